This is an optimization exercise on Yosys and OpenROAD, whose aim is small area, a short achievable clock period and few clock cycles, not a production implementation. Where RTL was checked, it was by simulation tests only, not by an equivalence proof against the original. Runs are listed by start time; runs that overlapped did not see each other's results, and the first one shown may already differ from the original design. Some runs may be left out. An edit can pass the tests and still lose a function that they never use. The RTL of runs 2 to 15, 19, 23, 26 and 28 was laid out without a check of its function. Power is estimated from default activity; no workload was simulated.

[flow/run.sh]
#!/bin/bash
# synth_recipe.tcl (not shown) runs the flow's synth.tcl, then flattens the netlist and writes it again
# the make line also repeats each setting of config.mk as NAME=value (left out here)
make -C /OpenROAD-flow-scripts/flow DESIGN_CONFIG=/design/flow/config.mk WORK_HOME=/design/flow/orfs CLKGATE_MAP_FILE= SYNTH_SCRIPT=/design/flow/synth_recipe.tcl finish
[flow/config.mk]
export PLATFORM = sky130hd
export DESIGN_NAME = ppc_relocation_patcher_top
export DESIGN_NICKNAME = ppc_relocation_patcher_top
export VERILOG_FILES = /design/flow/design.v
export SDC_FILE = /design/flow/constraint.sdc
export NUM_CORES = 4
export LEC_CHECK = 0
export CAP_MARGIN = 20
export CORE_MARGIN = 2
export CORE_UTILIZATION = 40
export SLEW_MARGIN = 20
[flow/constraint.sdc]
create_clock -name core_clock -period 6.0 [get_ports {clk}]
set_input_delay 1.2000 -clock core_clock [delete_from_list [all_inputs] [get_ports {clk}]]
set_output_delay 1.2000 -clock core_clock [all_outputs]
set_load 0.01 [all_outputs]
[flow/design.v]
package ppcrp_pkg;
	typedef struct packed {
		logic               op;
		logic [7:0]         reloc_type;
		logic [31:0]        section_base;
		logic [31:0]        place_offset;
		logic signed [31:0] addend;
		logic [31:0]        symbol_value;
		logic [31:0]        old_word;
	} req_t;
	typedef struct packed {
		logic [2:0]  status;
		logic [1:0]  write_size;
		logic [31:0] write_addr;
		logic [31:0] write_data;
		logic        last;
	} res_t;
	typedef struct packed {
		logic        far;      
		logic        is14;     
		logic [2:0]  status;
		logic [1:0]  size;
		logic [31:0] addr;
		logic [31:0] data;     
		logic [31:0] target;   
		logic [31:0] adj;      
	} cmd_t;
	localparam logic OP_APPLY = 1'b0;
	localparam logic OP_SIZE  = 1'b1;
	localparam logic [2:0] ST_OK     = 3'd0;
	localparam logic [2:0] ST_CACHE  = 3'd1;
	localparam logic [2:0] ST_ADD    = 3'd2;
	localparam logic [2:0] ST_NOROOM = 3'd3;
	localparam logic [2:0] ST_UNSUP  = 3'd4;
	localparam logic [1:0] SZ_NONE = 2'd0;
	localparam logic [1:0] SZ_HALF = 2'd1;
	localparam logic [1:0] SZ_WORD = 2'd2;
	localparam logic [7:0] R_NONE       = 8'd0;
	localparam logic [7:0] R_ADDR32     = 8'd1;
	localparam logic [7:0] R_ADDR24     = 8'd2;
	localparam logic [7:0] R_ADDR16_LO  = 8'd4;
	localparam logic [7:0] R_ADDR16_HI  = 8'd5;
	localparam logic [7:0] R_ADDR16_HA  = 8'd6;
	localparam logic [7:0] R_ADDR14     = 8'd7;
	localparam logic [7:0] R_REL24      = 8'd10;
	localparam logic [7:0] R_REL14      = 8'd11;
	localparam logic [7:0] R_REL32      = 8'd26;
	localparam logic [7:0] R_SDAREL16   = 8'd32;
	localparam logic [7:0] R_TPREL16_LO = 8'd70;
	localparam logic [7:0] R_TPREL16_HI = 8'd71;
	localparam logic [7:0] R_TPREL16_HA = 8'd72;
	localparam logic [1:0] CFG_SMALL_BASE  = 2'd0;
	localparam logic [1:0] CFG_TRAMP_START = 2'd1;
	localparam logic [1:0] CFG_TRAMP_END   = 2'd2;
	localparam logic [31:0] INSN_LIS   = 32'h3d800000;
	localparam logic [31:0] INSN_ORI   = 32'h618c0000;
	localparam logic [31:0] INSN_MTCTR = 32'h7d8903a6;
	localparam logic [31:0] INSN_BCTR  = 32'h4e800420;
	localparam logic [31:0] MASK14     = 32'h0000fffc;
	localparam logic [31:0] MASK24     = 32'h03fffffc;
	localparam logic [32:0] VENEER_BYTES = 33'd16;
	localparam logic [2:0] VS_LIS    = 3'd0;
	localparam logic [2:0] VS_ORI    = 3'd1;
	localparam logic [2:0] VS_MTCTR  = 3'd2;
	localparam logic [2:0] VS_BCTR   = 3'd3;
	localparam logic [2:0] VS_BRANCH = 3'd4;
	localparam int QDEPTH = 2;
	localparam int QPTR_W = $clog2(QDEPTH);
endpackage
module ppcrp_front (
	input  logic               clk,
	input  logic               arst_n,
	input  logic               push,
	output logic               full,
	input  ppcrp_pkg::req_t    req,
	input  logic [31:0]        small_base,
	output logic               cmd_push,
	input  logic               cmd_full,
	output ppcrp_pkg::cmd_t    cmd
);
	logic            valid_s1;
	ppcrp_pkg::req_t req_s1;
	logic [31:0]     p_s1;
	logic [31:0]     sa_s1;
	logic        adv;
	logic        accept;
	logic        sizing;
	logic        rel;
	logic        is14;
	logic        far;
	logic        half;
	logic [15:0] hw;
	logic [31:0] d;
	logic [31:0] sda;
	logic [15:0] ha;
	logic [31:0] mask;
	logic [31:0] field;
	assign adv      = !valid_s1 || !cmd_full;
	assign full     = !adv;
	assign accept   = push && !full;
	assign cmd_push = valid_s1 && !cmd_full;
	always_ff @(posedge clk or negedge arst_n) begin
		if (!arst_n) begin
			valid_s1 <= 1'b0;
		end else if (adv) begin
			valid_s1 <= accept;
		end
	end
	always_ff @(posedge clk) begin
		if (accept) begin
			req_s1 <= req;
			p_s1   <= req.section_base + req.place_offset;
			sa_s1  <= req.symbol_value + req.addend;
		end
	end
	always_comb begin
		sizing = (req_s1.op == ppcrp_pkg::OP_SIZE);
		d      = sa_s1 - p_s1;
		sda    = sa_s1 - small_base;
		ha     = sa_s1[31:16] + {15'd0, sa_s1[15]};
		rel    = (req_s1.reloc_type == ppcrp_pkg::R_REL24) || (req_s1.reloc_type == ppcrp_pkg::R_REL14);
		is14   = (req_s1.reloc_type == ppcrp_pkg::R_ADDR14) || (req_s1.reloc_type == ppcrp_pkg::R_REL14);
		mask   = is14 ? ppcrp_pkg::MASK14 : ppcrp_pkg::MASK24;
		field  = rel ? d : sa_s1;
		if (rel) begin
			far = is14 ? !((&d[31:15]) || !(|d[31:15]))
				: !((&d[31:25]) || !(|d[31:25]));
		end else begin
			far = is14 ? (|sa_s1[31:16]) : (|sa_s1[31:26]);
		end
		half = 1'b0;
		hw   = 16'd0;
		cmd        = '0;
		cmd.status = ppcrp_pkg::ST_OK;
		cmd.size   = ppcrp_pkg::SZ_NONE;
		cmd.is14   = is14;
		case (req_s1.reloc_type)
			ppcrp_pkg::R_NONE: begin
				cmd.status = ppcrp_pkg::ST_OK;
			end
			ppcrp_pkg::R_ADDR32, ppcrp_pkg::R_REL32: begin
				if (!sizing) begin
					cmd.size = ppcrp_pkg::SZ_WORD;
					cmd.addr = p_s1;
					cmd.data = (req_s1.reloc_type == ppcrp_pkg::R_ADDR32) ? sa_s1 : d;
				end
			end
			ppcrp_pkg::R_ADDR16_LO, ppcrp_pkg::R_TPREL16_LO: begin
				half = 1'b1;
				hw   = sa_s1[15:0];
			end
			ppcrp_pkg::R_ADDR16_HI, ppcrp_pkg::R_TPREL16_HI: begin
				half = 1'b1;
				hw   = sa_s1[31:16];
			end
			ppcrp_pkg::R_ADDR16_HA, ppcrp_pkg::R_TPREL16_HA: begin
				half = 1'b1;
				hw   = ha;
			end
			ppcrp_pkg::R_SDAREL16: begin
				half = 1'b1;
				hw   = sda[15:0];
			end
			ppcrp_pkg::R_ADDR24, ppcrp_pkg::R_ADDR14,
			ppcrp_pkg::R_REL24, ppcrp_pkg::R_REL14: begin
				if (sizing && (req_s1.section_base == 32'd0)) begin
					cmd.status = ppcrp_pkg::ST_CACHE;
				end else if (sizing) begin
					cmd.status = far ? ppcrp_pkg::ST_ADD : ppcrp_pkg::ST_OK;
				end else if (!far) begin
					cmd.size = ppcrp_pkg::SZ_WORD;
					cmd.addr = p_s1;
					cmd.data = (req_s1.old_word & ~mask) | (field & mask);
				end else begin
					cmd.far    = 1'b1;
					cmd.size   = ppcrp_pkg::SZ_WORD;
					cmd.addr   = p_s1;
					cmd.data   = req_s1.old_word & ~mask;
					cmd.target = sa_s1;
					cmd.adj    = rel ? (req_s1.addend - p_s1) : req_s1.addend;
				end
			end
			default: begin
				cmd.status = ppcrp_pkg::ST_UNSUP;
			end
		endcase
		if (half && !sizing) begin
			cmd.size = ppcrp_pkg::SZ_HALF;
			cmd.addr = p_s1;
			cmd.data = {16'd0, hw};
		end
	end
endmodule
module ppcrp_queue (
	input  logic            clk,
	input  logic            arst_n,
	input  logic            push,
	output logic            full,
	input  ppcrp_pkg::cmd_t wdata,
	input  logic            pop,
	output logic            empty,
	output ppcrp_pkg::cmd_t head
);
	logic [134:0]                      mem_q [0:ppcrp_pkg::QDEPTH-1];
	logic [ppcrp_pkg::QPTR_W-1:0]      wr_ptr_q;
	logic [ppcrp_pkg::QPTR_W-1:0]      rd_ptr_q;
	logic [ppcrp_pkg::QPTR_W:0]        cnt_q;
	logic                              do_push;
	logic                              do_pop;
	assign empty   = (cnt_q == '0);
	assign full    = (cnt_q == (ppcrp_pkg::QPTR_W+1)'(ppcrp_pkg::QDEPTH));
	assign do_push = push && !full;
	assign do_pop  = pop && !empty;
	assign head    = mem_q[rd_ptr_q];
	always_ff @(posedge clk or negedge arst_n) begin
		if (!arst_n) begin
			wr_ptr_q <= '0;
			rd_ptr_q <= '0;
			cnt_q    <= '0;
		end else begin
			if (do_push) begin
				wr_ptr_q <= wr_ptr_q + 1'b1;
			end
			if (do_pop) begin
				rd_ptr_q <= rd_ptr_q + 1'b1;
			end
			if (do_push && !do_pop) begin
				cnt_q <= cnt_q + 1'b1;
			end else if (do_pop && !do_push) begin
				cnt_q <= cnt_q - 1'b1;
			end
		end
	end
	always_ff @(posedge clk) begin
		if (do_push) begin
			mem_q[wr_ptr_q] <= wdata;
		end
	end
endmodule
module ppcrp_back (
	input  logic            clk,
	input  logic            arst_n,
	input  logic            cmd_empty,
	output logic            cmd_pop,
	input  ppcrp_pkg::cmd_t cmd,
	input  logic            tnext_load,
	input  logic [31:0]     tnext_value,
	input  logic [31:0]     tramp_end,
	output logic            empty,
	input  logic            pop,
	output ppcrp_pkg::res_t res
);
	logic [31:0]     tnext_q;
	logic [2:0]      step_q;
	logic            out_valid_q;
	ppcrp_pkg::res_t out_q;
	logic            adv;
	logic            go;
	logic            room;
	logic            done;
	logic [31:0]     mask;
	logic [31:0]     field;
	ppcrp_pkg::res_t nxt;
	assign adv     = !out_valid_q || pop;
	assign go      = !cmd_empty && adv;
	assign cmd_pop = go && done;
	assign empty   = !out_valid_q;
	assign res     = out_q;
	always_comb begin
		room  = ({1'b0, tnext_q} + ppcrp_pkg::VENEER_BYTES) <= {1'b0, tramp_end};
		mask  = cmd.is14 ? ppcrp_pkg::MASK14 : ppcrp_pkg::MASK24;
		field = tnext_q + cmd.adj;
		done  = 1'b1;
		nxt            = '0;
		nxt.status     = cmd.status;
		nxt.write_size = cmd.size;
		nxt.write_addr = cmd.addr;
		nxt.write_data = cmd.data;
		nxt.last       = 1'b1;
		if (cmd.far) begin
			nxt.status     = ppcrp_pkg::ST_OK;
			nxt.write_size = ppcrp_pkg::SZ_WORD;
			nxt.write_addr = tnext_q + {27'd0, step_q, 2'b00};
			nxt.last       = 1'b0;
			done           = 1'b0;
			case (step_q)
				ppcrp_pkg::VS_LIS: begin
					if (!room) begin
						nxt.status     = ppcrp_pkg::ST_NOROOM;
						nxt.write_size = ppcrp_pkg::SZ_NONE;
						nxt.write_addr = 32'd0;
						nxt.write_data = 32'd0;
						nxt.last       = 1'b1;
						done           = 1'b1;
					end else begin
						nxt.write_data = ppcrp_pkg::INSN_LIS | {16'd0, cmd.target[31:16]};
					end
				end
				ppcrp_pkg::VS_ORI: begin
					nxt.write_data = ppcrp_pkg::INSN_ORI | {16'd0, cmd.target[15:0]};
				end
				ppcrp_pkg::VS_MTCTR: begin
					nxt.write_data = ppcrp_pkg::INSN_MTCTR;
				end
				ppcrp_pkg::VS_BCTR: begin
					nxt.write_data = ppcrp_pkg::INSN_BCTR;
				end
				default: begin
					nxt.write_addr = cmd.addr;
					nxt.write_data = cmd.data | (field & mask);
					nxt.last       = 1'b1;
					done           = 1'b1;
				end
			endcase
		end
	end
	always_ff @(posedge clk or negedge arst_n) begin
		if (!arst_n) begin
			tnext_q     <= 32'd0;
			step_q      <= ppcrp_pkg::VS_LIS;
			out_valid_q <= 1'b0;
		end else begin
			if (tnext_load) begin
				tnext_q <= tnext_value;
			end else if (go && cmd.far && (step_q == ppcrp_pkg::VS_BRANCH)) begin
				tnext_q <= tnext_q + ppcrp_pkg::VENEER_BYTES[31:0];
			end
			if (go && cmd.far) begin
				step_q <= done ? ppcrp_pkg::VS_LIS : step_q + 3'd1;
			end
			if (adv) begin
				out_valid_q <= go;
			end
		end
	end
	always_ff @(posedge clk) begin
		if (go) begin
			out_q <= nxt;
		end
	end
endmodule
module ppc_relocation_patcher_top (
	input  logic            clk,
	input  logic            arst_n,
	input  logic            push,
	output logic            full,
	input  logic [168:0]    req,
	output logic            empty,
	input  logic            pop,
	output logic [69:0]     res,
	input  logic            cfg_valid,
	output logic            cfg_ready,
	input  logic [1:0]      cfg_index,
	input  logic [31:0]     cfg_data
);
	ppcrp_pkg::req_t req_w;
	ppcrp_pkg::res_t res_w;
	logic [31:0]     small_base_q;
	logic [31:0]     tramp_end_q;
	logic            cfg_wr;
	logic            tnext_load;
	logic            q_push;
	logic            q_full;
	logic            q_pop;
	logic            q_empty;
	ppcrp_pkg::cmd_t q_wdata;
	ppcrp_pkg::cmd_t q_head;
	assign req_w      = req;
	assign res        = res_w;
	assign cfg_ready  = 1'b1;
	assign cfg_wr     = cfg_valid && cfg_ready;
	assign tnext_load = cfg_wr && (cfg_index == ppcrp_pkg::CFG_TRAMP_START);
	always_ff @(posedge clk or negedge arst_n) begin
		if (!arst_n) begin
			small_base_q <= 32'd0;
			tramp_end_q  <= 32'd0;
		end else if (cfg_wr) begin
			case (cfg_index)
				ppcrp_pkg::CFG_SMALL_BASE: small_base_q <= cfg_data;
				ppcrp_pkg::CFG_TRAMP_END:  tramp_end_q  <= cfg_data;
				default: ;
			endcase
		end
	end
	ppcrp_front u_front (
		.clk        (clk),
		.arst_n     (arst_n),
		.push       (push),
		.full       (full),
		.req        (req_w),
		.small_base (small_base_q),
		.cmd_push   (q_push),
		.cmd_full   (q_full),
		.cmd        (q_wdata)
	);
	ppcrp_queue u_queue (
		.clk    (clk),
		.arst_n (arst_n),
		.push   (q_push),
		.full   (q_full),
		.wdata  (q_wdata),
		.pop    (q_pop),
		.empty  (q_empty),
		.head   (q_head)
	);
	ppcrp_back u_back (
		.clk         (clk),
		.arst_n      (arst_n),
		.cmd_empty   (q_empty),
		.cmd_pop     (q_pop),
		.cmd         (q_head),
		.tnext_load  (tnext_load),
		.tnext_value (cfg_data),
		.tramp_end   (tramp_end_q),
		.empty       (empty),
		.pop         (pop),
		.res         (res_w)
	);
endmodule
==> results of run 1 <==
worst max-delay path: stages (launching register included):
cell,delay (ns)
edfxtp_1,0.65
ha_1,0.48
and3_1,0.25
a31oi_1,0.50
a211o_1,0.22
o211ai_2,0.16
a2111oi_1,0.50
o21ai_1,0.20
a2111o_1,0.43
nand4_1,0.17
nand3_2,0.49
o31ai_1,0.89
state kept, by name, indices dropped and copies added, names as in the netlist, 16 cells and up:
register,flops
u_queue.mem_q,258
u_front.req_s1,85
u_back.out_q,70
tramp_end_q,32
u_back.tnext_q,32
u_front.p_s1,32
u_front.sa_s1,32
small_base_q,16
cells in the final DEF, fill, tap and decap left out, types with 57 or more instances in the layout:
cell type	n
nand2_1	211
inv_1	133
nand3_1	57
nor3_1	64
ha_1	201
mux2i_1	94
nor2_1	237
a21o_1	77
clkbuf_16	69
xnor2_1	143
edfxtp_1	477
a211oi_1	65
o21ai_0	152
xor2_1	78
dfrtp_1	88
a21oi_1	244
clkdlybuf4s50_1	264
mux2_2	89
layer usage:
metal  track usage [%]  routed length, um  vias up  share of wire (%)
li1                  -                  -    11644                  -
met1             33.13              45320    11922                 45
met2             37.71              46440      822                 46
met3             2.906               6146      135                6.1
met4             7.696               3055        0                3.0
met5                 0                  0        -                  0
layout make-up:
class                      count  area, sq um  area share [%]
clock buffer                  83         1789           4.602
clock inverter                37        434.2           1.117
tap                         1070         1339           3.444
timing repair buffer         303         2960           7.615
sequential                   566        16550           42.58
multi-input combinational   2187        15290           39.32
inverter                     136        513.0           1.320
metrics by stage:
step / worst slack [ns] / instances / instance area [sq um] / utilization, % / hold WS, ns
3_3_place_gp: 0.9518 / 4262 / 36650 / 44.85 / 0.4875
3_5_place_dp: 0.8955 / 4262 / 36650 / 44.85 / 0.4933
2_1_floorplan: 0.8725 / 3015 / 32850 / - / 0.4788
5_1_grt: 0.6294 / 4382 / 38880 / 47.57 / 0.5190
6_report: 0.7013 / 4382 / 38880 / 47.57 / 0.5029
4_1_cts: 0.8766 / 4382 / 38880 / 47.57 / 0.5059
cell families (layout without fill, tap and decap cells):
group / count (synthesis) / count (layout)
muxes: 183 / 183
adders and majority gates: 207 / 207
and+or+nand+nor: 839 / 839
buffers and inverters: 262 / 559
DFF: 566 / 566
xor gates and xnor gates: 221 / 221
AOI/OAI and AO/OA: 736 / 736
other: 1 / 1
worst min-delay path by stage:
stage,startpoint,to,cells past startpoint
after global placement,tramp_end_q[10],tramp_end_q[10],1
final,tramp_end_q[17],tramp_end_q[17],1
after detailed placement,tramp_end_q[5],tramp_end_q[5],1
after floorplan,u_queue.wr_ptr_q,u_queue.wr_ptr_q,1
after CTS,tramp_end_q[5],tramp_end_q[5],1
after global routing,tramp_end_q[17],tramp_end_q[17],1
report_power, final:
group	total, mW	internal (mW)	leakage [nW]	switching (mW)
Combinational	7.41	2.86	8.20	4.56
Sequential	6.41	5.75	5.66	0.661
Clock	4.13	2.48	1.08	1.66
==> impl_metrics.toml, run 1 <==
[timing]
period_needed_ns = 5.299
slew_headroom_pct = 22.23
hold_violations = 0
setup_viol = 0
final-max-slew-violation-count = 0
finalCritPeriodShare_pct = 88.31
finalClockSkew_ns = 0.02189
fin_tns_setup_ns = 0
max_freq_ghz = 0.1887
rsz0062_at_grt = "false"
tightest_slew_ns = 1.154

[final_layout]
antenna-diode-count = 0
drive_gt1_share_pct = 8.213
nFillCells = 7559
nets = 3675
area_growth_pct = 18.38

[worst_setup_path]
cp-startpoint = "u_front.sa_s1[10]"
cp.arrival_ns = 5.59
r2r_end = "u_queue.mem_q[1][89]"
critPathKind = "flop to flop"
endpoint_kind = "flop"
cp.required_ns = 6.29
r2r_cells = 11
cp_max_fo = 24
critPathCapture = "u_queue.mem_q[1][89]"
rrSetupSlack_ns = 0.70
reg2reg_from = "u_front.sa_s1[10]"
critPathLaunchType = "flop"

[synthesis]
synth_simple_gate_area_share_pct = 12.39
synthFlopType = "edfxtp_1"
ys_ff_latch = 566
yosysWarnings = 4
synth_fa_ha_area_share_pct = 8.024
synth_edf_count = 477
synth_cells = 3015
synth_area_sq_um = 32840
yosys.area.top_type = "edfxtp_1"
synth_area_leaders = "edfxtp_1, ha_1, dfrtp_1, xnor2_1, a21oi_1"
synthTopCellsByCount = "edfxtp_1, a21oi_1, nor2_1"
synth_seq_area_share_pct = 50.40
avgSynthCellArea_sq_um = 10.89
synth.area.mux_share_pct = 5.917
synth.most_common_cell = "edfxtp_1"
synth_top_area_share_pct = 43.62
synthArstFlopShare_pct = 15.72
synth_xor_area_share_pct = 5.894
synth_cell_type_count = 85
synth_comb_area_leader = "compound AO/OA/AOI/OAI gates"
synth-compound-area-share_pct = 14.18

[job]
max-cap-violations = 0

[power_and_ir_drop]
static-leakage-power_nw = 14.94
power.density_nw_per_um2 = 461.9
max-vdd-ir-drop_v = 0.0003822
total_power_mw = 17.96

[global_route]
grt_use_total_pct = 23.52
grt_pass1_wl_um = 149400
grt_overflow = 0
grt_max_degree = 130
grt_pass1_vias = 23633
antenna_found_initial = 1

[route]
route.detailed.drc = 0
drt_pass1_iterations = 6
routed_wl_um = 101000
vias = 24523
ant_nets = 0
routedWlPerCell_um = 23.04
drt_iter0_markers = 2295
vias_per_cell = 5.596

[clock_network]
htree_levels = 3
cts_tree = "built"
cts-hold-fix-buffers = 0
cts_root_buf = "clkbuf_16"
cts_buffers = 66
path_clk_slew_ns = 0.07
cts-resized-gates = 0
clk_latency_ns = 0.62
cts.path.max_buffers = 3
post_cts_buffers = 0
cts_sinks = 566

[worst_hold_path]
hp-class = "flop to flop"

[floorplanning]
start_util_pct = 40.19
dieArea_sq_um = 84410
pin_count = 281
row_count = 105
coreArea_sq_um = 81720
die_height_um = 290.5
die_w_um = 290.5

[placed_design]
port_buffers = 265
place.gp.congestion = 0.9485
dp_hpwl_um = 76340

[run_status]
status = "no timing/DRC/antenna violations"
Testbench counts, summed over its fixed seeds: cycles 24,680.
==> run 2: changes to the inputs <==
==> flow/design.v (replaced) <==
package ppcrp_pkg;
	typedef struct packed {
		logic               op;
		logic [7:0]         reloc_type;
		logic [31:0]        section_base;
		logic [31:0]        place_offset;
		logic signed [31:0] addend;
		logic [31:0]        symbol_value;
		logic [31:0]        old_word;
	} req_t;
	typedef struct packed {
		logic [2:0]  status;
		logic [1:0]  write_size;
		logic [31:0] write_addr;
		logic [31:0] write_data;
		logic        last;
	} res_t;
	typedef struct packed {
		logic        sizing;   
		logic        base0;    
		logic        unsup;    
		logic        w32;      
		logic        half;     
		logic [1:0]  hsel;     
		logic        br;       
		logic        rel;      
		logic        is14;     
		logic [31:0] p;        
		logic [31:0] sa;       
		logic [25:0] adj;      
		logic [17:0] old;      
	} cmd_t;
	localparam logic OP_APPLY = 1'b0;
	localparam logic OP_SIZE  = 1'b1;
	localparam logic [2:0] ST_OK     = 3'd0;
	localparam logic [2:0] ST_CACHE  = 3'd1;
	localparam logic [2:0] ST_ADD    = 3'd2;
	localparam logic [2:0] ST_NOROOM = 3'd3;
	localparam logic [2:0] ST_UNSUP  = 3'd4;
	localparam logic [1:0] SZ_NONE = 2'd0;
	localparam logic [1:0] SZ_HALF = 2'd1;
	localparam logic [1:0] SZ_WORD = 2'd2;
	localparam logic [7:0] R_NONE       = 8'd0;
	localparam logic [7:0] R_ADDR32     = 8'd1;
	localparam logic [7:0] R_ADDR24     = 8'd2;
	localparam logic [7:0] R_ADDR16_LO  = 8'd4;
	localparam logic [7:0] R_ADDR16_HI  = 8'd5;
	localparam logic [7:0] R_ADDR16_HA  = 8'd6;
	localparam logic [7:0] R_ADDR14     = 8'd7;
	localparam logic [7:0] R_REL24      = 8'd10;
	localparam logic [7:0] R_REL14      = 8'd11;
	localparam logic [7:0] R_REL32      = 8'd26;
	localparam logic [7:0] R_SDAREL16   = 8'd32;
	localparam logic [7:0] R_TPREL16_LO = 8'd70;
	localparam logic [7:0] R_TPREL16_HI = 8'd71;
	localparam logic [7:0] R_TPREL16_HA = 8'd72;
	localparam logic [1:0] CFG_SMALL_BASE  = 2'd0;
	localparam logic [1:0] CFG_TRAMP_START = 2'd1;
	localparam logic [1:0] CFG_TRAMP_END   = 2'd2;
	localparam logic [31:0] INSN_LIS   = 32'h3d800000;
	localparam logic [31:0] INSN_ORI   = 32'h618c0000;
	localparam logic [31:0] INSN_MTCTR = 32'h7d8903a6;
	localparam logic [31:0] INSN_BCTR  = 32'h4e800420;
	localparam logic [31:0] MASK14     = 32'h0000fffc;
	localparam logic [31:0] MASK24     = 32'h03fffffc;
	localparam logic [32:0] VENEER_BYTES = 33'd16;
endpackage
module ppcrp_front (
	input  ppcrp_pkg::req_t req,
	output ppcrp_pkg::cmd_t cmd
);
	logic [7:0] t;
	always_comb begin
		t          = req.reloc_type;
		cmd.sizing = (req.op == ppcrp_pkg::OP_SIZE);
		cmd.base0  = (req.section_base == 32'd0);
		cmd.w32    = (t == ppcrp_pkg::R_ADDR32) || (t == ppcrp_pkg::R_REL32);
		cmd.half   = (t == ppcrp_pkg::R_ADDR16_LO) || (t == ppcrp_pkg::R_TPREL16_LO) ||
		             (t == ppcrp_pkg::R_ADDR16_HI) || (t == ppcrp_pkg::R_TPREL16_HI) ||
		             (t == ppcrp_pkg::R_ADDR16_HA) || (t == ppcrp_pkg::R_TPREL16_HA) ||
		             (t == ppcrp_pkg::R_SDAREL16);
		cmd.hsel[0] = (t == ppcrp_pkg::R_ADDR16_HI) || (t == ppcrp_pkg::R_TPREL16_HI) ||
		              (t == ppcrp_pkg::R_SDAREL16);
		cmd.hsel[1] = (t == ppcrp_pkg::R_ADDR16_HA) || (t == ppcrp_pkg::R_TPREL16_HA) ||
		              (t == ppcrp_pkg::R_SDAREL16);
		cmd.br     = (t == ppcrp_pkg::R_ADDR24) || (t == ppcrp_pkg::R_ADDR14) ||
		             (t == ppcrp_pkg::R_REL24) || (t == ppcrp_pkg::R_REL14);
		cmd.rel    = (t == ppcrp_pkg::R_REL24) || (t == ppcrp_pkg::R_REL14) ||
		             (t == ppcrp_pkg::R_REL32);
		cmd.is14   = (t == ppcrp_pkg::R_ADDR14) || (t == ppcrp_pkg::R_REL14);
		cmd.unsup  = !(cmd.w32 || cmd.half || cmd.br || (t == ppcrp_pkg::R_NONE));
		cmd.p      = req.section_base + req.place_offset;
		cmd.sa     = req.symbol_value + req.addend;
		cmd.adj    = cmd.rel ? 26'(req.addend - req.section_base - req.place_offset)
		                     : req.addend[25:0];
		cmd.old    = {req.old_word[31:16], req.old_word[1:0]};
	end
endmodule
module ppcrp_queue (
	input  logic            clk,
	input  logic            arst_n,
	input  logic            push,
	output logic            full,
	input  ppcrp_pkg::cmd_t wdata,
	input  logic            take,
	output logic            valid,
	output ppcrp_pkg::cmd_t head
);
	logic valid_q;
	logic accept;
	assign full   = valid_q && !take;
	assign accept = push && !full;
	assign valid  = valid_q;
	always_ff @(posedge clk or negedge arst_n) begin
		if (!arst_n) begin
			valid_q <= 1'b0;
		end else if (accept) begin
			valid_q <= 1'b1;
		end else if (take) begin
			valid_q <= 1'b0;
		end
	end
	always_ff @(posedge clk) begin
		if (accept) begin
			head <= wdata;
		end
	end
endmodule
module ppcrp_back (
	input  logic            clk,
	input  logic            arst_n,
	input  logic            cmd_valid,
	output logic            cmd_take,
	input  ppcrp_pkg::cmd_t cmd,
	input  logic            tnext_load,
	input  logic [31:0]     tnext_value,
	input  logic [31:0]     tramp_end,
	input  logic [31:0]     small_base,
	output logic            empty,
	input  logic            pop,
	output ppcrp_pkg::res_t res
);
	logic [31:0]     tnext_q;
	logic [2:0]      step_q;
	logic            out_valid_q;
	ppcrp_pkg::res_t out_q;
	logic            adv;
	logic            go;
	logic            room;
	logic            far;
	logic            ven;
	logic [31:0]     d;
	logic [15:0]     hw;
	logic [31:0]     mask;
	logic [31:0]     field;
	logic [31:0]     oldw;
	ppcrp_pkg::res_t nxt;
	assign adv      = !out_valid_q || pop;
	assign go       = cmd_valid && adv;
	assign cmd_take = go && nxt.last;
	assign empty    = !out_valid_q;
	assign res      = out_q;
	always_comb begin
		room  = ({1'b0, tnext_q} + ppcrp_pkg::VENEER_BYTES) <= {1'b0, tramp_end};
		d     = cmd.sa - cmd.p;
		mask  = cmd.is14 ? ppcrp_pkg::MASK14 : ppcrp_pkg::MASK24;
		oldw  = {cmd.old[17:2], 14'd0, cmd.old[1:0]};
		if (cmd.rel) begin
			far = cmd.is14 ? !((&d[31:15]) || !(|d[31:15]))
				: !((&d[31:25]) || !(|d[31:25]));
		end else begin
			far = cmd.is14 ? (|cmd.sa[31:16]) : (|cmd.sa[31:26]);
		end
		if (step_q == 3'd4) begin
			field = tnext_q - 32'd16 + {{6{cmd.adj[25]}}, cmd.adj};
		end else begin
			field = cmd.rel ? d : cmd.sa;
		end
		case (cmd.hsel)
			2'd0:    hw = cmd.sa[15:0];
			2'd1:    hw = cmd.sa[31:16];
			2'd2:    hw = cmd.sa[31:16] + {15'd0, cmd.sa[15]};
			default: hw = cmd.sa[15:0] - small_base[15:0];
		endcase
		ven = cmd.br && !cmd.sizing && far && ((step_q == 3'd0) ? room : (step_q != 3'd4));
		nxt            = '0;
		nxt.status     = ppcrp_pkg::ST_OK;
		nxt.write_size = ppcrp_pkg::SZ_NONE;
		nxt.last       = 1'b1;
		if (cmd.unsup) begin
			nxt.status = ppcrp_pkg::ST_UNSUP;
		end else if (cmd.sizing) begin
			if (cmd.br) begin
				nxt.status = cmd.base0 ? ppcrp_pkg::ST_CACHE
				           : far ? ppcrp_pkg::ST_ADD : ppcrp_pkg::ST_OK;
			end
		end else if (cmd.w32) begin
			nxt.write_size = ppcrp_pkg::SZ_WORD;
			nxt.write_addr = cmd.p;
			nxt.write_data = cmd.rel ? d : cmd.sa;
		end else if (cmd.half) begin
			nxt.write_size = ppcrp_pkg::SZ_HALF;
			nxt.write_addr = cmd.p;
			nxt.write_data = {16'd0, hw};
		end else if (cmd.br) begin
			if (ven) begin
				nxt.write_size = ppcrp_pkg::SZ_WORD;
				nxt.write_addr = tnext_q;
				nxt.last       = 1'b0;
				case (step_q[1:0])
					2'd0:    nxt.write_data = ppcrp_pkg::INSN_LIS | {16'd0, cmd.sa[31:16]};
					2'd1:    nxt.write_data = ppcrp_pkg::INSN_ORI | {16'd0, cmd.sa[15:0]};
					2'd2:    nxt.write_data = ppcrp_pkg::INSN_MTCTR;
					default: nxt.write_data = ppcrp_pkg::INSN_BCTR;
				endcase
			end else if (far && (step_q != 3'd4)) begin
				nxt.status = ppcrp_pkg::ST_NOROOM;
			end else begin
				nxt.write_size = ppcrp_pkg::SZ_WORD;
				nxt.write_addr = cmd.p;
				nxt.write_data = (oldw & ~mask) | (field & mask);
			end
		end
	end
	always_ff @(posedge clk or negedge arst_n) begin
		if (!arst_n) begin
			tnext_q     <= 32'd0;
			step_q      <= 3'd0;
			out_valid_q <= 1'b0;
		end else begin
			if (tnext_load) begin
				tnext_q <= tnext_value;
			end else if (go && ven) begin
				tnext_q <= tnext_q + 32'd4;
			end
			if (go) begin
				step_q <= nxt.last ? 3'd0 : step_q + 3'd1;
			end
			if (adv) begin
				out_valid_q <= go;
			end
		end
	end
	always_ff @(posedge clk) begin
		if (go) begin
			out_q <= nxt;
		end
	end
endmodule
module ppc_relocation_patcher_top (
	input  logic            clk,
	input  logic            arst_n,
	input  logic            push,
	output logic            full,
	input  logic [168:0]    req,
	output logic            empty,
	input  logic            pop,
	output logic [69:0]     res,
	input  logic            cfg_valid,
	output logic            cfg_ready,
	input  logic [1:0]      cfg_index,
	input  logic [31:0]     cfg_data
);
	ppcrp_pkg::req_t req_w;
	ppcrp_pkg::res_t res_w;
	logic [31:0]     small_base_q;
	logic [31:0]     tramp_end_q;
	logic            cfg_wr;
	logic            tnext_load;
	logic            q_take;
	logic            q_valid;
	ppcrp_pkg::cmd_t q_wdata;
	ppcrp_pkg::cmd_t q_head;
	assign req_w      = req;
	assign res        = res_w;
	assign cfg_ready  = 1'b1;
	assign cfg_wr     = cfg_valid && cfg_ready;
	assign tnext_load = cfg_wr && (cfg_index == ppcrp_pkg::CFG_TRAMP_START);
	always_ff @(posedge clk or negedge arst_n) begin
		if (!arst_n) begin
			small_base_q <= 32'd0;
			tramp_end_q  <= 32'd0;
		end else if (cfg_wr) begin
			case (cfg_index)
				ppcrp_pkg::CFG_SMALL_BASE: small_base_q <= cfg_data;
				ppcrp_pkg::CFG_TRAMP_END:  tramp_end_q  <= cfg_data;
				default: ;
			endcase
		end
	end
	ppcrp_front u_front (
		.req (req_w),
		.cmd (q_wdata)
	);
	ppcrp_queue u_queue (
		.clk    (clk),
		.arst_n (arst_n),
		.push   (push),
		.full   (full),
		.wdata  (q_wdata),
		.take   (q_take),
		.valid  (q_valid),
		.head   (q_head)
	);
	ppcrp_back u_back (
		.clk         (clk),
		.arst_n      (arst_n),
		.cmd_valid   (q_valid),
		.cmd_take    (q_take),
		.cmd         (q_head),
		.tnext_load  (tnext_load),
		.tnext_value (cfg_data),
		.tramp_end   (tramp_end_q),
		.small_base  (small_base_q),
		.empty       (empty),
		.pop         (pop),
		.res         (res_w)
	);
endmodule
==> run 2 against run 1 <==
Clock-buffer cell count is 44 lower. Flip-flop and latch count is 293 lower. First-iteration DRC count is 33% lower. Critical endpoint is now full. Wire length is 21% lower. Die area is 29% lower. Core utilization is 2.9 points higher. Synthesized cell count is 14% lower. Critical path type is now flop to output pin. Combinational power is 56% lower. Final area is 25% lower. Final cell count is 15% lower. Global-route usage is 2.6 points higher.
==> impl_metrics.toml, run 2 <==
[clock_network]
clk_latency_ns = 0.58
cts_buffers = 30
cts-hold-fix-buffers = 0
cts_root_buf = "clkbuf_16"
htree_levels = 1
cts_sinks = 273
cts.path.max_buffers = 3
path_clk_slew_ns = 0.06
cts_tree = "built"

[global_route]
grt_max_degree = 72
grt_use_total_pct = 26.11
grt_pass1_vias = 20482
grt_pass1_wl_um = 120000
antenna_found_initial = 0
grt_overflow = 0

[floorplanning]
dieArea_sq_um = 60150
pin_count = 281
die_height_um = 245.3
start_util_pct = 40.43
row_count = 88
die_w_um = 245.3
coreArea_sq_um = 57590

[final_layout]
area_growth_pct = 24.79
largest_reg_flops = 118
layout_commonest_cell = "inv_1"
nFillCells = 5313
antenna-diode-count = 0
top_regs = "u_queue.head (118), u_back.out_q (70)"
final_util_pct = 50.46
mostFrequentLayoutCells = "inv_1, clkdlybuf4s50_1, ha_1, nand2_1, edfxtp_1"
drive_gt1_share_pct = 11.04
multi_input_area_sq_um = 14420
regArea_sq_um = 7772
nets = 3434
fin_area_sq_um = 29060
top_register = "u_queue.head"

[placed_design]
place_ws_ns = -0.1565
dp_hpwl_um = 65240
place_area_sq_um = 27590
place.gp.congestion = 0.9007
port_buffers = 265

[worst_setup_path]
cp_max_fo = 2
critPathCapture = "full"
cp.arrival_ns = 4.58
cp.required_ns = 4.80
r2r_cells = 35
critPathLaunchType = "flop"
cp-startpoint = "u_back.tnext_q[5]"
r2r_end = "u_back.out_q[17]"
endpoint_kind = "output pin"
critPathKind = "flop to output pin"
reg2reg_from = "u_back.tnext_q[5]"
rrSetupSlack_ns = 0.24

[synthesis]
synth_top_area_share_pct = 24.25
avgSynthCellArea_sq_um = 9.018
synth_cell_type_count = 83
ys_ff_latch = 273
synthArstFlopShare_pct = 31.14
synth_seq_area_share_pct = 33.38
synthFlopType = "edfxtp_1"
yosys.area.top_type = "edfxtp_1"
synthTopCellsByCount = "inv_1, ha_1, nand2_1"
synth.most_common_cell = "inv_1"
yosysWarnings = 4
synth_cells = 2582
synth_area_sq_um = 23280
synth_area_leaders = "edfxtp_1, ha_1, dfrtp_1, xnor2_1, inv_1"
synth_edf_count = 188

[timing]
slew_headroom_pct = 28.36
finalCritPeriodShare_pct = 96.34
max_freq_ghz = 0.1730
final-max-slew-violation-count = 0
period_needed_ns = 5.781
hold_violations = 0
holdWs_ns = 0.4701
tightest_slew_ns = 1.065
setup_viol = 0
finalClockSkew_ns = 0.01354
timing.final.ws_setup_ns = 0.2195

[power_and_ir_drop]
seqPwrFrac_pct = 32.9
power.density_nw_per_um2 = 259.3
power_frac_comb_pct = 43.2
p_clk_share_pct = 23.9
static-leakage-power_nw = 12.42
sw_frac_of_total_pct = 37.15
max-vdd-ir-drop_v = 0.0002527
switchingPower_mw = 2.799
total_power_mw = 7.534
power.internal_mw = 4.735

[route]
route.detailed.drc = 0
vias_per_cell = 5.543
ant_nets = 0
drt_pass1_iterations = 5
routedWlPerCell_um = 21.39
vias = 20710
routed_wl_um = 79930
drt_iter0_markers = 1543

[job]
max-cap-violations = 0

[run_status]
status = "no timing/DRC/antenna violations"

[worst_hold_path]
hp-class = "input pin to asynchronous set/reset pin"
[run 2: routing by layer]
| metal | vias to the layer above | GRT usage [%] | part of all wire [%] |
|---|---|---|---|
| met1 | 9858 | 36.76 | 46 |
| met5 | - | 0 | 0 |
| met4 | 0 | 9.039 | 3.4 |
| met2 | 705 | 42.04 | 45 |
| li1 | 10027 | - | - |
| met3 | 120 | 2.230 | 5.7 |
[run 2: what timing repair did]
item	in CTS	in global routing
hold endpoints to repair	0	0
setup endpoints to repair	1	4
gates resized for setup	29	42
setup buffers	22	7
pin swaps	8	25
[run 2: logic make-up (layout without fill, tap and decap cells)]
logic type | count (synthesis) | after routing | share of synthesized area, %
AND/OR/NAND/NOR | 726 | 726 | 15.20
AO/OA/AOI/OAI | 668 | 668 | 18.85
other | 1 | 1 | 0.01611
adder cells (fa/ha/maj) | 280 | 280 | 16.00
flip-flops | 273 | 273 | 33.38
buffers and inverters | 376 | 765 | 6.115
multiplexers | 76 | 76 | 3.595
XOR/XNOR | 182 | 182 | 6.846
[run 2: worst max-delay path: stages, from the launching register on]
cell	delay [ns]
dfrtp_1	0.36
ha_2	0.19
and3_4	0.19
and3_4	0.19
and3_4	0.21
nand3_4	0.09
buf_4	0.15
xnor2_2	0.12
ha_1	0.29
a21o_1	0.16
a21o_1	0.19
a21oi_2	0.14
o21ai_1	0.09
a22oi_2	0.18
o211ai_1	0.17
a2111oi_4	0.46
o21ai_4	0.08
inv_2	0.09
nand4_1	0.16
nor2_4	0.22
o21ai_2	0.08
inv_1	0.07
buf_2	0.12
[run 2: worst min-delay path by stage]
| stage | from | endpoint | slack, ns | cells after the start |
|---|---|---|---|---|
| finish | arst_n | small_base_q[3] | 0.47 | 1 |
| global route | arst_n | small_base_q[2] | 0.48 | 1 |
| CTS | arst_n | tramp_end_q[4] | 0.45 | 1 |
| detailed placement | u_queue.valid_q | u_back.out_valid_q | 0.47 | 1 |
| global placement | u_queue.valid_q | u_back.out_valid_q | 0.47 | 1 |
| floorplan | u_queue.valid_q | u_back.out_valid_q | 0.45 | 1 |
[run 2: per-stage QoR]
stage                     setup TNS [ns]  instances
after floorplan                        0       2582
after global placement           -0.1377       3655
after detailed placement         -0.1565       3655
after CTS                              0       3733
after global routing            -0.01230       3736
final                                  0       3736
[run 2: cell type report]
class,count,share of cell area [%]
clock buffers,39,2.877
clock inverters,17,0.4392
inverters,282,3.647
multi-input cells,1933,49.63
flip-flops and latches,273,26.75
well taps,765,3.294
repair buffers,427,13.36
[run 2: power by group through the flow]
| stage | sequential [mW] | combinational (mW) | clock, mW |
|---|---|---|---|
| 3_5_place_dp | 2.51 | 3.12 | 0 |
| 3_3_place_gp | 2.50 | 3.06 | 0 |
| 5_1_grt | 2.49 | 3.59 | 1.90 |
| 6_report | 2.48 | 3.26 | 1.80 |
| 4_1_cts | 2.47 | 3.18 | 1.84 |
| 2_1_floorplan | 2.46 | 2.02 | 0 |
==> run 3: changes to the inputs <==
==> flow/design.v (replaced) <==
package ppcrp_pkg;
	typedef struct packed {
		logic               op;
		logic [7:0]         reloc_type;
		logic [31:0]        section_base;
		logic [31:0]        place_offset;
		logic signed [31:0] addend;
		logic [31:0]        symbol_value;
		logic [31:0]        old_word;
	} req_t;
	typedef struct packed {
		logic [2:0]  status;
		logic [1:0]  write_size;
		logic [31:0] write_addr;
		logic [31:0] write_data;
		logic        last;
	} res_t;
	typedef struct packed {
		logic        sizing;   
		logic        base0;    
		logic        none;     
		logic        a32;      
		logic        r32;      
		logic        half;     
		logic [1:0]  hsel;     
		logic        br;       
		logic        rel;      
		logic        is14;     
		logic [31:0] p;        
		logic [31:0] sa;       
		logic [25:0] add;      
		logic [17:0] old;      
	} slot_t;
	typedef struct packed {
		logic        far;      
		logic [2:0]  status;
		logic [1:0]  size;
		logic [31:0] addr;     
		logic [31:0] data;     
		logic [31:0] target;   
	} cmd_t;
	localparam logic OP_APPLY = 1'b0;
	localparam logic OP_SIZE  = 1'b1;
	localparam logic [2:0] ST_OK     = 3'd0;
	localparam logic [2:0] ST_CACHE  = 3'd1;
	localparam logic [2:0] ST_ADD    = 3'd2;
	localparam logic [2:0] ST_NOROOM = 3'd3;
	localparam logic [2:0] ST_UNSUP  = 3'd4;
	localparam logic [1:0] SZ_NONE = 2'd0;
	localparam logic [1:0] SZ_HALF = 2'd1;
	localparam logic [1:0] SZ_WORD = 2'd2;
	localparam logic [7:0] R_NONE       = 8'd0;
	localparam logic [7:0] R_ADDR32     = 8'd1;
	localparam logic [7:0] R_ADDR24     = 8'd2;
	localparam logic [7:0] R_ADDR16_LO  = 8'd4;
	localparam logic [7:0] R_ADDR16_HI  = 8'd5;
	localparam logic [7:0] R_ADDR16_HA  = 8'd6;
	localparam logic [7:0] R_ADDR14     = 8'd7;
	localparam logic [7:0] R_REL24      = 8'd10;
	localparam logic [7:0] R_REL14      = 8'd11;
	localparam logic [7:0] R_REL32      = 8'd26;
	localparam logic [7:0] R_SDAREL16   = 8'd32;
	localparam logic [7:0] R_TPREL16_LO = 8'd70;
	localparam logic [7:0] R_TPREL16_HI = 8'd71;
	localparam logic [7:0] R_TPREL16_HA = 8'd72;
	localparam logic [1:0] CFG_SMALL_BASE  = 2'd0;
	localparam logic [1:0] CFG_TRAMP_START = 2'd1;
	localparam logic [1:0] CFG_TRAMP_END   = 2'd2;
	localparam logic [31:0] INSN_LIS   = 32'h3d800000;
	localparam logic [31:0] INSN_ORI   = 32'h618c0000;
	localparam logic [31:0] INSN_MTCTR = 32'h7d8903a6;
	localparam logic [31:0] INSN_BCTR  = 32'h4e800420;
	localparam logic [31:0] MASK14     = 32'h0000fffc;
	localparam logic [31:0] MASK24     = 32'h03fffffc;
	localparam logic [32:0] VENEER_BYTES = 33'd16;
	function automatic logic [63:0] csa(input logic [31:0] a, input logic [31:0] b,
			input logic [31:0] c, input logic cin);
		logic [31:0] s;
		logic [31:0] k;
		s = a ^ b ^ c;
		k = (a & b) | (a & c) | (b & c);
		csa = {s, k[30:0], cin};
	endfunction
endpackage
module ppcrp_front (
	input  logic            clk,
	input  logic            arst_n,
	input  logic            push,
	output logic            full,
	input  ppcrp_pkg::req_t req,
	input  logic            take,
	output logic            valid,
	output ppcrp_pkg::slot_t slot
);
	logic             valid_q;
	logic             accept;
	logic [7:0]       t;
	ppcrp_pkg::slot_t s;
	assign full   = valid_q && !take;
	assign accept = push && !full;
	assign valid  = valid_q;
	always_comb begin
		t        = req.reloc_type;
		s.sizing = (req.op == ppcrp_pkg::OP_SIZE);
		s.base0  = (req.section_base == 32'd0);
		s.none   = (t == ppcrp_pkg::R_NONE);
		s.a32    = (t == ppcrp_pkg::R_ADDR32);
		s.r32    = (t == ppcrp_pkg::R_REL32);
		s.half   = (t == ppcrp_pkg::R_ADDR16_LO) || (t == ppcrp_pkg::R_TPREL16_LO) ||
		           (t == ppcrp_pkg::R_ADDR16_HI) || (t == ppcrp_pkg::R_TPREL16_HI) ||
		           (t == ppcrp_pkg::R_ADDR16_HA) || (t == ppcrp_pkg::R_TPREL16_HA) ||
		           (t == ppcrp_pkg::R_SDAREL16);
		s.hsel[0] = (t == ppcrp_pkg::R_ADDR16_HI) || (t == ppcrp_pkg::R_TPREL16_HI) ||
		            (t == ppcrp_pkg::R_SDAREL16);
		s.hsel[1] = (t == ppcrp_pkg::R_ADDR16_HA) || (t == ppcrp_pkg::R_TPREL16_HA) ||
		            (t == ppcrp_pkg::R_SDAREL16);
		s.rel    = (t == ppcrp_pkg::R_REL24) || (t == ppcrp_pkg::R_REL14);
		s.br     = (t == ppcrp_pkg::R_ADDR24) || (t == ppcrp_pkg::R_ADDR14) || s.rel;
		s.is14   = (t == ppcrp_pkg::R_ADDR14) || (t == ppcrp_pkg::R_REL14);
		s.p      = req.section_base + req.place_offset;
		s.sa     = req.symbol_value + req.addend;
		s.add    = req.addend[25:0];
		s.old    = {req.old_word[31:16], req.old_word[1:0]};
	end
	always_ff @(posedge clk or negedge arst_n) begin
		if (!arst_n) begin
			valid_q <= 1'b0;
		end else if (accept) begin
			valid_q <= 1'b1;
		end else if (take) begin
			valid_q <= 1'b0;
		end
	end
	always_ff @(posedge clk) begin
		if (accept) begin
			slot <= s;
		end
	end
endmodule
module ppcrp_classify (
	input  ppcrp_pkg::slot_t slot,
	input  logic [15:0]      small_base,
	input  logic [31:0]      tnext,
	input  logic             room,
	output ppcrp_pkg::cmd_t  cmd
);
	logic        far;
	logic [31:0] d;
	logic [31:0] f;
	logic [63:0] f1;
	logic [31:0] add;
	logic [15:0] hw;
	logic [15:0] sda;
	logic [15:0] ha;
	logic [31:0] mask;
	logic [31:0] oldw;
	logic [31:0] field;
	always_comb begin
		d    = slot.sa - slot.p;
		add  = {6'd0, slot.add};
		f1   = ppcrp_pkg::csa(tnext, add, slot.rel ? ~slot.p : 32'd0, slot.rel);
		f    = f1[63:32] + f1[31:0];
		sda  = slot.sa[15:0] - small_base;
		ha   = slot.sa[31:16] + {15'd0, slot.sa[15]};
		mask = slot.is14 ? ppcrp_pkg::MASK14 : ppcrp_pkg::MASK24;
		oldw = {slot.old[17:2], 14'd0, slot.old[1:0]};
		if (slot.rel) begin
			far = slot.is14 ? !((&d[31:15]) || !(|d[31:15]))
				: !((&d[31:25]) || !(|d[31:25]));
		end else begin
			far = slot.is14 ? (|slot.sa[31:16]) : (|slot.sa[31:26]);
		end
		field = far ? f : (slot.rel ? d : slot.sa);
		case (slot.hsel)
			2'd0:    hw = slot.sa[15:0];
			2'd1:    hw = slot.sa[31:16];
			2'd2:    hw = ha;
			default: hw = sda;
		endcase
		cmd.far    = 1'b0;
		cmd.status = ppcrp_pkg::ST_OK;
		cmd.size   = ppcrp_pkg::SZ_NONE;
		cmd.addr   = slot.p;
		cmd.target = slot.sa;
		if (slot.a32) begin
			cmd.data = slot.sa;
		end else if (slot.r32) begin
			cmd.data = d;
		end else if (slot.half) begin
			cmd.data = {16'd0, hw};
		end else begin
			cmd.data = (oldw & ~mask) | (field & mask);
		end
		if (!(slot.a32 || slot.r32 || slot.half || slot.br || slot.none)) begin
			cmd.status = ppcrp_pkg::ST_UNSUP;
		end else if (slot.sizing) begin
			if (slot.br) begin
				cmd.status = slot.base0 ? ppcrp_pkg::ST_CACHE
				           : far ? ppcrp_pkg::ST_ADD : ppcrp_pkg::ST_OK;
			end
		end else if (slot.a32 || slot.r32 || (slot.br && !far)) begin
			cmd.size = ppcrp_pkg::SZ_WORD;
		end else if (slot.half) begin
			cmd.size = ppcrp_pkg::SZ_HALF;
		end else if (slot.br) begin
			if (room) begin
				cmd.far  = 1'b1;
				cmd.size = ppcrp_pkg::SZ_WORD;
			end else begin
				cmd.status = ppcrp_pkg::ST_NOROOM;
			end
		end
	end
endmodule
module ppcrp_queue (
	input  logic            clk,
	input  logic            arst_n,
	input  logic            push,
	output logic            full,
	input  ppcrp_pkg::cmd_t wdata,
	input  logic            pop,
	output logic            empty,
	output ppcrp_pkg::cmd_t head,
	output logic            ven,
	output logic [1:0]      step,
	output logic            ven_pop
);
	logic            valid_q;
	logic            ven_q;
	logic [1:0]      step_q;
	ppcrp_pkg::cmd_t cmd_q;
	logic            last_pop;
	logic            accept;
	assign empty    = !valid_q;
	assign last_pop = valid_q && !ven_q && pop;
	assign ven_pop  = valid_q && ven_q && pop;
	assign full     = valid_q && !last_pop;
	assign accept   = push && !full;
	assign head     = cmd_q;
	assign ven      = ven_q;
	assign step     = step_q;
	always_ff @(posedge clk or negedge arst_n) begin
		if (!arst_n) begin
			valid_q <= 1'b0;
			ven_q   <= 1'b0;
			step_q  <= 2'd0;
		end else if (accept) begin
			valid_q <= 1'b1;
			ven_q   <= wdata.far;
			step_q  <= 2'd0;
		end else if (last_pop) begin
			valid_q <= 1'b0;
		end else if (ven_pop) begin
			step_q <= step_q + 2'd1;
			if (step_q == 2'd3) begin
				ven_q <= 1'b0;
			end
		end
	end
	always_ff @(posedge clk) begin
		if (accept) begin
			cmd_q <= wdata;
		end
	end
endmodule
module ppcrp_back (
	input  ppcrp_pkg::cmd_t cmd,
	input  logic            ven,
	input  logic [1:0]      step,
	input  logic [31:0]     tnext,
	output ppcrp_pkg::res_t res
);
	logic wr;
	always_comb begin
		wr             = (cmd.size != ppcrp_pkg::SZ_NONE);
		res.status     = cmd.status;
		res.write_size = cmd.size;
		res.write_addr = wr ? cmd.addr : 32'd0;
		res.write_data = wr ? cmd.data : 32'd0;
		res.last       = 1'b1;
		if (ven) begin
			res.status     = ppcrp_pkg::ST_OK;
			res.write_size = ppcrp_pkg::SZ_WORD;
			res.write_addr = tnext;
			res.last       = 1'b0;
			case (step)
				2'd0:    res.write_data = ppcrp_pkg::INSN_LIS | {16'd0, cmd.target[31:16]};
				2'd1:    res.write_data = ppcrp_pkg::INSN_ORI | {16'd0, cmd.target[15:0]};
				2'd2:    res.write_data = ppcrp_pkg::INSN_MTCTR;
				default: res.write_data = ppcrp_pkg::INSN_BCTR;
			endcase
		end
	end
endmodule
module ppc_relocation_patcher_top (
	input  logic            clk,
	input  logic            arst_n,
	input  logic            push,
	output logic            full,
	input  logic [168:0]    req,
	output logic            empty,
	input  logic            pop,
	output logic [69:0]     res,
	input  logic            cfg_valid,
	output logic            cfg_ready,
	input  logic [1:0]      cfg_index,
	input  logic [31:0]     cfg_data
);
	ppcrp_pkg::req_t  req_w;
	ppcrp_pkg::res_t  res_w;
	logic [15:0]      small_base_q;   
	logic [31:0]      tramp_end_q;
	logic [31:0]      tnext_q;
	logic             cfg_wr;
	logic             ven_pop;
	logic             room;
	logic             s_valid;
	logic             s_take;
	logic             c_full;
	ppcrp_pkg::slot_t slot;
	ppcrp_pkg::cmd_t  cmd_d;
	ppcrp_pkg::cmd_t  cmd_q;
	logic             ven_q;
	logic [1:0]       step_q;
	assign req_w     = req;
	assign res       = res_w;
	assign cfg_ready = 1'b1;
	assign cfg_wr    = cfg_valid && cfg_ready;
	assign s_take    = s_valid && !c_full;
	always_ff @(posedge clk or negedge arst_n) begin
		if (!arst_n) begin
			small_base_q <= 16'd0;
			tramp_end_q  <= 32'd0;
		end else if (cfg_wr) begin
			case (cfg_index)
				ppcrp_pkg::CFG_SMALL_BASE: small_base_q <= cfg_data[15:0];
				ppcrp_pkg::CFG_TRAMP_END:  tramp_end_q  <= cfg_data;
				default: ;
			endcase
		end
	end
	always_ff @(posedge clk or negedge arst_n) begin
		if (!arst_n) begin
			tnext_q <= 32'd0;
		end else if (cfg_wr && (cfg_index == ppcrp_pkg::CFG_TRAMP_START)) begin
			tnext_q <= cfg_data;
		end else if (ven_pop) begin
			tnext_q <= tnext_q + 32'd4;
		end
	end
	assign room = ({1'b0, tnext_q} + ppcrp_pkg::VENEER_BYTES) <= {1'b0, tramp_end_q};
	ppcrp_front u_front (
		.clk    (clk),
		.arst_n (arst_n),
		.push   (push),
		.full   (full),
		.req    (req_w),
		.take   (s_take),
		.valid  (s_valid),
		.slot   (slot)
	);
	ppcrp_classify u_classify (
		.slot       (slot),
		.small_base (small_base_q),
		.tnext      (tnext_q),
		.room       (room),
		.cmd        (cmd_d)
	);
	ppcrp_queue u_queue (
		.clk     (clk),
		.arst_n  (arst_n),
		.push    (s_valid),
		.full    (c_full),
		.wdata   (cmd_d),
		.pop     (pop),
		.empty   (empty),
		.head    (cmd_q),
		.ven     (ven_q),
		.step    (step_q),
		.ven_pop (ven_pop)
	);
	ppcrp_back u_back (
		.cmd   (cmd_q),
		.ven   (ven_q),
		.step  (step_q),
		.tnext (tnext_q),
		.res   (res_w)
	);
endmodule
--- a/flow/config.mk
+++ b/flow/config.mk
@@ -10,2 +10,3 @@
 export CORE_UTILIZATION = 40
+export SETUP_SLACK_MARGIN = 3.0
 export SLEW_MARGIN = 20
==> run 3 against run 2 <==
Via count decreased by 0.86%. Final area increased by 11%. First-iteration DRC count increased by 28%. Critical path depth decreased by 7. Synthesized cell count decreased by 10%.
==> impl_metrics.toml, run 3 <==
[floorplanning]
dieArea_sq_um = 56990
start_util_pct = 40.24
pin_count = 281
die_w_um = 238.7
die_height_um = 238.7
row_count = 86
coreArea_sq_um = 54770

[placed_design]
port_buffers = 265
dp_hpwl_um = 59910
place.gp.congestion = 0.9180

[worst_setup_path]
critPathLaunchType = "flop"
slowest_stage = "edfxtp_1"
cp_max_fo = 6
cp.required_ns = 6.34
endpoint_kind = "flop"
critPathKind = "flop to flop"
cp.arrival_ns = 4.45
crit_path_cell_trace = "ha_4, fa_2, nand2b_4, a21o_1, a211oi_4, nor2_2, o21ba_4, o31ai_4, xor2_2, or4_4, and4_4, nor2_4, buf_4, o2111ai_2, a22o_1"
slowest_delay_ns = 0.50

[final_layout]
top_regs = "u_front.slot (119), u_queue.cmd_q (101)"
antenna-diode-count = 0
final_util_pct = 59.07
area_growth_pct = 46.78
drive_gt1_share_pct = 34.31
nets = 3259
nFillCells = 4479
layout_commonest_cell = "edfxtp_1"
largest_reg_flops = 119
mostFrequentLayoutCells = "edfxtp_1, buf_4, nor2_1, nand2_1, inv_1"
top_register = "u_front.slot"

[job]
max-cap-violations = 0

[route]
vias_per_cell = 5.734
ant_nets = 0
routedWlPerCell_um = 23.73
drt_pass1_iterations = 9
routed_wl_um = 84970
drt_iter0_markers = 1970
vias = 20532
route.detailed.drc = 0

[power_and_ir_drop]
total_power_mw = 9.584
power.density_nw_per_um2 = 296.2
static-leakage-power_nw = 13.10
max-vdd-ir-drop_v = 0.0001874

[global_route]
grt_pass1_wl_um = 124400
antenna_found_initial = 2
grt_use_total_pct = 29.04
grt_max_degree = 70
grt_overflow = 0
grt_pass1_vias = 20437

[timing]
setup_viol = 0
holdWs_ns = 0.4613
tightest_slew_ns = 1.039
slew_headroom_pct = 30.71
period_needed_ns = 4.112
fin_tns_setup_ns = 0
hold_violations = 0
final-max-slew-violation-count = 0
finalClockSkew_ns = 0.03370
finalCritPeriodShare_pct = 68.54
max_freq_ghz = 0.2432
rsz0062_at_grt = "true"

[synthesis]
synth_edf_count = 220
yosysWarnings = 5
synthFlopType = "edfxtp_1"
synth_top_area_share_pct = 29.97
synth_area_sq_um = 22040
synth_seq_area_share_pct = 39.63
synth.most_common_cell = "edfxtp_1"
synth_cells = 2315
synthTopCellsByCount = "edfxtp_1, nand2_1, nor2_1"
yosys.area.top_type = "edfxtp_1"
synth_cell_type_count = 92
ys_ff_latch = 305
synth_area_leaders = "edfxtp_1, ha_1, dfrtp_1, a21oi_1, xnor2_1"
synthArstFlopShare_pct = 27.87
avgSynthCellArea_sq_um = 9.520

[clock_network]
cts-hold-fix-buffers = 0
clk_latency_ns = 0.58
cts_root_buf = "clkbuf_16"
path_clk_slew_ns = 0.06
cts_tree = "built"
htree_levels = 2
cts.path.max_buffers = 3
cts_sinks = 305
cts_buffers = 38

[worst_hold_path]
hp-class = "flop to flop"

[run_status]
status = "no timing/DRC/antenna violations"
[run 3: layout make-up]
cell class              instances  area [sq um]  share of cell area [%]
multi-input cells            1760         15380                   47.55
flip-flops and latches        305          8742                   27.02
repair buffers                580          5479                   16.94
clock buffers                  53          1090                   3.369
well taps                     704         880.8                   2.723
inverters                     162         643.1                   1.988
clock inverters                16         128.9                  0.3984
repair inverters                1         5.005                 0.01547
[run 3: cells by family (layout without fill, tap and decap cells)]
logic type	Yosys count	count (layout)	synth area share, %
AOI/OAI and AO/OA	627	627	18.44
xor gates and xnor gates	167	167	6.636
adders and majority gates	203	203	12.51
buffers and inverters	255	812	4.547
DFF	305	305	39.63
muxes	52	52	2.714
other	1	1	0.01701
and+or+nand+nor	705	710	15.50
[run 3: path summary, 6_finish.rpt]
check / startpoint / to / slack [ns] / cells after the start
setup / recovery: u_front.slot[76] / u_queue.cmd_q[45] / 1.89 / 15
max in group asynchronous: arst_n / u_queue.step_q[0] / 4.27 / 2
setup reg to reg: u_front.slot[76] / u_queue.cmd_q[45] / 1.89 / 15
hold reg to reg: u_front.slot[83] / u_queue.cmd_q[71] / 0.46 / 0
min in group asynchronous: arst_n / tramp_end_q[4] / 0.50 / 1
hold / removal: u_front.slot[83] / u_queue.cmd_q[71] / 0.46 / 0
[run 3: where the power goes]
part | switching (mW) | total (mW) | internal, mW
Sequential | 0.261 | 2.88 | 2.62
Clock | 0.957 | 2.27 | 1.32
Combinational | 2.42 | 4.43 | 2.01
[run 3: per-layer routing]
metal	vias up	GRT usage [%]	wire (um)
met1	10067	38.55	36110
met4	0	11.10	3563
li1	9496	-	-
met3	173	3.949	5296
met2	796	48.18	40000
met5	-	0	0
[run 3: metrics by stage]
step | instance area, sq um | worst slack [ns] | instances
floorplan | 22800 | 2.134 | 2315
global placement | 26090 | 1.064 | 3223
detailed placement | 26090 | 1.036 | 3223
CTS | 31030 | 1.977 | 3530
global route | 32350 | 1.781 | 3581
finish | 32350 | 1.888 | 3581
[run 3: critical path: cells and delay by family (launching register included)]
kind	cells	cell delay (ns)
buf+inv	1	0.15
flops	1	0.50
compound gates	6	1.33
xor+xnor	1	0.12
simple gates	5	1.21
fa+ha+maj	2	0.56
[run 3: repair_timing]
| action | in CTS | in global routing |
|---|---|---|
| setup buffers | 223 | 49 |
| setup endpoints to repair | 218 | 132 |
| pin swaps | 208 | 136 |
| cloned | 15 | 2 |
| gates resized for setup | 880 | 235 |
==> run 4: changes to the inputs <==
--- a/flow/config.mk
+++ b/flow/config.mk
@@ -10,3 +10,3 @@
 export CORE_UTILIZATION = 40
-export SETUP_SLACK_MARGIN = 3.0
+export SETUP_SLACK_MARGIN = 2.0
 export SLEW_MARGIN = 20
==> run 4 against run 3 <==
Power down 5.7%. Final area shrank 8.8%. Still clean on timing, DRC and antenna. Sequential share of layout area grew 2.6 points. First-iteration DRC count shrank 26%. Register-to-register slack lost 0.11 ns. Synthesized area unchanged. Combinational power is 9.3% lower. Global-route usage fell by 2.0 points. Die area stayed put. Core utilization fell by 5.2 points. Final cell count decreased by 4.7%.
==> impl_metrics.toml, run 4 <==
[worst_setup_path]
r2r_cells = 15
rrSetupSlack_ns = 1.78
critPathCapture = "u_queue.cmd_q[46]"
cp_max_fo = 7
cp_num_buf_inv = 2
cp.required_ns = 6.33
crit_cells = 15
cp.arrival_ns = 4.56
crit_path_cell_trace = "buf_4, fa_2, nand2b_4, a21o_1, a211oi_4, nor2_1, o21ba_4, o31ai_4, xor2_2, or4_4, and4_4, buf_12, nor3_4, a211oi_2, o41ai_2"
reg2reg_from = "u_front.slot[77]"
critPathKind = "flop to flop"
endpoint_kind = "flop"
cp-startpoint = "u_front.slot[77]"
crit_family = "compound AO/OA/AOI/OAI gates"
slowest_delay_ns = 0.58
r2r_end = "u_queue.cmd_q[46]"
critPathLaunchType = "flop"
slowest_stage = "or4_4"

[final_layout]
largest_reg_flops = 119
final_util_pct = 53.86
top_register = "u_front.slot"
top_regs = "u_front.slot (119), u_queue.cmd_q (101)"
fin_area_sq_um = 29500
layout_commonest_cell = "clkdlybuf4s50_1"
nets = 3096
drive_gt1_share_pct = 19.82
mostFrequentLayoutCells = "clkdlybuf4s50_1, edfxtp_1, nand2_1, nor2_1, inv_1"
area_growth_pct = 33.83

[placed_design]
port_buffers = 265
dp_hpwl_um = 60090
place_area_sq_um = 25570
place.gp.congestion = 0.9310

[clock_network]
cts_buffers = 36
cts_sinks = 305
cts-hold-fix-buffers = 0
clk_latency_ns = 0.56
path_clk_slew_ns = 0.06
cts_root_buf = "clkbuf_16"
cts.path.max_buffers = 3
htree_levels = 2
cts_tree = "built"

[synthesis]
synth_cells = 2315
yosysWarnings = 5
synth_xor_area_share_pct = 6.636
avgSynthCellArea_sq_um = 9.520
ys_ff_latch = 305
synth_area_leaders = "edfxtp_1, ha_1, dfrtp_1, a21oi_1, xnor2_1"
synth_area_sq_um = 22040
synth_fa_ha_area_share_pct = 12.51
synthTopCellsByCount = "edfxtp_1, nand2_1, nor2_1"
yosys.area.top_type = "edfxtp_1"
synth_cell_type_count = 92
synth_top_area_share_pct = 29.97
synth.area.mux_share_pct = 2.714
synth_seq_area_share_pct = 39.63
synth-compound-area-share_pct = 18.44
synthFlopType = "edfxtp_1"
synth.most_common_cell = "edfxtp_1"
synth_simple_gate_area_share_pct = 15.50
synth_comb_area_leader = "compound AO/OA/AOI/OAI gates"
synthArstFlopShare_pct = 27.87
synth_edf_count = 220

[timing]
setup_viol = 0
finalClockSkew_ns = 0.01736
period_needed_ns = 4.224
slew_headroom_pct = 31.63
finalCritPeriodShare_pct = 70.40
final-max-slew-violation-count = 0
hold_violations = 0
rsz0062_at_grt = "true"
max_freq_ghz = 0.2367
tightest_slew_ns = 1.022
fin_tns_setup_ns = 0

[floorplanning]
coreArea_sq_um = 54770
row_count = 86
dieArea_sq_um = 56990
die_height_um = 238.7
die_w_um = 238.7
pin_count = 281
start_util_pct = 40.24

[power_and_ir_drop]
power.internal_mw = 5.637
p_clk_share_pct = 23.9
power.density_nw_per_um2 = 306.5
switchingPower_mw = 3.402
sw_frac_of_total_pct = 37.64
static-leakage-power_nw = 11.73
max-vdd-ir-drop_v = 0.0001786
seqPwrFrac_pct = 31.6
power_frac_comb_pct = 44.5

[route]
routed_wl_um = 78260
ant_nets = 0
routedWlPerCell_um = 22.92
vias_per_cell = 5.740
route.detailed.drc = 0
drt_pass1_iterations = 5
vias = 19596
drt_iter0_markers = 1462

[global_route]
grt_max_degree = 78
grt_use_total_pct = 27.00
grt_pass1_vias = 19643
grt_overflow = 0
antenna_found_initial = 1
grt_pass1_wl_um = 116500

[job]
max-cap-violations = 0

[worst_hold_path]
hp-class = "input pin to asynchronous set/reset pin"

[run_status]
status = "no timing/DRC/antenna violations"
[run 4: area by class of cell]
class	instances	area, sq um
well taps	704	880.8
clock inverters	18	185.2
repair buffers	423	4013
flip-flops and latches	305	8742
clock buffers	44	950.9
diodes	1	2.502
inverters	162	616.8
multi-input cells	1757	14110
fillers	4907	25270
[run 4: per-stage QoR]
stage               hold WS, ns  setup WS (ns)  power [mW]  instances
floorplan                0.4264          2.003       4.890       2315
global placement         0.4404         0.5891       6.096       3236
CTS                      0.4428          1.815       8.751       3369
finish                   0.4654          1.776       9.040       3414
global route             0.4588          1.705       9.498       3413
detailed placement       0.4507         0.5229       6.146       3236
[run 4: cells by family (layout without fill, tap and decap cells)]
kind of cell	Yosys count	after routing
AND/OR/NAND/NOR	705	707
AO/OA/AOI/OAI	627	627
flip-flops	305	305
buffers and inverters	255	647
adder cells (fa/ha/maj)	203	203
XOR/XNOR	167	167
multiplexers	52	52
other	1	2
[run 4: worst min-delay path by stage]
stage	startpoint	endpoint	slack [ns]	depth (start not counted)
6_report	arst_n	tramp_end_q[4]	0.47	1
5_1_grt	arst_n	tramp_end_q[4]	0.46	1
4_1_cts	arst_n	tramp_end_q[4]	0.44	1
3_5_place_dp	u_front.slot[82]	u_queue.cmd_q[70]	0.45	0
3_3_place_gp	u_front.slot[83]	u_queue.cmd_q[71]	0.44	0
2_1_floorplan	u_front.slot[78]	u_queue.cmd_q[66]	0.43	0
[run 4: per-layer routing]
| metal | vias up | wire length (um) | GRT usage [%] |
|---|---|---|---|
| met5 | - | 0 | 0 |
| met4 | 0 | 2930 | 9.697 |
| met3 | 141 | 4611 | 3.626 |
| met2 | 660 | 37610 | 45.91 |
| met1 | 9627 | 33100 | 35.16 |
| li1 | 9168 | - | - |
[run 4: what timing repair did]
item	4_1_cts	5_1_grt
gates cloned	4	0
resized for setup	266	149
setup buffers	67	44
pin swaps	101	83
endpoints found under the setup margin	108	44
[run 4: power by group through the flow]
stage	logic, mW	clock network, mW	registers, mW
after global routing	4.35	2.27	2.88
after CTS	3.71	2.20	2.85
after floorplan	2.10	0	2.79
final	4.02	2.16	2.86
after detailed placement	3.22	0	2.92
after global placement	3.18	0	2.92
==> run 5: changes to the inputs <==
--- a/flow/design.v
+++ b/flow/design.v
@@ -83,2 +83,19 @@
 	endfunction
+	function automatic logic [32:0] sk_carry(input logic [31:0] a, input logic [31:0] b,
+			input logic cin);
+		logic [31:0] g;
+		logic [31:0] p;
+		g    = a & b;
+		p    = a ^ b;
+		g[0] = g[0] | (p[0] & cin);
+		for (int l = 0; l < 5; l++) begin
+			for (int i = 0; i < 32; i++) begin
+				if (((i >> l) & 1) == 1) begin
+					g[i] = g[i] | (p[i] & g[((i >> l) << l) - 1]);
+					p[i] = p[i] & p[((i >> l) << l) - 1];
+				end
+			end
+		end
+		sk_carry = {g, cin};
+	endfunction
 endpackage
@@ -147,3 +164,10 @@
 	logic        far;
+	logic        far_rel;
+	logic        far_abs;
 	logic [31:0] d;
+	logic [31:0] nb;
+	logic [31:0] x;
+	logic [31:0] o;
+	logic [31:0] n;
+	logic [32:0] dc;
 	logic [31:0] f;
@@ -156,7 +180,34 @@
 	logic [31:0] oldw;
-	logic [31:0] field;
+	logic [31:0] keep;
+	logic [31:0] near_data;
+	logic [31:0] far_data;
+	logic [31:0] other_data;
+	logic        c15;
+	logic        c25;
+	logic        z14;
+	logic        o14;
+	logic        z24;
+	logic        o24;
+	logic        in14;
+	logic        in24;
 	always_comb begin
-		d    = slot.sa - slot.p;
+		nb   = ~slot.p;
+		dc   = ppcrp_pkg::sk_carry(slot.sa, nb, 1'b1);
+		d    = slot.sa ^ nb ^ dc[31:0];
+		x    = slot.sa ^ nb;
+		o    = slot.sa | nb;
+		n    = slot.sa & nb;
+		c15  = dc[15];
+		c25  = dc[25];
+		z14  = &(x[31:16] ~^ o[30:15]);
+		o14  = &(x[31:16] ^ n[30:15]);
+		z24  = &(x[31:26] ~^ o[30:25]);
+		o24  = &(x[31:26] ^ n[30:25]);
+		in14 = (x[15] ^ c15) ? o14 : z14;
+		in24 = (x[25] ^ c25) ? o24 : z24;
+		far_rel = slot.is14 ? !in14 : !in24;
+		far_abs = slot.is14 ? (|slot.sa[31:16]) : (|slot.sa[31:26]);
+		far     = slot.rel ? far_rel : far_abs;
 		add  = {6'd0, slot.add};
-		f1   = ppcrp_pkg::csa(tnext, add, slot.rel ? ~slot.p : 32'd0, slot.rel);
+		f1   = ppcrp_pkg::csa(tnext, add, slot.rel ? nb : 32'd0, slot.rel);
 		f    = f1[63:32] + f1[31:0];
@@ -166,9 +217,3 @@
 		oldw = {slot.old[17:2], 14'd0, slot.old[1:0]};
-		if (slot.rel) begin
-			far = slot.is14 ? !((&d[31:15]) || !(|d[31:15]))
-				: !((&d[31:25]) || !(|d[31:25]));
-		end else begin
-			far = slot.is14 ? (|slot.sa[31:16]) : (|slot.sa[31:26]);
-		end
-		field = far ? f : (slot.rel ? d : slot.sa);
+		keep = oldw & ~mask;
 		case (slot.hsel)
@@ -179,16 +224,19 @@
 		endcase
-		cmd.far    = 1'b0;
-		cmd.status = ppcrp_pkg::ST_OK;
-		cmd.size   = ppcrp_pkg::SZ_NONE;
-		cmd.addr   = slot.p;
-		cmd.target = slot.sa;
+		near_data = keep | ((slot.rel ? d : slot.sa) & mask);
+		far_data  = keep | (f & mask);
 		if (slot.a32) begin
-			cmd.data = slot.sa;
+			other_data = slot.sa;
 		end else if (slot.r32) begin
-			cmd.data = d;
+			other_data = d;
 		end else if (slot.half) begin
-			cmd.data = {16'd0, hw};
+			other_data = {16'd0, hw};
 		end else begin
-			cmd.data = (oldw & ~mask) | (field & mask);
+			other_data = near_data;
 		end
+		cmd.far    = 1'b0;
+		cmd.status = ppcrp_pkg::ST_OK;
+		cmd.size   = ppcrp_pkg::SZ_NONE;
+		cmd.addr   = slot.p;
+		cmd.target = slot.sa;
+		cmd.data   = (slot.br && far) ? far_data : other_data;
 		if (!(slot.a32 || slot.r32 || slot.half || slot.br || slot.none)) begin
--- a/flow/config.mk
+++ b/flow/config.mk
@@ -10,3 +10,3 @@
 export CORE_UTILIZATION = 40
-export SETUP_SLACK_MARGIN = 2.0
+export SETUP_SLACK_MARGIN = 3.0
 export SLEW_MARGIN = 20
==> run 5 against run 4 <==
Fmax grew 11%. Core utilization is 4.3 points higher. Final area grew 8.6%. Non-clock buffer count is 128 higher. Clock power up 2%. Synthesized cell count is 2.6% lower. Synthesized area grew 1.1%. Global-route usage rose by 2.4 points. Sequential power grew 5%. Sequential share of layout area decreased by 2.4 points. Worst setup slack better by 0.42 ns. Hold slack improved by 0.044 ns.
==> impl_metrics.toml, run 5 <==
[timing]
rsz0062_at_grt = "true"
slew_headroom_pct = 29.99
final-max-slew-violation-count = 0
fin_tns_setup_ns = 0
finalClockSkew_ns = 0.01679
timing.final.ws_setup_ns = 2.197
period_needed_ns = 3.803
holdWs_ns = 0.5095
hold_violations = 0
setup_viol = 0
finalCritPeriodShare_pct = 63.38
max_freq_ghz = 0.2630
tightest_slew_ns = 1.049

[placed_design]
place.gp.congestion = 0.9213
port_buffers = 265
dp_hpwl_um = 60130
place_area_sq_um = 26440
place_ws_ns = 1.514

[floorplanning]
start_util_pct = 40.43
coreArea_sq_um = 55090
die_height_um = 240.0
pin_count = 281
die_w_um = 240.0
dieArea_sq_um = 57590
row_count = 86

[global_route]
grt_overflow = 0
grt_pass1_wl_um = 125600
grt_pass1_vias = 20337
grt_max_degree = 120
grt_use_total_pct = 29.41
antenna_found_initial = 1

[route]
route.detailed.drc = 0
vias = 20082
routedWlPerCell_um = 24.24
routed_wl_um = 85670
ant_nets = 0
vias_per_cell = 5.683
drt_iter0_markers = 1689
drt_pass1_iterations = 5

[clock_network]
htree_levels = 2
cts_tree = "built"
cts_root_buf = "clkbuf_16"
cts_sinks = 305
clk_latency_ns = 0.58
path_clk_slew_ns = 0.07
cts.path.max_buffers = 3
cts-hold-fix-buffers = 0
cts_buffers = 37

[worst_setup_path]
r2r_cells = 14
endpoint_kind = "flop"
critPathKind = "flop to flop"
critPathLaunchType = "flop"
cp_max_fo = 7
cp.arrival_ns = 4.22
cp.required_ns = 6.41
r2r_end = "u_queue.cmd_q[57]"
rrSetupSlack_ns = 2.20
reg2reg_from = "u_front.slot[109]"

[power_and_ir_drop]
sw_frac_of_total_pct = 37.91
seqPwrFrac_pct = 30.2
switchingPower_mw = 3.760
power.internal_mw = 6.159
power.density_nw_per_um2 = 309.6
static-leakage-power_nw = 12.93
max-vdd-ir-drop_v = 0.0001970
p_clk_share_pct = 22.3
power_frac_comb_pct = 47.6

[synthesis]
synthFlopType = "edfxtp_1"
synth.area.mux_share_pct = 2.517
synth_top_area_share_pct = 29.66
avgSynthCellArea_sq_um = 9.877
synth_cell_type_count = 90
synthTopCellsByCount = "edfxtp_1, ha_1, a21oi_1, nor2_1, nand2_1"
yosys.area.top_type = "edfxtp_1"
ys_ff_latch = 305
synth_cells = 2255
synth_seq_area_share_pct = 39.21
synthArstFlopShare_pct = 27.87
yosysWarnings = 5
synth_edf_count = 220
synth_comb_area_leader = "compound AO/OA/AOI/OAI gates"
synth_simple_gate_area_share_pct = 14.09
synth.most_common_cell = "edfxtp_1"
synth_area_sq_um = 22270
synth_fa_ha_area_share_pct = 14.21
synth_area_leaders = "edfxtp_1, ha_1, dfrtp_1, xnor2_1, a21oi_1"
synth-compound-area-share_pct = 18.22
synth_xor_area_share_pct = 7.584

[final_layout]
mostFrequentLayoutCells = "edfxtp_1, buf_4, nor2_1, inv_1, clkdlybuf4s50_1"
area_growth_pct = 43.83
top_regs = "u_front.slot (119), u_queue.cmd_q (101)"
nets = 3195
layout_commonest_cell = "edfxtp_1"
antenna-diode-count = 0
drive_gt1_share_pct = 31.16
fin_area_sq_um = 32040
largest_reg_flops = 119
top_register = "u_front.slot"

[worst_hold_path]
hp-class = "flop to flop"
hold_start = "tramp_end_q[22]"
holdPathStages = 1
hold_end = "tramp_end_q[22]"

[job]
max-cap-violations = 0

[run_status]
status = "no timing/DRC/antenna violations"
==> run 5: changes by cell type in the layout (fill, tap and decap cells not counted), sizes merged, moves of 15 or more <==
cell	delta
ha	+15
nor2b	+20
clkdlybuf4s50	-107
buf	+216
nand2	-41
o21ai	-31
xnor2	+28
nor2	-38
==> run 5: metrics by stage <==
stage	total power, mW	utilization (%)	std cells
detailed placement	6.488	47.99	3220
global route	10.41	58.15	3534
CTS	9.425	55.46	3476
floorplan	5.201	-	2255
finish	9.920	58.15	3534
global placement	6.424	47.99	3220
==> run 5: final cells by class <==
class | count | area [sq um]
multi-input combinational | 1709 | 15250
clock buffer | 45 | 977.2
sequential | 305 | 8741
inverter | 154 | 594.3
clock inverter | 22 | 195.2
tap | 748 | 935.9
fill | 4658 | 23060
timing repair buffer | 551 | 5338
==> run 5: worst max-delay path, cell delays in order, from the launching register on <==
cell       delay [ns]
edfxtp_1         0.44
buf_12           0.18
buf_4            0.14
nor2b_4          0.12
fa_1             0.53
ha_4             0.23
a21o_1           0.16
a21o_1           0.17
a21o_1           0.21
a2111oi_4        0.40
a21oi_4          0.14
o211ai_1         0.30
a21oi_1          0.13
nor3_2           0.26
a2bb2oi_2        0.22
==> run 5: how the worst max path moves through the flow <==
| stage | from | endpoint | slack, ns | depth (start not counted) |
|---|---|---|---|---|
| after detailed placement | u_front.slot[109] | u_queue.cmd_q[57] | 1.51 | 12 |
| after CTS | u_front.slot[109] | u_queue.cmd_q[57] | 2.25 | 15 |
| after global routing | tnext_q[9] | u_queue.cmd_q[97] | 2.04 | 18 |
| final | u_front.slot[109] | u_queue.cmd_q[57] | 2.20 | 14 |
| after global placement | req[128] | u_front.slot[106] | 1.59 | 13 |
| after floorplan | u_front.slot[109] | u_queue.cmd_q[57] | 2.41 | 15 |
==> run 5: logic make-up after synthesis <==
group	Yosys count
AOI/OAI and AO/OA	608
other	1
muxes	49
DFF	305
xor gates and xnor gates	192
and+or+nand+nor	630
buffers and inverters	241
adders and majority gates	229
==> run 5: timing repair <==
item / 4_1_cts / 5_1_grt
gates cloned: 12 / 0
setup buffers: 177 / 58
pin swaps: 147 / 112
gates resized for setup: 747 / 236
setup endpoints to repair: 207 / 128
==> run 5: power by group through the flow <==
stage	registers (mW)	logic [mW]	clock network [mW]
floorplan	2.86	2.34	0
global placement	3.04	3.38	0
detailed placement	3.05	3.44	0
CTS	2.96	4.22	2.24
global route	3.02	5.06	2.33
finish	2.99	4.72	2.21
==> run 5: per-layer routing <==
metal,vias up,GRT usage (%),share of wire [%]
li1,9261,-,-
met1,9866,38.81,42
met2,799,48.55,47
met3,156,5.488,7.1
met4,0,9.806,3.8
met5,-,0,0
==> run 6: changes to the inputs <==
--- a/flow/design.v
+++ b/flow/design.v
@@ -363,3 +363,4 @@
 	logic             ven_pop;
-	logic             room;
+	logic             room_q;
+	logic [33:0]      tspace;
 	logic             s_valid;
@@ -398,3 +399,10 @@
 	end
-	assign room = ({1'b0, tnext_q} + ppcrp_pkg::VENEER_BYTES) <= {1'b0, tramp_end_q};
+	assign tspace = {2'b00, tramp_end_q} - {2'b00, tnext_q};
+	always_ff @(posedge clk or negedge arst_n) begin
+		if (!arst_n) begin
+			room_q <= 1'b0;
+		end else begin
+			room_q <= ven_pop ? ($signed(tspace) >= 34'sd20) : ($signed(tspace) >= 34'sd16);
+		end
+	end
 	ppcrp_front u_front (
@@ -413,3 +421,3 @@
 		.tnext      (tnext_q),
-		.room       (room),
+		.room       (room_q),
 		.cmd        (cmd_d)
==> flow/flow/run.sh (new file) <==
#!/bin/bash
# Standard layout with smaller port buffers and power (area) recovery after
# global routing. Each ORFS step keeps its own log under orfs/logs.
set -o pipefail
bash standard.sh \
	BUFFER_PORTS_ARGS="-buffer_cell sky130_fd_sc_hd__buf_1" \
	RECOVER_POWER=100 \
	finish > flow.log 2>&1
==> flow/standard.sh (new file) <==
#!/bin/bash
# synth_recipe.tcl (not shown) runs the flow's synth.tcl, then flattens the netlist and writes it again
# the make line also repeats each setting of config.mk as NAME=value (left out here)
make -C /OpenROAD-flow-scripts/flow DESIGN_CONFIG=/design/flow/config.mk WORK_HOME=/design/flow/orfs CLKGATE_MAP_FILE= SYNTH_SCRIPT=/design/flow/synth_recipe.tcl "${@:-finish}"
removed: flow/run.sh
==> run 6 against run 5 <==
Now fails the layout checks on capacitance limit, slew limit. Sequential power fell by 2%. Register-to-register slack got worse by 1.1 ns. Final cell count rose by 4.0%. Largest cell class unchanged. Wire length rose by 6.0%. Fmax fell by 22%.
==> impl_metrics.toml, run 6 <==
[global_route]
antenna_found_initial = 1
grt_use_total_pct = 29.52
grt_util_met3_pct = 3.578
grt_overflow = 0
grt_max_degree = 80
gr-usage-met2_pct = 48.09
grt_pass1_vias = 21383
busiest_layer = "met2"
grt_pass1_wl_um = 131700
use_met1_pct = 38.73

[worst_setup_path]
slowest_delay_ns = 0.64
crit_top_cell = "clkbuf_1"
rrSetupSlack_ns = 1.11
crit_path_cell_trace = "clkbuf_1, clkinvlp_2, ha_1, nand4_1, nor2_1, nand3_1, o2111ai_2, nor4bb_1, buf_4, buf_6, clkbuf_1, o31a_1, clkbuf_1, o21ai_2"
r2r_end = "u_queue.cmd_q[49]"
endpoint_kind = "flop"
critPathKind = "flop to flop"
r2r_cells = 14
cp_max_fo = 10
cp.required_ns = 6.30
reg2reg_from = "u_front.slot[62]"
slowest_stage = "ha_1"
cp.arrival_ns = 5.19
critPathLaunchType = "flop"

[clock_network]
clk_latency_ns = 0.57
cts_sinks = 306
cts_tree = "built"
cts.path.max_buffers = 3
cts_buffers = 36
path_clk_slew_ns = 0.07
cts_root_buf = "clkbuf_16"
htree_levels = 2

[synthesis]
avgSynthCellArea_sq_um = 9.478
synth_fa_ha_area_share_pct = 13.75
synth.area.mux_share_pct = 2.494
synth_edf_count = 220
synthArstFlopShare_pct = 28.10
yosys.area.top_type = "edfxtp_1"
synth_cell_type_count = 95
synth_seq_area_share_pct = 37.95
synth_simple_gate_area_share_pct = 14.92
synth_area_leaders = "edfxtp_1, ha_1, dfrtp_1, xnor2_1, a21oi_1"
synthFlopType = "edfxtp_1"
synth_area_sq_um = 23080
yosysWarnings = 5
synth_xor_area_share_pct = 6.983
synth_comb_area_leader = "compound AO/OA/AOI/OAI gates"
synthTopCellsByCount = "edfxtp_1, nand2_1, a21oi_1"
ys_ff_latch = 306
synth_top_area_share_pct = 28.63
synth-compound-area-share_pct = 19.51
synth.most_common_cell = "edfxtp_1"
synth_cells = 2435

[timing]
holdWs_ns = 0.4888
period_needed_ns = 4.893
rsz0062_at_grt = "true"
setup_viol = 0
finalClockSkew_ns = 0.03242
max_freq_ghz = 0.2044
timing.final.ws_setup_ns = 1.107
tightest_slew_ns = 2.995
hold_violations = 0
slew_headroom_pct = -99.67
finalCritPeriodShare_pct = 81.54
final-max-slew-violation-count = 258
fin_tns_setup_ns = 0

[placed_design]
place.gp.congestion = 0.9427
dp_hpwl_um = 65700
port_buffers = 265
place_area_sq_um = 25470
place_ws_ns = 1.606
dp_cells = 3399

[worst_hold_path]
hold_start = "u_front.valid_q"
hold_end = "u_queue.valid_q"
hp-class = "flop to flop"
holdPathStages = 1

[floorplanning]
coreArea_sq_um = 57370
die_height_um = 244.2
pin_count = 281
row_count = 88
start_util_pct = 40.23
dieArea_sq_um = 59630
die_w_um = 244.2

[route]
vias = 21329
routed_wl_um = 90780
routedWlPerCell_um = 24.69
drt_pass1_iterations = 8
drt_iter0_markers = 1620
ant_nets = 0
route.detailed.drc = 0
vias_per_cell = 5.801

[final_layout]
layout_commonest_cell = "edfxtp_1"
area_growth_pct = 29.38
mostFrequentLayoutCells = "edfxtp_1, nor2_1, buf_1, a21oi_1, nand2_1"
nets = 3323
top_regs = "u_front.slot (119), u_queue.cmd_q (101)"
nFillCells = 5252
layout.cells.non_filler = 3677
largest_reg_flops = 119
top_register = "u_front.slot"
drive_gt1_share_pct = 21.98
antenna-diode-count = 0
fin_area_sq_um = 29860
final_util_pct = 52.05

[power_and_ir_drop]
static-leakage-power_nw = 11.82
max-vdd-ir-drop_v = 0.0001615
total_power_mw = 9.611
power.density_nw_per_um2 = 321.9

[run_status]
status = "failed layout checks"
so.violations = "capacitance limit, slew limit"

[job]
max-cap-violations = 6
[run 6: cell type report]
type	count	area, sq um	share of cell area, %
Sequential cell	306	8767	29.36
Clock inverter	21	269.0	0.9009
Inverter	167	644.4	2.158
Clock buffer	43	968.4	3.243
Multi-Input combinational cell	1880	15150	50.74
Timing Repair Buffer	495	3103	10.39
Tap cell	765	957.2	3.206
[run 6: where the power goes]
group          leakage, nW  total, mW  internal [mW]  switching (mW)
sequential            3.11       2.93           2.64           0.282
combinational         8.11       4.36           1.86            2.50
clock                0.600       2.32           1.38           0.937
[run 6: routing by layer]
metal | vias up | share of wire [%]
li1 | 9831 | -
met1 | 10472 | 42
met2 | 810 | 46
met3 | 216 | 5.9
met4 | 0 | 5.7
met5 | - | 0
[run 6: critical path, delay by kind of cell, from the launching register on]
kind | cells | cell delay [ns]
AOI/OAI and AO/OA | 3 | 0.69
adders and majority gates | 1 | 0.64
buffers and inverters | 6 | 1.83
DFF | 1 | 0.31
and+or+nand+nor | 4 | 1.18
[run 6: cells by family after synthesis]
| kind of cell | count (synthesis) |
|---|---|
| simple gates | 713 |
| compound gates | 693 |
| flops | 306 |
| buf+inv | 259 |
| fa+ha+maj | 229 |
| xor+xnor | 184 |
| mux | 50 |
| other cells | 1 |
[run 6: how the worst max path moves through the flow]
stage / end / startpoint / cells after the start / slack [ns]
finish: u_queue.cmd_q[49] / u_front.slot[62] / 14 / 1.11
global route: u_queue.cmd_q[46] / u_front.slot[62] / 13 / 1.01
CTS: room_q / tramp_end_q[0] / 15 / 2.20
detailed placement: u_queue.cmd_q[38] / u_front.slot[76] / 15 / 1.61
global placement: u_queue.cmd_q[38] / u_front.slot[78] / 15 / 1.62
floorplan: u_front.slot[104] / req[96] / 14 / 2.34
[run 6: timing repair]
| action | CTS | global route |
|---|---|---|
| pin swaps | 134 | 97 |
| setup buffers | 144 | 54 |
| gates resized for setup | 443 | 215 |
| gates cloned | 14 | 2 |
| endpoints found under the setup margin | 150 | 150 |
| hold buffers | 0 | 0 |
==> run 7: changes to the inputs <==
==> flow/run.sh (new file) <==
#!/bin/bash
# synth_recipe.tcl (not shown) runs the flow's synth.tcl, then flattens the netlist and writes it again
# the make line also repeats each setting of config.mk as NAME=value (left out here)
make -C /OpenROAD-flow-scripts/flow DESIGN_CONFIG=/design/flow/config.mk WORK_HOME=/design/flow/orfs CLKGATE_MAP_FILE= SYNTH_SCRIPT=/design/flow/synth_recipe.tcl finish
removed: flow/flow/run.sh
removed: flow/standard.sh
==> run 7 against run 6 <==
The run now finishes clean. Sequential power about the same. Power rose by 3.1%. Synthesized cell count did not move. Worst setup slack gained 0.99 ns. Hold slack improved by 0.021 ns. Final area increased by 11%. Fmax rose by 25%. Non-clock buffer count rose by 40.
==> impl_metrics.toml, run 7 <==
[worst_setup_path]
r2r_cells = 14
slowest_delay_ns = 0.51
r2r_end = "u_queue.cmd_q[62]"
critPathLaunchType = "flop"
rrSetupSlack_ns = 2.10
reg2reg_from = "u_front.slot[104]"
cp.required_ns = 6.28
cp.arrival_ns = 4.18
slowest_stage = "fa_1"
cp-startpoint = "u_front.slot[104]"
crit_family = "simple AND/OR/NAND/NOR gates"
critPathKind = "flop to flop"
cp_max_fo = 5
cp_num_buf_inv = 4
crit_path_cell_trace = "inv_1, ha_2, inv_2, fa_1, or3_4, nor4_4, buf_4, nand3_2, or4b_4, nand4_1, o31a_4, buf_12, nand2b_4, a221o_1"
endpoint_kind = "flop"

[clock_network]
cts.path.max_buffers = 3
cts_sinks = 306
cts_tree = "built"
cts_buffers = 36
path_clk_slew_ns = 0.06
htree_levels = 2
cts-hold-fix-buffers = 0
cts_root_buf = "clkbuf_16"
clk_latency_ns = 0.57

[synthesis]
yosysWarnings = 5
synth_comb_area_leader = "compound AO/OA/AOI/OAI gates"
ys_ff_latch = 306
synth_fa_ha_area_share_pct = 13.75
synth.area.mux_share_pct = 2.494
synthFlopType = "edfxtp_1"
synthTopCellsByCount = "edfxtp_1, nand2_1, a21oi_1"
synth_edf_count = 220
synth-compound-area-share_pct = 19.51
synth_xor_area_share_pct = 6.983
synth_seq_area_share_pct = 37.95
synth.most_common_cell = "edfxtp_1"
synth_area_sq_um = 23080
synthArstFlopShare_pct = 28.10
synth_cell_type_count = 95
yosys.area.top_type = "edfxtp_1"
synth_cells = 2435
synth_area_leaders = "edfxtp_1, ha_1, dfrtp_1, xnor2_1, a21oi_1"
synth_simple_gate_area_share_pct = 14.92
synth_top_area_share_pct = 28.63
avgSynthCellArea_sq_um = 9.478

[floorplanning]
pin_count = 281
die_w_um = 244.2
row_count = 88
die_height_um = 244.2
dieArea_sq_um = 59630
start_util_pct = 40.23
coreArea_sq_um = 57370

[timing]
rsz0062_at_grt = "true"
slew_headroom_pct = 24.38
setup_viol = 0
period_needed_ns = 3.901
tightest_slew_ns = 1.126
hold_violations = 0
final-max-slew-violation-count = 0
max_freq_ghz = 0.2563
fin_tns_setup_ns = 0
finalCritPeriodShare_pct = 65.02
finalClockSkew_ns = 0.03066

[route]
vias = 21331
ant_nets = 0
routed_wl_um = 91540
drt_pass1_iterations = 5
vias_per_cell = 5.739
routedWlPerCell_um = 24.63
drt_iter0_markers = 1583
route.detailed.drc = 0

[run_status]
status = "no timing/DRC/antenna violations"

[final_layout]
final_util_pct = 57.61
antenna-diode-count = 0
fin_area_sq_um = 33050
nets = 3362
nFillCells = 4837
layout_commonest_cell = "edfxtp_1"
mostFrequentLayoutCells = "edfxtp_1, buf_4, nor2_1, nand2_1, a21oi_1"
layout.cells.non_filler = 3717
largest_reg_flops = 119
multi_input_area_sq_um = 16220
drive_gt1_share_pct = 30.56
top_regs = "u_front.slot (119), u_queue.cmd_q (101)"
top_register = "u_front.slot"
regArea_sq_um = 8767
area_growth_pct = 43.20

[placed_design]
port_buffers = 265
place.gp.congestion = 0.9355
dp_hpwl_um = 65240
dp_cells = 3398
place_area_sq_um = 27090

[global_route]
grt_pass1_wl_um = 130600
grt_pass1_vias = 20744
grt_use_total_pct = 29.26
grt_max_degree = 87
grt_overflow = 0
antenna_found_initial = 2

[power_and_ir_drop]
max-vdd-ir-drop_v = 0.0001595
power.density_nw_per_um2 = 299.8
total_power_mw = 9.908
static-leakage-power_nw = 13.27

[worst_hold_path]
hold_end = "tramp_end_q[0]"
hp-class = "flop to flop"
hold_start = "tramp_end_q[0]"
holdPathStages = 1

[job]
max-cap-violations = 0
## run 7: changes by cell type in the layout (fill, tap and decap cells not counted), sizes merged
cell           delta
dlygate4sd2      +40
a21oi             +1
bufbuf            -1
clkinvlp          -2
clkbuf           -87
clkdlybuf4s50   +125
clkdlybuf4s25     -7
inv               +1
clkinv            +1
buf              -38
clkdlybuf4s15     +8
nand2b            -1
o31a              -2
dlymetal6s2s      +2
## run 7: cell type report
class                   count  area share, %
repair buffers            535          15.93
clock buffers              45          2.828
flip-flops and latches    306          26.53
repair inverters            1        0.03407
clock inverters            20         0.7269
well taps                 765          2.896
inverters                 167          1.972
multi-input cells        1878          49.08
## run 7: power by group
| group | internal [mW] | switching [mW] |
|---|---|---|
| Sequential | 2.64 | 0.297 |
| Clock | 1.33 | 0.916 |
| Combinational | 2.14 | 2.59 |
| Total | 6.11 | 3.80 |
## run 7: kinds of logic (layout without fill, tap and decap cells)
logic type      after synthesis  after routing
fa+ha+maj                   229            229
xor+xnor                    184            184
mux                          50             50
simple gates                713            720
flops                       306            306
compound gates              693            694
other cells                   1              1
buf+inv                     259            768
## run 7: layer usage
layer	track usage [%]	wire (um)	vias up
met5	0	0	-
met2	48.81	43390	794
met3	4.368	5666	170
met1	38.46	38280	10461
li1	-	-	9906
met4	10.85	4206	0
## run 7: what timing repair did
item	CTS	global route
resized for setup	851	258
pin swaps	157	146
cloned	11	6
endpoints found under the setup margin	245	147
setup buffers	157	79
## run 7: worst register-to-register path, cell delays in order, from the launching register on
cell and delay [ns]:
edfxtp_1 0.49, inv_1 0.11, ha_2 0.17, inv_2 0.05, fa_1 0.51, or3_4 0.39, nor4_4 0.12, buf_4 0.18
nand3_2 0.10, or4b_4 0.22, nand4_1 0.15, o31a_4 0.41, buf_12 0.14, nand2b_4 0.16, a221o_1 0.44
## run 7: per-stage QoR
stage                     hold slack, ns  setup WS, ns
after CTS                         0.5108         2.082
final                             0.5095         2.099
after global placement            0.4637         1.401
after floorplan                   0.4473         2.340
after detailed placement          0.4792         1.360
after global routing              0.5295         1.973
## run 7: worst max path at each step
stage | to | slack [ns] | cells past startpoint
3_3_place_gp | u_front.slot[74] | 1.40 | 15
4_1_cts | u_queue.cmd_q[62] | 2.08 | 14
2_1_floorplan | u_front.slot[104] | 2.34 | 14
5_1_grt | u_queue.cmd_q[44] | 1.97 | 18
6_report | u_queue.cmd_q[62] | 2.10 | 14
3_5_place_dp | u_front.slot[74] | 1.36 | 15
==> run 8: changes to the inputs <==
--- a/flow/design.v
+++ b/flow/design.v
@@ -35,2 +35,5 @@
 		logic        far;      
+		logic        rel;      
+		logic        is14;     
+		logic [1:0]  addlo;    
 		logic [2:0]  status;
@@ -100,2 +103,8 @@
 	endfunction
+	function automatic logic [31:0] sk_add(input logic [31:0] a, input logic [31:0] b,
+			input logic cin);
+		logic [32:0] c;
+		c      = sk_carry(a, b, cin);
+		sk_add = a ^ b ^ c[31:0];
+	endfunction
 endpackage
@@ -136,4 +145,4 @@
 		s.is14   = (t == ppcrp_pkg::R_ADDR14) || (t == ppcrp_pkg::R_REL14);
-		s.p      = req.section_base + req.place_offset;
-		s.sa     = req.symbol_value + req.addend;
+		s.p      = ppcrp_pkg::sk_add(req.section_base, req.place_offset, 1'b0);
+		s.sa     = ppcrp_pkg::sk_add(req.symbol_value, req.addend, 1'b0);
 		s.add    = req.addend[25:0];
@@ -159,3 +168,2 @@
 	input  logic [15:0]      small_base,
-	input  logic [31:0]      tnext,
 	input  logic             room,
@@ -172,4 +180,2 @@
 	logic [32:0] dc;
-	logic [31:0] f;
-	logic [63:0] f1;
 	logic [31:0] add;
@@ -211,4 +217,2 @@
 		add  = {6'd0, slot.add};
-		f1   = ppcrp_pkg::csa(tnext, add, slot.rel ? nb : 32'd0, slot.rel);
-		f    = f1[63:32] + f1[31:0];
 		sda  = slot.sa[15:0] - small_base;
@@ -225,3 +229,3 @@
 		near_data = keep | ((slot.rel ? d : slot.sa) & mask);
-		far_data  = keep | (f & mask);
+		far_data  = keep | (add & mask);
 		if (slot.a32) begin
@@ -236,2 +240,5 @@
 		cmd.far    = 1'b0;
+		cmd.rel    = slot.rel;
+		cmd.is14   = slot.is14;
+		cmd.addlo  = slot.add[1:0];
 		cmd.status = ppcrp_pkg::ST_OK;
@@ -268,2 +275,3 @@
 	input  ppcrp_pkg::cmd_t wdata,
+	input  logic [31:0]     tnext,
 	input  logic            pop,
@@ -281,2 +289,7 @@
 	logic            accept;
+	logic            fix_q;
+	logic [31:0]     mask;
+	logic [63:0]     f1;
+	logic [31:0]     f;
+	logic [31:0]     fixed;
 	assign empty    = !valid_q;
@@ -289,2 +302,16 @@
 	assign step     = step_q;
+	always_comb begin
+		mask  = cmd_q.is14 ? ppcrp_pkg::MASK14 : ppcrp_pkg::MASK24;
+		f1    = ppcrp_pkg::csa(tnext, {cmd_q.data[31:2], cmd_q.addlo},
+		                       cmd_q.rel ? ~cmd_q.addr : 32'd0, cmd_q.rel);
+		f     = ppcrp_pkg::sk_add(f1[63:32], f1[31:0], 1'b0);
+		fixed = (cmd_q.data & ~mask) | (f & mask);
+	end
+	always_ff @(posedge clk or negedge arst_n) begin
+		if (!arst_n) begin
+			fix_q <= 1'b0;
+		end else begin
+			fix_q <= accept && wdata.far;
+		end
+	end
 	always_ff @(posedge clk or negedge arst_n) begin
@@ -310,2 +337,4 @@
 			cmd_q <= wdata;
+		end else if (fix_q) begin
+			cmd_q.data <= fixed;
 		end
@@ -420,3 +449,2 @@
 		.small_base (small_base_q),
-		.tnext      (tnext_q),
 		.room       (room_q),
@@ -430,2 +458,3 @@
 		.wdata   (cmd_d),
+		.tnext   (tnext_q),
 		.pop     (pop),
==> flow/flow/run.sh (new file) <==
#!/bin/bash
# Standard layout with smaller port buffers. Each ORFS step keeps its own
# log under orfs/logs; make's output goes to flow.log.
set -o pipefail
bash standard.sh \
	BUFFER_PORTS_ARGS="-buffer_cell sky130_fd_sc_hd__buf_2" \
	finish > flow.log 2>&1
==> flow/standard.sh (new file) <==
#!/bin/bash
# synth_recipe.tcl (not shown) runs the flow's synth.tcl, then flattens the netlist and writes it again
# the make line also repeats each setting of config.mk as NAME=value (left out here)
make -C /OpenROAD-flow-scripts/flow DESIGN_CONFIG=/design/flow/config.mk WORK_HOME=/design/flow/orfs CLKGATE_MAP_FILE= SYNTH_SCRIPT=/design/flow/synth_recipe.tcl "${@:-finish}"
removed: flow/run.sh
==> run 8 against run 7 <==
Still clean on timing, DRC and antenna. First-iteration DRC count increased by 11%. Via count decreased by 8.4%. Clock power decreased by 8%. Final cell count decreased by 7.0%. Register-to-register slack got worse by 0.09 ns. Power decreased by 1.8%. Final area decreased by 11%. Clock-buffer cell count increased by 3. Non-clock buffer count decreased by 97. Wire length decreased by 8.6%. Largest cell class unchanged. Largest power group unchanged. Highest routed layer unchanged.
==> impl_metrics.toml, run 8 <==
[run_status]
status = "no timing/DRC/antenna violations"

[job]
max-cap-violations = 0

[placed_design]
dp_hpwl_um = 61420
place_ws_ns = 1.411
place.gp.congestion = 0.9173
dp_cells = 3241
port_buffers = 265

[timing]
setup_viol = 0
finalCritPeriodShare_pct = 66.47
hold_violations = 0
tightest_slew_ns = 0.9914
max_freq_ghz = 0.2508
rsz0062_at_grt = "true"
slew_headroom_pct = 33.30
fin_tns_setup_ns = 0
final-max-slew-violation-count = 0
finalClockSkew_ns = 0.03342
timing.final.ws_setup_ns = 2.012
period_needed_ns = 3.988

[synthesis]
synth.most_common_cell = "edfxtp_1"
synth_area_leaders = "edfxtp_1, ha_1, dfrtp_1, fa_1, xnor2_1"
synth_comb_area_leader = "compound AO/OA/AOI/OAI gates"
synth_top_area_share_pct = 29.78
synth_cells = 2288
synth_fa_ha_area_share_pct = 15.05
synth.area.mux_share_pct = 2.996
synth_edf_count = 224
yosysWarnings = 5
synth_cell_type_count = 87
synth_seq_area_share_pct = 39.41
synth_xor_area_share_pct = 6.475
ys_ff_latch = 311
synth-compound-area-share_pct = 17.61
synthArstFlopShare_pct = 27.97
synthTopCellsByCount = "edfxtp_1, ha_1, nand2_1"
synthFlopType = "edfxtp_1"
avgSynthCellArea_sq_um = 9.873
synth_simple_gate_area_share_pct = 14.11
synth_area_sq_um = 22590
yosys.area.top_type = "edfxtp_1"

[route]
drt_iter0_markers = 1763
drt_pass1_iterations = 6
vias = 19549
routedWlPerCell_um = 24.19
ant_nets = 0
route.detailed.drc = 0
vias_per_cell = 5.653
routed_wl_um = 83660

[final_layout]
nets = 3124
mostFrequentLayoutCells = "buf_2, edfxtp_1, ha_1, nor2_1, inv_1"
final_util_pct = 52.20
drive_gt1_share_pct = 31.79
top_regs = "u_front.slot (119), u_queue.cmd_q (95)"
antenna-diode-count = 0
top_register = "u_front.slot"
layout_commonest_cell = "buf_2"
largest_reg_flops = 119
layout.cells.non_filler = 3458
area_growth_pct = 29.55

[global_route]
antenna_found_initial = 0
grt_max_degree = 89
grt_pass1_vias = 19462
grt_use_total_pct = 27.89
grt_pass1_wl_um = 122800
grt_overflow = 0

[worst_setup_path]
endpoint_kind = "flop"
cp.required_ns = 6.30
cp_max_fo = 8
cp.arrival_ns = 4.29
critPathKind = "flop to flop"
critPathLaunchType = "flop"

[floorplanning]
row_count = 87
dieArea_sq_um = 58390
die_height_um = 241.6
die_w_um = 241.6
coreArea_sq_um = 56060
start_util_pct = 40.30
pin_count = 281

[clock_network]
cts_sinks = 311
cts_buffers = 34
cts.path.max_buffers = 3
htree_levels = 2
cts_root_buf = "clkbuf_16"
cts_tree = "built"
path_clk_slew_ns = 0.07
clk_latency_ns = 0.57

[power_and_ir_drop]
power.density_nw_per_um2 = 332.3
static-leakage-power_nw = 12.41
total_power_mw = 9.726
max-vdd-ir-drop_v = 0.0001936

[worst_hold_path]
hp-class = "flop to flop"
[run 8: changes by cell type after synthesis, moves of 22 or more]
cell     previous run  this run
a21oi_1           193       154
o21ai_0           171       132
xnor2_1           145       106
nor2_1            188       151
nand2_1           209       176
xor2_1             39        61
[run 8: cell type report]
| type | instances | area, sq um |
|---|---|---|
| Clock inverter | 14 | 117.6 |
| Tap cell | 756 | 945.9 |
| Multi-Input combinational cell | 1729 | 14510 |
| Timing Repair Buffer | 438 | 3192 |
| Clock buffer | 48 | 964.7 |
| Inverter | 162 | 621.8 |
| Sequential cell | 311 | 8914 |
| Fill cell | 5016 | 26790 |
[run 8: where the power goes]
group          internal [mW]  switching (mW)
Clock                   1.17           0.892
Sequential              2.73           0.322
Combinational           2.04            2.57
[run 8: what timing repair did]
| item | CTS | global route |
|---|---|---|
| setup buffers | 102 | 42 |
| hold buffers | 0 | 0 |
| resized for setup | 334 | 144 |
| cloned | 10 | 1 |
| setup endpoints to repair | 148 | 140 |
| pin swaps | 132 | 96 |
[run 8: path summary, 6_finish.rpt]
kind	cells past startpoint	slack, ns	start	end
min reg2reg	0	0.42	u_front.slot[18]	u_queue.cmd_q[101]
min	0	0.42	u_front.slot[18]	u_queue.cmd_q[101]
max reg2reg	18	2.01	u_front.slot[44]	flop
min in group asynchronous	1	0.52	arst_n	tramp_end_q[1]
max in group asynchronous	2	4.19	arst_n	u_queue.step_q[0]
max	18	2.01	u_front.slot[44]	flop
[run 8: critical path: stages, from the launching register on]
cell and delay (ns):
edfxtp_1 0.41, inv_2 0.10, ha_4 0.12, inv_2 0.03, fa_2 0.36, a211oi_4 0.29
o211ai_1 0.14, o211a_1 0.22, or3_4 0.40, a21o_4 0.25, a2111oi_4 0.34, nand2_2 0.14
nor2_4 0.14, buf_6 0.13, buf_6 0.11, nor2_4 0.06, buf_12 0.18, o211ai_1 0.16
o211ai_1 0.15
[run 8: per-layer routing]
metal	up-vias	track usage, %	wire (um)
met3	139	3.762	5089
met4	0	10.16	3083
li1	9139	-	-
met1	9575	37.86	36230
met5	-	0	0
met2	696	45.51	39250
[run 8: cell families after synthesis]
kind of cell | Yosys count
other | 1
DFF | 311
and+or+nand+nor | 646
xor gates and xnor gates | 167
buffers and inverters | 255
AOI/OAI and AO/OA | 608
adders and majority gates | 240
muxes | 60
[run 8: per-stage QoR]
step / hold slack (ns) / instance area (sq um)
2_1_floorplan: 0.4003 / 22820
6_report: 0.4185 / 29270
4_1_cts: 0.4194 / 28210
5_1_grt: 0.4385 / 29270
3_5_place_dp: 0.4054 / 24940
3_3_place_gp: 0.4113 / 24940
==> run 9: changes to the inputs <==
==> flow/run.sh (new file) <==
#!/bin/bash
# synth_recipe.tcl (not shown) runs the flow's synth.tcl, then flattens the netlist and writes it again
# the make line also repeats each setting of config.mk as NAME=value (left out here)
make -C /OpenROAD-flow-scripts/flow DESIGN_CONFIG=/design/flow/config.mk WORK_HOME=/design/flow/orfs CLKGATE_MAP_FILE= SYNTH_SCRIPT=/design/flow/synth_recipe.tcl finish
removed: flow/flow/run.sh
removed: flow/standard.sh
==> run 9 against run 8 <==
Final area increased by 8.2%. Wire length decreased by 0.17%. Hold slack improved by 0.0064 ns. Fmax decreased by 0.65%. Critical path type unchanged.
==> impl_metrics.toml, run 9 <==
[timing]
period_needed_ns = 4.014
timing.final.ws_setup_ns = 1.986
max_freq_ghz = 0.2491
finalClockSkew_ns = 0.03177
finalCritPeriodShare_pct = 66.90
tightest_slew_ns = 0.9366
slew_headroom_pct = 37.33
setup_viol = 0
hold_violations = 0
fin_tns_setup_ns = 0
final-max-slew-violation-count = 0
rsz0062_at_grt = "true"
holdWs_ns = 0.4250

[synthesis]
ys_ff_latch = 311
synthFlopType = "edfxtp_1"
yosysWarnings = 5
synth_area_sq_um = 22590
synth_cells = 2288
synth_cell_type_count = 87
yosys.area.top_type = "edfxtp_1"
synthTopCellsByCount = "edfxtp_1, ha_1, nand2_1"
avgSynthCellArea_sq_um = 9.873
synth_area_leaders = "edfxtp_1, ha_1, dfrtp_1, fa_1, xnor2_1"
synth_seq_area_share_pct = 39.41
synthArstFlopShare_pct = 27.97
synth.most_common_cell = "edfxtp_1"
synth_top_area_share_pct = 29.78
synth_edf_count = 224

[final_layout]
area_growth_pct = 40.13
layout_commonest_cell = "edfxtp_1"
nFillCells = 4794
mostFrequentLayoutCells = "edfxtp_1, buf_4, ha_1, nor2_1, clkdlybuf4s50_1"
nets = 3197
multi_input_area_sq_um = 14930
drive_gt1_share_pct = 28.47
largest_reg_flops = 119
regArea_sq_um = 8912
layout.cells.non_filler = 3533
top_register = "u_front.slot"
top_regs = "u_front.slot (119), u_queue.cmd_q (95)"

[worst_hold_path]
hold_start = "u_front.slot[19]"
hp-class = "flop to flop"

[route]
drt_pass1_iterations = 6
drt_iter0_markers = 1470
ant_nets = 0
vias_per_cell = 5.667
route.detailed.drc = 0
vias = 20020
routed_wl_um = 83510
routedWlPerCell_um = 23.64

[floorplanning]
die_height_um = 241.6
pin_count = 281
coreArea_sq_um = 56060
start_util_pct = 40.30
dieArea_sq_um = 58390
row_count = 87
die_w_um = 241.6

[worst_setup_path]
reg2reg_from = "u_front.slot[60]"
critPathLaunchType = "flop"
r2r_cells = 15
endpoint_kind = "flop"
critPathKind = "flop to flop"
cp-startpoint = "u_front.slot[60]"
cp.required_ns = 6.29
cp.arrival_ns = 4.31
rrSetupSlack_ns = 1.99
cp_max_fo = 8

[placed_design]
dp_cells = 3248
place.gp.congestion = 0.9877
port_buffers = 265
dp_hpwl_um = 60940
place_ws_ns = 1.359

[global_route]
grt_use_total_pct = 27.47
antenna_found_initial = 0
grt_pass1_wl_um = 122200
grt_max_degree = 72
grt_pass1_vias = 19751
grt_overflow = 0

[clock_network]
clk_latency_ns = 0.58
cts_tree = "built"
cts_buffers = 36
cts_root_buf = "clkbuf_16"
cts_sinks = 311
path_clk_slew_ns = 0.07
cts.path.max_buffers = 3
htree_levels = 2

[power_and_ir_drop]
static-leakage-power_nw = 13.13
max-vdd-ir-drop_v = 0.0002048
power.density_nw_per_um2 = 323.0

[run_status]
status = "no timing/DRC/antenna violations"

[job]
max-cap-violations = 0
[run 9: cell types whose count changed in the layout (fill, tap and decap cells not counted), sizes merged, moves of 2 or more]
cell	change
diode	+2
dlygate4sd2	+34
clkdlybuf4s50	+143
clkinvlp	+2
dlymetal6s2s	+4
clkdlybuf4s15	+3
inv	+2
clkinv	-4
clkbuf	-2
and2	-4
bufinv	+6
buf	-112
[run 9: how the worst min path moves through the flow]
| stage | cells past startpoint | endpoint | slack (ns) |
|---|---|---|---|
| finish | 0 | u_queue.cmd_q[102] | 0.42 |
| global route | 0 | u_queue.cmd_q[102] | 0.44 |
| CTS | 0 | u_queue.cmd_q[102] | 0.43 |
| detailed placement | 0 | u_queue.cmd_q[102] | 0.41 |
| global placement | 0 | u_queue.cmd_q[101] | 0.41 |
| floorplan | 0 | u_queue.cmd_q[101] | 0.40 |
[run 9: layout make-up]
cell class / count / area share (%)
multi-input combinational: 1726 / 47.18
sequential: 311 / 28.15
timing repair buffer: 512 / 15.70
tap: 756 / 2.988
clock buffer: 44 / 2.972
inverter: 162 / 1.984
clock inverter: 20 / 1.008
antenna: 2 / 0.01581
[run 9: layer usage]
| metal | global-route usage [%] | vias up | share of wire [%] | wire, um |
|---|---|---|---|---|
| met5 | 0 | - | 0 | 0 |
| met4 | 10.61 | 0 | 4.2 | 3490 |
| met3 | 3.430 | 150 | 5.5 | 4595 |
| met2 | 44.94 | 736 | 46 | 38790 |
| met1 | 37.15 | 9819 | 44 | 36640 |
| li1 | - | 9315 | - | - |
[run 9: cells by family (layout without fill, tap and decap cells)]
logic type / Yosys count / after routing / synth area share, %
adders and majority gates: 240 / 240 / 15.05
muxes: 60 / 60 / 2.996
and+or+nand+nor: 646 / 650 / 14.11
other: 1 / 3 / 0.01660
xor gates and xnor gates: 167 / 167 / 6.475
AOI/OAI and AO/OA: 608 / 608 / 17.61
buffers and inverters: 255 / 738 / 4.331
DFF: 311 / 311 / 39.41
[run 9: per-stage QoR]
step	utilization [%]	power (mW)	area (sq um)
after CTS	53.34	9.797	29900
after floorplan	-	5.681	22820
after global placement	46.89	6.961	26280
final	56.47	10.23	31660
after detailed placement	46.89	7.025	26280
after global routing	56.46	10.77	31650
[run 9: where the power goes]
group          leakage (nW)  switching [mW]  internal (mW)  total, mW
Sequential             3.17           0.350           2.73       3.08
Combinational          9.35            2.59           2.18       4.76
Clock                 0.613           0.954           1.43       2.39
[run 9: repair_timing]
item | 4_1_cts | 5_1_grt
pin swaps | 104 | 116
gates resized for setup | 714 | 263
hold buffers | 0 | 0
cloned | 6 | 1
setup buffers | 146 | 66
endpoints found under the setup margin | 243 | 143
hold endpoints to repair | 0 | 0
[run 9: critical path, cell delays in order, from the launching register on]
cell       delay, ns
edfxtp_1        0.52
ha_1            0.27
fa_1            0.43
a31oi_2         0.21
o21bai_1        0.10
a31o_2          0.27
and2_1          0.28
a21o_4          0.26
a2111oi_4       0.36
nand2_2         0.15
nor2_4          0.16
buf_12          0.16
nor2_4          0.10
buf_6           0.18
o211ai_1        0.14
o211ai_1        0.15
==> run 10: changes to the inputs <==
--- a/flow/design.v
+++ b/flow/design.v
@@ -37,3 +37,3 @@
 		logic        is14;     
-		logic [1:0]  addlo;    
+		logic [25:0] add;      
 		logic [2:0]  status;
@@ -180,3 +180,2 @@
 	logic [32:0] dc;
-	logic [31:0] add;
 	logic [15:0] hw;
@@ -188,3 +187,2 @@
 	logic [31:0] near_data;
-	logic [31:0] far_data;
 	logic [31:0] other_data;
@@ -216,3 +214,2 @@
 		far     = slot.rel ? far_rel : far_abs;
-		add  = {6'd0, slot.add};
 		sda  = slot.sa[15:0] - small_base;
@@ -229,3 +226,2 @@
 		near_data = keep | ((slot.rel ? d : slot.sa) & mask);
-		far_data  = keep | (add & mask);
 		if (slot.a32) begin
@@ -242,3 +238,3 @@
 		cmd.is14   = slot.is14;
-		cmd.addlo  = slot.add[1:0];
+		cmd.add    = slot.add;
 		cmd.status = ppcrp_pkg::ST_OK;
@@ -247,3 +243,3 @@
 		cmd.target = slot.sa;
-		cmd.data   = (slot.br && far) ? far_data : other_data;
+		cmd.data   = other_data;
 		if (!(slot.a32 || slot.r32 || slot.half || slot.br || slot.none)) begin
@@ -304,3 +300,3 @@
 		mask  = cmd_q.is14 ? ppcrp_pkg::MASK14 : ppcrp_pkg::MASK24;
-		f1    = ppcrp_pkg::csa(tnext, {cmd_q.data[31:2], cmd_q.addlo},
+		f1    = ppcrp_pkg::csa(tnext, {6'd0, cmd_q.add},
 		                       cmd_q.rel ? ~cmd_q.addr : 32'd0, cmd_q.rel);
==> flow/flow/run.sh (new file) <==
#!/bin/bash
# Standard layout with smaller port buffers. Each ORFS step keeps its own
# log under orfs/logs; make's output goes to flow.log.
set -o pipefail
bash standard.sh \
	BUFFER_PORTS_ARGS="-buffer_cell sky130_fd_sc_hd__buf_2" \
	finish > flow.log 2>&1
==> flow/standard.sh (new file) <==
#!/bin/bash
# synth_recipe.tcl (not shown) runs the flow's synth.tcl, then flattens the netlist and writes it again
# the make line also repeats each setting of config.mk as NAME=value (left out here)
make -C /OpenROAD-flow-scripts/flow DESIGN_CONFIG=/design/flow/config.mk WORK_HOME=/design/flow/orfs CLKGATE_MAP_FILE= SYNTH_SCRIPT=/design/flow/synth_recipe.tcl "${@:-finish}"
--- a/flow/config.mk
+++ b/flow/config.mk
@@ -10,3 +10,3 @@
 export CORE_UTILIZATION = 40
-export SETUP_SLACK_MARGIN = 3.0
+export SETUP_SLACK_MARGIN = 2.5
 export SLEW_MARGIN = 20
removed: flow/run.sh
==> run 10 against run 9 <==
Core utilization is 8.2 points lower. Final cell count is 3.0% lower. Register-to-register slack better by 0.48 ns. Fmax is 13% higher. Combinational power is 14% lower. Non-clock buffer count is 192 lower. Clock-buffer cell count is 2 higher.
==> impl_metrics.toml, run 10 <==
[run_status]
status = "no timing/DRC/antenna violations"

[clock_network]
path_clk_slew_ns = 0.06
cts_buffers = 39
cts_sinks = 335
clk_latency_ns = 0.57
htree_levels = 2
cts.path.max_buffers = 3
cts_tree = "built"
cts_root_buf = "clkbuf_16"

[worst_setup_path]
r2r_cells = 14
cp.arrival_ns = 3.85
cp.required_ns = 6.32
crit_cells = 14
endpoint_kind = "flop"
cp_num_buf_inv = 2
slowest_stage = "edfxtp_1"
crit_path_cell_trace = "inv_2, ha_4, inv_2, fa_2, a211oi_4, o211a_4, nor4_4, o211ai_2, a21oi_2, a31oi_4, mux2i_2, nor4_4, a31oi_4, o31a_1"
critPathLaunchType = "flop"
slowest_delay_ns = 0.42
cp_max_fo = 4
crit_family = "compound AO/OA/AOI/OAI gates"
critPathKind = "flop to flop"

[synthesis]
avgSynthCellArea_sq_um = 9.969
synth_cells = 2365
synth.most_common_cell = "edfxtp_1"
synth_area_sq_um = 23580
yosysWarnings = 5
synthFlopType = "edfxtp_1"
synth_area_leaders = "edfxtp_1, ha_1, dfrtp_1, fa_1, xnor2_1"
synth_seq_area_share_pct = 40.82
synthTopCellsByCount = "edfxtp_1, ha_1, nand2_1"
synth_cell_type_count = 91
synth_top_area_share_pct = 31.59
synthArstFlopShare_pct = 25.97
yosys.area.top_type = "edfxtp_1"
ys_ff_latch = 335
synth_edf_count = 248

[floorplanning]
start_util_pct = 40.63
die_w_um = 246.8
row_count = 88
die_height_um = 246.8
coreArea_sq_um = 58030
pin_count = 281
dieArea_sq_um = 60900

[route]
vias_per_cell = 5.737
route.detailed.drc = 0
drt_pass1_iterations = 6
routedWlPerCell_um = 23.87
ant_nets = 0
drt_iter0_markers = 1586
vias = 19656
routed_wl_um = 81770

[timing]
fin_tns_setup_ns = 0
finalCritPeriodShare_pct = 58.96
finalClockSkew_ns = 0.01772
hold_violations = 0
slew_headroom_pct = 31.89
final-max-slew-violation-count = 0
holdWs_ns = 0.4173
setup_viol = 0
period_needed_ns = 3.538
tightest_slew_ns = 1.020
rsz0062_at_grt = "true"
max_freq_ghz = 0.2827

[final_layout]
mostFrequentLayoutCells = "buf_2, edfxtp_1, nand2_1, nor2_1, ha_1"
area_growth_pct = 18.79
top_regs = "u_front.slot (119), u_queue.cmd_q (119)"
drive_gt1_share_pct = 22.70
layout_commonest_cell = "buf_2"
antenna-diode-count = 0
final_util_pct = 48.27
nets = 3080
layout.cells.non_filler = 3426

[placed_design]
port_buffers = 265
dp_cells = 3320
place.gp.congestion = 0.9440
dp_hpwl_um = 62620

[worst_hold_path]
holdPathStages = 0
hp-class = "flop to flop"

[power_and_ir_drop]
static-leakage-power_nw = 11.66
sw_frac_of_total_pct = 38.59
power.internal_mw = 5.958
seqPwrFrac_pct = 33.3
power.density_nw_per_um2 = 346.4
power_frac_comb_pct = 42.3
p_clk_share_pct = 24.4
max-vdd-ir-drop_v = 0.0001567
switchingPower_mw = 3.744

[job]
max-cap-violations = 0

[global_route]
grt_pass1_wl_um = 119600
grt_use_total_pct = 26.44
grt_max_degree = 120
grt_overflow = 0
antenna_found_initial = 2
grt_pass1_vias = 19402
[run 10: cell types whose count changed after synthesis, moves of 7 or more]
| cell | delta |
|---|---|
| nor2_1 | +21 |
| o221ai_1 | -7 |
| a21o_1 | -7 |
| nand2b_1 | +8 |
| edfxtp_1 | +24 |
| o21ai_0 | +17 |
| a31oi_1 | +8 |
| xnor2_1 | +7 |
| nand3_1 | +15 |
| or3_1 | +10 |
| a221o_1 | -9 |
[run 10: metrics by stage]
| stage | setup slack (ns) | total power, mW | cell area (sq um) |
|---|---|---|---|
| floorplan | 2.461 | 5.632 | 23610 |
| global placement | 1.660 | 6.850 | 25690 |
| detailed placement | 1.652 | 6.889 | 25690 |
| CTS | 2.483 | 9.537 | 27600 |
| global route | 2.319 | 10.22 | 28010 |
| finish | 2.462 | 9.701 | 28010 |
[run 10: logic make-up (layout without fill, tap and decap cells)]
kind of cell    Yosys count  count (layout)  share of synthesized area, %
flops                   335             335                         40.82
other cells               1               1                       0.01591
xor+xnor                170             170                         6.347
compound gates          611             611                         16.72
fa+ha+maj               240             240                         14.42
simple gates            684             686                         14.41
mux                      61              61                         2.988
buf+inv                 263             557                         4.267
[run 10: path summary, 6_finish.rpt]
kind / from / to / slack (ns)
min: u_front.slot[40] / u_queue.cmd_q[123] / 0.42
min reg2reg: u_front.slot[40] / u_queue.cmd_q[123] / 0.42
min in group asynchronous: arst_n / tramp_end_q[5] / 0.56
max: u_front.slot[44] / u_queue.cmd_q[97] / 2.46
max in group asynchronous: arst_n / u_queue.step_q[0] / 4.20
max reg2reg: u_front.slot[44] / u_queue.cmd_q[97] / 2.46
[run 10: power groups by stage]
stage | registers [mW] | logic [mW] | clock network, mW
floorplan | 3.11 | 2.52 | 0
global placement | 3.27 | 3.58 | 0
detailed placement | 3.28 | 3.61 | 0
CTS | 3.22 | 3.90 | 2.42
global route | 3.26 | 4.47 | 2.50
finish | 3.23 | 4.11 | 2.36
[run 10: final cells by class]
cell class,instances,area [sq um]
fill,5398,30020
multi-input combinational,1769,13750
sequential,335,9633
timing repair buffer,320,1774
clock buffer,46,1080
tap,765,957.2
inverter,167,629.4
clock inverter,24,178.9
[run 10: what timing repair did]
action / CTS / global route
hold buffers: 0 / 0
setup buffers: 19 / 15
resized for setup: 115 / 67
endpoints found under the hold margin: 0 / 0
setup endpoints to repair: 95 / 61
pin swaps: 25 / 38
cloned: 2 / 0
[run 10: layer usage]
metal / up-vias / part of all wire [%] / track usage, %
li1: 9151 / - / -
met1: 9610 / 43 / 35.76
met2: 753 / 46 / 43.23
met3: 142 / 6.9 / 3.288
met4: 0 / 3.9 / 10.21
met5: - / 0 / 0
==> run 11: changes to the inputs <==
--- a/flow/config.mk
+++ b/flow/config.mk
@@ -10,3 +10,3 @@
 export CORE_UTILIZATION = 40
-export SETUP_SLACK_MARGIN = 2.5
+export SETUP_SLACK_MARGIN = 3.0
 export SLEW_MARGIN = 20
==> run 11 against run 10 <==
Clock power is 3% higher. Synthesized cell count stayed put. Worst setup slack worse by 0.070 ns. Clock skew is 0.0032 ns lower. Largest power group unchanged.
==> impl_metrics.toml, run 11 <==
[run_status]
status = "no timing/DRC/antenna violations"

[floorplanning]
dieArea_sq_um = 60900
coreArea_sq_um = 58030
die_w_um = 246.8
start_util_pct = 40.63
row_count = 88
pin_count = 281
die_height_um = 246.8

[global_route]
grt_pass1_vias = 20668
antenna_found_initial = 2
grt_max_degree = 63
grt_pass1_wl_um = 129400
grt_overflow = 0
grt_use_total_pct = 28.61

[power_and_ir_drop]
static-leakage-power_nw = 13.16
max-vdd-ir-drop_v = 0.0001850
power.density_nw_per_um2 = 337.2

[clock_network]
cts.path.max_buffers = 3
cts_sinks = 335
cts_root_buf = "clkbuf_16"
cts_tree = "built"
cts-hold-fix-buffers = 0
cts_buffers = 39
clk_latency_ns = 0.58
htree_levels = 2
path_clk_slew_ns = 0.06

[final_layout]
layout_commonest_cell = "edfxtp_1"
nets = 3234
top_regs = "u_front.slot (119), u_queue.cmd_q (119)"
area_growth_pct = 36.49
drive_gt1_share_pct = 36.07
mostFrequentLayoutCells = "edfxtp_1, buf_2, nor2_1, buf_4, inv_1"

[worst_setup_path]
cp_max_fo = 9
slowest_delay_ns = 0.53
critPathLaunchType = "flop"
critPathKind = "flop to flop"
endpoint_kind = "flop"
cp.required_ns = 6.33
crit_family = "compound AO/OA/AOI/OAI gates"
slowest_stage = "fa_1"
cp_num_buf_inv = 3
crit_path_cell_trace = "buf_12, buf_6, buf_12, nor2b_2, fa_1, ha_4, a21o_1, a21oi_2, o22ai_2, or3_4, a21oi_4, xor2_2, o22ai_1, a21o_1"
cp.arrival_ns = 3.94

[route]
drt_iter0_markers = 1454
wl_met2_um = 42280
routed_wl_um = 89440
vias_per_cell = 5.819
route.detailed.drc = 0
top_layer = "met5"
wl_met3_um = 6154
drt_pass1_iterations = 6
drt-met1-wl_um = 36850
routedWlPerCell_um = 24.96
ant_nets = 0
vias = 20850

[placed_design]
place.gp.congestion = 0.9411
place_ws_ns = 1.613
port_buffers = 265
dp_hpwl_um = 63320

[synthesis]
synth_xor_area_share_pct = 6.347
yosys.area.top_type = "edfxtp_1"
synth_area_leaders = "edfxtp_1, ha_1, dfrtp_1, fa_1, xnor2_1"
synthArstFlopShare_pct = 25.97
synth_top_area_share_pct = 31.59
synth_area_sq_um = 23580
synth.most_common_cell = "edfxtp_1"
synth_edf_count = 248
synthFlopType = "edfxtp_1"
synth-compound-area-share_pct = 16.72
synth_cells = 2365
synth_cell_type_count = 91
synth_simple_gate_area_share_pct = 14.41
avgSynthCellArea_sq_um = 9.969
synth_comb_area_leader = "compound AO/OA/AOI/OAI gates"
yosysWarnings = 5
synth_seq_area_share_pct = 40.82
synth_fa_ha_area_share_pct = 14.42
synthTopCellsByCount = "edfxtp_1, ha_1, nand2_1"
ys_ff_latch = 335
synth.area.mux_share_pct = 2.988

[job]
max-cap-violations = 0

[timing]
max_freq_ghz = 0.2772
final-max-slew-violation-count = 0
hold_violations = 0
period_needed_ns = 3.608
tightest_slew_ns = 0.9883
slew_headroom_pct = 33.42
finalClockSkew_ns = 0.01453
finalCritPeriodShare_pct = 60.13
fin_tns_setup_ns = 0
setup_viol = 0
rsz0062_at_grt = "true"
timing.final.ws_setup_ns = 2.392

[worst_hold_path]
hp-class = "flop to flop"
==> run 11: changes by cell type in the layout (fill, tap and decap cells not counted), moves of 29 or more <==
cell     previous run  this run
buf_4              52       144
buf_6               2        83
nand2_1           178       120
buf_2             264       210
nand2_4             0        51
o21ai_0           129        82
o21ai_4             1        36
ha_1              165       136
==> run 11: stage by stage <==
stage          util [%]  power, mW  hold WS, ns  area, sq um  std cells
6_report          55.46      10.85       0.4176        32180       3583
4_1_cts           52.88      10.33       0.4173        30680       3523
5_1_grt           55.45      11.37       0.4237        32180       3582
3_5_place_dp      44.63      6.970       0.4045        25900       3319
2_1_floorplan         -      5.689       0.4003        23840       2365
3_3_place_gp      44.63      6.932       0.4040        25900       3319
==> run 11: worst register-to-register path, cell delays in order, from the launching register on <==
cell	delay, ns
edfxtp_1	0.45
buf_12	0.18
buf_6	0.14
buf_12	0.14
nor2b_2	0.16
fa_1	0.53
ha_4	0.23
a21o_1	0.17
a21oi_2	0.17
o22ai_2	0.12
or3_4	0.41
a21oi_4	0.16
xor2_2	0.21
o22ai_1	0.12
a21o_1	0.17
==> run 11: cell families (layout without fill, tap and decap cells) <==
group           after synthesis  after routing
compound gates              611            611
xor+xnor                    170            170
fa+ha+maj                   240            240
buf+inv                     263            712
flops                       335            335
mux                          61             61
other cells                   1              2
simple gates                684            687
==> run 11: repair_timing <==
item / in CTS / in global routing
setup buffers: 117 / 57
setup endpoints to repair: 279 / 143
pin swaps: 139 / 109
gates cloned: 15 / 2
gates resized for setup: 539 / 199
==> run 11: area by class of cell <==
class                      instances  area, sq um
tap                              765        957.2
inverter                         167        646.9
timing repair buffer             473         3847
clock buffer                      51         1052
clock inverter                    21        231.5
fill                            4952        25850
multi-input combinational       1770        15790
sequential                       335         9648
antenna                            1        2.502
==> run 11: power by group <==
part | internal [mW] | total (mW) | switching, mW | leakage, nW
sequential | 2.92 | 3.27 | 0.344 | 3.38
combinational | 2.28 | 5.15 | 2.87 | 9.15
clock | 1.42 | 2.43 | 1.01 | 0.618
total | 6.63 | 10.9 | 4.22 | 13.2
==> run 11: worst paths after layout <==
kind | startpoint | endpoint | slack, ns | cells past startpoint
worst max-delay path | u_queue.cmd_q[128] | flop | 2.39 | 14
worst min-delay path | u_front.slot[39] | u_queue.cmd_q[122] | 0.42 | 0
worst max register to register | u_queue.cmd_q[128] | flop | 2.39 | 14
worst min register to register | u_front.slot[39] | u_queue.cmd_q[122] | 0.42 | 0
max in group asynchronous | arst_n | u_queue.ven_q | 4.18 | 2
min in group asynchronous | arst_n | tramp_end_q[5] | 0.54 | 1
==> run 11: routing by layer <==
metal | up-vias | global-route usage [%]
li1 | 9470 | -
met1 | 10324 | 37.57
met2 | 841 | 47.09
met3 | 213 | 4.222
met4 | 2 | 12.17
met5 | - | 0
==> run 12: changes to the inputs <==
--- a/flow/design.v
+++ b/flow/design.v
@@ -168,3 +168,2 @@
 	input  logic [15:0]      small_base,
-	input  logic             room,
 	output ppcrp_pkg::cmd_t  cmd
@@ -256,8 +255,4 @@
 		end else if (slot.br) begin
-			if (room) begin
-				cmd.far  = 1'b1;
-				cmd.size = ppcrp_pkg::SZ_WORD;
-			end else begin
-				cmd.status = ppcrp_pkg::ST_NOROOM;
-			end
+			cmd.far  = 1'b1;
+			cmd.size = ppcrp_pkg::SZ_WORD;
 		end
@@ -272,2 +267,3 @@
 	input  logic [31:0]     tnext,
+	input  logic            room,
 	input  logic            pop,
@@ -276,2 +272,3 @@
 	output logic            ven,
+	output logic            noroom,
 	output logic [1:0]      step,
@@ -280,3 +277,4 @@
 	logic            valid_q;
-	logic            ven_q;
+	logic            far_q;
+	logic            ven_c;
 	logic [1:0]      step_q;
@@ -290,5 +288,7 @@
 	logic [31:0]     fixed;
+	assign ven_c    = far_q && ((step_q != 2'd0) || room);
+	assign noroom   = far_q && (step_q == 2'd0) && !room;
 	assign empty    = !valid_q;
-	assign last_pop = valid_q && !ven_q && pop;
-	assign ven_pop  = valid_q && ven_q && pop;
+	assign last_pop = valid_q && !ven_c && pop;
+	assign ven_pop  = valid_q && ven_c && pop;
 	assign full     = valid_q && !last_pop;
@@ -296,3 +296,3 @@
 	assign head     = cmd_q;
-	assign ven      = ven_q;
+	assign ven      = ven_c;
 	assign step     = step_q;
@@ -315,3 +315,3 @@
 			valid_q <= 1'b0;
-			ven_q   <= 1'b0;
+			far_q   <= 1'b0;
 			step_q  <= 2'd0;
@@ -319,3 +319,3 @@
 			valid_q <= 1'b1;
-			ven_q   <= wdata.far;
+			far_q   <= wdata.far;
 			step_q  <= 2'd0;
@@ -326,3 +326,3 @@
 			if (step_q == 2'd3) begin
-				ven_q <= 1'b0;
+				far_q <= 1'b0;
 			end
@@ -341,2 +341,3 @@
 	input  logic            ven,
+	input  logic            noroom,
 	input  logic [1:0]      step,
@@ -353,2 +354,8 @@
 		res.last       = 1'b1;
+		if (noroom) begin
+			res.status     = ppcrp_pkg::ST_NOROOM;
+			res.write_size = ppcrp_pkg::SZ_NONE;
+			res.write_addr = 32'd0;
+			res.write_data = 32'd0;
+		end
 		if (ven) begin
@@ -389,3 +396,3 @@
 	logic             room_q;
-	logic [33:0]      tspace;
+	logic             noroom;
 	logic             s_valid;
@@ -424,3 +431,2 @@
 	end
-	assign tspace = {2'b00, tramp_end_q} - {2'b00, tnext_q};
 	always_ff @(posedge clk or negedge arst_n) begin
@@ -429,3 +435,3 @@
 		end else begin
-			room_q <= ven_pop ? ($signed(tspace) >= 34'sd20) : ($signed(tspace) >= 34'sd16);
+			room_q <= ({1'b0, tnext_q} + ppcrp_pkg::VENEER_BYTES) <= {1'b0, tramp_end_q};
 		end
@@ -445,3 +451,2 @@
 		.small_base (small_base_q),
-		.room       (room_q),
 		.cmd        (cmd_d)
@@ -455,2 +460,3 @@
 		.tnext   (tnext_q),
+		.room    (room_q),
 		.pop     (pop),
@@ -459,2 +465,3 @@
 		.ven     (ven_q),
+		.noroom  (noroom),
 		.step    (step_q),
@@ -465,2 +472,3 @@
 		.ven   (ven_q),
+		.noroom (noroom),
 		.step  (step_q),
--- a/flow/config.mk
+++ b/flow/config.mk
@@ -10,3 +10,3 @@
 export CORE_UTILIZATION = 40
-export SETUP_SLACK_MARGIN = 3.0
+export SETUP_SLACK_MARGIN = 2.5
 export SLEW_MARGIN = 20
==> run 12 against run 11 <==
Still clean on timing, DRC and antenna. Power fell by 16%. Clock skew up 0.0099 ns. Synthesized area is 4.5% lower. Register-to-register slack got worse by 0.42 ns. Fmax fell by 11%. Largest power group unchanged.
==> impl_metrics.toml, run 12 <==
[run_status]
status = "no timing/DRC/antenna violations"

[timing]
period_needed_ns = 4.033
rsz0062_at_grt = "true"
finalClockSkew_ns = 0.02446
fin_tns_setup_ns = 0
tightest_slew_ns = 1.070
hold_violations = 0
holdWs_ns = 0.4115
max_freq_ghz = 0.2480
finalCritPeriodShare_pct = 67.21
setup_viol = 0
timing.final.ws_setup_ns = 1.967
final-max-slew-violation-count = 0
slew_headroom_pct = 28.64

[route]
drt_iter0_markers = 1519
vias = 18397
drt-met1-wl_um = 32880
route.detailed.drc = 0
wl_met3_um = 6076
routed_wl_um = 77490
routedWlPerCell_um = 23.50
drt_pass1_iterations = 6
ant_nets = 0
top_layer = "met4"
vias_per_cell = 5.578
wl_met2_um = 36350

[synthesis]
synth_simple_gate_area_share_pct = 12.60
synth_fa_ha_area_share_pct = 15.07
synth_xor_area_share_pct = 7.158
synth_top_area_share_pct = 33.08
synth_cells = 2169
synth_edf_count = 248
avgSynthCellArea_sq_um = 10.38
yosysWarnings = 5
synth_seq_area_share_pct = 42.75
synth_comb_area_leader = "compound AO/OA/AOI/OAI gates"
synth.area.mux_share_pct = 2.562
synthArstFlopShare_pct = 25.97
synth.most_common_cell = "edfxtp_1"
synthFlopType = "edfxtp_1"
synthTopCellsByCount = "edfxtp_1, ha_1, inv_1"
synth_area_leaders = "edfxtp_1, ha_1, dfrtp_1, fa_1, xnor2_1"
ys_ff_latch = 335
synth-compound-area-share_pct = 15.31
synth_area_sq_um = 22510
synth_cell_type_count = 95
yosys.area.top_type = "edfxtp_1"

[clock_network]
cts_root_buf = "clkbuf_16"
htree_levels = 2
cts_tree = "built"
clk_latency_ns = 0.57
path_clk_slew_ns = 0.06
cts_sinks = 335
cts_buffers = 39
cts.path.max_buffers = 3

[floorplanning]
start_util_pct = 40.63
pin_count = 281
coreArea_sq_um = 55420
die_w_um = 241.2
die_height_um = 241.2
row_count = 86
dieArea_sq_um = 58200

[final_layout]
area_growth_pct = 23.45
fin_area_sq_um = 27790
drive_gt1_share_pct = 26.20
multi_input_area_sq_um = 12880
layout_commonest_cell = "buf_2"
mostFrequentLayoutCells = "buf_2, edfxtp_1, ha_1, inv_1"
top_regs = "u_front.slot (119), u_queue.cmd_q (119)"
nets = 2968
regArea_sq_um = 9630
nFillCells = 5075
antenna-diode-count = 0

[global_route]
grt_overflow = 0
grt_pass1_wl_um = 112400
grt_use_total_pct = 26.30
antenna_found_initial = 2
grt_pass1_vias = 17996
grt_max_degree = 123

[worst_setup_path]
critPathKind = "flop to flop"
r2r_cells = 16
critPathLaunchType = "flop"
cp.arrival_ns = 4.46
cp_max_fo = 8
cp.required_ns = 6.43
endpoint_kind = "flop"

[placed_design]
place_area_sq_um = 24720
place_ws_ns = 1.360
dp_hpwl_um = 58110
port_buffers = 265
place.gp.congestion = 0.9382

[power_and_ir_drop]
max-vdd-ir-drop_v = 0.0002104
static-leakage-power_nw = 11.80
power.density_nw_per_um2 = 328.8

[worst_hold_path]
hp-class = "flop to flop"
holdPathStages = 0

[job]
max-cap-violations = 0
run 12: cell count changes after synthesis, sizes merged, moves of 11 or more:
cell,before,now
a21o,48,36
a21oi,161,134
a22o,8,27
inv,167,181
nand2,179,151
nand3,56,45
nor2,172,156
o21a,18,30
o21ai,156,127
xor2,57,80
run 12: kinds of logic after synthesis:
group / after synthesis
adder cells (fa/ha/maj): 240
other: 1
AO/OA/AOI/OAI: 523
multiplexers: 49
buffers and inverters: 260
XOR/XNOR: 184
AND/OR/NAND/NOR: 577
flip-flops: 335
run 12: final timing paths:
kind                               startpoint                  to  slack, ns
hold reg to reg              u_front.slot[28]  u_queue.cmd_q[111]       0.41
setup reg to reg           u_queue.cmd_q[128]                flop       1.97
setup / recovery           u_queue.cmd_q[128]                flop       1.97
min in group asynchronous              arst_n      tramp_end_q[5]       0.60
max in group asynchronous              arst_n     tramp_end_q[28]       4.27
hold / removal               u_front.slot[28]  u_queue.cmd_q[111]       0.41
run 12: cell type report:
class | instances | area share, %
timing repair buffer | 383 | 8.450
tap | 748 | 3.367
multi-input combinational | 1577 | 46.33
clock inverter | 28 | 1.094
sequential | 335 | 34.65
inverter | 184 | 2.548
clock buffer | 43 | 3.565
run 12: worst max-delay path: stages, from the launching register on:
cell      delay (ns)
edfxtp_1        0.40
buf_6           0.17
nor2b_4         0.13
fa_1            0.54
ha_4            0.22
a21o_1          0.15
a21o_1          0.18
a21oi_2         0.16
a21boi_2        0.11
o21a_1          0.22
o21a_1          0.21
o21a_1          0.18
or2_4           0.25
a21oi_4         0.13
fa_2            0.46
or3_1           0.35
o21ai_1         0.08
run 12: metrics by stage:
step                      util (%)  total power, mW  cells
after floorplan                  -            5.111   2169
after CTS                    48.86            8.905   3267
after global routing         50.16            9.591   3298
final                        50.16            9.140   3298
after detailed placement     44.60            6.163   3126
after global placement       44.60            6.114   3126
run 12: routing by layer:
metal	global-route usage, %	up-vias
met2	43.43	722
met1	35.87	9046
met4	6.940	0
met5	0	-
met3	4.444	121
li1	-	8508
run 12: repair_timing:
action / 4_1_cts / 5_1_grt
setup endpoints to repair: 382 / 94
hold buffers: 0 / 0
pin swaps: 42 / 82
setup buffers: 67 / 31
gates cloned: 3 / 0
gates resized for setup: 128 / 106
run 12: power breakdown:
part           internal (mW)  switching (mW)
clock                   1.42            1.02
sequential              2.90           0.346
combinational           1.51            1.95
==> run 13: changes to the inputs <==
--- a/flow/config.mk
+++ b/flow/config.mk
@@ -10,3 +10,3 @@
 export CORE_UTILIZATION = 40
-export SETUP_SLACK_MARGIN = 2.5
+export SETUP_SLACK_MARGIN = 2.0
 export SLEW_MARGIN = 20
==> run 13 against run 12 <==
Still clean on timing, DRC and antenna. Combinational power down 12%. Clock-buffer cell count down 2. Die area unchanged. Critical path type unchanged. Largest cell class unchanged.
==> impl_metrics.toml, run 13 <==
[run_status]
status = "no timing/DRC/antenna violations"

[worst_setup_path]
critPathLaunchType = "flop"
endpoint_kind = "flop"
cp.arrival_ns = 4.52
slowest_stage = "fa_1"
crit_family = "compound AO/OA/AOI/OAI gates"
rrSetupSlack_ns = 1.90
cp.required_ns = 6.42
crit_path_cell_trace = "buf_6, nor2b_4, fa_1, ha_4, a21o_1, a21o_1, a21oi_2, a21boi_2, o21a_1, o21a_1, o21a_1, or2_4, a21oi_4, fa_1, or3_1, o21ai_1"
cp_num_buf_inv = 1
crit_top_cell = "o21a_1"
slowest_delay_ns = 0.56
cp_max_fo = 7
critPathKind = "flop to flop"

[global_route]
grt_pass1_wl_um = 109000
grt_pass1_vias = 17718
grt_use_total_pct = 25.48
grt_max_degree = 70
antenna_found_initial = 1
grt_overflow = 0

[clock_network]
htree_levels = 2
cts_root_buf = "clkbuf_16"
cts_buffers = 40
cts.path.max_buffers = 3
clk_latency_ns = 0.57
cts_sinks = 335
path_clk_slew_ns = 0.06
cts_tree = "built"

[timing]
holdWs_ns = 0.4166
final-max-slew-violation-count = 0
rsz0062_at_grt = "true"
hold_violations = 0
max_freq_ghz = 0.2438
finalClockSkew_ns = 0.02336
finalCritPeriodShare_pct = 68.35
setup_viol = 0
slew_headroom_pct = 29.92
tightest_slew_ns = 1.042
fin_tns_setup_ns = 0
period_needed_ns = 4.101

[synthesis]
synth_edf_count = 248
synth.area.mux_share_pct = 2.562
synth_area_sq_um = 22510
synthArstFlopShare_pct = 25.97
synth_xor_area_share_pct = 7.158
synth_fa_ha_area_share_pct = 15.07
synth_cell_type_count = 95
synth_comb_area_leader = "compound AO/OA/AOI/OAI gates"
yosysWarnings = 5
synthFlopType = "edfxtp_1"
ys_ff_latch = 335
synth_area_leaders = "edfxtp_1, ha_1, dfrtp_1, fa_1, xnor2_1"
synth.most_common_cell = "edfxtp_1"
synth_top_area_share_pct = 33.08
synth-compound-area-share_pct = 15.31
synth_seq_area_share_pct = 42.75
synth_simple_gate_area_share_pct = 12.60
yosys.area.top_type = "edfxtp_1"
synth_cells = 2169
avgSynthCellArea_sq_um = 10.38
synthTopCellsByCount = "edfxtp_1, ha_1, inv_1"

[route]
routedWlPerCell_um = 22.96
vias = 17966
route.detailed.drc = 0
ant_nets = 0
vias_per_cell = 5.567
drt_iter0_markers = 1809
routed_wl_um = 74100
drt_pass1_iterations = 6

[floorplanning]
die_w_um = 241.2
pin_count = 281
die_height_um = 241.2
dieArea_sq_um = 58200
coreArea_sq_um = 55420
start_util_pct = 40.63
row_count = 86

[final_layout]
multi_input_area_sq_um = 12110
nFillCells = 5180
fin_area_sq_um = 26400
mostFrequentLayoutCells = "buf_2, edfxtp_1, ha_1, inv_1, nor2_1"
area_growth_pct = 17.27
nets = 2897
antenna-diode-count = 0
top_regs = "u_front.slot (119), u_queue.cmd_q (119)"
regArea_sq_um = 9630
layout_commonest_cell = "buf_2"
drive_gt1_share_pct = 20.29

[placed_design]
place.gp.congestion = 0.9664
port_buffers = 265
place_area_sq_um = 24650
dp_hpwl_um = 57110

[power_and_ir_drop]
static-leakage-power_nw = 11.29
max-vdd-ir-drop_v = 0.0001919
power.density_nw_per_um2 = 331.1

[worst_hold_path]
hp-class = "flop to flop"

[job]
max-cap-violations = 0
## run 13: power breakdown
group          leakage, nW  switching [mW]  total, mW  internal, mW
registers             3.40           0.360       3.26          2.90
logic                 7.24            1.73       3.02          1.29
clock network        0.642            1.04       2.46          1.41
total                 11.3            3.14       8.74          5.60
## run 13: final timing paths
check / cells past startpoint / start / end
setup / recovery: 16 / u_queue.cmd_q[128] / flop
hold / removal: 0 / u_front.slot[32] / u_queue.cmd_q[115]
setup reg to reg: 16 / u_queue.cmd_q[128] / flop
hold reg to reg: 0 / u_front.slot[32] / u_queue.cmd_q[115]
max in group asynchronous: 2 / arst_n / tnext_q[8]
min in group asynchronous: 1 / arst_n / tnext_q[3]
## run 13: per-stage QoR
stage / power, mW / utilization [%] / instances / worst slack, ns
after floorplan: 5.104 / - / 2169 / 2.048
after global placement: 6.090 / 44.49 / 3126 / 1.377
after detailed placement: 6.140 / 44.49 / 3126 / 1.379
after CTS: 8.688 / 47.30 / 3213 / 1.921
after global routing: 9.211 / 47.64 / 3227 / 1.805
final: 8.742 / 47.64 / 3227 / 1.899
## run 13: timing repair
| item | CTS | global route |
|---|---|---|
| setup buffers | 14 | 14 |
| hold endpoints to repair | 0 | 0 |
| pin swaps | 18 | 27 |
| cloned | 1 | 0 |
| setup endpoints to repair | 109 | 22 |
| resized for setup | 50 | 18 |
| hold buffers | 0 | 0 |
## run 13: layout make-up
| type | instances | area share [%] |
|---|---|---|
| Timing Repair Buffer | 313 | 6.507 |
| Sequential cell | 335 | 36.48 |
| Tap cell | 748 | 3.545 |
| Multi-Input combinational cell | 1575 | 45.86 |
| Clock inverter | 31 | 1.166 |
| Inverter | 184 | 2.644 |
| Clock buffer | 41 | 3.805 |
## run 13: kinds of logic (layout without fill, tap and decap cells)
| kind of cell | count (synthesis) | count (layout) |
|---|---|---|
| AOI/OAI and AO/OA | 523 | 523 |
| xor gates and xnor gates | 184 | 184 |
| adders and majority gates | 240 | 240 |
| buffers and inverters | 260 | 569 |
| DFF | 335 | 335 |
| muxes | 49 | 49 |
| other | 1 | 1 |
| and+or+nand+nor | 577 | 578 |
## run 13: worst register-to-register path, cell delays in order (launching register included)
cell,delay [ns]
edfxtp_1,0.41
buf_6,0.17
nor2b_4,0.13
fa_1,0.56
ha_4,0.22
a21o_1,0.16
a21o_1,0.19
a21oi_2,0.16
a21boi_2,0.10
o21a_1,0.20
o21a_1,0.19
o21a_1,0.18
or2_4,0.25
a21oi_4,0.14
fa_1,0.45
or3_1,0.38
o21ai_1,0.09
## run 13: per-layer routing
metal  vias up  global-route usage [%]  wire [um]
li1       8359                       -          -
met1      8751                   35.57      31950
met2       727                   40.83      34210
met3       129                   3.350       5408
met4         0                   8.829       2527
met5         -                       0          0
==> run 14: changes to the inputs <==
--- a/flow/design.v
+++ b/flow/design.v
@@ -271,5 +271,7 @@
 	output ppcrp_pkg::cmd_t head,
-	output logic            ven,
+	output logic [3:0]      vword,
+	output logic            vany,
 	output logic            noroom,
-	output logic [1:0]      step,
+	output logic            normal,
+	output logic            wr,
 	output logic            ven_pop
@@ -277,5 +279,7 @@
 	logic            valid_q;
-	logic            far_q;
-	logic            ven_c;
-	logic [1:0]      step_q;
+	logic [3:0]      v_q;       
+	logic            vany_q;    
+	logic            nor_q;     
+	logic            norm_q;    
+	logic            wr_q;      
 	ppcrp_pkg::cmd_t cmd_q;
@@ -283,2 +287,3 @@
 	logic            accept;
+	logic            ven_load;
 	logic            fix_q;
@@ -288,7 +293,5 @@
 	logic [31:0]     fixed;
-	assign ven_c    = far_q && ((step_q != 2'd0) || room);
-	assign noroom   = far_q && (step_q == 2'd0) && !room;
 	assign empty    = !valid_q;
-	assign last_pop = valid_q && !ven_c && pop;
-	assign ven_pop  = valid_q && ven_c && pop;
+	assign last_pop = valid_q && !vany_q && pop;
+	assign ven_pop  = valid_q && vany_q && pop;
 	assign full     = valid_q && !last_pop;
@@ -296,4 +299,8 @@
 	assign head     = cmd_q;
-	assign ven      = ven_c;
-	assign step     = step_q;
+	assign vword    = v_q;
+	assign vany     = vany_q;
+	assign noroom   = nor_q;
+	assign normal   = norm_q;
+	assign wr       = wr_q;
+	assign ven_load = wdata.far && room;
 	always_comb begin
@@ -307,22 +314,27 @@
 		if (!arst_n) begin
-			fix_q <= 1'b0;
-		end else begin
-			fix_q <= accept && wdata.far;
-		end
-	end
-	always_ff @(posedge clk or negedge arst_n) begin
-		if (!arst_n) begin
 			valid_q <= 1'b0;
-			far_q   <= 1'b0;
-			step_q  <= 2'd0;
-		end else if (accept) begin
-			valid_q <= 1'b1;
-			far_q   <= wdata.far;
-			step_q  <= 2'd0;
-		end else if (last_pop) begin
-			valid_q <= 1'b0;
-		end else if (ven_pop) begin
-			step_q <= step_q + 2'd1;
-			if (step_q == 2'd3) begin
-				far_q <= 1'b0;
+			v_q     <= 4'd0;
+			vany_q  <= 1'b0;
+			nor_q   <= 1'b0;
+			norm_q  <= 1'b0;
+			wr_q    <= 1'b0;
+			fix_q   <= 1'b0;
+		end else begin
+			fix_q <= accept && ven_load;
+			if (accept) begin
+				valid_q <= 1'b1;
+				v_q     <= {3'd0, ven_load};
+				vany_q  <= ven_load;
+				nor_q   <= wdata.far && !room;
+				norm_q  <= !wdata.far;
+				wr_q    <= !wdata.far && (wdata.size != ppcrp_pkg::SZ_NONE);
+			end else if (last_pop) begin
+				valid_q <= 1'b0;
+			end else if (ven_pop) begin
+				v_q    <= {v_q[2:0], 1'b0};
+				if (v_q[3]) begin
+					vany_q <= 1'b0;
+					norm_q <= 1'b1;
+					wr_q   <= 1'b1;
+				end
 			end
@@ -333,4 +345,5 @@
 			cmd_q <= wdata;
-		end else if (fix_q) begin
-			cmd_q.data <= fixed;
+		end
+		if (accept || fix_q) begin
+			cmd_q.data <= fix_q ? fixed : wdata.data;
 		end
@@ -340,5 +353,7 @@
 	input  ppcrp_pkg::cmd_t cmd,
-	input  logic            ven,
+	input  logic [3:0]      vword,
+	input  logic            vany,
 	input  logic            noroom,
-	input  logic [1:0]      step,
+	input  logic            normal,
+	input  logic            wr,
 	input  logic [31:0]     tnext,
@@ -346,28 +361,14 @@
 );
-	logic wr;
 	always_comb begin
-		wr             = (cmd.size != ppcrp_pkg::SZ_NONE);
-		res.status     = cmd.status;
-		res.write_size = cmd.size;
-		res.write_addr = wr ? cmd.addr : 32'd0;
-		res.write_data = wr ? cmd.data : 32'd0;
-		res.last       = 1'b1;
-		if (noroom) begin
-			res.status     = ppcrp_pkg::ST_NOROOM;
-			res.write_size = ppcrp_pkg::SZ_NONE;
-			res.write_addr = 32'd0;
-			res.write_data = 32'd0;
-		end
-		if (ven) begin
-			res.status     = ppcrp_pkg::ST_OK;
-			res.write_size = ppcrp_pkg::SZ_WORD;
-			res.write_addr = tnext;
-			res.last       = 1'b0;
-			case (step)
-				2'd0:    res.write_data = ppcrp_pkg::INSN_LIS | {16'd0, cmd.target[31:16]};
-				2'd1:    res.write_data = ppcrp_pkg::INSN_ORI | {16'd0, cmd.target[15:0]};
-				2'd2:    res.write_data = ppcrp_pkg::INSN_MTCTR;
-				default: res.write_data = ppcrp_pkg::INSN_BCTR;
-			endcase
-		end
+		res.status     = ({3{normal}} & cmd.status) |
+		                 ({3{noroom}} & ppcrp_pkg::ST_NOROOM);
+		res.write_size = ({2{normal}} & cmd.size) |
+		                 ({2{vany}} & ppcrp_pkg::SZ_WORD);
+		res.write_addr = ({32{wr}} & cmd.addr) | ({32{vany}} & tnext);
+		res.write_data = ({32{wr}} & cmd.data) |
+		                 ({32{vword[0]}} & (ppcrp_pkg::INSN_LIS | {16'd0, cmd.target[31:16]})) |
+		                 ({32{vword[1]}} & (ppcrp_pkg::INSN_ORI | {16'd0, cmd.target[15:0]})) |
+		                 ({32{vword[2]}} & ppcrp_pkg::INSN_MTCTR) |
+		                 ({32{vword[3]}} & ppcrp_pkg::INSN_BCTR);
+		res.last       = !vany;
 	end
@@ -395,4 +396,8 @@
 	logic             ven_pop;
-	logic             room_q;
+	logic             room;
+	logic [3:0]       vword;
+	logic             vany;
 	logic             noroom;
+	logic             normal;
+	logic             wr;
 	logic             s_valid;
@@ -403,4 +408,2 @@
 	ppcrp_pkg::cmd_t  cmd_q;
-	logic             ven_q;
-	logic [1:0]       step_q;
 	assign req_w     = req;
@@ -431,9 +434,3 @@
 	end
-	always_ff @(posedge clk or negedge arst_n) begin
-		if (!arst_n) begin
-			room_q <= 1'b0;
-		end else begin
-			room_q <= ({1'b0, tnext_q} + ppcrp_pkg::VENEER_BYTES) <= {1'b0, tramp_end_q};
-		end
-	end
+	assign room = ({1'b0, tnext_q} + ppcrp_pkg::VENEER_BYTES) <= {1'b0, tramp_end_q};
 	ppcrp_front u_front (
@@ -460,3 +457,3 @@
 		.tnext   (tnext_q),
-		.room    (room_q),
+		.room    (room),
 		.pop     (pop),
@@ -464,5 +461,7 @@
 		.head    (cmd_q),
-		.ven     (ven_q),
+		.vword   (vword),
+		.vany    (vany),
 		.noroom  (noroom),
-		.step    (step_q),
+		.normal  (normal),
+		.wr      (wr),
 		.ven_pop (ven_pop)
@@ -470,8 +469,10 @@
 	ppcrp_back u_back (
-		.cmd   (cmd_q),
-		.ven   (ven_q),
+		.cmd    (cmd_q),
+		.vword  (vword),
+		.vany   (vany),
 		.noroom (noroom),
-		.step  (step_q),
-		.tnext (tnext_q),
-		.res   (res_w)
+		.normal (normal),
+		.wr     (wr),
+		.tnext  (tnext_q),
+		.res    (res_w)
 	);
==> run 14 against run 13 <==
Still clean on timing, DRC and antenna. Sequential power about the same. Power up 0.61%. Non-clock buffer count down 4. First-iteration DRC count down 5.6%. Clock skew up 0.0022 ns. Via count down 0.67%. Synthesized area down 0.49%. Die area down 0.48%. Critical path type is now flop to output pin. Largest power group unchanged. Highest routed layer is now met5.
==> impl_metrics.toml, run 14 <==
[worst_setup_path]
critPathLaunchType = "flop"
cp_max_fo = 29
critPathKind = "flop to output pin"
endpoint_kind = "output pin"
cp.arrival_ns = 2.66
cp.required_ns = 4.80

[power_and_ir_drop]
max-vdd-ir-drop_v = 0.0001864
power.density_nw_per_um2 = 334.7
static-leakage-power_nw = 11.10

[synthesis]
avgSynthCellArea_sq_um = 10.58
synth_area_leaders = "edfxtp_1, dfrtp_1, ha_1, fa_1, xnor2_1"
synth.most_common_cell = "edfxtp_1"
synth_top_area_share_pct = 33.24
synth_edf_count = 248
synth_seq_area_share_pct = 43.40
ys_ff_latch = 339
yosysWarnings = 5
synth_cell_type_count = 87
synth_cells = 2117
synthFlopType = "edfxtp_1"
synthArstFlopShare_pct = 26.84
synthTopCellsByCount = "edfxtp_1, ha_1, inv_1"
yosys.area.top_type = "edfxtp_1"
synth_area_sq_um = 22400

[floorplanning]
die_height_um = 240.7
dieArea_sq_um = 57920
pin_count = 281
coreArea_sq_um = 55200
row_count = 86
die_w_um = 240.7
start_util_pct = 40.59

[route]
routedWlPerCell_um = 23.70
drt_pass1_iterations = 6
vias = 17845
routed_wl_um = 75010
route.detailed.drc = 0
drt_iter0_markers = 1707
ant_nets = 0
vias_per_cell = 5.638

[clock_network]
cts.path.max_buffers = 3
cts_sinks = 339
cts_root_buf = "clkbuf_16"
path_clk_slew_ns = 0.06
cts-hold-fix-buffers = 0
cts_buffers = 41
clk_latency_ns = 0.59
htree_levels = 2
cts_tree = "built"

[timing]
slew_headroom_pct = 27.08
tightest_slew_ns = 1.094
hold_violations = 0
max_freq_ghz = 0.2587
finalClockSkew_ns = 0.02555
period_needed_ns = 3.865
rsz0062_at_grt = "false"
final-max-slew-violation-count = 0
setup_viol = 0
timing.final.ws_setup_ns = 2.135
finalCritPeriodShare_pct = 64.41
fin_tns_setup_ns = 0

[final_layout]
nets = 2825
layout.cells.non_filler = 3165
mostFrequentLayoutCells = "buf_2, edfxtp_1, ha_1, inv_1, a21oi_1"
antenna-diode-count = 0
layout_commonest_cell = "buf_2"
area_growth_pct = 17.31
drive_gt1_share_pct = 19.82
top_regs = "u_front.slot (119), u_queue.cmd_q (119)"

[global_route]
grt_max_degree = 82
grt_overflow = 0
grt_pass1_wl_um = 110800
grt_use_total_pct = 25.89
grt_pass1_vias = 17439
antenna_found_initial = 2

[placed_design]
place_ws_ns = 1.192
port_buffers = 265
dp_cells = 3068
place.gp.congestion = 0.9338
dp_hpwl_um = 58180

[job]
max-cap-violations = 0

[worst_hold_path]
hp-class = "flop to flop"

[run_status]
status = "no timing/DRC/antenna violations"
[run 14: cell types whose count changed in the layout (fill, tap and decap cells not counted), sizes merged, moves of 8 or more]
cell	before	now
a211oi	16	25
a21o	36	44
a21oi	134	149
a222oi	0	11
clkbuf	41	49
inv	186	150
nand2	151	134
nor2	157	141
o21a	30	16
o21ai	127	91
xnor2	104	94
[run 14: cells by family after synthesis]
group           count (synthesis)  share of synthesized area [%]
other cells                     1                        0.01674
xor+xnor                      181                          7.109
fa+ha+maj                     233                          14.75
buf+inv                       236                          4.021
compound gates                529                          15.97
simple gates                  549                          12.21
flops                         339                          43.40
mux                            49                          2.513
[run 14: metrics by stage]
stage / power [mW] / util (%) / hold slack [ns] / instance area [sq um]
after floorplan: 5.040 / - / 0.4003 / 22410
after global placement: 5.998 / 44.42 / 0.4069 / 24520
after detailed placement: 6.050 / 44.42 / 0.4045 / 24520
after CTS: 8.751 / 47.15 / 0.4178 / 26030
after global routing: 9.267 / 47.61 / 0.4238 / 26280
final: 8.796 / 47.61 / 0.4148 / 26280
[run 14: area by class of cell]
cell class / instances / area [sq um]
Tap cell: 748 / 935.9
Clock inverter: 27 / 345.3
Timing Repair Buffer: 309 / 1670
Inverter: 151 / 569.3
Fill cell: 5212 / 28920
Clock buffer: 49 / 1077
Sequential cell: 339 / 9738
Multi-Input combinational cell: 1542 / 11950
[run 14: worst max-delay path, cell delays in order (launching register included)]
cell and delay (ns):
dfrtp_4 0.62, buf_4 0.31, a222oi_1 0.86, inv_1 0.10, buf_2 0.18
[run 14: metal layers]
layer  track usage [%]  wire (um)
met5                 0         11
met4             7.077       1987
met3             4.552       5460
met2             40.83      34120
met1             36.65      33430
[run 14: timing repair]
item / in CTS / in global routing
endpoints found under the hold margin: 0 / 0
resized for setup: 9 / 33
pin swaps: 2 / 8
setup buffers: 5 / 16
endpoints found under the setup margin: 20 / 22
[run 14: path summary, 6_finish.rpt]
check,start,endpoint,slack [ns],cells after the start
min,u_front.slot[22],u_queue.cmd_q[105],0.41,0
min in group asynchronous,arst_n,tramp_end_q[2],0.73,1
max reg2reg,u_queue.cmd_q[128],u_queue.cmd_q[41],2.17,14
min reg2reg,u_front.slot[22],u_queue.cmd_q[105],0.41,0
max in group asynchronous,arst_n,u_queue.wr_q,4.32,2
max,u_queue.wr_q,res[1],2.14,4
[run 14: power breakdown]
part / switching, mW / internal, mW
sequential: 0.348 / 2.89
combinational: 1.70 / 1.21
clock: 1.05 / 1.60
==> run 15: changes to the inputs <==
--- a/flow/config.mk
+++ b/flow/config.mk
@@ -10,3 +10,3 @@
 export CORE_UTILIZATION = 40
-export SETUP_SLACK_MARGIN = 2.0
+export SETUP_SLACK_MARGIN = 2.5
 export SLEW_MARGIN = 20
==> run 15 against run 14 <==
Highest routed layer is now met4. Final area up 3.7%. Largest power group is now combinational logic. Combinational power grew 14%. Core utilization up 1.7 points. Sequential power hardly changed. Hold slack improved by 0.0027 ns. First-iteration DRC count rose by 4.7%. Clock-buffer cell count shrank 2.
==> impl_metrics.toml, run 15 <==
[run_status]
status = "no timing/DRC/antenna violations"

[final_layout]
layout_commonest_cell = "buf_2"
drive_gt1_share_pct = 24.15
mostFrequentLayoutCells = "buf_2, edfxtp_1, ha_1, inv_1"
area_growth_pct = 21.60
nFillCells = 5114
top_regs = "u_front.slot (119), u_queue.cmd_q (119)"
layout.cells.non_filler = 3221
nets = 2882

[worst_setup_path]
crit_family = "compound AO/OA/AOI/OAI gates"
cp_num_buf_inv = 1
endpoint_kind = "flop"
critPathLaunchType = "flop"
rrSetupSlack_ns = 2.28
cp.arrival_ns = 4.06
cp_max_fo = 15
cp.required_ns = 6.34
slowest_delay_ns = 0.44
crit_path_cell_trace = "buf_12, nor2b_1, fa_1, ha_1, a31o_4, a21oi_4, o22ai_4, o21a_1, or2_2, fa_2, xor2_1, nand2_1, o21ai_1, a221o_1"
critPathKind = "flop to flop"
slowest_stage = "fa_1"

[placed_design]
place.gp.congestion = 0.9164
port_buffers = 265
dp_hpwl_um = 58050
dp_cells = 3067

[clock_network]
cts.path.max_buffers = 3
cts_buffers = 41
cts_sinks = 339
cts_tree = "built"
htree_levels = 2
path_clk_slew_ns = 0.06
clk_latency_ns = 0.59
cts_root_buf = "clkbuf_16"

[timing]
fin_tns_setup_ns = 0
setup_viol = 0
rsz0062_at_grt = "true"
slew_headroom_pct = 33.10
tightest_slew_ns = 0.9998
finalCritPeriodShare_pct = 62.02
max_freq_ghz = 0.2687
hold_violations = 0
final-max-slew-violation-count = 0
period_needed_ns = 3.721
finalClockSkew_ns = 0.01987

[floorplanning]
pin_count = 281
row_count = 86
die_w_um = 240.7
coreArea_sq_um = 55200
die_height_um = 240.7
start_util_pct = 40.59
dieArea_sq_um = 57920

[power_and_ir_drop]
static-leakage-power_nw = 11.48
max-vdd-ir-drop_v = 0.0001959
p_clk_share_pct = 28.8
seqPwrFrac_pct = 35.1
power.internal_mw = 5.915
power_frac_comb_pct = 36.1
switchingPower_mw = 3.233
sw_frac_of_total_pct = 35.34
power.density_nw_per_um2 = 335.8

[synthesis]
synth_cell_type_count = 87
synthFlopType = "edfxtp_1"
synthTopCellsByCount = "edfxtp_1, ha_1, inv_1"
synth_cells = 2117
avgSynthCellArea_sq_um = 10.58
synth_seq_area_share_pct = 43.40
synth_area_leaders = "edfxtp_1, dfrtp_1, ha_1, fa_1, xnor2_1"
yosys.area.top_type = "edfxtp_1"
synth.most_common_cell = "edfxtp_1"
synth_top_area_share_pct = 33.24
yosysWarnings = 5
synth_area_sq_um = 22400
ys_ff_latch = 339
synth_edf_count = 248
synthArstFlopShare_pct = 26.84

[job]
max-cap-violations = 0

[route]
vias = 18162
routedWlPerCell_um = 23.68
route.detailed.drc = 0
routed_wl_um = 76270
drt_pass1_iterations = 5
drt_iter0_markers = 1788
vias_per_cell = 5.639
ant_nets = 0

[global_route]
grt_overflow = 0
grt_max_degree = 87
grt_use_total_pct = 26.08
antenna_found_initial = 3
grt_pass1_vias = 17363
grt_pass1_wl_um = 110700

[worst_hold_path]
hp-class = "flop to flop"
[run 15: cell counts after synthesis]
Identical to the previous run, type by type.
[run 15: power by group through the flow]
stage                     logic (mW)  clock network (mW)  registers, mW
after global placement          2.73                   0           3.30
after floorplan                 1.98                   0           3.09
after global routing            3.60                2.77           3.23
after CTS                       3.11                2.68           3.21
final                           3.31                2.64           3.21
after detailed placement        2.77                   0           3.31
[run 15: cell families after synthesis]
group | share of synthesized area, %
other | 0.01674
adders and majority gates | 14.75
muxes | 2.513
xor gates and xnor gates | 7.109
buffers and inverters | 4.021
AOI/OAI and AO/OA | 15.97
and+or+nand+nor | 12.21
DFF | 43.40
[run 15: layout make-up]
class | instances | area, sq um | share of cell area (%)
clock inverter | 27 | 345.3 | 1.268
tap | 748 | 935.9 | 3.435
clock buffer | 47 | 1070 | 3.927
inverter | 151 | 571.8 | 2.099
timing repair buffer | 366 | 2190 | 8.037
sequential | 339 | 9746 | 35.77
antenna | 1 | 2.502 | 0.009185
multi-input combinational | 1542 | 12380 | 45.45
[run 15: final timing paths]
check | from | end | cells past startpoint
setup / recovery | u_queue.cmd_q[128] | u_queue.cmd_q[41] | 14
hold / removal | u_front.slot[33] | u_queue.cmd_q[116] | 0
setup reg to reg | u_queue.cmd_q[128] | u_queue.cmd_q[41] | 14
hold reg to reg | u_front.slot[33] | u_queue.cmd_q[116] | 0
max in group asynchronous | arst_n | u_queue.wr_q | 2
min in group asynchronous | arst_n | tramp_end_q[5] | 1
[run 15: repair_timing]
item / in CTS / in global routing
resized for setup: 71 / 56
pin swaps: 42 / 46
gates cloned: 1 / 0
endpoints found under the setup margin: 58 / 41
hold buffers: 0 / 0
setup buffers: 47 / 31
[run 15: metrics by stage]
stage	utilization, %	area (sq um)	power [mW]	hold WS (ns)	setup WS (ns)
floorplan	-	22490	5.065	0.4003	2.506
detailed placement	44.54	24580	6.080	0.4056	1.463
CTS	48.46	26750	9.002	0.4196	2.250
global placement	44.54	24580	6.030	0.4064	1.497
finish	49.35	27240	9.148	0.4176	2.279
global route	49.35	27240	9.606	0.4168	2.138
[run 15: per-layer routing]
metal  track usage [%]  vias to the layer above  wire, um
li1                  -                     8428         -
met1             37.30                     8839     33300
met2             39.94                      762     34180
met3             3.569                      133      5752
met4             10.46                        0      3033
met5                 0                        -         0
[run 15: worst reg2reg max path, cell delays in order, from the launching register on]
cell and delay [ns]:
edfxtp_1 0.41, buf_12 0.17, nor2b_1 0.15, fa_1 0.44
ha_1 0.31, a31o_4 0.27, a21oi_4 0.18, o22ai_4 0.11
o21a_1 0.19, or2_2 0.30, fa_2 0.34, xor2_1 0.17
nand2_1 0.09, o21ai_1 0.08, a221o_1 0.28
==> run 16: changes to the inputs <==
--- a/flow/design.v
+++ b/flow/design.v
@@ -168,2 +168,3 @@
 	input  logic [15:0]      small_base,
+	input  logic             room,
 	output ppcrp_pkg::cmd_t  cmd
@@ -255,4 +256,8 @@
 		end else if (slot.br) begin
-			cmd.far  = 1'b1;
-			cmd.size = ppcrp_pkg::SZ_WORD;
+			if (room) begin
+				cmd.far  = 1'b1;
+				cmd.size = ppcrp_pkg::SZ_WORD;
+			end else begin
+				cmd.status = ppcrp_pkg::ST_NOROOM;
+			end
 		end
@@ -267,3 +272,2 @@
 	input  logic [31:0]     tnext,
-	input  logic            room,
 	input  logic            pop,
@@ -271,7 +275,4 @@
 	output ppcrp_pkg::cmd_t head,
-	output logic [3:0]      vword,
-	output logic            vany,
-	output logic            noroom,
-	output logic            normal,
-	output logic            wr,
+	output logic            ven,
+	output logic [1:0]      step,
 	output logic            ven_pop
@@ -279,7 +280,4 @@
 	logic            valid_q;
-	logic [3:0]      v_q;       
-	logic            vany_q;    
-	logic            nor_q;     
-	logic            norm_q;    
-	logic            wr_q;      
+	logic            ven_q;
+	logic [1:0]      step_q;
 	ppcrp_pkg::cmd_t cmd_q;
@@ -287,3 +285,2 @@
 	logic            accept;
-	logic            ven_load;
 	logic            fix_q;
@@ -294,4 +291,4 @@
 	assign empty    = !valid_q;
-	assign last_pop = valid_q && !vany_q && pop;
-	assign ven_pop  = valid_q && vany_q && pop;
+	assign last_pop = valid_q && !ven_q && pop;
+	assign ven_pop  = valid_q && ven_q && pop;
 	assign full     = valid_q && !last_pop;
@@ -299,8 +296,4 @@
 	assign head     = cmd_q;
-	assign vword    = v_q;
-	assign vany     = vany_q;
-	assign noroom   = nor_q;
-	assign normal   = norm_q;
-	assign wr       = wr_q;
-	assign ven_load = wdata.far && room;
+	assign ven      = ven_q;
+	assign step     = step_q;
 	always_comb begin
@@ -314,27 +307,22 @@
 		if (!arst_n) begin
-			valid_q <= 1'b0;
-			v_q     <= 4'd0;
-			vany_q  <= 1'b0;
-			nor_q   <= 1'b0;
-			norm_q  <= 1'b0;
-			wr_q    <= 1'b0;
-			fix_q   <= 1'b0;
+			fix_q <= 1'b0;
 		end else begin
-			fix_q <= accept && ven_load;
-			if (accept) begin
-				valid_q <= 1'b1;
-				v_q     <= {3'd0, ven_load};
-				vany_q  <= ven_load;
-				nor_q   <= wdata.far && !room;
-				norm_q  <= !wdata.far;
-				wr_q    <= !wdata.far && (wdata.size != ppcrp_pkg::SZ_NONE);
-			end else if (last_pop) begin
-				valid_q <= 1'b0;
-			end else if (ven_pop) begin
-				v_q    <= {v_q[2:0], 1'b0};
-				if (v_q[3]) begin
-					vany_q <= 1'b0;
-					norm_q <= 1'b1;
-					wr_q   <= 1'b1;
-				end
+			fix_q <= accept && wdata.far;
+		end
+	end
+	always_ff @(posedge clk or negedge arst_n) begin
+		if (!arst_n) begin
+			valid_q <= 1'b0;
+			ven_q   <= 1'b0;
+			step_q  <= 2'd0;
+		end else if (accept) begin
+			valid_q <= 1'b1;
+			ven_q   <= wdata.far;
+			step_q  <= 2'd0;
+		end else if (last_pop) begin
+			valid_q <= 1'b0;
+		end else if (ven_pop) begin
+			step_q <= step_q + 2'd1;
+			if (step_q == 2'd3) begin
+				ven_q <= 1'b0;
 			end
@@ -345,5 +333,4 @@
 			cmd_q <= wdata;
-		end
-		if (accept || fix_q) begin
-			cmd_q.data <= fix_q ? fixed : wdata.data;
+		end else if (fix_q) begin
+			cmd_q.data <= fixed;
 		end
@@ -353,7 +340,4 @@
 	input  ppcrp_pkg::cmd_t cmd,
-	input  logic [3:0]      vword,
-	input  logic            vany,
-	input  logic            noroom,
-	input  logic            normal,
-	input  logic            wr,
+	input  logic            ven,
+	input  logic [1:0]      step,
 	input  logic [31:0]     tnext,
@@ -361,14 +345,22 @@
 );
+	logic wr;
 	always_comb begin
-		res.status     = ({3{normal}} & cmd.status) |
-		                 ({3{noroom}} & ppcrp_pkg::ST_NOROOM);
-		res.write_size = ({2{normal}} & cmd.size) |
-		                 ({2{vany}} & ppcrp_pkg::SZ_WORD);
-		res.write_addr = ({32{wr}} & cmd.addr) | ({32{vany}} & tnext);
-		res.write_data = ({32{wr}} & cmd.data) |
-		                 ({32{vword[0]}} & (ppcrp_pkg::INSN_LIS | {16'd0, cmd.target[31:16]})) |
-		                 ({32{vword[1]}} & (ppcrp_pkg::INSN_ORI | {16'd0, cmd.target[15:0]})) |
-		                 ({32{vword[2]}} & ppcrp_pkg::INSN_MTCTR) |
-		                 ({32{vword[3]}} & ppcrp_pkg::INSN_BCTR);
-		res.last       = !vany;
+		wr             = (cmd.size != ppcrp_pkg::SZ_NONE);
+		res.status     = cmd.status;
+		res.write_size = cmd.size;
+		res.write_addr = wr ? cmd.addr : 32'd0;
+		res.write_data = wr ? cmd.data : 32'd0;
+		res.last       = 1'b1;
+		if (ven) begin
+			res.status     = ppcrp_pkg::ST_OK;
+			res.write_size = ppcrp_pkg::SZ_WORD;
+			res.write_addr = tnext;
+			res.last       = 1'b0;
+			case (step)
+				2'd0:    res.write_data = ppcrp_pkg::INSN_LIS | {16'd0, cmd.target[31:16]};
+				2'd1:    res.write_data = ppcrp_pkg::INSN_ORI | {16'd0, cmd.target[15:0]};
+				2'd2:    res.write_data = ppcrp_pkg::INSN_MTCTR;
+				default: res.write_data = ppcrp_pkg::INSN_BCTR;
+			endcase
+		end
 	end
@@ -396,8 +388,4 @@
 	logic             ven_pop;
-	logic             room;
-	logic [3:0]       vword;
-	logic             vany;
-	logic             noroom;
-	logic             normal;
-	logic             wr;
+	logic             room_q;
+	logic [33:0]      tspace;
 	logic             s_valid;
@@ -408,2 +396,4 @@
 	ppcrp_pkg::cmd_t  cmd_q;
+	logic             ven_q;
+	logic [1:0]       step_q;
 	assign req_w     = req;
@@ -434,3 +424,10 @@
 	end
-	assign room = ({1'b0, tnext_q} + ppcrp_pkg::VENEER_BYTES) <= {1'b0, tramp_end_q};
+	assign tspace = {2'b00, tramp_end_q} - {2'b00, tnext_q};
+	always_ff @(posedge clk or negedge arst_n) begin
+		if (!arst_n) begin
+			room_q <= 1'b0;
+		end else begin
+			room_q <= !tspace[33] && (tspace[32:0] >= (ven_pop ? 33'd20 : 33'd16));
+		end
+	end
 	ppcrp_front u_front (
@@ -448,2 +445,3 @@
 		.small_base (small_base_q),
+		.room       (room_q),
 		.cmd        (cmd_d)
@@ -457,3 +455,2 @@
 		.tnext   (tnext_q),
-		.room    (room),
 		.pop     (pop),
@@ -461,7 +458,4 @@
 		.head    (cmd_q),
-		.vword   (vword),
-		.vany    (vany),
-		.noroom  (noroom),
-		.normal  (normal),
-		.wr      (wr),
+		.ven     (ven_q),
+		.step    (step_q),
 		.ven_pop (ven_pop)
@@ -469,10 +463,7 @@
 	ppcrp_back u_back (
-		.cmd    (cmd_q),
-		.vword  (vword),
-		.vany   (vany),
-		.noroom (noroom),
-		.normal (normal),
-		.wr     (wr),
-		.tnext  (tnext_q),
-		.res    (res_w)
+		.cmd   (cmd_q),
+		.ven   (ven_q),
+		.step  (step_q),
+		.tnext (tnext_q),
+		.res   (res_w)
 	);
==> run 16 against run 15 <==
Worst setup slack worse by 0.11 ns. Largest cell class unchanged. Still clean on timing, DRC and antenna. Highest routed layer unchanged. Clock skew is 0.0050 ns lower. Critical path depth rose by 1. Combinational power rose by 21%. Critical path type unchanged. Sequential power about the same. Clock power is 15% lower. Core utilization shrank 0.73 points. Synthesized area increased by 4.2%. Fmax decreased by 2.8%. First-iteration DRC count is 6.8% lower. Synthesized cell count grew 11%.
==> impl_metrics.toml, run 16 <==
[floorplanning]
start_util_pct = 40.48
coreArea_sq_um = 57700
dieArea_sq_um = 60340
pin_count = 281
die_height_um = 245.6
die_w_um = 245.6
row_count = 88

[route]
routedWlPerCell_um = 23.49
vias = 19641
drt_iter0_markers = 1667
vias_per_cell = 5.713
ant_nets = 0
drt-met1-wl_um = 34250
route.detailed.drc = 0
routed_wl_um = 80760
top_layer = "met4"
wl_met2_um = 37350
wl_met3_um = 5546
drt_pass1_iterations = 5

[power_and_ir_drop]
max-vdd-ir-drop_v = 0.0001592
total_power_mw = 9.427
p_clk_share_pct = 23.8
sw_frac_of_total_pct = 37.87
switchingPower_mw = 3.570
static-leakage-power_nw = 11.77
power.internal_mw = 5.857
power_frac_comb_pct = 42.4
power.density_nw_per_um2 = 336.1
seqPwrFrac_pct = 33.9

[synthesis]
yosys.area.top_type = "edfxtp_1"
synthTopCellsByCount = "edfxtp_1, ha_1, inv_1"
synth_cells = 2351
synth_top_area_share_pct = 31.89
yosysWarnings = 5
avgSynthCellArea_sq_um = 9.935
synth_cell_type_count = 87
synth_edf_count = 248
ys_ff_latch = 335
synth_seq_area_share_pct = 41.21
synth_area_leaders = "edfxtp_1, ha_1, dfrtp_1, fa_1, xnor2_1"
synthFlopType = "edfxtp_1"
synthArstFlopShare_pct = 25.97
synth.most_common_cell = "edfxtp_1"
synth_area_sq_um = 23360

[global_route]
grt_max_degree = 67
grt_overflow = 0
grt_use_total_pct = 26.16
grt_pass1_vias = 18976
antenna_found_initial = 10
grt_pass1_wl_um = 117800

[worst_setup_path]
cp.required_ns = 6.29
slowest_delay_ns = 0.50
cp_max_fo = 6
cp.arrival_ns = 4.12
reg2reg_from = "u_queue.cmd_q[128]"
crit_path_cell_trace = "buf_6, nand2b_4, fa_1, inv_1, ha_4, a31o_4, a21oi_4, o21ai_2, o31a_1, a221oi_2, o31a_1, o21bai_2, a21oi_2, xnor2_2, o22ai_1"
crit_top_cell = "o31a_1"
slowest_stage = "fa_1"
critPathLaunchType = "flop"
cp-startpoint = "u_queue.cmd_q[128]"
critPathKind = "flop to flop"
endpoint_kind = "flop"

[final_layout]
layout.cells.non_filler = 3438
nFillCells = 5368
top_regs = "u_front.slot (119), u_queue.cmd_q (119)"
final_util_pct = 48.62
mostFrequentLayoutCells = "buf_2, edfxtp_1, inv_1, ha_1, nor2_1"
area_growth_pct = 20.10
nets = 3093
drive_gt1_share_pct = 23.60
layout_commonest_cell = "buf_2"

[timing]
hold_violations = 0
fin_tns_setup_ns = 0
tightest_slew_ns = 1.023
finalCritPeriodShare_pct = 63.81
finalClockSkew_ns = 0.01487
setup_viol = 0
period_needed_ns = 3.829
max_freq_ghz = 0.2612
rsz0062_at_grt = "true"
slew_headroom_pct = 31.81
final-max-slew-violation-count = 0

[worst_hold_path]
hp-class = "flop to flop"
hold_start = "u_front.slot[34]"

[job]
max-cap-violations = 0

[run_status]
status = "no timing/DRC/antenna violations"

[clock_network]
path_clk_slew_ns = 0.06
htree_levels = 2
clk_latency_ns = 0.56
cts_sinks = 335
cts.path.max_buffers = 3
cts_tree = "built"
cts_buffers = 37
cts_root_buf = "clkbuf_16"

[placed_design]
place.gp.congestion = 0.9255
port_buffers = 265
dp_hpwl_um = 61830
dp_cells = 3316
## run 16: changes by cell type after synthesis, sizes merged, moves of 10 or more
cell,delta
nor2,+28
nand2b,+13
xor2,-28
a22o,-25
nand3,+16
nand2,+31
inv,+36
a222oi,-11
o21ai,+74
xnor2,+10
a21oi,+17
clkbuf,+14
## run 16: cell families (layout without fill, tap and decap cells)
logic type / count (synthesis) / count (layout) / synth area share, %
other cells: 1 / 4 / 0.01606
simple gates: 669 / 670 / 14.11
mux: 58 / 58 / 2.802
buf+inv: 275 / 593 / 4.441
compound gates: 609 / 609 / 16.67
xor+xnor: 163 / 163 / 6.145
fa+ha+maj: 241 / 241 / 14.61
flops: 335 / 335 / 41.21
## run 16: layer usage
layer	up-vias	global-route usage, %
li1	9137	-
met3	139	3.536
met1	9616	35.48
met5	-	0
met2	749	41.94
met4	0	11.14
## run 16: power groups by stage
stage               clock network, mW  registers [mW]  logic [mW]
floorplan                           0            3.07        2.34
global placement                    0            3.22        3.32
detailed placement                  0            3.23        3.36
CTS                              2.28            3.18        3.64
global route                     2.36            3.22        4.33
finish                           2.24            3.19        3.99
## run 16: what timing repair did
item                                    4_1_cts  5_1_grt
setup buffers                                25       27
pin swaps                                    52       61
resized for setup                           118      124
hold endpoints to repair                      0        0
cloned                                        2        0
hold buffers                                  0        0
endpoints found under the setup margin      104       74
## run 16: final timing paths
kind | cells after the start | to | slack (ns)
max | 15 | flop | 2.17
min | 0 | u_queue.cmd_q[117] | 0.42
max reg2reg | 15 | flop | 2.17
min reg2reg | 0 | u_queue.cmd_q[117] | 0.42
max in group asynchronous | 2 | u_queue.step_q[0] | 4.27
min in group asynchronous | 1 | tramp_end_q[1] | 0.57
## run 16: per-stage QoR
stage,cell area [sq um],hold slack (ns),setup slack [ns]
after CTS,27320,0.4237,2.118
after global placement,25550,0.4066,1.574
after global routing,28050,0.4276,2.046
after detailed placement,25550,0.4089,1.537
final,28050,0.4213,2.171
after floorplan,23400,0.4003,2.422
## run 16: area by class of cell
type / count / area (sq um) / share of cell area, %
Clock buffer: 43 / 968.4 / 3.452
Clock inverter: 22 / 198.9 / 0.7092
Timing Repair Buffer: 343 / 1993 / 7.105
Sequential cell: 335 / 9630 / 34.33
Tap cell: 765 / 957.2 / 3.412
Multi-Input combinational cell: 1742 / 13590 / 48.46
Antenna cell: 3 / 7.507 / 0.02676
Inverter: 185 / 701.9 / 2.502
## run 16: worst max-delay path: cells and delay by family, from the launching register on
kind,cells,cell delay (ns)
AND/OR/NAND/NOR,1,0.06
XOR/XNOR,1,0.15
AO/OA/AOI/OAI,9,1.86
buffers and inverters,2,0.27
adder cells (fa/ha/maj),2,0.72
flip-flops,1,0.49
Testbench counts for the RTL of run 16, summed over its fixed seeds: cycles 24,672.
==> run 17: changes to the inputs <==
--- a/flow/design.v
+++ b/flow/design.v
@@ -168,3 +168,2 @@
 	input  logic [15:0]      small_base,
-	input  logic             room,
 	output ppcrp_pkg::cmd_t  cmd
@@ -175,2 +174,3 @@
 	logic [31:0] d;
+	logic [31:0] adj;
 	logic [31:0] nb;
@@ -214,2 +214,3 @@
 		far     = slot.rel ? far_rel : far_abs;
+		adj     = ppcrp_pkg::sk_add({6'd0, slot.add}, slot.rel ? nb : 32'd0, slot.rel);
 		sda  = slot.sa[15:0] - small_base;
@@ -238,3 +239,3 @@
 		cmd.is14   = slot.is14;
-		cmd.add    = slot.add;
+		cmd.add    = adj[25:0];
 		cmd.status = ppcrp_pkg::ST_OK;
@@ -256,8 +257,4 @@
 		end else if (slot.br) begin
-			if (room) begin
-				cmd.far  = 1'b1;
-				cmd.size = ppcrp_pkg::SZ_WORD;
-			end else begin
-				cmd.status = ppcrp_pkg::ST_NOROOM;
-			end
+			cmd.far  = 1'b1;
+			cmd.size = ppcrp_pkg::SZ_WORD;
 		end
@@ -272,2 +269,3 @@
 	input  logic [31:0]     tnext,
+	input  logic            room,
 	input  logic            pop,
@@ -275,4 +273,7 @@
 	output ppcrp_pkg::cmd_t head,
-	output logic            ven,
-	output logic [1:0]      step,
+	output logic [3:0]      vword,
+	output logic            vany,
+	output logic            noroom,
+	output logic            normal,
+	output logic            wr,
 	output logic            ven_pop
@@ -280,4 +281,7 @@
 	logic            valid_q;
-	logic            ven_q;
-	logic [1:0]      step_q;
+	logic [3:0]      v_q;       
+	logic            vany_q;    
+	logic            nor_q;     
+	logic            norm_q;    
+	logic            wr_q;      
 	ppcrp_pkg::cmd_t cmd_q;
@@ -285,5 +289,5 @@
 	logic            accept;
+	logic            ven_load;
 	logic            fix_q;
 	logic [31:0]     mask;
-	logic [63:0]     f1;
 	logic [31:0]     f;
@@ -291,4 +295,4 @@
 	assign empty    = !valid_q;
-	assign last_pop = valid_q && !ven_q && pop;
-	assign ven_pop  = valid_q && ven_q && pop;
+	assign last_pop = valid_q && !vany_q && pop;
+	assign ven_pop  = valid_q && vany_q && pop;
 	assign full     = valid_q && !last_pop;
@@ -296,9 +300,11 @@
 	assign head     = cmd_q;
-	assign ven      = ven_q;
-	assign step     = step_q;
+	assign vword    = v_q;
+	assign vany     = vany_q;
+	assign noroom   = nor_q;
+	assign normal   = norm_q;
+	assign wr       = wr_q;
+	assign ven_load = wdata.far && room;
 	always_comb begin
 		mask  = cmd_q.is14 ? ppcrp_pkg::MASK14 : ppcrp_pkg::MASK24;
-		f1    = ppcrp_pkg::csa(tnext, {6'd0, cmd_q.add},
-		                       cmd_q.rel ? ~cmd_q.addr : 32'd0, cmd_q.rel);
-		f     = ppcrp_pkg::sk_add(f1[63:32], f1[31:0], 1'b0);
+		f     = ppcrp_pkg::sk_add(tnext, {6'd0, cmd_q.add}, 1'b0);
 		fixed = (cmd_q.data & ~mask) | (f & mask);
@@ -307,22 +313,27 @@
 		if (!arst_n) begin
-			fix_q <= 1'b0;
-		end else begin
-			fix_q <= accept && wdata.far;
-		end
-	end
-	always_ff @(posedge clk or negedge arst_n) begin
-		if (!arst_n) begin
 			valid_q <= 1'b0;
-			ven_q   <= 1'b0;
-			step_q  <= 2'd0;
-		end else if (accept) begin
-			valid_q <= 1'b1;
-			ven_q   <= wdata.far;
-			step_q  <= 2'd0;
-		end else if (last_pop) begin
-			valid_q <= 1'b0;
-		end else if (ven_pop) begin
-			step_q <= step_q + 2'd1;
-			if (step_q == 2'd3) begin
-				ven_q <= 1'b0;
+			v_q     <= 4'd0;
+			vany_q  <= 1'b0;
+			nor_q   <= 1'b0;
+			norm_q  <= 1'b0;
+			wr_q    <= 1'b0;
+			fix_q   <= 1'b0;
+		end else begin
+			fix_q <= accept && ven_load;
+			if (accept) begin
+				valid_q <= 1'b1;
+				v_q     <= {3'd0, ven_load};
+				vany_q  <= ven_load;
+				nor_q   <= wdata.far && !room;
+				norm_q  <= !wdata.far;
+				wr_q    <= !wdata.far && (wdata.size != ppcrp_pkg::SZ_NONE);
+			end else if (last_pop) begin
+				valid_q <= 1'b0;
+			end else if (ven_pop) begin
+				v_q    <= {v_q[2:0], 1'b0};
+				if (v_q[3]) begin
+					vany_q <= 1'b0;
+					norm_q <= 1'b1;
+					wr_q   <= 1'b1;
+				end
 			end
@@ -333,4 +344,5 @@
 			cmd_q <= wdata;
-		end else if (fix_q) begin
-			cmd_q.data <= fixed;
+		end
+		if (accept || fix_q) begin
+			cmd_q.data <= fix_q ? fixed : wdata.data;
 		end
@@ -340,4 +352,7 @@
 	input  ppcrp_pkg::cmd_t cmd,
-	input  logic            ven,
-	input  logic [1:0]      step,
+	input  logic [3:0]      vword,
+	input  logic            vany,
+	input  logic            noroom,
+	input  logic            normal,
+	input  logic            wr,
 	input  logic [31:0]     tnext,
@@ -345,22 +360,14 @@
 );
-	logic wr;
 	always_comb begin
-		wr             = (cmd.size != ppcrp_pkg::SZ_NONE);
-		res.status     = cmd.status;
-		res.write_size = cmd.size;
-		res.write_addr = wr ? cmd.addr : 32'd0;
-		res.write_data = wr ? cmd.data : 32'd0;
-		res.last       = 1'b1;
-		if (ven) begin
-			res.status     = ppcrp_pkg::ST_OK;
-			res.write_size = ppcrp_pkg::SZ_WORD;
-			res.write_addr = tnext;
-			res.last       = 1'b0;
-			case (step)
-				2'd0:    res.write_data = ppcrp_pkg::INSN_LIS | {16'd0, cmd.target[31:16]};
-				2'd1:    res.write_data = ppcrp_pkg::INSN_ORI | {16'd0, cmd.target[15:0]};
-				2'd2:    res.write_data = ppcrp_pkg::INSN_MTCTR;
-				default: res.write_data = ppcrp_pkg::INSN_BCTR;
-			endcase
-		end
+		res.status     = ({3{normal}} & cmd.status) |
+		                 ({3{noroom}} & ppcrp_pkg::ST_NOROOM);
+		res.write_size = ({2{normal}} & cmd.size) |
+		                 ({2{vany}} & ppcrp_pkg::SZ_WORD);
+		res.write_addr = ({32{wr}} & cmd.addr) | ({32{vany}} & tnext);
+		res.write_data = ({32{wr}} & cmd.data) |
+		                 ({32{vword[0]}} & (ppcrp_pkg::INSN_LIS | {16'd0, cmd.target[31:16]})) |
+		                 ({32{vword[1]}} & (ppcrp_pkg::INSN_ORI | {16'd0, cmd.target[15:0]})) |
+		                 ({32{vword[2]}} & ppcrp_pkg::INSN_MTCTR) |
+		                 ({32{vword[3]}} & ppcrp_pkg::INSN_BCTR);
+		res.last       = !vany;
 	end
@@ -388,4 +395,8 @@
 	logic             ven_pop;
-	logic             room_q;
-	logic [33:0]      tspace;
+	logic             room;
+	logic [3:0]       vword;
+	logic             vany;
+	logic             noroom;
+	logic             normal;
+	logic             wr;
 	logic             s_valid;
@@ -396,4 +407,2 @@
 	ppcrp_pkg::cmd_t  cmd_q;
-	logic             ven_q;
-	logic [1:0]       step_q;
 	assign req_w     = req;
@@ -424,10 +433,3 @@
 	end
-	assign tspace = {2'b00, tramp_end_q} - {2'b00, tnext_q};
-	always_ff @(posedge clk or negedge arst_n) begin
-		if (!arst_n) begin
-			room_q <= 1'b0;
-		end else begin
-			room_q <= !tspace[33] && (tspace[32:0] >= (ven_pop ? 33'd20 : 33'd16));
-		end
-	end
+	assign room = ({1'b0, tnext_q} + ppcrp_pkg::VENEER_BYTES) <= {1'b0, tramp_end_q};
 	ppcrp_front u_front (
@@ -445,3 +447,2 @@
 		.small_base (small_base_q),
-		.room       (room_q),
 		.cmd        (cmd_d)
@@ -455,2 +456,3 @@
 		.tnext   (tnext_q),
+		.room    (room),
 		.pop     (pop),
@@ -458,4 +460,7 @@
 		.head    (cmd_q),
-		.ven     (ven_q),
-		.step    (step_q),
+		.vword   (vword),
+		.vany    (vany),
+		.noroom  (noroom),
+		.normal  (normal),
+		.wr      (wr),
 		.ven_pop (ven_pop)
@@ -463,7 +468,10 @@
 	ppcrp_back u_back (
-		.cmd   (cmd_q),
-		.ven   (ven_q),
-		.step  (step_q),
-		.tnext (tnext_q),
-		.res   (res_w)
+		.cmd    (cmd_q),
+		.vword  (vword),
+		.vany   (vany),
+		.noroom (noroom),
+		.normal (normal),
+		.wr     (wr),
+		.tnext  (tnext_q),
+		.res    (res_w)
 	);
==> run 17 against run 16 <==
Sequential power rose by 3%. Largest power group is now sequential cells. Register-to-register slack improved by 0.25 ns. First-iteration DRC count fell by 7.1%.
==> impl_metrics.toml, run 17 <==
[synthesis]
synth_top_area_share_pct = 32.49
synth_cell_type_count = 97
yosys.area.top_type = "edfxtp_1"
synth_cells = 2243
synthArstFlopShare_pct = 26.92
synth_seq_area_share_pct = 42.47
synthTopCellsByCount = "edfxtp_1, ha_1, nor2_1"
synth_area_sq_um = 22830
synth_area_leaders = "edfxtp_1, ha_1, dfrtp_1, xnor2_1, a21oi_1"
synthFlopType = "edfxtp_1"
ys_ff_latch = 338
yosysWarnings = 5
avgSynthCellArea_sq_um = 10.18
synth.most_common_cell = "edfxtp_1"
synth_edf_count = 247

[power_and_ir_drop]
power.internal_mw = 5.521
total_power_mw = 8.615
power_frac_comb_pct = 34.7
switchingPower_mw = 3.095
static-leakage-power_nw = 11.65
p_clk_share_pct = 27.2
power.density_nw_per_um2 = 315.8
sw_frac_of_total_pct = 35.92
max-vdd-ir-drop_v = 0.0001947
seqPwrFrac_pct = 38.1

[worst_setup_path]
cp.required_ns = 6.31
cp.arrival_ns = 3.89
critPathLaunchType = "flop"
endpoint_kind = "flop"
critPathKind = "flop to flop"
slowest_stage = "edfxtp_1"
cp-startpoint = "u_front.slot[109]"
slowest_delay_ns = 0.37
reg2reg_from = "u_front.slot[109]"
crit_top_cell = "o21a_1"
cp_max_fo = 4
crit_path_cell_trace = "buf_6, inv_6, fa_1, inv_1, fa_2, a21o_1, a21o_1, a2111oi_4, nor3_2, o21a_1, o21a_1, o21a_1, nor2_2, o21ai_2, fa_2, xor2_1"

[clock_network]
cts_tree = "built"
clk_latency_ns = 0.57
cts_buffers = 41
cts.path.max_buffers = 3
htree_levels = 2
cts-hold-fix-buffers = 0
path_clk_slew_ns = 0.06
cts_root_buf = "clkbuf_16"
cts_sinks = 338

[global_route]
grt_max_degree = 87
grt_pass1_vias = 18730
grt_pass1_wl_um = 117200
antenna_found_initial = 3
grt_overflow = 0
grt_use_total_pct = 26.43

[final_layout]
mostFrequentLayoutCells = "buf_2, edfxtp_1, ha_1, nor2_1, inv_1"
layout.cells.non_filler = 3354
largest_reg_flops = 119
antenna-diode-count = 0
layout_commonest_cell = "buf_2"
drive_gt1_share_pct = 21.98
top_register = "u_front.slot"
nets = 3012
area_growth_pct = 19.50
nFillCells = 5375
fin_area_sq_um = 27280
top_regs = "u_front.slot (119), u_queue.cmd_q (118)"

[route]
vias = 18801
route.detailed.drc = 0
vias_per_cell = 5.606
ant_nets = 0
routed_wl_um = 78780
drt_iter0_markers = 1549
drt_pass1_iterations = 7
routedWlPerCell_um = 23.49

[placed_design]
dp_cells = 3214
place.gp.congestion = 0.9301
place_area_sq_um = 25110
dp_hpwl_um = 61270
port_buffers = 265

[floorplanning]
start_util_pct = 40.48
dieArea_sq_um = 58990
die_height_um = 242.9
pin_count = 281
die_w_um = 242.9
coreArea_sq_um = 56390
row_count = 87

[timing]
max_freq_ghz = 0.2791
finalClockSkew_ns = 0.02139
period_needed_ns = 3.583
final-max-slew-violation-count = 0
slew_headroom_pct = 28.46
finalCritPeriodShare_pct = 59.72
rsz0062_at_grt = "true"
fin_tns_setup_ns = 0
tightest_slew_ns = 1.060
hold_violations = 0
setup_viol = 0
holdWs_ns = 0.5076

[job]
max-cap-violations = 0

[worst_hold_path]
hp-class = "flop to flop"
hold_start = "tramp_end_q[11]"

[run_status]
status = "no timing/DRC/antenna violations"
[run 17: changes by cell type after synthesis, sizes merged, moves of 12 or more]
cell / change
nor2: +22
o21ai: -49
fa: -20
nand2b: -15
clkbuf: -20
ha: +16
buf: +14
inv: -14
nor2b: -32
mux2i: -12
a22o: +24
xor2: +22
[run 17: worst max-delay path, delay by kind of cell (launching register included)]
family,cells,cell delay (ns)
buffers and inverters,3,0.28
adder cells (fa/ha/maj),3,0.84
XOR/XNOR,1,0.17
flip-flops,1,0.37
AND/OR/NAND/NOR,2,0.26
AO/OA/AOI/OAI,7,1.42
[run 17: final cells by class]
| class | instances | area (sq um) | area share (%) |
|---|---|---|---|
| clock buffers | 45 | 1041 | 3.816 |
| clock inverters | 29 | 201.4 | 0.7385 |
| flip-flops and latches | 338 | 9706 | 35.58 |
| well taps | 756 | 945.9 | 3.468 |
| multi-input cells | 1650 | 12590 | 46.15 |
| repair buffers | 365 | 2141 | 7.848 |
| inverters | 171 | 654.4 | 2.399 |
[run 17: path summary, 6_finish.rpt]
kind                                      end  slack (ns)  cells after the start
hold / removal                tramp_end_q[11]        0.51                      1
max in group asynchronous        u_queue.wr_q        4.27                      2
setup reg to reg           u_queue.cmd_q[118]        2.42                     16
min in group asynchronous      tramp_end_q[5]        0.72                      1
hold reg to reg               tramp_end_q[11]        0.51                      1
setup / recovery           u_queue.cmd_q[118]        2.42                     16
[run 17: power by group through the flow]
stage          Clock, mW  Sequential [mW]  Combinational, mW
2_1_floorplan          0             3.12               1.92
3_3_place_gp           0             3.34               2.66
3_5_place_dp           0             3.35               2.71
4_1_cts             2.40             3.28               2.88
5_1_grt             2.49             3.30               3.30
6_report            2.34             3.28               2.99
[run 17: through the flow]
stage | util [%] | setup slack, ns
detailed placement | 44.54 | 1.394
global placement | 44.54 | 1.497
CTS | 47.71 | 2.389
finish | 48.38 | 2.417
global route | 48.38 | 2.280
floorplan | - | 2.253
[run 17: per-layer routing]
metal	vias up	track usage [%]	part of all wire, %
met3	110	3.881	6.0
met1	9209	36.80	45
li1	8859	-	-
met4	0	8.499	3.2
met2	623	42.35	46
met5	-	0	0
[run 17: repair_timing]
item,in CTS,in global routing
resized for setup,49,43
setup buffers,43,23
pin swaps,30,35
setup endpoints to repair,64,41
[run 17: kinds of logic after synthesis]
group,count (synthesis),share of synthesized area [%]
AND/OR/NAND/NOR,617,12.83
AO/OA/AOI/OAI,556,16.62
flip-flops,338,42.47
buffers and inverters,255,4.264
adder cells (fa/ha/maj),237,14.08
XOR/XNOR,195,7.482
multiplexers,44,2.242
other,1,0.01643
Testbench counts for the RTL of run 17, summed over its fixed seeds: cycles 24,672.
==> run 18: changes to the inputs <==
--- a/flow/config.mk
+++ b/flow/config.mk
@@ -10,3 +10,3 @@
 export CORE_UTILIZATION = 40
-export SETUP_SLACK_MARGIN = 2.5
+export SETUP_SLACK_MARGIN = 2.0
 export SLEW_MARGIN = 20
==> run 18 against run 17 <==
Synthesized area stayed put. Wire length is 4.1% lower. Hold slack worse by 0.0027 ns. Clock skew is 0.015 ns higher. Critical endpoint unchanged. Core utilization is 0.99 points lower.
==> impl_metrics.toml, run 18 <==
[run_status]
status = "no timing/DRC/antenna violations"

[synthesis]
synth_top_area_share_pct = 32.49
avgSynthCellArea_sq_um = 10.18
synth-compound-area-share_pct = 16.62
synth_edf_count = 247
synth_cell_type_count = 97
synth.area.mux_share_pct = 2.242
synth_area_sq_um = 22830
synthArstFlopShare_pct = 26.92
synth_fa_ha_area_share_pct = 14.08
synth_simple_gate_area_share_pct = 12.83
yosysWarnings = 5
synth_comb_area_leader = "compound AO/OA/AOI/OAI gates"
synth_xor_area_share_pct = 7.482
synth.most_common_cell = "edfxtp_1"
synth_cells = 2243
yosys.area.top_type = "edfxtp_1"
ys_ff_latch = 338
synthFlopType = "edfxtp_1"
synth_area_leaders = "edfxtp_1, ha_1, dfrtp_1, xnor2_1, a21oi_1"
synthTopCellsByCount = "edfxtp_1, ha_1, nor2_1"
synth_seq_area_share_pct = 42.47

[final_layout]
largest_reg_flops = 119
layout_commonest_cell = "buf_2"
drive_gt1_share_pct = 18.83
regArea_sq_um = 9703
nets = 2963
layout.cells.non_filler = 3308
top_register = "u_front.slot"
multi_input_area_sq_um = 12270
top_regs = "u_front.slot (119), u_queue.cmd_q (118)"
area_growth_pct = 17.04
nFillCells = 5331
mostFrequentLayoutCells = "buf_2, edfxtp_1, ha_1, nor2_1, inv_1"

[placed_design]
port_buffers = 265
place.gp.congestion = 0.9710
place_ws_ns = 1.370
dp_cells = 3211
dp_hpwl_um = 59620

[power_and_ir_drop]
max-vdd-ir-drop_v = 0.0001947
power.internal_mw = 5.656
power.density_nw_per_um2 = 324.4
static-leakage-power_nw = 11.41
seqPwrFrac_pct = 38.3
p_clk_share_pct = 29.8
sw_frac_of_total_pct = 34.74
power_frac_comb_pct = 31.9
switchingPower_mw = 3.010

[global_route]
grt_pass1_vias = 18529
grt_use_total_pct = 25.38
grt_overflow = 0
grt_max_degree = 120
antenna_found_initial = 3
grt_pass1_wl_um = 113200
use_met1_pct = 35.40
gr-usage-met2_pct = 40.43
busiest_layer = "met2"
grt_util_met3_pct = 3.008

[worst_setup_path]
critPathKind = "flop to flop"
cp.required_ns = 6.31
cp-startpoint = "u_front.slot[109]"
r2r_end = "u_queue.cmd_q[118]"
endpoint_kind = "flop"
cp.arrival_ns = 4.23
rrSetupSlack_ns = 2.08
critPathLaunchType = "flop"
critPathCapture = "u_queue.cmd_q[118]"
r2r_cells = 16
cp_max_fo = 4
reg2reg_from = "u_front.slot[109]"

[clock_network]
cts_sinks = 338
cts_root_buf = "clkbuf_16"
clk_latency_ns = 0.58
cts_buffers = 41
htree_levels = 2
cts_tree = "built"
cts.path.max_buffers = 3
path_clk_slew_ns = 0.06

[floorplanning]
die_height_um = 242.9
start_util_pct = 40.48
die_w_um = 242.9
coreArea_sq_um = 56390
row_count = 87
pin_count = 281
dieArea_sq_um = 58990

[timing]
finalCritPeriodShare_pct = 65.31
setup_viol = 0
final-max-slew-violation-count = 0
finalClockSkew_ns = 0.03603
max_freq_ghz = 0.2552
rsz0062_at_grt = "false"
hold_violations = 0
fin_tns_setup_ns = 0
slew_headroom_pct = 37.48
timing.final.ws_setup_ns = 2.081
period_needed_ns = 3.919
tightest_slew_ns = 0.9379

[route]
route.detailed.drc = 0
routed_wl_um = 75520
vias_per_cell = 5.643
routedWlPerCell_um = 22.83
ant_nets = 0
drt_pass1_iterations = 7
drt_iter0_markers = 1500
vias = 18666

[job]
max-cap-violations = 0

[worst_hold_path]
hold_start = "u_front.slot[86]"
hp-class = "flop to flop"
==> run 18: power groups by stage <==
| stage | registers, mW | clock network, mW | logic (mW) |
|---|---|---|---|
| after floorplan | 3.12 | 0 | 1.91 |
| after global placement | 3.34 | 0 | 2.62 |
| after detailed placement | 3.35 | 0 | 2.68 |
| after CTS | 3.30 | 2.64 | 2.73 |
| after global routing | 3.34 | 2.72 | 3.06 |
| final | 3.32 | 2.58 | 2.77 |
==> run 18: kinds of logic after synthesis <==
logic type / after synthesis
multiplexers: 44
buffers and inverters: 255
XOR/XNOR: 195
AND/OR/NAND/NOR: 617
other: 1
AO/OA/AOI/OAI: 556
adder cells (fa/ha/maj): 237
flip-flops: 338
==> run 18: stage by stage <==
stage | cell area [sq um] | total power [mW] | utilization, % | hold slack, ns
4_1_cts | 26550 | 8.668 | 47.09 | 0.5033
5_1_grt | 26720 | 9.130 | 47.38 | 0.5201
3_3_place_gp | 25040 | 5.968 | 44.41 | 0.4705
3_5_place_dp | 25040 | 6.032 | 44.41 | 0.4936
2_1_floorplan | 22840 | 5.028 | - | 0.4450
6_report | 26720 | 8.666 | 47.38 | 0.5049
==> run 18: worst min-delay path by stage <==
stage,endpoint,slack [ns],cells past startpoint
4_1_cts,u_queue.valid_q,0.50,1
3_5_place_dp,tramp_end_q[4],0.49,1
6_report,u_queue.cmd_q[74],0.50,0
2_1_floorplan,u_queue.cmd_q[64],0.44,0
3_3_place_gp,u_queue.valid_q,0.47,1
5_1_grt,tramp_end_q[31],0.52,1
==> run 18: layer usage <==
layer / share of wire (%) / routed length (um)
met1: 45 / 33720
met2: 45 / 34100
met5: 0 / 0
met4: 3.7 / 2818
met3: 6.5 / 4883
==> run 18: final cells by class <==
class / instances / share of cell area (%)
antenna: 3 / 0.02810
clock buffer: 53 / 4.159
clock inverter: 21 / 1.007
inverter: 171 / 2.417
multi-input combinational: 1650 / 45.93
sequential: 338 / 36.32
tap: 756 / 3.540
timing repair buffer: 316 / 6.603
==> run 18: worst max-delay path: stages, from the launching register on <==
cell	delay, ns
edfxtp_1	0.57
buf_6	0.20
nand2b_1	0.07
fa_1	0.16
inv_1	0.05
fa_2	0.35
a21o_1	0.17
a21o_1	0.21
a2111oi_4	0.39
nor3_2	0.12
o21a_1	0.21
o21a_1	0.24
o21a_4	0.23
nor2_4	0.09
o21ai_1	0.09
fa_2	0.35
xor2_1	0.16
==> run 18: repair_timing <==
item	4_1_cts	5_1_grt
resized for setup	16	18
setup buffers	9	10
pin swaps	6	10
setup endpoints to repair	12	15
endpoints found under the hold margin	0	0
hold buffers	0	0
==> run 19: changes to the inputs <==
--- a/flow/design.v
+++ b/flow/design.v
@@ -110,2 +110,14 @@
 endpackage
+module ppcrp_add32 (
+	input  logic [31:0] a,
+	input  logic [31:0] b,
+	input  logic        cin,
+	output logic [31:0] s,
+	output logic [32:0] c
+);
+	always_comb begin
+		c = ppcrp_pkg::sk_carry(a, b, cin);
+		s = a ^ b ^ c[31:0];
+	end
+endmodule
 module ppcrp_front (
@@ -127,2 +139,20 @@
 	assign valid  = valid_q;
+	logic [31:0]      p_sum;
+	logic [31:0]      sa_sum;
+	logic [32:0]      p_c;
+	logic [32:0]      sa_c;
+	ppcrp_add32 u_add_p (
+		.a   (req.section_base),
+		.b   (req.place_offset),
+		.cin (1'b0),
+		.s   (p_sum),
+		.c   (p_c)
+	);
+	ppcrp_add32 u_add_sa (
+		.a   (req.symbol_value),
+		.b   (req.addend),
+		.cin (1'b0),
+		.s   (sa_sum),
+		.c   (sa_c)
+	);
 	always_comb begin
@@ -145,4 +175,4 @@
 		s.is14   = (t == ppcrp_pkg::R_ADDR14) || (t == ppcrp_pkg::R_REL14);
-		s.p      = ppcrp_pkg::sk_add(req.section_base, req.place_offset, 1'b0);
-		s.sa     = ppcrp_pkg::sk_add(req.symbol_value, req.addend, 1'b0);
+		s.p      = p_sum;
+		s.sa     = sa_sum;
 		s.add    = req.addend[25:0];
@@ -196,6 +226,20 @@
 	logic        in24;
+	logic [31:0] adj_s;
+	logic [32:0] adj_c;
+	assign nb = ~slot.p;
+	ppcrp_add32 u_add_d (
+		.a   (slot.sa),
+		.b   (nb),
+		.cin (1'b1),
+		.s   (d),
+		.c   (dc)
+	);
+	ppcrp_add32 u_add_adj (
+		.a   ({6'd0, slot.add}),
+		.b   (slot.rel ? nb : 32'd0),
+		.cin (slot.rel),
+		.s   (adj_s),
+		.c   (adj_c)
+	);
 	always_comb begin
-		nb   = ~slot.p;
-		dc   = ppcrp_pkg::sk_carry(slot.sa, nb, 1'b1);
-		d    = slot.sa ^ nb ^ dc[31:0];
 		x    = slot.sa ^ nb;
@@ -214,3 +258,3 @@
 		far     = slot.rel ? far_rel : far_abs;
-		adj     = ppcrp_pkg::sk_add({6'd0, slot.add}, slot.rel ? nb : 32'd0, slot.rel);
+		adj     = adj_s;
 		sda  = slot.sa[15:0] - small_base;
@@ -306,5 +350,12 @@
 	assign ven_load = wdata.far && room;
+	logic [32:0]     f_c;
+	ppcrp_add32 u_add_f (
+		.a   (tnext),
+		.b   ({6'd0, cmd_q.add}),
+		.cin (1'b0),
+		.s   (f),
+		.c   (f_c)
+	);
 	always_comb begin
 		mask  = cmd_q.is14 ? ppcrp_pkg::MASK14 : ppcrp_pkg::MASK24;
-		f     = ppcrp_pkg::sk_add(tnext, {6'd0, cmd_q.add}, 1'b0);
 		fixed = (cmd_q.data & ~mask) | (f & mask);
@@ -396,2 +447,4 @@
 	logic             room;
+	logic [31:0]      tspace;
+	logic [32:0]      tspace_c;
 	logic [3:0]       vword;
@@ -433,3 +486,10 @@
 	end
-	assign room = ({1'b0, tnext_q} + ppcrp_pkg::VENEER_BYTES) <= {1'b0, tramp_end_q};
+	ppcrp_add32 u_add_room (
+		.a   (tramp_end_q),
+		.b   (~tnext_q),
+		.cin (1'b1),
+		.s   (tspace),
+		.c   (tspace_c)
+	);
+	assign room = tspace_c[32] && (|tspace[31:4]);
 	ppcrp_front u_front (
--- a/flow/config.mk
+++ b/flow/config.mk
@@ -10,3 +10,4 @@
 export CORE_UTILIZATION = 40
-export SETUP_SLACK_MARGIN = 2.0
+export SETUP_SLACK_MARGIN = 2.5
 export SLEW_MARGIN = 20
+export SYNTH_HIERARCHICAL = 1
==> run 19 against run 18 <==
Still clean. Via count is 11% higher. Die area is 11% higher. Power is 8.6% higher. Sequential share of layout area is 3.5 points lower. Combinational power is 33% higher. Hold slack better by 0.0048 ns. Critical path depth is 1 lower. Clock-buffer cell count stayed put. Non-clock buffer count is 45 higher. Synthesized cell count is 11% higher. Final area is 11% higher. Final cell count is 9.6% higher. Highest routed layer unchanged.
==> impl_metrics.toml, run 19 <==
[synthesis]
synth_cells = 2494
yosysWarnings = 12
avgSynthCellArea_sq_um = 10.18
synth_area_sq_um = 25390

[clock_network]
cts-hold-fix-buffers = 0
clk_latency_ns = 0.57
cts_tree = "built"
cts_buffers = 40
cts.path.max_buffers = 3
path_clk_slew_ns = 0.06
htree_levels = 2
cts_root_buf = "clkbuf_16"
cts_sinks = 338

[route]
routedWlPerCell_um = 22.72
vias = 20674
routed_wl_um = 82360
ant_nets = 0
route.detailed.drc = 0
vias_per_cell = 5.703
drt_iter0_markers = 1646
drt_pass1_iterations = 6

[worst_setup_path]
endpoint_kind = "flop"
cp.arrival_ns = 4.35
cp.required_ns = 6.44
crit_path_cell_trace = "ha_1, o211ai_1, or3_4, a31oi_1, nand2b_4, a41o_4, xor2_4, nand4_1, o32ai_2, mux2i_2, o21bai_4, nor4_4, buf_4, nor2b_1, mux2_4"
critPathLaunchType = "flop"
critPathKind = "flop to flop"
cp_max_fo = 6
slowest_delay_ns = 0.56
slowest_stage = "edfxtp_1"

[job]
max-cap-violations = 0

[global_route]
grt_max_degree = 64
grt_pass1_wl_um = 123100
antenna_found_initial = 0
grt_pass1_vias = 20501
grt_overflow = 0
grt_use_total_pct = 24.48

[timing]
hold_violations = 0
period_needed_ns = 3.913
setup_viol = 0
finalClockSkew_ns = 0.01955
finalCritPeriodShare_pct = 65.22
rsz0062_at_grt = "true"
max_freq_ghz = 0.2556
tightest_slew_ns = 1.081
final-max-slew-violation-count = 0
timing.final.ws_setup_ns = 2.087
fin_tns_setup_ns = 0
slew_headroom_pct = 27.91

[placed_design]
place_area_sq_um = 27050
place.gp.congestion = 0.9463
dp_hpwl_um = 63060
dp_cells = 3479
place_ws_ns = 1.439
port_buffers = 265

[final_layout]
nets = 3213
mostFrequentLayoutCells = "buf_2, edfxtp_1, ha_1, inv_1, a21oi_1"
antenna-diode-count = 0
area_growth_pct = 16.51
layout.cells.non_filler = 3625
largest_reg_flops = 119
drive_gt1_share_pct = 24.51
nFillCells = 5803
fin_area_sq_um = 29580
layout_commonest_cell = "buf_2"
top_regs = "u_front.slot (119), u_queue.cmd_q (118)"
top_register = "u_front.slot"

[floorplanning]
dieArea_sq_um = 65510
coreArea_sq_um = 62970
die_height_um = 255.9
row_count = 92
start_util_pct = 40.32
pin_count = 281
die_w_um = 255.9

[worst_hold_path]
hp-class = "flop to flop"

[power_and_ir_drop]
max-vdd-ir-drop_v = 0.0001915
power.density_nw_per_um2 = 318.2
static-leakage-power_nw = 12.79

[run_status]
status = "no timing/DRC/antenna violations"
==> run 19: final timing paths <==
path / from / to / slack [ns] / cells past startpoint
worst max register to register: u_front.slot[47] / u_queue.nor_q / 2.09 / 15
min in group asynchronous: arst_n / tnext_q[1] / 0.61 / 1
worst min register to register: small_base_q[7] / small_base_q[7] / 0.51 / 1
worst min-delay path: small_base_q[7] / small_base_q[7] / 0.51 / 1
worst max-delay path: u_front.slot[47] / u_queue.nor_q / 2.09 / 15
max in group asynchronous: arst_n / u_queue.v_q[0] / 4.21 / 2
==> run 19: final cells by class <==
cell class | instances | area [sq um] | share of cell area, %
Clock buffer | 53 | 1131 | 3.823
Timing Repair Buffer | 361 | 2133 | 7.211
Inverter | 200 | 755.7 | 2.555
Multi-Input combinational cell | 1810 | 14610 | 49.40
Tap cell | 846 | 1059 | 3.578
Sequential cell | 338 | 9703 | 32.80
Clock inverter | 17 | 187.7 | 0.6344
==> run 19: worst max-delay path, delay by kind of cell, from the launching register on <==
kind                     cells  cell delay (ns)
XOR/XNOR                     1             0.22
flip-flops                   1             0.56
adder cells (fa/ha/maj)      1             0.41
AND/OR/NAND/NOR              5             0.96
AO/OA/AOI/OAI                5             1.06
multiplexers                 2             0.42
buffers and inverters        1             0.16
==> run 19: metal layers <==
metal | part of all wire [%] | track usage, % | up-vias
met3 | 7.0 | 3.674 | 133
met2 | 47 | 40.38 | 805
met1 | 43 | 32.84 | 10156
met5 | 0 | 0 | -
met4 | 3.5 | 8.333 | 0
li1 | - | - | 9580
==> run 19: power by group <==
group,total (mW),switching [mW],internal [mW]
combinational,3.68,2.11,1.57
sequential,3.25,0.323,2.93
clock,2.48,0.992,1.49
total,9.41,3.43,5.99
==> run 19: timing repair <==
| item | CTS | global route |
|---|---|---|
| cloned | 1 | 0 |
| setup endpoints to repair | 40 | 40 |
| setup buffers | 49 | 26 |
| pin swaps | 39 | 40 |
| endpoints found under the hold margin | 0 | 0 |
| resized for setup | 61 | 95 |
==> run 19: through the flow <==
stage | utilization [%] | hold WS (ns) | power [mW]
global placement | 42.96 | 0.4918 | 6.475
floorplan | - | 0.4790 | 5.546
detailed placement | 42.96 | 0.4976 | 6.563
global route | 46.98 | 0.5219 | 9.900
finish | 46.98 | 0.5097 | 9.413
CTS | 46.09 | 0.5122 | 9.244
==> run 20: changes to the inputs <==
==> flow/design.v: back to that of run 17 <==
--- a/flow/config.mk
+++ b/flow/config.mk
@@ -7,2 +7,3 @@
 export LEC_CHECK = 0
+export ABC_AREA = 1
 export CAP_MARGIN = 20
@@ -12,2 +13 @@
 export SLEW_MARGIN = 20
-export SYNTH_HIERARCHICAL = 1
==> run 20 against run 19 <==
Die area fell by 6.5%. Clock-buffer cell count did not move. Combinational power is 13% lower. Via count grew 1.8%. Largest cell class unchanged. Clock skew rose by 0.017 ns. Synthesized area down 6.6%. Critical path type unchanged. Fmax up 16%. Still clean. Worst setup slack improved by 0.53 ns. Register-to-register slack gained 0.53 ns. Non-clock buffer count fell by 62.
==> impl_metrics.toml, run 20 <==
[synthesis]
synth_top_area_share_pct = 31.28
synth_cell_type_count = 62
ys_ff_latch = 338
synth_xor_area_share_pct = 5.467
synth-compound-area-share_pct = 12.52
synthArstFlopShare_pct = 26.92
synth_fa_ha_area_share_pct = 13.55
synth_comb_area_leader = "simple AND/OR/NAND/NOR gates"
synth_area_sq_um = 23710
synth_area_leaders = "edfxtp_1, ha_1, nand2_1, dfrtp_1, inv_1"
synthFlopType = "edfxtp_1"
synth_cells = 2812
synth_edf_count = 247
synthTopCellsByCount = "nand2_1, inv_1, edfxtp_1"
yosysWarnings = 5
synth.area.mux_share_pct = 0
synth_simple_gate_area_share_pct = 19.96
avgSynthCellArea_sq_um = 8.432
synth_seq_area_share_pct = 40.88
yosys.area.top_type = "edfxtp_1"
synth.most_common_cell = "nand2_1"

[final_layout]
largest_reg_flops = 119
mostFrequentLayoutCells = "nand2_1, inv_1, buf_2, edfxtp_1, nor2_1"
multi_input_area_sq_um = 12460
regArea_sq_um = 9709
nFillCells = 5825
final_util_pct = 46.98
drive_gt1_share_pct = 14.89
nets = 3522
layout.cells.non_filler = 3882
antenna-diode-count = 0
top_register = "u_front.slot"
layout_commonest_cell = "nand2_1"
top_regs = "u_front.slot (119), u_queue.cmd_q (118)"
area_growth_pct = 16.48

[route]
vias = 21054
drt_pass1_iterations = 5
ant_nets = 0
routed_wl_um = 83670
drt_iter0_markers = 2060
vias_per_cell = 5.423
route.detailed.drc = 0
routedWlPerCell_um = 21.55

[clock_network]
cts_root_buf = "clkbuf_16"
cts-hold-fix-buffers = 0
htree_levels = 2
cts.path.max_buffers = 3
cts_buffers = 41
clk_latency_ns = 0.61
path_clk_slew_ns = 0.06
cts_tree = "built"
cts_sinks = 338

[worst_setup_path]
slowest_delay_ns = 0.62
cp_num_buf_inv = 3
critPathKind = "flop to flop"
cp.arrival_ns = 3.85
critPathLaunchType = "flop"
crit_path_cell_trace = "nand2_1, nor2_1, inv_1, nor3_1, xor2_1, ha_1, inv_1, o311ai_0, a21oi_1, nand3_2, a21oi_2, inv_2, nand2_1"
cp.required_ns = 6.46
cp_max_fo = 7
crit_family = "simple AND/OR/NAND/NOR gates"
slowest_stage = "o311ai_0"
endpoint_kind = "flop"
rrSetupSlack_ns = 2.61

[global_route]
grt_overflow = 0
grt_pass1_wl_um = 124600
grt_use_total_pct = 27.33
grt_max_degree = 120
antenna_found_initial = 2
grt_pass1_vias = 20561

[timing]
rsz0062_at_grt = "false"
max_freq_ghz = 0.2953
tightest_slew_ns = 1.040
period_needed_ns = 3.386
fin_tns_setup_ns = 0
finalClockSkew_ns = 0.03665
final-max-slew-violation-count = 0
slew_headroom_pct = 30.38
finalCritPeriodShare_pct = 56.43
setup_viol = 0
hold_violations = 0

[power_and_ir_drop]
max-vdd-ir-drop_v = 0.0002247
power.density_nw_per_um2 = 331.1
static-leakage-power_nw = 12.88

[job]
max-cap-violations = 0

[placed_design]
place.gp.congestion = 0.9719
dp_cells = 3789
dp_hpwl_um = 66510
port_buffers = 265

[floorplanning]
start_util_pct = 40.33
pin_count = 281
die_w_um = 247.5
row_count = 89
die_height_um = 247.5
dieArea_sq_um = 61240
coreArea_sq_um = 58800

[run_status]
status = "no timing/DRC/antenna violations"

[worst_hold_path]
hp-class = "flop to flop"
run 20: changes by cell type in the layout (fill, tap and decap cells not counted), moves of 62 or more:
cell,change
mux2_2,-66
nand3_1,+86
nor2_1,+62
inv_1,+192
o21ai_0,+110
nand2_1,+475
run 20: where the power goes:
part           internal, mW  switching, mW  total (mW)  leakage, nW
Sequential             2.99          0.448        3.44         3.50
Clock                  1.44           1.08        2.52        0.672
Combinational          1.14           2.04        3.19         8.71
Total                  5.57           3.57        9.15         12.9
run 20: final cells by class:
cell class              instances  share of cell area, %
clock inverters                22                 0.8335
multi-input cells            2002                  45.11
well taps                     773                  3.502
inverters                     395                  5.418
clock buffers                  53                  4.100
flip-flops and latches        338                  35.15
repair buffers                299                  5.884
run 20: what timing repair did:
item	in CTS	in global routing
hold endpoints to repair	0	0
gates resized for setup	18	39
setup endpoints to repair	59	35
pin swaps	2	6
setup buffers	5	13
cloned	0	0
run 20: worst reg2reg max path, stage by stage (launching register included):
cell,delay [ns]
dfrtp_1,0.54
nand2_1,0.23
nor2_1,0.22
inv_1,0.16
nor3_1,0.41
xor2_1,0.17
ha_1,0.32
inv_1,0.06
o311ai_0,0.62
a21oi_1,0.19
nand3_2,0.14
a21oi_2,0.08
inv_2,0.07
nand2_1,0.05
run 20: through the flow:
| step | setup slack [ns] | hold WS [ns] | cell area (sq um) | total power, mW |
|---|---|---|---|---|
| floorplan | 2.055 | 0.4244 | 23760 | 5.336 |
| global placement | 1.658 | 0.4665 | 25880 | 6.493 |
| CTS | 2.500 | 0.4870 | 27350 | 9.122 |
| detailed placement | 1.555 | 0.4727 | 25880 | 6.555 |
| finish | 2.614 | 0.4839 | 27620 | 9.146 |
| global route | 2.480 | 0.5135 | 27620 | 9.709 |
run 20: worst paths after layout:
check	from	to	cells past startpoint
worst max-delay path	tnext_q[12]	u_queue.v_q[0]	13
worst min-delay path	tramp_end_q[14]	tramp_end_q[14]	2
worst max register to register	tnext_q[12]	u_queue.v_q[0]	13
worst min register to register	tramp_end_q[14]	tramp_end_q[14]	2
max in group asynchronous	arst_n	tnext_q[17]	2
min in group asynchronous	arst_n	tramp_end_q[3]	1
run 20: logic make-up after synthesis:
| family | Yosys count |
|---|---|
| flops | 338 |
| buf+inv | 472 |
| fa+ha+maj | 237 |
| other cells | 1 |
| compound gates | 502 |
| simple gates | 1114 |
| xor+xnor | 148 |
run 20: metal layers:
layer	share of wire (%)	track usage (%)
met5	0	0
met4	3.1	8.101
met3	6.6	3.785
met2	46	43.91
met1	45	38.33
Testbench counts for the RTL of run 20, summed over its fixed seeds: cycles 24,672.
==> run 21: changes to the inputs <==
--- a/flow/config.mk
+++ b/flow/config.mk
@@ -7,6 +7,5 @@
 export LEC_CHECK = 0
-export ABC_AREA = 1
 export CAP_MARGIN = 20
 export CORE_MARGIN = 2
-export CORE_UTILIZATION = 40
+export CORE_UTILIZATION = 55
 export SETUP_SLACK_MARGIN = 2.5
==> run 21 against run 20 <==
Die area is 30% lower. Fmax is 9.0% lower. Clock-buffer cell count is 7 lower. Register-to-register slack worse by 0.34 ns. Critical path depth is 2 higher. Final cell count is 20% lower. Final area is 1.9% lower. Sequential share of layout area is 0.66 points higher. Clock skew is 0.0081 ns lower. Critical path type unchanged. Critical endpoint is now u_queue.cmd_q[118]. Largest cell class unchanged.
==> impl_metrics.toml, run 21 <==
[run_status]
status = "no timing/DRC/antenna violations"

[timing]
rsz0062_at_grt = "true"
period_needed_ns = 3.723
finalCritPeriodShare_pct = 62.04
hold_violations = 0
timing.final.ws_setup_ns = 2.277
setup_viol = 0
final-max-slew-violation-count = 0
finalClockSkew_ns = 0.02858
tightest_slew_ns = 0.9580
holdWs_ns = 0.4896
fin_tns_setup_ns = 0
slew_headroom_pct = 35.90
max_freq_ghz = 0.2686

[synthesis]
synth_cell_type_count = 97
synth_area_leaders = "edfxtp_1, ha_1, dfrtp_1, xnor2_1, a21oi_1"
synth.most_common_cell = "edfxtp_1"
yosys.area.top_type = "edfxtp_1"
ys_ff_latch = 338
synth_edf_count = 247
synth_top_area_share_pct = 32.49
synthTopCellsByCount = "edfxtp_1, ha_1, nor2_1"
synthFlopType = "edfxtp_1"
yosysWarnings = 5
synth_cells = 2243
synth_seq_area_share_pct = 42.47
synthArstFlopShare_pct = 26.92
avgSynthCellArea_sq_um = 10.18
synth_area_sq_um = 22830

[job]
max-cap-violations = 0

[clock_network]
htree_levels = 2
cts_root_buf = "clkbuf_16"
cts_sinks = 338
clk_latency_ns = 0.57
path_clk_slew_ns = 0.06
cts_tree = "built"
cts-hold-fix-buffers = 0
cts.path.max_buffers = 3
cts_buffers = 39

[placed_design]
place.gp.congestion = 0.9853
place_ws_ns = 1.542
dp_hpwl_um = 55870
port_buffers = 265
dp_cells = 2979

[worst_setup_path]
cp.arrival_ns = 4.03
cp_max_fo = 4
slowest_stage = "edfxtp_1"
slowest_delay_ns = 0.48
endpoint_kind = "flop"
crit_family = "compound AO/OA/AOI/OAI gates"
critPathLaunchType = "flop"
cp_num_buf_inv = 2
crit_path_cell_trace = "bufinv_16, fa_2, inv_2, fa_2, a21o_1, a21o_1, a2111oi_4, nor3_2, o21a_1, o21a_1, o21a_1, nor2_2, o21ai_2, fa_2, xor2_1"
cp.required_ns = 6.31
critPathKind = "flop to flop"

[final_layout]
layout_commonest_cell = "buf_2"
nets = 3007
antenna-diode-count = 0
largest_reg_flops = 119
area_growth_pct = 18.70
top_register = "u_front.slot"
mostFrequentLayoutCells = "buf_2, edfxtp_1, ha_1, nor2_1, inv_1"
layout.cells.non_filler = 3125
drive_gt1_share_pct = 22.18
top_regs = "u_front.slot (119), u_queue.cmd_q (118)"
nFillCells = 3223

[route]
route.detailed.drc = 0
vias = 18954
routed_wl_um = 73430
drt_pass1_iterations = 6
routedWlPerCell_um = 23.50
ant_nets = 0
drt_iter0_markers = 1786
vias_per_cell = 6.065

[global_route]
antenna_found_initial = 1
grt_pass1_wl_um = 109100
grt_pass1_vias = 18346
grt_overflow = 0
grt_max_degree = 84
grt_use_total_pct = 33.33

[floorplanning]
row_count = 74
coreArea_sq_um = 40920
dieArea_sq_um = 43150
die_height_um = 207.7
start_util_pct = 55.78
pin_count = 281
die_w_um = 207.7

[power_and_ir_drop]
max-vdd-ir-drop_v = 0.0001790
static-leakage-power_nw = 11.69
total_power_mw = 8.659
power.density_nw_per_um2 = 319.6

[worst_hold_path]
hp-class = "flop to flop"
## run 21: cell count changes after synthesis, sizes merged, moves of 19 or more
cell	before	now
nand2	634	157
inv	393	171
nand3	145	43
xnor2	31	114
o21ai	173	116
mux2	0	37
xor2	117	81
a21oi	189	161
a21o	10	37
a22o	4	30
nor2	217	191
nand2b	0	19
## run 21: final timing paths
kind,to,slack [ns],depth (start not counted),from
max,u_queue.cmd_q[118],2.28,15,u_front.slot[109]
min,u_queue.cmd_q[74],0.49,0,u_front.slot[86]
max reg2reg,u_queue.cmd_q[118],2.28,15,u_front.slot[109]
min reg2reg,u_queue.cmd_q[74],0.49,0,u_front.slot[86]
max in group asynchronous,u_queue.wr_q,4.31,2,arst_n
min in group asynchronous,tramp_end_q[2],0.68,1,arst_n
## run 21: power by group
part	switching [mW]	internal, mW
Clock	0.980	1.41
Sequential	0.341	2.92
Combinational	1.74	1.26
Total	3.06	5.60
## run 21: metal layers
| layer | wire, um | vias up | track usage [%] |
|---|---|---|---|
| met4 | 3204 | 2 | 14.11 |
| met5 | 4 | - | 0 |
| met3 | 5992 | 139 | 6.475 |
| met2 | 32920 | 816 | 51.66 |
| met1 | 31310 | 9176 | 45.93 |
| li1 | - | 8821 | - |
## run 21: cell families (layout without fill, tap and decap cells)
kind of cell / after synthesis / after routing / share of synthesized area (%)
AOI/OAI and AO/OA: 556 / 556 / 16.62
xor gates and xnor gates: 195 / 195 / 7.482
adders and majority gates: 237 / 237 / 14.08
DFF: 338 / 338 / 42.47
buffers and inverters: 255 / 605 / 4.264
other: 1 / 1 / 0.01643
muxes: 44 / 44 / 2.242
and+or+nand+nor: 617 / 617 / 12.83
## run 21: cell type report
| cell class | instances | area [sq um] | share of cell area (%) |
|---|---|---|---|
| Inverter | 171 | 671.9 | 2.480 |
| Clock inverter | 26 | 251.5 | 0.9282 |
| Clock buffer | 46 | 1033 | 3.814 |
| Sequential cell | 338 | 9704 | 35.82 |
| Multi-Input combinational cell | 1650 | 12620 | 46.57 |
| Timing Repair inverter | 1 | 8.758 | 0.03233 |
| Tap cell | 532 | 665.6 | 2.457 |
| Timing Repair Buffer | 361 | 2142 | 7.906 |
## run 21: per-stage QoR
stage	util (%)	cell area [sq um]
3_5_place_dp	60.48	24750
2_1_floorplan	-	22940
4_1_cts	64.78	26510
3_3_place_gp	60.48	24750
6_report	66.21	27090
5_1_grt	66.21	27090
## run 21: repair_timing
| action | 4_1_cts | 5_1_grt |
|---|---|---|
| setup buffers | 38 | 34 |
| pin swaps | 20 | 41 |
| resized for setup | 33 | 64 |
| gates cloned | 2 | 0 |
| endpoints found under the setup margin | 38 | 49 |
==> run 22: changes to the inputs <==
--- a/flow/config.mk
+++ b/flow/config.mk
@@ -7,6 +7,7 @@
 export LEC_CHECK = 0
+export ABC_AREA = 1
 export CAP_MARGIN = 20
 export CORE_MARGIN = 2
-export CORE_UTILIZATION = 55
-export SETUP_SLACK_MARGIN = 2.5
+export CORE_UTILIZATION = 40
+export SETUP_SLACK_MARGIN = 3.1
 export SLEW_MARGIN = 20
==> run 22 against run 21 <==
Clock skew is 0.0047 ns lower. Largest cell class unchanged. Hold slack worse by 0.0084 ns. Register-to-register slack gained 0.60 ns. Via count grew 18%. Flip-flop and latch count unchanged.
==> impl_metrics.toml, run 22 <==
[worst_setup_path]
slowest_delay_ns = 0.39
critPathLaunchType = "flop"
endpoint_kind = "flop"
cp.required_ns = 6.38
slowest_stage = "fa_2"
cp.arrival_ns = 3.51
critPathKind = "flop to flop"
crit_path_cell_trace = "buf_6, inv_8, or2_4, fa_2, inv_2, fa_2, nand3_2, nand2_2, nand3_2, nand2_2, nand2_2, nand2_2, a21oi_4, o21bai_2, a21o_1, a21oi_2, xor2_2"
crit_top_cell = "nand2_2"
cp_max_fo = 4

[synthesis]
synth_area_leaders = "edfxtp_1, ha_1, nand2_1, dfrtp_1, inv_1"
synthFlopType = "edfxtp_1"
synth_cells = 2812
synth_seq_area_share_pct = 40.88
synthArstFlopShare_pct = 26.92
synth_cell_type_count = 62
ys_ff_latch = 338
avgSynthCellArea_sq_um = 8.432
synth.most_common_cell = "nand2_1"
synth_area_sq_um = 23710
synth_top_area_share_pct = 31.28
synthTopCellsByCount = "nand2_1, inv_1, edfxtp_1"
yosysWarnings = 5
synth_edf_count = 247
yosys.area.top_type = "edfxtp_1"

[floorplanning]
die_w_um = 247.5
coreArea_sq_um = 58800
start_util_pct = 40.33
dieArea_sq_um = 61240
pin_count = 281
die_height_um = 247.5
row_count = 89

[route]
drt_pass1_iterations = 7
routedWlPerCell_um = 22.10
vias_per_cell = 5.431
routed_wl_um = 90980
drt_iter0_markers = 2065
route.detailed.drc = 0
vias = 22355
ant_nets = 0

[power_and_ir_drop]
max-vdd-ir-drop_v = 0.0002397
static-leakage-power_nw = 14.80
switchingPower_mw = 4.055
sw_frac_of_total_pct = 39.17
power_frac_comb_pct = 43.5
p_clk_share_pct = 24.1
seqPwrFrac_pct = 32.4
power.internal_mw = 6.296
power.density_nw_per_um2 = 322.6

[final_layout]
largest_reg_flops = 119
mostFrequentLayoutCells = "nand2_1, inv_1, edfxtp_1, buf_2, buf_4"
area_growth_pct = 35.31
top_regs = "u_front.slot (119), u_queue.cmd_q (118)"
layout_commonest_cell = "nand2_1"
fin_area_sq_um = 32080
nets = 3756
nFillCells = 5343
top_register = "u_front.slot"
drive_gt1_share_pct = 31.50
antenna-diode-count = 0

[clock_network]
cts_buffers = 41
cts-hold-fix-buffers = 0
cts_root_buf = "clkbuf_16"
clk_latency_ns = 0.59
cts_tree = "built"
path_clk_slew_ns = 0.06
htree_levels = 2
cts_sinks = 338
cts.path.max_buffers = 3

[placed_design]
dp_hpwl_um = 66360
place_area_sq_um = 26170
port_buffers = 265
place.gp.congestion = 0.9793

[timing]
fin_tns_setup_ns = 0
holdWs_ns = 0.4812
finalCritPeriodShare_pct = 52.05
hold_violations = 0
setup_viol = 0
rsz0062_at_grt = "true"
max_freq_ghz = 0.3202
finalClockSkew_ns = 0.02392
slew_headroom_pct = 26.69
period_needed_ns = 3.123
final-max-slew-violation-count = 0
tightest_slew_ns = 1.096

[global_route]
grt_pass1_wl_um = 129400
antenna_found_initial = 4
grt_use_total_pct = 28.40
grt_pass1_vias = 21353
grt_overflow = 0
grt_max_degree = 66

[job]
max-cap-violations = 0

[run_status]
status = "no timing/DRC/antenna violations"

[worst_hold_path]
hp-class = "flop to flop"
## run 22: cell count changes after synthesis, sizes merged, moves of 27 or more
cell and delta:
nand2 +477, inv +222, nand3 +102, xnor2 -83, o21ai +57, mux2 -37, xor2 +36, a21oi +28
a21o -27
## run 22: layout make-up
class	count	area, sq um	area share [%]
multi-input combinational	2002	14520	45.25
inverter	395	1528	4.762
timing repair buffer	531	3993	12.44
clock inverter	25	231.5	0.7215
clock buffer	50	1101	3.432
tap	773	967.2	3.015
sequential	338	9737	30.35
timing repair inverter	2	10.01	0.03120
## run 22: repair_timing
item,in CTS,in global routing
gates resized for setup,242,393
setup endpoints to repair,231,151
pin swaps,77,130
setup buffers,144,95
cloned,1,8
## run 22: path summary, 6_finish.rpt
| path | start | to | slack [ns] | cells past startpoint |
|---|---|---|---|---|
| setup / recovery | u_front.slot[109] | u_queue.cmd_q[115] | 2.88 | 17 |
| hold / removal | tramp_end_q[14] | tramp_end_q[14] | 0.48 | 2 |
| setup reg to reg | u_front.slot[109] | u_queue.cmd_q[115] | 2.88 | 17 |
| hold reg to reg | tramp_end_q[14] | tramp_end_q[14] | 0.48 | 2 |
| max in group asynchronous | arst_n | u_queue.wr_q | 4.13 | 2 |
| min in group asynchronous | arst_n | tramp_end_q[2] | 0.57 | 1 |
## run 22: power groups by stage
stage	clock network (mW)	logic, mW	registers (mW)
2_1_floorplan	0	2.16	3.20
3_5_place_dp	0	3.14	3.45
4_1_cts	2.53	3.67	3.34
5_1_grt	2.63	4.89	3.38
6_report	2.49	4.50	3.35
3_3_place_gp	0	3.08	3.44
## run 22: cells by family after synthesis
kind of cell    after synthesis  synth area share [%]
simple gates               1114                 19.96
compound gates              502                 12.52
buf+inv                     472                 7.609
flops                       338                 40.88
fa+ha+maj                   237                 13.55
xor+xnor                    148                 5.467
other cells                   1               0.01582
## run 22: routing by layer
layer	track usage, %	vias to the layer above	routed length, um
li1	-	10474	-
met4	9.810	2	3340
met1	38.78	10864	38400
met5	0	-	18
met2	46.94	860	43040
met3	2.995	155	6189
## run 22: through the flow
step                      power, mW  setup WS, ns  utilization, %  instances
after floorplan               5.367         2.055               -       2812
after global placement        6.518         1.869           44.52       3793
after detailed placement      6.593         1.807           44.52       3793
after CTS                     9.540         2.935           50.23       4013
after global routing          10.89         2.807           54.57       4116
final                         10.35         2.877           54.57       4116
## run 22: critical path, delay by kind of cell, from the launching register on
kind	cells	cell delay, ns
compound gates	4	0.88
xor+xnor	1	0.29
fa+ha+maj	2	0.57
buf+inv	3	0.27
flops	1	0.37
simple gates	7	0.51
==> run 23: changes to the inputs <==
--- a/flow/design.v
+++ b/flow/design.v
@@ -174,3 +174,2 @@
 	logic [31:0] d;
-	logic [31:0] adj;
 	logic [31:0] nb;
@@ -214,3 +213,2 @@
 		far     = slot.rel ? far_rel : far_abs;
-		adj     = ppcrp_pkg::sk_add({6'd0, slot.add}, slot.rel ? nb : 32'd0, slot.rel);
 		sda  = slot.sa[15:0] - small_base;
@@ -239,3 +237,3 @@
 		cmd.is14   = slot.is14;
-		cmd.add    = adj[25:0];
+		cmd.add    = slot.add;
 		cmd.status = ppcrp_pkg::ST_OK;
@@ -292,2 +290,3 @@
 	logic [31:0]     mask;
+	logic [63:0]     f1;
 	logic [31:0]     f;
@@ -308,3 +307,5 @@
 		mask  = cmd_q.is14 ? ppcrp_pkg::MASK14 : ppcrp_pkg::MASK24;
-		f     = ppcrp_pkg::sk_add(tnext, {6'd0, cmd_q.add}, 1'b0);
+		f1    = ppcrp_pkg::csa(tnext, {6'd0, cmd_q.add},
+		                       cmd_q.rel ? ~cmd_q.addr : 32'd0, cmd_q.rel);
+		f     = ppcrp_pkg::sk_add(f1[63:32], f1[31:0], 1'b0);
 		fixed = (cmd_q.data & ~mask) | (f & mask);
--- a/flow/config.mk
+++ b/flow/config.mk
@@ -11,3 +11,3 @@
 export CORE_UTILIZATION = 40
-export SETUP_SLACK_MARGIN = 3.1
+export SETUP_SLACK_MARGIN = 2.8
 export SLEW_MARGIN = 20
==> run 23 against run 22 <==
Sequential share of layout area up 4.0 points. First-iteration DRC count decreased by 4.2%. Clock-buffer cell count shrank 5. Wire length shrank 5.9%. Sequential power about the same. Final cell count decreased by 5.3%. Fmax is 4.4% lower. Hold slack lost 0.068 ns. Die area decreased by 0.29%. Largest power group unchanged. Highest routed layer is now met4.
==> impl_metrics.toml, run 23 <==
[final_layout]
final_util_pct = 48.42
antenna-diode-count = 0
layout_commonest_cell = "nand2_1"
fin_area_sq_um = 28420
layout.cells.non_filler = 3899
nets = 3538
drive_gt1_share_pct = 20.19
area_growth_pct = 20.20
top_regs = "u_front.slot (119), u_queue.cmd_q (119)"
mostFrequentLayoutCells = "nand2_1, inv_1, buf_2, edfxtp_1, a21oi_1"

[clock_network]
cts_buffers = 39
cts.path.max_buffers = 3
cts_tree = "built"
clk_latency_ns = 0.58
cts_sinks = 339
cts-hold-fix-buffers = 0
path_clk_slew_ns = 0.07
htree_levels = 2
cts_root_buf = "clkbuf_16"

[route]
vias = 21169
route.detailed.drc = 0
vias_per_cell = 5.429
routedWlPerCell_um = 21.95
drt_iter0_markers = 1979
routed_wl_um = 85570
drt_pass1_iterations = 5
ant_nets = 0

[timing]
finalClockSkew_ns = 0.02484
slew_headroom_pct = 24.14
finalCritPeriodShare_pct = 54.43
period_needed_ns = 3.266
setup_viol = 0
tightest_slew_ns = 1.134
rsz0062_at_grt = "true"
fin_tns_setup_ns = 0
max_freq_ghz = 0.3062
hold_violations = 0
holdWs_ns = 0.4131
final-max-slew-violation-count = 0

[worst_setup_path]
r2r_cells = 14
cp.required_ns = 6.31
slowest_stage = "fa_1"
cp_max_fo = 7
slowest_delay_ns = 0.45
cp.arrival_ns = 3.58
critPathKind = "flop to flop"
crit_path_cell_trace = "buf_6, clkinv_8, nor2_4, fa_1, ha_1, a31o_2, nand3_2, nand2_2, nand4_1, o311ai_4, nand2_1, nand2_2, fa_2, a32o_1"
endpoint_kind = "flop"
crit_top_cell = "nand2_2"
critPathLaunchType = "flop"

[placed_design]
port_buffers = 265
place.gp.congestion = 0.9904
place_area_sq_um = 25870
dp_cells = 3746
dp_hpwl_um = 65740

[global_route]
use_met1_pct = 37.31
grt_max_degree = 71
grt_overflow = 0
grt_use_total_pct = 27.51
grt_pass1_vias = 20256
grt_util_met3_pct = 3.408
antenna_found_initial = 4
gr-usage-met2_pct = 45.27
grt_pass1_wl_um = 123900
busiest_layer = "met2"

[floorplanning]
coreArea_sq_um = 58690
pin_count = 281
dieArea_sq_um = 61060
row_count = 89
start_util_pct = 40.29
die_w_um = 247.1
die_height_um = 247.1

[synthesis]
synth_top_area_share_pct = 31.50
ys_ff_latch = 339
synth_seq_area_share_pct = 41.13
synth_area_sq_um = 23640
synth.most_common_cell = "nand2_1"
synthArstFlopShare_pct = 26.84
yosys.area.top_type = "edfxtp_1"
avgSynthCellArea_sq_um = 8.560
yosysWarnings = 5
synthFlopType = "edfxtp_1"
synth_cell_type_count = 66
synth_cells = 2762
synth_area_leaders = "edfxtp_1, dfrtp_1, ha_1, nand2_1, inv_1"
synthTopCellsByCount = "nand2_1, inv_1, edfxtp_1"
synth_edf_count = 248

[worst_hold_path]
hp-class = "flop to flop"
holdPathStages = 0

[run_status]
status = "no timing/DRC/antenna violations"

[job]
max-cap-violations = 0

[power_and_ir_drop]
power.density_nw_per_um2 = 339.8
static-leakage-power_nw = 13.17
max-vdd-ir-drop_v = 0.0001967
run 23: cell type report:
type	count	area, sq um
Timing Repair Buffer	362	2118
Fill cell	5589	30270
Clock buffer	45	1030
Clock inverter	25	294.0
Timing Repair inverter	4	37.54
Inverter	410	1565
Tap cell	773	967.2
Multi-Input combinational cell	1941	12650
Sequential cell	339	9756
run 23: kinds of logic (layout without fill, tap and decap cells):
group / after synthesis / count (layout) / share of synthesized area (%)
XOR/XNOR: 119 / 119 / 4.409
AND/OR/NAND/NOR: 1086 / 1086 / 20.06
AO/OA/AOI/OAI: 502 / 502 / 12.59
flip-flops: 339 / 339 / 41.13
other: 1 / 1 / 0.01586
buffers and inverters: 482 / 846 / 7.812
adder cells (fa/ha/maj): 233 / 233 / 13.98
run 23: worst paths after layout:
| path | startpoint | to | slack (ns) |
|---|---|---|---|
| worst max-delay path | u_queue.cmd_q[128] | flop | 2.73 |
| worst min-delay path | u_front.slot[22] | u_queue.cmd_q[105] | 0.41 |
| worst max register to register | u_queue.cmd_q[128] | flop | 2.73 |
| worst min register to register | u_front.slot[22] | u_queue.cmd_q[105] | 0.41 |
| max in group asynchronous | arst_n | tnext_q[18] | 4.20 |
| min in group asynchronous | arst_n | tnext_q[1] | 0.62 |
run 23: per-layer routing:
metal,up-vias,wire [um]
li1,9993,-
met1,10195,36860
met2,829,39940
met3,152,5697
met4,0,3075
met5,-,0
run 23: per-stage QoR:
| stage | worst slack [ns] | power, mW |
|---|---|---|
| final | 2.734 | 9.656 |
| after global routing | 2.644 | 10.22 |
| after CTS | 2.722 | 9.421 |
| after detailed placement | 1.763 | 6.744 |
| after global placement | 1.797 | 6.663 |
| after floorplan | 2.001 | 5.493 |
run 23: repair_timing:
action                     in CTS  in global routing
setup endpoints to repair     325                 84
setup buffers                  32                 47
gates cloned                    2                  2
resized for setup              65                 88
pin swaps                      12                 36
run 23: where the power goes:
group,internal (mW),switching (mW),leakage (nW)
clock network,1.46,1.04,0.626
registers,2.97,0.377,3.49
logic,1.41,2.40,9.06
total,5.84,3.81,13.2
run 23: critical path: cells and delay by family, from the launching register on:
family                     cells  cell delay [ns]
AOI/OAI and AO/OA              3             0.64
buffers and inverters          2             0.24
DFF                            1             0.42
and+or+nand+nor                6             0.50
adders and majority gates      3             1.20
==> run 24: changes to the inputs <==
--- a/flow/design.v
+++ b/flow/design.v
@@ -174,2 +174,3 @@
 	logic [31:0] d;
+	logic [31:0] adj;
 	logic [31:0] nb;
@@ -213,2 +214,3 @@
 		far     = slot.rel ? far_rel : far_abs;
+		adj     = ppcrp_pkg::sk_add({6'd0, slot.add}, slot.rel ? nb : 32'd0, slot.rel);
 		sda  = slot.sa[15:0] - small_base;
@@ -237,3 +239,3 @@
 		cmd.is14   = slot.is14;
-		cmd.add    = slot.add;
+		cmd.add    = adj[25:0];
 		cmd.status = ppcrp_pkg::ST_OK;
@@ -290,3 +292,2 @@
 	logic [31:0]     mask;
-	logic [63:0]     f1;
 	logic [31:0]     f;
@@ -307,5 +308,3 @@
 		mask  = cmd_q.is14 ? ppcrp_pkg::MASK14 : ppcrp_pkg::MASK24;
-		f1    = ppcrp_pkg::csa(tnext, {6'd0, cmd_q.add},
-		                       cmd_q.rel ? ~cmd_q.addr : 32'd0, cmd_q.rel);
-		f     = ppcrp_pkg::sk_add(f1[63:32], f1[31:0], 1'b0);
+		f     = ppcrp_pkg::sk_add(tnext, {6'd0, cmd_q.add}, 1'b0);
 		fixed = (cmd_q.data & ~mask) | (f & mask);
--- a/flow/flow/run.sh
+++ b/flow/flow/run.sh
@@ -5,3 +5,3 @@
 bash standard.sh \
-	BUFFER_PORTS_ARGS="-buffer_cell sky130_fd_sc_hd__buf_2" \
+	BUFFER_PORTS_ARGS="-buffer_cell sky130_fd_sc_hd__buf_1" \
 	finish > flow.log 2>&1
--- a/flow/config.mk
+++ b/flow/config.mk
@@ -11,2 +11,3 @@
 export CORE_UTILIZATION = 40
+export CTS_BUF_LIST = sky130_fd_sc_hd__clkbuf_8
 export SETUP_SLACK_MARGIN = 2.8
==> run 24 against run 23 <==
Still clean. Hold slack improved by 0.070 ns. Non-clock buffer count is 9 higher. Clock skew up 0.044 ns. Clock power is 19% lower. Global-route usage shrank 0.37 points.
==> impl_metrics.toml, run 24 <==
[run_status]
status = "no timing/DRC/antenna violations"

[global_route]
antenna_found_initial = 4
grt_overflow = 0
grt_max_degree = 80
grt_pass1_vias = 20581
grt_pass1_wl_um = 123700
grt_use_total_pct = 27.14

[route]
route.detailed.drc = 0
drt_iter0_markers = 2113
vias = 21413
routed_wl_um = 84390
drt_pass1_iterations = 6
vias_per_cell = 5.369
routedWlPerCell_um = 21.16
ant_nets = 0

[placed_design]
port_buffers = 265
place.gp.congestion = 0.9831
dp_hpwl_um = 65920
place_ws_ns = 1.895

[worst_setup_path]
cp.required_ns = 6.40
cp.arrival_ns = 3.59
cp_max_fo = 16
critPathLaunchType = "flop"
endpoint_kind = "flop"
critPathKind = "flop to flop"

[job]
max-cap-violations = 0

[timing]
fin_tns_setup_ns = 0
period_needed_ns = 3.186
tightest_slew_ns = 1.060
holdWs_ns = 0.4829
slew_headroom_pct = 29.05
max_freq_ghz = 0.3138
final-max-slew-violation-count = 0
finalClockSkew_ns = 0.06865
setup_viol = 0
timing.final.ws_setup_ns = 2.814
rsz0062_at_grt = "true"
hold_violations = 0
finalCritPeriodShare_pct = 53.10

[clock_network]
cts_tree = "built"
path_clk_slew_ns = 0.06
htree_levels = 2
cts_root_buf = "clkbuf_8"
cts-hold-fix-buffers = 0
cts_sinks = 338
cts_buffers = 60
clk_latency_ns = 0.74
cts.path.max_buffers = 3

[power_and_ir_drop]
power.density_nw_per_um2 = 313.8
static-leakage-power_nw = 12.57
max-vdd-ir-drop_v = 0.0001698

[synthesis]
synth_cell_type_count = 62
yosysWarnings = 5
synth_area_sq_um = 23710
synth_edf_count = 247
synth_seq_area_share_pct = 40.88
ys_ff_latch = 338
synth_area_leaders = "edfxtp_1, ha_1, nand2_1, dfrtp_1, inv_1"
synthTopCellsByCount = "nand2_1, inv_1, edfxtp_1"
synth.most_common_cell = "nand2_1"
yosys.area.top_type = "edfxtp_1"
avgSynthCellArea_sq_um = 8.432
synthFlopType = "edfxtp_1"
synthArstFlopShare_pct = 26.92
synth_top_area_share_pct = 31.28
synth_cells = 2812

[floorplanning]
coreArea_sq_um = 58800
die_w_um = 247.5
row_count = 89
die_height_um = 247.5
pin_count = 281
dieArea_sq_um = 61240
start_util_pct = 40.33

[final_layout]
nets = 3613
mostFrequentLayoutCells = "nand2_1, inv_1, buf_1, edfxtp_1, nor2_1"
area_growth_pct = 18.87
layout_commonest_cell = "nand2_1"
largest_reg_flops = 119
top_regs = "u_front.slot (119), u_queue.cmd_q (118)"
drive_gt1_share_pct = 12.20
top_register = "u_front.slot"

[worst_hold_path]
hp-class = "flop to flop"
-- run 24: through the flow --
step / area (sq um) / util, % / power [mW] / instances
detailed placement: 25640 / 43.61 / 6.520 / 3790
global route: 28180 / 47.94 / 9.398 / 3987
floorplan: 23840 / - / 5.344 / 2812
CTS: 27220 / 46.29 / 8.694 / 3921
global placement: 25640 / 43.61 / 6.448 / 3790
finish: 28190 / 47.94 / 8.844 / 3988
-- run 24: area by class of cell --
type / instances / area, sq um
clock inverter: 43 / 214.0
timing repair buffer: 371 / 1933
clock buffer: 64 / 880.8
sequential: 338 / 9723
fill: 5737 / 30610
multi-input combinational: 2002 / 12970
tap: 773 / 967.2
inverter: 395 / 1494
antenna: 2 / 5.005
-- run 24: routing by layer --
| layer | routed length [um] | up-vias | GRT usage (%) | share of wire, % |
|---|---|---|---|---|
| met5 | 0 | - | 0 | 0 |
| met4 | 3095 | 0 | 9.634 | 3.7 |
| met3 | 6162 | 153 | 4.444 | 7.3 |
| met2 | 38400 | 799 | 43.59 | 45 |
| met1 | 36740 | 10275 | 37.01 | 44 |
| li1 | - | 10186 | - | - |
-- run 24: logic make-up after synthesis --
family / after synthesis / share of synthesized area (%)
AOI/OAI and AO/OA: 502 / 12.52
xor gates and xnor gates: 148 / 5.467
adders and majority gates: 237 / 13.55
buffers and inverters: 472 / 7.609
DFF: 338 / 40.88
other: 1 / 0.01582
and+or+nand+nor: 1114 / 19.96
-- run 24: repair_timing --
item | in CTS | in global routing
pin swaps | 13 | 41
endpoints found under the setup margin | 84 | 64
endpoints found under the hold margin | 0 | 0
cloned | 0 | 0
resized for setup | 79 | 107
setup buffers | 24 | 64
-- run 24: report_power, final --
| group | internal [mW] | total (mW) | switching (mW) |
|---|---|---|---|
| clock network | 0.990 | 2.03 | 1.04 |
| logic | 1.23 | 3.47 | 2.23 |
| registers | 2.99 | 3.35 | 0.361 |
-- run 24: path summary, 6_finish.rpt --
kind	startpoint	to	slack [ns]	cells after the start
setup / recovery	u_front.slot[114]	u_queue.cmd_q[33]	2.81	6
hold / removal	tramp_end_q[8]	tramp_end_q[8]	0.48	2
setup reg to reg	u_front.slot[114]	u_queue.cmd_q[33]	2.81	6
hold reg to reg	tramp_end_q[8]	tramp_end_q[8]	0.48	2
max in group asynchronous	arst_n	tnext_q[24]	4.35	2
min in group asynchronous	arst_n	tramp_end_q[0]	0.59	1
-- run 24: critical path, stage by stage, from the launching register on --
cell and delay, ns:
edfxtp_1 0.74, nor2_1 0.96, inv_1 0.34, nor2_1 0.41, inv_1 0.20, a21oi_1 0.17
a221oi_1 0.10
Testbench counts for the RTL of run 24, summed over its fixed seeds: cycles 24,672.
==> run 25: changes to the inputs <==
--- a/flow/flow/run.sh
+++ b/flow/flow/run.sh
@@ -5,3 +5,3 @@
 bash standard.sh \
-	BUFFER_PORTS_ARGS="-buffer_cell sky130_fd_sc_hd__buf_1" \
+	BUFFER_PORTS_ARGS="-buffer_cell sky130_fd_sc_hd__buf_2" \
 	finish > flow.log 2>&1
--- a/flow/config.mk
+++ b/flow/config.mk
@@ -11,3 +11,2 @@
 export CORE_UTILIZATION = 40
-export CTS_BUF_LIST = sky130_fd_sc_hd__clkbuf_8
 export SETUP_SLACK_MARGIN = 2.8
==> run 25 against run 24 <==
Highest routed layer is now met5. Critical path type unchanged. Still clean on timing, DRC and antenna. Synthesized cell count unchanged. Flip-flop and latch count unchanged. Die area is the same. Sequential share of layout area is 0.70 points lower.
==> impl_metrics.toml, run 25 <==
[worst_setup_path]
cp-startpoint = "u_front.slot[109]"
endpoint_kind = "flop"
reg2reg_from = "u_front.slot[109]"
r2r_end = "u_queue.cmd_q[126]"
critPathLaunchType = "flop"
cp.required_ns = 6.33
critPathCapture = "u_queue.cmd_q[126]"
rrSetupSlack_ns = 2.86
cp.arrival_ns = 3.47
critPathKind = "flop to flop"
r2r_cells = 20
cp_max_fo = 5

[timing]
hold_violations = 0
finalClockSkew_ns = 0.01470
max_freq_ghz = 0.3182
period_needed_ns = 3.143
slew_headroom_pct = 33.64
tightest_slew_ns = 0.9917
rsz0062_at_grt = "true"
final-max-slew-violation-count = 0
timing.final.ws_setup_ns = 2.857
setup_viol = 0
fin_tns_setup_ns = 0
finalCritPeriodShare_pct = 52.38

[synthesis]
synthTopCellsByCount = "nand2_1, inv_1, edfxtp_1"
synth_cells = 2812
synth_xor_area_share_pct = 5.467
synth_cell_type_count = 62
avgSynthCellArea_sq_um = 8.432
synth_seq_area_share_pct = 40.88
synth.most_common_cell = "nand2_1"
ys_ff_latch = 338
yosysWarnings = 5
synth_area_sq_um = 23710
synth_area_leaders = "edfxtp_1, ha_1, nand2_1, dfrtp_1, inv_1"
synth_top_area_share_pct = 31.28
synthFlopType = "edfxtp_1"
synth_edf_count = 247
synth_simple_gate_area_share_pct = 19.96
synth_fa_ha_area_share_pct = 13.55
synth_comb_area_leader = "simple AND/OR/NAND/NOR gates"
synth-compound-area-share_pct = 12.52
synth.area.mux_share_pct = 0
yosys.area.top_type = "edfxtp_1"
synthArstFlopShare_pct = 26.92

[final_layout]
layout.cells.non_filler = 3937
drive_gt1_share_pct = 20.08
largest_reg_flops = 119
nFillCells = 5601
mostFrequentLayoutCells = "nand2_1, inv_1, buf_2, edfxtp_1, ha_1"
top_regs = "u_front.slot (119), u_queue.cmd_q (118)"
area_growth_pct = 21.31
multi_input_area_sq_um = 13010
top_register = "u_front.slot"
layout_commonest_cell = "nand2_1"
regArea_sq_um = 9721
nets = 3575

[route]
drt_iter0_markers = 1818
ant_nets = 0
route.detailed.drc = 0
drt_pass1_iterations = 7
vias_per_cell = 5.424
routed_wl_um = 85070
routedWlPerCell_um = 21.61
vias = 21356

[run_status]
status = "no timing/DRC/antenna violations"

[global_route]
grt_pass1_wl_um = 123200
antenna_found_initial = 7
grt_pass1_vias = 20342
grt_overflow = 0
grt_max_degree = 77
grt_use_total_pct = 27.19

[placed_design]
place_ws_ns = 1.953
place.gp.congestion = 0.9574
dp_hpwl_um = 66400
dp_cells = 3794
port_buffers = 265

[clock_network]
cts.path.max_buffers = 3
cts_tree = "built"
cts_sinks = 338
path_clk_slew_ns = 0.06
clk_latency_ns = 0.58
cts_buffers = 41
cts_root_buf = "clkbuf_16"
htree_levels = 2

[floorplanning]
start_util_pct = 40.33
coreArea_sq_um = 58800
die_height_um = 247.5
dieArea_sq_um = 61240
die_w_um = 247.5
row_count = 89
pin_count = 281

[job]
max-cap-violations = 0

[power_and_ir_drop]
max-vdd-ir-drop_v = 0.0002102
power.density_nw_per_um2 = 334.8
static-leakage-power_nw = 13.32

[worst_hold_path]
hp-class = "flop to flop"
-- run 25: critical path, stage by stage (launching register included) --
cell and delay (ns):
edfxtp_1 0.40, buf_12 0.14, clkinvlp_4 0.12, or2_4 0.25, fa_2 0.33, inv_2 0.06
fa_2 0.20, nand3_2 0.08, nand2_2 0.08, nand3_2 0.06, nand2_2 0.08, nand2_2 0.06
nand2_4 0.07, a21oi_4 0.09, o31ai_4 0.23, buf_12 0.18, nand4_1 0.10, nand2_2 0.14
nand2_2 0.07, nand3b_1 0.09, nand2_1 0.05
-- run 25: cell type report --
type | count | area share (%)
Clock inverter | 28 | 1.414
Timing Repair Buffer | 352 | 7.217
Inverter | 395 | 5.194
Antenna cell | 1 | 0.008700
Sequential cell | 338 | 33.79
Tap cell | 773 | 3.362
Clock buffer | 48 | 3.767
Multi-Input combinational cell | 2002 | 45.24
-- run 25: power by group --
group / switching [mW] / total (mW) / leakage (nW) / internal (mW)
Sequential: 0.377 / 3.37 / 3.49 / 2.99
Combinational: 2.23 / 3.51 / 9.12 / 1.28
Clock: 1.06 / 2.75 / 0.717 / 1.69
-- run 25: kinds of logic (layout without fill, tap and decap cells) --
kind of cell,Yosys count,after routing
other,1,2
and+or+nand+nor,1114,1114
adders and majority gates,237,237
DFF,338,338
xor gates and xnor gates,148,148
buffers and inverters,472,823
AOI/OAI and AO/OA,502,502
-- run 25: worst min-delay path by stage --
stage,from,end,cells after the start
5_1_grt,tramp_end_q[12],tramp_end_q[12],2
2_1_floorplan,u_front.slot[108],u_queue.cmd_q[127],0
3_5_place_dp,tramp_end_q[14],tramp_end_q[14],2
4_1_cts,tramp_end_q[14],tramp_end_q[14],2
6_report,tramp_end_q[14],tramp_end_q[14],2
3_3_place_gp,tramp_end_q[4],tramp_end_q[4],2
-- run 25: through the flow --
stage                     utilization (%)  instance area, sq um  hold WS [ns]  power, mW
after detailed placement            44.24                 26010        0.4738      6.574
after global routing                48.92                 28760        0.5051      10.17
final                               48.92                 28760        0.4895      9.630
after CTS                           47.64                 28010        0.4888      9.461
after floorplan                         -                 23840        0.4244      5.344
after global placement              44.21                 25990        0.4652      6.497
-- run 25: timing repair --
action / in CTS / in global routing
setup buffers: 27 / 39
resized for setup: 78 / 115
setup endpoints to repair: 84 / 62
hold buffers: 0 / 0
pin swaps: 12 / 45
-- run 25: routing by layer --
metal / up-vias / GRT usage [%] / wire (um) / part of all wire, %
li1: 10116 / - / - / -
met1: 10295 / 37.83 / 37460 / 44
met2: 802 / 43.40 / 38840 / 46
met4: 2 / 10.44 / 3054 / 3.6
met5: - / 0 / 13 / 0.015
met3: 141 / 3.147 / 5703 / 6.7
==> run 26: changes to the inputs <==
--- a/flow/design.v
+++ b/flow/design.v
@@ -174,3 +174,2 @@
 	logic [31:0] d;
-	logic [31:0] adj;
 	logic [31:0] nb;
@@ -214,3 +213,2 @@
 		far     = slot.rel ? far_rel : far_abs;
-		adj     = ppcrp_pkg::sk_add({6'd0, slot.add}, slot.rel ? nb : 32'd0, slot.rel);
 		sda  = slot.sa[15:0] - small_base;
@@ -239,3 +237,3 @@
 		cmd.is14   = slot.is14;
-		cmd.add    = adj[25:0];
+		cmd.add    = slot.add;
 		cmd.status = ppcrp_pkg::ST_OK;
@@ -290,3 +288,5 @@
 	logic            ven_load;
-	logic            fix_q;
+	logic            fix1_q;
+	logic            fix2_q;
+	logic [31:0]     fx;
 	logic [31:0]     mask;
@@ -308,3 +308,4 @@
 		mask  = cmd_q.is14 ? ppcrp_pkg::MASK14 : ppcrp_pkg::MASK24;
-		f     = ppcrp_pkg::sk_add(tnext, {6'd0, cmd_q.add}, 1'b0);
+		fx    = fix1_q ? tnext : (cmd_q.rel ? ~cmd_q.addr : 32'd0);
+		f     = ppcrp_pkg::sk_add(fx, {6'd0, cmd_q.add}, !fix1_q && cmd_q.rel);
 		fixed = (cmd_q.data & ~mask) | (f & mask);
@@ -319,5 +320,7 @@
 			wr_q    <= 1'b0;
-			fix_q   <= 1'b0;
+			fix1_q  <= 1'b0;
+			fix2_q  <= 1'b0;
 		end else begin
-			fix_q <= accept && ven_load;
+			fix1_q <= accept && ven_load;
+			fix2_q <= fix1_q;
 			if (accept) begin
@@ -345,4 +348,7 @@
 		end
-		if (accept || fix_q) begin
-			cmd_q.data <= fix_q ? fixed : wdata.data;
+		if (accept || fix1_q) begin
+			cmd_q.add <= fix1_q ? f[25:0] : wdata.add;
+		end
+		if (accept || fix2_q) begin
+			cmd_q.data <= fix2_q ? fixed : wdata.data;
 		end
==> run 26 against run 25 <==
Synthesized area down 1.5%. Critical path type unchanged. Clock power fell by 5%. First-iteration DRC count up 9.1%. Largest power group is now sequential cells. Worst setup slack worse by 0.19 ns.
==> impl_metrics.toml, run 26 <==
[final_layout]
nFillCells = 5606
layout_commonest_cell = "nand2_1"
drive_gt1_share_pct = 21.00
top_regs = "u_front.slot (119), u_queue.cmd_q (119)"
area_growth_pct = 21.68
final_util_pct = 49.25
nets = 3546
mostFrequentLayoutCells = "nand2_1, inv_1, buf_2, edfxtp_1, ha_1"
fin_area_sq_um = 28420
antenna-diode-count = 0

[floorplanning]
coreArea_sq_um = 57700
die_w_um = 245.6
row_count = 88
die_height_um = 245.6
start_util_pct = 40.48
pin_count = 281
dieArea_sq_um = 60330

[timing]
finalClockSkew_ns = 0.03848
final-max-slew-violation-count = 0
tightest_slew_ns = 1.098
rsz0062_at_grt = "true"
max_freq_ghz = 0.3005
finalCritPeriodShare_pct = 55.47
timing.final.ws_setup_ns = 2.672
period_needed_ns = 3.328
slew_headroom_pct = 26.73
setup_viol = 0
fin_tns_setup_ns = 0
hold_violations = 0

[synthesis]
synth_top_area_share_pct = 31.89
avgSynthCellArea_sq_um = 8.358
synth_area_sq_um = 23350
ys_ff_latch = 340
synthArstFlopShare_pct = 27.06
yosysWarnings = 5
synth.most_common_cell = "nand2_1"
synthTopCellsByCount = "nand2_1, inv_1, edfxtp_1"
synthFlopType = "edfxtp_1"
synth_seq_area_share_pct = 41.75
yosys.area.top_type = "edfxtp_1"
synth_area_leaders = "edfxtp_1, nand2_1, dfrtp_1, ha_1, inv_1"
synth_edf_count = 248
synth_cell_type_count = 62
synth_cells = 2794

[job]
max-cap-violations = 0

[global_route]
grt_use_total_pct = 27.34
antenna_found_initial = 6
grt_overflow = 0
grt_max_degree = 65
grt_pass1_vias = 20582
grt_pass1_wl_um = 123500

[placed_design]
dp_hpwl_um = 64110
place_ws_ns = 1.906
place.gp.congestion = 0.9522
port_buffers = 265
place_area_sq_um = 25650

[worst_setup_path]
r2r_end = "u_queue.cmd_q[41]"
critPathKind = "flop to flop"
reg2reg_from = "u_queue.fix1_q"
cp.required_ns = 6.39
critPathLaunchType = "flop"
rrSetupSlack_ns = 2.67
cp.arrival_ns = 3.72
r2r_cells = 19
cp_max_fo = 3
endpoint_kind = "flop"

[clock_network]
htree_levels = 2
path_clk_slew_ns = 0.07
cts.path.max_buffers = 3
clk_latency_ns = 0.60
cts_root_buf = "clkbuf_16"
cts_buffers = 41
cts_tree = "built"
cts_sinks = 340

[route]
routedWlPerCell_um = 21.51
vias_per_cell = 5.424
drt_iter0_markers = 1984
ant_nets = 0
vias = 21299
routed_wl_um = 84490
route.detailed.drc = 0
drt_pass1_iterations = 6

[worst_hold_path]
hold_start = "u_front.slot[85]"
holdPathStages = 0
hp-class = "flop to flop"
hold_end = "u_queue.cmd_q[73]"

[power_and_ir_drop]
max-vdd-ir-drop_v = 0.0002240
static-leakage-power_nw = 13.01
power.density_nw_per_um2 = 231.2

[run_status]
status = "no timing/DRC/antenna violations"
==> run 26: logic make-up after synthesis <==
family / after synthesis / share of synthesized area, %
buffers and inverters: 497 / 8.106
AND/OR/NAND/NOR: 1119 / 20.55
AO/OA/AOI/OAI: 492 / 12.35
other: 1 / 0.01606
XOR/XNOR: 136 / 5.100
flip-flops: 340 / 41.75
adder cells (fa/ha/maj): 209 / 12.13
==> run 26: what timing repair did <==
item / 4_1_cts / 5_1_grt
hold buffers: 0 / 0
endpoints found under the hold margin: 0 / 0
setup buffers: 34 / 51
gates cloned: 3 / 0
pin swaps: 22 / 37
endpoints found under the setup margin: 107 / 81
gates resized for setup: 85 / 110
==> run 26: stage by stage <==
stage	std cells	hold WS (ns)	total power, mW
after floorplan	2794	0.3685	3.496
after global placement	3763	0.4399	3.857
after detailed placement	3763	0.4580	3.887
after CTS	3876	0.4727	6.526
after global routing	3927	0.4983	6.854
final	3927	0.4742	6.569
==> run 26: worst max-delay path by stage <==
stage | startpoint | endpoint | slack [ns]
2_1_floorplan | pop | u_front.slot[0] | 2.18
3_3_place_gp | req[64] | u_front.slot[60] | 1.99
3_5_place_dp | req[64] | u_front.slot[60] | 1.91
4_1_cts | u_queue.fix1_q | flop | 2.69
5_1_grt | u_queue.fix1_q | u_queue.cmd_q[45] | 2.57
6_report | u_queue.fix1_q | u_queue.cmd_q[41] | 2.67
==> run 26: power by group <==
group / internal [mW] / leakage [nW] / switching (mW)
Sequential: 2.63 / 3.33 / 0.0977
Combinational: 0.487 / 9.00 / 0.753
Clock: 1.52 / 0.669 / 1.08
Total: 4.63 / 13.0 / 1.93
==> run 26: worst max-delay path, stage by stage, from the launching register on <==
cell	delay, ns
dfrtp_2	0.49
inv_16	0.06
buf_12	0.13
o22ai_4	0.14
fa_2	0.21
inv_2	0.04
fa_2	0.34
inv_2	0.07
nand3_2	0.07
nand2_2	0.09
nand3_2	0.07
nand2_2	0.08
nand2_2	0.08
a31oi_4	0.19
buf_4	0.15
inv_2	0.04
fa_2	0.35
xnor2_2	0.21
nor2_2	0.09
a21oi_2	0.23
==> run 26: final cells by class <==
class                   count  area, sq um  share of cell area (%)
clock buffers              50         1080                   3.800
clock inverters            26        317.8                   1.118
inverters                 421         1619                   5.698
multi-input cells        1958        12510                   44.01
flip-flops and latches    340         9768                   34.38
well taps                 765        957.2                   3.368
repair buffers            365         2150                   7.565
repair inverters            2        17.52                 0.06164
==> run 26: routing by layer <==
layer	up-vias	GRT usage (%)	wire length (um)	part of all wire, %
met4	2	8.556	2628	3.1
met2	813	45.57	39880	47
met3	146	2.914	5947	7.0
li1	10051	-	-	-
met5	-	0	13	0.015
met1	10287	37.30	36010	43
==> run 27: changes to the inputs <==
--- a/flow/design.v
+++ b/flow/design.v
@@ -174,2 +174,3 @@
 	logic [31:0] d;
+	logic [31:0] adj;
 	logic [31:0] nb;
@@ -213,2 +214,3 @@
 		far     = slot.rel ? far_rel : far_abs;
+		adj     = ppcrp_pkg::sk_add({6'd0, slot.add}, slot.rel ? nb : 32'd0, slot.rel);
 		sda  = slot.sa[15:0] - small_base;
@@ -237,3 +239,3 @@
 		cmd.is14   = slot.is14;
-		cmd.add    = slot.add;
+		cmd.add    = adj[25:0];
 		cmd.status = ppcrp_pkg::ST_OK;
@@ -288,5 +290,3 @@
 	logic            ven_load;
-	logic            fix1_q;
-	logic            fix2_q;
-	logic [31:0]     fx;
+	logic            fix_q;
 	logic [31:0]     mask;
@@ -308,4 +308,3 @@
 		mask  = cmd_q.is14 ? ppcrp_pkg::MASK14 : ppcrp_pkg::MASK24;
-		fx    = fix1_q ? tnext : (cmd_q.rel ? ~cmd_q.addr : 32'd0);
-		f     = ppcrp_pkg::sk_add(fx, {6'd0, cmd_q.add}, !fix1_q && cmd_q.rel);
+		f     = ppcrp_pkg::sk_add(tnext, {6'd0, cmd_q.add}, 1'b0);
 		fixed = (cmd_q.data & ~mask) | (f & mask);
@@ -320,7 +319,5 @@
 			wr_q    <= 1'b0;
-			fix1_q  <= 1'b0;
-			fix2_q  <= 1'b0;
+			fix_q   <= 1'b0;
 		end else begin
-			fix1_q <= accept && ven_load;
-			fix2_q <= fix1_q;
+			fix_q <= accept && ven_load;
 			if (accept) begin
@@ -348,7 +345,4 @@
 		end
-		if (accept || fix1_q) begin
-			cmd_q.add <= fix1_q ? f[25:0] : wdata.add;
-		end
-		if (accept || fix2_q) begin
-			cmd_q.data <= fix2_q ? fixed : wdata.data;
+		if (accept || fix_q) begin
+			cmd_q.data <= fix_q ? fixed : wdata.data;
 		end
--- a/flow/config.mk
+++ b/flow/config.mk
@@ -10,3 +10,3 @@
 export CORE_MARGIN = 2
-export CORE_UTILIZATION = 40
+export CORE_UTILIZATION = 30
 export SETUP_SLACK_MARGIN = 2.8
==> run 27 against run 26 <==
Still clean. Wire length decreased by 0.15%. Global-route usage is 7.2 points lower. Non-clock buffer count fell by 6. Clock skew fell by 0.014 ns. Register-to-register slack improved by 0.12 ns. First-iteration DRC count shrank 6.9%. Synthesized area increased by 1.5%. Flip-flop and latch count decreased by 2. Clock power is 7% lower. Critical path depth fell by 1. Largest cell class unchanged. Largest power group is now combinational logic.
==> impl_metrics.toml, run 27 <==
[run_status]
status = "no timing/DRC/antenna violations"

[global_route]
antenna_found_initial = 7
grt_overflow = 0
grt_use_total_pct = 20.14
grt_max_degree = 120
grt_pass1_vias = 19503
grt_pass1_wl_um = 122700

[synthesis]
synth_top_area_share_pct = 31.28
synthTopCellsByCount = "nand2_1, inv_1, edfxtp_1"
synth_area_leaders = "edfxtp_1, ha_1, nand2_1, dfrtp_1, inv_1"
yosysWarnings = 5
avgSynthCellArea_sq_um = 8.432
synthArstFlopShare_pct = 26.92
synthFlopType = "edfxtp_1"
synth.most_common_cell = "nand2_1"
synth_cells = 2812
synth_edf_count = 247
yosys.area.top_type = "edfxtp_1"
synth_seq_area_share_pct = 40.88
ys_ff_latch = 338
synth_area_sq_um = 23710
synth_cell_type_count = 62

[final_layout]
mostFrequentLayoutCells = "nand2_1, inv_1, buf_2, edfxtp_1, nor2_1"
top_register = "u_front.slot"
antenna-diode-count = 0
top_regs = "u_front.slot (119), u_queue.cmd_q (118)"
largest_reg_flops = 119
layout_commonest_cell = "nand2_1"
nets = 3583
area_growth_pct = 21.09
drive_gt1_share_pct = 18.76
fin_area_sq_um = 28710
nFillCells = 8140

[power_and_ir_drop]
max-vdd-ir-drop_v = 0.0002171
power.density_nw_per_um2 = 319.7
static-leakage-power_nw = 13.18
total_power_mw = 9.180

[route]
route.detailed.drc = 0
vias = 20838
drt_iter0_markers = 1848
ant_nets = 0
routed_wl_um = 84360
drt_pass1_iterations = 6
routedWlPerCell_um = 20.00
vias_per_cell = 4.941

[clock_network]
cts_sinks = 338
path_clk_slew_ns = 0.06
htree_levels = 2
cts.path.max_buffers = 3
cts-hold-fix-buffers = 0
clk_latency_ns = 0.58
cts_root_buf = "clkbuf_16"
cts_buffers = 41
cts_tree = "built"

[placed_design]
place_ws_ns = 1.960
port_buffers = 265
place_area_sq_um = 26330
place.gp.congestion = 0.9667
dp_hpwl_um = 66160

[timing]
timing.final.ws_setup_ns = 2.796
hold_violations = 0
final-max-slew-violation-count = 0
fin_tns_setup_ns = 0
setup_viol = 0
slew_headroom_pct = 27.13
max_freq_ghz = 0.3121
tightest_slew_ns = 1.089
rsz0062_at_grt = "true"
finalCritPeriodShare_pct = 53.41
period_needed_ns = 3.204
finalClockSkew_ns = 0.02455

[floorplanning]
die_height_um = 285.1
pin_count = 281
row_count = 103
die_w_um = 285.1
dieArea_sq_um = 81300
start_util_pct = 30.16
coreArea_sq_um = 78610

[worst_setup_path]
cp.arrival_ns = 3.57
cp.required_ns = 6.37
cp_max_fo = 6
endpoint_kind = "flop"
critPathKind = "flop to flop"
rrSetupSlack_ns = 2.80
critPathLaunchType = "flop"
r2r_cells = 18

[worst_hold_path]
holdPathStages = 2
hp-class = "flop to flop"

[job]
max-cap-violations = 0
run 27: changes by cell type after synthesis, sizes merged, moves of 7 or more:
| cell | delta |
|---|---|
| nor2 | +46 |
| nand2 | -27 |
| o22ai | -26 |
| ha | +24 |
| a21oi | +21 |
| inv | -21 |
| nand3 | -18 |
| o21ai | -16 |
| xnor2 | +9 |
| nor3 | -7 |
run 27: through the flow:
stage          util (%)  hold slack, ns  instances
2_1_floorplan         -          0.4244       2812
3_3_place_gp      33.50          0.4641       4069
3_5_place_dp      33.50          0.4722       4069
4_1_cts           35.68          0.4868       4170
5_1_grt           36.52          0.5060       4217
6_report          36.52          0.4811       4217
run 27: power breakdown:
| part | leakage (nW) | internal [mW] | switching (mW) |
|---|---|---|---|
| combinational | 9.07 | 1.25 | 2.16 |
| sequential | 3.49 | 2.99 | 0.379 |
| clock | 0.619 | 1.39 | 1.02 |
run 27: kinds of logic after synthesis:
| logic type | synth area share, % |
|---|---|
| flip-flops | 40.88 |
| adder cells (fa/ha/maj) | 13.55 |
| buffers and inverters | 7.609 |
| XOR/XNOR | 5.467 |
| AND/OR/NAND/NOR | 19.96 |
| other | 0.01582 |
| AO/OA/AOI/OAI | 12.52 |
run 27: metal layers:
| metal | part of all wire, % | wire length (um) | up-vias | track usage, % |
|---|---|---|---|---|
| met1 | 44 | 36920 | 9785 | 27.56 |
| li1 | - | - | 10129 | - |
| met2 | 45 | 38110 | 759 | 31.95 |
| met3 | 6.6 | 5599 | 163 | 2.672 |
| met5 | 0.013 | 11 | - | 0 |
| met4 | 4.4 | 3719 | 2 | 8.547 |
run 27: area by class of cell:
type / instances / area, sq um / area share, %
Timing Repair inverter: 1 / 7.507 / 0.02615
Multi-Input combinational cell: 2002 / 12790 / 44.55
Clock inverter: 17 / 140.1 / 0.4881
Timing Repair Buffer: 359 / 2128 / 7.412
Clock buffer: 55 / 1119 / 3.896
Inverter: 395 / 1495 / 5.207
Sequential cell: 338 / 9718 / 33.85
Tap cell: 1050 / 1314 / 4.576
run 27: final timing paths:
path	from	endpoint
worst max-delay path	u_front.slot[109]	u_queue.cmd_q[115]
worst min-delay path	tramp_end_q[1]	tramp_end_q[1]
worst max register to register	u_front.slot[109]	u_queue.cmd_q[115]
worst min register to register	tramp_end_q[1]	tramp_end_q[1]
max in group asynchronous	arst_n	u_queue.wr_q
min in group asynchronous	arst_n	tramp_end_q[1]
run 27: worst max-delay path, cell delays in order, from the launching register on:
cell	delay, ns
edfxtp_1	0.41
buf_12	0.16
clkinvlp_4	0.08
buf_6	0.13
fa_2	0.20
inv_2	0.04
fa_2	0.39
nand3_2	0.08
nand2_2	0.06
nand3_2	0.07
nand2_2	0.06
nand2_2	0.06
nand2_2	0.08
a21oi_4	0.26
buf_4	0.16
o21bai_2	0.08
a21o_1	0.21
a21oi_2	0.20
xor2_2	0.26
run 27: timing repair:
action | CTS | global route
gates resized for setup | 70 | 73
hold endpoints to repair | 0 | 0
cloned | 1 | 0
setup buffers | 28 | 47
setup endpoints to repair | 129 | 61
pin swaps | 7 | 26
Testbench counts for the RTL of run 27, summed over its fixed seeds: cycles 24,672.
==> run 28: changes to the inputs <==
--- a/flow/design.v
+++ b/flow/design.v
@@ -90,2 +90,4 @@
 		logic [31:0] p;
+		logic [31:0] g2;
+		logic [31:0] p2;
 		g    = a & b;
@@ -94,8 +96,10 @@
 		for (int l = 0; l < 5; l++) begin
-			for (int i = 0; i < 32; i++) begin
-				if (((i >> l) & 1) == 1) begin
-					g[i] = g[i] | (p[i] & g[((i >> l) << l) - 1]);
-					p[i] = p[i] & p[((i >> l) << l) - 1];
-				end
+			g2 = g;
+			p2 = p;
+			for (int i = (1 << l); i < 32; i++) begin
+				g2[i] = g[i] | (p[i] & g[i - (1 << l)]);
+				p2[i] = p[i] & p[i - (1 << l)];
 			end
+			g = g2;
+			p = p2;
 		end
--- a/flow/config.mk
+++ b/flow/config.mk
@@ -10,3 +10,3 @@
 export CORE_MARGIN = 2
-export CORE_UTILIZATION = 30
+export CORE_UTILIZATION = 40
 export SETUP_SLACK_MARGIN = 2.8
==> run 28 against run 27 <==
Still clean on timing, DRC and antenna. Clock-buffer cell count decreased by 3. Via count increased by 13%. Synthesized cell count increased by 13%. Combinational power decreased by about 50%. Highest routed layer is now met4.
==> impl_metrics.toml, run 28 <==
[run_status]
status = "no timing/DRC/antenna violations"

[job]
max-cap-violations = 0

[synthesis]
synth_area_leaders = "edfxtp_1, nand2_1, ha_1, dfrtp_1, inv_1"
synth_top_area_share_pct = 29.28
avgSynthCellArea_sq_um = 7.956
synthFlopType = "edfxtp_1"
synth_seq_area_share_pct = 38.27
synth_cell_type_count = 62
synth_area_sq_um = 25330
synth_edf_count = 247
ys_ff_latch = 338
synthTopCellsByCount = "nand2_1, inv_1, a21oi_1"
synthArstFlopShare_pct = 26.92
synth.most_common_cell = "nand2_1"
yosysWarnings = 5
yosys.area.top_type = "edfxtp_1"
synth_cells = 3184

[placed_design]
dp_hpwl_um = 72040
place_area_sq_um = 27620
port_buffers = 265
place.gp.congestion = 0.9647

[timing]
slew_headroom_pct = 41.46
max_freq_ghz = 0.3074
holdWs_ns = 0.4847
hold_violations = 0
tightest_slew_ns = 0.8759
setup_viol = 0
finalClockSkew_ns = 0.02202
final-max-slew-violation-count = 0
finalCritPeriodShare_pct = 54.21
fin_tns_setup_ns = 0
period_needed_ns = 3.253
rsz0062_at_grt = "true"

[route]
route.detailed.drc = 0
ant_nets = 0
drt_iter0_markers = 2105
vias = 23568
wl_met2_um = 43400
wl_met3_um = 5387
top_layer = "met4"
routedWlPerCell_um = 20.68
vias_per_cell = 5.318
drt-met1-wl_um = 39870
routed_wl_um = 91680
drt_pass1_iterations = 6

[power_and_ir_drop]
power.density_nw_per_um2 = 231.1
max-vdd-ir-drop_v = 0.0002069
static-leakage-power_nw = 14.10
total_power_mw = 7.009

[global_route]
antenna_found_initial = 1
grt_overflow = 0
grt_pass1_vias = 22642
grt_max_degree = 108
grt_pass1_wl_um = 136300
grt_use_total_pct = 27.40

[worst_setup_path]
r2r_end = "u_queue.vany_q"
slowest_stage = "dfrtp_2"
crit_path_cell_trace = "nand2_1, nor2_1, nand2_1, nor4_2, nand4_1, xor2_1, ha_1, nand4_1, nor4_1, nand3_1, o21ai_4, nand4_1, o21ai_1"
crit_top_cell = "nand4_1"
endpoint_kind = "flop"
rrSetupSlack_ns = 2.75
r2r_cells = 13
cp_max_fo = 6
critPathLaunchType = "flop"
critPathKind = "flop to flop"
cp.required_ns = 6.49
cp_num_buf_inv = 0
slowest_delay_ns = 0.47
crit_family = "simple AND/OR/NAND/NOR gates"
cp.arrival_ns = 3.75
reg2reg_from = "tnext_q[19]"

[clock_network]
clk_latency_ns = 0.59
cts_tree = "built"
cts-hold-fix-buffers = 0
cts_buffers = 40
path_clk_slew_ns = 0.06
cts.path.max_buffers = 3
cts_sinks = 338
htree_levels = 2
cts_root_buf = "clkbuf_16"

[final_layout]
nFillCells = 6283
regArea_sq_um = 9726
mostFrequentLayoutCells = "nand2_1, inv_1, buf_2, a21oi_1, edfxtp_1"
multi_input_area_sq_um = 13990
largest_reg_flops = 119
top_regs = "u_front.slot (119), u_queue.cmd_q (118)"
fin_area_sq_um = 30330
drive_gt1_share_pct = 17.80
area_growth_pct = 19.72
top_register = "u_front.slot"
final_util_pct = 48.25
layout_commonest_cell = "nand2_1"
nets = 3992

[floorplanning]
row_count = 92
die_height_um = 255.7
start_util_pct = 40.30
pin_count = 281
dieArea_sq_um = 65360
die_w_um = 255.7
coreArea_sq_um = 62850

[worst_hold_path]
hold_end = "tramp_end_q[17]"
hp-class = "flop to flop"
holdPathStages = 2
hold_start = "tramp_end_q[17]"
run 28: changes by cell type after synthesis, moves of 12 or more:
cell | previous run | this run
fa_1 | 33 | 21
xnor2_1 | 31 | 51
inv_1 | 389 | 451
nor2_1 | 212 | 235
o21ai_0 | 166 | 204
nand2_1 | 625 | 735
a21oi_1 | 182 | 255
run 28: kinds of logic after synthesis:
family	Yosys count	synth area share (%)
xor gates and xnor gates	161	5.567
adders and majority gates	229	11.93
and+or+nand+nor	1277	21.52
other	1	0.01480
DFF	338	38.27
AOI/OAI and AO/OA	644	14.69
buffers and inverters	534	8.006
run 28: repair_timing:
item | 4_1_cts | 5_1_grt
endpoints found under the setup margin | 69 | 36
endpoints found under the hold margin | 0 | 0
cloned | 1 | 0
gates resized for setup | 87 | 45
setup buffers | 36 | 78
pin swaps | 22 | 27
run 28: how the worst max path moves through the flow:
stage | startpoint | to | cells past startpoint
floorplan | pop | u_front.slot[0] | 6
finish | tnext_q[19] | u_queue.vany_q | 13
global placement | tnext_q[6] | u_queue.vany_q | 21
global route | tnext_q[4] | u_queue.vany_q | 21
CTS | tnext_q[4] | u_queue.vany_q | 22
detailed placement | tnext_q[6] | u_queue.vany_q | 21
run 28: through the flow:
step                instances  setup WS (ns)
floorplan                3184          2.100
global placement         4244          2.135
detailed placement       4244          2.122
CTS                      4353          2.712
global route             4431          2.548
finish                   4432          2.747
run 28: worst register-to-register path, cell delays in order (launching register included):
cell     delay, ns
dfrtp_2       0.47
nand2_1       0.14
nor2_1        0.22
nand2_1       0.21
nor4_2        0.29
nand4_1       0.23
xor2_1        0.20
ha_1          0.35
nand4_1       0.12
nor4_1        0.24
nand3_1       0.18
o21ai_4       0.15
nand4_1       0.23
o21ai_1       0.15
run 28: layer usage:
metal	track usage, %	vias up
li1	-	11474
met4	9.129	0
met1	36.42	11088
met3	3.129	128
met2	46.45	878
met5	0	-
run 28: area by class of cell:
cell class	instances	share of cell area, %
clock buffer	52	3.721
inverter	465	5.826
timing repair buffer	397	7.868
tap	846	3.490
timing repair inverter	1	0.02475
antenna	1	0.008252
sequential	338	32.07
multi-input combinational	2312	46.13
clock inverter	20	0.8582
run 28: where the power goes:
part           total (mW)  switching, mW  internal, mW  leakage, nW
Sequential           2.74          0.122          2.62         3.31
Clock                2.57           1.05          1.52        0.679
Combinational        1.69           1.03         0.663         10.1
Total                7.01           2.21          4.80         14.1
==> run 29: changes to the inputs <==
--- a/flow/design.v
+++ b/flow/design.v
@@ -90,4 +90,2 @@
 		logic [31:0] p;
-		logic [31:0] g2;
-		logic [31:0] p2;
 		g    = a & b;
@@ -96,10 +94,8 @@
 		for (int l = 0; l < 5; l++) begin
-			g2 = g;
-			p2 = p;
-			for (int i = (1 << l); i < 32; i++) begin
-				g2[i] = g[i] | (p[i] & g[i - (1 << l)]);
-				p2[i] = p[i] & p[i - (1 << l)];
+			for (int i = 0; i < 32; i++) begin
+				if (((i >> l) & 1) == 1) begin
+					g[i] = g[i] | (p[i] & g[((i >> l) << l) - 1]);
+					p[i] = p[i] & p[((i >> l) << l) - 1];
+				end
 			end
-			g = g2;
-			p = p2;
 		end
--- a/flow/config.mk
+++ b/flow/config.mk
@@ -11,3 +11,3 @@
 export CORE_UTILIZATION = 40
-export SETUP_SLACK_MARGIN = 2.8
+export SETUP_SLACK_MARGIN = 2.7
 export SLEW_MARGIN = 20
==> run 29 against run 28 <==
Worst setup slack gained 0.0089 ns. Sequential share of layout area grew 2.4 points. Register-to-register slack about the same. Wire length fell by 8.4%. Hold slack improved by 0.0014 ns. Largest power group unchanged. Highest routed layer is now met5.
==> impl_metrics.toml, run 29 <==
[synthesis]
synthArstFlopShare_pct = 26.92
avgSynthCellArea_sq_um = 8.432
synth_cell_type_count = 62
yosys.area.top_type = "edfxtp_1"
synth_area_leaders = "edfxtp_1, ha_1, nand2_1, dfrtp_1, inv_1"
synth.most_common_cell = "nand2_1"
synth_cells = 2812
synth_top_area_share_pct = 31.28
synth_seq_area_share_pct = 40.88
yosysWarnings = 5
synth_area_sq_um = 23710
ys_ff_latch = 338
synth_edf_count = 247
synthTopCellsByCount = "nand2_1, inv_1, edfxtp_1"
synthFlopType = "edfxtp_1"

[timing]
period_needed_ns = 3.244
finalCritPeriodShare_pct = 54.06
hold_violations = 0
rsz0062_at_grt = "true"
final-max-slew-violation-count = 0
finalClockSkew_ns = 0.01728
timing.final.ws_setup_ns = 2.756
setup_viol = 0
slew_headroom_pct = 21.36
tightest_slew_ns = 1.175
max_freq_ghz = 0.3083
fin_tns_setup_ns = 0

[clock_network]
path_clk_slew_ns = 0.06
cts_root_buf = "clkbuf_16"
cts_tree = "built"
htree_levels = 2
clk_latency_ns = 0.59
cts.path.max_buffers = 3
cts-hold-fix-buffers = 0
cts_sinks = 338
cts_buffers = 40

[placed_design]
port_buffers = 265
place_ws_ns = 1.895
dp_hpwl_um = 65740
dp_cells = 3792
place.gp.congestion = 0.9633

[final_layout]
top_register = "u_front.slot"
largest_reg_flops = 119
top_regs = "u_front.slot (119), u_queue.cmd_q (118)"
nets = 3556
layout_commonest_cell = "nand2_1"
drive_gt1_share_pct = 17.54
layout.cells.non_filler = 3916
mostFrequentLayoutCells = "nand2_1, inv_1, buf_2, edfxtp_1, nor2_1"
area_growth_pct = 18.88

[route]
ant_nets = 0
drt_iter0_markers = 1708
drt_pass1_iterations = 8
vias_per_cell = 5.419
route.detailed.drc = 0
vias = 21221
routed_wl_um = 83950
routedWlPerCell_um = 21.44

[global_route]
grt_pass1_wl_um = 123600
grt_pass1_vias = 20659
grt_max_degree = 65
grt_overflow = 0
grt_use_total_pct = 27.12
antenna_found_initial = 6

[floorplanning]
dieArea_sq_um = 61240
start_util_pct = 40.33
die_w_um = 247.5
die_height_um = 247.5
row_count = 89
pin_count = 281
coreArea_sq_um = 58800

[power_and_ir_drop]
max-vdd-ir-drop_v = 0.0002288
power.density_nw_per_um2 = 330.2
static-leakage-power_nw = 13.07

[run_status]
status = "no timing/DRC/antenna violations"

[job]
max-cap-violations = 0

[worst_hold_path]
hp-class = "flop to flop"

[worst_setup_path]
cp.arrival_ns = 3.57
crit_family = "adder cells"
cp.required_ns = 6.33
cp_max_fo = 5
crit_path_cell_trace = "buf_12, clkinvlp_4, or2_4, fa_2, inv_2, fa_2, nand3_2, nand2_2, nand3_2, nand2_1, nand2_1, nand2_2, a21oi_4, buf_12, o31ai_4, buf_12, fa_2"
critPathLaunchType = "flop"
slowest_delay_ns = 0.41
endpoint_kind = "flop"
cp_num_buf_inv = 5
slowest_stage = "fa_2"
critPathKind = "flop to flop"
## run 29: timing repair
item | in CTS | in global routing
setup buffers | 13 | 37
pin swaps | 5 | 20
setup endpoints to repair | 70 | 70
gates cloned | 0 | 0
endpoints found under the hold margin | 0 | 0
gates resized for setup | 52 | 54
## run 29: worst min-delay path: stages, from the launching register on
cell and delay (ns):
dfrtp_1 0.34, nand2_1 0.05, o21ai_0 0.06
## run 29: where the power goes
group	internal (mW)	total (mW)	switching (mW)
Sequential	2.99	3.38	0.389
Clock	1.51	2.57	1.06
Combinational	1.21	3.36	2.15
## run 29: worst paths after layout
path / startpoint / slack [ns] / cells past startpoint / endpoint
worst max-delay path: u_front.slot[109] / 2.76 / 17 / u_queue.cmd_q[117]
max in group asynchronous: arst_n / 4.22 / 2 / u_queue.wr_q
min in group asynchronous: arst_n / 0.62 / 1 / tramp_end_q[5]
worst min register to register: tramp_end_q[14] / 0.49 / 2 / tramp_end_q[14]
worst max register to register: u_front.slot[109] / 2.76 / 17 / u_queue.cmd_q[117]
worst min-delay path: tramp_end_q[14] / 0.49 / 2 / tramp_end_q[14]
## run 29: stage by stage
stage	instance area [sq um]	total power, mW	hold WS (ns)	utilization (%)
after floorplan	23840	5.344	0.4244	-
after global placement	25990	6.486	0.4652	44.20
after detailed placement	25990	6.559	0.4740	44.20
after CTS	27670	9.236	0.4889	47.07
after global routing	28190	9.856	0.5008	47.94
final	28190	9.307	0.4862	47.94
## run 29: cell type report
cell class / instances / area (sq um)
clock inverter: 24 / 290.3
multi-input combinational: 2002 / 12690
timing repair buffer: 334 / 1957
tap: 773 / 967.2
clock buffer: 49 / 1076
fill: 5697 / 30610
antenna: 1 / 2.502
sequential: 338 / 9714
inverter: 395 / 1494
## run 29: kinds of logic (layout without fill, tap and decap cells)
kind of cell    Yosys count  in the layout  synth area share, %
compound gates          502            502                12.52
xor+xnor                148            148                5.467
fa+ha+maj               237            237                13.55
buf+inv                 472            802                7.609
flops                   338            338                40.88
other cells               1              2              0.01582
simple gates           1114           1114                19.96
## run 29: per-layer routing
metal  up-vias  part of all wire [%]  global-route usage (%)
met1     10210                    44                   37.24
li1      10074                     -                       -
met3       143                   7.4                   4.509
met4         4                   3.5                   9.739
met5         -                 0.029                       0
met2       790                    45                   43.16
Testbench counts for the RTL of run 29, summed over its fixed seeds: cycles 24,672.
==> run 30: changes to the inputs <==
--- a/flow/config.mk
+++ b/flow/config.mk
@@ -11,3 +11,4 @@
 export CORE_UTILIZATION = 40
-export SETUP_SLACK_MARGIN = 2.7
+export CTS_BUF_LIST = sky130_fd_sc_hd__clkbuf_8
+export SETUP_SLACK_MARGIN = 2.8
 export SLEW_MARGIN = 20
==> run 30 against run 29 <==
Clock-buffer cell count is 21 higher. Flip-flop and latch count stayed put. Synthesized cell count unchanged. Hold slack better by 0.0015 ns. Clock power decreased by 13%. Final cell count rose by 1.6%. Sequential share of layout area fell by 0.37 points. Power down 2.2%. Global-route usage hardly changed. Wire length up 2.0%. Clock skew rose by 0.056 ns. Critical endpoint is now u_queue.cmd_q[33]. Largest power group is now combinational logic.
==> impl_metrics.toml, run 30 <==
[route]
ant_nets = 0
drt_iter0_markers = 1838
vias_per_cell = 5.381
vias = 21402
routed_wl_um = 85590
route.detailed.drc = 0
routedWlPerCell_um = 21.52
drt_pass1_iterations = 6

[power_and_ir_drop]
total_power_mw = 9.098
power.density_nw_per_um2 = 318.9
static-leakage-power_nw = 13.33
max-vdd-ir-drop_v = 0.0002008

[synthesis]
avgSynthCellArea_sq_um = 8.432
synth.most_common_cell = "nand2_1"
yosysWarnings = 5
ys_ff_latch = 338
synth_cells = 2812
synth_top_area_share_pct = 31.28
yosys.area.top_type = "edfxtp_1"
synthArstFlopShare_pct = 26.92
synthTopCellsByCount = "nand2_1, inv_1, edfxtp_1"
synth_edf_count = 247
synth_seq_area_share_pct = 40.88
synthFlopType = "edfxtp_1"
synth_area_sq_um = 23710
synth_area_leaders = "edfxtp_1, ha_1, nand2_1, dfrtp_1, inv_1"
synth_cell_type_count = 62

[global_route]
grt_pass1_wl_um = 123300
grt_pass1_vias = 20408
grt_max_degree = 77
grt_overflow = 0
grt_use_total_pct = 27.17
antenna_found_initial = 10

[timing]
setup_viol = 0
final-max-slew-violation-count = 0
timing.final.ws_setup_ns = 2.758
tightest_slew_ns = 1.196
rsz0062_at_grt = "true"
fin_tns_setup_ns = 0
max_freq_ghz = 0.3085
slew_headroom_pct = 19.98
hold_violations = 0
finalCritPeriodShare_pct = 54.03
period_needed_ns = 3.242
finalClockSkew_ns = 0.07288

[job]
max-cap-violations = 0

[floorplanning]
die_height_um = 247.5
start_util_pct = 40.33
row_count = 89
dieArea_sq_um = 61240
die_w_um = 247.5
pin_count = 281
coreArea_sq_um = 58800

[clock_network]
htree_levels = 2
path_clk_slew_ns = 0.06
cts.path.max_buffers = 3
clk_latency_ns = 0.71
cts_tree = "built"
cts_buffers = 60
cts_sinks = 338
cts_root_buf = "clkbuf_8"

[final_layout]
layout_commonest_cell = "nand2_1"
drive_gt1_share_pct = 20.26
nets = 3601
final_util_pct = 48.53
top_register = "u_front.slot"
nFillCells = 5657
largest_reg_flops = 119
mostFrequentLayoutCells = "nand2_1, inv_1, buf_2, edfxtp_1, ha_1"
fin_area_sq_um = 28530
top_regs = "u_front.slot (119), u_queue.cmd_q (118)"
area_growth_pct = 20.33

[worst_setup_path]
cp.arrival_ns = 3.65
crit_path_cell_trace = "buf_4, nor2_1, inv_1, nor2_1, inv_1, a21oi_1, a221oi_1"
cp_max_fo = 32
critPathKind = "flop to flop"
slowest_stage = "nor2_1"
cp.required_ns = 6.41
critPathLaunchType = "flop"
slowest_delay_ns = 0.96
endpoint_kind = "flop"

[placed_design]
place_ws_ns = 1.953
place.gp.congestion = 0.9574
place_area_sq_um = 26010
dp_hpwl_um = 66400
port_buffers = 265

[worst_hold_path]
hp-class = "flop to flop"

[run_status]
status = "no timing/DRC/antenna violations"
==> run 30: logic make-up after synthesis <==
family,synth area share [%]
AOI/OAI and AO/OA,12.52
xor gates and xnor gates,5.467
adders and majority gates,13.55
buffers and inverters,7.609
DFF,40.88
other,0.01582
and+or+nand+nor,19.96
==> run 30: final timing paths <==
| kind | to | start | cells after the start | slack (ns) |
|---|---|---|---|---|
| worst max-delay path | u_queue.cmd_q[33] | u_front.slot[115] | 7 | 2.76 |
| worst min-delay path | tramp_end_q[10] | tramp_end_q[10] | 2 | 0.49 |
| worst max register to register | u_queue.cmd_q[33] | u_front.slot[115] | 7 | 2.76 |
| worst min register to register | tramp_end_q[10] | tramp_end_q[10] | 2 | 0.49 |
| max in group asynchronous | u_queue.v_q[0] | arst_n | 2 | 4.28 |
| min in group asynchronous | tramp_end_q[0] | arst_n | 1 | 0.52 |
==> run 30: metal layers <==
metal  routed length [um]  share of wire [%]  GRT usage, %
met4                 3339                3.9         9.827
met5                   21              0.025             0
met2                38880                 45         43.61
met3                 6272                7.3         3.655
met1                37080                 43         37.51
==> run 30: cell type report <==
class	instances	area, sq um	area share (%)
Antenna cell	1	2.502	0.008771
Clock buffer	70	963.4	3.377
Clock inverter	39	266.5	0.9341
Inverter	395	1491	5.227
Multi-Input combinational cell	2003	12950	45.41
Sequential cell	338	9726	34.09
Tap cell	773	967.2	3.390
Timing Repair Buffer	358	2160	7.569
==> run 30: worst max-delay path, delay by kind of cell (launching register included) <==
family,cells,cell delay [ns]
flops,1,0.35
compound gates,2,0.28
simple gates,2,1.47
buf+inv,3,0.84
==> run 30: repair_timing <==
action	CTS	global route
cloned	0	2
setup buffers	20	51
endpoints found under the setup margin	88	55
gates resized for setup	79	97
hold buffers	0	0
pin swaps	10	30
==> run 30: power by group <==
group	switching, mW	internal [mW]
Combinational	2.22	1.29
Sequential	0.371	2.99
Clock	1.03	1.20
==> run 30: per-stage QoR <==
stage                     std cells  hold slack [ns]
final                          3977           0.4876
after global routing           3977           0.5044
after CTS                      3923           0.4886
after detailed placement       3794           0.4738
after global placement         3793           0.4652
after floorplan                2812           0.4244
==> run 31: changes to the inputs <==
--- a/flow/config.mk
+++ b/flow/config.mk
@@ -11,3 +11,4 @@
 export CORE_UTILIZATION = 40
-export CTS_BUF_LIST = sky130_fd_sc_hd__clkbuf_8
+export GPL_ROUTABILITY_DRIVEN = 0
+export PLACE_DENSITY = 0.7
 export SETUP_SLACK_MARGIN = 2.8
==> run 31 against run 30 <==
Still clean. Worst setup slack improved by 0.080 ns. Power rose by 1.8%. Global-route usage fell by 2.1 points. Final area fell by 0.56%. Critical path depth fell by 3. Clock-buffer cell count fell by 22. Sequential power barely moved. Register-to-register slack improved by 0.09 ns. First-iteration DRC count rose by 41%. Largest power group is now sequential cells.
==> impl_metrics.toml, run 31 <==
[global_route]
grt_max_degree = 87
grt_overflow = 0
grt_util_met3_pct = 6.207
gr-usage-met2_pct = 39.61
grt_pass1_wl_um = 116400
grt_use_total_pct = 25.12
busiest_layer = "met2"
use_met1_pct = 32.46
antenna_found_initial = 11
grt_pass1_vias = 20070

[route]
routedWlPerCell_um = 19.93
vias = 21340
drt_iter0_markers = 2594
routed_wl_um = 78600
drt_pass1_iterations = 6
route.detailed.drc = 0
vias_per_cell = 5.411
ant_nets = 0

[run_status]
status = "no timing/DRC/antenna violations"

[floorplanning]
die_height_um = 247.5
die_w_um = 247.5
pin_count = 281
start_util_pct = 40.33
dieArea_sq_um = 61240
coreArea_sq_um = 58800
row_count = 89

[final_layout]
nets = 3582
final_util_pct = 48.25
area_growth_pct = 19.65
drive_gt1_share_pct = 18.24
fin_area_sq_um = 28370
top_regs = "u_front.slot (119), u_queue.cmd_q (118)"
layout_commonest_cell = "nand2_1"
nFillCells = 5632
mostFrequentLayoutCells = "nand2_1, inv_1, buf_2, edfxtp_1, nor2_1"
top_register = "u_front.slot"
largest_reg_flops = 119

[power_and_ir_drop]
p_clk_share_pct = 27.3
power.internal_mw = 5.740
static-leakage-power_nw = 13.21
sw_frac_of_total_pct = 38.00
power.density_nw_per_um2 = 326.4
switchingPower_mw = 3.519
max-vdd-ir-drop_v = 0.0001786
power_frac_comb_pct = 36.1
seqPwrFrac_pct = 36.5

[synthesis]
yosys.area.top_type = "edfxtp_1"
synth_fa_ha_area_share_pct = 13.55
synth_comb_area_leader = "simple AND/OR/NAND/NOR gates"
synth_cell_type_count = 62
synth_area_leaders = "edfxtp_1, ha_1, nand2_1, dfrtp_1, inv_1"
synth_cells = 2812
synthArstFlopShare_pct = 26.92
ys_ff_latch = 338
synth-compound-area-share_pct = 12.52
synth_seq_area_share_pct = 40.88
avgSynthCellArea_sq_um = 8.432
synth_xor_area_share_pct = 5.467
synthTopCellsByCount = "nand2_1, inv_1, edfxtp_1"
synth_edf_count = 247
synth_top_area_share_pct = 31.28
synthFlopType = "edfxtp_1"
synth.most_common_cell = "nand2_1"
synth_simple_gate_area_share_pct = 19.96
yosysWarnings = 5
synth.area.mux_share_pct = 0
synth_area_sq_um = 23710

[clock_network]
path_clk_slew_ns = 0.06
cts_tree = "built"
cts_sinks = 338
htree_levels = 2
cts.path.max_buffers = 3
clk_latency_ns = 0.58
cts_root_buf = "clkbuf_16"
cts_buffers = 40

[timing]
max_freq_ghz = 0.3163
period_needed_ns = 3.162
setup_viol = 0
slew_headroom_pct = 28.39
tightest_slew_ns = 1.070
finalCritPeriodShare_pct = 52.70
rsz0062_at_grt = "true"
fin_tns_setup_ns = 0
finalClockSkew_ns = 0.02269
final-max-slew-violation-count = 0
hold_violations = 0

[worst_setup_path]
endpoint_kind = "output pin"
cp.arrival_ns = 1.96
cp.required_ns = 4.80
critPathKind = "flop to output pin"
critPathLaunchType = "flop"
cp_max_fo = 14

[job]
max-cap-violations = 0

[placed_design]
place_area_sq_um = 25960
dp_hpwl_um = 59500
port_buffers = 265

[worst_hold_path]
hp-class = "flop to flop"
==> run 31: cell counts after synthesis <==
No cell type changed its count.
==> run 31: logic make-up after synthesis <==
family | count (synthesis)
AOI/OAI and AO/OA | 502
and+or+nand+nor | 1114
adders and majority gates | 237
xor gates and xnor gates | 148
DFF | 338
buffers and inverters | 472
other | 1
==> run 31: per-stage QoR <==
stage / instances / worst slack [ns] / power [mW] / hold WS (ns)
2_1_floorplan: 2812 / 2.055 / 5.344 / 0.4244
3_5_place_dp: 3788 / 1.987 / 6.448 / 0.4726
4_1_cts: 3887 / 2.710 / 9.073 / 0.4869
5_1_grt: 3943 / 2.731 / 9.770 / 0.5099
3_3_place_gp: 3788 / 2.032 / 6.384 / 0.4657
6_report: 3944 / 2.838 / 9.259 / 0.4823
==> run 31: layer usage <==
| metal | part of all wire [%] | wire, um | vias to the layer above |
|---|---|---|---|
| met3 | 11 | 8306 | 269 |
| met5 | 0.11 | 89 | - |
| li1 | - | - | 10135 |
| met4 | 5.5 | 4313 | 16 |
| met2 | 44 | 34970 | 1106 |
| met1 | 39 | 30920 | 9814 |
==> run 31: path summary, 6_finish.rpt <==
kind / from / end / slack (ns) / depth (start not counted)
worst min-delay path: tramp_end_q[8] / tramp_end_q[8] / 0.48 / 2
worst max register to register: u_front.slot[44] / u_queue.v_q[0] / 2.85 / 22
min in group asynchronous: arst_n / tramp_end_q[11] / 0.52 / 1
worst min register to register: tramp_end_q[8] / tramp_end_q[8] / 0.48 / 2
max in group asynchronous: arst_n / u_queue.wr_q / 4.14 / 2
worst max-delay path: u_queue.vany_q / res[61] / 2.84 / 4
==> run 31: critical path: stages (launching register included) <==
cell	delay, ns
dfrtp_4	0.52
clkinvlp_4	0.12
buf_4	0.21
o21ai_1	0.32
buf_2	0.20
==> run 31: layout make-up <==
type / count / area (sq um) / area share, %
flip-flops and latches: 338 / 9717 / 34.25
well taps: 773 / 967.2 / 3.409
inverters: 395 / 1500 / 5.288
repair inverters: 1 / 7.507 / 0.02646
repair buffers: 359 / 2171 / 7.652
clock inverters: 26 / 287.8 / 1.014
multi-input cells: 2002 / 12640 / 44.56
clock buffers: 48 / 1072 / 3.779
diodes: 2 / 5.005 / 0.01764
==> run 31: timing repair <==
action                     4_1_cts  5_1_grt
resized for setup               58       61
setup buffers                   22       55
setup endpoints to repair      281       66
pin swaps                        9       25
hold buffers                     0        0
gates cloned                     3        0
==> run 31: power groups by stage <==
stage                     Combinational [mW]  Clock, mW  Sequential [mW]
after CTS                               3.11       2.57             3.40
after global routing                    3.70       2.66             3.41
after global placement                  2.94          0             3.44
final                                   3.35       2.53             3.38
after detailed placement                2.99          0             3.45
after floorplan                         2.14          0             3.20
==> run 32: changes to the inputs <==
--- a/flow/config.mk
+++ b/flow/config.mk
@@ -11,3 +11,2 @@
 export CORE_UTILIZATION = 40
-export GPL_ROUTABILITY_DRIVEN = 0
 export PLACE_DENSITY = 0.7
==> run 32 against run 31 <==
Still clean. Wire length increased by 0.28%. Combinational power about the same. Register-to-register slack about the same. Critical path type unchanged. Highest routed layer unchanged.
==> impl_metrics.toml, run 32 <==
[worst_setup_path]
crit_cells = 6
critPathKind = "flop to output pin"
cp.arrival_ns = 1.99
slowest_delay_ns = 0.51
slowest_stage = "dfrtp_4"
crit_path_cell_trace = "clkinvlp_4, buf_4, a21oi_4, inv_1, nor2_2, buf_2"
crit_family = "buffers and inverters"
cp.required_ns = 4.80
cp_max_fo = 15
cp_num_buf_inv = 4
r2r_cells = 7
endpoint_kind = "output pin"
critPathLaunchType = "flop"

[floorplanning]
die_w_um = 247.5
dieArea_sq_um = 61240
pin_count = 281
coreArea_sq_um = 58800
start_util_pct = 40.33
die_height_um = 247.5
row_count = 89

[synthesis]
synth_edf_count = 247
synth_area_sq_um = 23710
synthFlopType = "edfxtp_1"
yosys.area.top_type = "edfxtp_1"
synth_cell_type_count = 62
synth_top_area_share_pct = 31.28
synth_cells = 2812
synthTopCellsByCount = "nand2_1, inv_1, edfxtp_1"
avgSynthCellArea_sq_um = 8.432
synthArstFlopShare_pct = 26.92
yosysWarnings = 5
synth_seq_area_share_pct = 40.88
synth_area_leaders = "edfxtp_1, ha_1, nand2_1, dfrtp_1, inv_1"
synth.most_common_cell = "nand2_1"
ys_ff_latch = 338

[placed_design]
place.gp.congestion = 1.003
dp_cells = 3787
dp_hpwl_um = 60040
port_buffers = 265
place_ws_ns = 1.979

[global_route]
antenna_found_initial = 7
grt_pass1_vias = 19616
grt_use_total_pct = 25.03
grt_overflow = 0
grt_pass1_wl_um = 115000
grt_max_degree = 120

[power_and_ir_drop]
power.density_nw_per_um2 = 319.7
max-vdd-ir-drop_v = 0.0002158
static-leakage-power_nw = 13.16

[route]
drt_pass1_iterations = 6
route.detailed.drc = 0
routed_wl_um = 78830
routedWlPerCell_um = 19.97
vias = 21292
ant_nets = 0
drt_iter0_markers = 2196
vias_per_cell = 5.394

[run_status]
status = "no timing/DRC/antenna violations"

[final_layout]
multi_input_area_sq_um = 12700
final_util_pct = 48.26
area_growth_pct = 19.66
mostFrequentLayoutCells = "nand2_1, inv_1, buf_2, edfxtp_1, nor2_1"
nFillCells = 5657
largest_reg_flops = 119
nets = 3586
layout.cells.non_filler = 3947
top_regs = "u_front.slot (119), u_queue.cmd_q (118)"
regArea_sq_um = 9724
top_register = "u_front.slot"
layout_commonest_cell = "nand2_1"
drive_gt1_share_pct = 18.69

[timing]
hold_violations = 0
tightest_slew_ns = 1.105
timing.final.ws_setup_ns = 2.814
setup_viol = 0
period_needed_ns = 3.186
finalCritPeriodShare_pct = 53.11
final-max-slew-violation-count = 0
rsz0062_at_grt = "true"
max_freq_ghz = 0.3138
slew_headroom_pct = 26.03
finalClockSkew_ns = 0.02964
fin_tns_setup_ns = 0

[clock_network]
cts_buffers = 40
cts_tree = "built"
htree_levels = 2
cts.path.max_buffers = 3
clk_latency_ns = 0.58
cts_root_buf = "clkbuf_16"
path_clk_slew_ns = 0.06
cts-hold-fix-buffers = 0
cts_sinks = 338

[job]
max-cap-violations = 0

[worst_hold_path]
hp-class = "flop to flop"
holdPathStages = 2
==> run 32: what timing repair did <==
item / 4_1_cts / 5_1_grt
setup endpoints to repair: 196 / 47
gates cloned: 3 / 1
pin swaps: 12 / 35
gates resized for setup: 63 / 78
setup buffers: 28 / 52
hold endpoints to repair: 0 / 0
==> run 32: power breakdown <==
group | internal, mW | switching (mW) | leakage [nW]
sequential | 2.99 | 0.374 | 3.49
combinational | 1.26 | 2.12 | 9.07
clock | 1.31 | 1.01 | 0.602
==> run 32: final timing paths <==
path	startpoint	endpoint	slack (ns)
worst max-delay path	u_queue.vany_q	full	2.81
max in group asynchronous	arst_n	tnext_q[17]	4.29
min in group asynchronous	arst_n	tramp_end_q[0]	0.65
worst min register to register	tramp_end_q[22]	tramp_end_q[22]	0.48
worst max register to register	u_front.slot[115]	u_queue.cmd_q[33]	2.85
worst min-delay path	tramp_end_q[22]	tramp_end_q[22]	0.48
==> run 32: through the flow <==
step                area, sq um  total power, mW  hold slack (ns)
finish                    28370            9.070           0.4840
global route              28370            9.583           0.5064
CTS                       27670            8.897           0.4876
detailed placement        25950            6.459           0.4729
global placement          25950            6.402           0.4664
floorplan                 23840            5.344           0.4244
==> run 32: layer usage <==
metal	up-vias	routed length (um)	part of all wire [%]	global-route usage [%]
met4	6	3992	5.1	11.24
met5	-	36	0.046	0
met3	229	6622	8.4	3.828
met2	967	35920	46	40.33
li1	10148	-	-	-
met1	9942	32260	41	33.30
==> run 32: final cells by class <==
cell class	instances	area share, %
multi-input combinational	2003	44.77
antenna	1	0.008819
clock inverter	20	0.5821
tap	773	3.409
timing repair buffer	362	7.845
clock buffer	54	3.784
inverter	395	5.301
timing repair inverter	1	0.02646
sequential	338	34.27
==> run 32: worst reg2reg max path: cells and delay by family, from the launching register on <==
| family | cells | cell delay [ns] |
|---|---|---|
| DFF | 1 | 0.36 |
| and+or+nand+nor | 2 | 1.22 |
| buffers and inverters | 3 | 0.84 |
| AOI/OAI and AO/OA | 2 | 0.43 |
==> run 32: cell families (layout without fill, tap and decap cells) <==
logic type	Yosys count	in the layout	share of synthesized area, %
and+or+nand+nor	1114	1115	19.96
AOI/OAI and AO/OA	502	502	12.52
buffers and inverters	472	832	7.609
DFF	338	338	40.88
adders and majority gates	237	237	13.55
xor gates and xnor gates	148	148	5.467
other	1	2	0.01582

## static timing again, ports no longer ideal
The flow's constraints put no driver on any port. The routed layouts listed below were extracted and timed again, unchanged, in two steps.
Step 1, drivers: a clkbuf_16 drives clk and a buf_2 each remaining input, both assumed.
Step 2 moves the port delays by t, midway between the first and last clock arrival at a register: inputs arrive t later, outputs are due t later. That takes back most of the time a late clock gives input paths.
a / b / c = ideal / step 1 / step 2; a / b = the first two.
run | t, ns | setup WS [ns] | worst setup path after step 2 | worst register clock-pin slew, ns
run 1 | 0.672 | 0.701 / 0.701 / 0.701 | register to register | 0.07 / 0.07
run 2 | 0.631 | 0.219 / 0.163 / 0.054 | input to register | 0.07 / 0.07
run 3 | 0.625 | 1.888 / 1.888 / 1.741 | input to register | 0.06 / 0.06
run 4 | 0.606 | 1.776 / 1.776 / 1.553 | input to register | 0.06 / 0.06
run 5 | 0.628 | 2.197 / 2.197 / 2.185 | input to register | 0.07 / 0.07
run 6 | 0.609 | 1.107 / 1.107 / 0.751 | input to register | 0.07 / 0.07
run 7 | 0.605 | 2.099 / 2.099 / 2.005 | input to register | 0.07 / 0.07
run 8 | 0.613 | 2.012 / 2.012 / 1.933 | input to register | 0.07 / 0.07
run 9 | 0.621 | 1.986 / 1.986 / 1.978 | input to register | 0.07 / 0.07
run 10 | 0.614 | 2.462 / 2.462 / 2.017 | input to register | 0.07 / 0.07
run 11 | 0.623 | 2.392 / 2.392 / 1.964 | input to register | 0.06 / 0.06
run 12 | 0.618 | 1.967 / 1.967 / 1.944 | input to register | 0.07 / 0.07
run 13 | 0.620 | 1.899 / 1.899 / 1.702 | input to register | 0.06 / 0.06
run 14 | 0.633 | 2.135 / 2.077 / 1.680 | input to register | 0.07 / 0.07
run 15 | 0.633 | 2.279 / 2.279 / 2.048 | input to register | 0.06 / 0.06
run 16 | 0.610 | 2.171 / 2.171 / 2.049 | input to register | 0.06 / 0.06
run 17 | 0.623 | 2.417 / 2.417 / 2.110 | input to register | 0.06 / 0.06
run 18 | 0.623 | 2.081 / 2.081 / 1.782 | input to register | 0.06 / 0.06
run 19 | 0.614 | 2.087 / 2.087 / 2.082 | input to register | 0.06 / 0.06
run 20 | 0.645 | 2.614 / 2.577 / 2.059 | input to register | 0.07 / 0.07
run 21 | 0.619 | 2.277 / 2.277 / 2.009 | input to register | 0.06 / 0.06
run 22 | 0.635 | 2.877 / 2.826 / 2.266 | input to register | 0.07 / 0.07
run 23 | 0.621 | 2.734 / 2.734 / 2.290 | input to register | 0.07 / 0.07
run 24 | 0.754 | 2.814 / 2.782 / 2.216 | input to register | 0.07 / 0.07
run 25 | 0.635 | 2.857 / 2.849 / 2.292 | input to register | 0.07 / 0.07
run 26 | 0.644 | 2.672 / 2.672 / 2.282 | input to register | 0.07 / 0.07
run 27 | 0.624 | 2.796 / 2.796 / 2.347 | input to register | 0.07 / 0.07
run 28 | 0.641 | 2.747 / 2.747 / 2.413 | input to register | 0.06 / 0.06
run 29 | 0.639 | 2.756 / 2.709 / 2.182 | input to register | 0.06 / 0.06
run 30 | 0.734 | 2.758 / 2.751 / 2.195 | input to register | 0.07 / 0.07
run 31 | 0.629 | 2.838 / 2.782 / 2.302 | input to register | 0.07 / 0.07
run 32 | 0.630 | 2.814 / 2.753 / 2.355 | input to register | 0.06 / 0.06
For run 22, which loses most, drivers alone change the setup slack by -0.051 ns; drivers and shift together by -0.611 ns.
